Context: an optimization exercise on an open-source flow, tuned for small area, a short achievable clock period and few clock cycles per item. The choices shown serve that exercise and are no tape-out recipe. Where RTL was checked, it was by simulation tests only, not by an equivalence proof against the original. The runs stand in the order in which they began. Some may have run side by side, so a run need not build on the results above it, and the first need not be the original design. Not every run is shown, and edits may drop behaviour that the tests do not exercise. The RTL of runs 5 to 14, 16, 22, 23, 27 to 29 and 41 to 43 was laid out without a check of its function.

### design/flow/config.mk
export PLATFORM = sky130hd
export DESIGN_NAME = inclusive_day_count_between_dates
export DESIGN_NICKNAME = inclusive_day_count_between_dates
export VERILOG_FILES = /design/flow/design.v
export SDC_FILE = /design/flow/constraint.sdc
export NUM_CORES = 4
export LEC_CHECK = 0
export CAP_MARGIN = 20
export CORE_MARGIN = 2
export CORE_UTILIZATION = 40
export SLEW_MARGIN = 20
### design/flow/run.sh
#!/bin/bash
# synth_recipe.tcl (not shown) runs the flow's synth.tcl, then flattens the netlist and writes it again
# the make line also repeats each setting of config.mk as NAME=value (left out here)
make -C /OpenROAD-flow-scripts/flow DESIGN_CONFIG=/design/flow/config.mk WORK_HOME=/design/flow/orfs CLKGATE_MAP_FILE= SYNTH_SCRIPT=/design/flow/synth_recipe.tcl finish
### design/flow/constraint.sdc
create_clock -name core_clock -period 10.0 [get_ports {clk}]
set_input_delay 2.0000 -clock core_clock [delete_from_list [all_inputs] [get_ports {clk}]]
set_output_delay 2.0000 -clock core_clock [all_outputs]
set_load 0.01 [all_outputs]
### design/flow/design.v
package idc_pkg;
	localparam int unsigned DAYS_PER_YEAR = 365;
	localparam int unsigned HUNDRED       = 100;
	localparam int unsigned RECIP_100     = 5243;   
	localparam int unsigned RECIP_SHIFT   = 19;
	localparam int unsigned COUNT_MAX     = 4194303;
	typedef struct packed {
		logic [4:0]  start_day;
		logic [3:0]  start_month;
		logic [13:0] start_year;
		logic [4:0]  end_day;
		logic [3:0]  end_month;
		logic [13:0] end_year;
	} date_pair_t;
	typedef struct packed {
		logic [21:0] day_count;
		logic        order_error;
	} result_t;
	typedef struct packed {
		logic load;      
		logic sel_end;   
		logic calc_a;    
		logic calc_b;    
		logic out_load;  
	} dp_cmd_t;
	function automatic logic [8:0] days_before_month(input logic [3:0] idx);
		case (idx)
			4'd0:    days_before_month = 9'd0;
			4'd1:    days_before_month = 9'd31;
			4'd2:    days_before_month = 9'd59;
			4'd3:    days_before_month = 9'd90;
			4'd4:    days_before_month = 9'd120;
			4'd5:    days_before_month = 9'd151;
			4'd6:    days_before_month = 9'd181;
			4'd7:    days_before_month = 9'd212;
			4'd8:    days_before_month = 9'd243;
			4'd9:    days_before_month = 9'd273;
			4'd10:   days_before_month = 9'd304;
			4'd11:   days_before_month = 9'd334;
			default: days_before_month = 9'd365;
		endcase
	endfunction
endpackage
module idc_controller (
	input  logic    clk,
	input  logic    arst_n,
	input  logic    in_valid,
	output logic    in_ready,
	output logic    out_valid,
	input  logic    out_ready,
	output idc_pkg::dp_cmd_t cmd
);
	typedef enum logic [5:0] {
		ST_IDLE = 6'b000001,
		ST_SA   = 6'b000010,
		ST_SB   = 6'b000100,
		ST_EA   = 6'b001000,
		ST_EB   = 6'b010000,
		ST_FIN  = 6'b100000
	} state_t;
	state_t state_q;
	state_t state_d;
	logic   out_valid_q;
	logic   in_fire;
	assign in_ready = (state_q == ST_IDLE);
	assign in_fire  = in_valid && in_ready;
	always_comb begin
		state_d      = state_q;
		cmd          = '0;
		cmd.load     = in_fire;
		case (state_q)
			ST_IDLE: begin
				if (in_fire) begin
					state_d = ST_SA;
				end
			end
			ST_SA: begin
				cmd.calc_a = 1'b1;
				state_d    = ST_SB;
			end
			ST_SB: begin
				cmd.calc_b = 1'b1;
				state_d    = ST_EA;
			end
			ST_EA: begin
				cmd.sel_end = 1'b1;
				cmd.calc_a  = 1'b1;
				state_d     = ST_EB;
			end
			ST_EB: begin
				cmd.sel_end = 1'b1;
				cmd.calc_b  = 1'b1;
				state_d     = ST_FIN;
			end
			ST_FIN: begin
				if (!out_valid_q || out_ready) begin
					cmd.out_load = 1'b1;
					state_d      = ST_IDLE;
				end
			end
			default: begin
				state_d = ST_IDLE;
			end
		endcase
	end
	always_ff @(posedge clk or negedge arst_n) begin
		if (!arst_n) begin
			state_q     <= ST_IDLE;
			out_valid_q <= 1'b0;
		end else begin
			state_q <= state_d;
			if (cmd.out_load) begin
				out_valid_q <= 1'b1;
			end else if (out_ready) begin
				out_valid_q <= 1'b0;
			end
		end
	end
	assign out_valid = out_valid_q;
endmodule
module idc_datapath #(
	parameter int unsigned MAX_YEAR = 9999
) (
	input  logic       clk,
	input  idc_pkg::dp_cmd_t    cmd,
	input  idc_pkg::date_pair_t in_data,
	output idc_pkg::result_t    result
);
	idc_pkg::date_pair_t dates_q;
	logic [4:0]  day_sel;
	logic [3:0]  month_sel;
	logic [13:0] year_sel;
	logic [13:0] year_c;
	logic [13:0] prior;
	logic [3:0]  month_idx;
	logic [22:0] p365_q;
	logic [26:0] p100_q;
	logic [24:0] p400_q;
	logic [26:0] py_q;
	logic [11:0] q4_q;
	logic [13:0] year_q;
	logic [9:0]  day_month_q;
	logic        late_q;
	logic [7:0]  q100;
	logic [5:0]  q400;
	logic [7:0]  yq100;
	logic [14:0] yq_x100;
	logic        rem100_zero;
	logic        leap;
	logic [22:0] serial;
	logic [22:0] start_ser_q;
	logic [22:0] end_ser_q;
	logic [23:0] diff;
	logic [23:0] cnt;
	idc_pkg::result_t     res_d;
	idc_pkg::result_t     res_q;
	always_comb begin
		day_sel   = cmd.sel_end ? dates_q.end_day   : dates_q.start_day;
		month_sel = cmd.sel_end ? dates_q.end_month : dates_q.start_month;
		year_sel  = cmd.sel_end ? dates_q.end_year  : dates_q.start_year;
		if (year_sel == 14'd0) begin
			year_c = 14'd1;
		end else if ({3'b000, year_sel} > 17'(MAX_YEAR)) begin
			year_c = 14'(MAX_YEAR);
		end else begin
			year_c = year_sel;
		end
		prior = year_c - 14'd1;
		if (month_sel == 4'd0) begin
			month_idx = 4'd0;
		end else if (month_sel > 4'd13) begin
			month_idx = 4'd12;
		end else begin
			month_idx = month_sel - 4'd1;
		end
	end
	always_ff @(posedge clk) begin
		if (cmd.load) begin
			dates_q <= in_data;
		end
		if (cmd.calc_a) begin
			p365_q      <= 23'(prior) * 23'(idc_pkg::DAYS_PER_YEAR);
			p100_q      <= 27'(prior) * 27'(idc_pkg::RECIP_100);
			p400_q      <= 25'(prior[13:2]) * 25'(idc_pkg::RECIP_100);
			py_q        <= 27'(year_c) * 27'(idc_pkg::RECIP_100);
			q4_q        <= prior[13:2];
			year_q      <= year_c;
			day_month_q <= 10'(idc_pkg::days_before_month(month_idx)) + 10'(day_sel);
			late_q      <= (month_sel >= 4'd3);
		end
	end
	always_comb begin
		q100        = p100_q[26:idc_pkg::RECIP_SHIFT];
		q400        = p400_q[24:idc_pkg::RECIP_SHIFT];
		yq100       = py_q[26:idc_pkg::RECIP_SHIFT];
		yq_x100     = 15'(yq100) * 15'(idc_pkg::HUNDRED);
		rem100_zero = ({1'b0, year_q} == yq_x100);
		leap = ((year_q[1:0] == 2'd0) && !rem100_zero)
			|| (rem100_zero && (yq100[1:0] == 2'd0));
		serial = p365_q + 23'(q4_q) - 23'(q100) + 23'(q400)
			+ 23'(day_month_q) + 23'(leap && late_q);
	end
	always_ff @(posedge clk) begin
		if (cmd.calc_b) begin
			if (cmd.sel_end) begin
				end_ser_q <= serial;
			end else begin
				start_ser_q <= serial;
			end
		end
	end
	always_comb begin
		diff = {1'b0, end_ser_q} - {1'b0, start_ser_q};
		cnt  = diff + 24'd1;
		if (diff[23]) begin
			res_d.day_count   = '0;
			res_d.order_error = 1'b1;
		end else begin
			res_d.day_count   = (cnt > 24'(idc_pkg::COUNT_MAX)) ? 22'(idc_pkg::COUNT_MAX) : cnt[21:0];
			res_d.order_error = 1'b0;
		end
	end
	always_ff @(posedge clk) begin
		if (cmd.out_load) begin
			res_q <= res_d;
		end
	end
	assign result = res_q;
endmodule
module inclusive_day_count_between_dates #(
	parameter int unsigned MAX_YEAR = 9999
) (
	input  logic        clk,
	input  logic        arst_n,
	input  logic        dates_valid,
	output logic        dates_ready,
	input  logic [4:0]  dates_start_day,
	input  logic [3:0]  dates_start_month,
	input  logic [13:0] dates_start_year,
	input  logic [4:0]  dates_end_day,
	input  logic [3:0]  dates_end_month,
	input  logic [13:0] dates_end_year,
	output logic        result_valid,
	input  logic        result_ready,
	output logic [21:0] result_day_count,
	output logic        result_order_error
);
	idc_pkg::dp_cmd_t    cmd;
	idc_pkg::result_t    res;
	idc_pkg::date_pair_t in_data;
	assign in_data.start_day   = dates_start_day;
	assign in_data.start_month = dates_start_month;
	assign in_data.start_year  = dates_start_year;
	assign in_data.end_day     = dates_end_day;
	assign in_data.end_month   = dates_end_month;
	assign in_data.end_year    = dates_end_year;
	idc_controller u_ctrl (
		.clk       (clk),
		.arst_n    (arst_n),
		.in_valid  (dates_valid),
		.in_ready  (dates_ready),
		.out_valid (result_valid),
		.out_ready (result_ready),
		.cmd       (cmd)
	);
	idc_datapath #(
		.MAX_YEAR (MAX_YEAR)
	) u_dp (
		.clk     (clk),
		.cmd     (cmd),
		.in_data (in_data),
		.result  (res)
	);
	assign result_day_count   = res.day_count;
	assign result_order_error = res.order_error;
endmodule
==> results.cfg, run 1 <==
[run_status]
outcome = no timing/DRC/antenna violations

[timing]
max_freq_mhz = 108
tightest_slew_ns = 1.04
finalCritPeriodShare = 0.928
hold_viol = 0
rsz0062_at_grt = false
relSlewSlack = 0.309
fin_crit_ns = 9.28
skew_ns = 0.0323
slew_violations = 0
report.final.setup_viol = 0
setup_tns_ns = 0

[worst_setup_path]
worstPathMaxFanout = 19
worstPathArrival_ns = 9.60
worstSetupStartpointType = register
r2r_slack_ns = 0.72
cp_slowest_stage_delay_ns = 0.54
crit_required_ns = 10.31
critPathMostFrequentCell = ha_1
end_kind = register
path_class = register to register
r2r_cells = 31
critPathSlowestCell = fa_1

[job]
cap_violations = 0

[synth]
synth.cell_area_mm2 = 0.0233
syn_nets = 2910
synth_edf_count = 197
synthArstFlopShare = 0.0343
ys.flop_type = edfxtp_1
ys_warn_count = 2
synth_top_area_cell = edfxtp_1
ys_seq_elements = 204
synth_area_per_cell_um2 = 10.6
synth_cell_types = 80
synth_seq_area_share = 0.262
postSynthCellCount = 2197
netlist_top_cells_count = inv_1, ha_1, fa_1
synth_top_area_frac = 0.254
synth.area.top_cells = edfxtp_1, ha_1, fa_1
yosysMostFrequentCell = inv_1

[detailed_routing]
ant_nets = 0
drt_pass1_iterations = 7
drcViolationCount = 0
vias = 15300
vias_per_cell = 4.92
wl_mm = 52.1
wl_per_cell_um = 16.8
drt_iter0_drc = 603

[clock_tree]
cts_buffers = 26
clock_sinks = 204
htree_num_levels = 1
cts_root_buf = clkbuf_16
ctsLongestPathBuffers = 3
clk_latency_ns = 0.56
path_clk_slew_ns = 0.06
cts_tree = built
ctsHoldBuffers = 0

[floorplan]
core-area_mm2 = 0.0576
fp.dieH_um = 245
ioPinCount = 75
dieArea_mm2 = 0.0601
num_rows = 88
initial_core_util = 0.404
die_w_um = 245

[cells_and_area]
layout.cells.non_filler = 3100
drive_above_1_share = 0.0437
fin_util = 0.451
num_antenna_cells = 0
design_area_mm2 = 0.0260
finalNetCount = 3028
areaGrowthSynthToFinish_pct = 11.6

[min_path]
whs_path_depth = 2
hp-class = register to register

[global_route]
overflow = 0
antenna_found_initial = 0
grt_pass1_vias = 16400
grt_pass1_wl_mm = 86.4
grt_use_total = 0.181
grt_start_max_net_pins = 76

[placed_design]
gp_congestion = 0.906
dp.cells = 3052
io_buffers = 74
placed_area_mm2 = 0.0251
dp_hpwl_mm = 44.6
worst max-delay path: cells and delay by family, from the launching register on:
kind                     cells  cell delay, ns
adder cells (fa/ha/maj)      8            3.13
AO/OA/AOI/OAI               10            2.31
AND/OR/NAND/NOR              5            1.50
XOR/XNOR                     4            1.01
buffers and inverters        4            0.53
flip-flops                   1            0.51
per-stage QoR:
step | worst slack [ns] | hold WS [ns]
after floorplan | 0.952 | 0.564
after global placement | 0.786 | 0.558
after detailed placement | 0.516 | 0.576
after CTS | 0.520 | 0.589
after global routing | 0.0882 | 0.650
final | 0.715 | 0.596
path summary, 6_finish.rpt:
check / start / endpoint
max reg2reg: u_ctrl.state_q[3]$_DFFE_PN0P_ / u_dp.p400_q[24]$_DFFE_PP_
min: u_ctrl.out_valid_q$_DFFE_PN0P_ / u_ctrl.out_valid_q$_DFFE_PN0P_
max in group asynchronous: arst_n / u_ctrl.state_q[0]$_DFFE_PN1P_
max: u_ctrl.state_q[3]$_DFFE_PN0P_ / u_dp.p400_q[24]$_DFFE_PP_
min in group asynchronous: arst_n / u_ctrl.state_q[3]$_DFFE_PN0P_
min reg2reg: u_ctrl.out_valid_q$_DFFE_PN0P_ / u_ctrl.out_valid_q$_DFFE_PN0P_
state kept, by name (all words and copies together), names as in the netlist:
register,count
u_dp.late_q,1
u_dp.end_ser_q,23
u_dp.day_month_q,10
u_ctrl.out_valid_q,1
u_dp.q4_q,12
u_dp.dates_q,46
u_dp.p400_q,6
u_dp.start_ser_q,23
u_dp.p365_q,22
u_dp.py_q,8
u_dp.res_q,23
u_dp.year_q,14
u_dp.p100_q,9
u_ctrl.state_q,6
cell usage in the layout, fill, tap and decap left out, types with 5 or more instances in the layout:
cell,netlist,layout
a21boi_0,6,6
ha_1,428,428
dfrtp_1,6,6
nor2b_1,11,10
nor3b_1,7,6
and3_1,14,14
mux2i_1,17,17
o211ai_1,5,5
fa_1,235,235
nand4_1,12,12
mux2_2,7,7
or3_1,13,13
a211oi_1,10,9
o31a_1,6,6
nand2b_1,8,8
inv_1,522,522
a21o_1,36,36
nor3_1,29,29
o21a_1,9,9
edfxtp_1,197,197
o21ai_0,66,66
a31oi_1,7,7
nor2_1,91,91
nand3_1,35,35
xnor2_1,99,99
buf_4,3,30
xor2_1,33,33
clkdlybuf4s50_1,0,74
a21oi_1,74,74
a31o_2,6,6
nand2_1,72,72
clkbuf_1,7,10
and2_1,11,10
nor4_1,14,14
o21bai_1,12,12
clkbuf_16,0,26
layer usage:
| metal | vias to the layer above | global-route usage | part of all wire |
|---|---|---|---|
| met3 | 51 | 0.0167 | 0.030 |
| met1 | 7420 | 0.238 | 0.46 |
| met2 | 205 | 0.326 | 0.50 |
| met5 | - | 0 | 0 |
| met4 | 0 | 0.0321 | 0.017 |
| li1 | 7583 | - | - |
cell families (layout without fill, tap and decap cells):
group | after synthesis | after routing | share of synthesized area
XOR/XNOR | 133 | 133 | 0.0504
AO/OA/AOI/OAI | 297 | 297 | 0.0842
flip-flops | 204 | 204 | 0.262
adder cells (fa/ha/maj) | 663 | 663 | 0.432
multiplexers | 24 | 24 | 0.0107
AND/OR/NAND/NOR | 340 | 340 | 0.0738
buffers and inverters | 536 | 674 | 0.0870
timing repair:
action                     CTS  global route
setup buffers                0             0
gates resized for setup      0             2
hold endpoints to repair     0             0
setup endpoints to repair    0             8
final cells by class:
class / count / area [um2]
Inverter: 522 / 1960
Clock inverter: 11 / 106
Clock buffer: 37 / 702
Tap cell: 765 / 957
Fill cell: 5360 / 31600
Sequential cell: 204 / 6090
Multi-Input combinational cell: 1457 / 15200
Timing Repair Buffer: 104 / 966
Testbench counts, summed over its fixed seeds: cycles 19,208, items 3,200.
Power of run 1 is not shown: default switching activity piles up to over one toggle a cycle in this logic, so the estimate is an artifact.
==> run 2: too many edits to list; what changed since run 1 <==
design/flow/design.v: 276 -> 2081 lines; modules unchanged: 0
  idc_controller: edited, 77 -> 30 lines, not shown
  idc_datapath: edited, 109 -> 1977 lines, shown in part
  idc_fa: new, 10 lines
  inclusive_day_count_between_dates: edited, 47 -> 44 lines, not shown
  code outside the modules changed too, not shown
==> module idc_datapath, changes in run 2, first 34 of 2074 lines <==
@@ -1,109 +1,1977 @@
-module idc_datapath #(
-	parameter int unsigned MAX_YEAR = 9999
-) (
-	input  logic       clk,
-	input  idc_pkg::dp_cmd_t    cmd,
-	input  idc_pkg::date_pair_t in_data,
-	output idc_pkg::result_t    result
+module idc_datapath (
+	input  logic        clk,
+	input  logic        en1,
+	input  logic        en2,
+	input  logic [4:0]  s_day,
+	input  logic [3:0]  s_month,
+	input  logic [13:0] s_year,
+	input  logic [4:0]  e_day,
+	input  logic [3:0]  e_month,
+	input  logic [13:0] e_year,
+	output logic [21:0] day_count,
+	output logic        order_error
 );
-	idc_pkg::date_pair_t dates_q;
-	logic [4:0]  day_sel;
-	logic [3:0]  month_sel;
-	logic [13:0] year_sel;
-	logic [13:0] year_c;
-	logic [13:0] prior;
-	logic [3:0]  month_idx;
-	logic [22:0] p365_q;
-	logic [26:0] p100_q;
-	logic [24:0] p400_q;
-	logic [26:0] py_q;
-	logic [11:0] q4_q;
-	logic [13:0] year_q;
==> module idc_fa as of run 2 <==
module idc_fa (
	input  logic a,
	input  logic b,
	input  logic c,
	output logic s,
	output logic co
);
	assign s  = a ^ b ^ c;
	assign co = (a & b) | (a & c) | (b & c);
endmodule
--- a/design/flow/config.mk
+++ b/design/flow/config.mk
@@ -9,3 +9,4 @@
 export CORE_MARGIN = 2
 export CORE_UTILIZATION = 40
 export SLEW_MARGIN = 20
+export SYNTH_HIERARCHICAL = 1
==> run 2 against run 1 <==
Effect of this change: largest cell class unchanged; sequential share of layout area fell by 1.2 points; die area fell by 54%; utilization rose by 0.66 points; synthesized area fell by 55%; critical endpoint is now u_dp.ecn_q[6]$_DFFE_PP_; register-to-register slack improved by 3.4 ns; first-iteration DRC count fell by 51%; final cell count fell by 59%; fmax rose by 54%; final area fell by 54%; highest routed layer unchanged; via count fell by 57%; clock skew fell by 0.023 ns; clock-buffer cell count fell by 27.
==> results.cfg, run 2 <==
[worst_setup_path]
path_class = input pin to register
worstSetupStartpointType = input pin
r2r_cells = 17
r2r-start = u_dp.sb_q[0]$_SDFFCE_PP1P_
end_kind = register
worstPathArrival_ns = 6.14
timing.rr.end = u_dp.r_q[17]$_DFFE_PP_
worstPathMaxFanout = 6
r2r_slack_ns = 4.09
crit_required_ns = 10.11

[synth]
synthArstFlopShare = 0.0213
ys_warn_count = 8
synth_xor_area_frac = 0.0361
netlist_top_cells_count = ha_1, fa_1, edfxtp_1
synth_simple_gate_area_frac = 0.0923
synth.cell_area_mm2 = 0.0104
synth_fa_ha_area_frac = 0.499
synth.area.top_cells = fa_1, ha_1, edfxtp_1
synth_top_area_cell = fa_1
postSynthCellCount = 873
synth_comb_area_leader = adder cells
synth.area.mux_share = 0.0161
ys.flop_type = edfxtp_1
syn_nets = 1252
yosysMostFrequentCell = ha_1
synth_edf_count = 74
synth_seq_area_share = 0.253
synth_top_area_frac = 0.277
synth_cell_types = 53
synth-compound-area-share = 0.0767
synth_area_per_cell_um2 = 11.9
ys_seq_elements = 94

[detailed_routing]
vias_per_cell = 5.09
wl_per_cell_um = 16.3
drcViolationCount = 0
drt_iter0_drc = 297
drt_pass1_iterations = 5
wl_mm = 20.9
vias = 6531
ant_nets = 0

[floorplan]
fp.dieH_um = 165
ioPinCount = 75
die_w_um = 165
num_rows = 59
core-area_mm2 = 0.0258
initial_core_util = 0.403
dieArea_mm2 = 0.0274

[clock_tree]
cts_buffers = 9
cts_root_buf = clkbuf_16
cts_tree = built
cts_setup_buffers = 0
ctsHoldBuffers = 0
path_clk_slew_ns = 0.07
ctsLongestPathBuffers = 2
clock_sinks = 94
htree_num_levels = 3
cts_resized = 0
clk_latency_ns = 0.35

[timing]
fin_crit_ns = 6.03
finalCritPeriodShare = 0.603
max_freq_mhz = 166
relSlewSlack = 0.330
tightest_slew_ns = 0.977
skew_ns = 0.00981
slew_violations = 0
rsz0062_at_grt = false
hold_viol = 0
setup_tns_ns = 0
whs_ns = 0.532
report.final.setup_viol = 0

[global_route]
antenna_found_initial = 0
grt_pass1_vias = 6615
grt_start_max_net_pins = 61
overflow = 0
grt_use_total = 0.163
grt_pass1_wl_mm = 34.2

[min_path]
whs_path_depth = 1
hp-start = u_ctrl.v1_q$_DFFE_PN0P_
hp-class = register to register
whs_endpoint = u_ctrl.v2_q$_DFFE_PN0P_

[cells_and_area]
layout.cells.non_filler = 1284
largest_register_ffs = 23
nFillCells = 2395
largestRegisters = u_dp.r_q: 23 flops, u_dp.da_q: 13 flops
layout_common_cells = ha_1, fa_1, clkdlybuf4s50_1, edfxtp_1, inv_1
areaGrowthSynthToFinish_pct = 13.4
num_antenna_cells = 0
layout_commonest_cell = ha_1
regMostFlops = u_dp.r_q
finalNetCount = 1323
drive_above_1_share = 0.0306

[job]
cap_violations = 0

[placed_design]
dp.cells = 1268
gp_congestion = 0.888
dp_hpwl_mm = 17.8
io_buffers = 74

[run_status]
outcome = no timing/DRC/antenna violations
[run 2: modules after synthesis, one instance, submodules excluded, a selection]
module / flops+latches / area (um2)
idc_datapath: 92 / 7630
idc_controller: 2 / 92.6
idc_fa: 0 / 20.0
[run 2: how the worst max path moves through the flow]
stage | startpoint | to | slack [ns] | cells after the start
after floorplan | dates_end_year[6] | u_dp.ecn_q[6]$_DFFE_PP_ | 4.46 | 12
after global placement | dates_end_year[6] | u_dp.ecn_q[6]$_DFFE_PP_ | 3.69 | 13
after detailed placement | dates_end_year[6] | u_dp.ecn_q[6]$_DFFE_PP_ | 3.60 | 13
after CTS | dates_end_year[6] | u_dp.ecn_q[6]$_DFFE_PP_ | 3.99 | 13
after global routing | dates_end_year[6] | u_dp.ecn_q[6]$_DFFE_PP_ | 3.70 | 13
final | dates_end_year[6] | u_dp.ecn_q[6]$_DFFE_PP_ | 3.97 | 13
[run 2: metrics by stage]
| step | util | setup slack, ns | area (um2) |
|---|---|---|---|
| after floorplan | - | 4.46 | 10400 |
| after global placement | 0.446 | 3.69 | 11500 |
| after detailed placement | 0.446 | 3.60 | 11500 |
| after CTS | 0.458 | 3.99 | 11800 |
| after global routing | 0.458 | 3.70 | 11800 |
| final | 0.458 | 3.97 | 11800 |
[run 2: logic make-up (layout without fill, tap and decap cells)]
kind of cell               count (synthesis)  after routing
AOI/OAI and AO/OA                        124            124
xor gates and xnor gates                  43             43
adders and majority gates                329            329
buffers and inverters                     76            152
DFF                                       94             94
muxes                                     15             15
and+or+nand+nor                          192            192
[run 2: final cells by class]
class	instances	area (um2)	area share
flip-flops and latches	94	2630	0.223
clock buffers	10	239	0.0202
inverters	61	229	0.0194
well taps	335	419	0.0354
multi-input cells	703	7510	0.635
repair buffers	75	748	0.0633
clock inverters	6	50.0	0.00423
[run 2: routing by layer]
layer  up-vias  global-route usage  share of wire
li1       3217                   -              -
met1      3167               0.227           0.48
met2       133               0.271           0.47
met3        14              0.0232          0.036
met4         0              0.0341          0.012
met5         -                   0              0
[run 2: critical path: stages]
cell and delay (ns):
clkdlybuf4s50_1 0.57, fa_1 0.49, fa_1 0.45, ha_1 0.31
ha_1 0.27, ha_1 0.28, ha_1 0.25, nor4_1 0.32
o2111ai_2 0.21, a2111oi_2 0.33, nor4b_1 0.13, or3_1 0.34
and3_1 0.18
Testbench counts for the RTL of run 2, summed over its fixed seeds: cycles 3,216, items 3,200.
Power of run 2 is left out for the same reason.
==> inputs of run 3 (changes only) <==
--- a/design/flow/config.mk
+++ b/design/flow/config.mk
@@ -8,5 +8,7 @@
 export CAP_MARGIN = 20
 export CORE_MARGIN = 2
 export CORE_UTILIZATION = 40
+export CTS_BUF_LIST = sky130_fd_sc_hd__clkbuf_8
+export SETUP_SLACK_MARGIN = 5
 export SLEW_MARGIN = 20
 export SYNTH_HIERARCHICAL = 1
==> run 3 against run 2 <==
Effect of this change: non-clock buffer count up 34; fmax up 15%; global-route usage up 0.30 points; clock skew up 0.0021 ns; still clean on timing, DRC and antenna.
==> results.cfg, run 3 <==
[worst_setup_path]
cp_top_family = adder cells
cp_num_buf_inv = 0
cp_slowest_stage_delay_ns = 0.63
r2r_slack_ns = 4.74
critPathMostFrequentCell = fa_1
r2r-start = u_dp.da_q[5]$_DFFE_PP_
crit_required_ns = 10.12
path_class = register to register
worstPathMaxFanout = 7
end_kind = register
critPathSlowestCell = fa_1
r2r_cells = 13
crit_chain = fa_1 -> fa_1 -> fa_1 -> fa_1 -> fa_1 -> ha_1 -> o21ai_1 -> a211oi_2 -> a211oi_2 -> a21oi_2 -> or3_4 -> fa_2 -> xor2_1
timing.rr.end = u_dp.r_q[17]$_DFFE_PP_
worstPathArrival_ns = 5.38
worstSetupStartpointType = register

[floorplan]
fp.dieH_um = 165
num_rows = 59
dieArea_mm2 = 0.0274
initial_core_util = 0.403
ioPinCount = 75
die_w_um = 165
core-area_mm2 = 0.0258

[detailed_routing]
ant_nets = 0
wl_mm = 21.4
vias = 6601
drcViolationCount = 0
drt_iter0_drc = 220
drt_pass1_iterations = 4
wl_per_cell_um = 16.2
vias_per_cell = 5.01

[min_path]
whs_endpoint = u_ctrl.v2_q$_DFFE_PN0P_
hp-start = u_ctrl.v1_q$_DFFE_PN0P_
hp-class = register to register
whs_path_depth = 1

[cells_and_area]
regMostFlops = u_dp.r_q
drive_above_1_share = 0.144
largest_register_ffs = 23
layout_commonest_cell = ha_1
layout_common_cells = ha_1, fa_1, edfxtp_1
num_antenna_cells = 0
nFillCells = 2357
areaGrowthSynthToFinish_pct = 18.8
fin_util = 0.479
layout.cells.non_filler = 1318
finalNetCount = 1357
largestRegisters = u_dp.r_q: 23 flops, u_dp.da_q: 13 flops

[clock_tree]
htree_num_levels = 3
path_clk_slew_ns = 0.09
clock_sinks = 94
ctsLongestPathBuffers = 2
cts_tree = built
cts_buffers = 9
cts_root_buf = clkbuf_8
clk_latency_ns = 0.38

[global_route]
grt_pass1_wl_mm = 34.6
grt_use_met3 = 0.0272
grt_pass1_vias = 6628
gr-max-usage-layer = met2
grt_use_total = 0.166
grt_start_max_net_pins = 31
overflow = 0
met2_usage = 0.277
grtUsageMet1 = 0.229
antenna_found_initial = 0

[synth]
ys_warn_count = 8
syn_nets = 1252
synth_area_per_cell_um2 = 11.9
synth.area.top_cells = fa_1, ha_1, edfxtp_1
synthArstFlopShare = 0.0213
synth_edf_count = 74
synth_top_area_cell = fa_1
synth_seq_area_share = 0.253
synth_cell_types = 53
ys_seq_elements = 94
synth.cell_area_mm2 = 0.0104
postSynthCellCount = 873
netlist_top_cells_count = ha_1, fa_1, edfxtp_1
ys.flop_type = edfxtp_1
yosysMostFrequentCell = ha_1
synth_top_area_frac = 0.277

[placed_design]
dp.cells = 1268
io_buffers = 74
gp_congestion = 0.861
dp_hpwl_mm = 17.5
dp_slack_ns = 3.76

[timing]
fin_crit_ns = 5.26
skew_ns = 0.0119
setup_ws_ns = 4.74
rsz0062_at_grt = true
slew_violations = 0
relSlewSlack = 0.335
hold_viol = 0
max_freq_mhz = 190
tightest_slew_ns = 0.970
finalCritPeriodShare = 0.526
setup_tns_ns = 0
report.final.setup_viol = 0

[job]
cap_violations = 0

[run_status]
outcome = no timing/DRC/antenna violations
-- run 3: cell counts after synthesis --
No cell type changed its count.
-- run 3: Yosys stat by module, one instance, submodules excluded, a selection --
module / area (um2) / cells / flops+latches / copies in the design
idc_datapath: 7630 / 730 / 92 / 1
idc_fa: 20.0 / 1 / 0 / 135
idc_controller: 92.6 / 8 / 2 / 1
-- run 3: cells by family after synthesis --
family	Yosys count	synth area share
buf+inv	76	0.0277
fa+ha+maj	329	0.499
simple gates	192	0.0923
compound gates	124	0.0767
xor+xnor	43	0.0361
flops	94	0.253
mux	15	0.0161
-- run 3: cell type report --
cell class                 count  area [um2]  area share
tap                          335         419      0.0338
timing repair buffer         109        1010      0.0815
multi-input combinational    703        7920       0.640
inverter                      61         229      0.0185
clock inverter                 7        47.5     0.00384
clock buffer                   9         124      0.0100
sequential                    94        2630       0.213
-- run 3: per-stage QoR --
step	hold slack, ns	area (um2)
after global routing	0.623	12400
after CTS	0.565	12300
after global placement	0.493	11700
after floorplan	0.478	10600
final	0.564	12400
after detailed placement	0.510	11700
-- run 3: per-layer routing --
metal / up-vias / share of wire
met5: - / 0
met3: 12 / 0.032
li1: 3279 / -
met1: 3211 / 0.48
met4: 0 / 0.011
met2: 99 / 0.48
-- run 3: timing repair --
item                                    CTS  global route
hold buffers                              0             0
endpoints found under the setup margin   38            27
gates cloned                              2             0
resized for setup                       116            35
pin swaps                                36            24
setup buffers                            26             6
-- run 3: worst max path at each step --
stage	start	endpoint	depth (start not counted)
final	u_dp.da_q[5]$_DFFE_PP_	u_dp.r_q[17]$_DFFE_PP_	13
after global routing	u_dp.sb_q[1]$_SDFFCE_PP1P_	u_dp.r_q[17]$_DFFE_PP_	16
after CTS	u_dp.sb_q[0]$_SDFFCE_PP1P_	u_dp.r_q[17]$_DFFE_PP_	17
after detailed placement	dates_end_year[6]	u_dp.ecn_q[6]$_DFFE_PP_	13
after global placement	dates_end_year[6]	u_dp.ecn_q[6]$_DFFE_PP_	13
after floorplan	dates_end_year[6]	u_dp.ecn_q[6]$_DFFE_PP_	12
-- run 3: worst register-to-register path, cell delays in order (launching register included) --
cell	delay (ns)
edfxtp_1	0.62
fa_1	0.63
fa_1	0.44
fa_1	0.42
fa_1	0.51
fa_1	0.42
ha_1	0.33
o21ai_1	0.22
a211oi_2	0.11
a211oi_2	0.32
a21oi_2	0.10
or3_4	0.35
fa_2	0.36
xor2_1	0.17
Power of run 3 is left out for the same reason.
==> inputs of run 4 (changes only) <==
==> design/flow/flow/run.sh (new file) <==
#!/bin/bash
# The standard layout (standard.sh, unchanged synthesis), with the
# port buffers made from the smallest buffer cell instead of the default
# choice; the resizer still upsizes them where timing needs it. ORFS writes
# each step's full log under orfs/logs; make's own output goes to
# standard.log.
set -uo pipefail
bash standard.sh "BUFFER_PORTS_ARGS=-buffer_cell sky130_fd_sc_hd__buf_1" finish > standard.log 2>&1
==> design/flow/standard.sh (new file) <==
#!/bin/bash
# synth_recipe.tcl (not shown) runs the flow's synth.tcl, then flattens the netlist and writes it again
# the make line also repeats each setting of config.mk as NAME=value (left out here)
make -C /OpenROAD-flow-scripts/flow DESIGN_CONFIG=/design/flow/config.mk WORK_HOME=/design/flow/orfs CLKGATE_MAP_FILE= SYNTH_SCRIPT=/design/flow/synth_recipe.tcl "${@:-finish}"
removed: design/flow/run.sh
==> run 4 against run 3 <==
Effect of this change: clock-buffer cell count unchanged; worst hold slack worse by 0.047 ns; register-to-register slack barely moved; still clean on timing, DRC and antenna; setup slack worse by 0.00099 ns; synthesized area unchanged; via count grew 1.3%; die area unchanged.
==> results.cfg, run 4 <==
[global_route]
grt_pass1_wl_mm = 34.8
grt_pass1_vias = 6647
grt_use_total = 0.167
overflow = 0
grt_start_max_net_pins = 51
antenna_found_initial = 0

[timing]
whs_ns = 0.517
finalCritPeriodShare = 0.526
report.final.setup_viol = 0
setup_tns_ns = 0
relSlewSlack = 0.335
fin_crit_ns = 5.26
hold_viol = 0
max_freq_mhz = 190
skew_ns = 0.0216
slew_violations = 0
tightest_slew_ns = 0.970
rsz0062_at_grt = true

[synth]
synth_seq_area_share = 0.253
synth_cell_types = 53
syn_nets = 1252
ys_warn_count = 8
synth_edf_count = 74
ys_seq_elements = 94
synth.cell_area_mm2 = 0.0104
postSynthCellCount = 873
yosysMostFrequentCell = ha_1
ys.flop_type = edfxtp_1
synthArstFlopShare = 0.0213
synth_top_area_frac = 0.277
synth_top_area_cell = fa_1
synth.area.top_cells = fa_1, ha_1, edfxtp_1
netlist_top_cells_count = ha_1, fa_1, edfxtp_1
synth_area_per_cell_um2 = 11.9

[floorplan]
core-area_mm2 = 0.0258
dieArea_mm2 = 0.0274
ioPinCount = 75
num_rows = 59
fp.dieH_um = 165
die_w_um = 165
initial_core_util = 0.403

[cells_and_area]
num_antenna_cells = 0
design_area_mm2 = 0.0120
largest_register_ffs = 23
layout_commonest_cell = ha_1
multi_input_area_mm2 = 0.00793
areaGrowthSynthToFinish_pct = 14.7
largestRegisters = u_dp.r_q: 23 flops, u_dp.da_q: 13 flops
layout.area.seq_mm2 = 0.00263
finalNetCount = 1355
fin_util = 0.463
layout_common_cells = ha_1, fa_1, edfxtp_1
regMostFlops = u_dp.r_q
nFillCells = 2386
drive_above_1_share = 0.146

[clock_tree]
htree_num_levels = 3
clock_sinks = 94
clk_latency_ns = 0.40
path_clk_slew_ns = 0.09
cts_tree = built
cts_buffers = 9
ctsLongestPathBuffers = 2
cts_root_buf = clkbuf_8

[placed_design]
gp_congestion = 0.893
io_buffers = 74
dp_hpwl_mm = 17.8
placed_area_mm2 = 0.0112

[worst_setup_path]
cp_slowest_stage_delay_ns = 0.55
critPathMostFrequentCell = fa_2
r2r_cells = 17
timing.rr.end = u_dp.r_q[17]$_DFFE_PP_
critPathSlowestCell = fa_1
worstSetupStartpointType = register
r2r-start = u_dp.sb_q[1]$_SDFFCE_PP1P_
end_kind = register
crit_chain = buf_4 -> ha_1 -> o21ai_2 -> nor2_2 -> a21oi_2 -> fa_2 -> fa_2 -> fa_1 -> fa_1 -> ha_4 -> o211ai_1 -> o211ai_1 -> a211oi_2 -> a21oi_2 -> or3_4 -> fa_2 -> xor2_1
cp-endpoint = u_dp.r_q[17]$_DFFE_PP_
worstPathArrival_ns = 5.39
worstPathMaxFanout = 5
r2r_slack_ns = 4.74
crit_start = u_dp.sb_q[1]$_SDFFCE_PP1P_
path_class = register to register
crit_required_ns = 10.13

[detailed_routing]
drt_pass1_iterations = 4
drt_iter0_drc = 305
wl_per_cell_um = 16.2
drcViolationCount = 0
ant_nets = 0
vias_per_cell = 5.08
vias = 6684
wl_mm = 21.3

[min_path]
hp-class = register to register

[run_status]
outcome = no timing/DRC/antenna violations

[job]
cap_violations = 0
run 4: cell counts after synthesis:
No cell type changed its count.
run 4: metrics by stage:
stage | worst slack, ns | std cells
floorplan | 4.63 | 873
global placement | 4.24 | 1268
detailed placement | 4.22 | 1268
CTS | 4.78 | 1313
global route | 4.57 | 1316
finish | 4.74 | 1316
run 4: layout make-up:
| type | count | share of cell area |
|---|---|---|
| multi-input combinational | 703 | 0.663 |
| sequential | 94 | 0.220 |
| timing repair buffer | 107 | 0.0473 |
| tap | 335 | 0.0351 |
| inverter | 61 | 0.0192 |
| clock buffer | 9 | 0.0104 |
| clock inverter | 7 | 0.00450 |
run 4: routing by layer:
metal / wire, um / vias to the layer above / global-route usage
li1: - / 3280 / -
met1: 10200 / 3276 / 0.235
met2: 10100 / 112 / 0.272
met4: 287 / 0 / 0.0415
met3: 736 / 16 / 0.0232
met5: 0 / - / 0
run 4: what timing repair did:
item,4_1_cts,5_1_grt
pin swaps,20,19
hold endpoints to repair,0,0
resized for setup,51,31
setup buffers,29,3
endpoints found under the setup margin,21,24
hold buffers,0,0
cloned,0,0
run 4: how the worst min path moves through the flow:
stage                            startpoint                      end  depth (start not counted)
floorplan           u_ctrl.v1_q$_DFFE_PN0P_  u_ctrl.v2_q$_DFFE_PN0P_                          1
global placement    u_ctrl.v1_q$_DFFE_PN0P_  u_ctrl.v2_q$_DFFE_PN0P_                          1
detailed placement  u_ctrl.v1_q$_DFFE_PN0P_  u_ctrl.v2_q$_DFFE_PN0P_                          1
CTS                 u_ctrl.v1_q$_DFFE_PN0P_  u_ctrl.v2_q$_DFFE_PN0P_                          1
global route        u_ctrl.v1_q$_DFFE_PN0P_  u_ctrl.v2_q$_DFFE_PN0P_                          1
finish              u_ctrl.v1_q$_DFFE_PN0P_  u_ctrl.v2_q$_DFFE_PN0P_                          1
run 4: modules after synthesis, one instance, submodules excluded, excerpt:
module,cells,times used,area [um2]
idc_controller,8,1,92.6
idc_datapath,730,1,7630
idc_fa,1,135,20.0
run 4: worst max-delay path: cells and delay by family (launching register included):
| family | cells | cell delay, ns |
|---|---|---|
| adders and majority gates | 7 | 2.63 |
| buffers and inverters | 1 | 0.18 |
| and+or+nand+nor | 2 | 0.44 |
| xor gates and xnor gates | 1 | 0.16 |
| DFF | 1 | 0.48 |
| AOI/OAI and AO/OA | 6 | 1.10 |
run 4: logic make-up (layout without fill, tap and decap cells):
family / after synthesis / after routing / share of synthesized area
adder cells (fa/ha/maj): 329 / 329 / 0.499
AND/OR/NAND/NOR: 192 / 192 / 0.0923
AO/OA/AOI/OAI: 124 / 124 / 0.0767
flip-flops: 94 / 94 / 0.253
buffers and inverters: 76 / 184 / 0.0277
XOR/XNOR: 43 / 43 / 0.0361
multiplexers: 15 / 15 / 0.0161
Power of run 4 is left out for the same reason.
==> run 5: too many edits to list; what changed since run 4 <==
design/flow/design.v: 2081 -> 2227 lines; modules unchanged: 3
  idc_datapath: edited, 1977 -> 2123 lines, not shown
==> run 5 against run 4 <==
Effect of this change: die area fell by 2.3%; synthesized cell count rose by 0.92%; critical path type is now input pin to register; setup slack got worse by 0.68 ns; global-route usage fell by 0.17 points.
==> results.cfg, run 5 <==
[run_status]
outcome = no timing/DRC/antenna violations

[min_path]
hp-class = register to register
whs_path_depth = 1

[detailed_routing]
vias = 6707
wl_mm = 21.0
drcViolationCount = 0
drt_iter0_drc = 254
drt_pass1_iterations = 4
ant_nets = 0
wl_per_cell_um = 15.9
vias_per_cell = 5.08

[global_route]
grt_start_max_net_pins = 44
overflow = 0
grt_use_total = 0.165
antenna_found_initial = 0
grt_pass1_wl_mm = 34.7
grt_pass1_vias = 6848

[worst_setup_path]
r2r_cells = 14
worstSetupStartpointType = input pin
end_kind = register
path_class = input pin to register
worstPathMaxFanout = 4
crit_required_ns = 10.11
worstPathArrival_ns = 6.05

[clock_tree]
clk_latency_ns = 0.35
ctsHoldBuffers = 0
clock_sinks = 67
cts_buffers = 9
ctsLongestPathBuffers = 2
cts_tree = built
cts_root_buf = clkbuf_8
path_clk_slew_ns = 0.07
htree_num_levels = 3

[synth]
synth.area.top_cells = fa_1, ha_1, edfxtp_1
ys_seq_elements = 67
synth_edf_count = 65
synth_area_per_cell_um2 = 11.6
ys.flop_type = edfxtp_1
synth_top_area_cell = fa_1
postSynthCellCount = 881
synth_seq_area_share = 0.197
synth_top_area_frac = 0.269
netlist_top_cells_count = ha_1, fa_1, inv_1
syn_nets = 1261
synth.cell_area_mm2 = 0.0102
synthArstFlopShare = 0.0299
ys_warn_count = 8
synth_cell_types = 70
yosysMostFrequentCell = ha_1

[floorplan]
dieArea_mm2 = 0.0267
num_rows = 58
die_w_um = 164
fp.dieH_um = 164
ioPinCount = 75
initial_core_util = 0.405
core-area_mm2 = 0.0251

[timing]
slew_violations = 0
max_freq_mhz = 168
hold_viol = 0
setup_tns_ns = 0
skew_ns = 0.00948
rsz0062_at_grt = true
fin_crit_ns = 5.94
relSlewSlack = 0.468
tightest_slew_ns = 0.798
report.final.setup_viol = 0
finalCritPeriodShare = 0.594

[job]
cap_violations = 0

[cells_and_area]
areaGrowthSynthToFinish_pct = 16.3
layout_commonest_cell = ha_1
regMostFlops = u_dp.r_q
largestRegisters = u_dp.r_q: 23 flops, u_dp.da_q: 13 flops, u_dp.v_q: 13 flops
drive_above_1_share = 0.162
layout_common_cells = ha_1, fa_1, edfxtp_1
largest_register_ffs = 23
finalNetCount = 1365
num_antenna_cells = 0

[placed_design]
gp_congestion = 0.866
io_buffers = 74
dp_hpwl_mm = 17.7
run 5: path summary, 6_finish.rpt:
kind / from / slack [ns] / end
max: dates_start_year[5] / 4.06 / u_dp.v_q[8]$_DFFE_PP_
max in group asynchronous: arst_n / 8.46 / u_ctrl.v1_q$_DFFE_PN0P_
min: u_ctrl.v1_q$_DFFE_PN0P_ / 0.56 / u_ctrl.v2_q$_DFFE_PN0P_
min in group asynchronous: arst_n / 1.42 / u_ctrl.v2_q$_DFFE_PN0P_
min reg2reg: u_ctrl.v1_q$_DFFE_PN0P_ / 0.56 / u_ctrl.v2_q$_DFFE_PN0P_
max reg2reg: u_dp.da_q[10]$_DFFE_PP_ / 5.11 / u_dp.r_q[17]$_DFFE_PP_
run 5: modules after synthesis, one instance, submodules excluded, excerpt:
module,copies in the design,flops+latches,cell area [um2]
idc_datapath,1,65,7610
idc_fa,124,0,20.0
idc_controller,1,2,92.6
run 5: routing by layer:
metal  vias to the layer above  GRT usage  wire length, um
met5                         -          0                0
met4                         0     0.0486              450
met3                        23     0.0178              627
met2                       115      0.281            10000
met1                      3246      0.223             9900
li1                       3323          -                -
run 5: kinds of logic (layout without fill, tap and decap cells):
group,count (synthesis),count (layout),synth area share
compound gates,138,138,0.0940
simple gates,191,191,0.104
flops,67,67,0.197
fa+ha+maj,330,330,0.507
xor+xnor,53,53,0.0456
buf+inv,85,193,0.0324
mux,17,17,0.0210
run 5: worst max-delay path: stages:
cell     delay (ns)
buf_12         0.10
nor4_4         0.34
o41ai_4        0.13
nand2_2        0.09
nand2_2        0.05
or2_4          0.26
ha_4           0.32
mux2i_4        0.08
mux2_4         0.27
fa_1           0.46
fa_1           0.50
ha_1           0.29
a21o_1         0.11
a21oi_2        0.06
o21a_1         0.19
a21oi_2        0.16
inv_1          0.07
fa_2           0.51
inv_1          0.03
run 5: timing repair:
item / CTS / global route
endpoints found under the setup margin: 28 / 32
resized for setup: 64 / 40
pin swaps: 29 / 26
setup buffers: 19 / 17
run 5: area by class of cell:
type / instances / area [um2]
fillers: 2310 / 13300
well taps: 330 / 413
inverters: 68 / 258
repair buffers: 110 / 619
clock buffers: 9 / 124
clock inverters: 6 / 105
flip-flops and latches: 67 / 2000
multi-input cells: 729 / 8320
run 5: through the flow:
step                 util  std cells  worst slack [ns]  instance area [um2]  hold WS, ns
floorplan               -        881              3.98                10300        0.478
global placement    0.434       1268              3.13                10900        0.499
detailed placement  0.434       1268              2.95                10900        0.510
CTS                 0.456       1302              4.14                11500        0.559
global route        0.471       1319              3.98                11800        0.584
finish              0.471       1319              4.06                11800        0.557
Power of run 5 is left out for the same reason.
==> inputs of run 6 (changes only) <==
--- a/design/flow/config.mk
+++ b/design/flow/config.mk
@@ -5,6 +5,7 @@
 export SDC_FILE = /design/flow/constraint.sdc
 export NUM_CORES = 4
 export LEC_CHECK = 0
+export ABC_CLOCK_PERIOD_IN_PS = 3000
 export CAP_MARGIN = 20
 export CORE_MARGIN = 2
 export CORE_UTILIZATION = 40
==> run 6 against run 5 <==
Effect of this change: final area is the same; utilization is the same; final cell count is the same; worst hold slack is the same; critical path type unchanged; still clean on timing, DRC and antenna; sequential cell count is the same; register-to-register slack is essentially flat; critical path depth is the same; clock-buffer cell count is the same; synthesized area is the same; global-route usage is the same; die area is the same; via count is the same.
==> results.cfg, run 6 <==
[run_status]
outcome = no timing/DRC/antenna violations

[timing]
relSlewSlack = 0.468
rsz0062_at_grt = true
report.final.setup_viol = 0
tightest_slew_ns = 0.798
skew_ns = 0.00948
hold_viol = 0
finalCritPeriodShare = 0.594
fin_crit_ns = 5.94
max_freq_mhz = 168
slew_violations = 0
setup_tns_ns = 0

[clock_tree]
cts_buffers = 9
ctsLongestPathBuffers = 2
clock_sinks = 67
htree_num_levels = 3
cts_tree = built
cts_root_buf = clkbuf_8
clk_latency_ns = 0.35
path_clk_slew_ns = 0.07

[floorplan]
die_w_um = 164
ioPinCount = 75
dieArea_mm2 = 0.0267
fp.dieH_um = 164
num_rows = 58
core-area_mm2 = 0.0251
initial_core_util = 0.405

[detailed_routing]
ant_nets = 0
drt-met1-wl_mm = 9.90
wl_mm = 21.0
wl_per_cell_um = 15.9
vias_per_cell = 5.08
top_layer = met4
dr_wl_met2_mm = 10.0
drcViolationCount = 0
met3_length_um = 627
drt_pass1_iterations = 4
drt_iter0_drc = 254
vias = 6707

[cells_and_area]
layout_commonest_cell = ha_1
regMostFlops = u_dp.r_q
layout_common_cells = ha_1, fa_1, edfxtp_1
largestRegisters = u_dp.r_q: 23 flops, u_dp.da_q: 13 flops, u_dp.v_q: 13 flops
drive_above_1_share = 0.162
finalNetCount = 1365
areaGrowthSynthToFinish_pct = 16.3
largest_register_ffs = 23
num_antenna_cells = 0
layout.cells.non_filler = 1319

[global_route]
grt_pass1_vias = 6848
grt_pass1_wl_mm = 34.7
antenna_found_initial = 0
overflow = 0
grt_use_total = 0.165
grt_start_max_net_pins = 44

[synth]
ys_warn_count = 8
syn_nets = 1261
synth.cell_area_mm2 = 0.0102
synth_top_area_frac = 0.269
netlist_top_cells_count = ha_1, fa_1, inv_1
postSynthCellCount = 881
ys.flop_type = edfxtp_1
synth_seq_area_share = 0.197
ys_seq_elements = 67
synth_edf_count = 65
synthArstFlopShare = 0.0299
synth_cell_types = 70
synth.area.top_cells = fa_1, ha_1, edfxtp_1
yosysMostFrequentCell = ha_1
synth_area_per_cell_um2 = 11.6
synth_top_area_cell = fa_1

[worst_setup_path]
critPathSlowestCell = fa_2
path_class = input pin to register
end_kind = register
crit_start = dates_start_year[5]
crit_chain = buf_12 -> nor4_4 -> o41ai_4 -> nand2_2 -> nand2_2 -> or2_4 -> ha_4 -> mux2i_4 -> mux2_4 -> fa_1 -> fa_1 -> ha_1 -> a21o_1 -> a21oi_2 -> o21a_1 -> a21oi_2 -> inv_1 -> fa_2 -> inv_1
cp_slowest_stage_delay_ns = 0.51
worstPathMaxFanout = 4
worstSetupStartpointType = input pin
worstPathArrival_ns = 6.05
crit_required_ns = 10.11
r2r-start = u_dp.da_q[10]$_DFFE_PP_

[placed_design]
dp.cells = 1268
dp_hpwl_mm = 17.7
io_buffers = 74
gp_congestion = 0.866

[min_path]
hp-class = register to register
hp-start = u_ctrl.v1_q$_DFFE_PN0P_

[job]
cap_violations = 0
## run 6: cell counts in the layout (fill, tap and decap cells not counted)
Identical to the previous run, type by type.
## run 6: layer usage
layer / vias to the layer above / GRT usage
met2: 115 / 0.281
met1: 3246 / 0.223
met5: - / 0
met3: 23 / 0.0178
met4: 0 / 0.0486
li1: 3323 / -
## run 6: cell type report
type                       instances  area [um2]
clock buffer                       9         124
clock inverter                     6         105
timing repair buffer             110         619
tap                              330         413
fill                            2310       13300
multi-input combinational        729        8320
sequential                        67        2000
inverter                          68         258
## run 6: critical path: cells and delay by family
family	cells	cell delay (ns)
buffers and inverters	3	0.20
AND/OR/NAND/NOR	4	0.74
AO/OA/AOI/OAI	5	0.65
multiplexers	2	0.35
adder cells (fa/ha/maj)	5	2.08
## run 6: kinds of logic after synthesis
family	after synthesis	synth area share
AO/OA/AOI/OAI	138	0.0940
XOR/XNOR	53	0.0456
adder cells (fa/ha/maj)	330	0.507
AND/OR/NAND/NOR	191	0.104
flip-flops	67	0.197
multiplexers	17	0.0210
buffers and inverters	85	0.0324
## run 6: modules after synthesis (local to each module, per instance), excerpt
module          cells  flip-flops and latches  copies in the design
idc_controller      8                       2                     1
idc_datapath      749                      65                     1
idc_fa              1                       0                   124
## run 6: repair_timing
item | in CTS | in global routing
hold buffers | 0 | 0
setup endpoints to repair | 28 | 32
cloned | 0 | 0
gates resized for setup | 64 | 40
setup buffers | 19 | 17
pin swaps | 29 | 26
## run 6: final timing paths
kind,slack (ns),cells past startpoint,to
min reg2reg,0.56,1,u_ctrl.v2_q$_DFFE_PN0P_
min,0.56,1,u_ctrl.v2_q$_DFFE_PN0P_
max reg2reg,5.11,14,u_dp.r_q[17]$_DFFE_PP_
max in group asynchronous,8.46,1,u_ctrl.v1_q$_DFFE_PN0P_
min in group asynchronous,1.42,1,u_ctrl.v2_q$_DFFE_PN0P_
max,4.06,19,u_dp.v_q[8]$_DFFE_PP_
## run 6: stage by stage
step	hold WS (ns)	setup WS, ns	util	instance area, um2
floorplan	0.478	3.98	-	10300
global placement	0.499	3.13	0.434	10900
detailed placement	0.510	2.95	0.434	10900
CTS	0.559	4.14	0.456	11500
global route	0.584	3.98	0.471	11800
finish	0.557	4.06	0.471	11800
Power of run 6 is left out for the same reason.
--- run 7: outline of the changes from run 6 ---
design/flow/design.v: 2227 -> 2226 lines; modules unchanged: 3
  idc_datapath: edited, 2123 -> 2122 lines, not shown
--- a/design/flow/config.mk
+++ b/design/flow/config.mk
@@ -5,7 +5,6 @@
 export SDC_FILE = /design/flow/constraint.sdc
 export NUM_CORES = 4
 export LEC_CHECK = 0
-export ABC_CLOCK_PERIOD_IN_PS = 3000
 export CAP_MARGIN = 20
 export CORE_MARGIN = 2
 export CORE_UTILIZATION = 40
==> run 7 against run 6 <==
Effect of this change: utilization is 0.29 points higher; critical path depth down 2; setup slack gained 0.83 ns; fmax increased by 16%; final cell count up 0.99%; highest routed layer unchanged; critical endpoint unchanged; register-to-register slack improved by 0.02 ns.
==> results.cfg, run 7 <==
[run_status]
outcome = no timing/DRC/antenna violations

[synth]
synth.cell_area_mm2 = 0.0101
synth_top_area_frac = 0.280
synth_area_per_cell_um2 = 11.4
syn_nets = 1263
synth_cell_types = 64
synth.area.top_cells = fa_1, ha_1, edfxtp_1
synth_seq_area_share = 0.205
postSynthCellCount = 882
netlist_top_cells_count = ha_1, fa_1, edfxtp_1
synthArstFlopShare = 0.0290
ys.flop_type = edfxtp_1
synth_top_area_cell = fa_1
ys_warn_count = 8
yosysMostFrequentCell = ha_1
ys_seq_elements = 69
synth_edf_count = 67

[detailed_routing]
wl_mm = 20.4
drt_iter0_drc = 265
vias_per_cell = 5.01
drcViolationCount = 0
ant_nets = 0
wl_per_cell_um = 15.4
vias = 6668
drt_pass1_iterations = 6

[placed_design]
io_buffers = 74
dp_slack_ns = 4.09
gp_congestion = 0.833
dp_hpwl_mm = 17.2

[worst_setup_path]
worstPathArrival_ns = 5.35
cp_slowest_stage_delay_ns = 0.52
worstPathMaxFanout = 3
cp_top_family = adder cells
r2r_slack_ns = 5.13
r2r-start = u_dp.da_q[0]$_DFFE_PP_
crit_chain = buf_12 -> inv_12 -> ha_4 -> o21ai_4 -> o21ai_4 -> fa_1 -> fa_1 -> fa_2 -> a21o_1 -> a21o_1 -> a21o_1 -> a21oi_2 -> nor2b_1 -> o21a_1 -> nor2_2 -> fa_1 -> inv_1
critPathSlowestCell = fa_1
path_class = input pin to register
end_kind = register
crit_required_ns = 10.25
crit_start = dates_end_month[0]
cp_num_buf_inv = 3
worstSetupStartpointType = input pin

[floorplan]
dieArea_mm2 = 0.0265
core-area_mm2 = 0.0250
initial_core_util = 0.403
die_w_um = 163
ioPinCount = 75
num_rows = 58
fp.dieH_um = 163

[timing]
tightest_slew_ns = 0.826
setup_tns_ns = 0
slew_violations = 0
rsz0062_at_grt = true
hold_viol = 0
setup_ws_ns = 4.89
fin_crit_ns = 5.11
finalCritPeriodShare = 0.511
relSlewSlack = 0.449
max_freq_mhz = 196
skew_ns = 0.0134
report.final.setup_viol = 0
whs_ns = 0.519

[clock_tree]
cts_root_buf = clkbuf_8
clk_latency_ns = 0.37
cts_tree = built
htree_num_levels = 3
ctsLongestPathBuffers = 2
clock_sinks = 69
cts_buffers = 9
path_clk_slew_ns = 0.08

[global_route]
overflow = 0
grt_pass1_vias = 6565
grt_start_max_net_pins = 46
grt_pass1_wl_mm = 33.5
grt_use_total = 0.162
antenna_found_initial = 0

[cells_and_area]
largest_register_ffs = 23
layout.area.seq_mm2 = 0.00206
multi_input_area_mm2 = 0.00820
layout_commonest_cell = ha_1
nFillCells = 2317
largestRegisters = u_dp.r_q: 23 flops, u_dp.da_q: 13 flops, u_dp.v_q: 11 flops
finalNetCount = 1378
layout_common_cells = ha_1, fa_1, edfxtp_1
areaGrowthSynthToFinish_pct = 17.6
num_antenna_cells = 0
drive_above_1_share = 0.179
regMostFlops = u_dp.r_q

[min_path]
hp-class = register to register
hp-start = u_ctrl.v1_q$_DFFE_PN0P_

[job]
cap_violations = 0
-- run 7: changes by cell type in the layout (fill, tap and decap cells not counted), sizes merged, moves of 6 or more --
cell and delta:
nand3 +11, buf +10, nor2 +9, o21ai -9, a21o -7, xor2 -6
-- run 7: metrics by stage --
step                cell area (um2)  instances   util
floorplan                     10200        882      -
global placement              10800       1271  0.434
detailed placement            10800       1271  0.434
CTS                           11400       1312  0.458
global route                  11800       1332  0.474
finish                        11800       1332  0.474
-- run 7: cell families (layout without fill, tap and decap cells) --
family	Yosys count	after routing	share of synthesized area
AOI/OAI and AO/OA	128	128	0.0886
xor gates and xnor gates	49	49	0.0426
adders and majority gates	331	331	0.517
buffers and inverters	81	201	0.0306
DFF	69	69	0.205
muxes	8	8	0.00796
other	2	2	0.000746
and+or+nand+nor	214	214	0.108
-- run 7: final cells by class --
cell class	count	share of cell area
inverter	65	0.0217
multi-input combinational	732	0.692
sequential	69	0.174
clock buffer	9	0.0105
tap	330	0.0349
timing repair buffer	120	0.0611
clock inverter	7	0.00560
-- run 7: worst paths after layout --
path / end / cells past startpoint
setup / recovery: u_dp.v_q[8]$_DFFE_PP_ / 17
hold / removal: u_ctrl.v2_q$_DFFE_PN0P_ / 1
setup reg to reg: u_dp.r_q[17]$_DFFE_PP_ / 15
hold reg to reg: u_ctrl.v2_q$_DFFE_PN0P_ / 1
max in group asynchronous: u_ctrl.v1_q$_DFFE_PN0P_ / 1
min in group asynchronous: u_ctrl.v2_q$_DFFE_PN0P_ / 1
-- run 7: modules after synthesis, one instance, submodules excluded, a selection --
module / cells inside / copies in the design
idc_controller: 8 / 1
idc_datapath: 746 / 1
idc_fa: 1 / 128
-- run 7: repair_timing --
action | in CTS | in global routing
pin swaps | 27 | 33
hold buffers | 0 | 0
setup buffers | 25 | 20
setup endpoints to repair | 23 | 24
resized for setup | 64 | 59
-- run 7: layer usage --
layer	routed length, um	track usage	up-vias
met4	375	0.0451	0
met5	0	0	-
met3	650	0.0222	16
met2	9870	0.269	103
met1	9550	0.222	3217
li1	-	-	3332
Power of run 7 is left out for the same reason.
==> inputs of run 8 (changes only) <==
--- a/design/flow/design.v
+++ b/design/flow/design.v
@@ -1650,171 +1650,6 @@
 	logic t_274;
 	logic t_275;
 	logic t_276;
-	logic t_277;
-	logic t_278;
-	logic t_279;
-	logic t_280;
-	logic t_281;
-	logic t_282;
-	logic t_283;
-	logic t_284;
-	logic t_285;
-	logic t_286;
-	logic t_287;
-	logic t_288;
-	logic t_289;
-	logic t_290;
-	logic t_291;
-	logic t_292;
-	logic t_293;
-	logic t_294;
-	logic t_295;
-	logic t_296;
-	logic t_297;
-	logic t_298;
-	logic t_299;
-	logic t_300;
-	logic t_301;
-	logic t_302;
-	logic t_303;
-	logic t_304;
-	logic t_305;
-	logic t_306;
-	logic t_307;
-	logic t_308;
-	logic t_309;
-	logic t_310;
-	logic t_311;
-	logic t_312;
-	logic t_313;
-	logic t_314;
-	logic t_315;
-	logic t_316;
-	logic t_317;
-	logic t_318;
-	logic t_319;
-	logic t_320;
-	logic t_321;
-	logic t_322;
-	logic t_323;
-	logic t_324;
-	logic t_325;
-	logic t_326;
-	logic t_327;
-	logic t_328;
-	logic t_329;
-	logic t_330;
-	logic t_331;
-	logic t_332;
-	logic t_333;
-	logic t_334;
-	logic t_335;
-	logic t_336;
-	logic t_337;
-	logic t_338;
-	logic t_339;
-	logic t_340;
-	logic t_341;
-	logic t_342;
-	logic t_343;
-	logic t_344;
-	logic t_345;
-	logic t_346;
-	logic t_347;
-	logic t_348;
-	logic t_349;
-	logic t_350;
-	logic t_351;
-	logic t_352;
-	logic t_353;
-	logic t_354;
-	logic t_355;
-	logic t_356;
-	logic t_357;
-	logic t_358;
-	logic t_359;
-	logic t_360;
-	logic t_361;
-	logic t_362;
-	logic t_363;
-	logic t_364;
-	logic t_365;
-	logic t_366;
-	logic t_367;
-	logic t_368;
-	logic t_369;
-	logic t_370;
-	logic t_371;
-	logic t_372;
-	logic t_373;
-	logic t_374;
-	logic t_375;
-	logic t_376;
-	logic t_377;
-	logic t_378;
-	logic t_379;
-	logic t_380;
-	logic t_381;
-	logic t_382;
-	logic t_383;
-	logic t_384;
-	logic t_385;
-	logic t_386;
-	logic t_387;
-	logic t_388;
-	logic t_389;
-	logic t_390;
-	logic t_391;
-	logic t_392;
-	logic t_393;
-	logic t_394;
-	logic t_395;
-	logic t_396;
-	logic t_397;
-	logic t_398;
-	logic t_399;
-	logic t_400;
-	logic t_401;
-	logic t_402;
-	logic t_403;
-	logic t_404;
-	logic t_405;
-	logic t_406;
-	logic t_407;
-	logic t_408;
-	logic t_409;
-	logic t_410;
-	logic t_411;
-	logic t_412;
-	logic t_413;
-	logic t_414;
-	logic t_415;
-	logic t_416;
-	logic t_417;
-	logic t_418;
-	logic t_419;
-	logic t_420;
-	logic t_421;
-	logic t_422;
-	logic t_423;
-	logic t_424;
-	logic t_425;
-	logic t_426;
-	logic t_427;
-	logic t_428;
-	logic t_429;
-	logic t_430;
-	logic t_431;
-	logic t_432;
-	logic t_433;
-	logic t_434;
-	logic t_435;
-	logic t_436;
-	logic t_437;
-	logic t_438;
-	logic t_439;
-	logic t_440;
-	logic t_441;
 	idc_fa u_t_1 (.a(da_q[0]), .b(sc_q[2]), .c(sc_q[0]), .s(t_1), .co(t_2));
 	assign t_3 = ecn_q[2] ^ ecn_q[0];
 	assign t_4 = ecn_q[2] & ecn_q[0];
@@ -1994,174 +1829,9 @@
 	assign t_274 = t_269 & t_268;
 	assign t_275 = t_270 ^ t_271;
 	assign t_276 = t_270 & t_271;
-	assign t_277 = t_147 ^ t_187;
-	assign t_278 = t_147 & t_187;
-	assign t_279 = t_188 ^ t_189;
-	assign t_280 = t_188 & t_189;
-	assign t_281 = t_190 ^ t_191;
-	assign t_282 = t_190 & t_191;
-	assign t_283 = t_192 ^ t_193;
-	assign t_284 = t_192 & t_193;
-	assign t_285 = t_194 ^ t_195;
-	assign t_286 = t_194 & t_195;
-	assign t_287 = t_196 ^ t_197;
-	assign t_288 = t_196 & t_197;
-	assign t_289 = t_198 ^ t_199;
-	assign t_290 = t_198 & t_199;
-	assign t_291 = t_201 ^ t_200;
-	assign t_292 = t_201 & t_200;
-	assign t_293 = t_203 ^ t_202;
-	assign t_294 = t_203 & t_202;
-	assign t_295 = t_204 ^ t_205;
-	assign t_296 = t_204 & t_205;
-	assign t_297 = t_206 ^ t_207;
-	assign t_298 = t_206 & t_207;
-	assign t_299 = t_208 ^ t_209;
-	assign t_300 = t_208 & t_209;
-	assign t_301 = t_210 ^ t_211;
-	assign t_302 = t_210 & t_211;
-	assign t_303 = t_229 ^ 1'b1;
-	assign t_304 = t_229 & 1'b1;
-	assign t_305 = t_230 ^ t_231;
-	assign t_306 = t_230 & t_231;
-	assign t_307 = t_247 ^ 1'b1;
-	assign t_308 = t_247 & 1'b1;
-	assign t_309 = t_248 ^ t_249;
-	assign t_310 = t_248 & t_249;
-	assign t_311 = t_251 ^ t_250;
-	assign t_312 = t_251 & t_250;
-	assign t_313 = t_263 ^ 1'b1;
-	assign t_314 = t_263 & 1'b1;
-	assign t_315 = t_265 ^ t_264;
-	assign t_316 = t_265 & t_264;
-	assign t_317 = t_267 ^ t_266;
-	assign t_318 = t_267 & t_266;
-	assign t_319 = t_273 ^ 1'b1;
-	assign t_320 = t_273 & 1'b1;
-	assign t_321 = t_274 ^ t_275;
-	assign t_322 = t_274 & t_275;
-	assign t_323 = t_280 | (t_279 & t_278);
-	assign t_324 = t_279 & t_277;
-	assign t_325 = t_284 | (t_283 & t_282);
-	assign t_326 = t_283 & t_281;
-	assign t_327 = t_288 | (t_287 & t_286);
-	assign t_328 = t_287 & t_285;
-	assign t_329 = t_292 | (t_291 & t_290);
-	assign t_330 = t_291 & t_289;
-	assign t_331 = t_296 | (t_295 & t_294);
-	assign t_332 = t_295 & t_293;
-	assign t_333 = t_300 | (t_299 & t_298);
-	assign t_334 = t_299 & t_297;
-	assign t_335 = t_304 | (t_303 & t_302);
-	assign t_336 = t_303 & t_301;
-	assign t_337 = t_308 | (t_307 & t_306);
-	assign t_338 = t_307 & t_305;
-	assign t_339 = t_312 | (t_311 & t_310);
-	assign t_340 = t_311 & t_309;
-	assign t_341 = t_316 | (t_315 & t_314);
-	assign t_342 = t_315 & t_313;
-	assign t_343 = t_320 | (t_319 & t_318);
-	assign t_344 = t_319 & t_317;
-	assign t_345 = t_282 | (t_281 & t_323);
-	assign t_346 = t_281 & t_324;
-	assign t_347 = t_325 | (t_326 & t_323);
-	assign t_348 = t_326 & t_324;
-	assign t_349 = t_290 | (t_289 & t_327);
-	assign t_350 = t_289 & t_328;
-	assign t_351 = t_329 | (t_330 & t_327);
-	assign t_352 = t_330 & t_328;
-	assign t_353 = t_298 | (t_297 & t_331);
-	assign t_354 = t_297 & t_332;
-	assign t_355 = t_333 | (t_334 & t_331);
-	assign t_356 = t_334 & t_332;
-	assign t_357 = t_306 | (t_305 & t_335);
-	assign t_358 = t_305 & t_336;
-	assign t_359 = t_337 | (t_338 & t_335);
-	assign t_360 = t_338 & t_336;
-	assign t_361 = t_314 | (t_313 & t_339);
-	assign t_362 = t_313 & t_340;
-	assign t_363 = t_341 | (t_342 & t_339);
-	assign t_364 = t_342 & t_340;
-	assign t_365 = t_322 | (t_321 & t_343);
-	assign t_366 = t_321 & t_344;
-	assign t_367 = t_286 | (t_285 & t_347);
-	assign t_368 = t_285 & t_348;
-	assign t_369 = t_327 | (t_328 & t_347);
-	assign t_370 = t_328 & t_348;
-	assign t_371 = t_349 | (t_350 & t_347);
-	assign t_372 = t_350 & t_348;
-	assign t_373 = t_351 | (t_352 & t_347);
-	assign t_374 = t_352 & t_348;
-	assign t_375 = t_302 | (t_301 & t_355);
-	assign t_376 = t_301 & t_356;
-	assign t_377 = t_335 | (t_336 & t_355);
-	assign t_378 = t_336 & t_356;
-	assign t_379 = t_357 | (t_358 & t_355);
-	assign t_380 = t_358 & t_356;
-	assign t_381 = t_359 | (t_360 & t_355);
-	assign t_382 = t_360 & t_356;
-	assign t_383 = t_318 | (t_317 & t_363);
-	assign t_384 = t_317 & t_364;
-	assign t_385 = t_343 | (t_344 & t_363);
-	assign t_386 = t_344 & t_364;
-	assign t_387 = t_365 | (t_366 & t_363);
-	assign t_388 = t_366 & t_364;
-	assign t_389 = t_294 | (t_293 & t_373);
-	assign t_390 = t_293 & t_374;
-	assign t_391 = t_331 | (t_332 & t_373);
-	assign t_392 = t_332 & t_374;
-	assign t_393 = t_353 | (t_354 & t_373);
-	assign t_394 = t_354 & t_374;
-	assign t_395 = t_355 | (t_356 & t_373);
-	assign t_396 = t_356 & t_374;
-	assign t_397 = t_375 | (t_376 & t_373);
-	assign t_398 = t_376 & t_374;
-	assign t_399 = t_377 | (t_378 & t_373);
-	assign t_400 = t_378 & t_374;
-	assign t_401 = t_379 | (t_380 & t_373);
-	assign t_402 = t_380 & t_374;
-	assign t_403 = t_381 | (t_382 & t_373);
-	assign t_404 = t_382 & t_374;
-	assign t_405 = t_310 | (t_309 & t_403);
-	assign t_406 = t_309 & t_404;
-	assign t_407 = t_339 | (t_340 & t_403);
-	assign t_408 = t_340 & t_404;
-	assign t_409 = t_361 | (t_362 & t_403);
-	assign t_410 = t_362 & t_404;
-	assign t_411 = t_363 | (t_364 & t_403);
-	assign t_412 = t_364 & t_404;
-	assign t_413 = t_383 | (t_384 & t_403);
-	assign t_414 = t_384 & t_404;
-	assign t_415 = t_385 | (t_386 & t_403);
-	assign t_416 = t_386 & t_404;
-	assign t_417 = t_387 | (t_388 & t_403);
-	assign t_418 = t_388 & t_404;
-	assign t_419 = t_277;
-	assign t_420 = t_279 ^ t_278;
-	assign t_421 = t_281 ^ t_323;
-	assign t_422 = t_283 ^ t_345;
-	assign t_423 = t_285 ^ t_347;
-	assign t_424 = t_287 ^ t_367;
-	assign t_425 = t_289 ^ t_369;
-	assign t_426 = t_291 ^ t_371;
-	assign t_427 = t_293 ^ t_373;
-	assign t_428 = t_295 ^ t_389;
-	assign t_429 = t_297 ^ t_391;
-	assign t_430 = t_299 ^ t_393;
-	assign t_431 = t_301 ^ t_395;
-	assign t_432 = t_303 ^ t_397;
-	assign t_433 = t_305 ^ t_399;
-	assign t_434 = t_307 ^ t_401;
-	assign t_435 = t_309 ^ t_403;
-	assign t_436 = t_311 ^ t_405;
-	assign t_437 = t_313 ^ t_407;
-	assign t_438 = t_315 ^ t_409;
-	assign t_439 = t_317 ^ t_411;
-	assign t_440 = t_319 ^ t_413;
-	assign t_441 = t_321 ^ t_415;
 	logic [22:0] r_d;
 	logic [22:0] r_q;
-	assign r_d = {t_441, t_440, t_439, t_438, t_437, t_436, t_435, t_434, t_433, t_432, t_431, t_430, t_429, t_428, t_427, t_426, t_425, t_424, t_423, t_422, t_421, t_420, t_419};
+	assign r_d = ({t_274, t_273, t_267, t_265, t_263, t_251, t_248, t_247, t_230, t_229, t_210, t_208, t_206, t_204, t_203, t_201, t_198, t_196, t_194, t_192, t_190, t_188, t_147} + {t_275, 1'b1, t_266, t_264, 1'b1, t_250, t_249, 1'b1, t_231, 1'b1, t_211, t_209, t_207, t_205, t_202, t_200, t_199, t_197, t_195, t_193, t_191, t_189, t_187});
 	always_ff @(posedge clk) begin
 		if (en2) begin
 			r_q <= r_d;
==> run 8 against run 7 <==
Effect of this change: still clean on timing, DRC and antenna; first-iteration DRC count up 5.7%; clock skew is 0.0060 ns higher; sequential cell count stayed put; register-to-register slack better by 0.03 ns; wire length increased by 3.7%; critical endpoint is now u_dp.ecn_q[5]$_DFFE_PP_; worst hold slack better by 0.0067 ns; synthesized area up 1.5%; via count is 3.8% higher; final cell count rose by 2.2%; utilization increased by 0.14 points; die area increased by 1.4%.
==> results.cfg, run 8 <==
[run_status]
outcome = no timing/DRC/antenna violations

[cells_and_area]
largestRegisters = u_dp.r_q: 23 flops, u_dp.da_q: 13 flops, u_dp.v_q: 11 flops
layout.area.seq_mm2 = 0.00206
num_antenna_cells = 0
layout_common_cells = ha_1, fa_1, edfxtp_1
layout_commonest_cell = ha_1
nFillCells = 2391
regMostFlops = u_dp.r_q
finalNetCount = 1403
largest_register_ffs = 23
multi_input_area_mm2 = 0.00823
drive_above_1_share = 0.188
areaGrowthSynthToFinish_pct = 16.9

[global_route]
grt_pass1_wl_mm = 34.1
antenna_found_initial = 0
overflow = 0
grt_start_max_net_pins = 46
grt_use_total = 0.162
grt_pass1_vias = 6800

[synth]
netlist_top_cells_count = ha_1, fa_1, edfxtp_1
synth_edf_count = 67
ys.flop_type = edfxtp_1
synth_area_per_cell_um2 = 11.4
synth_top_area_frac = 0.268
synthArstFlopShare = 0.0290
ys_warn_count = 8
synth.area.top_cells = fa_1, ha_1, edfxtp_1
synth_seq_area_share = 0.202
syn_nets = 1272
synth_top_area_cell = fa_1
synth.cell_area_mm2 = 0.0102
postSynthCellCount = 895
synth_cell_types = 67
ys_seq_elements = 69
yosysMostFrequentCell = ha_1

[detailed_routing]
drt_pass1_iterations = 4
wl_mm = 21.2
wl_per_cell_um = 15.6
vias_per_cell = 5.08
drcViolationCount = 0
vias = 6919
ant_nets = 0
drt_iter0_drc = 280

[job]
cap_violations = 0

[worst_setup_path]
r2r-start = u_dp.da_q[7]$_DFFE_PP_
crit_start = dates_end_year[11]
end_kind = register
r2r_slack_ns = 5.16
crit_chain = buf_12 -> fa_2 -> fa_1 -> ha_4 -> ha_4 -> ha_4 -> ha_4 -> or4_1 -> nor2_1 -> o211ai_1 -> and3_4 -> o41ai_4 -> xnor2_1 -> nor2_1
r2r_cells = 13
worstPathMaxFanout = 5
critPathMostFrequentCell = ha_4
path_class = input pin to register
worstPathArrival_ns = 5.16
crit_required_ns = 10.13
critPathSlowestCell = fa_1
worstSetupStartpointType = input pin
cp-endpoint = u_dp.ecn_q[5]$_DFFE_PP_
timing.rr.end = u_dp.r_q[22]$_DFFE_PP_
cp_slowest_stage_delay_ns = 0.57

[clock_tree]
clk_latency_ns = 0.37
path_clk_slew_ns = 0.10
htree_num_levels = 3
ctsLongestPathBuffers = 2
cts_tree = built
cts_root_buf = clkbuf_8
cts_buffers = 9
clock_sinks = 69

[timing]
tightest_slew_ns = 0.821
slew_violations = 0
max_freq_mhz = 199
setup_tns_ns = 0
rsz0062_at_grt = true
fin_crit_ns = 5.03
setup_ws_ns = 4.97
report.final.setup_viol = 0
relSlewSlack = 0.452
skew_ns = 0.0194
finalCritPeriodShare = 0.503
hold_viol = 0

[floorplan]
ioPinCount = 75
fp.dieH_um = 164
num_rows = 58
core-area_mm2 = 0.0251
dieArea_mm2 = 0.0268
initial_core_util = 0.407
die_w_um = 164

[placed_design]
dp_slack_ns = 4.24
gp_congestion = 0.843
io_buffers = 74
dp_hpwl_mm = 17.4

[min_path]
hp-class = register to register
-- run 8: repair_timing --
action | CTS | global route
resized for setup | 55 | 50
setup buffers | 23 | 38
pin swaps | 18 | 28
hold buffers | 0 | 0
setup endpoints to repair | 22 | 25
gates cloned | 0 | 0
-- run 8: logic make-up (layout without fill, tap and decap cells) --
kind of cell	Yosys count	after routing	synth area share
simple gates	211	211	0.108
compound gates	154	154	0.106
flops	69	69	0.202
buf+inv	70	206	0.0261
fa+ha+maj	327	327	0.501
mux	8	8	0.0103
xor+xnor	54	54	0.0463
other cells	2	2	0.000735
-- run 8: worst min path at each step --
stage | start | slack [ns] | end | cells after the start
after floorplan | u_ctrl.v1_q$_DFFE_PN0P_ | 0.48 | u_ctrl.v2_q$_DFFE_PN0P_ | 1
after global placement | u_ctrl.v1_q$_DFFE_PN0P_ | 0.50 | u_ctrl.v2_q$_DFFE_PN0P_ | 1
after detailed placement | u_ctrl.v1_q$_DFFE_PN0P_ | 0.50 | u_ctrl.v2_q$_DFFE_PN0P_ | 1
after CTS | u_ctrl.v1_q$_DFFE_PN0P_ | 0.53 | u_ctrl.v1_q$_DFFE_PN0P_ | 1
after global routing | u_ctrl.v1_q$_DFFE_PN0P_ | 0.55 | u_ctrl.v2_q$_DFFE_PN0P_ | 1
final | u_ctrl.v1_q$_DFFE_PN0P_ | 0.53 | u_ctrl.v1_q$_DFFE_PN0P_ | 1
-- run 8: layout make-up --
cell class,count,area share
sequential,69,0.173
clock inverter,7,0.00482
multi-input combinational,756,0.689
tap,330,0.0346
inverter,54,0.0184
clock buffer,9,0.0104
timing repair buffer,136,0.0702
-- run 8: per-module statistics from Yosys (local to each module, per instance), excerpt --
module,flops+latches,cells
idc_datapath,67,759
idc_controller,2,8
idc_fa,0,1
-- run 8: routing by layer --
layer  part of all wire  global-route usage
met5                  0                   0
met3              0.041              0.0240
met4              0.011              0.0311
met2               0.46               0.253
met1               0.49               0.241
-- run 8: critical path, delay by kind of cell --
kind | cells | cell delay (ns)
XOR/XNOR | 1 | 0.15
AND/OR/NAND/NOR | 4 | 0.79
AO/OA/AOI/OAI | 2 | 0.32
buffers and inverters | 1 | 0.11
adder cells (fa/ha/maj) | 6 | 1.78
-- run 8: through the flow --
| stage | hold slack [ns] | cells | instance area, um2 | util |
|---|---|---|---|---|
| 6_report | 0.526 | 1361 | 11900 | 0.476 |
| 5_1_grt | 0.553 | 1361 | 11900 | 0.476 |
| 4_1_cts | 0.531 | 1323 | 11500 | 0.456 |
| 3_5_place_dp | 0.498 | 1284 | 10900 | 0.435 |
| 3_3_place_gp | 0.502 | 1284 | 10900 | 0.435 |
| 2_1_floorplan | 0.478 | 895 | 10300 | - |
Power of run 8 is left out for the same reason.
--- run 9: outline of the changes from run 8 ---
design/flow/design.v: 1896 -> 2226 lines; modules unchanged: 3
  idc_datapath: edited, 1792 -> 2122 lines, shown in part
==> module idc_datapath, changes in run 9, first 75 of 552 lines <==
@@ -1211,8 +1211,8 @@
 	assign w_v_26 = te_t[7] & ts_t[7];
 	assign w_v_27 = te_t[8] ^ ts_t[8];
 	assign w_v_28 = te_t[8] & ts_t[8];
-	assign w_v_29 = w_v_1 ^ w_v_11;
-	assign w_v_30 = w_v_1 & w_v_11;
+	assign w_v_29 = w_v_11 ^ w_v_1;
+	assign w_v_30 = w_v_11 & w_v_1;
 	assign w_v_31 = w_v_12 ^ w_v_13;
 	assign w_v_32 = w_v_12 & w_v_13;
 	assign w_v_33 = w_v_14 ^ w_v_15;
@@ -1600,6 +1600,171 @@
 	logic t_274;
 	logic t_275;
 	logic t_276;
+	logic t_277;
+	logic t_278;
+	logic t_279;
+	logic t_280;
+	logic t_281;
+	logic t_282;
+	logic t_283;
+	logic t_284;
+	logic t_285;
+	logic t_286;
+	logic t_287;
+	logic t_288;
+	logic t_289;
+	logic t_290;
+	logic t_291;
+	logic t_292;
+	logic t_293;
+	logic t_294;
+	logic t_295;
+	logic t_296;
+	logic t_297;
+	logic t_298;
+	logic t_299;
+	logic t_300;
+	logic t_301;
+	logic t_302;
+	logic t_303;
+	logic t_304;
+	logic t_305;
+	logic t_306;
+	logic t_307;
+	logic t_308;
+	logic t_309;
+	logic t_310;
+	logic t_311;
+	logic t_312;
+	logic t_313;
+	logic t_314;
+	logic t_315;
+	logic t_316;
+	logic t_317;
+	logic t_318;
+	logic t_319;
+	logic t_320;
+	logic t_321;
+	logic t_322;
+	logic t_323;
+	logic t_324;
+	logic t_325;
+	logic t_326;
+	logic t_327;
+	logic t_328;
+	logic t_329;
+	logic t_330;
+	logic t_331;
+	logic t_332;
+	logic t_333;
+	logic t_334;
+	logic t_335;
+	logic t_336;
==> run 9 against run 8 <==
Effect of this change: still clean on timing, DRC and antenna; global-route usage is 0.20 points higher; synthesized cell count is 1.3% lower; via count is 4.7% lower; critical path depth is 3 higher; fmax is 2.1% lower; critical endpoint is now u_dp.v_q[8]$_DFFE_PP_.
==> results.cfg, run 9 <==
[worst_setup_path]
r2r-start = u_dp.sb_q[0]$_SDFFCE_PP1P_
worstPathMaxFanout = 3
end_kind = register
worstSetupStartpointType = input pin
crit_required_ns = 10.23
worstPathArrival_ns = 5.37
crit_start = dates_end_month[0]
path_class = input pin to register
r2r_cells = 18

[placed_design]
gp_congestion = 0.830
dp.cells = 1266
dp_hpwl_mm = 17.3
io_buffers = 74
placed_area_mm2 = 0.0108

[cells_and_area]
layout.cells.non_filler = 1312
layout_common_cells = ha_1, fa_1, edfxtp_1
design_area_mm2 = 0.0118
drive_above_1_share = 0.173
num_antenna_cells = 0
finalNetCount = 1363
largestRegisters = u_dp.r_q: 23 flops, u_dp.da_q: 13 flops, u_dp.v_q: 11 flops
regMostFlops = u_dp.r_q
largest_register_ffs = 23
layout_commonest_cell = ha_1
areaGrowthSynthToFinish_pct = 17.3

[clock_tree]
cts_tree = built
clock_sinks = 69
path_clk_slew_ns = 0.07
cts_buffers = 9
cts_root_buf = clkbuf_8
clk_latency_ns = 0.35
htree_num_levels = 3
ctsLongestPathBuffers = 2

[synth]
synth.area.top_cells = fa_1, ha_1, edfxtp_1
ys_seq_elements = 69
synth_area_per_cell_um2 = 11.4
synth_edf_count = 67
synth_cell_types = 62
netlist_top_cells_count = ha_1, fa_1, edfxtp_1
synth.cell_area_mm2 = 0.0100
ys.flop_type = edfxtp_1
synth_top_area_frac = 0.282
yosysMostFrequentCell = ha_1
postSynthCellCount = 883
syn_nets = 1262
ys_warn_count = 8
synth_top_area_cell = fa_1
synth_seq_area_share = 0.206
synthArstFlopShare = 0.0290

[timing]
fin_crit_ns = 5.14
tightest_slew_ns = 0.832
report.final.setup_viol = 0
max_freq_mhz = 195
slew_violations = 0
finalCritPeriodShare = 0.514
setup_tns_ns = 0
rsz0062_at_grt = true
relSlewSlack = 0.445
skew_ns = 0.0137
hold_viol = 0

[global_route]
gr-max-usage-layer = met2
grt_start_max_net_pins = 46
overflow = 0
grt_pass1_wl_mm = 34.3
antenna_found_initial = 0
grtUsageMet1 = 0.240
grt_pass1_vias = 6856
grt_use_total = 0.164
met2_usage = 0.268
grt_use_met3 = 0.0176

[min_path]
whs_path_depth = 1
hp-class = register to register
hp-start = u_ctrl.v1_q$_DFFE_PN0P_

[run_status]
outcome = no timing/DRC/antenna violations

[detailed_routing]
drcViolationCount = 0
drt_iter0_drc = 249
wl_per_cell_um = 15.6
vias_per_cell = 5.03
ant_nets = 0
wl_mm = 20.5
vias = 6593
drt_pass1_iterations = 4

[floorplan]
ioPinCount = 75
dieArea_mm2 = 0.0263
fp.dieH_um = 162
num_rows = 57
initial_core_util = 0.410
core-area_mm2 = 0.0245
die_w_um = 162

[job]
cap_violations = 0
[run 9: changes by cell type in the layout (fill, tap and decap cells not counted), moves of 5 or more]
cell | before | now
and3_1 | 6 | 1
nor2_1 | 51 | 59
buf_4 | 60 | 28
and2_1 | 11 | 4
buf_6 | 5 | 12
clkbuf_2 | 7 | 2
ha_1 | 179 | 166
or2_2 | 6 | 1
ha_4 | 8 | 18
nand2_1 | 39 | 48
[run 9: layer usage]
metal,vias up,part of all wire
met2,98,0.47
met1,3191,0.50
met5,-,0
li1,3290,-
met4,0,0.0084
met3,14,0.026
[run 9: critical path, stage by stage]
cell     delay, ns
buf_12        0.10
inv_12        0.03
ha_4          0.15
o21ai_4       0.13
o21ai_4       0.07
fa_1          0.47
fa_1          0.49
fa_2          0.35
a21o_1        0.16
a21o_1        0.18
a21o_1        0.16
a21oi_2       0.15
nor2b_2       0.06
o21a_1        0.21
nor2_4        0.14
fa_2          0.45
inv_1         0.06
[run 9: modules after synthesis (local to each module, per instance), a selection]
module | times used | flops+latches | area, um2 | cells
idc_datapath | 1 | 67 | 7370 | 747
idc_controller | 1 | 2 | 92.6 | 8
idc_fa | 128 | 0 | 20.0 | 1
[run 9: final timing paths]
check,end,slack (ns)
max,u_dp.v_q[8]$_DFFE_PP_,4.86
min reg2reg,u_ctrl.v2_q$_DFFE_PN0P_,0.52
max in group asynchronous,u_ctrl.v2_q$_DFFE_PN0P_,8.46
max reg2reg,u_dp.r_q[17]$_DFFE_PP_,5.10
min,u_ctrl.v2_q$_DFFE_PN0P_,0.52
min in group asynchronous,u_ctrl.v1_q$_DFFE_PN0P_,1.42
[run 9: logic make-up after synthesis]
logic type,Yosys count,share of synthesized area
fa+ha+maj,329,0.516
simple gates,218,0.108
compound gates,133,0.0896
buf+inv,74,0.0281
flops,69,0.206
xor+xnor,52,0.0454
mux,6,0.00599
other cells,2,0.000749
[run 9: repair_timing]
| action | CTS | global route |
|---|---|---|
| pin swaps | 27 | 43 |
| gates cloned | 0 | 0 |
| hold buffers | 0 | 0 |
| setup buffers | 21 | 10 |
| endpoints found under the hold margin | 0 | 0 |
| setup endpoints to repair | 29 | 27 |
| resized for setup | 68 | 68 |
[run 9: area by class of cell]
cell class,count,area [um2]
clock buffers,9,124
clock inverters,6,56.3
fillers,2230,12700
inverters,58,230
multi-input cells,740,8230
flip-flops and latches,69,2060
well taps,324,405
repair buffers,106,641
[run 9: per-stage QoR]
step           hold slack, ns  setup WS, ns   util
6_report                0.524          4.86  0.480
3_5_place_dp            0.508          4.08  0.442
3_3_place_gp            0.506          4.18  0.442
5_1_grt                 0.555          4.74  0.480
2_1_floorplan           0.478          4.66      -
4_1_cts                 0.527          4.84  0.467
Power of run 9 is left out for the same reason.
==> inputs of run 10 (changes only) <==
--- a/design/flow/design.v
+++ b/design/flow/design.v
@@ -1650,171 +1650,6 @@
 	logic t_274;
 	logic t_275;
 	logic t_276;
-	logic t_277;
-	logic t_278;
-	logic t_279;
-	logic t_280;
-	logic t_281;
-	logic t_282;
-	logic t_283;
-	logic t_284;
-	logic t_285;
-	logic t_286;
-	logic t_287;
-	logic t_288;
-	logic t_289;
-	logic t_290;
-	logic t_291;
-	logic t_292;
-	logic t_293;
-	logic t_294;
-	logic t_295;
-	logic t_296;
-	logic t_297;
-	logic t_298;
-	logic t_299;
-	logic t_300;
-	logic t_301;
-	logic t_302;
-	logic t_303;
-	logic t_304;
-	logic t_305;
-	logic t_306;
-	logic t_307;
-	logic t_308;
-	logic t_309;
-	logic t_310;
-	logic t_311;
-	logic t_312;
-	logic t_313;
-	logic t_314;
-	logic t_315;
-	logic t_316;
-	logic t_317;
-	logic t_318;
-	logic t_319;
-	logic t_320;
-	logic t_321;
-	logic t_322;
-	logic t_323;
-	logic t_324;
-	logic t_325;
-	logic t_326;
-	logic t_327;
-	logic t_328;
-	logic t_329;
-	logic t_330;
-	logic t_331;
-	logic t_332;
-	logic t_333;
-	logic t_334;
-	logic t_335;
-	logic t_336;
-	logic t_337;
-	logic t_338;
-	logic t_339;
-	logic t_340;
-	logic t_341;
-	logic t_342;
-	logic t_343;
-	logic t_344;
-	logic t_345;
-	logic t_346;
-	logic t_347;
-	logic t_348;
-	logic t_349;
-	logic t_350;
-	logic t_351;
-	logic t_352;
-	logic t_353;
-	logic t_354;
-	logic t_355;
-	logic t_356;
-	logic t_357;
-	logic t_358;
-	logic t_359;
-	logic t_360;
-	logic t_361;
-	logic t_362;
-	logic t_363;
-	logic t_364;
-	logic t_365;
-	logic t_366;
-	logic t_367;
-	logic t_368;
-	logic t_369;
-	logic t_370;
-	logic t_371;
-	logic t_372;
-	logic t_373;
-	logic t_374;
-	logic t_375;
-	logic t_376;
-	logic t_377;
-	logic t_378;
-	logic t_379;
-	logic t_380;
-	logic t_381;
-	logic t_382;
-	logic t_383;
-	logic t_384;
-	logic t_385;
-	logic t_386;
-	logic t_387;
-	logic t_388;
-	logic t_389;
-	logic t_390;
-	logic t_391;
-	logic t_392;
-	logic t_393;
-	logic t_394;
-	logic t_395;
-	logic t_396;
-	logic t_397;
-	logic t_398;
-	logic t_399;
-	logic t_400;
-	logic t_401;
-	logic t_402;
-	logic t_403;
-	logic t_404;
-	logic t_405;
-	logic t_406;
-	logic t_407;
-	logic t_408;
-	logic t_409;
-	logic t_410;
-	logic t_411;
-	logic t_412;
-	logic t_413;
-	logic t_414;
-	logic t_415;
-	logic t_416;
-	logic t_417;
-	logic t_418;
-	logic t_419;
-	logic t_420;
-	logic t_421;
-	logic t_422;
-	logic t_423;
-	logic t_424;
-	logic t_425;
-	logic t_426;
-	logic t_427;
-	logic t_428;
-	logic t_429;
-	logic t_430;
-	logic t_431;
-	logic t_432;
-	logic t_433;
-	logic t_434;
-	logic t_435;
-	logic t_436;
-	logic t_437;
-	logic t_438;
-	logic t_439;
-	logic t_440;
-	logic t_441;
 	idc_fa u_t_1 (.a(da_q[0]), .b(sc_q[2]), .c(sc_q[0]), .s(t_1), .co(t_2));
 	assign t_3 = ecn_q[2] ^ ecn_q[0];
 	assign t_4 = ecn_q[2] & ecn_q[0];
@@ -1994,174 +1829,9 @@
 	assign t_274 = t_269 & t_268;
 	assign t_275 = t_270 ^ t_271;
 	assign t_276 = t_270 & t_271;
-	assign t_277 = t_147 ^ t_187;
-	assign t_278 = t_147 & t_187;
-	assign t_279 = t_188 ^ t_189;
-	assign t_280 = t_188 & t_189;
-	assign t_281 = t_190 ^ t_191;
-	assign t_282 = t_190 & t_191;
-	assign t_283 = t_192 ^ t_193;
-	assign t_284 = t_192 & t_193;
-	assign t_285 = t_194 ^ t_195;
-	assign t_286 = t_194 & t_195;
-	assign t_287 = t_196 ^ t_197;
-	assign t_288 = t_196 & t_197;
-	assign t_289 = t_198 ^ t_199;
-	assign t_290 = t_198 & t_199;
-	assign t_291 = t_201 ^ t_200;
-	assign t_292 = t_201 & t_200;
-	assign t_293 = t_203 ^ t_202;
-	assign t_294 = t_203 & t_202;
-	assign t_295 = t_204 ^ t_205;
-	assign t_296 = t_204 & t_205;
-	assign t_297 = t_206 ^ t_207;
-	assign t_298 = t_206 & t_207;
-	assign t_299 = t_208 ^ t_209;
-	assign t_300 = t_208 & t_209;
-	assign t_301 = t_210 ^ t_211;
-	assign t_302 = t_210 & t_211;
-	assign t_303 = t_229 ^ 1'b1;
-	assign t_304 = t_229 & 1'b1;
-	assign t_305 = t_230 ^ t_231;
-	assign t_306 = t_230 & t_231;
-	assign t_307 = t_247 ^ 1'b1;
-	assign t_308 = t_247 & 1'b1;
-	assign t_309 = t_249 ^ t_248;
-	assign t_310 = t_249 & t_248;
-	assign t_311 = t_250 ^ t_251;
-	assign t_312 = t_250 & t_251;
-	assign t_313 = t_263 ^ 1'b1;
-	assign t_314 = t_263 & 1'b1;
-	assign t_315 = t_265 ^ t_264;
-	assign t_316 = t_265 & t_264;
-	assign t_317 = t_266 ^ t_267;
-	assign t_318 = t_266 & t_267;
-	assign t_319 = t_273 ^ 1'b1;
-	assign t_320 = t_273 & 1'b1;
-	assign t_321 = t_274 ^ t_275;
-	assign t_322 = t_274 & t_275;
-	assign t_323 = t_280 | (t_279 & t_278);
-	assign t_324 = t_279 & t_277;
-	assign t_325 = t_284 | (t_283 & t_282);
-	assign t_326 = t_283 & t_281;
-	assign t_327 = t_288 | (t_287 & t_286);
-	assign t_328 = t_287 & t_285;
-	assign t_329 = t_292 | (t_291 & t_290);
-	assign t_330 = t_291 & t_289;
-	assign t_331 = t_296 | (t_295 & t_294);
-	assign t_332 = t_295 & t_293;
-	assign t_333 = t_300 | (t_299 & t_298);
-	assign t_334 = t_299 & t_297;
-	assign t_335 = t_304 | (t_303 & t_302);
-	assign t_336 = t_303 & t_301;
-	assign t_337 = t_308 | (t_307 & t_306);
-	assign t_338 = t_307 & t_305;
-	assign t_339 = t_312 | (t_311 & t_310);
-	assign t_340 = t_311 & t_309;
-	assign t_341 = t_316 | (t_315 & t_314);
-	assign t_342 = t_315 & t_313;
-	assign t_343 = t_320 | (t_319 & t_318);
-	assign t_344 = t_319 & t_317;
-	assign t_345 = t_282 | (t_281 & t_323);
-	assign t_346 = t_281 & t_324;
-	assign t_347 = t_325 | (t_326 & t_323);
-	assign t_348 = t_326 & t_324;
-	assign t_349 = t_290 | (t_289 & t_327);
-	assign t_350 = t_289 & t_328;
-	assign t_351 = t_329 | (t_330 & t_327);
-	assign t_352 = t_330 & t_328;
-	assign t_353 = t_298 | (t_297 & t_331);
-	assign t_354 = t_297 & t_332;
-	assign t_355 = t_333 | (t_334 & t_331);
-	assign t_356 = t_334 & t_332;
-	assign t_357 = t_306 | (t_305 & t_335);
-	assign t_358 = t_305 & t_336;
-	assign t_359 = t_337 | (t_338 & t_335);
-	assign t_360 = t_338 & t_336;
-	assign t_361 = t_314 | (t_313 & t_339);
-	assign t_362 = t_313 & t_340;
-	assign t_363 = t_341 | (t_342 & t_339);
-	assign t_364 = t_342 & t_340;
-	assign t_365 = t_322 | (t_321 & t_343);
-	assign t_366 = t_321 & t_344;
-	assign t_367 = t_286 | (t_285 & t_347);
-	assign t_368 = t_285 & t_348;
-	assign t_369 = t_327 | (t_328 & t_347);
-	assign t_370 = t_328 & t_348;
-	assign t_371 = t_349 | (t_350 & t_347);
-	assign t_372 = t_350 & t_348;
-	assign t_373 = t_351 | (t_352 & t_347);
-	assign t_374 = t_352 & t_348;
-	assign t_375 = t_302 | (t_301 & t_355);
-	assign t_376 = t_301 & t_356;
-	assign t_377 = t_335 | (t_336 & t_355);
-	assign t_378 = t_336 & t_356;
-	assign t_379 = t_357 | (t_358 & t_355);
-	assign t_380 = t_358 & t_356;
-	assign t_381 = t_359 | (t_360 & t_355);
-	assign t_382 = t_360 & t_356;
-	assign t_383 = t_318 | (t_317 & t_363);
-	assign t_384 = t_317 & t_364;
-	assign t_385 = t_343 | (t_344 & t_363);
-	assign t_386 = t_344 & t_364;
-	assign t_387 = t_365 | (t_366 & t_363);
-	assign t_388 = t_366 & t_364;
-	assign t_389 = t_294 | (t_293 & t_373);
-	assign t_390 = t_293 & t_374;
-	assign t_391 = t_331 | (t_332 & t_373);
-	assign t_392 = t_332 & t_374;
-	assign t_393 = t_353 | (t_354 & t_373);
-	assign t_394 = t_354 & t_374;
-	assign t_395 = t_355 | (t_356 & t_373);
-	assign t_396 = t_356 & t_374;
-	assign t_397 = t_375 | (t_376 & t_373);
-	assign t_398 = t_376 & t_374;
-	assign t_399 = t_377 | (t_378 & t_373);
-	assign t_400 = t_378 & t_374;
-	assign t_401 = t_379 | (t_380 & t_373);
-	assign t_402 = t_380 & t_374;
-	assign t_403 = t_381 | (t_382 & t_373);
-	assign t_404 = t_382 & t_374;
-	assign t_405 = t_310 | (t_309 & t_403);
-	assign t_406 = t_309 & t_404;
-	assign t_407 = t_339 | (t_340 & t_403);
-	assign t_408 = t_340 & t_404;
-	assign t_409 = t_361 | (t_362 & t_403);
-	assign t_410 = t_362 & t_404;
-	assign t_411 = t_363 | (t_364 & t_403);
-	assign t_412 = t_364 & t_404;
-	assign t_413 = t_383 | (t_384 & t_403);
-	assign t_414 = t_384 & t_404;
-	assign t_415 = t_385 | (t_386 & t_403);
-	assign t_416 = t_386 & t_404;
-	assign t_417 = t_387 | (t_388 & t_403);
-	assign t_418 = t_388 & t_404;
-	assign t_419 = t_277;
-	assign t_420 = t_279 ^ t_278;
-	assign t_421 = t_281 ^ t_323;
-	assign t_422 = t_283 ^ t_345;
-	assign t_423 = t_285 ^ t_347;
-	assign t_424 = t_287 ^ t_367;
-	assign t_425 = t_289 ^ t_369;
-	assign t_426 = t_291 ^ t_371;
-	assign t_427 = t_293 ^ t_373;
-	assign t_428 = t_295 ^ t_389;
-	assign t_429 = t_297 ^ t_391;
-	assign t_430 = t_299 ^ t_393;
-	assign t_431 = t_301 ^ t_395;
-	assign t_432 = t_303 ^ t_397;
-	assign t_433 = t_305 ^ t_399;
-	assign t_434 = t_307 ^ t_401;
-	assign t_435 = t_309 ^ t_403;
-	assign t_436 = t_311 ^ t_405;
-	assign t_437 = t_313 ^ t_407;
-	assign t_438 = t_315 ^ t_409;
-	assign t_439 = t_317 ^ t_411;
-	assign t_440 = t_319 ^ t_413;
-	assign t_441 = t_321 ^ t_415;
 	logic [22:0] r_d;
 	logic [22:0] r_q;
-	assign r_d = {t_441, t_440, t_439, t_438, t_437, t_436, t_435, t_434, t_433, t_432, t_431, t_430, t_429, t_428, t_427, t_426, t_425, t_424, t_423, t_422, t_421, t_420, t_419};
+	assign r_d = ({t_274, t_273, t_266, t_265, t_263, t_250, t_249, t_247, t_230, t_229, t_210, t_208, t_206, t_204, t_203, t_201, t_198, t_196, t_194, t_192, t_190, t_188, t_147} + {t_275, 1'b1, t_267, t_264, 1'b1, t_251, t_248, 1'b1, t_231, 1'b1, t_211, t_209, t_207, t_205, t_202, t_200, t_199, t_197, t_195, t_193, t_191, t_189, t_187});
 	always_ff @(posedge clk) begin
 		if (en2) begin
 			r_q <= r_d;
==> run 10 against run 9 <==
Effect of this change: clock skew fell by 0.0026 ns; clock-buffer cell count did not move; global-route usage fell by 0.20 points; wire length rose by 2.0%; non-clock buffer count fell by 1; via count rose by 3.6%; worst hold slack got worse by 0.012 ns; critical path type unchanged; sequential cell count did not move; still clean on timing, DRC and antenna; highest routed layer unchanged; first-iteration DRC count did not move; setup slack improved by 0.080 ns; register-to-register slack got worse by 0.06 ns.
==> results.cfg, run 10 <==
[timing]
fin_crit_ns = 5.06
skew_ns = 0.0111
setup_tns_ns = 0
hold_viol = 0
rsz0062_at_grt = true
setup_ws_ns = 4.94
relSlewSlack = 0.435
tightest_slew_ns = 0.847
report.final.setup_viol = 0
max_freq_mhz = 198
slew_violations = 0
finalCritPeriodShare = 0.506

[synth]
synth.area.top_cells = fa_1, ha_1, edfxtp_1
synth_seq_area_share = 0.204
synth_comb_area_leader = adder cells
synth_edf_count = 67
synth_fa_ha_area_frac = 0.504
synth-compound-area-share = 0.0979
synth.area.mux_share = 0.0105
synth_top_area_cell = fa_1
syn_nets = 1265
synth_area_per_cell_um2 = 11.3
netlist_top_cells_count = ha_1, fa_1, edfxtp_1
synth_simple_gate_area_frac = 0.109
yosysMostFrequentCell = ha_1
synth_top_area_frac = 0.272
synthArstFlopShare = 0.0290
synth.cell_area_mm2 = 0.0101
ys_warn_count = 8
ys.flop_type = edfxtp_1
synth_xor_area_frac = 0.0468
postSynthCellCount = 890
ys_seq_elements = 69
synth_cell_types = 61

[cells_and_area]
design_area_mm2 = 0.0119
finalNetCount = 1365
largest_register_ffs = 23
drive_above_1_share = 0.172
num_antenna_cells = 0
layout_common_cells = ha_1, fa_1, edfxtp_1
areaGrowthSynthToFinish_pct = 17.9
fin_util = 0.477
layout_commonest_cell = ha_1
regMostFlops = u_dp.r_q
largestRegisters = u_dp.r_q: 23 flops, u_dp.da_q: 13 flops, u_dp.v_q: 11 flops

[worst_setup_path]
critPathMostFrequentCell = a21o_1
cp_num_buf_inv = 3
crit_required_ns = 10.24
end_kind = register
critPathSlowestCell = fa_1
cp_top_family = adder cells
worstPathMaxFanout = 2
worstSetupStartpointType = input pin
cp_slowest_stage_delay_ns = 0.52
path_class = input pin to register
worstPathArrival_ns = 5.30
crit_chain = buf_12 -> inv_12 -> ha_4 -> o21ai_4 -> o21ai_4 -> fa_1 -> fa_1 -> fa_2 -> a21o_1 -> a21o_1 -> a21o_1 -> a21oi_2 -> o21bai_2 -> a21oi_2 -> fa_2 -> inv_1

[global_route]
grt_pass1_wl_mm = 33.7
grt_use_total = 0.162
grt_pass1_vias = 6539
overflow = 0
grt_start_max_net_pins = 46
antenna_found_initial = 0

[clock_tree]
ctsLongestPathBuffers = 2
cts_buffers = 9
clk_latency_ns = 0.37
clock_sinks = 69
htree_num_levels = 3
cts_root_buf = clkbuf_8
path_clk_slew_ns = 0.08
cts_tree = built

[floorplan]
num_rows = 58
die_w_um = 163
initial_core_util = 0.405
core-area_mm2 = 0.0250
fp.dieH_um = 163
dieArea_mm2 = 0.0265
ioPinCount = 75

[detailed_routing]
drt_pass1_iterations = 5
drcViolationCount = 0
drt_iter0_drc = 249
wl_per_cell_um = 15.8
wl_mm = 20.9
ant_nets = 0
vias = 6829
vias_per_cell = 5.15

[placed_design]
dp_hpwl_mm = 17.2
io_buffers = 74
gp_congestion = 0.879
placed_area_mm2 = 0.0109
dp_slack_ns = 4.16

[min_path]
hp-class = register to register

[job]
cap_violations = 0

[run_status]
outcome = no timing/DRC/antenna violations
-- run 10: per-layer routing --
metal | global-route usage | part of all wire
met1 | 0.239 | 0.49
met2 | 0.252 | 0.46
met3 | 0.0204 | 0.031
met4 | 0.0426 | 0.015
met5 | 0 | 0
-- run 10: logic make-up after synthesis --
kind of cell	count (synthesis)
compound gates	148
xor+xnor	54
fa+ha+maj	325
buf+inv	70
flops	69
mux	8
other cells	2
simple gates	214
-- run 10: modules after synthesis, one instance, submodules excluded, excerpt --
module / cells / area (um2) / flops+latches
idc_controller: 8 / 92.6 / 2
idc_datapath: 754 / 7450 / 67
idc_fa: 1 / 20.0 / 0
-- run 10: layout make-up --
cell class                      count  area, um2
Fill cell                        2342      13100
Multi-Input combinational cell    751       8330
Sequential cell                    69       2060
Timing Repair Buffer              105        627
Tap cell                          330        413
Inverter                           54        220
Clock inverter                      7        138
Clock buffer                        9        124
-- run 10: repair_timing --
item / 4_1_cts / 5_1_grt
gates resized for setup: 49 / 73
setup buffers: 13 / 17
hold endpoints to repair: 0 / 0
hold buffers: 0 / 0
pin swaps: 19 / 37
endpoints found under the setup margin: 22 / 24
-- run 10: path summary, 6_finish.rpt --
kind                                             from  depth (start not counted)                       to  slack [ns]
setup reg to reg           u_dp.sb_q[0]$_SDFFCE_PP1P_                         14   u_dp.r_q[17]$_DFFE_PP_        5.04
setup / recovery                   dates_end_month[0]                         16    u_dp.v_q[8]$_DFFE_PP_        4.94
hold reg to reg               u_ctrl.v1_q$_DFFE_PN0P_                          1  u_ctrl.v2_q$_DFFE_PN0P_        0.51
min in group asynchronous                      arst_n                          1  u_ctrl.v1_q$_DFFE_PN0P_        1.40
max in group asynchronous                      arst_n                          1  u_ctrl.v2_q$_DFFE_PN0P_        8.47
hold / removal                u_ctrl.v1_q$_DFFE_PN0P_                          1  u_ctrl.v2_q$_DFFE_PN0P_        0.51
-- run 10: through the flow --
step | std cells | hold slack [ns]
floorplan | 890 | 0.478
global placement | 1279 | 0.499
detailed placement | 1279 | 0.497
CTS | 1308 | 0.515
global route | 1325 | 0.545
finish | 1325 | 0.512
Power of run 10 is left out for the same reason.
==> inputs of run 11 (changes only) <==
==> design/flow/flow/run.sh (replaced) <==
#!/bin/bash
# The standard layout (standard.sh, unchanged synthesis), with the
# port buffers made from the smallest buffer cell instead of the default
# choice (the resizer still upsizes them where timing needs it), and the
# resizer's setup target set further below the clock period. ORFS writes
# each step's full log under orfs/logs; make's own output goes to
# standard.log.
set -uo pipefail
bash standard.sh "BUFFER_PORTS_ARGS=-buffer_cell sky130_fd_sc_hd__buf_1" SETUP_SLACK_MARGIN=5.6 finish > standard.log 2>&1
==> run 11 against run 10 <==
Effect of this change: still clean on timing, DRC and antenna; synthesized cell count unchanged; final area increased by 6.9%; setup slack got worse by 0.0072 ns; die area unchanged; sequential cell count unchanged; synthesized area unchanged; first-iteration DRC count increased by 6.8%; sequential share of layout area decreased by 1.1 points; non-clock buffer count increased by 27; clock skew increased by 0.0016 ns; via count increased by 2.6%.
==> results.cfg, run 11 <==
[run_status]
outcome = no timing/DRC/antenna violations

[floorplan]
num_rows = 58
initial_core_util = 0.405
dieArea_mm2 = 0.0265
core-area_mm2 = 0.0250
ioPinCount = 75
die_w_um = 163
fp.dieH_um = 163

[worst_setup_path]
worstPathArrival_ns = 5.32
r2r_cells = 14
path_class = input pin to register
worstPathMaxFanout = 5
end_kind = register
worstSetupStartpointType = input pin
crit_required_ns = 10.26

[synth]
synth_seq_area_share = 0.204
postSynthCellCount = 890
ys_warn_count = 8
synth_top_area_cell = fa_1
yosysMostFrequentCell = ha_1
synth_cell_types = 61
synth.cell_area_mm2 = 0.0101
synth_edf_count = 67
syn_nets = 1265
synth.area.top_cells = fa_1, ha_1, edfxtp_1
synthArstFlopShare = 0.0290
synth_area_per_cell_um2 = 11.3
synth_top_area_frac = 0.272
ys_seq_elements = 69
ys.flop_type = edfxtp_1
netlist_top_cells_count = ha_1, fa_1, edfxtp_1

[timing]
finalCritPeriodShare = 0.506
rsz0062_at_grt = true
report.final.setup_viol = 0
skew_ns = 0.0127
max_freq_mhz = 198
tightest_slew_ns = 0.813
slew_violations = 0
hold_viol = 0
setup_tns_ns = 0
fin_crit_ns = 5.06
relSlewSlack = 0.457

[clock_tree]
cts_tree = built
cts_root_buf = clkbuf_8
ctsLongestPathBuffers = 2
htree_num_levels = 3
clk_latency_ns = 0.38
cts_buffers = 9
path_clk_slew_ns = 0.08
clock_sinks = 69

[detailed_routing]
drt-met1-wl_mm = 10.7
vias = 7007
wl_per_cell_um = 16.6
met3_length_um = 600
vias_per_cell = 5.18
dr_wl_met2_mm = 10.8
drcViolationCount = 0
drt_pass1_iterations = 4
drt_iter0_drc = 266
ant_nets = 0
top_layer = met4
wl_mm = 22.5

[cells_and_area]
drive_above_1_share = 0.269
areaGrowthSynthToFinish_pct = 26.0
layout_commonest_cell = ha_1
largest_register_ffs = 23
finalNetCount = 1394
largestRegisters = u_dp.r_q: 23 flops, u_dp.da_q: 13 flops, u_dp.v_q: 11 flops
nFillCells = 2238
regMostFlops = u_dp.r_q
num_antenna_cells = 0
layout_common_cells = ha_1, fa_1, edfxtp_1

[min_path]
whs_path_depth = 1
hp-class = register to register

[global_route]
grt_pass1_wl_mm = 36.4
grt_start_max_net_pins = 25
grt_pass1_vias = 7134
overflow = 0
antenna_found_initial = 0
grt_use_total = 0.177

[placed_design]
dp_hpwl_mm = 17.7
gp_congestion = 0.830
io_buffers = 74

[job]
cap_violations = 0
-- run 11: cell counts after synthesis --
No cell type changed its count.
-- run 11: worst paths after layout --
check	from	to	slack, ns
worst max-delay path	dates_end_month[1]	u_dp.v_q[8]$_DFFE_PP_	4.94
worst min register to register	u_ctrl.v1_q$_DFFE_PN0P_	u_ctrl.v1_q$_DFFE_PN0P_	0.89
min in group asynchronous	arst_n	u_ctrl.v2_q$_DFFE_PN0P_	1.39
max in group asynchronous	arst_n	u_ctrl.v1_q$_DFFE_PN0P_	8.48
worst max register to register	u_dp.sb_q[0]$_SDFFCE_PP1P_	u_dp.r_q[17]$_DFFE_PP_	5.18
worst min-delay path	u_ctrl.v1_q$_DFFE_PN0P_	u_ctrl.v1_q$_DFFE_PN0P_	0.89
-- run 11: per-layer routing --
layer	vias to the layer above	GRT usage
li1	3446	-
met3	20	0.0191
met4	0	0.0491
met2	113	0.293
met5	-	0
met1	3428	0.246
-- run 11: final cells by class --
class / instances / area [um2] / share of cell area
inverter: 54 / 220 / 0.0173
timing repair buffer: 132 / 938 / 0.0737
clock buffer: 9 / 124 / 0.00973
sequential: 69 / 2060 / 0.162
multi-input combinational: 753 / 8870 / 0.697
tap: 330 / 413 / 0.0324
clock inverter: 7 / 97.6 / 0.00767
-- run 11: cells by family (layout without fill, tap and decap cells) --
logic type      Yosys count  after routing  share of synthesized area
compound gates          148            148                     0.0979
xor+xnor                 54             54                     0.0468
fa+ha+maj               325            325                      0.504
buf+inv                  70            202                     0.0264
flops                    69             69                      0.204
mux                       8              8                     0.0105
other cells               2              2                   0.000743
simple gates            214            216                      0.109
-- run 11: what timing repair did --
| action | CTS | global route |
|---|---|---|
| cloned | 2 | 0 |
| hold buffers | 0 | 0 |
| gates resized for setup | 140 | 78 |
| pin swaps | 73 | 67 |
| setup buffers | 40 | 18 |
| endpoints found under the setup margin | 50 | 46 |
-- run 11: worst max-delay path, stage by stage --
cell,delay [ns]
buf_6,0.11
ha_4,0.16
o21ai_4,0.13
o21ai_4,0.09
fa_1,0.56
fa_1,0.43
fa_2,0.35
a21o_1,0.16
a21o_1,0.18
a21o_1,0.19
a21oi_2,0.16
o21bai_2,0.10
a21oi_2,0.17
fa_1,0.44
inv_1,0.06
-- run 11: per-module statistics from Yosys, one instance, submodules excluded, excerpt --
module	cell area (um2)	copies in the design	flip-flops and latches	cells
idc_controller	92.6	1	2	8
idc_datapath	7450	1	67	754
idc_fa	20.0	128	0	1
-- run 11: through the flow --
| step | utilization | cell area (um2) | setup slack (ns) | hold WS (ns) | instances |
|---|---|---|---|---|---|
| finish | 0.510 | 12700 | 4.94 | 0.895 | 1354 |
| floorplan | - | 10600 | 4.77 | 0.586 | 890 |
| global placement | 0.448 | 11200 | 4.32 | 0.604 | 1278 |
| global route | 0.510 | 12700 | 4.82 | 0.895 | 1354 |
| detailed placement | 0.448 | 11200 | 4.23 | 0.611 | 1278 |
| CTS | 0.491 | 12200 | 4.96 | 0.880 | 1336 |
Power of run 11 is left out for the same reason.
==> inputs of run 12 (changes only) <==
==> design/flow/design.v: back to that of run 9 <==
==> run 12 against run 11 <==
Effect of this change: utilization rose by 1.6 points; first-iteration DRC count rose by 20%; setup slack got worse by 0.062 ns; critical path depth rose by 1; synthesized cell count fell by 0.79%; register-to-register slack got worse by 0.06 ns; sequential share of layout area fell by 0.16 points.
==> results.cfg, run 12 <==
[synth]
synth.cell_area_mm2 = 0.0100
synth_top_area_frac = 0.282
ys.flop_type = edfxtp_1
synth_area_per_cell_um2 = 11.4
synth_cell_types = 62
yosysMostFrequentCell = ha_1
synth_seq_area_share = 0.206
synth.area.top_cells = fa_1, ha_1, edfxtp_1
synth_edf_count = 67
ys_seq_elements = 69
synthArstFlopShare = 0.0290
syn_nets = 1262
postSynthCellCount = 883
netlist_top_cells_count = ha_1, fa_1, edfxtp_1
synth_top_area_cell = fa_1
ys_warn_count = 8

[cells_and_area]
multi_input_area_mm2 = 0.00883
areaGrowthSynthToFinish_pct = 28.3
finalNetCount = 1404
regMostFlops = u_dp.r_q
largestRegisters = u_dp.r_q: 23 flops, u_dp.da_q: 13 flops, u_dp.v_q: 11 flops
largest_register_ffs = 23
drive_above_1_share = 0.276
layout_common_cells = ha_1, fa_1, edfxtp_1
layout_commonest_cell = ha_1
layout.cells.non_filler = 1354
layout.area.seq_mm2 = 0.00206
nFillCells = 2135
num_antenna_cells = 0

[timing]
rsz0062_at_grt = true
relSlewSlack = 0.447
slew_violations = 0
setup_ws_ns = 4.88
tightest_slew_ns = 0.828
skew_ns = 0.0170
max_freq_mhz = 195
fin_crit_ns = 5.12
hold_viol = 0
setup_tns_ns = 0
report.final.setup_viol = 0
finalCritPeriodShare = 0.512

[detailed_routing]
drt_iter0_drc = 319
wl_mm = 22.4
drcViolationCount = 0
wl_per_cell_um = 16.5
vias_per_cell = 5.09
drt_pass1_iterations = 4
ant_nets = 0
vias = 6894

[clock_tree]
clk_latency_ns = 0.36
cts_buffers = 9
path_clk_slew_ns = 0.08
ctsHoldBuffers = 0
cts_root_buf = clkbuf_8
cts_tree = built
clock_sinks = 69
ctsLongestPathBuffers = 2
htree_num_levels = 3

[worst_setup_path]
timing.rr.end = u_dp.r_q[17]$_DFFE_PP_
path_class = input pin to register
worstSetupStartpointType = input pin
critPathSlowestCell = fa_1
r2r-start = u_dp.sb_q[0]$_SDFFCE_PP1P_
worstPathMaxFanout = 3
r2r_slack_ns = 5.12
crit_chain = buf_12 -> inv_12 -> ha_4 -> o21ai_4 -> fa_1 -> fa_1 -> fa_2 -> a21o_1 -> a21o_1 -> a21o_1 -> a21oi_2 -> nor2b_1 -> o21a_1 -> nor2_2 -> fa_1 -> inv_1
r2r_cells = 18
worstPathArrival_ns = 5.36
cp_slowest_stage_delay_ns = 0.51
end_kind = register
crit_required_ns = 10.24

[global_route]
grt_pass1_wl_mm = 36.4
grt_use_total = 0.177
grt_pass1_vias = 7141
antenna_found_initial = 0
grt_start_max_net_pins = 25
overflow = 0

[min_path]
hp-class = register to register
hp-start = u_ctrl.v1_q$_DFFE_PN0P_
whs_path_depth = 1
whs_endpoint = u_ctrl.v2_q$_DFFE_PN0P_

[floorplan]
fp.dieH_um = 162
initial_core_util = 0.410
dieArea_mm2 = 0.0263
num_rows = 57
die_w_um = 162
core-area_mm2 = 0.0245
ioPinCount = 75

[placed_design]
io_buffers = 74
dp.cells = 1265
dp_slack_ns = 4.12
gp_congestion = 0.813
dp_hpwl_mm = 17.8

[job]
cap_violations = 0

[run_status]
outcome = no timing/DRC/antenna violations
-- run 12: worst max-delay path, delay by kind of cell --
family | cells | cell delay, ns
AND/OR/NAND/NOR | 2 | 0.22
adder cells (fa/ha/maj) | 5 | 1.99
AO/OA/AOI/OAI | 6 | 0.96
buffers and inverters | 3 | 0.18
-- run 12: layout make-up --
cell class | count | share of cell area
Clock buffer | 9 | 0.00963
Clock inverter | 7 | 0.00769
Inverter | 58 | 0.0188
Multi-Input combinational cell | 742 | 0.686
Sequential cell | 69 | 0.160
Tap cell | 324 | 0.0315
Timing Repair Buffer | 145 | 0.0855
-- run 12: per-layer routing --
layer / global-route usage / routed length (um)
met5: 0 / 0
met4: 0.0358 / 209
met3: 0.0222 / 868
met2: 0.302 / 11000
met1: 0.242 / 10300
-- run 12: worst max-delay path by stage --
stage / startpoint / end / slack [ns] / depth (start not counted)
3_5_place_dp: dates_end_month[1] / u_dp.v_q[8]$_DFFE_PP_ / 4.12 / 16
6_report: dates_end_month[0] / u_dp.v_q[8]$_DFFE_PP_ / 4.88 / 16
3_3_place_gp: dates_end_month[1] / u_dp.v_q[8]$_DFFE_PP_ / 4.17 / 16
4_1_cts: dates_end_month[0] / u_dp.v_q[8]$_DFFE_PP_ / 4.92 / 17
5_1_grt: dates_start_month[1] / u_dp.v_q[8]$_DFFE_PP_ / 4.74 / 19
2_1_floorplan: dates_end_month[0] / u_dp.v_q[8]$_DFFE_PP_ / 4.66 / 16
-- run 12: timing repair --
action | 4_1_cts | 5_1_grt
resized for setup | 134 | 75
setup buffers | 51 | 20
setup endpoints to repair | 50 | 48
pin swaps | 72 | 47
cloned | 2 | 0
-- run 12: cells by family after synthesis --
group | after synthesis | share of synthesized area
flops | 69 | 0.206
xor+xnor | 52 | 0.0454
other cells | 2 | 0.000749
mux | 6 | 0.00599
compound gates | 133 | 0.0896
simple gates | 218 | 0.108
fa+ha+maj | 329 | 0.516
buf+inv | 74 | 0.0281
-- run 12: stage by stage --
stage	cell area, um2	hold slack (ns)	util
final	12900	0.906	0.526
after global routing	12900	0.928	0.526
after CTS	12300	0.902	0.505
after detailed placement	11200	0.628	0.456
after global placement	11200	0.617	0.456
after floorplan	10600	0.586	-
-- run 12: Yosys stat by module, one instance, submodules excluded, a selection --
module	flip-flops and latches	cells inside	area, um2
idc_datapath	67	747	7370
idc_controller	2	8	92.6
idc_fa	0	1	20.0
Power of run 12 is left out for the same reason.
## Run 13: large edit since run 12, in outline
design/flow/design.v: 2226 -> 2186 lines; modules unchanged: 3
  idc_datapath: edited, 2122 -> 2082 lines, not shown
==> design/flow/flow/run.sh (replaced) <==
#!/bin/bash
# The standard layout (standard.sh, unchanged synthesis), with the
# port buffers made from the smallest buffer cell instead of the default
# choice; the resizer still upsizes them where timing needs it. ORFS writes
# each step's full log under orfs/logs; make's own output goes to
# standard.log.
set -uo pipefail
bash standard.sh "BUFFER_PORTS_ARGS=-buffer_cell sky130_fd_sc_hd__buf_1" finish > standard.log 2>&1
==> run 13 against run 12 <==
Effect of this change: critical path depth did not move; final cell count down 3.0%; die area shrank 0.26%; non-clock buffer count is 28 lower; synthesized cell count shrank 1.4%; wire length fell by 6.2%; final area shrank 7.8%; utilization shrank 4.1 points; highest routed layer unchanged.
==> results.cfg, run 13 <==
[cells_and_area]
layout_commonest_cell = ha_1
drive_above_1_share = 0.204
largestRegisters = u_dp.r_q: 23 flops, u_dp.da_q: 13 flops, u_dp.v_q: 10 flops
layout_common_cells = ha_1, fa_1, edfxtp_1
regMostFlops = u_dp.r_q
nFillCells = 2188
finalNetCount = 1364
areaGrowthSynthToFinish_pct = 18.6
largest_register_ffs = 23
num_antenna_cells = 0

[placed_design]
dp_slack_ns = 3.83
gp_congestion = 0.833
io_buffers = 74
dp_hpwl_mm = 16.9

[worst_setup_path]
worstPathArrival_ns = 5.60
crit_start = dates_end_month[0]
crit_chain = buf_12 -> inv_8 -> ha_4 -> mux4_2 -> fa_1 -> fa_1 -> fa_2 -> a21o_1 -> a21oi_2 -> o21bai_1 -> a21oi_2 -> nor2b_1 -> o21a_1 -> nor2_2 -> fa_2 -> inv_2
cp-endpoint = u_dp.v_q[8]$_DFFE_PP_
cp_top_family = adder cells
worstPathMaxFanout = 4
path_class = input pin to register
cp.depth = 16
r2r-start = u_dp.sb_q[1]$_SDFFCE_PP1P_
crit_required_ns = 10.23
r2r_cells = 20
r2r_slack_ns = 4.92
cp_num_buf_inv = 3
timing.rr.end = u_dp.r_q[17]$_DFFE_PP_
cp_slowest_stage_delay_ns = 0.54
worstSetupStartpointType = input pin
critPathSlowestCell = fa_1
end_kind = register

[synth]
ys_warn_count = 8
synth_top_area_frac = 0.278
yosysMostFrequentCell = ha_1
ys.flop_type = edfxtp_1
postSynthCellCount = 871
synth_seq_area_share = 0.203
synth.cell_area_mm2 = 0.0100
synthArstFlopShare = 0.0294
synth_top_area_cell = fa_1
syn_nets = 1251
synth.area.top_cells = fa_1, ha_1, edfxtp_1
netlist_top_cells_count = ha_1, fa_1, inv_1
ys_seq_elements = 68
synth_area_per_cell_um2 = 11.5
synth_cell_types = 68
synth_edf_count = 66

[floorplan]
dieArea_mm2 = 0.0263
ioPinCount = 75
die_w_um = 162
initial_core_util = 0.409
core-area_mm2 = 0.0245
num_rows = 57
fp.dieH_um = 162

[global_route]
antenna_found_initial = 0
grt_start_max_net_pins = 45
grt_use_total = 0.168
overflow = 0
grt_pass1_vias = 7012
grt_pass1_wl_mm = 34.9

[min_path]
hp-class = register to register

[detailed_routing]
vias_per_cell = 5.02
drt_pass1_iterations = 4
wl_per_cell_um = 16.0
vias = 6595
wl_mm = 21.0
ant_nets = 0
drcViolationCount = 0
drt_iter0_drc = 241

[timing]
relSlewSlack = 0.445
rsz0062_at_grt = true
skew_ns = 0.0126
fin_crit_ns = 5.37
max_freq_mhz = 186
tightest_slew_ns = 0.832
report.final.setup_viol = 0
finalCritPeriodShare = 0.537
hold_viol = 0
setup_tns_ns = 0
setup_ws_ns = 4.63
slew_violations = 0

[clock_tree]
cts_root_buf = clkbuf_8
htree_num_levels = 3
cts_tree = built
cts_buffers = 9
ctsLongestPathBuffers = 2
clock_sinks = 68
clk_latency_ns = 0.36
path_clk_slew_ns = 0.07

[run_status]
outcome = no timing/DRC/antenna violations

[job]
cap_violations = 0
## run 13: changes by cell type after synthesis, moves of 5 or more
cell | previous run | this run
nand3_1 | 6 | 13
inv_1 | 56 | 69
o21ai_0 | 23 | 14
a21oi_1 | 37 | 32
or2_2 | 1 | 7
nand2_1 | 51 | 41
## run 13: what timing repair did
item / CTS / global route
setup buffers: 25 / 17
gates resized for setup: 90 / 60
setup endpoints to repair: 27 / 28
pin swaps: 41 / 46
hold buffers: 0 / 0
## run 13: layout make-up
cell class	count	area (um2)	share of cell area
clock buffer	9	124	0.0105
clock inverter	7	67.6	0.00570
inverter	69	277	0.0233
multi-input combinational	719	8220	0.693
sequential	68	2030	0.171
tap	324	405	0.0342
timing repair buffer	117	727	0.0613
## run 13: cell families after synthesis
logic type / synth area share
fa+ha+maj: 0.517
compound gates: 0.0812
simple gates: 0.111
xor+xnor: 0.0421
buf+inv: 0.0319
flops: 0.203
mux: 0.0133
## run 13: how the worst min path moves through the flow
stage,start,to,depth (start not counted)
5_1_grt,u_ctrl.v1_q$_DFFE_PN0P_,u_ctrl.v1_q$_DFFE_PN0P_,1
3_5_place_dp,u_ctrl.v1_q$_DFFE_PN0P_,u_ctrl.v2_q$_DFFE_PN0P_,1
6_report,u_ctrl.v1_q$_DFFE_PN0P_,u_ctrl.v2_q$_DFFE_PN0P_,1
2_1_floorplan,u_ctrl.v1_q$_DFFE_PN0P_,u_ctrl.v2_q$_DFFE_PN0P_,1
3_3_place_gp,u_ctrl.v1_q$_DFFE_PN0P_,u_ctrl.v2_q$_DFFE_PN0P_,1
4_1_cts,u_ctrl.v1_q$_DFFE_PN0P_,u_ctrl.v2_q$_DFFE_PN0P_,1
## run 13: per-module statistics from Yosys (local to each module, per instance), a selection
module | flip-flops and latches | times used
idc_controller | 2 | 1
idc_datapath | 66 | 1
idc_fa | 0 | 126
## run 13: worst reg2reg max path, delay by kind of cell, from the launching register on
family,cells,cell delay [ns]
AOI/OAI and AO/OA,5,0.73
xor gates and xnor gates,1,0.16
adders and majority gates,7,2.63
and+or+nand+nor,6,0.81
buffers and inverters,1,0.08
DFF,1,0.41
## run 13: per-stage QoR
step / instances / hold slack, ns / util / cell area (um2)
2_1_floorplan: 871 / 0.478 / - / 10100
3_3_place_gp: 1255 / 0.499 / 0.439 / 10700
3_5_place_dp: 1255 / 0.507 / 0.439 / 10700
4_1_cts: 1296 / 0.524 / 0.469 / 11500
5_1_grt: 1313 / 0.552 / 0.484 / 11900
6_report: 1313 / 0.520 / 0.484 / 11900
## run 13: routing by layer
layer / vias to the layer above / track usage / share of wire
met2: 104 / 0.281 / 0.47
met4: 0 / 0.0298 / 0.010
met1: 3194 / 0.233 / 0.48
li1: 3281 / - / -
met3: 16 / 0.0291 / 0.034
met5: - / 0 / 0
Power of run 13 is left out for the same reason.
--- run 14: outline of the changes from run 13 ---
design/flow/design.v: 2186 -> 2194 lines; modules unchanged: 3
  idc_datapath: edited, 2082 -> 2082 lines, not shown
  idc_gp: new, 8 lines
==> module idc_gp as of run 14 <==
module idc_gp (
	input  logic gh,
	input  logic ph,
	input  logic gl,
	output logic g
);
	assign g = gh | (ph & gl);
endmodule
==> run 14 against run 13 <==
Effect of this change: critical path depth decreased by 1; synthesized cell count increased by 4.9%; die area increased by 4.0%; largest cell class unchanged.
==> results.cfg, run 14 <==
[timing]
relSlewSlack = 0.430
slew_violations = 0
skew_ns = 0.0162
setup_tns_ns = 0
report.final.setup_viol = 0
rsz0062_at_grt = true
finalCritPeriodShare = 0.504
hold_viol = 0
tightest_slew_ns = 0.846
fin_crit_ns = 5.04
max_freq_mhz = 198
whs_ns = 0.525

[detailed_routing]
drt_pass1_iterations = 5
ant_nets = 0
wl_per_cell_um = 16.1
vias = 6807
wl_mm = 21.6
vias_per_cell = 5.05
drt_iter0_drc = 324
drcViolationCount = 0

[synth]
ys.flop_type = edfxtp_1
synth_edf_count = 66
synth_seq_area_share = 0.195
synth_top_area_frac = 0.242
synth.area.top_cells = fa_1, ha_1, edfxtp_1
yosysMostFrequentCell = ha_1
synth_cell_types = 42
synth_top_area_cell = fa_1
synth_area_per_cell_um2 = 11.4
netlist_top_cells_count = ha_1, a21o_1, fa_1
ys_warn_count = 8
ys_seq_elements = 68
synth.cell_area_mm2 = 0.0104
synthArstFlopShare = 0.0294
postSynthCellCount = 914
syn_nets = 1282

[cells_and_area]
layout_commonest_cell = ha_1
largestRegisters = u_dp.r_q: 23 flops, u_dp.da_q: 13 flops, u_dp.v_q: 10 flops
nFillCells = 2381
drive_above_1_share = 0.136
finalNetCount = 1376
design_area_mm2 = 0.0121
largest_register_ffs = 23
layout_common_cells = ha_1, a21o_1, fa_1
layout.cells.non_filler = 1348
areaGrowthSynthToFinish_pct = 16.1
regMostFlops = u_dp.r_q
num_antenna_cells = 0

[worst_setup_path]
crit_chain = buf_12 -> fa_2 -> fa_1 -> ha_4 -> ha_4 -> ha_4 -> ha_4 -> and2_4 -> a21o_1 -> a21o_1 -> a21o_1 -> xnor2_2 -> xnor2_1 -> xnor2_1 -> nand2_1
path_class = input pin to register
cp_top_family = adder cells
critPathMostFrequentCell = ha_4
worstPathMaxFanout = 4
end_kind = register
worstPathArrival_ns = 5.15
critPathSlowestCell = fa_1
crit_required_ns = 10.11
cp_num_buf_inv = 1
cp_slowest_stage_delay_ns = 0.57
cp.depth = 15
worstSetupStartpointType = input pin
r2r_cells = 19

[clock_tree]
cts_buffers = 9
cts_root_buf = clkbuf_8
ctsHoldBuffers = 0
clock_sinks = 68
cts_tree = built
htree_num_levels = 3
ctsLongestPathBuffers = 2
path_clk_slew_ns = 0.08
clk_latency_ns = 0.38

[floorplan]
ioPinCount = 75
initial_core_util = 0.404
dieArea_mm2 = 0.0273
num_rows = 59
core-area_mm2 = 0.0258
die_w_um = 165
fp.dieH_um = 165

[global_route]
grt_pass1_vias = 7132
grt_start_max_net_pins = 45
antenna_found_initial = 0
grt_pass1_wl_mm = 35.5
overflow = 0
grt_use_total = 0.168

[min_path]
whs_path_depth = 1
hp-class = register to register

[placed_design]
dp_hpwl_mm = 18.0
dp.cells = 1312
gp_congestion = 0.836
placed_area_mm2 = 0.0113
io_buffers = 74

[run_status]
outcome = no timing/DRC/antenna violations

[job]
cap_violations = 0
[run 14: cell types whose count changed in the layout (fill, tap and decap cells not counted), sizes merged, moves of 11 or more]
cell / before / now
a21o: 14 / 145
a21oi: 32 / 7
and2: 5 / 40
and3: 2 / 17
buf: 110 / 89
fa: 139 / 126
inv: 71 / 54
nand2: 41 / 29
nand3: 13 / 2
nor2: 58 / 33
xor2: 13 / 50
[run 14: kinds of logic after synthesis]
kind of cell | Yosys count | share of synthesized area
compound gates | 181 | 0.125
xor+xnor | 80 | 0.0673
fa+ha+maj | 318 | 0.473
buf+inv | 62 | 0.0227
flops | 68 | 0.195
mux | 11 | 0.0136
simple gates | 194 | 0.102
[run 14: stage by stage]
stage / util / worst slack, ns
after detailed placement: 0.437 / 4.27
after global routing: 0.469 / 4.82
after CTS: 0.457 / 4.94
final: 0.469 / 4.96
after floorplan: - / 4.73
after global placement: 0.437 / 4.29
[run 14: final timing paths]
| path | endpoint | slack, ns | start |
|---|---|---|---|
| hold / removal | u_ctrl.v2_q$_DFFE_PN0P_ | 0.52 | u_ctrl.v1_q$_DFFE_PN0P_ |
| hold reg to reg | u_ctrl.v2_q$_DFFE_PN0P_ | 0.52 | u_ctrl.v1_q$_DFFE_PN0P_ |
| setup / recovery | u_dp.sc_q[6]$_SDFFCE_PN1P_ | 4.96 | dates_start_year[11] |
| min in group asynchronous | u_ctrl.v1_q$_DFFE_PN0P_ | 1.39 | arst_n |
| max in group asynchronous | u_ctrl.v2_q$_DFFE_PN0P_ | 8.48 | arst_n |
| setup reg to reg | u_dp.r_q[22]$_DFFE_PP_ | 4.98 | u_dp.sb_q[0]$_SDFFCE_PP1P_ |
[run 14: timing repair]
action                     4_1_cts  5_1_grt
setup buffers                   13        7
resized for setup               54       49
pin swaps                       27       30
setup endpoints to repair       20       16
[run 14: routing by layer]
metal / global-route usage / up-vias / share of wire
met3: 0.0190 / 16 / 0.033
met5: 0 / - / 0
met1: 0.234 / 3263 / 0.49
li1: - / 3407 / -
met2: 0.279 / 121 / 0.46
met4: 0.0458 / 0 / 0.015
[run 14: area by class of cell]
type                       count  area [um2]  area share
sequential                    68        2030       0.168
tap                          335         419      0.0347
clock inverter                 7        80.1     0.00663
multi-input combinational    784        8680       0.719
timing repair buffer          95         541      0.0448
clock buffer                   9         124      0.0103
inverter                      50         198      0.0164
[run 14: per-module statistics from Yosys, one instance, submodules excluded, a selection]
module	cell area (um2)	flip-flops and latches	cells
idc_controller	92.6	2	8
idc_datapath	6740	66	640
idc_fa	20.0	0	1
idc_gp	7.51	0	1
Power of run 14 is left out for the same reason.
## Run 15: large edit since run 14, in outline
design/flow/design.v: 2194 -> 2086 lines; modules unchanged: 4
  idc_datapath: edited, 2082 -> 1974 lines, not shown
==> run 15 against run 14 <==
Effect of this change: die area fell by 2.6%; utilization fell by 0.058 points; final area fell by 2.9%; clock skew fell by 0.0034 ns; sequential share of layout area rose by 0.51 points; still clean; worst hold slack improved by 0.028 ns; via count fell by 6.2%; non-clock buffer count fell by 7; register-to-register slack improved by 0.04 ns; sequential cell count did not move; wire length fell by 4.6%; synthesized cell count fell by 5.5%.
==> results.cfg, run 15 <==
[detailed_routing]
vias = 6385
wl_per_cell_um = 16.1
drt_iter0_drc = 224
drcViolationCount = 0
wl_mm = 20.6
drt_pass1_iterations = 4
ant_nets = 0
vias_per_cell = 4.97

[global_route]
grt_pass1_wl_mm = 33.9
grt_use_total = 0.163
overflow = 0
antenna_found_initial = 0
grt_pass1_vias = 6626
grt_start_max_net_pins = 45

[cells_and_area]
layout_common_cells = ha_1, a21o_1, fa_1
areaGrowthSynthToFinish_pct = 15.7
layout_commonest_cell = ha_1
largestRegisters = u_dp.r_q: 23 flops, u_dp.da_q: 13 flops, u_dp.v_q: 10 flops
design_area_mm2 = 0.0117
regMostFlops = u_dp.r_q
drive_above_1_share = 0.133
finalNetCount = 1317
largest_register_ffs = 23
layout.cells.non_filler = 1284
num_antenna_cells = 0
nFillCells = 2296

[placed_design]
dp.cells = 1254
dp_hpwl_mm = 17.5
placed_area_mm2 = 0.0110
gp_congestion = 0.858
io_buffers = 74

[floorplan]
initial_core_util = 0.404
num_rows = 58
ioPinCount = 75
dieArea_mm2 = 0.0266
core-area_mm2 = 0.0250
die_w_um = 163
fp.dieH_um = 163

[worst_setup_path]
end_kind = register
worstPathMaxFanout = 6
path_class = input pin to register
crit_required_ns = 10.08
r2r_slack_ns = 5.02
worstSetupStartpointType = input pin
worstPathArrival_ns = 5.08

[timing]
tightest_slew_ns = 0.825
fin_crit_ns = 5.00
rsz0062_at_grt = true
finalCritPeriodShare = 0.500
max_freq_mhz = 200
setup_tns_ns = 0
report.final.setup_viol = 0
relSlewSlack = 0.450
hold_viol = 0
skew_ns = 0.0128
slew_violations = 0

[synth]
synth_top_area_cell = fa_1
synthArstFlopShare = 0.0294
ys_seq_elements = 68
synth_area_per_cell_um2 = 11.7
netlist_top_cells_count = ha_1, fa_1, a21o_1
synth_edf_count = 66
postSynthCellCount = 864
synth.area.top_cells = fa_1, ha_1, edfxtp_1
synth_seq_area_share = 0.201
ys.flop_type = edfxtp_1
synth_top_area_frac = 0.249
ys_warn_count = 8
synth_cell_types = 43
synth.cell_area_mm2 = 0.0101
syn_nets = 1232
yosysMostFrequentCell = ha_1

[clock_tree]
ctsLongestPathBuffers = 2
clock_sinks = 68
path_clk_slew_ns = 0.08
ctsHoldBuffers = 0
cts_tree = built
clk_latency_ns = 0.36
cts_buffers = 9
cts_root_buf = clkbuf_8
htree_num_levels = 3

[min_path]
hp-class = register to register

[job]
cap_violations = 0

[run_status]
outcome = no timing/DRC/antenna violations
-- run 15: what timing repair did --
action	CTS	global route
setup endpoints to repair	23	13
pin swaps	20	19
gates cloned	0	0
setup buffers	8	6
gates resized for setup	48	45
-- run 15: cell families after synthesis --
group	after synthesis	share of synthesized area
buf+inv	62	0.0245
fa+ha+maj	318	0.486
simple gates	169	0.0928
mux	11	0.0140
flops	68	0.201
compound gates	156	0.113
xor+xnor	80	0.0692
-- run 15: worst paths after layout --
kind                                       startpoint                       to  cells after the start
min in group asynchronous                      arst_n  u_ctrl.v1_q$_DFFE_PN0P_                      1
max in group asynchronous                      arst_n  u_ctrl.v2_q$_DFFE_PN0P_                      1
setup reg to reg           u_dp.sb_q[1]$_SDFFCE_PN1P_   u_dp.r_q[22]$_DFFE_PP_                     20
hold / removal                u_ctrl.v1_q$_DFFE_PN0P_  u_ctrl.v2_q$_DFFE_PN0P_                      1
hold reg to reg               u_ctrl.v1_q$_DFFE_PN0P_  u_ctrl.v2_q$_DFFE_PN0P_                      1
setup / recovery                    dates_end_year[8]  u_dp.ecn_q[6]$_DFFE_PP_                     16
-- run 15: worst max-delay path: stages --
cell and delay (ns):
buf_6 0.12, fa_2 0.40, fa_2 0.58, ha_4 0.21, ha_4 0.27, ha_4 0.19
ha_4 0.23, nand2_4 0.07, inv_1 0.04, a21o_1 0.16, a21o_1 0.15, a21o_1 0.17
xnor2_2 0.13, xnor2_1 0.17, xnor2_1 0.13, nor2_1 0.05
-- run 15: routing by layer --
layer	global-route usage	wire length (um)
met1	0.236	10500
met2	0.263	9290
met5	0	0
met4	0.0382	311
met3	0.0185	541
-- run 15: cell type report --
| type | count | area, um2 | share of cell area |
|---|---|---|---|
| repair buffers | 88 | 474 | 0.0405 |
| clock buffers | 9 | 124 | 0.0106 |
| flip-flops and latches | 68 | 2030 | 0.173 |
| multi-input cells | 734 | 8380 | 0.715 |
| inverters | 48 | 195 | 0.0167 |
| clock inverters | 7 | 98.8 | 0.00843 |
| well taps | 330 | 413 | 0.0352 |
-- run 15: Yosys stat by module (local to each module, per instance), a selection --
module,times used,cell area [um2],flip-flops and latches
idc_datapath,1,6640,66
idc_controller,1,92.6,2
idc_fa,126,20.0,0
idc_gp,116,7.51,0
-- run 15: metrics by stage --
step | hold WS [ns] | worst slack (ns) | utilization
final | 0.553 | 5.00 | 0.468
after global routing | 0.587 | 4.80 | 0.468
after CTS | 0.560 | 4.84 | 0.457
after detailed placement | 0.499 | 4.34 | 0.438
after global placement | 0.499 | 4.38 | 0.438
after floorplan | 0.478 | 4.81 | -
Testbench counts for the RTL of run 15, summed over its fixed seeds: cycles 3,216, items 3,200.
Power of run 15 is left out for the same reason.
==> inputs of run 16 (changes only) <==
--- a/design/flow/design.v
+++ b/design/flow/design.v
@@ -1693,6 +1693,28 @@
 	logic t_411;
 	logic t_412;
 	logic t_413;
+	logic t_414;
+	logic t_415;
+	logic t_416;
+	logic t_417;
+	logic t_418;
+	logic t_419;
+	logic t_420;
+	logic t_421;
+	logic t_422;
+	logic t_423;
+	logic t_424;
+	logic t_425;
+	logic t_426;
+	logic t_427;
+	logic t_428;
+	logic t_429;
+	logic t_430;
+	logic t_431;
+	logic t_432;
+	logic t_433;
+	logic t_434;
+	logic t_435;
 	idc_fa u_t_1 (.a(da_q[0]), .b(sc_q[2]), .c(sc_q[0]), .s(t_1), .co(t_2));
 	assign t_3 = ecn_q[2] ^ ecn_q[0];
 	assign t_4 = ecn_q[2] & ecn_q[0];
@@ -1936,84 +1958,106 @@
 	assign t_336 = t_309 & t_307;
 	idc_gp u_t_337 (.gh(t_314), .ph(t_313), .gl(t_312), .g(t_337));
 	assign t_338 = t_313 & t_311;
-	idc_gp u_t_339 (.gh(t_319), .ph(t_320), .gl(t_317), .g(t_339));
-	assign t_340 = t_320 & t_318;
-	idc_gp u_t_341 (.gh(t_323), .ph(t_324), .gl(t_321), .g(t_341));
-	assign t_342 = t_324 & t_322;
-	idc_gp u_t_343 (.gh(t_327), .ph(t_328), .gl(t_325), .g(t_343));
-	assign t_344 = t_328 & t_326;
-	idc_gp u_t_345 (.gh(t_331), .ph(t_332), .gl(t_329), .g(t_345));
-	assign t_346 = t_332 & t_330;
-	idc_gp u_t_347 (.gh(t_335), .ph(t_336), .gl(t_333), .g(t_347));
-	assign t_348 = t_336 & t_334;
-	idc_gp u_t_349 (.gh(t_341), .ph(t_342), .gl(t_339), .g(t_349));
-	assign t_350 = t_342 & t_340;
-	idc_gp u_t_351 (.gh(t_345), .ph(t_346), .gl(t_343), .g(t_351));
-	assign t_352 = t_346 & t_344;
-	idc_gp u_t_353 (.gh(t_351), .ph(t_352), .gl(t_349), .g(t_353));
-	assign t_354 = t_352 & t_350;
-	idc_gp u_t_355 (.gh(t_343), .ph(t_344), .gl(t_349), .g(t_355));
-	assign t_356 = t_344 & t_350;
-	idc_gp u_t_357 (.gh(t_347), .ph(t_348), .gl(t_353), .g(t_357));
-	assign t_358 = t_348 & t_354;
-	idc_gp u_t_359 (.gh(t_321), .ph(t_322), .gl(t_339), .g(t_359));
-	assign t_360 = t_322 & t_340;
-	idc_gp u_t_361 (.gh(t_325), .ph(t_326), .gl(t_349), .g(t_361));
-	assign t_362 = t_326 & t_350;
-	idc_gp u_t_363 (.gh(t_329), .ph(t_330), .gl(t_355), .g(t_363));
-	assign t_364 = t_330 & t_356;
-	idc_gp u_t_365 (.gh(t_333), .ph(t_334), .gl(t_353), .g(t_365));
-	assign t_366 = t_334 & t_354;
-	idc_gp u_t_367 (.gh(t_337), .ph(t_338), .gl(t_357), .g(t_367));
-	assign t_368 = t_338 & t_358;
-	idc_gp u_t_369 (.gh(t_276), .ph(t_275), .gl(t_317), .g(t_369));
-	assign t_370 = t_275 & t_318;
-	idc_gp u_t_371 (.gh(t_280), .ph(t_279), .gl(t_339), .g(t_371));
-	assign t_372 = t_279 & t_340;
-	idc_gp u_t_373 (.gh(t_284), .ph(t_283), .gl(t_359), .g(t_373));
-	assign t_374 = t_283 & t_360;
-	idc_gp u_t_375 (.gh(t_288), .ph(t_287), .gl(t_349), .g(t_375));
-	assign t_376 = t_287 & t_350;
-	idc_gp u_t_377 (.gh(t_292), .ph(t_291), .gl(t_361), .g(t_377));
-	assign t_378 = t_291 & t_362;
-	idc_gp u_t_379 (.gh(t_296), .ph(t_295), .gl(t_355), .g(t_379));
-	assign t_380 = t_295 & t_356;
-	idc_gp u_t_381 (.gh(t_300), .ph(t_299), .gl(t_363), .g(t_381));
-	assign t_382 = t_299 & t_364;
-	idc_gp u_t_383 (.gh(t_304), .ph(t_303), .gl(t_353), .g(t_383));
-	assign t_384 = t_303 & t_354;
-	idc_gp u_t_385 (.gh(t_308), .ph(t_307), .gl(t_365), .g(t_385));
-	assign t_386 = t_307 & t_366;
-	idc_gp u_t_387 (.gh(t_312), .ph(t_311), .gl(t_357), .g(t_387));
-	assign t_388 = t_311 & t_358;
-	idc_gp u_t_389 (.gh(t_316), .ph(t_315), .gl(t_367), .g(t_389));
-	assign t_390 = t_315 & t_368;
-	assign t_391 = t_271;
-	assign t_392 = t_273 ^ t_272;
-	assign t_393 = t_275 ^ t_317;
-	assign t_394 = t_277 ^ t_369;
-	assign t_395 = t_279 ^ t_339;
-	assign t_396 = t_281 ^ t_371;
-	assign t_397 = t_283 ^ t_359;
-	assign t_398 = t_285 ^ t_373;
-	assign t_399 = t_287 ^ t_349;
-	assign t_400 = t_289 ^ t_375;
-	assign t_401 = t_291 ^ t_361;
-	assign t_402 = t_293 ^ t_377;
-	assign t_403 = t_295 ^ t_355;
-	assign t_404 = t_297 ^ t_379;
-	assign t_405 = t_299 ^ t_363;
-	assign t_406 = t_301 ^ t_381;
-	assign t_407 = t_303 ^ t_353;
-	assign t_408 = t_305 ^ t_383;
-	assign t_409 = t_307 ^ t_365;
-	assign t_410 = t_309 ^ t_385;
-	assign t_411 = t_311 ^ t_357;
-	assign t_412 = t_313 ^ t_387;
-	assign t_413 = t_315 ^ t_367;
+	idc_gp u_t_339 (.gh(t_276), .ph(t_275), .gl(t_317), .g(t_339));
+	assign t_340 = t_275 & t_318;
+	idc_gp u_t_341 (.gh(t_319), .ph(t_320), .gl(t_317), .g(t_341));
+	assign t_342 = t_320 & t_318;
+	idc_gp u_t_343 (.gh(t_284), .ph(t_283), .gl(t_321), .g(t_343));
+	assign t_344 = t_283 & t_322;
+	idc_gp u_t_345 (.gh(t_323), .ph(t_324), .gl(t_321), .g(t_345));
+	assign t_346 = t_324 & t_322;
+	idc_gp u_t_347 (.gh(t_292), .ph(t_291), .gl(t_325), .g(t_347));
+	assign t_348 = t_291 & t_326;
+	idc_gp u_t_349 (.gh(t_327), .ph(t_328), .gl(t_325), .g(t_349));
+	assign t_350 = t_328 & t_326;
+	idc_gp u_t_351 (.gh(t_300), .ph(t_299), .gl(t_329), .g(t_351));
+	assign t_352 = t_299 & t_330;
+	idc_gp u_t_353 (.gh(t_331), .ph(t_332), .gl(t_329), .g(t_353));
+	assign t_354 = t_332 & t_330;
+	idc_gp u_t_355 (.gh(t_308), .ph(t_307), .gl(t_333), .g(t_355));
+	assign t_356 = t_307 & t_334;
+	idc_gp u_t_357 (.gh(t_335), .ph(t_336), .gl(t_333), .g(t_357));
+	assign t_358 = t_336 & t_334;
+	idc_gp u_t_359 (.gh(t_316), .ph(t_315), .gl(t_337), .g(t_359));
+	assign t_360 = t_315 & t_338;
+	idc_gp u_t_361 (.gh(t_280), .ph(t_279), .gl(t_341), .g(t_361));
+	assign t_362 = t_279 & t_342;
+	idc_gp u_t_363 (.gh(t_321), .ph(t_322), .gl(t_341), .g(t_363));
+	assign t_364 = t_322 & t_342;
+	idc_gp u_t_365 (.gh(t_343), .ph(t_344), .gl(t_341), .g(t_365));
+	assign t_366 = t_344 & t_342;
+	idc_gp u_t_367 (.gh(t_345), .ph(t_346), .gl(t_341), .g(t_367));
+	assign t_368 = t_346 & t_342;
+	idc_gp u_t_369 (.gh(t_296), .ph(t_295), .gl(t_349), .g(t_369));
+	assign t_370 = t_295 & t_350;
+	idc_gp u_t_371 (.gh(t_329), .ph(t_330), .gl(t_349), .g(t_371));
+	assign t_372 = t_330 & t_350;
+	idc_gp u_t_373 (.gh(t_351), .ph(t_352), .gl(t_349), .g(t_373));
+	assign t_374 = t_352 & t_350;
+	idc_gp u_t_375 (.gh(t_353), .ph(t_354), .gl(t_349), .g(t_375));
+	assign t_376 = t_354 & t_350;
+	idc_gp u_t_377 (.gh(t_312), .ph(t_311), .gl(t_357), .g(t_377));
+	assign t_378 = t_311 & t_358;
+	idc_gp u_t_379 (.gh(t_337), .ph(t_338), .gl(t_357), .g(t_379));
+	assign t_380 = t_338 & t_358;
+	idc_gp u_t_381 (.gh(t_359), .ph(t_360), .gl(t_357), .g(t_381));
+	assign t_382 = t_360 & t_358;
+	idc_gp u_t_383 (.gh(t_288), .ph(t_287), .gl(t_367), .g(t_383));
+	assign t_384 = t_287 & t_368;
+	idc_gp u_t_385 (.gh(t_325), .ph(t_326), .gl(t_367), .g(t_385));
+	assign t_386 = t_326 & t_368;
+	idc_gp u_t_387 (.gh(t_347), .ph(t_348), .gl(t_367), .g(t_387));
+	assign t_388 = t_348 & t_368;
+	idc_gp u_t_389 (.gh(t_349), .ph(t_350), .gl(t_367), .g(t_389));
+	assign t_390 = t_350 & t_368;
+	idc_gp u_t_391 (.gh(t_369), .ph(t_370), .gl(t_367), .g(t_391));
+	assign t_392 = t_370 & t_368;
+	idc_gp u_t_393 (.gh(t_371), .ph(t_372), .gl(t_367), .g(t_393));
+	assign t_394 = t_372 & t_368;
+	idc_gp u_t_395 (.gh(t_373), .ph(t_374), .gl(t_367), .g(t_395));
+	assign t_396 = t_374 & t_368;
+	idc_gp u_t_397 (.gh(t_375), .ph(t_376), .gl(t_367), .g(t_397));
+	assign t_398 = t_376 & t_368;
+	idc_gp u_t_399 (.gh(t_304), .ph(t_303), .gl(t_397), .g(t_399));
+	assign t_400 = t_303 & t_398;
+	idc_gp u_t_401 (.gh(t_333), .ph(t_334), .gl(t_397), .g(t_401));
+	assign t_402 = t_334 & t_398;
+	idc_gp u_t_403 (.gh(t_355), .ph(t_356), .gl(t_397), .g(t_403));
+	assign t_404 = t_356 & t_398;
+	idc_gp u_t_405 (.gh(t_357), .ph(t_358), .gl(t_397), .g(t_405));
+	assign t_406 = t_358 & t_398;
+	idc_gp u_t_407 (.gh(t_377), .ph(t_378), .gl(t_397), .g(t_407));
+	assign t_408 = t_378 & t_398;
+	idc_gp u_t_409 (.gh(t_379), .ph(t_380), .gl(t_397), .g(t_409));
+	assign t_410 = t_380 & t_398;
+	idc_gp u_t_411 (.gh(t_381), .ph(t_382), .gl(t_397), .g(t_411));
+	assign t_412 = t_382 & t_398;
+	assign t_413 = t_271;
+	assign t_414 = t_273 ^ t_272;
+	assign t_415 = t_275 ^ t_317;
+	assign t_416 = t_277 ^ t_339;
+	assign t_417 = t_279 ^ t_341;
+	assign t_418 = t_281 ^ t_361;
+	assign t_419 = t_283 ^ t_363;
+	assign t_420 = t_285 ^ t_365;
+	assign t_421 = t_287 ^ t_367;
+	assign t_422 = t_289 ^ t_383;
+	assign t_423 = t_291 ^ t_385;
+	assign t_424 = t_293 ^ t_387;
+	assign t_425 = t_295 ^ t_389;
+	assign t_426 = t_297 ^ t_391;
+	assign t_427 = t_299 ^ t_393;
+	assign t_428 = t_301 ^ t_395;
+	assign t_429 = t_303 ^ t_397;
+	assign t_430 = t_305 ^ t_399;
+	assign t_431 = t_307 ^ t_401;
+	assign t_432 = t_309 ^ t_403;
+	assign t_433 = t_311 ^ t_405;
+	assign t_434 = t_313 ^ t_407;
+	assign t_435 = t_315 ^ t_409;
 	logic [22:0] r_d;
 	logic [22:0] r_q;
-	assign r_d = {t_413, t_412, t_411, t_410, t_409, t_408, t_407, t_406, t_405, t_404, t_403, t_402, t_401, t_400, t_399, t_398, t_397, t_396, t_395, t_394, t_393, t_392, t_391};
+	assign r_d = {t_435, t_434, t_433, t_432, t_431, t_430, t_429, t_428, t_427, t_426, t_425, t_424, t_423, t_422, t_421, t_420, t_419, t_418, t_417, t_416, t_415, t_414, t_413};
 	always_ff @(posedge clk) begin
 		if (en2) begin
 			r_q <= r_d;
==> run 16 against run 15 <==
Effect of this change: clock-buffer cell count unchanged; critical path depth increased by 3; synthesized cell count increased by 2.5%; final area increased by 2.0%; final cell count increased by 2.6%; clock skew increased by 0.0020 ns; non-clock buffer count increased by 10; utilization increased by 0.65 points; global-route usage increased by 0.087 points; worst hold slack got worse by 0.0029 ns; via count increased by 3.8%; synthesized area increased by 1.1%.
==> results.cfg, run 16 <==
[min_path]
hp-class = register to register

[run_status]
outcome = no timing/DRC/antenna violations

[synth]
synth-compound-area-share = 0.118
synth_xor_area_frac = 0.0684
ys_warn_count = 8
synth_edf_count = 66
synth_comb_area_leader = adder cells
synth_cell_types = 43
synth.cell_area_mm2 = 0.0102
netlist_top_cells_count = ha_1, a21o_1, fa_1
synth_simple_gate_area_frac = 0.0950
postSynthCellCount = 886
ys_seq_elements = 68
synth.area.mux_share = 0.0138
synthArstFlopShare = 0.0294
syn_nets = 1254
synth.area.top_cells = fa_1, ha_1, edfxtp_1
yosysMostFrequentCell = ha_1
ys.flop_type = edfxtp_1
synth_seq_area_share = 0.198
synth_area_per_cell_um2 = 11.6
synth_top_area_cell = fa_1
synth_top_area_frac = 0.246
synth_fa_ha_area_frac = 0.481

[clock_tree]
ctsLongestPathBuffers = 2
cts_root_buf = clkbuf_8
cts_buffers = 9
path_clk_slew_ns = 0.07
clock_sinks = 68
clk_latency_ns = 0.37
cts_tree = built
htree_num_levels = 3

[detailed_routing]
drcViolationCount = 0
vias = 6627
wl_per_cell_um = 16.0
vias_per_cell = 5.03
drt_pass1_iterations = 4
ant_nets = 0
drt_iter0_drc = 249
wl_mm = 21.1

[worst_setup_path]
crit_start = u_dp.sb_q[0]$_SDFFCE_PP1P_
worstSetupStartpointType = register
r2r-start = u_dp.sb_q[0]$_SDFFCE_PP1P_
r2r_slack_ns = 5.00
cp-endpoint = u_dp.r_q[22]$_DFFE_PP_
r2r_cells = 19
worstPathArrival_ns = 5.10
end_kind = register
timing.rr.end = u_dp.r_q[22]$_DFFE_PP_
path_class = register to register
worstPathMaxFanout = 6
crit_required_ns = 10.11

[timing]
tightest_slew_ns = 0.815
finalCritPeriodShare = 0.500
hold_viol = 0
max_freq_mhz = 200
skew_ns = 0.0148
relSlewSlack = 0.456
rsz0062_at_grt = true
slew_violations = 0
report.final.setup_viol = 0
fin_crit_ns = 5.00
setup_tns_ns = 0

[global_route]
grt_start_max_net_pins = 45
grt_pass1_wl_mm = 34.2
grt_use_total = 0.164
antenna_found_initial = 2
grt_pass1_vias = 6733
overflow = 0

[floorplan]
initial_core_util = 0.407
core-area_mm2 = 0.0252
die_w_um = 164
num_rows = 58
ioPinCount = 75
fp.dieH_um = 164
dieArea_mm2 = 0.0269

[placed_design]
gp_congestion = 0.880
io_buffers = 74
dp_hpwl_mm = 17.6

[cells_and_area]
nFillCells = 2291
regMostFlops = u_dp.r_q
drive_above_1_share = 0.142
finalNetCount = 1349
largestRegisters = u_dp.r_q: 23 flops, u_dp.da_q: 13 flops, u_dp.v_q: 10 flops
fin_util = 0.475
areaGrowthSynthToFinish_pct = 16.7
layout_commonest_cell = ha_1
layout_common_cells = ha_1, a21o_1, fa_1
largest_register_ffs = 23

[job]
cap_violations = 0
[run 16: changes by cell type in the layout (fill, tap and decap cells not counted), sizes merged]
| cell | change |
|---|---|
| a21o | +9 |
| and2 | -3 |
| and3 | +2 |
| buf | +10 |
| clkinv | +1 |
| diode | +1 |
| inv | +3 |
| nand2 | +3 |
| nor2 | +5 |
| nor3 | +2 |
[run 16: worst min-delay path by stage]
stage,depth (start not counted),start,endpoint
6_report,1,u_ctrl.v1_q$_DFFE_PN0P_,u_ctrl.v2_q$_DFFE_PN0P_
5_1_grt,1,u_ctrl.v1_q$_DFFE_PN0P_,u_ctrl.v1_q$_DFFE_PN0P_
4_1_cts,1,u_ctrl.v1_q$_DFFE_PN0P_,u_ctrl.v2_q$_DFFE_PN0P_
3_5_place_dp,1,u_ctrl.v1_q$_DFFE_PN0P_,u_ctrl.v2_q$_DFFE_PN0P_
3_3_place_gp,1,u_ctrl.v1_q$_DFFE_PN0P_,u_ctrl.v2_q$_DFFE_PN0P_
2_1_floorplan,1,u_ctrl.v1_q$_DFFE_PN0P_,u_ctrl.v2_q$_DFFE_PN0P_
[run 16: repair_timing]
action / in CTS / in global routing
resized for setup: 44 / 60
endpoints found under the setup margin: 19 / 14
hold endpoints to repair: 0 / 0
setup buffers: 3 / 21
pin swaps: 12 / 28
gates cloned: 0 / 0
hold buffers: 0 / 0
[run 16: Yosys stat by module (local to each module, per instance), excerpt]
module          copies in the design  flip-flops and latches  cells
idc_controller                     1                       2      8
idc_datapath                       1                      66    627
idc_fa                           126                       0      1
idc_gp                           125                       0      1
[run 16: metal layers]
layer  part of all wire  GRT usage  wire [um]
met5                  0          0          0
met4              0.016     0.0463        336
met3              0.032     0.0215        678
met2               0.45      0.258       9580
met1               0.50      0.237      10500
[run 16: cell type report]
class / instances / area, um2 / area share
Inverter: 52 / 208 / 0.0174
Multi-Input combinational cell: 752 / 8510 / 0.712
Sequential cell: 68 / 2030 / 0.170
Clock buffer: 9 / 124 / 0.0104
Tap cell: 330 / 413 / 0.0345
Antenna cell: 1 / 2.50 / 0.000209
Timing Repair Buffer: 98 / 563 / 0.0471
Clock inverter: 7 / 98.8 / 0.00827
[run 16: cells by family (layout without fill, tap and decap cells)]
kind of cell,after synthesis,in the layout
fa+ha+maj,318,318
simple gates,178,178
compound gates,165,165
xor+xnor,80,80
flops,68,68
buf+inv,66,166
mux,11,11
other cells,0,1
[run 16: worst max-delay path: stages (launching register included)]
cell	delay, ns
edfxtp_1	0.42
inv_2	0.10
ha_1	0.25
nand2_1	0.10
o21ai_2	0.07
mux2_4	0.28
inv_2	0.06
fa_1	0.43
fa_2	0.38
fa_1	0.48
fa_1	0.56
ha_4	0.22
a21o_1	0.18
a21o_1	0.17
a21o_4	0.21
a21o_4	0.23
a21o_1	0.18
xnor2_2	0.14
xnor2_1	0.13
xnor2_1	0.14
[run 16: through the flow]
step / hold WS, ns / setup slack, ns / instances / instance area [um2]
floorplan: 0.478 / 4.81 / 886 / 10500
global placement: 0.500 / 4.42 / 1276 / 11100
detailed placement: 0.501 / 4.32 / 1276 / 11100
CTS: 0.556 / 4.85 / 1295 / 11500
global route: 0.583 / 4.80 / 1317 / 12000
finish: 0.550 / 5.00 / 1317 / 12000
Power of run 16 is left out for the same reason.
==> inputs of run 17 (changes only) <==
==> design/flow/design.v: back to that of run 15 <==
--- a/design/flow/config.mk
+++ b/design/flow/config.mk
@@ -8,7 +8,7 @@
 export CAP_MARGIN = 20
 export CORE_MARGIN = 2
 export CORE_UTILIZATION = 40
-export CTS_BUF_LIST = sky130_fd_sc_hd__clkbuf_8
+export CTS_BUF_LIST = sky130_fd_sc_hd__clkbuf_4 sky130_fd_sc_hd__clkbuf_8
 export SETUP_SLACK_MARGIN = 5
 export SLEW_MARGIN = 20
 export SYNTH_HIERARCHICAL = 1
==> run 17 against run 16 <==
Effect of this change: critical endpoint is now u_dp.ecn_q[6]$_DFFE_PP_; final cell count shrank 2.5%; clock-buffer cell count is the same; worst hold slack gained 0.0029 ns; wire length shrank 2.3%; die area shrank 1.1%; synthesized area shrank 1.1%.
==> results.cfg, run 17 <==
[worst_setup_path]
path_class = input pin to register
end_kind = register
r2r_slack_ns = 5.02
crit_required_ns = 10.08
worstSetupStartpointType = input pin
worstPathMaxFanout = 6
worstPathArrival_ns = 5.08

[timing]
fin_crit_ns = 5.00
relSlewSlack = 0.450
report.final.setup_viol = 0
rsz0062_at_grt = true
max_freq_mhz = 200
slew_violations = 0
setup_tns_ns = 0
finalCritPeriodShare = 0.500
hold_viol = 0
tightest_slew_ns = 0.825
skew_ns = 0.0128

[clock_tree]
path_clk_slew_ns = 0.08
ctsLongestPathBuffers = 2
clk_latency_ns = 0.36
cts_tree = built
ctsHoldBuffers = 0
cts_buffers = 9
htree_num_levels = 3
clock_sinks = 68
cts_root_buf = clkbuf_8

[detailed_routing]
drcViolationCount = 0
ant_nets = 0
vias_per_cell = 4.97
vias = 6385
drt_pass1_iterations = 4
met3_length_um = 541
drt-met1-wl_mm = 10.5
wl_mm = 20.6
wl_per_cell_um = 16.1
top_layer = met4
dr_wl_met2_mm = 9.29
drt_iter0_drc = 224

[synth]
ys_warn_count = 8
synth.cell_area_mm2 = 0.0101
synth_area_per_cell_um2 = 11.7
postSynthCellCount = 864
yosysMostFrequentCell = ha_1
synth_edf_count = 66
synth_top_area_frac = 0.249
synth_cell_types = 43
ys_seq_elements = 68
synth_top_area_cell = fa_1
synth.area.top_cells = fa_1, ha_1, edfxtp_1
synthArstFlopShare = 0.0294
syn_nets = 1232
ys.flop_type = edfxtp_1
synth_seq_area_share = 0.201
netlist_top_cells_count = ha_1, fa_1, a21o_1

[global_route]
grt_pass1_wl_mm = 33.9
grt_use_total = 0.163
grt_pass1_vias = 6626
grt_start_max_net_pins = 45
overflow = 0
antenna_found_initial = 0

[placed_design]
gp_congestion = 0.858
placed_area_mm2 = 0.0110
dp_hpwl_mm = 17.5
io_buffers = 74
dp.cells = 1254

[cells_and_area]
layout_common_cells = ha_1, a21o_1, fa_1
finalNetCount = 1317
regMostFlops = u_dp.r_q
areaGrowthSynthToFinish_pct = 15.7
nFillCells = 2296
drive_above_1_share = 0.133
largest_register_ffs = 23
layout.cells.non_filler = 1284
num_antenna_cells = 0
design_area_mm2 = 0.0117
largestRegisters = u_dp.r_q: 23 flops, u_dp.da_q: 13 flops, u_dp.v_q: 10 flops
fin_util = 0.468
layout_commonest_cell = ha_1

[run_status]
outcome = no timing/DRC/antenna violations

[floorplan]
core-area_mm2 = 0.0250
ioPinCount = 75
dieArea_mm2 = 0.0266
initial_core_util = 0.404
fp.dieH_um = 163
die_w_um = 163
num_rows = 58

[min_path]
hp-class = register to register

[job]
cap_violations = 0
-- run 17: kinds of logic (layout without fill, tap and decap cells) --
kind of cell | after synthesis | count (layout) | share of synthesized area
xor+xnor | 80 | 80 | 0.0692
flops | 68 | 68 | 0.201
compound gates | 156 | 156 | 0.113
fa+ha+maj | 318 | 318 | 0.486
mux | 11 | 11 | 0.0140
buf+inv | 62 | 152 | 0.0245
simple gates | 169 | 169 | 0.0928
-- run 17: cell type report --
class / count / area (um2) / share of cell area
clock buffer: 9 / 124 / 0.0106
clock inverter: 7 / 98.8 / 0.00843
inverter: 48 / 195 / 0.0167
multi-input combinational: 734 / 8380 / 0.715
sequential: 68 / 2030 / 0.173
tap: 330 / 413 / 0.0352
timing repair buffer: 88 / 474 / 0.0405
-- run 17: per-module statistics from Yosys (local to each module, per instance), excerpt --
module          cell area [um2]  flip-flops and latches  times used
idc_gp                     7.51                       0         116
idc_datapath               6640                      66           1
idc_controller             92.6                       2           1
idc_fa                     20.0                       0         126
-- run 17: layer usage --
| metal | global-route usage | vias to the layer above |
|---|---|---|
| li1 | - | 3198 |
| met1 | 0.236 | 3063 |
| met2 | 0.263 | 108 |
| met3 | 0.0185 | 16 |
| met4 | 0.0382 | 0 |
| met5 | 0 | - |
-- run 17: timing repair --
| item | 4_1_cts | 5_1_grt |
|---|---|---|
| pin swaps | 20 | 19 |
| endpoints found under the hold margin | 0 | 0 |
| setup buffers | 8 | 6 |
| gates resized for setup | 48 | 45 |
| endpoints found under the setup margin | 23 | 13 |
-- run 17: metrics by stage --
step / hold WS [ns] / worst slack (ns)
2_1_floorplan: 0.478 / 4.81
3_5_place_dp: 0.499 / 4.34
6_report: 0.553 / 5.00
4_1_cts: 0.560 / 4.84
3_3_place_gp: 0.499 / 4.38
5_1_grt: 0.587 / 4.80
-- run 17: worst paths after layout --
kind                                            to                        from  depth (start not counted)
min                        u_ctrl.v2_q$_DFFE_PN0P_     u_ctrl.v1_q$_DFFE_PN0P_                          1
max reg2reg                 u_dp.r_q[22]$_DFFE_PP_  u_dp.sb_q[1]$_SDFFCE_PN1P_                         20
max                        u_dp.ecn_q[6]$_DFFE_PP_           dates_end_year[8]                         16
min reg2reg                u_ctrl.v2_q$_DFFE_PN0P_     u_ctrl.v1_q$_DFFE_PN0P_                          1
min in group asynchronous  u_ctrl.v1_q$_DFFE_PN0P_                      arst_n                          1
max in group asynchronous  u_ctrl.v2_q$_DFFE_PN0P_                      arst_n                          1
-- run 17: critical path: stages --
cell and delay [ns]:
buf_6 0.12, fa_2 0.40, fa_2 0.58, ha_4 0.21
ha_4 0.27, ha_4 0.19, ha_4 0.23, nand2_4 0.07
inv_1 0.04, a21o_1 0.16, a21o_1 0.15, a21o_1 0.17
xnor2_2 0.13, xnor2_1 0.17, xnor2_1 0.13, nor2_1 0.05
Testbench counts for the RTL of run 17, summed over its fixed seeds: cycles 3,216, items 3,200.
Power of run 17 is left out for the same reason.
==> inputs of run 18 (changes only) <==
--- a/design/flow/config.mk
+++ b/design/flow/config.mk
@@ -8,7 +8,7 @@
 export CAP_MARGIN = 20
 export CORE_MARGIN = 2
 export CORE_UTILIZATION = 40
-export CTS_BUF_LIST = sky130_fd_sc_hd__clkbuf_4 sky130_fd_sc_hd__clkbuf_8
-export SETUP_SLACK_MARGIN = 5
+export CTS_BUF_LIST = sky130_fd_sc_hd__clkbuf_8
+export SETUP_SLACK_MARGIN = 4.6
 export SLEW_MARGIN = 20
 export SYNTH_HIERARCHICAL = 1
==> run 18 against run 17 <==
Effect of this change: final area down 5.4%; highest routed layer unchanged; critical path type unchanged; synthesized area stayed put; utilization shrank 2.5 points; critical endpoint is now u_dp.sc_q[6]$_SDFFCE_PN1P_; sequential share of layout area is 0.99 points higher.
==> results.cfg, run 18 <==
[cells_and_area]
areaGrowthSynthToFinish_pct = 9.49
finalNetCount = 1311
drive_above_1_share = 0.0633
layout_common_cells = ha_1, fa_1, a21o_1
regMostFlops = u_dp.r_q
largest_register_ffs = 23
design_area_mm2 = 0.0111
layout_commonest_cell = ha_1
largestRegisters = u_dp.r_q: 23 flops, u_dp.da_q: 13 flops, u_dp.v_q: 10 flops
num_antenna_cells = 0
nFillCells = 2383

[clock_tree]
cts_root_buf = clkbuf_8
ctsHoldBuffers = 0
path_clk_slew_ns = 0.07
cts_buffers = 9
clock_sinks = 68
clk_latency_ns = 0.36
ctsLongestPathBuffers = 2
htree_num_levels = 3
cts_tree = built

[synth]
synth_comb_area_leader = adder cells
synth_seq_area_share = 0.201
ys.flop_type = edfxtp_1
synth_edf_count = 66
ys_warn_count = 8
synth.area.mux_share = 0.0140
synth_top_area_cell = fa_1
synth_fa_ha_area_frac = 0.486
ys_seq_elements = 68
synth_cell_types = 43
synth-compound-area-share = 0.113
synth_top_area_frac = 0.249
synth.cell_area_mm2 = 0.0101
netlist_top_cells_count = ha_1, fa_1, a21o_1
postSynthCellCount = 864
synth_area_per_cell_um2 = 11.7
synth_xor_area_frac = 0.0692
synth_simple_gate_area_frac = 0.0928
synth.area.top_cells = fa_1, ha_1, edfxtp_1
synthArstFlopShare = 0.0294
yosysMostFrequentCell = ha_1
syn_nets = 1232

[floorplan]
ioPinCount = 75
fp.dieH_um = 163
core-area_mm2 = 0.0250
initial_core_util = 0.404
num_rows = 58
die_w_um = 163
dieArea_mm2 = 0.0266

[worst_setup_path]
worstPathMaxFanout = 5
end_kind = register
worstSetupStartpointType = input pin
crit_required_ns = 10.11
path_class = input pin to register
worstPathArrival_ns = 5.37

[detailed_routing]
vias = 6328
drt_pass1_iterations = 4
drt_iter0_drc = 252
ant_nets = 0
wl_mm = 19.9
wl_per_cell_um = 15.6
vias_per_cell = 4.95
drcViolationCount = 0

[placed_design]
dp_slack_ns = 4.24
io_buffers = 74
placed_area_mm2 = 0.0108
gp_congestion = 0.864
dp_hpwl_mm = 17.1

[timing]
fin_crit_ns = 5.25
hold_viol = 0
slew_violations = 0
tightest_slew_ns = 1.01
max_freq_mhz = 190
setup_ws_ns = 4.75
relSlewSlack = 0.326
finalCritPeriodShare = 0.525
report.final.setup_viol = 0
setup_tns_ns = 0
whs_ns = 0.520
rsz0062_at_grt = true
skew_ns = 0.0185

[global_route]
grt_pass1_wl_mm = 33.3
grt_use_total = 0.159
grt_start_max_net_pins = 45
grt_pass1_vias = 6545
overflow = 0
antenna_found_initial = 0

[min_path]
hp-class = register to register

[job]
cap_violations = 0

[run_status]
outcome = no timing/DRC/antenna violations
## run 18: cell count changes in the layout (fill, tap and decap cells not counted), sizes merged
cell      change
buf          -12
clkbuf        +8
clkinv        -3
bufinv        -1
clkinvlp      +2
## run 18: path summary, 6_finish.rpt
check / from / end / slack [ns] / cells past startpoint
worst max-delay path: dates_start_year[6] / u_dp.sc_q[6]$_SDFFCE_PN1P_ / 4.75 / 15
worst min-delay path: u_ctrl.v1_q$_DFFE_PN0P_ / u_ctrl.v2_q$_DFFE_PN0P_ / 0.52 / 1
worst max register to register: u_dp.sb_q[1]$_SDFFCE_PN1P_ / u_dp.r_q[22]$_DFFE_PP_ / 4.80 / 19
worst min register to register: u_ctrl.v1_q$_DFFE_PN0P_ / u_ctrl.v2_q$_DFFE_PN0P_ / 0.52 / 1
max in group asynchronous: arst_n / u_ctrl.v2_q$_DFFE_PN0P_ / 8.46 / 1
min in group asynchronous: arst_n / u_ctrl.v1_q$_DFFE_PN0P_ / 1.41 / 1
## run 18: Yosys stat by module (local to each module, per instance), a selection
module / flops+latches / area [um2] / cells / copies in the design
idc_datapath: 66 / 6640 / 614 / 1
idc_fa: 0 / 20.0 / 1 / 126
idc_gp: 0 / 7.51 / 1 / 116
idc_controller: 2 / 92.6 / 8 / 1
## run 18: kinds of logic (layout without fill, tap and decap cells)
kind of cell             count (synthesis)  in the layout
AO/OA/AOI/OAI                          156            156
XOR/XNOR                                80             80
adder cells (fa/ha/maj)                318            318
buffers and inverters                   62            146
flip-flops                              68             68
multiplexers                            11             11
AND/OR/NAND/NOR                        169            169
## run 18: repair_timing
item / CTS / global route
setup endpoints to repair: 1 / 8
pin swaps: 0 / 5
resized for setup: 0 / 26
endpoints found under the hold margin: 0 / 0
setup buffers: 3 / 5
## run 18: per-stage QoR
step / std cells / util
after detailed placement: 1254 / 0.429
after CTS: 1273 / 0.439
final: 1278 / 0.443
after global placement: 1254 / 0.429
after global routing: 1278 / 0.443
after floorplan: 864 / -
## run 18: final cells by class
type                    instances  area (um2)  share of cell area
clock buffers                  11         151              0.0137
clock inverters                 5        52.6             0.00474
inverters                      48         180              0.0162
multi-input cells             734        7900               0.713
flip-flops and latches         68        2030               0.183
well taps                     330         413              0.0372
repair buffers                 82         355              0.0320
## run 18: per-layer routing
metal / up-vias / global-route usage / routed length, um
li1: 3182 / - / -
met1: 3027 / 0.230 / 10100
met2: 107 / 0.258 / 8900
met3: 12 / 0.0234 / 712
met4: 0 / 0.0278 / 188
met5: - / 0 / 0
## run 18: critical path, cell delays in order
cell,delay [ns]
buf_2,0.16
fa_1,0.44
fa_1,0.46
ha_1,0.32
ha_1,0.19
ha_1,0.29
ha_1,0.33
a21o_1,0.19
a21o_1,0.16
a21o_1,0.15
a21o_1,0.17
xnor2_2,0.13
xnor2_1,0.18
xnor2_1,0.14
nand2b_1,0.06
Power of run 18 is left out for the same reason.
## Run 19: large edit since run 18, in outline
design/flow/design.v: 2086 -> 1770 lines; modules unchanged: 4
  idc_datapath: edited, 1974 -> 1658 lines, not shown
==> run 19 against run 18 <==
Effect of this change: clock-buffer cell count fell by 2; register-to-register slack improved by 0.07 ns; fmax decreased by 0.20%; final cell count down 4.9%; clock skew is 0.012 ns lower; die area fell by 7.1%; critical path depth decreased by 3; synthesized cell count down 5.6%; global-route usage about the same; synthesized area is 7.3% lower; critical path type unchanged.
==> results.cfg, run 19 <==
[worst_setup_path]
worstSetupStartpointType = input pin
end_kind = register
r2r-start = u_dp.sb_q[0]$_SDFFCE_PP1P_
worstPathMaxFanout = 7
timing.rr.end = u_dp.r_q[22]$_DFFE_PP_
crit_required_ns = 10.12
r2r_slack_ns = 4.87
worstPathArrival_ns = 5.38
r2r_cells = 18
path_class = input pin to register

[cells_and_area]
areaGrowthSynthToFinish_pct = 9.60
multi_input_area_mm2 = 0.00710
layout_commonest_cell = ha_1
finalNetCount = 1200
regMostFlops = u_dp.r_q
num_antenna_cells = 0
largest_register_ffs = 23
largestRegisters = u_dp.r_q: 23 flops, u_dp.da_q: 13 flops, u_dp.v_q: 10 flops
layout_common_cells = ha_1, fa_1, a21o_1
drive_above_1_share = 0.0357
layout.area.seq_mm2 = 0.00203
nFillCells = 2242

[timing]
setup_ws_ns = 4.74
relSlewSlack = 0.454
tightest_slew_ns = 0.817
hold_viol = 0
setup_tns_ns = 0
slew_violations = 0
max_freq_mhz = 190
report.final.setup_viol = 0
fin_crit_ns = 5.26
skew_ns = 0.00609
rsz0062_at_grt = false
finalCritPeriodShare = 0.526

[floorplan]
die_w_um = 157
dieArea_mm2 = 0.0247
ioPinCount = 75
core-area_mm2 = 0.0233
initial_core_util = 0.404
num_rows = 56
fp.dieH_um = 157

[synth]
ys_warn_count = 8
synth_top_area_cell = fa_1
synth_cell_types = 43
synth.area.top_cells = fa_1, edfxtp_1, ha_1
ys_seq_elements = 68
syn_nets = 1124
synth.cell_area_mm2 = 0.00939
synth_seq_area_share = 0.216
postSynthCellCount = 816
ys.flop_type = edfxtp_1
yosysMostFrequentCell = ha_1
synth_edf_count = 66
netlist_top_cells_count = ha_1, fa_1, a21o_1
synth_area_per_cell_um2 = 11.5
synth_top_area_frac = 0.273
synthArstFlopShare = 0.0294

[global_route]
antenna_found_initial = 0
grt_pass1_wl_mm = 30.7
grt_start_max_net_pins = 45
overflow = 0
grt_use_met3 = 0.0209
grtUsageMet1 = 0.239
grt_use_total = 0.160
grt_pass1_vias = 5933
met2_usage = 0.246
gr-max-usage-layer = met2

[detailed_routing]
drt_pass1_iterations = 4
ant_nets = 0
drt_iter0_drc = 259
drcViolationCount = 0
wl_per_cell_um = 15.3
vias_per_cell = 4.88
vias = 5931
wl_mm = 18.6

[min_path]
hp-class = register to register
hp-start = u_ctrl.v1_q$_DFFE_PN0P_
whs_path_depth = 1
whs_endpoint = u_ctrl.v2_q$_DFFE_PN0P_

[clock_tree]
cts_buffers = 9
htree_num_levels = 3
cts_root_buf = clkbuf_8
ctsLongestPathBuffers = 2
path_clk_slew_ns = 0.07
ctsHoldBuffers = 0
clk_latency_ns = 0.37
cts_tree = built
clock_sinks = 68

[placed_design]
io_buffers = 74
dp_hpwl_mm = 16.1
dp_slack_ns = 4.38
gp_congestion = 0.789

[run_status]
outcome = no timing/DRC/antenna violations

[job]
cap_violations = 0
-- run 19: worst max-delay path, cell delays in order --
cell and delay [ns]:
buf_1 0.26, inv_1 0.19, ha_1 0.23, mux4_2 0.50, fa_1 0.53, fa_1 0.42
ha_1 0.33, a21o_1 0.22, a21o_1 0.21, a21o_1 0.19, a21o_1 0.17, xor2_1 0.14
-- run 19: Yosys stat by module, one instance, submodules excluded, a selection --
module	times used	cell area, um2	flops+latches
idc_fa	128	20.0	0
idc_controller	1	92.6	2
idc_gp	116	7.51	0
idc_datapath	1	5860	66
-- run 19: per-layer routing --
metal  wire length, um  part of all wire  vias up
met1              9510              0.51     2849
met5                 0                 0        -
met2              8320              0.45       98
met4               237             0.013        0
met3               565             0.030       13
li1                  -                 -     2971
-- run 19: area by class of cell --
cell class | count | share of cell area
multi-input combinational | 678 | 0.690
clock inverter | 7 | 0.0103
sequential | 68 | 0.197
timing repair buffer | 80 | 0.0314
inverter | 55 | 0.0201
tap | 319 | 0.0388
clock buffer | 9 | 0.0120
-- run 19: how the worst max path moves through the flow --
stage / startpoint / endpoint / slack (ns) / cells past startpoint
floorplan: result_ready / dates_ready / 4.72 / 3
global placement: dates_end_month[1] / u_dp.v_q[7]$_DFFE_PP_ / 4.47 / 12
detailed placement: dates_end_month[1] / u_dp.v_q[9]$_DFFE_PP_ / 4.38 / 12
CTS: u_dp.sb_q[1]$_SDFFCE_PN1P_ / u_dp.r_q[22]$_DFFE_PP_ / 4.64 / 18
global route: u_dp.eb_q[1]$_SDFFCE_PN1P_ / u_dp.r_q[22]$_DFFE_PP_ / 4.62 / 17
finish: dates_end_month[1] / u_dp.v_q[7]$_DFFE_PP_ / 4.74 / 12
-- run 19: timing repair --
action / in CTS / in global routing
endpoints found under the setup margin: 0 / 4
setup buffers: 0 / 5
gates resized for setup: 0 / 3
-- run 19: metrics by stage --
step	utilization	cell area (um2)	cells	hold slack, ns
global route	0.442	10300	1216	0.551
floorplan	-	9390	816	0.458
detailed placement	0.430	10000	1195	0.495
finish	0.442	10300	1216	0.513
CTS	0.440	10200	1211	0.512
global placement	0.430	10000	1195	0.493
-- run 19: logic make-up (layout without fill, tap and decap cells) --
logic type               count (synthesis)  count (layout)  synth area share
XOR/XNOR                                73              73            0.0681
flip-flops                              68              68             0.216
AO/OA/AOI/OAI                          161             161             0.122
multiplexers                             8               8            0.0101
AND/OR/NAND/NOR                        178             178             0.108
buffers and inverters                   70             151            0.0295
adder cells (fa/ha/maj)                258             258             0.446
Testbench counts for the RTL of run 19, summed over its fixed seeds: cycles 3,216, items 3,200.
Power of run 19 is left out for the same reason.
==> inputs of run 20 (changes only) <==
--- a/design/flow/config.mk
+++ b/design/flow/config.mk
@@ -9,6 +9,6 @@
 export CORE_MARGIN = 2
 export CORE_UTILIZATION = 40
 export CTS_BUF_LIST = sky130_fd_sc_hd__clkbuf_8
-export SETUP_SLACK_MARGIN = 4.6
+export SETUP_SLACK_MARGIN = 5
 export SLEW_MARGIN = 20
 export SYNTH_HIERARCHICAL = 1
==> run 20 against run 19 <==
Effect of this change: still clean; final area is 3.0% higher; clock skew is 0.0055 ns higher; via count is 1.7% higher; worst hold slack better by 0.037 ns; final cell count is 1.2% higher; wire length is 1.7% higher; sequential cell count stayed put; first-iteration DRC count is 6.6% higher; global-route usage hardly changed; die area stayed put; largest cell class unchanged.
==> results.cfg, run 20 <==
[run_status]
outcome = no timing/DRC/antenna violations

[detailed_routing]
met3_length_um = 500
dr_wl_met2_mm = 8.70
wl_mm = 19.0
ant_nets = 0
vias = 6033
wl_per_cell_um = 15.4
top_layer = met4
vias_per_cell = 4.90
drt-met1-wl_mm = 9.63
drt_iter0_drc = 276
drcViolationCount = 0
drt_pass1_iterations = 4

[clock_tree]
cts_root_buf = clkbuf_8
clk_latency_ns = 0.36
path_clk_slew_ns = 0.08
htree_num_levels = 3
cts_tree = built
ctsHoldBuffers = 0
ctsLongestPathBuffers = 2
cts_buffers = 9
clock_sinks = 68

[global_route]
grt_use_total = 0.160
grt_pass1_wl_mm = 30.8
grt_start_max_net_pins = 45
overflow = 0
antenna_found_initial = 0
grt_pass1_vias = 5895

[timing]
skew_ns = 0.0116
relSlewSlack = 0.439
tightest_slew_ns = 0.841
setup_tns_ns = 0
rsz0062_at_grt = true
setup_ws_ns = 5.01
report.final.setup_viol = 0
fin_crit_ns = 4.99
max_freq_mhz = 200
hold_viol = 0
finalCritPeriodShare = 0.499
slew_violations = 0

[placed_design]
io_buffers = 74
dp_slack_ns = 4.43
dp_hpwl_mm = 15.8
placed_area_mm2 = 0.0100
gp_congestion = 0.796

[synth]
postSynthCellCount = 816
synth.cell_area_mm2 = 0.00939
synth_area_per_cell_um2 = 11.5
synth_top_area_cell = fa_1
ys_warn_count = 8
syn_nets = 1124
yosysMostFrequentCell = ha_1
synth_cell_types = 43
netlist_top_cells_count = ha_1, fa_1, a21o_1
synth_seq_area_share = 0.216
synth_edf_count = 66
ys_seq_elements = 68
synthArstFlopShare = 0.0294
synth_top_area_frac = 0.273
ys.flop_type = edfxtp_1
synth.area.top_cells = fa_1, edfxtp_1, ha_1

[floorplan]
initial_core_util = 0.404
core-area_mm2 = 0.0233
ioPinCount = 75
dieArea_mm2 = 0.0247
fp.dieH_um = 157
die_w_um = 157
num_rows = 56

[worst_setup_path]
end_kind = register
worstPathMaxFanout = 4
worstPathArrival_ns = 5.09
path_class = register to register
r2r_cells = 20
timing.rr.end = u_dp.r_q[22]$_DFFE_PP_
worstSetupStartpointType = register
r2r_slack_ns = 5.01
crit_required_ns = 10.10
r2r-start = u_dp.sb_q[1]$_SDFFCE_PN1P_

[cells_and_area]
num_antenna_cells = 0
largestRegisters = u_dp.r_q: 23 flops, u_dp.da_q: 13 flops, u_dp.v_q: 10 flops
layout_commonest_cell = fa_1
design_area_mm2 = 0.0106
finalNetCount = 1214
layout_common_cells = fa_1, ha_1, a21o_1
drive_above_1_share = 0.0966
areaGrowthSynthToFinish_pct = 12.8
largest_register_ffs = 23
regMostFlops = u_dp.r_q

[min_path]
hp-class = register to register
whs_path_depth = 1
hp-start = u_ctrl.v1_q$_DFFE_PN0P_
whs_endpoint = u_ctrl.v2_q$_DFFE_PN0P_

[job]
cap_violations = 0
==> run 20: cell counts after synthesis <==
No cell type changed its count.
==> run 20: how the worst max path moves through the flow <==
stage,from,endpoint,slack [ns]
floorplan,dates_end_month[1],u_dp.v_q[7]$_DFFE_PP_,4.94
global placement,dates_end_month[1],u_dp.v_q[9]$_DFFE_PP_,4.48
detailed placement,dates_end_month[1],u_dp.v_q[9]$_DFFE_PP_,4.43
CTS,u_dp.sb_q[0]$_SDFFCE_PP1P_,u_dp.r_q[22]$_DFFE_PP_,4.86
global route,u_dp.sb_q[1]$_SDFFCE_PN1P_,u_dp.r_q[22]$_DFFE_PP_,4.84
finish,u_dp.sb_q[1]$_SDFFCE_PN1P_,u_dp.r_q[22]$_DFFE_PP_,5.01
==> run 20: final cells by class <==
type	instances	area, um2
Clock inverter	7	77.6
Clock buffer	9	124
Fill cell	2232	12700
Tap cell	319	399
Sequential cell	68	2030
Inverter	55	206
Timing Repair Buffer	94	478
Multi-Input combinational cell	678	7280
==> run 20: kinds of logic after synthesis <==
group / after synthesis / share of synthesized area
DFF: 68 / 0.216
xor gates and xnor gates: 73 / 0.0681
adders and majority gates: 258 / 0.446
buffers and inverters: 70 / 0.0295
and+or+nand+nor: 178 / 0.108
muxes: 8 / 0.0101
AOI/OAI and AO/OA: 161 / 0.122
==> run 20: stage by stage <==
step | hold slack, ns | std cells | utilization
after floorplan | 0.478 | 816 | -
after global placement | 0.490 | 1194 | 0.430
after detailed placement | 0.495 | 1194 | 0.430
after CTS | 0.551 | 1212 | 0.440
after global routing | 0.596 | 1230 | 0.455
final | 0.551 | 1230 | 0.455
==> run 20: what timing repair did <==
item / in CTS / in global routing
endpoints found under the setup margin: 12 / 17
pin swaps: 0 / 30
setup buffers: 2 / 18
resized for setup: 11 / 53
==> run 20: modules after synthesis, one instance, submodules excluded, a selection <==
| module | copies in the design | flops+latches | cells inside |
|---|---|---|---|
| idc_controller | 1 | 2 | 8 |
| idc_datapath | 1 | 66 | 564 |
| idc_fa | 128 | 0 | 1 |
| idc_gp | 116 | 0 | 1 |
==> run 20: worst max-delay path: stages (launching register included) <==
cell      delay [ns]
edfxtp_1        0.41
inv_2           0.08
buf_6           0.12
ha_4            0.14
nand2b_4        0.13
o21ai_2         0.06
nor2_1          0.05
a31oi_1         0.23
ha_1            0.29
fa_2            0.38
fa_1            0.51
fa_1            0.59
ha_4            0.23
a21o_1          0.15
a21o_1          0.19
a21o_1          0.24
a21o_1          0.24
a21o_1          0.20
a21o_1          0.20
xnor2_2         0.13
xnor2_1         0.15
==> run 20: metal layers <==
| metal | up-vias | global-route usage |
|---|---|---|
| li1 | 3002 | - |
| met5 | - | 0 |
| met4 | 0 | 0.0273 |
| met3 | 6 | 0.0193 |
| met2 | 89 | 0.251 |
| met1 | 2936 | 0.241 |
Power of run 20 is left out for the same reason.
==> inputs of run 21 (changes only) <==
--- a/design/flow/config.mk
+++ b/design/flow/config.mk
@@ -9,6 +9,6 @@
 export CORE_MARGIN = 2
 export CORE_UTILIZATION = 40
 export CTS_BUF_LIST = sky130_fd_sc_hd__clkbuf_8
-export SETUP_SLACK_MARGIN = 5
+export SETUP_SLACK_MARGIN = 4.2
 export SLEW_MARGIN = 20
 export SYNTH_HIERARCHICAL = 1
==> run 21 against run 20 <==
Effect of this change: clock skew decreased by 0.0056 ns; wire length decreased by 2.3%; setup slack got worse by 0.37 ns; register-to-register slack got worse by 0.37 ns; synthesized cell count unchanged; sequential share of layout area increased by 0.67 points; final cell count decreased by 1.5%; largest cell class unchanged.
==> results.cfg, run 21 <==
[detailed_routing]
drt_iter0_drc = 261
vias_per_cell = 4.88
drcViolationCount = 0
ant_nets = 0
wl_mm = 18.5
vias = 5909
drt_pass1_iterations = 4
wl_per_cell_um = 15.3

[worst_setup_path]
timing.rr.end = u_dp.r_q[22]$_DFFE_PP_
r2r_cells = 18
worstSetupStartpointType = register
r2r_slack_ns = 4.64
path_class = register to register
worstPathMaxFanout = 10
worstPathArrival_ns = 5.46
end_kind = register
r2r-start = u_dp.sb_q[1]$_SDFFCE_PN1P_
crit_required_ns = 10.10

[job]
cap_violations = 0

[synth]
synthArstFlopShare = 0.0294
postSynthCellCount = 816
ys.flop_type = edfxtp_1
syn_nets = 1124
yosysMostFrequentCell = ha_1
synth_top_area_frac = 0.273
netlist_top_cells_count = ha_1, fa_1, a21o_1
ys_warn_count = 8
synth_seq_area_share = 0.216
synth.area.top_cells = fa_1, edfxtp_1, ha_1
synth.cell_area_mm2 = 0.00939
synth_top_area_cell = fa_1
synth_cell_types = 43
synth_edf_count = 66
synth_area_per_cell_um2 = 11.5
ys_seq_elements = 68

[clock_tree]
ctsLongestPathBuffers = 2
clk_latency_ns = 0.37
clock_sinks = 68
ctsHoldBuffers = 0
cts_tree = built
cts_setup_buffers = 0
path_clk_slew_ns = 0.08
cts_resized = 0
cts_buffers = 9
cts_root_buf = clkbuf_8
htree_num_levels = 3

[cells_and_area]
largestRegisters = u_dp.r_q: 23 flops, u_dp.da_q: 13 flops, u_dp.v_q: 10 flops
areaGrowthSynthToFinish_pct = 9.02
fin_util = 0.440
layout.cells.non_filler = 1211
num_antenna_cells = 0
layout_commonest_cell = ha_1
largest_register_ffs = 23
regMostFlops = u_dp.r_q
design_area_mm2 = 0.0102
layout_common_cells = ha_1, fa_1, a21o_1
drive_above_1_share = 0.0280
finalNetCount = 1195

[placed_design]
dp_hpwl_mm = 16.1
io_buffers = 74
gp_congestion = 0.789
placed_area_mm2 = 0.0100
dp.cells = 1195

[global_route]
grt_use_met3 = 0.0209
grt_pass1_vias = 5933
grt_use_total = 0.160
grtUsageMet1 = 0.239
antenna_found_initial = 0
met2_usage = 0.246
overflow = 0
grt_pass1_wl_mm = 30.7
gr-max-usage-layer = met2
grt_start_max_net_pins = 45

[timing]
relSlewSlack = 0.454
max_freq_mhz = 187
fin_crit_ns = 5.36
hold_viol = 0
slew_violations = 0
setup_tns_ns = 0
report.final.setup_viol = 0
tightest_slew_ns = 0.817
rsz0062_at_grt = false
skew_ns = 0.00599
finalCritPeriodShare = 0.536

[floorplan]
core-area_mm2 = 0.0233
fp.dieH_um = 157
die_w_um = 157
dieArea_mm2 = 0.0247
initial_core_util = 0.404
ioPinCount = 75
num_rows = 56

[run_status]
outcome = no timing/DRC/antenna violations

[min_path]
hp-start = u_ctrl.v1_q$_DFFE_PN0P_
whs_endpoint = u_ctrl.v2_q$_DFFE_PN0P_
whs_path_depth = 1
hp-class = register to register
run 21: cell types whose count changed in the layout (fill, tap and decap cells not counted), moves of 4 or more:
cell      change
clkbuf_2      -7
buf_1        +16
clkbuf_4      -4
buf_6         -4
buf_4        -17
ha_4          -8
ha_1          +9
run 21: metal layers:
metal / vias to the layer above / routed length (um)
li1: 2963 / -
met1: 2826 / 9340
met2: 107 / 8280
met3: 13 / 666
met4: 0 / 237
met5: - / 0
run 21: stage by stage:
stage / setup WS (ns) / hold WS, ns
finish: 4.64 / 0.513
global route: 4.35 / 0.551
CTS: 4.64 / 0.512
detailed placement: 4.38 / 0.495
global placement: 4.47 / 0.493
floorplan: 4.72 / 0.458
run 21: logic make-up after synthesis:
group | Yosys count | synth area share
AOI/OAI and AO/OA | 161 | 0.122
muxes | 8 | 0.0101
and+or+nand+nor | 178 | 0.108
adders and majority gates | 258 | 0.446
DFF | 68 | 0.216
xor gates and xnor gates | 73 | 0.0681
buffers and inverters | 70 | 0.0295
run 21: modules after synthesis (local to each module, per instance), excerpt:
module          flops+latches  cells inside
idc_gp                      0             1
idc_datapath               66           564
idc_controller              2             8
idc_fa                      0             1
run 21: worst max-delay path by stage:
| stage | cells after the start | start | slack (ns) | endpoint |
|---|---|---|---|---|
| global placement | 12 | dates_end_month[1] | 4.47 | u_dp.v_q[7]$_DFFE_PP_ |
| detailed placement | 12 | dates_end_month[1] | 4.38 | u_dp.v_q[9]$_DFFE_PP_ |
| finish | 18 | u_dp.sb_q[1]$_SDFFCE_PN1P_ | 4.64 | u_dp.r_q[22]$_DFFE_PP_ |
| CTS | 18 | u_dp.sb_q[1]$_SDFFCE_PN1P_ | 4.64 | u_dp.r_q[22]$_DFFE_PP_ |
| global route | 18 | u_dp.sb_q[1]$_SDFFCE_PN1P_ | 4.35 | u_dp.r_q[22]$_DFFE_PP_ |
| floorplan | 3 | result_ready | 4.72 | dates_ready |
run 21: area by class of cell:
cell class,instances,area [um2]
fill,2244,13000
multi-input combinational,678,7080
sequential,68,2030
tap,319,399
timing repair buffer,75,285
inverter,55,206
clock buffer,9,124
clock inverter,7,106
run 21: worst max-delay path, stage by stage (launching register included):
cell and delay (ns):
edfxtp_1 0.54, inv_1 0.14, ha_1 0.36, a21oi_1 0.19, nand2_1 0.09, o21ai_0 0.18, fa_1 0.50, fa_1 0.39
fa_1 0.50, fa_1 0.41, ha_1 0.33, a21o_1 0.21, a21o_1 0.15, a21o_1 0.21, a21o_1 0.23, a21o_1 0.21
a21o_1 0.17, xnor2_1 0.13, xnor2_1 0.15
Power of run 21 is left out for the same reason.
==> run 22: too many edits to list; what changed since run 21 <==
design/flow/design.v: 1770 -> 1757 lines; modules unchanged: 4
  idc_datapath: edited, 1658 -> 1645 lines, not shown
--- a/design/flow/config.mk
+++ b/design/flow/config.mk
@@ -9,6 +9,6 @@
 export CORE_MARGIN = 2
 export CORE_UTILIZATION = 40
 export CTS_BUF_LIST = sky130_fd_sc_hd__clkbuf_8
-export SETUP_SLACK_MARGIN = 4.2
+export SETUP_SLACK_MARGIN = 5
 export SLEW_MARGIN = 20
 export SYNTH_HIERARCHICAL = 1
==> run 22 against run 21 <==
Effect of this change: worst hold slack better by 0.039 ns; still clean; critical path depth down 3; utilization up 2.8 points; fmax up 6.1%; non-clock buffer count up 26; register-to-register slack better by 0.48 ns.
==> results.cfg, run 22 <==
[run_status]
outcome = no timing/DRC/antenna violations

[synth]
synth_seq_area_share = 0.213
syn_nets = 1122
synth.cell_area_mm2 = 0.00925
synth_top_area_cell = fa_1
synth_edf_count = 64
synth_area_per_cell_um2 = 11.4
synth.area.top_cells = fa_1, edfxtp_1, ha_1
ys_seq_elements = 66
postSynthCellCount = 814
ys_warn_count = 8
synthArstFlopShare = 0.0303
yosysMostFrequentCell = ha_1
netlist_top_cells_count = ha_1, fa_1, a21o_1
synth_top_area_frac = 0.273
synth_cell_types = 42
ys.flop_type = edfxtp_1

[cells_and_area]
layout_commonest_cell = fa_1
areaGrowthSynthToFinish_pct = 14.6
largest_register_ffs = 23
multi_input_area_mm2 = 0.00724
finalNetCount = 1218
layout.area.seq_mm2 = 0.00197
layout_common_cells = fa_1, a21o_1, ha_1
drive_above_1_share = 0.132
regMostFlops = u_dp.r_q
num_antenna_cells = 0
nFillCells = 2095
largestRegisters = u_dp.r_q: 23 flops, u_dp.da_q: 13 flops, u_dp.v_q: 10 flops

[clock_tree]
cts_tree = built
clk_latency_ns = 0.36
clock_sinks = 66
htree_num_levels = 3
ctsLongestPathBuffers = 2
cts_root_buf = clkbuf_8
path_clk_slew_ns = 0.09
cts_buffers = 9
ctsHoldBuffers = 0

[detailed_routing]
vias = 6105
wl_per_cell_um = 16.0
drcViolationCount = 0
drt_iter0_drc = 263
wl_mm = 19.2
drt_pass1_iterations = 4
vias_per_cell = 5.09
ant_nets = 0

[worst_setup_path]
r2r_slack_ns = 5.12
crit_start = dates_start_year[8]
r2r-start = u_dp.sb_q[1]$_SDFFCE_PP1P_
worstPathArrival_ns = 5.17
worstSetupStartpointType = input pin
end_kind = register
worstPathMaxFanout = 2
path_class = input pin to register
crit_required_ns = 10.12

[job]
cap_violations = 0

[global_route]
grt_start_max_net_pins = 43
overflow = 0
grt_pass1_vias = 6240
grt_use_total = 0.164
antenna_found_initial = 0
grt_pass1_wl_mm = 31.4

[min_path]
hp-start = u_ctrl.v1_q$_DFFE_PN0P_
hp-class = register to register

[timing]
relSlewSlack = 0.323
max_freq_mhz = 198
skew_ns = 0.0160
tightest_slew_ns = 1.01
report.final.setup_viol = 0
rsz0062_at_grt = true
finalCritPeriodShare = 0.505
hold_viol = 0
fin_crit_ns = 5.05
slew_violations = 0
setup_tns_ns = 0

[floorplan]
initial_core_util = 0.408
core-area_mm2 = 0.0226
num_rows = 55
fp.dieH_um = 156
ioPinCount = 75
dieArea_mm2 = 0.0244
die_w_um = 156

[placed_design]
dp_hpwl_mm = 15.9
gp_congestion = 0.883
io_buffers = 74
## run 22: cell types whose count changed in the layout (fill, tap and decap cells not counted), sizes merged, moves of 4 or more
cell and change:
nor2 +8, nand2b -9, buf +15, a21oi +5, clkbuf +11, o21ai -4
## run 22: repair_timing
| action | 4_1_cts | 5_1_grt |
|---|---|---|
| resized for setup | 41 | 58 |
| setup buffers | 11 | 16 |
| endpoints found under the setup margin | 10 | 12 |
| cloned | 0 | 0 |
| pin swaps | 23 | 35 |
## run 22: worst max-delay path: stages
cell and delay, ns:
buf_8 0.11, fa_2 0.56, fa_1 0.45, ha_4 0.24, and2_4 0.14, a21o_1 0.15, a21o_1 0.18, buf_4 0.14
a21o_1 0.15, xnor2_1 0.18, nand3_1 0.10, nor4_2 0.30, nor4_1 0.09, ha_2 0.18, a31o_2 0.20
## run 22: final timing paths
kind,endpoint,cells after the start
setup reg to reg,u_dp.r_q[22]$_DFFE_PP_,19
hold / removal,u_ctrl.v2_q$_DFFE_PN0P_,1
setup / recovery,u_dp.sc_q[1]$_DFFE_PP_,15
min in group asynchronous,u_ctrl.v1_q$_DFFE_PN0P_,1
max in group asynchronous,u_ctrl.v2_q$_DFFE_PN0P_,1
hold reg to reg,u_ctrl.v2_q$_DFFE_PN0P_,1
## run 22: layer usage
layer | up-vias | routed length (um) | track usage
met3 | 18 | 618 | 0.0183
met5 | - | 0 | 0
met2 | 136 | 8830 | 0.260
met4 | 0 | 309 | 0.0402
li1 | 3000 | - | -
met1 | 2951 | 9450 | 0.240
## run 22: final cells by class
class | instances | share of cell area
Inverter | 56 | 0.0210
Tap cell | 285 | 0.0337
Multi-Input combinational cell | 676 | 0.683
Clock buffer | 9 | 0.0117
Sequential cell | 66 | 0.186
Clock inverter | 7 | 0.00791
Timing Repair Buffer | 101 | 0.0564
## run 22: modules after synthesis (local to each module, per instance), a selection
module / flops+latches / cell area [um2] / cells / times used
idc_controller: 2 / 92.6 / 8 / 1
idc_datapath: 64 / 5760 / 564 / 1
idc_gp: 0 / 7.51 / 1 / 116
idc_fa: 0 / 20.0 / 1 / 126
## run 22: stage by stage
stage | hold WS, ns | utilization | instance area, um2 | std cells | setup slack (ns)
floorplan | 0.478 | - | 9290 | 814 | 4.76
global placement | 0.489 | 0.435 | 9840 | 1157 | 4.39
finish | 0.552 | 0.468 | 10600 | 1200 | 4.95
CTS | 0.550 | 0.453 | 10300 | 1184 | 4.89
global route | 0.593 | 0.468 | 10600 | 1200 | 4.85
detailed placement | 0.500 | 0.435 | 9840 | 1157 | 4.26
## run 22: logic make-up after synthesis
| logic type | Yosys count | synth area share |
|---|---|---|
| xor+xnor | 70 | 0.0663 |
| compound gates | 161 | 0.124 |
| simple gates | 180 | 0.105 |
| flops | 66 | 0.213 |
| fa+ha+maj | 258 | 0.451 |
| mux | 7 | 0.00947 |
| buf+inv | 72 | 0.0308 |
Power of run 22 is left out for the same reason.
==> inputs of run 23 (changes only) <==
--- a/design/flow/config.mk
+++ b/design/flow/config.mk
@@ -9,6 +9,8 @@
 export CORE_MARGIN = 2
 export CORE_UTILIZATION = 40
 export CTS_BUF_LIST = sky130_fd_sc_hd__clkbuf_8
+export CTS_CLUSTER_DIAMETER = 200
+export CTS_CLUSTER_SIZE = 50
 export SETUP_SLACK_MARGIN = 5
 export SLEW_MARGIN = 20
 export SYNTH_HIERARCHICAL = 1
==> run 23 against run 22 <==
Effect of this change: still clean; non-clock buffer count unchanged; final cell count unchanged; synthesized area unchanged; via count unchanged; wire length unchanged.
==> results.cfg, run 23 <==
[run_status]
outcome = no timing/DRC/antenna violations

[detailed_routing]
wl_per_cell_um = 16.0
drt_pass1_iterations = 4
vias = 6105
wl_mm = 19.2
drcViolationCount = 0
ant_nets = 0
drt_iter0_drc = 263
vias_per_cell = 5.09

[timing]
rsz0062_at_grt = true
relSlewSlack = 0.323
tightest_slew_ns = 1.01
skew_ns = 0.0160
finalCritPeriodShare = 0.505
setup_tns_ns = 0
slew_violations = 0
whs_ns = 0.552
hold_viol = 0
fin_crit_ns = 5.05
max_freq_mhz = 198
report.final.setup_viol = 0

[floorplan]
fp.dieH_um = 156
die_w_um = 156
num_rows = 55
initial_core_util = 0.408
dieArea_mm2 = 0.0244
core-area_mm2 = 0.0226
ioPinCount = 75

[synth]
postSynthCellCount = 814
synthArstFlopShare = 0.0303
ys_warn_count = 8
synth_edf_count = 64
synth_top_area_frac = 0.273
netlist_top_cells_count = ha_1, fa_1, a21o_1
synth_area_per_cell_um2 = 11.4
synth_seq_area_share = 0.213
syn_nets = 1122
ys_seq_elements = 66
ys.flop_type = edfxtp_1
synth.area.top_cells = fa_1, edfxtp_1, ha_1
synth.cell_area_mm2 = 0.00925
synth_cell_types = 42
yosysMostFrequentCell = ha_1
synth_top_area_cell = fa_1

[global_route]
grt_use_total = 0.164
grt_pass1_vias = 6240
overflow = 0
grt_pass1_wl_mm = 31.4
antenna_found_initial = 0
grt_start_max_net_pins = 43

[worst_setup_path]
worstPathArrival_ns = 5.17
path_class = input pin to register
r2r-start = u_dp.sb_q[1]$_SDFFCE_PP1P_
r2r_slack_ns = 5.12
crit_chain = buf_8 -> fa_2 -> fa_1 -> ha_4 -> and2_4 -> a21o_1 -> a21o_1 -> buf_4 -> a21o_1 -> xnor2_1 -> nand3_1 -> nor4_2 -> nor4_1 -> ha_2 -> a31o_2
worstPathMaxFanout = 2
end_kind = register
critPathSlowestCell = fa_2
crit_required_ns = 10.12
r2r_cells = 19
timing.rr.end = u_dp.r_q[22]$_DFFE_PP_
cp_slowest_stage_delay_ns = 0.56
critPathMostFrequentCell = a21o_1
worstSetupStartpointType = input pin

[min_path]
hp-start = u_ctrl.v1_q$_DFFE_PN0P_
whs_path_depth = 1
hp-class = register to register
whs_endpoint = u_ctrl.v2_q$_DFFE_PN0P_

[clock_tree]
clk_latency_ns = 0.36
cts_buffers = 9
clock_sinks = 66
htree_num_levels = 3
ctsLongestPathBuffers = 2
path_clk_slew_ns = 0.09
cts_tree = built
cts_root_buf = clkbuf_8

[cells_and_area]
finalNetCount = 1218
layout_commonest_cell = fa_1
drive_above_1_share = 0.132
areaGrowthSynthToFinish_pct = 14.6
layout_common_cells = fa_1, a21o_1, ha_1
nFillCells = 2095
num_antenna_cells = 0
regMostFlops = u_dp.r_q
largestRegisters = u_dp.r_q: 23 flops, u_dp.da_q: 13 flops, u_dp.v_q: 10 flops
largest_register_ffs = 23

[placed_design]
dp_hpwl_mm = 15.9
gp_congestion = 0.883
io_buffers = 74

[job]
cap_violations = 0
==> run 23: cell counts in the layout (fill, tap and decap cells not counted) <==
No cell type changed its count.
==> run 23: cells by family (layout without fill, tap and decap cells) <==
family,after synthesis,in the layout,synth area share
adder cells (fa/ha/maj),258,258,0.451
flip-flops,66,66,0.213
buffers and inverters,72,173,0.0308
AO/OA/AOI/OAI,161,161,0.124
multiplexers,7,7,0.00947
AND/OR/NAND/NOR,180,180,0.105
XOR/XNOR,70,70,0.0663
==> run 23: timing repair <==
action / in CTS / in global routing
hold buffers: 0 / 0
setup endpoints to repair: 10 / 12
pin swaps: 23 / 35
gates resized for setup: 41 / 58
gates cloned: 0 / 0
setup buffers: 11 / 16
endpoints found under the hold margin: 0 / 0
==> run 23: modules after synthesis, one instance, submodules excluded, a selection <==
module / cell area, um2 / cells / copies in the design / flip-flops and latches
idc_gp: 7.51 / 1 / 116 / 0
idc_datapath: 5760 / 564 / 1 / 64
idc_fa: 20.0 / 1 / 126 / 0
idc_controller: 92.6 / 8 / 1 / 2
==> run 23: through the flow <==
step / cells / setup WS (ns) / area [um2] / utilization
floorplan: 814 / 4.76 / 9290 / -
global placement: 1157 / 4.39 / 9840 / 0.435
detailed placement: 1157 / 4.26 / 9840 / 0.435
CTS: 1184 / 4.89 / 10300 / 0.453
global route: 1200 / 4.85 / 10600 / 0.468
finish: 1200 / 4.95 / 10600 / 0.468
==> run 23: worst max-delay path by stage <==
stage,start,depth (start not counted),to,slack (ns)
final,dates_start_year[8],15,u_dp.sc_q[1]$_DFFE_PP_,4.95
after global routing,dates_start_year[8],14,u_dp.sc_q[0]$_DFFE_PP_,4.85
after CTS,dates_start_year[8],15,u_dp.sc_q[1]$_DFFE_PP_,4.89
after detailed placement,dates_start_year[5],15,u_dp.sc_q[1]$_DFFE_PP_,4.26
after global placement,dates_start_year[5],15,u_dp.sc_q[1]$_DFFE_PP_,4.39
after floorplan,dates_start_year[3],14,u_dp.sc_q[1]$_DFFE_PP_,4.76
==> run 23: routing by layer <==
metal,up-vias,part of all wire,track usage
met5,-,0,0
li1,3000,-,-
met1,2951,0.49,0.240
met2,136,0.46,0.260
met4,0,0.016,0.0402
met3,18,0.032,0.0183
==> run 23: cell type report <==
cell class              count  area, um2  share of cell area
clock buffers               9        124              0.0117
clock inverters             7       83.8             0.00791
inverters                  56        223              0.0210
multi-input cells         676       7240               0.683
flip-flops and latches     66       1970               0.186
well taps                 285        357              0.0337
repair buffers            101        598              0.0564
==> run 23: critical path: cells and delay by family <==
family | cells | cell delay [ns]
adders and majority gates | 4 | 1.43
buffers and inverters | 2 | 0.25
and+or+nand+nor | 4 | 0.63
xor gates and xnor gates | 1 | 0.18
AOI/OAI and AO/OA | 4 | 0.68
Power of run 23 is left out for the same reason.
==> inputs of run 24 (changes only) <==
==> design/flow/design.v: back to that of run 19 <==
--- a/design/flow/config.mk
+++ b/design/flow/config.mk
@@ -7,10 +7,9 @@
 export LEC_CHECK = 0
 export CAP_MARGIN = 20
 export CORE_MARGIN = 2
-export CORE_UTILIZATION = 40
+export CORE_UTILIZATION = 65
 export CTS_BUF_LIST = sky130_fd_sc_hd__clkbuf_8
-export CTS_CLUSTER_DIAMETER = 200
-export CTS_CLUSTER_SIZE = 50
+export PLACE_DENSITY = 0.75
 export SETUP_SLACK_MARGIN = 5
 export SLEW_MARGIN = 20
 export SYNTH_HIERARCHICAL = 1
==> run 24 against run 23 <==
Effect of this change: highest routed layer unchanged; final area down 1.6%; critical endpoint is now u_dp.r_q[22]$_DFFE_PP_; first-iteration DRC count is 28% higher; final cell count fell by 8.7%; register-to-register slack lost 0.27 ns; clock skew shrank 0.00076 ns.
==> results.cfg, run 24 <==
[worst_setup_path]
crit_start = u_dp.sb_q[0]$_SDFFCE_PP1P_
r2r-start = u_dp.sb_q[0]$_SDFFCE_PP1P_
crit_required_ns = 10.09
worstPathMaxFanout = 4
end_kind = register
r2r_slack_ns = 4.85
path_class = register to register
cp_slowest_stage_delay_ns = 0.57
crit_chain = inv_2 -> buf_4 -> buf_4 -> ha_1 -> nor2b_1 -> o21a_1 -> o21bai_1 -> fa_1 -> fa_1 -> fa_1 -> ha_4 -> and2_1 -> a21o_1 -> a21o_1 -> a21o_1 -> a21o_1 -> a21o_1 -> xnor2_2 -> xnor2_1
r2r_cells = 19
worstPathArrival_ns = 5.24
worstSetupStartpointType = register
timing.rr.end = u_dp.r_q[22]$_DFFE_PP_
critPathMostFrequentCell = a21o_1
critPathSlowestCell = fa_1

[synth]
synth_area_per_cell_um2 = 11.5
synth_edf_count = 66
synth_seq_area_share = 0.216
synth_top_area_frac = 0.273
synth.area.top_cells = fa_1, edfxtp_1, ha_1
ys_seq_elements = 68
synth.cell_area_mm2 = 0.00939
netlist_top_cells_count = ha_1, fa_1, a21o_1
synth_top_area_cell = fa_1
postSynthCellCount = 816
synthArstFlopShare = 0.0294
ys.flop_type = edfxtp_1
yosysMostFrequentCell = ha_1
synth_cell_types = 43
ys_warn_count = 8
syn_nets = 1124

[detailed_routing]
drcViolationCount = 0
drt_iter0_drc = 336
drt_pass1_iterations = 4
ant_nets = 0
wl_mm = 20.2
vias = 6501
wl_per_cell_um = 18.5
vias_per_cell = 5.93

[timing]
skew_ns = 0.0152
hold_viol = 0
report.final.setup_viol = 0
rsz0062_at_grt = true
tightest_slew_ns = 0.816
setup_ws_ns = 4.85
slew_violations = 0
setup_tns_ns = 0
fin_crit_ns = 5.15
relSlewSlack = 0.455
max_freq_mhz = 194
finalCritPeriodShare = 0.515

[clock_tree]
htree_num_levels = 3
cts_tree = built
clock_sinks = 68
ctsLongestPathBuffers = 2
ctsHoldBuffers = 0
cts_root_buf = clkbuf_8
path_clk_slew_ns = 0.07
clk_latency_ns = 0.36
cts_buffers = 9

[min_path]
whs_endpoint = u_ctrl.v1_q$_DFFE_PN0P_
whs_path_depth = 1
hp-start = u_ctrl.v1_q$_DFFE_PN0P_
hp-class = register to register

[global_route]
grt_use_total = 0.271
grt_pass1_vias = 6706
grt_start_max_net_pins = 45
grt_pass1_wl_mm = 31.7
antenna_found_initial = 0
overflow = 0

[cells_and_area]
drive_above_1_share = 0.0961
largestRegisters = u_dp.r_q: 23 flops, u_dp.da_q: 13 flops, u_dp.v_q: 10 flops
nFillCells = 983
layout.cells.non_filler = 1096
finalNetCount = 1219
layout_commonest_cell = fa_1
areaGrowthSynthToFinish_pct = 11.1
layout_common_cells = fa_1, ha_1, a21o_1
fin_util = 0.746
largest_register_ffs = 23
num_antenna_cells = 0
regMostFlops = u_dp.r_q

[placed_design]
io_buffers = 74
dp.cells = 1055
dp_slack_ns = 4.39
dp_hpwl_mm = 16.2
gp_congestion = 0.856

[floorplan]
num_rows = 43
die_w_um = 124
ioPinCount = 75
fp.dieH_um = 124
core-area_mm2 = 0.0140
dieArea_mm2 = 0.0154
initial_core_util = 0.671

[job]
cap_violations = 0

[run_status]
outcome = no timing/DRC/antenna violations
## run 24: cell types whose count changed in the layout (fill, tap and decap cells not counted), sizes merged, moves of 3 or more
| cell | delta |
|---|---|
| nor2 | -8 |
| a21oi | -5 |
| nand2b | +9 |
| nor4 | +3 |
| o21a | +3 |
| mux2i | +3 |
| nand4 | +3 |
| o21ai | +4 |
## run 24: repair_timing
| action | CTS | global route |
|---|---|---|
| setup endpoints to repair | 16 | 13 |
| pin swaps | 2 | 26 |
| setup buffers | 3 | 22 |
| gates resized for setup | 12 | 40 |
| hold endpoints to repair | 0 | 0 |
## run 24: Yosys stat by module (local to each module, per instance), a selection
module | cells inside | flops+latches | cell area [um2]
idc_fa | 1 | 0 | 20.0
idc_gp | 1 | 0 | 7.51
idc_datapath | 564 | 66 | 5860
idc_controller | 8 | 2 | 92.6
## run 24: worst max path at each step
| stage | end | slack (ns) | cells after the start |
|---|---|---|---|
| after detailed placement | u_dp.v_q[7]$_DFFE_PP_ | 4.39 | 12 |
| after CTS | u_dp.r_q[22]$_DFFE_PP_ | 4.88 | 19 |
| after global placement | u_dp.v_q[9]$_DFFE_PP_ | 4.53 | 12 |
| after floorplan | u_dp.v_q[7]$_DFFE_PP_ | 4.94 | 11 |
| after global routing | u_dp.r_q[22]$_DFFE_PP_ | 4.74 | 19 |
| final | u_dp.r_q[22]$_DFFE_PP_ | 4.85 | 19 |
## run 24: worst max-delay path: cells and delay by family, from the launching register on
family	cells	cell delay, ns
AND/OR/NAND/NOR	2	0.32
XOR/XNOR	2	0.29
buffers and inverters	3	0.35
flip-flops	1	0.42
adder cells (fa/ha/maj)	5	2.00
AO/OA/AOI/OAI	7	1.49
## run 24: area by class of cell
cell class / count / area [um2] / share of cell area
Sequential cell: 68 / 2030 / 0.195
Timing Repair Buffer: 99 / 494 / 0.0474
Clock inverter: 7 / 85.1 / 0.00816
Tap cell: 180 / 225 / 0.0216
Inverter: 55 / 206 / 0.0198
Clock buffer: 9 / 124 / 0.0119
Multi-Input combinational cell: 678 / 7260 / 0.696
## run 24: metal layers
| metal | wire (um) | track usage |
|---|---|---|
| met1 | 8520 | 0.352 |
| met2 | 10300 | 0.469 |
| met3 | 886 | 0.0394 |
| met4 | 534 | 0.0913 |
| met5 | 0 | 0 |
## run 24: cells by family (layout without fill, tap and decap cells)
logic type                 Yosys count  count (layout)  share of synthesized area
adders and majority gates          258             258                      0.446
AOI/OAI and AO/OA                  161             161                      0.122
and+or+nand+nor                    178             178                      0.108
buffers and inverters               70             170                     0.0295
DFF                                 68              68                      0.216
xor gates and xnor gates            73              73                     0.0681
muxes                                8               8                     0.0101
## run 24: per-stage QoR
| stage | cell area, um2 | hold slack [ns] |
|---|---|---|
| after detailed placement | 9820 | 0.518 |
| after global placement | 9820 | 0.490 |
| after floorplan | 9390 | 0.478 |
| final | 10400 | 0.563 |
| after global routing | 10400 | 0.594 |
| after CTS | 10100 | 0.566 |
Testbench counts for the RTL of run 24, summed over its fixed seeds: cycles 3,216, items 3,200.
Power of run 24 is left out for the same reason.
==> inputs of run 25 (changes only) <==
--- a/design/flow/config.mk
+++ b/design/flow/config.mk
@@ -7,9 +7,9 @@
 export LEC_CHECK = 0
 export CAP_MARGIN = 20
 export CORE_MARGIN = 2
-export CORE_UTILIZATION = 65
+export CORE_UTILIZATION = 40
 export CTS_BUF_LIST = sky130_fd_sc_hd__clkbuf_8
-export PLACE_DENSITY = 0.75
+export GPL_TIMING_DRIVEN = 1
 export SETUP_SLACK_MARGIN = 5
 export SLEW_MARGIN = 20
 export SYNTH_HIERARCHICAL = 1
==> run 25 against run 24 <==
Effect of this change: still clean; first-iteration DRC count decreased by 18%; final cell count increased by 12%; non-clock buffer count decreased by 5.
==> results.cfg, run 25 <==
[synth]
synth_edf_count = 66
yosysMostFrequentCell = ha_1
synthArstFlopShare = 0.0294
synth.area.mux_share = 0.0101
synth.area.top_cells = fa_1, edfxtp_1, ha_1
ys.flop_type = edfxtp_1
synth_area_per_cell_um2 = 11.5
ys_seq_elements = 68
synth_top_area_frac = 0.273
synth_top_area_cell = fa_1
synth_comb_area_leader = adder cells
synth.cell_area_mm2 = 0.00939
postSynthCellCount = 816
syn_nets = 1124
synth_simple_gate_area_frac = 0.108
synth_fa_ha_area_frac = 0.446
synth-compound-area-share = 0.122
synth_seq_area_share = 0.216
ys_warn_count = 8
synth_xor_area_frac = 0.0681
netlist_top_cells_count = ha_1, fa_1, a21o_1
synth_cell_types = 43

[cells_and_area]
layout_commonest_cell = fa_1
layout.cells.non_filler = 1230
largest_register_ffs = 23
num_antenna_cells = 0
finalNetCount = 1214
drive_above_1_share = 0.0966
areaGrowthSynthToFinish_pct = 12.8
regMostFlops = u_dp.r_q
layout_common_cells = fa_1, ha_1, a21o_1
largestRegisters = u_dp.r_q: 23 flops, u_dp.da_q: 13 flops, u_dp.v_q: 10 flops

[min_path]
hp-start = u_ctrl.v1_q$_DFFE_PN0P_
whs_endpoint = u_ctrl.v2_q$_DFFE_PN0P_
whs_path_depth = 1
hp-class = register to register

[worst_setup_path]
crit_chain = inv_2 -> buf_6 -> ha_4 -> nand2b_4 -> o21ai_2 -> nor2_1 -> a31oi_1 -> ha_1 -> fa_2 -> fa_1 -> fa_1 -> ha_4 -> a21o_1 -> a21o_1 -> a21o_1 -> a21o_1 -> a21o_1 -> a21o_1 -> xnor2_2 -> xnor2_1
path_class = register to register
r2r_slack_ns = 5.01
cp_slowest_stage_delay_ns = 0.59
worstPathArrival_ns = 5.09
end_kind = register
r2r-start = u_dp.sb_q[1]$_SDFFCE_PN1P_
worstPathMaxFanout = 4
crit_required_ns = 10.10
timing.rr.end = u_dp.r_q[22]$_DFFE_PP_
worstSetupStartpointType = register
r2r_cells = 20
critPathMostFrequentCell = a21o_1
critPathSlowestCell = fa_1

[timing]
max_freq_mhz = 200
tightest_slew_ns = 0.841
relSlewSlack = 0.439
fin_crit_ns = 4.99
slew_violations = 0
report.final.setup_viol = 0
whs_ns = 0.551
rsz0062_at_grt = true
skew_ns = 0.0116
setup_tns_ns = 0
hold_viol = 0
finalCritPeriodShare = 0.499

[global_route]
grt_pass1_wl_mm = 30.8
antenna_found_initial = 0
grt_use_total = 0.160
grtUsageMet1 = 0.241
overflow = 0
gr-max-usage-layer = met2
grt_start_max_net_pins = 45
grt_pass1_vias = 5895
grt_use_met3 = 0.0193
met2_usage = 0.251

[run_status]
outcome = no timing/DRC/antenna violations

[clock_tree]
clk_latency_ns = 0.36
htree_num_levels = 3
path_clk_slew_ns = 0.08
cts_buffers = 9
ctsHoldBuffers = 0
clock_sinks = 68
cts_tree = built
cts_root_buf = clkbuf_8
ctsLongestPathBuffers = 2

[job]
cap_violations = 0

[placed_design]
dp_hpwl_mm = 15.8
gp_congestion = 0.796
dp.cells = 1194
io_buffers = 74

[detailed_routing]
wl_per_cell_um = 15.4
wl_mm = 19.0
ant_nets = 0
vias_per_cell = 4.90
drt_iter0_drc = 276
drcViolationCount = 0
drt_pass1_iterations = 4
vias = 6033

[floorplan]
core-area_mm2 = 0.0233
num_rows = 56
fp.dieH_um = 157
ioPinCount = 75
initial_core_util = 0.404
die_w_um = 157
dieArea_mm2 = 0.0247
==> run 25: per-module statistics from Yosys, one instance, submodules excluded, a selection <==
module	flip-flops and latches	times used	cell area, um2
idc_fa	0	128	20.0
idc_datapath	66	1	5860
idc_controller	2	1	92.6
idc_gp	0	116	7.51
==> run 25: final cells by class <==
| class | instances | area (um2) |
|---|---|---|
| Inverter | 55 | 206 |
| Clock inverter | 7 | 77.6 |
| Timing Repair Buffer | 94 | 478 |
| Tap cell | 319 | 399 |
| Sequential cell | 68 | 2030 |
| Clock buffer | 9 | 124 |
| Fill cell | 2232 | 12700 |
| Multi-Input combinational cell | 678 | 7280 |
==> run 25: how the worst max path moves through the flow <==
| stage | to | start | cells after the start | slack (ns) |
|---|---|---|---|---|
| after global placement | u_dp.v_q[9]$_DFFE_PP_ | dates_end_month[1] | 12 | 4.48 |
| after global routing | u_dp.r_q[22]$_DFFE_PP_ | u_dp.sb_q[1]$_SDFFCE_PN1P_ | 20 | 4.84 |
| after CTS | u_dp.r_q[22]$_DFFE_PP_ | u_dp.sb_q[0]$_SDFFCE_PP1P_ | 18 | 4.86 |
| final | u_dp.r_q[22]$_DFFE_PP_ | u_dp.sb_q[1]$_SDFFCE_PN1P_ | 20 | 5.01 |
| after floorplan | u_dp.v_q[7]$_DFFE_PP_ | dates_end_month[1] | 11 | 4.94 |
| after detailed placement | u_dp.v_q[9]$_DFFE_PP_ | dates_end_month[1] | 12 | 4.43 |
==> run 25: repair_timing <==
action | 4_1_cts | 5_1_grt
setup buffers | 2 | 18
pin swaps | 0 | 30
setup endpoints to repair | 12 | 17
gates resized for setup | 11 | 53
==> run 25: critical path: cells and delay by family (launching register included) <==
kind	cells	cell delay, ns
adder cells (fa/ha/maj)	6	2.14
AO/OA/AOI/OAI	8	1.51
flip-flops	1	0.41
XOR/XNOR	2	0.28
buffers and inverters	2	0.20
AND/OR/NAND/NOR	2	0.18
==> run 25: logic make-up (layout without fill, tap and decap cells) <==
kind of cell / count (synthesis) / after routing
DFF: 68 / 68
adders and majority gates: 258 / 258
muxes: 8 / 8
and+or+nand+nor: 178 / 178
AOI/OAI and AO/OA: 161 / 161
buffers and inverters: 70 / 165
xor gates and xnor gates: 73 / 73
==> run 25: per-layer routing <==
layer,share of wire,vias up
met5,0,-
met4,0.0069,0
met3,0.026,6
met2,0.46,89
met1,0.51,2936
li1,-,3002
==> run 25: stage by stage <==
stage                     setup WS, ns  utilization  area (um2)
after floorplan                   4.94            -        9390
after global placement            4.48        0.430       10000
after detailed placement          4.43        0.430       10000
after CTS                         4.86        0.440       10200
after global routing              4.84        0.455       10600
final                             5.01        0.455       10600
Power of run 25 is left out for the same reason.
==> inputs of run 26 (changes only) <==
--- a/design/flow/flow/run.sh
+++ b/design/flow/flow/run.sh
@@ -5,4 +5,4 @@
 # each step's full log under orfs/logs; make's own output goes to
 # standard.log.
 set -uo pipefail
-bash standard.sh "BUFFER_PORTS_ARGS=-buffer_cell sky130_fd_sc_hd__buf_1" finish > standard.log 2>&1
+bash standard.sh "BUFFER_PORTS_ARGS=-buffer_cell sky130_fd_sc_hd__buf_1" SETUP_SLACK_MARGIN=5.4 finish > standard.log 2>&1
--- a/design/flow/config.mk
+++ b/design/flow/config.mk
@@ -9,7 +9,6 @@
 export CORE_MARGIN = 2
 export CORE_UTILIZATION = 40
 export CTS_BUF_LIST = sky130_fd_sc_hd__clkbuf_8
-export GPL_TIMING_DRIVEN = 1
 export SETUP_SLACK_MARGIN = 5
 export SLEW_MARGIN = 20
 export SYNTH_HIERARCHICAL = 1
==> run 26 against run 25 <==
Effect of this change: still clean on timing, DRC and antenna; global-route usage is 1.6 points higher; setup slack better by 0.13 ns; sequential cell count stayed put; non-clock buffer count is 29 higher; utilization is 2.0 points higher; first-iteration DRC count is 5.4% higher; sequential share of layout area is 0.81 points lower; highest routed layer unchanged.
==> results.cfg, run 26 <==
[synth]
synth_top_area_frac = 0.273
synth_seq_area_share = 0.216
synth.area.top_cells = fa_1, edfxtp_1, ha_1
synth_cell_types = 43
synthArstFlopShare = 0.0294
netlist_top_cells_count = ha_1, fa_1, a21o_1
synth_top_area_cell = fa_1
synth_edf_count = 66
ys_seq_elements = 68
synth.cell_area_mm2 = 0.00939
postSynthCellCount = 816
ys_warn_count = 8
yosysMostFrequentCell = ha_1
syn_nets = 1124
synth_area_per_cell_um2 = 11.5
ys.flop_type = edfxtp_1

[global_route]
grt_pass1_vias = 6450
grt_pass1_wl_mm = 33.3
overflow = 0
antenna_found_initial = 0
grt_use_total = 0.176
grt_start_max_net_pins = 25

[clock_tree]
cts_buffers = 9
ctsLongestPathBuffers = 2
htree_num_levels = 3
clk_latency_ns = 0.37
cts_root_buf = clkbuf_8
cts_tree = built
clock_sinks = 68
ctsHoldBuffers = 0
path_clk_slew_ns = 0.09

[cells_and_area]
layout_commonest_cell = fa_1
areaGrowthSynthToFinish_pct = 17.8
regMostFlops = u_dp.r_q
largest_register_ffs = 23
num_antenna_cells = 0
drive_above_1_share = 0.149
nFillCells = 2181
layout_common_cells = fa_1, a21o_1, ha_1
finalNetCount = 1245
layout.cells.non_filler = 1261
largestRegisters = u_dp.r_q: 23 flops, u_dp.da_q: 13 flops, u_dp.v_q: 10 flops

[timing]
slew_violations = 0
report.final.setup_viol = 0
setup_tns_ns = 0
max_freq_mhz = 206
tightest_slew_ns = 0.843
finalCritPeriodShare = 0.486
relSlewSlack = 0.437
rsz0062_at_grt = true
hold_viol = 0
fin_crit_ns = 4.86
skew_ns = 0.0165

[detailed_routing]
drt_pass1_iterations = 4
wl_per_cell_um = 16.2
wl_mm = 20.5
drt_iter0_drc = 291
drcViolationCount = 0
vias = 6211
vias_per_cell = 4.93
ant_nets = 0

[placed_design]
dp_hpwl_mm = 16.4
gp_congestion = 0.848
io_buffers = 74
dp.cells = 1194

[floorplan]
ioPinCount = 75
dieArea_mm2 = 0.0247
num_rows = 56
die_w_um = 157
core-area_mm2 = 0.0233
fp.dieH_um = 157
initial_core_util = 0.404

[worst_setup_path]
crit_required_ns = 10.10
worstPathMaxFanout = 6
r2r_slack_ns = 5.14
worstPathArrival_ns = 4.96
worstSetupStartpointType = register
path_class = register to register
end_kind = register

[job]
cap_violations = 0

[run_status]
outcome = no timing/DRC/antenna violations

[min_path]
hp-class = register to register
## run 26: worst paths after layout
path | from | endpoint | cells after the start
worst max-delay path | u_dp.sb_q[1]$_SDFFCE_PN1P_ | u_dp.r_q[19]$_DFFE_PP_ | 19
worst max register to register | u_dp.sb_q[1]$_SDFFCE_PN1P_ | u_dp.r_q[19]$_DFFE_PP_ | 19
worst min-delay path | u_dp.da_q[11]$_DFFE_PP_ | u_dp.r_q[22]$_DFFE_PP_ | 1
max in group asynchronous | arst_n | u_ctrl.v1_q$_DFFE_PN0P_ | 1
min in group asynchronous | arst_n | u_ctrl.v2_q$_DFFE_PN0P_ | 1
worst min register to register | u_dp.da_q[11]$_DFFE_PP_ | u_dp.r_q[22]$_DFFE_PP_ | 1
## run 26: per-layer routing
metal / global-route usage / share of wire / vias to the layer above
met5: 0 / 0 / -
met4: 0.0537 / 0.024 / 0
met3: 0.0240 / 0.035 / 22
met2: 0.284 / 0.47 / 121
met1: 0.246 / 0.47 / 3002
li1: - / - / 3066
## run 26: worst max-delay path: stages, from the launching register on
cell and delay, ns:
edfxtp_1 0.47, buf_4 0.20, ha_1 0.19, nand2b_1 0.09, nand2_1 0.09, nand3_2 0.14, o31ai_2 0.09, ha_1 0.30
fa_1 0.40, fa_1 0.53, fa_1 0.42, ha_1 0.33, and2_1 0.18, and2_1 0.14, a21o_1 0.19, a21o_1 0.20
buf_4 0.15, a21o_1 0.17, a21o_1 0.16, xor2_1 0.16
## run 26: logic make-up (layout without fill, tap and decap cells)
family                   count (synthesis)  after routing  share of synthesized area
AO/OA/AOI/OAI                          161            161                      0.122
XOR/XNOR                                73             73                     0.0681
adder cells (fa/ha/maj)                258            258                      0.446
buffers and inverters                   70            194                     0.0295
flip-flops                              68             68                      0.216
multiplexers                             8              8                     0.0101
AND/OR/NAND/NOR                        178            180                      0.108
## run 26: repair_timing
| item | 4_1_cts | 5_1_grt |
|---|---|---|
| gates resized for setup | 73 | 35 |
| endpoints found under the setup margin | 32 | 36 |
| gates cloned | 2 | 0 |
| setup buffers | 44 | 5 |
| pin swaps | 44 | 32 |
## run 26: modules after synthesis, one instance, submodules excluded, a selection
module / copies in the design / cells inside / cell area [um2] / flops+latches
idc_controller: 1 / 8 / 92.6 / 2
idc_gp: 116 / 1 / 7.51 / 0
idc_datapath: 1 / 564 / 5860 / 66
idc_fa: 128 / 1 / 20.0 / 0
## run 26: cell type report
type	count	area, um2	share of cell area
Multi-Input combinational cell	680	7380	0.667
Sequential cell	68	2030	0.184
Timing Repair Buffer	123	831	0.0751
Tap cell	319	399	0.0361
Inverter	55	219	0.0198
Clock buffer	9	124	0.0112
Clock inverter	7	81.3	0.00735
## run 26: through the flow
stage	hold WS (ns)	area, um2	util	setup WS (ns)
global route	0.872	11100	0.476	4.92
finish	0.860	11100	0.476	5.14
floorplan	0.478	9460	-	4.96
CTS	0.808	10900	0.467	5.12
detailed placement	0.489	10100	0.433	4.42
global placement	0.487	10100	0.433	4.49
Power of run 26 is left out for the same reason.
==> inputs of run 27 (changes only) <==
--- a/design/flow/design.v
+++ b/design/flow/design.v
@@ -1428,6 +1428,28 @@
 	logic t_362;
 	logic t_363;
 	logic t_364;
+	logic t_365;
+	logic t_366;
+	logic t_367;
+	logic t_368;
+	logic t_369;
+	logic t_370;
+	logic t_371;
+	logic t_372;
+	logic t_373;
+	logic t_374;
+	logic t_375;
+	logic t_376;
+	logic t_377;
+	logic t_378;
+	logic t_379;
+	logic t_380;
+	logic t_381;
+	logic t_382;
+	logic t_383;
+	logic t_384;
+	logic t_385;
+	logic t_386;
 	idc_fa u_t_1 (.a(da_q[0]), .b(sc_q[2]), .c(sc_q[0]), .s(t_1), .co(t_2));
 	assign t_3 = ecn_q[2] ^ ecn_q[0];
 	assign t_4 = ecn_q[2] & ecn_q[0];
@@ -1620,84 +1642,106 @@
 	assign t_287 = t_260 & t_258;
 	idc_gp u_t_288 (.gh(t_265), .ph(t_264), .gl(t_263), .g(t_288));
 	assign t_289 = t_264 & t_262;
-	idc_gp u_t_290 (.gh(t_270), .ph(t_271), .gl(t_268), .g(t_290));
-	assign t_291 = t_271 & t_269;
-	idc_gp u_t_292 (.gh(t_274), .ph(t_275), .gl(t_272), .g(t_292));
-	assign t_293 = t_275 & t_273;
-	idc_gp u_t_294 (.gh(t_278), .ph(t_279), .gl(t_276), .g(t_294));
-	assign t_295 = t_279 & t_277;
-	idc_gp u_t_296 (.gh(t_282), .ph(t_283), .gl(t_280), .g(t_296));
-	assign t_297 = t_283 & t_281;
-	idc_gp u_t_298 (.gh(t_286), .ph(t_287), .gl(t_284), .g(t_298));
-	assign t_299 = t_287 & t_285;
-	idc_gp u_t_300 (.gh(t_292), .ph(t_293), .gl(t_290), .g(t_300));
-	assign t_301 = t_293 & t_291;
-	idc_gp u_t_302 (.gh(t_296), .ph(t_297), .gl(t_294), .g(t_302));
-	assign t_303 = t_297 & t_295;
-	idc_gp u_t_304 (.gh(t_302), .ph(t_303), .gl(t_300), .g(t_304));
-	assign t_305 = t_303 & t_301;
-	idc_gp u_t_306 (.gh(t_294), .ph(t_295), .gl(t_300), .g(t_306));
-	assign t_307 = t_295 & t_301;
-	idc_gp u_t_308 (.gh(t_298), .ph(t_299), .gl(t_304), .g(t_308));
-	assign t_309 = t_299 & t_305;
-	idc_gp u_t_310 (.gh(t_272), .ph(t_273), .gl(t_290), .g(t_310));
-	assign t_311 = t_273 & t_291;
-	idc_gp u_t_312 (.gh(t_276), .ph(t_277), .gl(t_300), .g(t_312));
-	assign t_313 = t_277 & t_301;
-	idc_gp u_t_314 (.gh(t_280), .ph(t_281), .gl(t_306), .g(t_314));
-	assign t_315 = t_281 & t_307;
-	idc_gp u_t_316 (.gh(t_284), .ph(t_285), .gl(t_304), .g(t_316));
-	assign t_317 = t_285 & t_305;
-	idc_gp u_t_318 (.gh(t_288), .ph(t_289), .gl(t_308), .g(t_318));
-	assign t_319 = t_289 & t_309;
-	idc_gp u_t_320 (.gh(t_227), .ph(t_226), .gl(t_268), .g(t_320));
-	assign t_321 = t_226 & t_269;
-	idc_gp u_t_322 (.gh(t_231), .ph(t_230), .gl(t_290), .g(t_322));
-	assign t_323 = t_230 & t_291;
-	idc_gp u_t_324 (.gh(t_235), .ph(t_234), .gl(t_310), .g(t_324));
-	assign t_325 = t_234 & t_311;
-	idc_gp u_t_326 (.gh(t_239), .ph(t_238), .gl(t_300), .g(t_326));
-	assign t_327 = t_238 & t_301;
-	idc_gp u_t_328 (.gh(t_243), .ph(t_242), .gl(t_312), .g(t_328));
-	assign t_329 = t_242 & t_313;
-	idc_gp u_t_330 (.gh(t_247), .ph(t_246), .gl(t_306), .g(t_330));
-	assign t_331 = t_246 & t_307;
-	idc_gp u_t_332 (.gh(t_251), .ph(t_250), .gl(t_314), .g(t_332));
-	assign t_333 = t_250 & t_315;
-	idc_gp u_t_334 (.gh(t_255), .ph(t_254), .gl(t_304), .g(t_334));
-	assign t_335 = t_254 & t_305;
-	idc_gp u_t_336 (.gh(t_259), .ph(t_258), .gl(t_316), .g(t_336));
-	assign t_337 = t_258 & t_317;
-	idc_gp u_t_338 (.gh(t_263), .ph(t_262), .gl(t_308), .g(t_338));
-	assign t_339 = t_262 & t_309;
-	idc_gp u_t_340 (.gh(t_267), .ph(t_266), .gl(t_318), .g(t_340));
-	assign t_341 = t_266 & t_319;
-	assign t_342 = t_222;
-	assign t_343 = t_224 ^ t_223;
-	assign t_344 = t_226 ^ t_268;
-	assign t_345 = t_228 ^ t_320;
-	assign t_346 = t_230 ^ t_290;
-	assign t_347 = t_232 ^ t_322;
-	assign t_348 = t_234 ^ t_310;
-	assign t_349 = t_236 ^ t_324;
-	assign t_350 = t_238 ^ t_300;
-	assign t_351 = t_240 ^ t_326;
-	assign t_352 = t_242 ^ t_312;
-	assign t_353 = t_244 ^ t_328;
-	assign t_354 = t_246 ^ t_306;
-	assign t_355 = t_248 ^ t_330;
-	assign t_356 = t_250 ^ t_314;
-	assign t_357 = t_252 ^ t_332;
-	assign t_358 = t_254 ^ t_304;
-	assign t_359 = t_256 ^ t_334;
-	assign t_360 = t_258 ^ t_316;
-	assign t_361 = t_260 ^ t_336;
-	assign t_362 = t_262 ^ t_308;
-	assign t_363 = t_264 ^ t_338;
-	assign t_364 = t_266 ^ t_318;
+	idc_gp u_t_290 (.gh(t_227), .ph(t_226), .gl(t_268), .g(t_290));
+	assign t_291 = t_226 & t_269;
+	idc_gp u_t_292 (.gh(t_270), .ph(t_271), .gl(t_268), .g(t_292));
+	assign t_293 = t_271 & t_269;
+	idc_gp u_t_294 (.gh(t_235), .ph(t_234), .gl(t_272), .g(t_294));
+	assign t_295 = t_234 & t_273;
+	idc_gp u_t_296 (.gh(t_274), .ph(t_275), .gl(t_272), .g(t_296));
+	assign t_297 = t_275 & t_273;
+	idc_gp u_t_298 (.gh(t_243), .ph(t_242), .gl(t_276), .g(t_298));
+	assign t_299 = t_242 & t_277;
+	idc_gp u_t_300 (.gh(t_278), .ph(t_279), .gl(t_276), .g(t_300));
+	assign t_301 = t_279 & t_277;
+	idc_gp u_t_302 (.gh(t_251), .ph(t_250), .gl(t_280), .g(t_302));
+	assign t_303 = t_250 & t_281;
+	idc_gp u_t_304 (.gh(t_282), .ph(t_283), .gl(t_280), .g(t_304));
+	assign t_305 = t_283 & t_281;
+	idc_gp u_t_306 (.gh(t_259), .ph(t_258), .gl(t_284), .g(t_306));
+	assign t_307 = t_258 & t_285;
+	idc_gp u_t_308 (.gh(t_286), .ph(t_287), .gl(t_284), .g(t_308));
+	assign t_309 = t_287 & t_285;
+	idc_gp u_t_310 (.gh(t_267), .ph(t_266), .gl(t_288), .g(t_310));
+	assign t_311 = t_266 & t_289;
+	idc_gp u_t_312 (.gh(t_231), .ph(t_230), .gl(t_292), .g(t_312));
+	assign t_313 = t_230 & t_293;
+	idc_gp u_t_314 (.gh(t_272), .ph(t_273), .gl(t_292), .g(t_314));
+	assign t_315 = t_273 & t_293;
+	idc_gp u_t_316 (.gh(t_294), .ph(t_295), .gl(t_292), .g(t_316));
+	assign t_317 = t_295 & t_293;
+	idc_gp u_t_318 (.gh(t_296), .ph(t_297), .gl(t_292), .g(t_318));
+	assign t_319 = t_297 & t_293;
+	idc_gp u_t_320 (.gh(t_247), .ph(t_246), .gl(t_300), .g(t_320));
+	assign t_321 = t_246 & t_301;
+	idc_gp u_t_322 (.gh(t_280), .ph(t_281), .gl(t_300), .g(t_322));
+	assign t_323 = t_281 & t_301;
+	idc_gp u_t_324 (.gh(t_302), .ph(t_303), .gl(t_300), .g(t_324));
+	assign t_325 = t_303 & t_301;
+	idc_gp u_t_326 (.gh(t_304), .ph(t_305), .gl(t_300), .g(t_326));
+	assign t_327 = t_305 & t_301;
+	idc_gp u_t_328 (.gh(t_263), .ph(t_262), .gl(t_308), .g(t_328));
+	assign t_329 = t_262 & t_309;
+	idc_gp u_t_330 (.gh(t_288), .ph(t_289), .gl(t_308), .g(t_330));
+	assign t_331 = t_289 & t_309;
+	idc_gp u_t_332 (.gh(t_310), .ph(t_311), .gl(t_308), .g(t_332));
+	assign t_333 = t_311 & t_309;
+	idc_gp u_t_334 (.gh(t_239), .ph(t_238), .gl(t_318), .g(t_334));
+	assign t_335 = t_238 & t_319;
+	idc_gp u_t_336 (.gh(t_276), .ph(t_277), .gl(t_318), .g(t_336));
+	assign t_337 = t_277 & t_319;
+	idc_gp u_t_338 (.gh(t_298), .ph(t_299), .gl(t_318), .g(t_338));
+	assign t_339 = t_299 & t_319;
+	idc_gp u_t_340 (.gh(t_300), .ph(t_301), .gl(t_318), .g(t_340));
+	assign t_341 = t_301 & t_319;
+	idc_gp u_t_342 (.gh(t_320), .ph(t_321), .gl(t_318), .g(t_342));
+	assign t_343 = t_321 & t_319;
+	idc_gp u_t_344 (.gh(t_322), .ph(t_323), .gl(t_318), .g(t_344));
+	assign t_345 = t_323 & t_319;
+	idc_gp u_t_346 (.gh(t_324), .ph(t_325), .gl(t_318), .g(t_346));
+	assign t_347 = t_325 & t_319;
+	idc_gp u_t_348 (.gh(t_326), .ph(t_327), .gl(t_318), .g(t_348));
+	assign t_349 = t_327 & t_319;
+	idc_gp u_t_350 (.gh(t_255), .ph(t_254), .gl(t_348), .g(t_350));
+	assign t_351 = t_254 & t_349;
+	idc_gp u_t_352 (.gh(t_284), .ph(t_285), .gl(t_348), .g(t_352));
+	assign t_353 = t_285 & t_349;
+	idc_gp u_t_354 (.gh(t_306), .ph(t_307), .gl(t_348), .g(t_354));
+	assign t_355 = t_307 & t_349;
+	idc_gp u_t_356 (.gh(t_308), .ph(t_309), .gl(t_348), .g(t_356));
+	assign t_357 = t_309 & t_349;
+	idc_gp u_t_358 (.gh(t_328), .ph(t_329), .gl(t_348), .g(t_358));
+	assign t_359 = t_329 & t_349;
+	idc_gp u_t_360 (.gh(t_330), .ph(t_331), .gl(t_348), .g(t_360));
+	assign t_361 = t_331 & t_349;
+	idc_gp u_t_362 (.gh(t_332), .ph(t_333), .gl(t_348), .g(t_362));
+	assign t_363 = t_333 & t_349;
+	assign t_364 = t_222;
+	assign t_365 = t_224 ^ t_223;
+	assign t_366 = t_226 ^ t_268;
+	assign t_367 = t_228 ^ t_290;
+	assign t_368 = t_230 ^ t_292;
+	assign t_369 = t_232 ^ t_312;
+	assign t_370 = t_234 ^ t_314;
+	assign t_371 = t_236 ^ t_316;
+	assign t_372 = t_238 ^ t_318;
+	assign t_373 = t_240 ^ t_334;
+	assign t_374 = t_242 ^ t_336;
+	assign t_375 = t_244 ^ t_338;
+	assign t_376 = t_246 ^ t_340;
+	assign t_377 = t_248 ^ t_342;
+	assign t_378 = t_250 ^ t_344;
+	assign t_379 = t_252 ^ t_346;
+	assign t_380 = t_254 ^ t_348;
+	assign t_381 = t_256 ^ t_350;
+	assign t_382 = t_258 ^ t_352;
+	assign t_383 = t_260 ^ t_354;
+	assign t_384 = t_262 ^ t_356;
+	assign t_385 = t_264 ^ t_358;
+	assign t_386 = t_266 ^ t_360;
 	logic [22:0] r_d;
 	logic [22:0] r_q;
-	assign r_d = {t_364, t_363, t_362, t_361, t_360, t_359, t_358, t_357, t_356, t_355, t_354, t_353, t_352, t_351, t_350, t_349, t_348, t_347, t_346, t_345, t_344, t_343, t_342};
+	assign r_d = {t_386, t_385, t_384, t_383, t_382, t_381, t_380, t_379, t_378, t_377, t_376, t_375, t_374, t_373, t_372, t_371, t_370, t_369, t_368, t_367, t_366, t_365, t_364};
 	always_ff @(posedge clk) begin
 		if (en2) begin
 			r_q <= r_d;
--- a/design/flow/flow/run.sh
+++ b/design/flow/flow/run.sh
@@ -5,4 +5,4 @@
 # each step's full log under orfs/logs; make's own output goes to
 # standard.log.
 set -uo pipefail
-bash standard.sh "BUFFER_PORTS_ARGS=-buffer_cell sky130_fd_sc_hd__buf_1" SETUP_SLACK_MARGIN=5.4 finish > standard.log 2>&1
+bash standard.sh "BUFFER_PORTS_ARGS=-buffer_cell sky130_fd_sc_hd__buf_1" finish > standard.log 2>&1
==> run 27 against run 26 <==
Effect of this change: sequential share of layout area grew 0.50 points; worst hold slack got worse by 0.30 ns; via count grew 0.39%; setup slack worse by 0.054 ns; first-iteration DRC count fell by 7.6%; register-to-register slack about the same; synthesized area increased by 1.3%; critical path depth fell by 7; die area rose by 1.3%; clock-buffer cell count unchanged; sequential cell count unchanged; wire length down 4.3%.
==> results.cfg, run 27 <==
[detailed_routing]
vias_per_cell = 5.00
ant_nets = 0
drcViolationCount = 0
wl_per_cell_um = 15.7
drt_pass1_iterations = 4
drt_iter0_drc = 269
wl_mm = 19.6
vias = 6235

[floorplan]
initial_core_util = 0.406
num_rows = 56
fp.dieH_um = 158
die_w_um = 158
dieArea_mm2 = 0.0250
ioPinCount = 75
core-area_mm2 = 0.0234

[placed_design]
dp_hpwl_mm = 16.2
io_buffers = 74
gp_congestion = 0.826
dp.cells = 1213

[timing]
report.final.setup_viol = 0
hold_viol = 0
rsz0062_at_grt = false
whs_ns = 0.561
skew_ns = 0.0131
max_freq_mhz = 204
slew_violations = 0
fin_crit_ns = 4.91
tightest_slew_ns = 0.844
finalCritPeriodShare = 0.491
relSlewSlack = 0.437
setup_tns_ns = 0

[min_path]
hp-start = u_ctrl.v1_q$_DFFE_PN0P_
hp-class = register to register

[global_route]
antenna_found_initial = 0
grt_pass1_vias = 6174
grt_pass1_wl_mm = 31.7
grt_use_total = 0.162
overflow = 0
grt_start_max_net_pins = 45

[worst_setup_path]
end_kind = register
crit_required_ns = 10.10
cp_slowest_stage_delay_ns = 0.60
critPathMostFrequentCell = a21o_1
worstSetupStartpointType = input pin
worstPathMaxFanout = 7
crit_chain = buf_12 -> inv_6 -> ha_2 -> mux4_2 -> fa_1 -> fa_1 -> ha_4 -> a21o_1 -> a21o_1 -> a21o_1 -> a21o_1 -> xor2_1
critPathSlowestCell = fa_1
crit_start = dates_end_month[1]
worstPathArrival_ns = 5.01
path_class = input pin to register
r2r-start = u_dp.sb_q[0]$_SDFFCE_PP1P_

[cells_and_area]
fin_util = 0.460
largest_register_ffs = 23
areaGrowthSynthToFinish_pct = 13.2
layout.cells.non_filler = 1246
drive_above_1_share = 0.0949
finalNetCount = 1230
num_antenna_cells = 0
largestRegisters = u_dp.r_q: 23 flops, u_dp.da_q: 13 flops, u_dp.v_q: 10 flops
regMostFlops = u_dp.r_q
layout_commonest_cell = fa_1
nFillCells = 2215
layout_common_cells = fa_1, a21o_1, ha_1

[clock_tree]
clk_latency_ns = 0.35
cts_buffers = 9
cts_root_buf = clkbuf_8
clock_sinks = 68
cts_tree = built
ctsHoldBuffers = 0
path_clk_slew_ns = 0.07
ctsLongestPathBuffers = 2
htree_num_levels = 3

[synth]
synth_cell_types = 44
postSynthCellCount = 835
ys_seq_elements = 68
yosysMostFrequentCell = ha_1
synth_top_area_cell = fa_1
synth.cell_area_mm2 = 0.00951
ys.flop_type = edfxtp_1
synth_area_per_cell_um2 = 11.4
synth_seq_area_share = 0.214
ys_warn_count = 8
synth_top_area_frac = 0.269
synthArstFlopShare = 0.0294
netlist_top_cells_count = ha_1, fa_1, a21o_1
syn_nets = 1143
synth.area.top_cells = fa_1, edfxtp_1, ha_1
synth_edf_count = 66

[job]
cap_violations = 0

[run_status]
outcome = no timing/DRC/antenna violations
-- run 27: changes by cell type after synthesis --
cell     before  now
a21o_1      118  127
inv_1        55   56
nor2b_1      28   29
and3_1        0    9
and2_1       48   46
nand2_1      25   26
-- run 27: Yosys stat by module, one instance, submodules excluded, a selection --
| module | area, um2 | cells |
|---|---|---|
| idc_datapath | 5920 | 574 |
| idc_gp | 7.51 | 1 |
| idc_controller | 92.6 | 8 |
| idc_fa | 20.0 | 1 |
-- run 27: kinds of logic (layout without fill, tap and decap cells) --
logic type               count (synthesis)  in the layout  synth area share
adder cells (fa/ha/maj)                258            258             0.440
AND/OR/NAND/NOR                        187            187             0.112
AO/OA/AOI/OAI                          170            170             0.127
XOR/XNOR                                73             73            0.0672
buffers and inverters                   71            163            0.0295
flip-flops                              68             68             0.214
multiplexers                             8              8            0.0100
-- run 27: layout make-up --
| cell class | instances | area [um2] | area share |
|---|---|---|---|
| Timing Repair Buffer | 91 | 487 | 0.0452 |
| Sequential cell | 68 | 2030 | 0.189 |
| Tap cell | 319 | 399 | 0.0371 |
| Inverter | 56 | 218 | 0.0202 |
| Multi-Input combinational cell | 696 | 7410 | 0.688 |
| Clock buffer | 9 | 124 | 0.0115 |
| Clock inverter | 7 | 98.8 | 0.00918 |
-- run 27: final timing paths --
kind	end	slack, ns	cells after the start
worst max-delay path	u_dp.v_q[7]$_DFFE_PP_	5.09	12
worst min-delay path	u_ctrl.v2_q$_DFFE_PN0P_	0.56	1
worst max register to register	u_dp.r_q[22]$_DFFE_PP_	5.14	17
worst min register to register	u_ctrl.v2_q$_DFFE_PN0P_	0.56	1
max in group asynchronous	u_ctrl.v1_q$_DFFE_PN0P_	8.46	1
min in group asynchronous	u_ctrl.v2_q$_DFFE_PN0P_	1.42	1
-- run 27: what timing repair did --
action	4_1_cts	5_1_grt
resized for setup	13	64
setup endpoints to repair	14	12
endpoints found under the hold margin	0	0
setup buffers	2	15
pin swaps	0	23
-- run 27: critical path, delay by kind of cell --
kind / cells / cell delay (ns)
AOI/OAI and AO/OA: 4 / 0.77
xor gates and xnor gates: 1 / 0.14
adders and majority gates: 4 / 1.48
buffers and inverters: 2 / 0.14
muxes: 1 / 0.48
-- run 27: metal layers --
metal	track usage	wire, um
met4	0.0283	141
met2	0.256	9150
met5	0	0
met1	0.244	9500
met3	0.0194	815
-- run 27: through the flow --
step	cell area (um2)	setup WS [ns]
finish	10800	5.09
global route	10800	4.96
CTS	10400	4.87
detailed placement	10100	4.43
global placement	10100	4.48
floorplan	9520	4.94
Power of run 27 is left out for the same reason.
==> inputs of run 28 (changes only) <==
--- a/design/flow/design.v
+++ b/design/flow/design.v
@@ -822,47 +822,9 @@
 	logic [12:0] da;
 	assign da = {d_v_76, d_v_75, d_v_74, d_v_73, d_v_72, d_v_71, d_v_70, d_v_69, d_v_68, d_v_67, d_v_66, d_v_65, d_v_64};
 	logic [8:0] te_t;
-	always_comb begin
-		case (e_month)
-			4'd0: te_t = 9'd0;
-			4'd1: te_t = 9'd0;
-			4'd2: te_t = 9'd31;
-			4'd3: te_t = 9'd59;
-			4'd4: te_t = 9'd90;
-			4'd5: te_t = 9'd120;
-			4'd6: te_t = 9'd151;
-			4'd7: te_t = 9'd181;
-			4'd8: te_t = 9'd212;
-			4'd9: te_t = 9'd243;
-			4'd10: te_t = 9'd273;
-			4'd11: te_t = 9'd304;
-			4'd12: te_t = 9'd334;
-			4'd13: te_t = 9'd365;
-			4'd14: te_t = 9'd365;
-			4'd15: te_t = 9'd365;
-		endcase
-	end
+	idc_tab_te u_te_t (.sel(e_month), .val(te_t));
 	logic [8:0] ts_t;
-	always_comb begin
-		case (s_month)
-			4'd0: ts_t = 9'd365;
-			4'd1: ts_t = 9'd365;
-			4'd2: ts_t = 9'd334;
-			4'd3: ts_t = 9'd306;
-			4'd4: ts_t = 9'd275;
-			4'd5: ts_t = 9'd245;
-			4'd6: ts_t = 9'd214;
-			4'd7: ts_t = 9'd184;
-			4'd8: ts_t = 9'd153;
-			4'd9: ts_t = 9'd122;
-			4'd10: ts_t = 9'd92;
-			4'd11: ts_t = 9'd61;
-			4'd12: ts_t = 9'd31;
-			4'd13: ts_t = 9'd0;
-			4'd14: ts_t = 9'd0;
-			4'd15: ts_t = 9'd0;
-		endcase
-	end
+	idc_tab_ts u_ts_t (.sel(s_month), .val(ts_t));
 	logic [4:0] sdn;
 	assign sdn = ~s_day;
 	logic w_v_1;
@@ -1044,26 +1006,7 @@
 		end
 	end
 	logic [12:0] yb_t;
-	always_comb begin
-		case ({eb_q, sb_q})
-			4'd0: yb_t = 13'd3604;
-			4'd1: yb_t = 13'd3239;
-			4'd2: yb_t = 13'd2874;
-			4'd3: yb_t = 13'd2509;
-			4'd4: yb_t = 13'd3969;
-			4'd5: yb_t = 13'd3604;
-			4'd6: yb_t = 13'd3239;
-			4'd7: yb_t = 13'd2874;
-			4'd8: yb_t = 13'd4334;
-			4'd9: yb_t = 13'd3969;
-			4'd10: yb_t = 13'd3604;
-			4'd11: yb_t = 13'd3239;
-			4'd12: yb_t = 13'd4699;
-			4'd13: yb_t = 13'd4334;
-			4'd14: yb_t = 13'd3969;
-			4'd15: yb_t = 13'd3604;
-		endcase
-	end
+	idc_tab_yb u_yb_t (.sel({eb_q, sb_q}), .val(yb_t));
 	logic t_1;
 	logic t_2;
 	logic t_3;
@@ -1428,28 +1371,6 @@
 	logic t_362;
 	logic t_363;
 	logic t_364;
-	logic t_365;
-	logic t_366;
-	logic t_367;
-	logic t_368;
-	logic t_369;
-	logic t_370;
-	logic t_371;
-	logic t_372;
-	logic t_373;
-	logic t_374;
-	logic t_375;
-	logic t_376;
-	logic t_377;
-	logic t_378;
-	logic t_379;
-	logic t_380;
-	logic t_381;
-	logic t_382;
-	logic t_383;
-	logic t_384;
-	logic t_385;
-	logic t_386;
 	idc_fa u_t_1 (.a(da_q[0]), .b(sc_q[2]), .c(sc_q[0]), .s(t_1), .co(t_2));
 	assign t_3 = ecn_q[2] ^ ecn_q[0];
 	assign t_4 = ecn_q[2] & ecn_q[0];
@@ -1642,106 +1563,84 @@
 	assign t_287 = t_260 & t_258;
 	idc_gp u_t_288 (.gh(t_265), .ph(t_264), .gl(t_263), .g(t_288));
 	assign t_289 = t_264 & t_262;
-	idc_gp u_t_290 (.gh(t_227), .ph(t_226), .gl(t_268), .g(t_290));
-	assign t_291 = t_226 & t_269;
-	idc_gp u_t_292 (.gh(t_270), .ph(t_271), .gl(t_268), .g(t_292));
-	assign t_293 = t_271 & t_269;
-	idc_gp u_t_294 (.gh(t_235), .ph(t_234), .gl(t_272), .g(t_294));
-	assign t_295 = t_234 & t_273;
-	idc_gp u_t_296 (.gh(t_274), .ph(t_275), .gl(t_272), .g(t_296));
-	assign t_297 = t_275 & t_273;
-	idc_gp u_t_298 (.gh(t_243), .ph(t_242), .gl(t_276), .g(t_298));
-	assign t_299 = t_242 & t_277;
-	idc_gp u_t_300 (.gh(t_278), .ph(t_279), .gl(t_276), .g(t_300));
-	assign t_301 = t_279 & t_277;
-	idc_gp u_t_302 (.gh(t_251), .ph(t_250), .gl(t_280), .g(t_302));
-	assign t_303 = t_250 & t_281;
-	idc_gp u_t_304 (.gh(t_282), .ph(t_283), .gl(t_280), .g(t_304));
-	assign t_305 = t_283 & t_281;
-	idc_gp u_t_306 (.gh(t_259), .ph(t_258), .gl(t_284), .g(t_306));
-	assign t_307 = t_258 & t_285;
-	idc_gp u_t_308 (.gh(t_286), .ph(t_287), .gl(t_284), .g(t_308));
-	assign t_309 = t_287 & t_285;
-	idc_gp u_t_310 (.gh(t_267), .ph(t_266), .gl(t_288), .g(t_310));
-	assign t_311 = t_266 & t_289;
-	idc_gp u_t_312 (.gh(t_231), .ph(t_230), .gl(t_292), .g(t_312));
-	assign t_313 = t_230 & t_293;
-	idc_gp u_t_314 (.gh(t_272), .ph(t_273), .gl(t_292), .g(t_314));
-	assign t_315 = t_273 & t_293;
-	idc_gp u_t_316 (.gh(t_294), .ph(t_295), .gl(t_292), .g(t_316));
-	assign t_317 = t_295 & t_293;
-	idc_gp u_t_318 (.gh(t_296), .ph(t_297), .gl(t_292), .g(t_318));
-	assign t_319 = t_297 & t_293;
-	idc_gp u_t_320 (.gh(t_247), .ph(t_246), .gl(t_300), .g(t_320));
-	assign t_321 = t_246 & t_301;
-	idc_gp u_t_322 (.gh(t_280), .ph(t_281), .gl(t_300), .g(t_322));
-	assign t_323 = t_281 & t_301;
-	idc_gp u_t_324 (.gh(t_302), .ph(t_303), .gl(t_300), .g(t_324));
-	assign t_325 = t_303 & t_301;
-	idc_gp u_t_326 (.gh(t_304), .ph(t_305), .gl(t_300), .g(t_326));
-	assign t_327 = t_305 & t_301;
-	idc_gp u_t_328 (.gh(t_263), .ph(t_262), .gl(t_308), .g(t_328));
-	assign t_329 = t_262 & t_309;
-	idc_gp u_t_330 (.gh(t_288), .ph(t_289), .gl(t_308), .g(t_330));
-	assign t_331 = t_289 & t_309;
-	idc_gp u_t_332 (.gh(t_310), .ph(t_311), .gl(t_308), .g(t_332));
-	assign t_333 = t_311 & t_309;
-	idc_gp u_t_334 (.gh(t_239), .ph(t_238), .gl(t_318), .g(t_334));
-	assign t_335 = t_238 & t_319;
-	idc_gp u_t_336 (.gh(t_276), .ph(t_277), .gl(t_318), .g(t_336));
-	assign t_337 = t_277 & t_319;
-	idc_gp u_t_338 (.gh(t_298), .ph(t_299), .gl(t_318), .g(t_338));
-	assign t_339 = t_299 & t_319;
-	idc_gp u_t_340 (.gh(t_300), .ph(t_301), .gl(t_318), .g(t_340));
-	assign t_341 = t_301 & t_319;
-	idc_gp u_t_342 (.gh(t_320), .ph(t_321), .gl(t_318), .g(t_342));
-	assign t_343 = t_321 & t_319;
-	idc_gp u_t_344 (.gh(t_322), .ph(t_323), .gl(t_318), .g(t_344));
-	assign t_345 = t_323 & t_319;
-	idc_gp u_t_346 (.gh(t_324), .ph(t_325), .gl(t_318), .g(t_346));
-	assign t_347 = t_325 & t_319;
-	idc_gp u_t_348 (.gh(t_326), .ph(t_327), .gl(t_318), .g(t_348));
-	assign t_349 = t_327 & t_319;
-	idc_gp u_t_350 (.gh(t_255), .ph(t_254), .gl(t_348), .g(t_350));
-	assign t_351 = t_254 & t_349;
-	idc_gp u_t_352 (.gh(t_284), .ph(t_285), .gl(t_348), .g(t_352));
-	assign t_353 = t_285 & t_349;
-	idc_gp u_t_354 (.gh(t_306), .ph(t_307), .gl(t_348), .g(t_354));
-	assign t_355 = t_307 & t_349;
-	idc_gp u_t_356 (.gh(t_308), .ph(t_309), .gl(t_348), .g(t_356));
-	assign t_357 = t_309 & t_349;
-	idc_gp u_t_358 (.gh(t_328), .ph(t_329), .gl(t_348), .g(t_358));
-	assign t_359 = t_329 & t_349;
-	idc_gp u_t_360 (.gh(t_330), .ph(t_331), .gl(t_348), .g(t_360));
-	assign t_361 = t_331 & t_349;
-	idc_gp u_t_362 (.gh(t_332), .ph(t_333), .gl(t_348), .g(t_362));
-	assign t_363 = t_333 & t_349;
-	assign t_364 = t_222;
-	assign t_365 = t_224 ^ t_223;
-	assign t_366 = t_226 ^ t_268;
-	assign t_367 = t_228 ^ t_290;
-	assign t_368 = t_230 ^ t_292;
-	assign t_369 = t_232 ^ t_312;
-	assign t_370 = t_234 ^ t_314;
-	assign t_371 = t_236 ^ t_316;
-	assign t_372 = t_238 ^ t_318;
-	assign t_373 = t_240 ^ t_334;
-	assign t_374 = t_242 ^ t_336;
-	assign t_375 = t_244 ^ t_338;
-	assign t_376 = t_246 ^ t_340;
-	assign t_377 = t_248 ^ t_342;
-	assign t_378 = t_250 ^ t_344;
-	assign t_379 = t_252 ^ t_346;
-	assign t_380 = t_254 ^ t_348;
-	assign t_381 = t_256 ^ t_350;
-	assign t_382 = t_258 ^ t_352;
-	assign t_383 = t_260 ^ t_354;
-	assign t_384 = t_262 ^ t_356;
-	assign t_385 = t_264 ^ t_358;
-	assign t_386 = t_266 ^ t_360;
+	idc_gp u_t_290 (.gh(t_270), .ph(t_271), .gl(t_268), .g(t_290));
+	assign t_291 = t_271 & t_269;
+	idc_gp u_t_292 (.gh(t_274), .ph(t_275), .gl(t_272), .g(t_292));
+	assign t_293 = t_275 & t_273;
+	idc_gp u_t_294 (.gh(t_278), .ph(t_279), .gl(t_276), .g(t_294));
+	assign t_295 = t_279 & t_277;
+	idc_gp u_t_296 (.gh(t_282), .ph(t_283), .gl(t_280), .g(t_296));
+	assign t_297 = t_283 & t_281;
+	idc_gp u_t_298 (.gh(t_286), .ph(t_287), .gl(t_284), .g(t_298));
+	assign t_299 = t_287 & t_285;
+	idc_gp u_t_300 (.gh(t_292), .ph(t_293), .gl(t_290), .g(t_300));
+	assign t_301 = t_293 & t_291;
+	idc_gp u_t_302 (.gh(t_296), .ph(t_297), .gl(t_294), .g(t_302));
+	assign t_303 = t_297 & t_295;
+	idc_gp u_t_304 (.gh(t_302), .ph(t_303), .gl(t_300), .g(t_304));
+	assign t_305 = t_303 & t_301;
+	idc_gp u_t_306 (.gh(t_294), .ph(t_295), .gl(t_300), .g(t_306));
+	assign t_307 = t_295 & t_301;
+	idc_gp u_t_308 (.gh(t_298), .ph(t_299), .gl(t_304), .g(t_308));
+	assign t_309 = t_299 & t_305;
+	idc_gp u_t_310 (.gh(t_272), .ph(t_273), .gl(t_290), .g(t_310));
+	assign t_311 = t_273 & t_291;
+	idc_gp u_t_312 (.gh(t_276), .ph(t_277), .gl(t_300), .g(t_312));
+	assign t_313 = t_277 & t_301;
+	idc_gp u_t_314 (.gh(t_280), .ph(t_281), .gl(t_306), .g(t_314));
+	assign t_315 = t_281 & t_307;
+	idc_gp u_t_316 (.gh(t_284), .ph(t_285), .gl(t_304), .g(t_316));
+	assign t_317 = t_285 & t_305;
+	idc_gp u_t_318 (.gh(t_288), .ph(t_289), .gl(t_308), .g(t_318));
+	assign t_319 = t_289 & t_309;
+	idc_gp u_t_320 (.gh(t_227), .ph(t_226), .gl(t_268), .g(t_320));
+	assign t_321 = t_226 & t_269;
+	idc_gp u_t_322 (.gh(t_231), .ph(t_230), .gl(t_290), .g(t_322));
+	assign t_323 = t_230 & t_291;
+	idc_gp u_t_324 (.gh(t_235), .ph(t_234), .gl(t_310), .g(t_324));
+	assign t_325 = t_234 & t_311;
+	idc_gp u_t_326 (.gh(t_239), .ph(t_238), .gl(t_300), .g(t_326));
+	assign t_327 = t_238 & t_301;
+	idc_gp u_t_328 (.gh(t_243), .ph(t_242), .gl(t_312), .g(t_328));
+	assign t_329 = t_242 & t_313;
+	idc_gp u_t_330 (.gh(t_247), .ph(t_246), .gl(t_306), .g(t_330));
+	assign t_331 = t_246 & t_307;
+	idc_gp u_t_332 (.gh(t_251), .ph(t_250), .gl(t_314), .g(t_332));
+	assign t_333 = t_250 & t_315;
+	idc_gp u_t_334 (.gh(t_255), .ph(t_254), .gl(t_304), .g(t_334));
+	assign t_335 = t_254 & t_305;
+	idc_gp u_t_336 (.gh(t_259), .ph(t_258), .gl(t_316), .g(t_336));
+	assign t_337 = t_258 & t_317;
+	idc_gp u_t_338 (.gh(t_263), .ph(t_262), .gl(t_308), .g(t_338));
+	assign t_339 = t_262 & t_309;
+	idc_gp u_t_340 (.gh(t_267), .ph(t_266), .gl(t_318), .g(t_340));
+	assign t_341 = t_266 & t_319;
+	assign t_342 = t_222;
+	assign t_343 = t_224 ^ t_223;
+	assign t_344 = t_226 ^ t_268;
+	assign t_345 = t_228 ^ t_320;
+	assign t_346 = t_230 ^ t_290;
+	assign t_347 = t_232 ^ t_322;
+	assign t_348 = t_234 ^ t_310;
+	assign t_349 = t_236 ^ t_324;
+	assign t_350 = t_238 ^ t_300;
+	assign t_351 = t_240 ^ t_326;
+	assign t_352 = t_242 ^ t_312;
+	assign t_353 = t_244 ^ t_328;
+	assign t_354 = t_246 ^ t_306;
+	assign t_355 = t_248 ^ t_330;
+	assign t_356 = t_250 ^ t_314;
+	assign t_357 = t_252 ^ t_332;
+	assign t_358 = t_254 ^ t_304;
+	assign t_359 = t_256 ^ t_334;
+	assign t_360 = t_258 ^ t_316;
+	assign t_361 = t_260 ^ t_336;
+	assign t_362 = t_262 ^ t_308;
+	assign t_363 = t_264 ^ t_338;
+	assign t_364 = t_266 ^ t_318;
 	logic [22:0] r_d;
 	logic [22:0] r_q;
-	assign r_d = {t_386, t_385, t_384, t_383, t_382, t_381, t_380, t_379, t_378, t_377, t_376, t_375, t_374, t_373, t_372, t_371, t_370, t_369, t_368, t_367, t_366, t_365, t_364};
+	assign r_d = {t_364, t_363, t_362, t_361, t_360, t_359, t_358, t_357, t_356, t_355, t_354, t_353, t_352, t_351, t_350, t_349, t_348, t_347, t_346, t_345, t_344, t_343, t_342};
 	always_ff @(posedge clk) begin
 		if (en2) begin
 			r_q <= r_d;
@@ -1750,6 +1649,81 @@
 	assign day_count   = r_q[22] ? 22'd0 : r_q[21:0];
 	assign order_error = r_q[22] || (r_q == 23'd0);
 endmodule
+module idc_tab_te (
+	input  logic [3:0] sel,
+	output logic [8:0] val
+);
+	always_comb begin
+		case (sel)
+			4'd0: val = 9'd0;
+			4'd1: val = 9'd0;
+			4'd2: val = 9'd31;
+			4'd3: val = 9'd59;
+			4'd4: val = 9'd90;
+			4'd5: val = 9'd120;
+			4'd6: val = 9'd151;
+			4'd7: val = 9'd181;
+			4'd8: val = 9'd212;
+			4'd9: val = 9'd243;
+			4'd10: val = 9'd273;
+			4'd11: val = 9'd304;
+			4'd12: val = 9'd334;
+			4'd13: val = 9'd365;
+			4'd14: val = 9'd365;
+			4'd15: val = 9'd365;
+		endcase
+	end
+endmodule
+module idc_tab_ts (
+	input  logic [3:0] sel,
+	output logic [8:0] val
+);
+	always_comb begin
+		case (sel)
+			4'd0: val = 9'd365;
+			4'd1: val = 9'd365;
+			4'd2: val = 9'd334;
+			4'd3: val = 9'd306;
+			4'd4: val = 9'd275;
+			4'd5: val = 9'd245;
+			4'd6: val = 9'd214;
+			4'd7: val = 9'd184;
+			4'd8: val = 9'd153;
+			4'd9: val = 9'd122;
+			4'd10: val = 9'd92;
+			4'd11: val = 9'd61;
+			4'd12: val = 9'd31;
+			4'd13: val = 9'd0;
+			4'd14: val = 9'd0;
+			4'd15: val = 9'd0;
+		endcase
+	end
+endmodule
+module idc_tab_yb (
+	input  logic [3:0] sel,
+	output logic [12:0] val
+);
+	always_comb begin
+		case (sel)
+			4'd0: val = 13'd3604;
+			4'd1: val = 13'd3239;
+			4'd2: val = 13'd2874;
+			4'd3: val = 13'd2509;
+			4'd4: val = 13'd3969;
+			4'd5: val = 13'd3604;
+			4'd6: val = 13'd3239;
+			4'd7: val = 13'd2874;
+			4'd8: val = 13'd4334;
+			4'd9: val = 13'd3969;
+			4'd10: val = 13'd3604;
+			4'd11: val = 13'd3239;
+			4'd12: val = 13'd4699;
+			4'd13: val = 13'd4334;
+			4'd14: val = 13'd3969;
+			4'd15: val = 13'd3604;
+		endcase
+	end
+endmodule
 module idc_fa (
 	input  logic a,
 	input  logic b,
==> run 28 against run 27 <==
Effect of this change: wire length shrank 0.61%; via count decreased by 3.5%; setup slack got worse by 0.040 ns; fmax down 0.81%; sequential cell count stayed put; clock-buffer cell count unchanged; sequential share of layout area is essentially flat; global-route usage up 0.27 points; register-to-register slack got worse by 0.09 ns; die area increased by 0.42%; critical endpoint is now u_dp.r_q[22]$_DFFE_PP_; highest routed layer unchanged.
==> results.cfg, run 28 <==
[synth]
postSynthCellCount = 816
synthArstFlopShare = 0.0294
synth_area_per_cell_um2 = 11.7
netlist_top_cells_count = ha_1, fa_1, a21o_1
synth.area.top_cells = fa_1, edfxtp_1, ha_1
synth_cell_types = 54
synth_seq_area_share = 0.213
syn_nets = 1129
synth_edf_count = 66
synth.cell_area_mm2 = 0.00955
synth_top_area_cell = fa_1
synth_top_area_frac = 0.268
yosysMostFrequentCell = ha_1
ys_warn_count = 11
ys_seq_elements = 68
ys.flop_type = edfxtp_1

[timing]
fin_crit_ns = 4.95
slew_violations = 0
skew_ns = 0.0102
setup_tns_ns = 0
finalCritPeriodShare = 0.495
tightest_slew_ns = 0.842
report.final.setup_viol = 0
rsz0062_at_grt = true
hold_viol = 0
relSlewSlack = 0.438
max_freq_mhz = 202

[placed_design]
gp_congestion = 0.806
placed_area_mm2 = 0.0102
dp.cells = 1196
dp_hpwl_mm = 16.3
io_buffers = 74

[floorplan]
core-area_mm2 = 0.0235
fp.dieH_um = 159
initial_core_util = 0.407
die_w_um = 159
ioPinCount = 75
num_rows = 56
dieArea_mm2 = 0.0251

[worst_setup_path]
path_class = register to register
r2r_slack_ns = 5.05
crit_start = u_dp.sb_q[1]$_SDFFCE_PN1P_
worstPathMaxFanout = 6
r2r-start = u_dp.sb_q[1]$_SDFFCE_PN1P_
crit_chain = inv_2 -> ha_4 -> a21o_1 -> a21oi_2 -> fa_1 -> fa_2 -> fa_1 -> fa_1 -> ha_4 -> a21o_1 -> a21o_1 -> a21o_1 -> a21o_1 -> a21o_1 -> a21o_1 -> xnor2_1 -> xnor2_1
crit_required_ns = 10.09
worstPathArrival_ns = 5.04
worstSetupStartpointType = register
critPathSlowestCell = fa_1
cp-endpoint = u_dp.r_q[22]$_DFFE_PP_
end_kind = register
cp_slowest_stage_delay_ns = 0.61
timing.rr.end = u_dp.r_q[22]$_DFFE_PP_
critPathMostFrequentCell = a21o_1
r2r_cells = 17

[global_route]
grtUsageMet1 = 0.240
grt_use_met3 = 0.0269
overflow = 0
grt_pass1_wl_mm = 32.1
antenna_found_initial = 0
grt_pass1_vias = 6203
gr-max-usage-layer = met2
met2_usage = 0.261
grt_use_total = 0.165
grt_start_max_net_pins = 45

[cells_and_area]
areaGrowthSynthToFinish_pct = 12.4
layout.cells.non_filler = 1237
nFillCells = 2218
largest_register_ffs = 23
finalNetCount = 1226
fin_util = 0.458
num_antenna_cells = 0
regMostFlops = u_dp.r_q
drive_above_1_share = 0.107
layout_common_cells = ha_1, fa_1, a21o_1
design_area_mm2 = 0.0107
largestRegisters = u_dp.r_q: 23 flops, u_dp.da_q: 13 flops, u_dp.v_q: 10 flops

[clock_tree]
clock_sinks = 68
cts_tree = built
cts_buffers = 9
htree_num_levels = 3
path_clk_slew_ns = 0.07
cts_root_buf = clkbuf_8
ctsHoldBuffers = 0
clk_latency_ns = 0.36
ctsLongestPathBuffers = 2

[detailed_routing]
vias = 6018
vias_per_cell = 4.86
wl_per_cell_um = 15.8
ant_nets = 0
drcViolationCount = 0
drt_iter0_drc = 292
wl_mm = 19.5
drt_pass1_iterations = 4

[min_path]
hp-class = register to register
hp-start = u_ctrl.v1_q$_DFFE_PN0P_

[job]
cap_violations = 0

[run_status]
outcome = no timing/DRC/antenna violations
-- run 28: changes by cell type after synthesis, sizes merged, moves of 5 or more --
cell	delta
nand2b	-6
o21ai	-11
ha	+5
nor4	-5
a21o	-8
and3	-7
nand2	-8
mux2i	+5
-- run 28: area by class of cell --
cell class | instances | area, um2 | area share
clock inverters | 7 | 55.1 | 0.00513
repair buffers | 101 | 539 | 0.0502
flip-flops and latches | 68 | 2030 | 0.189
multi-input cells | 676 | 7380 | 0.687
well taps | 319 | 399 | 0.0372
clock buffers | 9 | 124 | 0.0115
inverters | 57 | 216 | 0.0202
-- run 28: kinds of logic after synthesis --
kind of cell	count (synthesis)	share of synthesized area
flip-flops	68	0.213
XOR/XNOR	70	0.0642
AO/OA/AOI/OAI	161	0.124
multiplexers	16	0.0215
adder cells (fa/ha/maj)	263	0.445
buffers and inverters	72	0.0337
AND/OR/NAND/NOR	166	0.0989
-- run 28: worst max-delay path, delay by kind of cell, from the launching register on --
| family | cells | cell delay (ns) |
|---|---|---|
| adders and majority gates | 6 | 2.33 |
| AOI/OAI and AO/OA | 8 | 1.43 |
| DFF | 1 | 0.48 |
| xor gates and xnor gates | 2 | 0.28 |
| buffers and inverters | 1 | 0.14 |
-- run 28: how the worst min path moves through the flow --
stage	to	slack (ns)	cells after the start
2_1_floorplan	u_ctrl.v2_q$_DFFE_PN0P_	0.48	1
3_3_place_gp	u_ctrl.v2_q$_DFFE_PN0P_	0.50	1
3_5_place_dp	u_ctrl.v2_q$_DFFE_PN0P_	0.50	1
4_1_cts	u_ctrl.v2_q$_DFFE_PN0P_	0.52	1
5_1_grt	u_ctrl.v2_q$_DFFE_PN0P_	0.56	1
6_report	u_ctrl.v2_q$_DFFE_PN0P_	0.52	1
-- run 28: repair_timing --
action	CTS	global route
pin swaps	4	27
endpoints found under the hold margin	0	0
setup endpoints to repair	18	13
setup buffers	13	12
gates resized for setup	20	38
-- run 28: metrics by stage --
stage                     setup WS [ns]  hold slack (ns)
after floorplan                    4.95            0.478
after global placement             4.43            0.498
after detailed placement           4.35            0.501
after CTS                          4.99            0.516
after global routing               4.87            0.558
final                              5.05            0.516
-- run 28: Yosys stat by module (local to each module, per instance), excerpt --
module          area [um2]  flops+latches  copies in the design  cells inside
idc_datapath          5070             66                     1           446
idc_tab_yb             413              0                     1            51
idc_tab_te             297              0                     1            34
idc_tab_ts             250              0                     1            33
idc_controller        92.6              2                     1             8
idc_fa                20.0              0                   128             1
idc_gp                7.51              0                   116             1
-- run 28: metal layers --
metal,share of wire,vias to the layer above,wire (um)
met4,0.014,0,280
met1,0.49,2855,9600
met2,0.46,109,8950
met5,0,-,0
li1,-,3037,-
met3,0.033,17,652
Power of run 28 is left out for the same reason.
==> run 29: too many edits to list; what changed since run 28 <==
design/flow/design.v: 1788 -> 1856 lines; modules unchanged: 4
  idc_datapath: edited, 1601 -> 1744 lines, not shown
  removed: idc_tab_te, idc_tab_ts, idc_tab_yb
==> run 29 against run 28 <==
Effect of this change: still clean on timing, DRC and antenna; first-iteration DRC count shrank 12%; non-clock buffer count is 6 lower; final cell count rose by 0.89%; synthesized area up 0.92%; clock-buffer cell count is the same; global-route usage down 0.53 points; worst hold slack improved by 0.031 ns; sequential cell count unchanged; utilization increased by 0.28 points; final area is 0.92% higher; wire length is 1.3% higher; highest routed layer unchanged.
==> results.cfg, run 29 <==
[worst_setup_path]
r2r_slack_ns = 5.14
cp_top_family = adder cells
path_class = input pin to register
cp_slowest_stage_delay_ns = 0.61
r2r-start = u_dp.da_q[2]$_DFFE_PP_
worstSetupStartpointType = input pin
timing.rr.end = u_dp.r_q[22]$_DFFE_PP_
r2r_cells = 14
critPathSlowestCell = fa_1
critPathMostFrequentCell = a21o_1
crit_required_ns = 10.12
cp_num_buf_inv = 2
end_kind = register
worstPathArrival_ns = 5.03
worstPathMaxFanout = 6
crit_chain = buf_12 -> inv_6 -> ha_2 -> mux4_2 -> fa_1 -> fa_1 -> ha_4 -> a21o_1 -> a21o_1 -> a21o_1 -> a21o_1 -> xor2_1

[floorplan]
die_w_um = 159
core-area_mm2 = 0.0235
fp.dieH_um = 159
dieArea_mm2 = 0.0254
num_rows = 56
ioPinCount = 75
initial_core_util = 0.410

[timing]
relSlewSlack = 0.426
fin_crit_ns = 4.92
max_freq_mhz = 203
whs_ns = 0.547
report.final.setup_viol = 0
setup_tns_ns = 0
skew_ns = 0.0133
hold_viol = 0
slew_violations = 0
finalCritPeriodShare = 0.492
tightest_slew_ns = 0.860
rsz0062_at_grt = true

[synth]
synth_fa_ha_area_frac = 0.464
synth.cell_area_mm2 = 0.00964
synth_top_area_frac = 0.289
synth.area.top_cells = fa_1, edfxtp_1, ha_1
ys_seq_elements = 68
postSynthCellCount = 829
synth_simple_gate_area_frac = 0.108
synth_comb_area_leader = adder cells
ys.flop_type = edfxtp_1
synth_top_area_cell = fa_1
synth-compound-area-share = 0.118
synth.area.mux_share = 0.00779
yosysMostFrequentCell = fa_1
synth_xor_area_frac = 0.0627
synthArstFlopShare = 0.0294
synth_edf_count = 66
synth_seq_area_share = 0.211
syn_nets = 1153
ys_warn_count = 8
synth_area_per_cell_um2 = 11.6
synth_cell_types = 42
netlist_top_cells_count = fa_1, ha_1, a21o_1

[clock_tree]
clk_latency_ns = 0.37
cts_tree = built
ctsHoldBuffers = 0
clock_sinks = 68
cts_buffers = 9
cts_root_buf = clkbuf_8
ctsLongestPathBuffers = 2
htree_num_levels = 3
path_clk_slew_ns = 0.08

[cells_and_area]
nFillCells = 2226
layout_commonest_cell = fa_1
layout_common_cells = fa_1, a21o_1, ha_1
regMostFlops = u_dp.r_q
areaGrowthSynthToFinish_pct = 12.4
drive_above_1_share = 0.0926
largestRegisters = u_dp.r_q: 23 flops, u_dp.da_q: 13 flops, u_dp.v_q: 10 flops
num_antenna_cells = 0
finalNetCount = 1248
largest_register_ffs = 23

[global_route]
grt_pass1_wl_mm = 32.5
antenna_found_initial = 0
grt_use_total = 0.160
grt_pass1_vias = 6386
grt_start_max_net_pins = 45
overflow = 0

[min_path]
whs_path_depth = 1
whs_endpoint = u_ctrl.v2_q$_DFFE_PN0P_
hp-start = u_ctrl.v1_q$_DFFE_PN0P_
hp-class = register to register

[detailed_routing]
wl_mm = 19.7
wl_per_cell_um = 15.8
drt_iter0_drc = 258
vias_per_cell = 4.93
ant_nets = 0
vias = 6156
drcViolationCount = 0
drt_pass1_iterations = 4

[placed_design]
dp_hpwl_mm = 16.6
gp_congestion = 0.863
io_buffers = 74

[job]
cap_violations = 0

[run_status]
outcome = no timing/DRC/antenna violations
[run 29: changes by cell type in the layout (fill, tap and decap cells not counted), moves of 6 or more]
cell / before / now
a21o_1: 117 / 129
a21oi_1: 10 / 3
and3_1: 2 / 12
buf_2: 6 / 0
clkbuf_2: 5 / 11
fa_1: 126 / 134
mux2i_1: 10 / 3
nand2_1: 17 / 24
o21ai_0: 3 / 12
[run 29: cell type report]
class / instances / area, um2 / share of cell area
Timing Repair Buffer: 95 / 477 / 0.0440
Clock buffer: 9 / 124 / 0.0114
Sequential cell: 68 / 2030 / 0.187
Tap cell: 319 / 399 / 0.0368
Inverter: 61 / 239 / 0.0220
Clock inverter: 7 / 83.8 / 0.00773
Multi-Input combinational cell: 689 / 7490 / 0.691
[run 29: what timing repair did]
action | in CTS | in global routing
endpoints found under the hold margin | 0 | 0
endpoints found under the setup margin | 6 | 7
setup buffers | 11 | 10
resized for setup | 6 | 50
pin swaps | 0 | 15
[run 29: modules after synthesis, one instance, submodules excluded, a selection]
module | cell area [um2] | cells | flip-flops and latches | times used
idc_controller | 92.6 | 8 | 2 | 1
idc_datapath | 5810 | 554 | 66 | 1
idc_fa | 20.0 | 1 | 0 | 139
idc_gp | 7.51 | 1 | 0 | 128
[run 29: cells by family (layout without fill, tap and decap cells)]
family	Yosys count	after routing
adders and majority gates	274	274
and+or+nand+nor	183	183
AOI/OAI and AO/OA	156	156
buffers and inverters	72	172
xor gates and xnor gates	69	69
DFF	68	68
muxes	6	6
other	1	1
[run 29: stage by stage]
| stage | worst slack, ns | util | cells | area, um2 |
|---|---|---|---|---|
| 2_1_floorplan | 4.95 | - | 829 | 9640 |
| 3_3_place_gp | 4.48 | 0.436 | 1211 | 10300 |
| 3_5_place_dp | 4.43 | 0.436 | 1211 | 10300 |
| 4_1_cts | 5.00 | 0.449 | 1238 | 10600 |
| 5_1_grt | 4.97 | 0.460 | 1248 | 10800 |
| 6_report | 5.08 | 0.460 | 1248 | 10800 |
[run 29: worst max path at each step]
stage	from	end	slack, ns	cells past startpoint
finish	dates_end_month[1]	u_dp.v_q[7]$_DFFE_PP_	5.08	12
global placement	dates_end_month[1]	u_dp.v_q[9]$_DFFE_PP_	4.48	12
floorplan	dates_end_month[2]	u_dp.v_q[7]$_DFFE_PP_	4.95	11
detailed placement	dates_end_month[1]	u_dp.v_q[9]$_DFFE_PP_	4.43	12
global route	u_dp.da_q[2]$_DFFE_PP_	u_dp.r_q[22]$_DFFE_PP_	4.97	14
CTS	u_dp.sb_q[1]$_SDFFCE_PN1P_	u_dp.r_q[22]$_DFFE_PP_	5.00	16
[run 29: per-layer routing]
| layer | global-route usage | part of all wire |
|---|---|---|
| met1 | 0.234 | 0.49 |
| met4 | 0.0360 | 0.014 |
| met5 | 0 | 0 |
| met3 | 0.0253 | 0.038 |
| met2 | 0.251 | 0.46 |
Power of run 29 is left out for the same reason.
--- run 30: outline of the changes from run 29 ---
design/flow/design.v: 1856 -> 1818 lines; modules unchanged: 4
  idc_datapath: edited, 1744 -> 1706 lines, not shown
==> run 30 against run 29 <==
Effect of this change: first-iteration DRC count is 4.7% higher; clock skew grew 0.0029 ns; critical path depth up 7; wire length fell by 0.27%; worst hold slack better by 0.0016 ns; global-route usage rose by 0.59 points; final cell count is essentially flat.
==> results.cfg, run 30 <==
[detailed_routing]
vias = 6228
wl_per_cell_um = 15.8
drt_pass1_iterations = 4
vias_per_cell = 4.99
ant_nets = 0
wl_mm = 19.7
drt_iter0_drc = 270
drcViolationCount = 0

[worst_setup_path]
crit_required_ns = 10.09
worstSetupStartpointType = register
critPathSlowestCell = fa_1
crit_start = u_dp.sb_q[0]$_SDFFCE_PP1P_
path_class = register to register
r2r-start = u_dp.sb_q[0]$_SDFFCE_PP1P_
worstPathArrival_ns = 5.07
cp_slowest_stage_delay_ns = 0.46
worstPathMaxFanout = 4
end_kind = register
cp_top_family = adder cells
critPathMostFrequentCell = a21o_1
cp_num_buf_inv = 2
crit_chain = buf_4 -> inv_2 -> ha_4 -> a21oi_2 -> nand2_1 -> o21ai_2 -> fa_1 -> fa_1 -> fa_1 -> fa_1 -> ha_1 -> and2_1 -> a21o_1 -> a21o_1 -> a21o_1 -> a21o_1 -> a21o_1 -> xnor2_1 -> xnor2_1

[synth]
synthArstFlopShare = 0.0294
ys.flop_type = edfxtp_1
ys_seq_elements = 68
ys_warn_count = 8
postSynthCellCount = 843
synth-compound-area-share = 0.128
synth_comb_area_leader = adder cells
synth_top_area_cell = fa_1
synth_top_area_frac = 0.269
synth_simple_gate_area_frac = 0.113
synth_seq_area_share = 0.213
synth_area_per_cell_um2 = 11.3
syn_nets = 1151
synth.area.mux_share = 0.00894
synth_xor_area_frac = 0.0662
synth.cell_area_mm2 = 0.00952
synth_edf_count = 66
yosysMostFrequentCell = ha_1
synth_cell_types = 45
netlist_top_cells_count = ha_1, a21o_1, fa_1
synth_fa_ha_area_frac = 0.440
synth.area.top_cells = fa_1, edfxtp_1, ha_1

[timing]
fin_crit_ns = 4.98
finalCritPeriodShare = 0.498
rsz0062_at_grt = true
relSlewSlack = 0.446
tightest_slew_ns = 0.830
report.final.setup_viol = 0
max_freq_mhz = 201
slew_violations = 0
setup_tns_ns = 0
skew_ns = 0.0163
hold_viol = 0

[placed_design]
dp_hpwl_mm = 16.6
placed_area_mm2 = 0.0101
gp_congestion = 0.842
io_buffers = 74

[clock_tree]
clk_latency_ns = 0.36
cts_tree = built
cts_root_buf = clkbuf_8
cts_buffers = 9
htree_num_levels = 3
path_clk_slew_ns = 0.08
clock_sinks = 68
ctsLongestPathBuffers = 2

[global_route]
met2_usage = 0.265
grt_use_met3 = 0.0171
overflow = 0
grt_start_max_net_pins = 45
grt_pass1_vias = 6228
antenna_found_initial = 0
gr-max-usage-layer = met2
grt_pass1_wl_mm = 32.1
grtUsageMet1 = 0.246
grt_use_total = 0.166

[floorplan]
ioPinCount = 75
fp.dieH_um = 158
initial_core_util = 0.407
core-area_mm2 = 0.0234
die_w_um = 158
num_rows = 56
dieArea_mm2 = 0.0251

[min_path]
hp-start = u_ctrl.v1_q$_DFFE_PN0P_
hp-class = register to register

[cells_and_area]
design_area_mm2 = 0.0106
layout_common_cells = a21o_1, fa_1, ha_1
areaGrowthSynthToFinish_pct = 10.9
largest_register_ffs = 23
layout_commonest_cell = a21o_1
multi_input_area_mm2 = 0.00734
drive_above_1_share = 0.0722
regMostFlops = u_dp.r_q
largestRegisters = u_dp.r_q: 23 flops, u_dp.da_q: 13 flops, u_dp.v_q: 10 flops
layout.area.seq_mm2 = 0.00203
finalNetCount = 1231
num_antenna_cells = 0
nFillCells = 2256

[job]
cap_violations = 0

[run_status]
outcome = no timing/DRC/antenna violations
[run 30: path summary, 6_finish.rpt]
kind / endpoint / slack [ns] / depth (start not counted)
max in group asynchronous: u_ctrl.v1_q$_DFFE_PN0P_ / 8.46 / 1
min reg2reg: u_ctrl.v2_q$_DFFE_PN0P_ / 0.55 / 1
max reg2reg: u_dp.r_q[22]$_DFFE_PP_ / 5.02 / 19
min in group asynchronous: u_ctrl.v2_q$_DFFE_PN0P_ / 1.41 / 1
min: u_ctrl.v2_q$_DFFE_PN0P_ / 0.55 / 1
max: u_dp.r_q[22]$_DFFE_PP_ / 5.02 / 19
[run 30: cells by family after synthesis]
| kind of cell | after synthesis |
|---|---|
| AO/OA/AOI/OAI | 171 |
| XOR/XNOR | 72 |
| adder cells (fa/ha/maj) | 258 |
| buffers and inverters | 72 |
| flip-flops | 68 |
| multiplexers | 7 |
| AND/OR/NAND/NOR | 195 |
[run 30: through the flow]
step / std cells / util / setup WS, ns / hold WS, ns
after global routing: 1247 / 0.451 / 4.82 / 0.566
after detailed placement: 1220 / 0.433 / 4.46 / 0.500
after global placement: 1220 / 0.433 / 4.51 / 0.490
after floorplan: 843 / - / 4.95 / 0.478
after CTS: 1238 / 0.442 / 4.88 / 0.551
final: 1247 / 0.451 / 5.02 / 0.548
[run 30: final cells by class]
cell class,instances,share of cell area
sequential,68,0.192
multi-input combinational,703,0.695
clock inverter,7,0.00782
timing repair buffer,85,0.0357
tap,319,0.0378
clock buffer,9,0.0117
inverter,56,0.0199
[run 30: what timing repair did]
item | in CTS | in global routing
setup endpoints to repair | 7 | 10
hold buffers | 0 | 0
resized for setup | 3 | 33
setup buffers | 2 | 9
pin swaps | 0 | 8
[run 30: per-layer routing]
metal,up-vias,share of wire,routed length (um)
met5,-,0,0
met4,0,0.0098,193
met3,15,0.029,578
met2,110,0.46,9080
met1,3019,0.50,9840
li1,3084,-,-
[run 30: worst reg2reg max path, delay by kind of cell, from the launching register on]
kind / cells / cell delay (ns)
adder cells (fa/ha/maj): 6 / 2.28
flip-flops: 1 / 0.40
AND/OR/NAND/NOR: 2 / 0.28
XOR/XNOR: 2 / 0.30
buffers and inverters: 2 / 0.25
AO/OA/AOI/OAI: 7 / 1.22
[run 30: per-module statistics from Yosys, one instance, submodules excluded, excerpt]
module          flops+latches  cell area (um2)  cells  copies in the design
idc_datapath               66             5910    579                     1
idc_controller              2             92.6      8                     1
idc_fa                      0             20.0      1                   128
idc_gp                      0             7.51      1                   128
Testbench counts for the RTL of run 30, summed over its fixed seeds: cycles 3,216, items 3,200.
Power of run 30 is left out for the same reason.
==> inputs of run 31 (changes only) <==
--- a/design/flow/config.mk
+++ b/design/flow/config.mk
@@ -8,7 +8,7 @@
 export CAP_MARGIN = 20
 export CORE_MARGIN = 2
 export CORE_UTILIZATION = 40
-export CTS_BUF_LIST = sky130_fd_sc_hd__clkbuf_8
+export CTS_BUF_LIST = sky130_fd_sc_hd__clkbuf_16
 export SETUP_SLACK_MARGIN = 5
 export SLEW_MARGIN = 20
 export SYNTH_HIERARCHICAL = 1
==> run 31 against run 30 <==
Effect of this change: final cell count did not move; sequential share of layout area down 0.19 points; first-iteration DRC count decreased by 11%; setup slack got worse by 0.0060 ns; clock skew decreased by 0.0048 ns; critical path depth stayed put; still clean on timing, DRC and antenna; via count down 0.51%; worst hold slack worse by 0.0043 ns; fmax down 0.12%; sequential cell count unchanged; register-to-register slack about the same; highest routed layer unchanged; synthesized area stayed put.
==> results.cfg, run 31 <==
[floorplan]
die_w_um = 158
initial_core_util = 0.407
core-area_mm2 = 0.0234
num_rows = 56
ioPinCount = 75
fp.dieH_um = 158
dieArea_mm2 = 0.0251

[detailed_routing]
wl_mm = 19.7
drt_pass1_iterations = 4
vias_per_cell = 4.97
wl_per_cell_um = 15.8
drcViolationCount = 0
vias = 6196
drt_iter0_drc = 239
ant_nets = 0

[clock_tree]
ctsLongestPathBuffers = 2
cts_tree = built
clock_sinks = 68
cts_root_buf = clkbuf_16
path_clk_slew_ns = 0.06
htree_num_levels = 3
ctsHoldBuffers = 0
cts_buffers = 9
clk_latency_ns = 0.34

[synth]
netlist_top_cells_count = ha_1, a21o_1, fa_1
synth.cell_area_mm2 = 0.00952
synthArstFlopShare = 0.0294
postSynthCellCount = 843
synth.area.top_cells = fa_1, edfxtp_1, ha_1
ys_warn_count = 8
syn_nets = 1151
synth_seq_area_share = 0.213
synth_edf_count = 66
ys_seq_elements = 68
synth_cell_types = 45
synth_area_per_cell_um2 = 11.3
yosysMostFrequentCell = ha_1
synth_top_area_cell = fa_1
synth_top_area_frac = 0.269
ys.flop_type = edfxtp_1

[placed_design]
dp_hpwl_mm = 16.6
io_buffers = 74
dp.cells = 1220
gp_congestion = 0.842

[timing]
fin_crit_ns = 4.98
report.final.setup_viol = 0
rsz0062_at_grt = true
skew_ns = 0.0115
setup_tns_ns = 0
max_freq_mhz = 201
tightest_slew_ns = 0.825
slew_violations = 0
finalCritPeriodShare = 0.498
whs_ns = 0.544
relSlewSlack = 0.449
hold_viol = 0

[global_route]
grt_pass1_vias = 6231
grt_pass1_wl_mm = 32.2
grt_start_max_net_pins = 45
overflow = 0
grt_use_total = 0.166
antenna_found_initial = 0

[worst_setup_path]
timing.rr.end = u_dp.r_q[22]$_DFFE_PP_
cp-endpoint = u_dp.r_q[22]$_DFFE_PP_
crit_required_ns = 10.06
worstSetupStartpointType = register
crit_start = u_dp.sb_q[0]$_SDFFCE_PP1P_
worstPathMaxFanout = 4
path_class = register to register
r2r-start = u_dp.sb_q[0]$_SDFFCE_PP1P_
r2r_slack_ns = 5.02
worstPathArrival_ns = 5.04
end_kind = register
r2r_cells = 19

[cells_and_area]
drive_above_1_share = 0.0744
layout.cells.non_filler = 1247
layout_commonest_cell = a21o_1
regMostFlops = u_dp.r_q
num_antenna_cells = 0
nFillCells = 2239
areaGrowthSynthToFinish_pct = 12.0
layout_common_cells = a21o_1, fa_1, ha_1
largest_register_ffs = 23
largestRegisters = u_dp.r_q: 23 flops, u_dp.da_q: 13 flops, u_dp.v_q: 10 flops
finalNetCount = 1231

[run_status]
outcome = no timing/DRC/antenna violations

[job]
cap_violations = 0

[min_path]
hp-class = register to register
-- run 31: layout make-up --
| class | instances | area (um2) | area share |
|---|---|---|---|
| Inverter | 56 | 210 | 0.0197 |
| Sequential cell | 68 | 2030 | 0.191 |
| Clock inverter | 7 | 82.6 | 0.00774 |
| Clock buffer | 9 | 225 | 0.0211 |
| Timing Repair Buffer | 85 | 379 | 0.0356 |
| Multi-Input combinational cell | 703 | 7340 | 0.688 |
| Tap cell | 319 | 399 | 0.0374 |
-- run 31: repair_timing --
item	CTS	global route
setup buffers	2	9
setup endpoints to repair	12	10
pin swaps	0	8
resized for setup	9	29
-- run 31: worst min-delay path by stage --
| stage | start | to | slack (ns) | cells after the start |
|---|---|---|---|---|
| 2_1_floorplan | u_ctrl.v1_q$_DFFE_PN0P_ | u_ctrl.v2_q$_DFFE_PN0P_ | 0.48 | 1 |
| 3_3_place_gp | u_ctrl.v1_q$_DFFE_PN0P_ | u_ctrl.v2_q$_DFFE_PN0P_ | 0.49 | 1 |
| 3_5_place_dp | u_ctrl.v1_q$_DFFE_PN0P_ | u_ctrl.v2_q$_DFFE_PN0P_ | 0.50 | 1 |
| 4_1_cts | u_ctrl.v1_q$_DFFE_PN0P_ | u_ctrl.v2_q$_DFFE_PN0P_ | 0.55 | 1 |
| 5_1_grt | u_ctrl.v1_q$_DFFE_PN0P_ | u_ctrl.v2_q$_DFFE_PN0P_ | 0.56 | 1 |
| 6_report | u_ctrl.v1_q$_DFFE_PN0P_ | u_ctrl.v2_q$_DFFE_PN0P_ | 0.54 | 1 |
-- run 31: cells by family after synthesis --
group | share of synthesized area
AOI/OAI and AO/OA | 0.128
xor gates and xnor gates | 0.0662
adders and majority gates | 0.440
buffers and inverters | 0.0301
DFF | 0.213
muxes | 0.00894
and+or+nand+nor | 0.113
-- run 31: through the flow --
step	area, um2	util	setup WS [ns]
2_1_floorplan	9520	-	4.95
3_3_place_gp	10100	0.433	4.51
3_5_place_dp	10100	0.433	4.46
4_1_cts	10500	0.447	4.89
5_1_grt	10700	0.456	4.82
6_report	10700	0.456	5.02
-- run 31: modules after synthesis (local to each module, per instance), a selection --
module,cells,copies in the design
idc_controller,8,1
idc_gp,1,128
idc_fa,1,128
idc_datapath,579,1
-- run 31: critical path: stages (launching register included) --
cell and delay [ns]:
edfxtp_1 0.40, buf_4 0.16, inv_2 0.09, ha_4 0.23, a21oi_2 0.15, nand2_1 0.10, o21ai_2 0.12, fa_1 0.45
fa_1 0.39, fa_1 0.42, fa_1 0.46, ha_1 0.33, and2_1 0.18, a21o_1 0.17, a21o_1 0.19, a21o_1 0.22
a21o_1 0.19, a21o_1 0.17, xnor2_1 0.13, xnor2_1 0.17
-- run 31: per-layer routing --
metal  up-vias  share of wire  global-route usage
met1      3019           0.51               0.246
met5         -              0                   0
met4         0         0.0065              0.0296
met2        84           0.46               0.266
met3        12          0.023              0.0188
li1       3081              -                   -
Power of run 31 is left out for the same reason.
==> inputs of run 32 (changes only) <==
--- a/design/flow/config.mk
+++ b/design/flow/config.mk
@@ -5,10 +5,10 @@
 export SDC_FILE = /design/flow/constraint.sdc
 export NUM_CORES = 4
 export LEC_CHECK = 0
-export CAP_MARGIN = 20
+export CAP_MARGIN = 5
 export CORE_MARGIN = 2
 export CORE_UTILIZATION = 40
-export CTS_BUF_LIST = sky130_fd_sc_hd__clkbuf_16
+export CTS_BUF_LIST = sky130_fd_sc_hd__clkbuf_8
 export SETUP_SLACK_MARGIN = 5
-export SLEW_MARGIN = 20
+export SLEW_MARGIN = 5
 export SYNTH_HIERARCHICAL = 1
==> run 32 against run 31 <==
Effect of this change: global-route usage about the same; setup slack better by 0.0060 ns; via count up 0.52%; first-iteration DRC count up 13%; die area unchanged; synthesized cell count unchanged.
==> results.cfg, run 32 <==
[global_route]
antenna_found_initial = 0
overflow = 0
gr-max-usage-layer = met2
grt_use_total = 0.166
grt_pass1_wl_mm = 32.1
grt_start_max_net_pins = 45
grt_pass1_vias = 6228
grtUsageMet1 = 0.246
grt_use_met3 = 0.0171
met2_usage = 0.265

[cells_and_area]
drive_above_1_share = 0.0722
regMostFlops = u_dp.r_q
layout_common_cells = a21o_1, fa_1, ha_1
fin_util = 0.451
num_antenna_cells = 0
areaGrowthSynthToFinish_pct = 10.9
finalNetCount = 1231
largestRegisters = u_dp.r_q: 23 flops, u_dp.da_q: 13 flops, u_dp.v_q: 10 flops
largest_register_ffs = 23
layout_commonest_cell = a21o_1
nFillCells = 2256

[placed_design]
io_buffers = 74
gp_congestion = 0.842
dp_hpwl_mm = 16.6

[worst_setup_path]
worstPathMaxFanout = 4
crit_required_ns = 10.09
cp_slowest_stage_delay_ns = 0.46
worstSetupStartpointType = register
critPathMostFrequentCell = a21o_1
worstPathArrival_ns = 5.07
end_kind = register
r2r_slack_ns = 5.02
crit_chain = buf_4 -> inv_2 -> ha_4 -> a21oi_2 -> nand2_1 -> o21ai_2 -> fa_1 -> fa_1 -> fa_1 -> fa_1 -> ha_1 -> and2_1 -> a21o_1 -> a21o_1 -> a21o_1 -> a21o_1 -> a21o_1 -> xnor2_1 -> xnor2_1
r2r_cells = 19
path_class = register to register
r2r-start = u_dp.sb_q[0]$_SDFFCE_PP1P_
critPathSlowestCell = fa_1
timing.rr.end = u_dp.r_q[22]$_DFFE_PP_

[clock_tree]
path_clk_slew_ns = 0.08
clk_latency_ns = 0.36
ctsLongestPathBuffers = 2
clock_sinks = 68
cts_tree = built
cts_root_buf = clkbuf_8
htree_num_levels = 3
cts_buffers = 9

[min_path]
hp-class = register to register
whs_endpoint = u_ctrl.v2_q$_DFFE_PN0P_
whs_path_depth = 1
hp-start = u_ctrl.v1_q$_DFFE_PN0P_

[synth]
ys.flop_type = edfxtp_1
netlist_top_cells_count = ha_1, a21o_1, fa_1
synth_edf_count = 66
synth.area.top_cells = fa_1, edfxtp_1, ha_1
synth_cell_types = 45
syn_nets = 1151
synth_comb_area_leader = adder cells
synth_area_per_cell_um2 = 11.3
yosysMostFrequentCell = ha_1
synth_fa_ha_area_frac = 0.440
synth_top_area_cell = fa_1
synth_top_area_frac = 0.269
synth.area.mux_share = 0.00894
synth_xor_area_frac = 0.0662
ys_warn_count = 8
synth.cell_area_mm2 = 0.00952
ys_seq_elements = 68
synth_simple_gate_area_frac = 0.113
postSynthCellCount = 843
synthArstFlopShare = 0.0294
synth-compound-area-share = 0.128
synth_seq_area_share = 0.213

[timing]
skew_ns = 0.0163
finalCritPeriodShare = 0.498
slew_violations = 0
max_freq_mhz = 201
tightest_slew_ns = 0.830
fin_crit_ns = 4.98
setup_tns_ns = 0
hold_viol = 0
relSlewSlack = 0.446
rsz0062_at_grt = true
report.final.setup_viol = 0
whs_ns = 0.548

[floorplan]
ioPinCount = 75
num_rows = 56
dieArea_mm2 = 0.0251
core-area_mm2 = 0.0234
initial_core_util = 0.407
fp.dieH_um = 158
die_w_um = 158

[detailed_routing]
drcViolationCount = 0
wl_per_cell_um = 15.8
ant_nets = 0
drt_pass1_iterations = 4
vias_per_cell = 4.99
vias = 6228
wl_mm = 19.7
drt_iter0_drc = 270

[run_status]
outcome = no timing/DRC/antenna violations

[job]
cap_violations = 0
run 32: cell counts after synthesis:
Identical to the previous run, type by type.
run 32: per-module statistics from Yosys, one instance, submodules excluded, excerpt:
module	cells inside	cell area, um2
idc_controller	8	92.6
idc_datapath	579	5910
idc_fa	1	20.0
idc_gp	1	7.51
run 32: layout make-up:
class | instances | area (um2) | area share
Inverter | 56 | 210 | 0.0199
Clock buffer | 9 | 124 | 0.0117
Multi-Input combinational cell | 703 | 7340 | 0.695
Clock inverter | 7 | 82.6 | 0.00782
Timing Repair Buffer | 85 | 377 | 0.0357
Sequential cell | 68 | 2030 | 0.192
Tap cell | 319 | 399 | 0.0378
run 32: kinds of logic after synthesis:
| logic type | Yosys count |
|---|---|
| adders and majority gates | 258 |
| and+or+nand+nor | 195 |
| AOI/OAI and AO/OA | 171 |
| xor gates and xnor gates | 72 |
| buffers and inverters | 72 |
| DFF | 68 |
| muxes | 7 |
run 32: stage by stage:
stage | instance area (um2) | worst slack [ns] | std cells
finish | 10600 | 5.02 | 1247
detailed placement | 10100 | 4.46 | 1220
floorplan | 9520 | 4.95 | 843
global placement | 10100 | 4.51 | 1220
global route | 10600 | 4.82 | 1247
CTS | 10400 | 4.88 | 1238
run 32: routing by layer:
layer  share of wire  vias up
met4          0.0098        0
li1                -     3084
met5               0        -
met1            0.50     3019
met2            0.46      110
met3           0.029       15
run 32: worst max-delay path: cells and delay by family, from the launching register on:
family                   cells  cell delay (ns)
adder cells (fa/ha/maj)      6             2.28
XOR/XNOR                     2             0.29
buffers and inverters        2             0.25
AO/OA/AOI/OAI                7             1.22
flip-flops                   1             0.40
AND/OR/NAND/NOR              2             0.28
run 32: worst max-delay path by stage:
stage / start / endpoint / slack (ns) / cells past startpoint
final: u_dp.sb_q[0]$_SDFFCE_PP1P_ / u_dp.r_q[22]$_DFFE_PP_ / 5.02 / 19
after global routing: u_dp.sb_q[0]$_SDFFCE_PP1P_ / u_dp.r_q[22]$_DFFE_PP_ / 4.82 / 18
after CTS: u_dp.sb_q[0]$_SDFFCE_PP1P_ / u_dp.r_q[22]$_DFFE_PP_ / 4.88 / 18
after detailed placement: dates_end_month[1] / u_dp.v_q[7]$_DFFE_PP_ / 4.46 / 12
after global placement: dates_end_month[1] / u_dp.v_q[9]$_DFFE_PP_ / 4.51 / 12
after floorplan: dates_end_month[2] / u_dp.v_q[7]$_DFFE_PP_ / 4.95 / 11
run 32: repair_timing:
action	4_1_cts	5_1_grt
resized for setup	3	33
setup buffers	2	9
setup endpoints to repair	7	10
hold endpoints to repair	0	0
pin swaps	0	8
hold buffers	0	0
Power of run 32 is left out for the same reason.
==> inputs of run 33 (changes only) <==
--- a/design/flow/config.mk
+++ b/design/flow/config.mk
@@ -5,10 +5,12 @@
 export SDC_FILE = /design/flow/constraint.sdc
 export NUM_CORES = 4
 export LEC_CHECK = 0
-export CAP_MARGIN = 5
+export CAP_MARGIN = 20
 export CORE_MARGIN = 2
 export CORE_UTILIZATION = 40
 export CTS_BUF_LIST = sky130_fd_sc_hd__clkbuf_8
+export HOLD_SLACK_MARGIN = 0
 export SETUP_SLACK_MARGIN = 5
-export SLEW_MARGIN = 5
+export SLEW_MARGIN = 20
 export SYNTH_HIERARCHICAL = 1
+export TNS_END_PERCENT = 100
==> run 33 against run 32 <==
Effect of this change: critical path depth stayed put; synthesized cell count stayed put; register-to-register slack hardly changed; non-clock buffer count stayed put; critical endpoint unchanged.
==> results.cfg, run 33 <==
[worst_setup_path]
timing.rr.end = u_dp.r_q[22]$_DFFE_PP_
end_kind = register
path_class = register to register
r2r_cells = 19
crit_required_ns = 10.09
r2r_slack_ns = 5.02
worstPathMaxFanout = 4
worstSetupStartpointType = register
worstPathArrival_ns = 5.07
r2r-start = u_dp.sb_q[0]$_SDFFCE_PP1P_

[synth]
ys_seq_elements = 68
synth.cell_area_mm2 = 0.00952
ys_warn_count = 8
synth_area_per_cell_um2 = 11.3
synth_edf_count = 66
synth_top_area_cell = fa_1
netlist_top_cells_count = ha_1, a21o_1, fa_1
synth_seq_area_share = 0.213
synthArstFlopShare = 0.0294
synth_cell_types = 45
syn_nets = 1151
yosysMostFrequentCell = ha_1
postSynthCellCount = 843
ys.flop_type = edfxtp_1
synth.area.top_cells = fa_1, edfxtp_1, ha_1
synth_top_area_frac = 0.269

[cells_and_area]
regMostFlops = u_dp.r_q
design_area_mm2 = 0.0106
areaGrowthSynthToFinish_pct = 10.9
num_antenna_cells = 0
fin_util = 0.451
finalNetCount = 1231
layout.area.seq_mm2 = 0.00203
layout.cells.non_filler = 1247
multi_input_area_mm2 = 0.00734
layout_common_cells = a21o_1, fa_1, ha_1
nFillCells = 2256
largestRegisters = u_dp.r_q: 23 flops, u_dp.da_q: 13 flops, u_dp.v_q: 10 flops
layout_commonest_cell = a21o_1
largest_register_ffs = 23
drive_above_1_share = 0.0722

[floorplan]
num_rows = 56
core-area_mm2 = 0.0234
initial_core_util = 0.407
fp.dieH_um = 158
die_w_um = 158
ioPinCount = 75
dieArea_mm2 = 0.0251

[placed_design]
gp_congestion = 0.842
placed_area_mm2 = 0.0101
io_buffers = 74
dp.cells = 1220
dp_hpwl_mm = 16.6

[global_route]
overflow = 0
grt_pass1_wl_mm = 32.1
grt_pass1_vias = 6228
antenna_found_initial = 0
grt_use_total = 0.166
grt_start_max_net_pins = 45

[clock_tree]
htree_num_levels = 3
path_clk_slew_ns = 0.08
ctsLongestPathBuffers = 2
clk_latency_ns = 0.36
cts_tree = built
clock_sinks = 68
cts_buffers = 9
cts_root_buf = clkbuf_8

[timing]
fin_crit_ns = 4.98
max_freq_mhz = 201
hold_viol = 0
tightest_slew_ns = 0.830
relSlewSlack = 0.446
setup_tns_ns = 0
rsz0062_at_grt = true
skew_ns = 0.0163
slew_violations = 0
report.final.setup_viol = 0
finalCritPeriodShare = 0.498

[detailed_routing]
drcViolationCount = 0
wl_mm = 19.7
drt_iter0_drc = 270
drt_pass1_iterations = 4
ant_nets = 0
wl_per_cell_um = 15.8
vias = 6228
vias_per_cell = 4.99

[run_status]
outcome = no timing/DRC/antenna violations

[job]
cap_violations = 0

[min_path]
hp-class = register to register
whs_endpoint = u_ctrl.v2_q$_DFFE_PN0P_
hp-start = u_ctrl.v1_q$_DFFE_PN0P_
whs_path_depth = 1
==> run 33: per-module statistics from Yosys, one instance, submodules excluded, a selection <==
module / flip-flops and latches / area [um2] / cells inside / times used
idc_datapath: 66 / 5910 / 579 / 1
idc_controller: 2 / 92.6 / 8 / 1
idc_fa: 0 / 20.0 / 1 / 128
idc_gp: 0 / 7.51 / 1 / 128
==> run 33: what timing repair did <==
action                                  in CTS  in global routing
pin swaps                                    0                  8
setup buffers                                2                  9
endpoints found under the setup margin       7                 10
hold buffers                                 0                  0
resized for setup                            3                 33
==> run 33: through the flow <==
stage                     hold WS, ns  worst slack (ns)
after floorplan                 0.478              4.95
after global placement          0.490              4.51
after detailed placement        0.500              4.46
after CTS                       0.551              4.88
after global routing            0.566              4.82
final                           0.548              5.02
==> run 33: worst max-delay path by stage <==
| stage | startpoint | end | slack, ns | cells after the start |
|---|---|---|---|---|
| global placement | dates_end_month[1] | u_dp.v_q[9]$_DFFE_PP_ | 4.51 | 12 |
| global route | u_dp.sb_q[0]$_SDFFCE_PP1P_ | u_dp.r_q[22]$_DFFE_PP_ | 4.82 | 18 |
| CTS | u_dp.sb_q[0]$_SDFFCE_PP1P_ | u_dp.r_q[22]$_DFFE_PP_ | 4.88 | 18 |
| detailed placement | dates_end_month[1] | u_dp.v_q[7]$_DFFE_PP_ | 4.46 | 12 |
| floorplan | dates_end_month[2] | u_dp.v_q[7]$_DFFE_PP_ | 4.95 | 11 |
| finish | u_dp.sb_q[0]$_SDFFCE_PP1P_ | u_dp.r_q[22]$_DFFE_PP_ | 5.02 | 19 |
==> run 33: routing by layer <==
metal | GRT usage | part of all wire | wire length, um
met1 | 0.246 | 0.50 | 9840
met2 | 0.265 | 0.46 | 9080
met3 | 0.0171 | 0.029 | 578
met4 | 0.0335 | 0.0098 | 193
met5 | 0 | 0 | 0
==> run 33: layout make-up <==
type | instances | area share
tap | 319 | 0.0378
clock buffer | 9 | 0.0117
inverter | 56 | 0.0199
multi-input combinational | 703 | 0.695
sequential | 68 | 0.192
clock inverter | 7 | 0.00782
timing repair buffer | 85 | 0.0357
==> run 33: kinds of logic after synthesis <==
family	after synthesis	synth area share
xor+xnor	72	0.0662
simple gates	195	0.113
flops	68	0.213
buf+inv	72	0.0301
mux	7	0.00894
compound gates	171	0.128
fa+ha+maj	258	0.440
==> run 33: critical path, cell delays in order, from the launching register on <==
cell,delay [ns]
edfxtp_1,0.40
buf_4,0.16
inv_2,0.09
ha_4,0.23
a21oi_2,0.15
nand2_1,0.10
o21ai_2,0.12
fa_1,0.45
fa_1,0.39
fa_1,0.42
fa_1,0.46
ha_1,0.33
and2_1,0.18
a21o_1,0.17
a21o_1,0.19
a21o_1,0.22
a21o_1,0.20
a21o_1,0.17
xnor2_1,0.13
xnor2_1,0.16
Power of run 33 is left out for the same reason.
==> inputs of run 34 (changes only) <==
--- a/design/flow/config.mk
+++ b/design/flow/config.mk
@@ -5,12 +5,11 @@
 export SDC_FILE = /design/flow/constraint.sdc
 export NUM_CORES = 4
 export LEC_CHECK = 0
+export ABC_AREA = 1
 export CAP_MARGIN = 20
 export CORE_MARGIN = 2
 export CORE_UTILIZATION = 40
 export CTS_BUF_LIST = sky130_fd_sc_hd__clkbuf_8
-export HOLD_SLACK_MARGIN = 0
 export SETUP_SLACK_MARGIN = 5
 export SLEW_MARGIN = 20
 export SYNTH_HIERARCHICAL = 1
-export TNS_END_PERCENT = 100
==> run 34 against run 33 <==
Effect of this change: wire length up 2.8%; register-to-register slack better by 0.31 ns; clock-buffer cell count unchanged; utilization is 0.91 points lower; critical path depth down 15; via count rose by 18%; non-clock buffer count fell by 8; first-iteration DRC count up 11%; critical endpoint is now dates_ready; highest routed layer unchanged.
==> results.cfg, run 34 <==
[floorplan]
core-area_mm2 = 0.0250
ioPinCount = 75
die_w_um = 163
fp.dieH_um = 163
dieArea_mm2 = 0.0267
num_rows = 58
initial_core_util = 0.406

[timing]
fin_crit_ns = 4.87
slew_violations = 0
report.final.setup_viol = 0
hold_viol = 0
rsz0062_at_grt = false
setup_tns_ns = 0
finalCritPeriodShare = 0.487
skew_ns = 0.0143
tightest_slew_ns = 0.908
whs_ns = 0.631
relSlewSlack = 0.393
max_freq_mhz = 205

[worst_setup_path]
end_kind = output pin
worstPathMaxFanout = 23
r2r_cells = 26
crit_required_ns = 8.00
worstPathArrival_ns = 2.87
r2r-start = u_dp.sb_q[1]$_SDFFCE_PN1P_
path_class = input pin to output pin
timing.rr.end = u_dp.r_q[22]$_DFFE_PP_
worstSetupStartpointType = input pin
r2r_slack_ns = 5.33

[synth]
synth_edf_count = 66
ys.flop_type = edfxtp_1
netlist_top_cells_count = nand2_1, inv_1, ha_1
synthArstFlopShare = 0.0294
synth.area.top_cells = fa_1, edfxtp_1, ha_1
synth_seq_area_share = 0.200
ys_seq_elements = 68
synth.cell_area_mm2 = 0.0102
synth_area_per_cell_um2 = 8.17
synth_top_area_cell = fa_1
postSynthCellCount = 1243
syn_nets = 1551
ys_warn_count = 8
synth_top_area_frac = 0.252
yosysMostFrequentCell = nand2_1
synth_cell_types = 38

[detailed_routing]
vias = 7361
drt_pass1_iterations = 5
drt_iter0_drc = 300
vias_per_cell = 4.44
wl_per_cell_um = 12.2
wl_mm = 20.2
ant_nets = 0
drcViolationCount = 0

[cells_and_area]
largest_register_ffs = 23
multi_input_area_mm2 = 0.00703
areaGrowthSynthToFinish_pct = 9.01
regMostFlops = u_dp.r_q
layout_common_cells = nand2_1, inv_1, ha_1
layout.area.seq_mm2 = 0.00203
layout_commonest_cell = nand2_1
drive_above_1_share = 0.0317
num_antenna_cells = 0
nFillCells = 2545
finalNetCount = 1630
layout.cells.non_filler = 1657
largestRegisters = u_dp.r_q: 23 flops, u_dp.da_q: 13 flops, u_dp.v_q: 10 flops

[clock_tree]
clk_latency_ns = 0.36
htree_num_levels = 3
ctsHoldBuffers = 0
path_clk_slew_ns = 0.08
cts_tree = built
ctsLongestPathBuffers = 2
cts_root_buf = clkbuf_8
clock_sinks = 68
cts_buffers = 9

[run_status]
outcome = no timing/DRC/antenna violations

[placed_design]
io_buffers = 74
dp_hpwl_mm = 17.2
gp_congestion = 0.898
dp.cells = 1637

[global_route]
antenna_found_initial = 0
overflow = 0
grt_pass1_vias = 7212
grt_use_total = 0.166
grt_start_max_net_pins = 25
grt_pass1_wl_mm = 35.0

[min_path]
hp-start = u_ctrl.v1_q$_DFFE_PN0P_
hp-class = register to register
whs_endpoint = u_ctrl.v2_q$_DFFE_PN0P_
whs_path_depth = 2

[job]
cap_violations = 0
-- run 34: changes by cell type after synthesis, sizes merged, moves of 4 or more --
cell,before,now
nand2,27,399
nor2b,32,0
inv,56,286
a21o,129,0
and3,13,1
nand2b,13,0
nor4,10,0
xnor2,20,10
nand3,4,10
clkbuf,9,4
or2,2,6
and2,46,0
nor2,30,92
-- run 34: cells by family (layout without fill, tap and decap cells) --
family,count (synthesis),count (layout),share of synthesized area
AND/OR/NAND/NOR,521,522,0.201
buffers and inverters,296,379,0.112
adder cells (fa/ha/maj),258,258,0.412
flip-flops,68,68,0.200
XOR/XNOR,59,59,0.0509
AO/OA/AOI/OAI,40,40,0.0222
multiplexers,1,1,0.000986
-- run 34: through the flow --
stage               setup slack, ns  cell area [um2]   util
finish                         5.13            11100  0.442
floorplan                      5.25            10200      -
CTS                            5.01            11000  0.440
detailed placement             4.82            10800  0.431
global placement               4.94            10800  0.431
global route                   4.99            11100  0.442
-- run 34: repair_timing --
item / CTS / global route
hold endpoints to repair: 0 / 0
gates cloned: 1 / 0
pin swaps: 0 / 2
setup buffers: 1 / 2
resized for setup: 0 / 11
setup endpoints to repair: 2 / 11
-- run 34: final cells by class --
| cell class | instances | area share |
|---|---|---|
| Inverter | 286 | 0.0970 |
| Multi-Input combinational cell | 880 | 0.635 |
| Sequential cell | 68 | 0.184 |
| Clock buffer | 9 | 0.0112 |
| Clock inverter | 7 | 0.00836 |
| Tap cell | 330 | 0.0373 |
| Timing Repair Buffer | 77 | 0.0272 |
-- run 34: worst max-delay path: stages --
cell     delay (ns)
buf_1          0.07
inv_1          0.19
nand3_4        0.34
buf_1          0.25
-- run 34: worst max path at each step --
stage	start	endpoint	slack, ns	cells past startpoint
final	result_ready	dates_ready	5.13	4
after global routing	u_dp.sb_q[1]$_SDFFCE_PN1P_	u_dp.r_q[22]$_DFFE_PP_	4.99	26
after CTS	u_dp.sb_q[1]$_SDFFCE_PN1P_	u_dp.r_q[22]$_DFFE_PP_	5.01	26
after detailed placement	dates_end_month[1]	u_dp.v_q[9]$_DFFE_PP_	4.82	17
after global placement	dates_end_month[1]	u_dp.v_q[7]$_DFFE_PP_	4.94	17
after floorplan	result_ready	dates_ready	5.25	3
-- run 34: layer usage --
metal | up-vias | track usage | part of all wire
li1 | 3881 | - | -
met1 | 3358 | 0.226 | 0.49
met2 | 103 | 0.276 | 0.46
met3 | 19 | 0.0203 | 0.029
met4 | 0 | 0.0519 | 0.021
met5 | - | 0 | 0
-- run 34: Yosys stat by module, one instance, submodules excluded, excerpt --
module	copies in the design	cell area [um2]	flip-flops and latches
idc_datapath	1	6060	66
idc_controller	1	90.1	2
idc_fa	128	20.0	0
idc_gp	128	11.3	0
Power of run 34 is left out for the same reason.
==> inputs of run 35 (changes only) <==
--- a/design/flow/design.v
+++ b/design/flow/design.v
@@ -870,47 +870,25 @@
 	logic [12:0] da;
 	assign da = {d_v_76, d_v_75, d_v_74, d_v_73, d_v_72, d_v_71, d_v_70, d_v_69, d_v_68, d_v_67, d_v_66, d_v_65, d_v_64};
 	logic [8:0] te_t;
-	always_comb begin
-		case (e_month)
-			4'd0: te_t = 9'd0;
-			4'd1: te_t = 9'd0;
-			4'd2: te_t = 9'd31;
-			4'd3: te_t = 9'd59;
-			4'd4: te_t = 9'd90;
-			4'd5: te_t = 9'd120;
-			4'd6: te_t = 9'd151;
-			4'd7: te_t = 9'd181;
-			4'd8: te_t = 9'd212;
-			4'd9: te_t = 9'd243;
-			4'd10: te_t = 9'd273;
-			4'd11: te_t = 9'd304;
-			4'd12: te_t = 9'd334;
-			4'd13: te_t = 9'd365;
-			4'd14: te_t = 9'd365;
-			4'd15: te_t = 9'd365;
-		endcase
-	end
+	assign te_t[0] = (e_month == 4'd2) || (e_month == 4'd3) || (e_month == 4'd6) || (e_month == 4'd7) || (e_month == 4'd9) || (e_month == 4'd10) || (e_month == 4'd13) || (e_month == 4'd14) || (e_month == 4'd15);
+	assign te_t[1] = (e_month == 4'd2) || (e_month == 4'd3) || (e_month == 4'd4) || (e_month == 4'd6) || (e_month == 4'd9) || (e_month == 4'd12);
+	assign te_t[2] = (e_month == 4'd2) || (e_month == 4'd6) || (e_month == 4'd7) || (e_month == 4'd8) || (e_month == 4'd12) || (e_month == 4'd13) || (e_month == 4'd14) || (e_month == 4'd15);
+	assign te_t[3] = (e_month == 4'd2) || (e_month == 4'd3) || (e_month == 4'd4) || (e_month == 4'd5) || (e_month == 4'd12) || (e_month == 4'd13) || (e_month == 4'd14) || (e_month == 4'd15);
+	assign te_t[4] = (e_month == 4'd2) || (e_month == 4'd3) || (e_month == 4'd4) || (e_month == 4'd5) || (e_month == 4'd6) || (e_month == 4'd7) || (e_month == 4'd8) || (e_month == 4'd9) || (e_month == 4'd10) || (e_month == 4'd11);
+	assign te_t[5] = (e_month == 4'd3) || (e_month == 4'd5) || (e_month == 4'd7) || (e_month == 4'd9) || (e_month == 4'd11) || (e_month == 4'd13) || (e_month == 4'd14) || (e_month == 4'd15);
+	assign te_t[6] = (e_month == 4'd4) || (e_month == 4'd5) || (e_month == 4'd8) || (e_month == 4'd9) || (e_month == 4'd12) || (e_month == 4'd13) || (e_month == 4'd14) || (e_month == 4'd15);
+	assign te_t[7] = (e_month == 4'd6) || (e_month == 4'd7) || (e_month == 4'd8) || (e_month == 4'd9);
+	assign te_t[8] = (e_month == 4'd10) || (e_month == 4'd11) || (e_month == 4'd12) || (e_month == 4'd13) || (e_month == 4'd14) || (e_month == 4'd15);
 	logic [8:0] ts_t;
-	always_comb begin
-		case (s_month)
-			4'd0: ts_t = 9'd365;
-			4'd1: ts_t = 9'd365;
-			4'd2: ts_t = 9'd334;
-			4'd3: ts_t = 9'd306;
-			4'd4: ts_t = 9'd275;
-			4'd5: ts_t = 9'd245;
-			4'd6: ts_t = 9'd214;
-			4'd7: ts_t = 9'd184;
-			4'd8: ts_t = 9'd153;
-			4'd9: ts_t = 9'd122;
-			4'd10: ts_t = 9'd92;
-			4'd11: ts_t = 9'd61;
-			4'd12: ts_t = 9'd31;
-			4'd13: ts_t = 9'd0;
-			4'd14: ts_t = 9'd0;
-			4'd15: ts_t = 9'd0;
-		endcase
-	end
+	assign ts_t[0] = (s_month == 4'd0) || (s_month == 4'd1) || (s_month == 4'd4) || (s_month == 4'd5) || (s_month == 4'd8) || (s_month == 4'd11) || (s_month == 4'd12);
+	assign ts_t[1] = (s_month == 4'd2) || (s_month == 4'd3) || (s_month == 4'd4) || (s_month == 4'd6) || (s_month == 4'd9) || (s_month == 4'd12);
+	assign ts_t[2] = (s_month == 4'd0) || (s_month == 4'd1) || (s_month == 4'd2) || (s_month == 4'd5) || (s_month == 4'd6) || (s_month == 4'd10) || (s_month == 4'd11) || (s_month == 4'd12);
+	assign ts_t[3] = (s_month == 4'd0) || (s_month == 4'd1) || (s_month == 4'd2) || (s_month == 4'd7) || (s_month == 4'd8) || (s_month == 4'd9) || (s_month == 4'd10) || (s_month == 4'd11) || (s_month == 4'd12);
+	assign ts_t[4] = (s_month == 4'd3) || (s_month == 4'd4) || (s_month == 4'd5) || (s_month == 4'd6) || (s_month == 4'd7) || (s_month == 4'd8) || (s_month == 4'd9) || (s_month == 4'd10) || (s_month == 4'd11) || (s_month == 4'd12);
+	assign ts_t[5] = (s_month == 4'd0) || (s_month == 4'd1) || (s_month == 4'd3) || (s_month == 4'd5) || (s_month == 4'd7) || (s_month == 4'd9) || (s_month == 4'd11);
+	assign ts_t[6] = (s_month == 4'd0) || (s_month == 4'd1) || (s_month == 4'd2) || (s_month == 4'd5) || (s_month == 4'd6) || (s_month == 4'd9) || (s_month == 4'd10);
+	assign ts_t[7] = (s_month == 4'd5) || (s_month == 4'd6) || (s_month == 4'd7) || (s_month == 4'd8);
+	assign ts_t[8] = (s_month == 4'd0) || (s_month == 4'd1) || (s_month == 4'd2) || (s_month == 4'd3) || (s_month == 4'd4);
 	logic [4:0] sdn;
 	assign sdn = ~s_day;
 	logic w_v_1;
@@ -1078,7 +1056,7 @@
 	logic [6:0]  sc_q, ecn_q;
 	logic        sl_q, eln_q;
 	logic [9:0]  v_q;
-	logic [1:0]  sb_q, eb_q;
+	logic [2:0]  db_q;
 	always_ff @(posedge clk) begin
 		if (en1) begin
 			da_q  <= {~da[12], da[11:0]};
@@ -1087,31 +1065,23 @@
 			sl_q  <= s_lp;
 			eln_q <= ~e_lp;
 			v_q   <= v;
-			sb_q  <= s_b;
-			eb_q  <= e_b;
+			db_q  <= {1'b0, e_b} - {1'b0, s_b};
 		end
 	end
 	logic [12:0] yb_t;
-	always_comb begin
-		case ({eb_q, sb_q})
-			4'd0: yb_t = 13'd3604;
-			4'd1: yb_t = 13'd3239;
-			4'd2: yb_t = 13'd2874;
-			4'd3: yb_t = 13'd2509;
-			4'd4: yb_t = 13'd3969;
-			4'd5: yb_t = 13'd3604;
-			4'd6: yb_t = 13'd3239;
-			4'd7: yb_t = 13'd2874;
-			4'd8: yb_t = 13'd4334;
-			4'd9: yb_t = 13'd3969;
-			4'd10: yb_t = 13'd3604;
-			4'd11: yb_t = 13'd3239;
-			4'd12: yb_t = 13'd4699;
-			4'd13: yb_t = 13'd4334;
-			4'd14: yb_t = 13'd3969;
-			4'd15: yb_t = 13'd3604;
-		endcase
-	end
+	assign yb_t[0] = (db_q == 3'd1) || (db_q == 3'd3) || (db_q == 3'd5) || (db_q == 3'd7);
+	assign yb_t[1] = (db_q == 3'd2) || (db_q == 3'd3) || (db_q == 3'd6) || (db_q == 3'd7);
+	assign yb_t[2] = (db_q == 3'd0) || (db_q == 3'd2) || (db_q == 3'd5) || (db_q == 3'd7);
+	assign yb_t[3] = (db_q == 3'd2) || (db_q == 3'd3) || (db_q == 3'd5) || (db_q == 3'd6);
+	assign yb_t[4] = (db_q == 3'd0) || (db_q == 3'd3) || (db_q == 3'd6);
+	assign yb_t[5] = (db_q == 3'd2) || (db_q == 3'd4) || (db_q == 3'd6) || (db_q == 3'd7);
+	assign yb_t[6] = (db_q == 3'd2) || (db_q == 3'd3) || (db_q == 3'd4) || (db_q == 3'd5);
+	assign yb_t[7] = (db_q == 3'd1) || (db_q == 3'd2) || (db_q == 3'd5) || (db_q == 3'd7);
+	assign yb_t[8] = (db_q == 3'd1) || (db_q == 3'd5) || (db_q == 3'd6);
+	assign yb_t[9] = (db_q == 3'd0) || (db_q == 3'd1) || (db_q == 3'd3) || (db_q == 3'd6);
+	assign yb_t[10] = (db_q == 3'd0) || (db_q == 3'd1) || (db_q == 3'd7);
+	assign yb_t[11] = (db_q == 3'd0) || (db_q == 3'd1) || (db_q == 3'd4) || (db_q == 3'd5) || (db_q == 3'd6) || (db_q == 3'd7);
+	assign yb_t[12] = (db_q == 3'd2) || (db_q == 3'd3);
 	logic t_1;
 	logic t_2;
 	logic t_3;
--- a/design/flow/config.mk
+++ b/design/flow/config.mk
@@ -5,7 +5,6 @@
 export SDC_FILE = /design/flow/constraint.sdc
 export NUM_CORES = 4
 export LEC_CHECK = 0
-export ABC_AREA = 1
 export CAP_MARGIN = 20
 export CORE_MARGIN = 2
 export CORE_UTILIZATION = 40
==> run 35 against run 34 <==
Effect of this change: critical path depth grew 1; fmax shrank 1.1%; clock-buffer cell count is the same; final area shrank 9.2%; global-route usage grew 0.45 points; setup slack lost 0.054 ns; first-iteration DRC count grew 14%; sequential share of layout area grew 1.6 points; utilization grew 0.18 points; synthesized cell count shrank 35%; critical path type unchanged.
==> results.cfg, run 35 <==
[timing]
fin_crit_ns = 4.93
skew_ns = 0.0186
slew_violations = 0
rsz0062_at_grt = true
tightest_slew_ns = 0.770
setup_tns_ns = 0
report.final.setup_viol = 0
hold_viol = 0
whs_ns = 0.519
relSlewSlack = 0.483
finalCritPeriodShare = 0.493
max_freq_mhz = 203

[worst_setup_path]
crit_start = result_ready
critPathSlowestCell = buf_4
cp_slowest_stage_delay_ns = 0.44
r2r_slack_ns = 5.18
crit_chain = buf_1 -> nor2b_4 -> nand2_2 -> buf_4 -> buf_1
worstPathArrival_ns = 2.93
r2r-start = u_dp.da_q[4]$_DFFE_PP_
worstPathMaxFanout = 43
critPathMostFrequentCell = buf_1
crit_required_ns = 8.00
cp-endpoint = dates_ready
worstSetupStartpointType = input pin
path_class = input pin to output pin
timing.rr.end = u_dp.r_q[22]$_DFFE_PP_
end_kind = output pin
r2r_cells = 13

[min_path]
hp-class = register to register
hp-start = u_ctrl.v1_q$_DFFE_PN0P_

[clock_tree]
cts_root_buf = clkbuf_8
clock_sinks = 67
cts_buffers = 9
ctsHoldBuffers = 0
ctsLongestPathBuffers = 2
htree_num_levels = 3
path_clk_slew_ns = 0.07
clk_latency_ns = 0.36
cts_tree = built

[synth]
yosysMostFrequentCell = a21o_1
synthArstFlopShare = 0.0299
synth_top_area_frac = 0.281
synth.area.top_cells = fa_1, edfxtp_1, ha_1
postSynthCellCount = 809
syn_nets = 1101
ys.flop_type = edfxtp_1
synth_edf_count = 65
synth.cell_area_mm2 = 0.00921
synth_area_per_cell_um2 = 11.4
synth_top_area_cell = fa_1
synth_seq_area_share = 0.217
ys_seq_elements = 67
synth_cell_types = 49
netlist_top_cells_count = a21o_1, fa_1, ha_1
ys_warn_count = 8

[cells_and_area]
layout.cells.non_filler = 1171
drive_above_1_share = 0.0598
finalNetCount = 1174
num_antenna_cells = 0
layout_common_cells = a21o_1, fa_1, ha_1
largest_register_ffs = 23
regMostFlops = u_dp.r_q
areaGrowthSynthToFinish_pct = 9.19
largestRegisters = u_dp.r_q: 23 flops, u_dp.da_q: 13 flops, u_dp.v_q: 10 flops
multi_input_area_mm2 = 0.00699
nFillCells = 2135
layout.area.seq_mm2 = 0.00200

[floorplan]
fp.dieH_um = 156
die_w_um = 156
initial_core_util = 0.407
dieArea_mm2 = 0.0242
ioPinCount = 75
num_rows = 55
core-area_mm2 = 0.0226

[run_status]
outcome = no timing/DRC/antenna violations

[detailed_routing]
vias = 5969
ant_nets = 0
drt_pass1_iterations = 4
drcViolationCount = 0
wl_mm = 19.5
drt_iter0_drc = 342
vias_per_cell = 5.10
wl_per_cell_um = 16.6

[global_route]
grt_pass1_vias = 6274
antenna_found_initial = 0
overflow = 0
grt_pass1_wl_mm = 32.3
grt_start_max_net_pins = 44
grt_use_total = 0.170

[placed_design]
io_buffers = 74
dp_hpwl_mm = 16.4
gp_congestion = 0.850
dp.cells = 1152

[job]
cap_violations = 0
-- run 35: cell count changes in the layout (fill, tap and decap cells not counted), sizes merged, moves of 31 or more --
cell / before / now
a21o: 0 / 131
inv: 287 / 54
nand2: 399 / 30
nor2b: 0 / 31
nor2: 92 / 27
and2: 0 / 45
-- run 35: per-module statistics from Yosys (local to each module, per instance), excerpt --
module | area, um2 | flops+latches | cells inside | copies in the design
idc_controller | 92.6 | 2 | 8 | 1
idc_datapath | 5590 | 65 | 545 | 1
idc_gp | 7.51 | 0 | 1 | 128
idc_fa | 20.0 | 0 | 1 | 128
-- run 35: cells by family after synthesis --
| group | count (synthesis) | synth area share |
|---|---|---|
| adder cells (fa/ha/maj) | 242 | 0.434 |
| AO/OA/AOI/OAI | 168 | 0.135 |
| AND/OR/NAND/NOR | 187 | 0.113 |
| buffers and inverters | 70 | 0.0289 |
| XOR/XNOR | 73 | 0.0694 |
| multiplexers | 2 | 0.00231 |
| flip-flops | 67 | 0.217 |
-- run 35: layout make-up --
| cell class | instances | area share |
|---|---|---|
| tap | 285 | 0.0355 |
| inverter | 53 | 0.0198 |
| sequential | 67 | 0.199 |
| multi-input combinational | 672 | 0.696 |
| timing repair buffer | 79 | 0.0332 |
| clock inverter | 6 | 0.00423 |
| clock buffer | 9 | 0.0123 |
-- run 35: timing repair --
action | in CTS | in global routing
endpoints found under the setup margin | 3 | 14
cloned | 0 | 0
gates resized for setup | 2 | 23
pin swaps | 0 | 3
setup buffers | 0 | 4
-- run 35: critical path: cells and delay by family --
| family | cells | cell delay, ns |
|---|---|---|
| buf+inv | 3 | 0.78 |
| simple gates | 2 | 0.12 |
-- run 35: how the worst min path moves through the flow --
stage                                          to  cells past startpoint
after floorplan           u_ctrl.v2_q$_DFFE_PN0P_                      1
after global placement    u_ctrl.v2_q$_DFFE_PN0P_                      1
after detailed placement  u_ctrl.v2_q$_DFFE_PN0P_                      1
after CTS                 u_ctrl.v2_q$_DFFE_PN0P_                      1
after global routing      u_ctrl.v2_q$_DFFE_PN0P_                      1
final                     u_ctrl.v2_q$_DFFE_PN0P_                      1
-- run 35: through the flow --
step	cell area, um2	utilization	setup WS (ns)
finish	10100	0.444	5.07
global route	10100	0.444	4.91
CTS	9950	0.440	4.98
detailed placement	9780	0.432	4.53
global placement	9780	0.432	4.53
floorplan	9210	-	5.02
-- run 35: per-layer routing --
metal	share of wire	routed length, um	up-vias	global-route usage
li1	-	-	2942	-
met3	0.037	724	13	0.0186
met2	0.46	8920	115	0.280
met4	0.0072	140	0	0.0345
met5	0	0	-	0
met1	0.50	9710	2899	0.246
Testbench counts for the RTL of run 35, summed over its fixed seeds: cycles 3,216, items 3,200.
Power of run 35 is left out for the same reason.
==> inputs of run 36 (changes only) <==
--- a/design/flow/config.mk
+++ b/design/flow/config.mk
@@ -9,6 +9,6 @@
 export CORE_MARGIN = 2
 export CORE_UTILIZATION = 40
 export CTS_BUF_LIST = sky130_fd_sc_hd__clkbuf_8
-export SETUP_SLACK_MARGIN = 5
+export SETUP_SLACK_MARGIN = 4.7
 export SLEW_MARGIN = 20
 export SYNTH_HIERARCHICAL = 1
==> run 36 against run 35 <==
Effect of this change: still clean; clock-buffer cell count is the same; setup slack lost 0.26 ns; critical path depth grew 7; critical endpoint is now u_dp.sl_q$_DFFE_PP_; largest cell class unchanged; highest routed layer unchanged.
==> results.cfg, run 36 <==
[detailed_routing]
vias_per_cell = 5.07
drt_pass1_iterations = 4
wl_per_cell_um = 16.9
wl_mm = 19.7
drt_iter0_drc = 332
drcViolationCount = 0
ant_nets = 0
vias = 5924

[cells_and_area]
layout_commonest_cell = a21o_1
drive_above_1_share = 0.0317
finalNetCount = 1170
regMostFlops = u_dp.r_q
layout_common_cells = a21o_1, fa_1, ha_1
num_antenna_cells = 0
nFillCells = 2142
largestRegisters = u_dp.r_q: 23 flops, u_dp.da_q: 13 flops, u_dp.v_q: 10 flops
largest_register_ffs = 23
fin_util = 0.441
areaGrowthSynthToFinish_pct = 8.44

[synth]
yosysMostFrequentCell = a21o_1
synth.cell_area_mm2 = 0.00921
synth.area.top_cells = fa_1, edfxtp_1, ha_1
netlist_top_cells_count = a21o_1, fa_1, ha_1
synth_edf_count = 65
syn_nets = 1101
synth_top_area_cell = fa_1
ys_seq_elements = 67
synth_area_per_cell_um2 = 11.4
synthArstFlopShare = 0.0299
ys_warn_count = 8
synth_seq_area_share = 0.217
synth_cell_types = 49
ys.flop_type = edfxtp_1
postSynthCellCount = 809
synth_top_area_frac = 0.281

[placed_design]
io_buffers = 74
dp_hpwl_mm = 16.7
gp_congestion = 0.849

[floorplan]
fp.dieH_um = 156
ioPinCount = 75
die_w_um = 156
initial_core_util = 0.407
dieArea_mm2 = 0.0242
num_rows = 55
core-area_mm2 = 0.0226

[min_path]
whs_path_depth = 1
hp-start = u_ctrl.v1_q$_DFFE_PN0P_
hp-class = register to register
whs_endpoint = u_ctrl.v2_q$_DFFE_PN0P_

[timing]
whs_ns = 0.524
tightest_slew_ns = 0.832
slew_violations = 0
finalCritPeriodShare = 0.519
report.final.setup_viol = 0
rsz0062_at_grt = false
skew_ns = 0.0118
setup_tns_ns = 0
max_freq_mhz = 193
relSlewSlack = 0.444
fin_crit_ns = 5.19
hold_viol = 0

[worst_setup_path]
cp_slowest_stage_delay_ns = 0.49
r2r_cells = 16
r2r-start = u_dp.db_q[1]$_DFFE_PP_
cp_num_buf_inv = 1
worstPathMaxFanout = 9
cp_top_family = adder cells
worstPathArrival_ns = 5.29
crit_required_ns = 10.10
critPathSlowestCell = fa_1
timing.rr.end = u_dp.r_q[22]$_DFFE_PP_
crit_chain = buf_1 -> fa_1 -> fa_1 -> ha_1 -> and2_1 -> and2_1 -> a21o_1 -> a21o_1 -> xnor2_1 -> nor2b_1 -> nor4_1 -> nor3_1
end_kind = register
r2r_slack_ns = 4.98
path_class = input pin to register
worstSetupStartpointType = input pin

[clock_tree]
ctsLongestPathBuffers = 2
cts_setup_buffers = 0
path_clk_slew_ns = 0.08
clk_latency_ns = 0.36
cts_root_buf = clkbuf_8
clock_sinks = 67
htree_num_levels = 3
cts_tree = built
cts_buffers = 9

[global_route]
overflow = 0
grt_use_total = 0.173
antenna_found_initial = 0
grt_pass1_wl_mm = 32.7
grt_pass1_vias = 6267
grt_start_max_net_pins = 44

[job]
cap_violations = 0

[run_status]
outcome = no timing/DRC/antenna violations
## run 36: cell counts after synthesis
Identical to the previous run, type by type.
## run 36: what timing repair did
item | CTS | global route
hold endpoints to repair | 0 | 0
setup endpoints to repair | 0 | 1
hold buffers | 0 | 0
resized for setup | 0 | 2
## run 36: cell type report
type | count | area, um2 | area share
Clock inverter | 7 | 73.8 | 0.00739
Clock buffer | 9 | 124 | 0.0124
Timing Repair Buffer | 75 | 288 | 0.0288
Sequential cell | 67 | 2000 | 0.201
Tap cell | 285 | 357 | 0.0357
Multi-Input combinational cell | 672 | 6940 | 0.695
Inverter | 53 | 199 | 0.0199
## run 36: how the worst max path moves through the flow
| stage | start | to | slack [ns] | cells past startpoint |
|---|---|---|---|---|
| final | dates_start_year[8] | u_dp.sl_q$_DFFE_PP_ | 4.81 | 12 |
| after CTS | dates_start_year[5] | u_dp.sl_q$_DFFE_PP_ | 4.76 | 12 |
| after floorplan | result_ready | dates_ready | 4.74 | 3 |
| after global routing | dates_start_year[13] | u_dp.sl_q$_DFFE_PP_ | 4.71 | 12 |
| after detailed placement | dates_start_year[5] | u_dp.sl_q$_DFFE_PP_ | 4.39 | 12 |
| after global placement | dates_start_year[5] | u_dp.sl_q$_DFFE_PP_ | 4.38 | 12 |
## run 36: per-stage QoR
stage	cell area [um2]	worst slack [ns]	std cells
final	9980	4.81	1168
after global routing	9980	4.71	1168
after CTS	9980	4.76	1168
after detailed placement	9780	4.39	1152
after global placement	9780	4.38	1152
after floorplan	9210	4.74	809
## run 36: worst register-to-register path, stage by stage, from the launching register on
cell and delay [ns]:
edfxtp_1 0.60, nor2b_1 0.28, nand2_1 0.10, o21ai_0 0.15
fa_1 0.50, fa_1 0.39, fa_1 0.51, fa_1 0.41
ha_1 0.32, a21o_1 0.20, a21o_1 0.15, a21o_1 0.21
a21o_1 0.23, a21o_1 0.21, a21o_1 0.17, xnor2_1 0.13
xnor2_1 0.16
## run 36: cell families after synthesis
| family | count (synthesis) | synth area share |
|---|---|---|
| xor gates and xnor gates | 73 | 0.0694 |
| adders and majority gates | 242 | 0.434 |
| buffers and inverters | 70 | 0.0289 |
| DFF | 67 | 0.217 |
| muxes | 2 | 0.00231 |
| AOI/OAI and AO/OA | 168 | 0.135 |
| and+or+nand+nor | 187 | 0.113 |
## run 36: per-module statistics from Yosys, one instance, submodules excluded, a selection
module | cells inside | flops+latches | times used | cell area, um2
idc_controller | 8 | 2 | 1 | 92.6
idc_datapath | 545 | 65 | 1 | 5590
idc_fa | 1 | 0 | 128 | 20.0
idc_gp | 1 | 0 | 128 | 7.51
## run 36: layer usage
metal,part of all wire,global-route usage,up-vias
li1,-,-,2935
met1,0.50,0.255,2863
met2,0.45,0.276,109
met3,0.027,0.0192,17
met4,0.014,0.0349,0
met5,0,0,-
Power of run 36 is left out for the same reason.
==> inputs of run 37 (changes only) <==
--- a/design/flow/design.v
+++ b/design/flow/design.v
@@ -26,13 +26,15 @@
 	output logic out_valid,
 	input  logic out_ready,
 	output logic en1,
-	output logic en2
+	output logic en2,
+	output logic full
 );
 	logic v1_q;
 	logic v2_q;
 	assign en2      = !v2_q || out_ready;
 	assign en1      = !v1_q || en2;
 	assign in_ready = en1;
+	assign full     = v1_q && v2_q;
 	always_ff @(posedge clk or negedge arst_n) begin
 		if (!arst_n) begin
 			v1_q <= 1'b0;
@@ -1762,16 +1764,20 @@
 );
 	logic en1;
 	logic en2;
+	logic full;
+	logic ready_unused;
 	idc_controller u_ctrl (
 		.clk       (clk),
 		.arst_n    (arst_n),
 		.in_valid  (dates_valid),
-		.in_ready  (dates_ready),
+		.in_ready  (ready_unused),
 		.out_valid (result_valid),
 		.out_ready (result_ready),
 		.en1       (en1),
-		.en2       (en2)
+		.en2       (en2),
+		.full      (full)
 	);
+	assign dates_ready = !full || result_ready;
 	idc_datapath u_dp (
 		.clk         (clk),
 		.en1         (en1),
--- a/design/flow/config.mk
+++ b/design/flow/config.mk
@@ -9,6 +9,6 @@
 export CORE_MARGIN = 2
 export CORE_UTILIZATION = 40
 export CTS_BUF_LIST = sky130_fd_sc_hd__clkbuf_8
-export SETUP_SLACK_MARGIN = 4.7
+export SETUP_SLACK_MARGIN = 5
 export SLEW_MARGIN = 20
 export SYNTH_HIERARCHICAL = 1
==> run 37 against run 36 <==
Effect of this change: setup slack gained 0.33 ns; final cell count up 0.43%; critical endpoint is now u_dp.r_q[22]$_DFFE_PP_; global-route usage down 1.1 points; utilization is 0.28 points higher; highest routed layer unchanged; critical path depth rose by 4; largest cell class unchanged; worst hold slack gained 0.017 ns; wire length fell by 5.5%; final area is 0.63% higher; clock-buffer cell count did not move; still clean on timing, DRC and antenna; via count grew 0.41%; first-iteration DRC count grew 0.30%; synthesized cell count grew 0.62%.
==> results.cfg, run 37 <==
[clock_tree]
path_clk_slew_ns = 0.07
clk_latency_ns = 0.36
cts_tree = built
ctsLongestPathBuffers = 2
clock_sinks = 67
cts_root_buf = clkbuf_8
htree_num_levels = 3
ctsHoldBuffers = 0
cts_buffers = 9

[worst_setup_path]
worstSetupStartpointType = register
crit_required_ns = 10.08
r2r_cells = 16
end_kind = register
cp_slowest_stage_delay_ns = 0.51
worstPathArrival_ns = 4.94
crit_chain = nand2b_1 -> nand2_1 -> o21ai_0 -> fa_1 -> fa_1 -> fa_1 -> fa_1 -> ha_1 -> a21o_1 -> a21o_1 -> a21o_1 -> a21o_1 -> a21o_1 -> a21o_1 -> xnor2_1 -> xnor2_1
critPathMostFrequentCell = a21o_1
critPathSlowestCell = fa_1
path_class = register to register
worstPathMaxFanout = 7

[timing]
slew_violations = 0
rsz0062_at_grt = true
skew_ns = 0.0103
hold_viol = 0
fin_crit_ns = 4.86
report.final.setup_viol = 0
finalCritPeriodShare = 0.486
max_freq_mhz = 206
relSlewSlack = 0.315
setup_tns_ns = 0
tightest_slew_ns = 1.02

[detailed_routing]
met3_length_um = 513
drt_iter0_drc = 333
drt_pass1_iterations = 4
vias_per_cell = 5.07
wl_per_cell_um = 15.9
vias = 5948
dr_wl_met2_mm = 8.47
drt-met1-wl_mm = 9.49
wl_mm = 18.6
ant_nets = 0
top_layer = met4
drcViolationCount = 0

[placed_design]
gp_congestion = 0.832
io_buffers = 74
dp_hpwl_mm = 15.9

[global_route]
grt_pass1_wl_mm = 31.0
grt_pass1_vias = 6001
overflow = 0
antenna_found_initial = 0
grt_use_total = 0.161
grt_start_max_net_pins = 43

[floorplan]
initial_core_util = 0.407
core-area_mm2 = 0.0226
num_rows = 55
ioPinCount = 75
fp.dieH_um = 156
dieArea_mm2 = 0.0243
die_w_um = 156

[cells_and_area]
largest_register_ffs = 23
finalNetCount = 1175
areaGrowthSynthToFinish_pct = 8.99
layout_common_cells = a21o_1, fa_1, ha_1
layout_commonest_cell = a21o_1
largestRegisters = u_dp.r_q: 23 flops, u_dp.da_q: 13 flops, u_dp.v_q: 10 flops
num_antenna_cells = 0
regMostFlops = u_dp.r_q
drive_above_1_share = 0.0417

[synth]
ys_warn_count = 8
synth_area_per_cell_um2 = 11.3
synth.cell_area_mm2 = 0.00922
syn_nets = 1106
postSynthCellCount = 814

[min_path]
hp-class = register to register
whs_path_depth = 1

[job]
cap_violations = 0

[run_status]
outcome = no timing/DRC/antenna violations
==> run 37: worst paths after layout <==
path | startpoint | to | slack [ns]
max in group asynchronous | arst_n | u_ctrl.v2_q$_DFFE_PN0P_ | 8.45
hold reg to reg | u_ctrl.v1_q$_DFFE_PN0P_ | u_ctrl.v2_q$_DFFE_PN0P_ | 0.54
hold / removal | u_ctrl.v1_q$_DFFE_PN0P_ | u_ctrl.v2_q$_DFFE_PN0P_ | 0.54
min in group asynchronous | arst_n | u_ctrl.v1_q$_DFFE_PN0P_ | 1.42
setup / recovery | u_dp.db_q[1]$_DFFE_PP_ | u_dp.r_q[22]$_DFFE_PP_ | 5.14
setup reg to reg | u_dp.db_q[1]$_DFFE_PP_ | u_dp.r_q[22]$_DFFE_PP_ | 5.14
==> run 37: critical path, delay by kind of cell, from the launching register on <==
kind	cells	cell delay, ns
and+or+nand+nor	2	0.24
adders and majority gates	5	2.15
AOI/OAI and AO/OA	7	1.41
xor gates and xnor gates	2	0.29
DFF	1	0.50
==> run 37: repair_timing <==
action                     4_1_cts  5_1_grt
setup endpoints to repair        2        5
gates resized for setup          1        9
setup buffers                    0        2
==> run 37: per-layer routing <==
layer / up-vias / global-route usage
met1: 2876 / 0.243
met4: 0 / 0.0275
met2: 107 / 0.257
met5: - / 0
li1: 2956 / -
met3: 9 / 0.0156
==> run 37: metrics by stage <==
stage                      util  hold WS [ns]  setup WS (ns)  cells  instance area, um2
after floorplan               -         0.472           5.04    814                9220
after global placement    0.432         0.523           4.68   1155                9790
after detailed placement  0.432         0.524           4.60   1155                9790
after CTS                 0.442         0.541           5.03   1171               10000
after global routing      0.444         0.585           4.90   1173               10000
final                     0.444         0.541           5.14   1173               10000
==> run 37: area by class of cell <==
type                       count  area (um2)
inverter                      53         199
multi-input combinational    676        6960
tap                          285         357
fill                        2161       12600
clock buffer                   9         124
timing repair buffer          76         302
sequential                    67        2000
clock inverter                 7        98.8
Testbench counts for the RTL of run 37, summed over its fixed seeds: cycles 3,216, items 3,200.
Power of run 37 is left out for the same reason.
==> inputs of run 38 (changes only) <==
==> design/flow/flow/run.sh (replaced) <==
#!/bin/bash
# The standard layout (standard.sh, unchanged synthesis), with the
# port buffers made from the smallest buffer cell instead of the default
# choice (the resizer still upsizes them where timing needs it), and the
# resizer's setup target 5.6 ns below the clock period instead of 5. ORFS writes
# each step's full log under orfs/logs; make's own output goes to
# standard.log.
set -uo pipefail
bash standard.sh "BUFFER_PORTS_ARGS=-buffer_cell sky130_fd_sc_hd__buf_1" SETUP_SLACK_MARGIN=5.6 finish > standard.log 2>&1
==> run 38 against run 37 <==
Effect of this change: synthesized area stayed put; setup slack better by 0.23 ns; final cell count is 6.4% higher; worst hold slack worse by 0.00056 ns; critical path type unchanged; critical endpoint unchanged; synthesized cell count stayed put.
==> results.cfg, run 38 <==
[run_status]
outcome = no timing/DRC/antenna violations

[detailed_routing]
wl_per_cell_um = 16.5
drt_pass1_iterations = 6
ant_nets = 0
wl_mm = 20.6
drcViolationCount = 0
drt_iter0_drc = 288
vias = 6334
vias_per_cell = 5.08

[floorplan]
num_rows = 55
core-area_mm2 = 0.0226
dieArea_mm2 = 0.0243
fp.dieH_um = 156
initial_core_util = 0.407
ioPinCount = 75
die_w_um = 156

[placed_design]
io_buffers = 74
dp_hpwl_mm = 16.2
gp_congestion = 0.786
placed_area_mm2 = 0.00984

[clock_tree]
cts_tree = built
cts_buffers = 9
htree_num_levels = 3
clock_sinks = 67
cts_root_buf = clkbuf_8
ctsLongestPathBuffers = 2
ctsHoldBuffers = 0
clk_latency_ns = 0.35
path_clk_slew_ns = 0.08

[global_route]
overflow = 0
antenna_found_initial = 0
grt_pass1_vias = 6586
grt_use_total = 0.176
grt_pass1_wl_mm = 33.7
grt_start_max_net_pins = 43

[worst_setup_path]
crit_start = u_dp.db_q[0]$_DFFE_PP_
worstPathMaxFanout = 5
end_kind = register
crit_required_ns = 10.09
r2r_slack_ns = 5.37
r2r_cells = 16
timing.rr.end = u_dp.r_q[22]$_DFFE_PP_
r2r-start = u_dp.db_q[0]$_DFFE_PP_
worstPathArrival_ns = 4.72
path_class = register to register
cp-endpoint = u_dp.r_q[22]$_DFFE_PP_
worstSetupStartpointType = register

[timing]
skew_ns = 0.0127
slew_violations = 0
max_freq_mhz = 216
report.final.setup_viol = 0
finalCritPeriodShare = 0.463
rsz0062_at_grt = true
fin_crit_ns = 4.63
tightest_slew_ns = 0.979
relSlewSlack = 0.345
setup_tns_ns = 0
hold_viol = 0
whs_ns = 0.541

[cells_and_area]
fin_util = 0.496
finalNetCount = 1250
layout_commonest_cell = a21o_1
num_antenna_cells = 0
drive_above_1_share = 0.196
layout_common_cells = a21o_1, fa_1, ha_1
design_area_mm2 = 0.0112
largestRegisters = u_dp.r_q: 23 flops, u_dp.da_q: 13 flops, u_dp.v_q: 10 flops
largest_register_ffs = 23
regMostFlops = u_dp.r_q
areaGrowthSynthToFinish_pct = 21.9

[min_path]
hp-class = register to register

[synth]
syn_nets = 1106
synth.cell_area_mm2 = 0.00922
synth_area_per_cell_um2 = 11.3
ys_warn_count = 8
postSynthCellCount = 814

[job]
cap_violations = 0
-- run 38: layout make-up --
type | count | area (um2)
clock buffer | 9 | 124
clock inverter | 7 | 82.6
fill | 2002 | 11400
inverter | 53 | 199
multi-input combinational | 676 | 7380
sequential | 67 | 2000
tap | 285 | 357
timing repair buffer | 151 | 1100
-- run 38: what timing repair did --
item | in CTS | in global routing
cloned | 1 | 0
pin swaps | 44 | 38
setup buffers | 57 | 19
setup endpoints to repair | 38 | 37
resized for setup | 95 | 45
-- run 38: per-stage QoR --
| stage | std cells | setup WS [ns] |
|---|---|---|
| 3_3_place_gp | 1155 | 4.73 |
| 6_report | 1248 | 5.37 |
| 4_1_cts | 1229 | 5.35 |
| 5_1_grt | 1248 | 5.23 |
| 2_1_floorplan | 814 | 5.16 |
| 3_5_place_dp | 1155 | 4.68 |
-- run 38: how the worst min path moves through the flow --
stage	slack, ns	startpoint	cells past startpoint	endpoint
after global placement	0.53	u_ctrl.v1_q$_DFFE_PN0P_	1	u_ctrl.v2_q$_DFFE_PN0P_
after CTS	0.55	u_ctrl.v1_q$_DFFE_PN0P_	1	u_ctrl.v2_q$_DFFE_PN0P_
after floorplan	0.47	u_ctrl.v1_q$_DFFE_PN0P_	1	u_ctrl.v2_q$_DFFE_PN0P_
final	0.54	u_ctrl.v1_q$_DFFE_PN0P_	1	u_ctrl.v2_q$_DFFE_PN0P_
after detailed placement	0.53	u_ctrl.v1_q$_DFFE_PN0P_	1	u_ctrl.v2_q$_DFFE_PN0P_
after global routing	0.57	u_ctrl.v1_q$_DFFE_PN0P_	1	u_ctrl.v2_q$_DFFE_PN0P_
-- run 38: per-layer routing --
layer  part of all wire  vias up  GRT usage
met2               0.47      107      0.292
met1               0.48     3111      0.251
li1                   -     3099          -
met3              0.028       17     0.0169
met4              0.014        0     0.0380
met5                  0        -          0
-- run 38: worst max-delay path: stages (launching register included) --
cell and delay (ns):
edfxtp_1 0.57, nand2b_4 0.21, nand2_2 0.05, o21ai_2 0.12
fa_1 0.45, fa_2 0.35, fa_2 0.54, fa_1 0.45
ha_4 0.24, a21o_1 0.19, a21o_1 0.16, a21o_1 0.19
a21o_1 0.20, a21o_1 0.20, a21o_1 0.17, xnor2_1 0.13
xnor2_1 0.16
Power of run 38 is left out for the same reason.
==> inputs of run 39 (changes only) <==
==> design/flow/flow/run.sh (replaced) <==
#!/bin/bash
# The standard layout (standard.sh, unchanged synthesis), with the
# port buffers made from the smallest buffer cell instead of the default
# choice (the resizer still upsizes them where timing needs it), and the
# resizer's setup target 5.3 ns below the clock period instead of 5. ORFS writes
# each step's full log under orfs/logs; make's own output goes to
# standard.log.
set -uo pipefail
bash standard.sh "BUFFER_PORTS_ARGS=-buffer_cell sky130_fd_sc_hd__buf_1" SETUP_SLACK_MARGIN=5.3 finish > standard.log 2>&1
==> run 39 against run 38 <==
Effect of this change: still clean on timing, DRC and antenna; fmax fell by 0.33%; sequential share of layout area up 1.3 points; final cell count shrank 3.8%; clock-buffer cell count stayed put; die area stayed put; sequential cell count stayed put; non-clock buffer count decreased by 47; final area is 6.9% lower.
==> results.cfg, run 39 <==
[clock_tree]
ctsHoldBuffers = 0
path_clk_slew_ns = 0.08
cts_buffers = 9
ctsLongestPathBuffers = 2
htree_num_levels = 3
cts_tree = built
clk_latency_ns = 0.35
cts_root_buf = clkbuf_8
clock_sinks = 67

[floorplan]
ioPinCount = 75
core-area_mm2 = 0.0226
num_rows = 55
fp.dieH_um = 156
die_w_um = 156
initial_core_util = 0.407
dieArea_mm2 = 0.0243

[worst_setup_path]
worstSetupStartpointType = register
cp_num_buf_inv = 0
crit_required_ns = 10.09
cp_slowest_stage_delay_ns = 0.56
worstPathArrival_ns = 4.73
worstPathMaxFanout = 5
critPathMostFrequentCell = a21o_1
critPathSlowestCell = fa_1
end_kind = register
crit_chain = nand2b_1 -> nand2_1 -> o21ai_2 -> fa_1 -> fa_2 -> fa_1 -> fa_1 -> ha_4 -> a21o_1 -> a21o_1 -> a21o_4 -> a21o_1 -> a21o_1 -> a21o_1 -> xnor2_1 -> xnor2_1
cp_top_family = adder cells
path_class = register to register

[synth]
postSynthCellCount = 814
synth.cell_area_mm2 = 0.00922
syn_nets = 1106
synth_area_per_cell_um2 = 11.3
ys_warn_count = 8

[timing]
setup_ws_ns = 5.36
tightest_slew_ns = 1.01
slew_violations = 0
finalCritPeriodShare = 0.464
fin_crit_ns = 4.64
report.final.setup_viol = 0
setup_tns_ns = 0
relSlewSlack = 0.324
hold_viol = 0
rsz0062_at_grt = true
max_freq_mhz = 215
skew_ns = 0.0130

[detailed_routing]
drcViolationCount = 0
wl_mm = 19.3
drt_pass1_iterations = 4
vias_per_cell = 5.04
vias = 6051
ant_nets = 0
drt_iter0_drc = 200
wl_per_cell_um = 16.1

[cells_and_area]
areaGrowthSynthToFinish_pct = 13.5
largestRegisters = u_dp.r_q: 23 flops, u_dp.da_q: 13 flops, u_dp.v_q: 10 flops
largest_register_ffs = 23
finalNetCount = 1203
layout_common_cells = a21o_1, fa_1, ha_1
nFillCells = 2111
regMostFlops = u_dp.r_q
layout_commonest_cell = a21o_1
num_antenna_cells = 0
drive_above_1_share = 0.112

[global_route]
grt_start_max_net_pins = 43
grt_use_total = 0.164
overflow = 0
antenna_found_initial = 0
grt_pass1_wl_mm = 31.5
grt_pass1_vias = 6090

[placed_design]
io_buffers = 74
dp_hpwl_mm = 16.1
dp_slack_ns = 4.68
gp_congestion = 0.816

[job]
cap_violations = 0

[run_status]
outcome = no timing/DRC/antenna violations

[min_path]
hp-class = register to register
[run 39: stage by stage]
step / instances / util / instance area (um2) / hold WS [ns]
floorplan: 814 / - / 9270 / 0.472
global placement: 1155 / 0.434 / 9820 / 0.524
detailed placement: 1155 / 0.434 / 9820 / 0.528
CTS: 1185 / 0.449 / 10200 / 0.549
global route: 1201 / 0.462 / 10500 / 0.572
finish: 1201 / 0.462 / 10500 / 0.546
[run 39: path summary, 6_finish.rpt]
| check | start | end | slack [ns] | depth (start not counted) |
|---|---|---|---|---|
| min in group asynchronous | arst_n | u_ctrl.v1_q$_DFFE_PN0P_ | 1.43 | 1 |
| max reg2reg | u_dp.db_q[1]$_DFFE_PP_ | u_dp.r_q[22]$_DFFE_PP_ | 5.36 | 16 |
| min | u_ctrl.v1_q$_DFFE_PN0P_ | u_ctrl.v2_q$_DFFE_PN0P_ | 0.55 | 1 |
| min reg2reg | u_ctrl.v1_q$_DFFE_PN0P_ | u_ctrl.v2_q$_DFFE_PN0P_ | 0.55 | 1 |
| max | u_dp.db_q[1]$_DFFE_PP_ | u_dp.r_q[22]$_DFFE_PP_ | 5.36 | 16 |
| max in group asynchronous | arst_n | u_ctrl.v2_q$_DFFE_PN0P_ | 8.45 | 1 |
[run 39: area by class of cell]
cell class                      instances  area, um2  share of cell area
Clock buffer                            9        124              0.0118
Inverter                               53        199              0.0190
Timing Repair Buffer                  104        557              0.0532
Clock inverter                          7       82.6             0.00789
Tap cell                              285        357              0.0341
Multi-Input combinational cell        676       7150               0.683
Sequential cell                        67       2000               0.191
[run 39: layer usage]
metal	part of all wire	vias up	GRT usage
li1	-	3009	-
met1	0.51	2940	0.248
met2	0.46	93	0.258
met3	0.025	9	0.0181
met4	0.0091	0	0.0306
met5	0	-	0
[run 39: what timing repair did]
| action | CTS | global route |
|---|---|---|
| pin swaps | 2 | 16 |
| setup buffers | 14 | 16 |
| endpoints found under the hold margin | 0 | 0 |
| resized for setup | 18 | 43 |
| endpoints found under the setup margin | 13 | 11 |
Power of run 39 is left out for the same reason.
==> inputs of run 40 (changes only) <==
==> design/flow/flow/run.sh (replaced) <==
#!/bin/bash
# The standard layout (standard.sh, unchanged synthesis), with the
# port buffers made from the smallest buffer cell instead of the default
# choice (the resizer still upsizes them where timing needs it), and the
# resizer's setup target 5.15 ns below the clock period instead of 5. ORFS writes
# each step's full log under orfs/logs; make's own output goes to
# standard.log.
set -uo pipefail
bash standard.sh "BUFFER_PORTS_ARGS=-buffer_cell sky130_fd_sc_hd__buf_1" SETUP_SLACK_MARGIN=5.15 finish > standard.log 2>&1
==> run 40 against run 39 <==
Effect of this change: still clean; highest routed layer unchanged; clock-buffer cell count did not move; final area down 2.2%; utilization shrank 1.0 points; setup slack worse by 0.076 ns.
==> results.cfg, run 40 <==
[timing]
finalCritPeriodShare = 0.472
relSlewSlack = 0.320
skew_ns = 0.0117
rsz0062_at_grt = true
fin_crit_ns = 4.72
max_freq_mhz = 212
report.final.setup_viol = 0
tightest_slew_ns = 1.02
setup_tns_ns = 0
slew_violations = 0
hold_viol = 0

[clock_tree]
ctsLongestPathBuffers = 2
clk_latency_ns = 0.34
path_clk_slew_ns = 0.07
cts_root_buf = clkbuf_8
cts_tree = built
cts_buffers = 9
clock_sinks = 67
htree_num_levels = 3

[synth]
ys_warn_count = 8
synth_area_per_cell_um2 = 11.3
postSynthCellCount = 814
synth.cell_area_mm2 = 0.00922
syn_nets = 1106

[global_route]
grt_pass1_vias = 6046
antenna_found_initial = 0
grt_start_max_net_pins = 43
overflow = 0
grt_pass1_wl_mm = 30.9
grt_use_total = 0.160

[cells_and_area]
finalNetCount = 1192
largestRegisters = u_dp.r_q: 23 flops, u_dp.da_q: 13 flops, u_dp.v_q: 10 flops
num_antenna_cells = 0
drive_above_1_share = 0.0808
layout_commonest_cell = a21o_1
regMostFlops = u_dp.r_q
areaGrowthSynthToFinish_pct = 11.0
layout_common_cells = a21o_1, fa_1, ha_1
largest_register_ffs = 23

[floorplan]
core-area_mm2 = 0.0226
initial_core_util = 0.407
ioPinCount = 75
num_rows = 55
die_w_um = 156
fp.dieH_um = 156
dieArea_mm2 = 0.0243

[worst_setup_path]
path_class = register to register
worstPathArrival_ns = 4.78
end_kind = register
worstSetupStartpointType = register
worstPathMaxFanout = 6
crit_required_ns = 10.06

[placed_design]
io_buffers = 74
dp_hpwl_mm = 15.9
gp_congestion = 0.833

[detailed_routing]
drcViolationCount = 0
wl_per_cell_um = 15.9
top_layer = met4
drt_iter0_drc = 250
drt-met1-wl_mm = 9.61
vias = 5987
ant_nets = 0
drt_pass1_iterations = 4
wl_mm = 18.9
met3_length_um = 589
dr_wl_met2_mm = 8.44
vias_per_cell = 5.04

[run_status]
outcome = no timing/DRC/antenna violations

[job]
cap_violations = 0

[min_path]
hp-class = register to register
run 40: layout make-up:
cell class,count,area [um2]
Tap cell,285,357
Inverter,53,199
Multi-Input combinational cell,676,7070
Fill cell,2115,12400
Timing Repair Buffer,93,440
Clock buffer,9,124
Sequential cell,67,2000
Clock inverter,6,42.5
run 40: what timing repair did:
action	CTS	global route
endpoints found under the setup margin	4	11
pin swaps	0	2
setup buffers	2	17
cloned	0	0
hold buffers	0	0
gates resized for setup	4	27
run 40: path summary, 6_finish.rpt:
path                                          from                       to  slack [ns]  depth (start not counted)
setup / recovery            u_dp.db_q[0]$_DFFE_PP_   u_dp.r_q[22]$_DFFE_PP_        5.28                         16
hold / removal             u_ctrl.v1_q$_DFFE_PN0P_  u_ctrl.v2_q$_DFFE_PN0P_        0.54                          1
setup reg to reg            u_dp.db_q[0]$_DFFE_PP_   u_dp.r_q[22]$_DFFE_PP_        5.28                         16
hold reg to reg            u_ctrl.v1_q$_DFFE_PN0P_  u_ctrl.v2_q$_DFFE_PN0P_        0.54                          1
max in group asynchronous                   arst_n  u_ctrl.v2_q$_DFFE_PN0P_        8.44                          1
min in group asynchronous                   arst_n  u_ctrl.v1_q$_DFFE_PN0P_        1.44                          1
run 40: metal layers:
layer	vias to the layer above	global-route usage
li1	2979	-
met1	2886	0.241
met2	109	0.250
met3	13	0.0161
met4	0	0.0371
met5	-	0
run 40: worst max-delay path: stages, from the launching register on:
cell,delay [ns]
edfxtp_1,0.56
nand2b_4,0.21
nand2_1,0.07
o21ai_2,0.13
fa_1,0.44
fa_1,0.40
fa_1,0.46
fa_1,0.53
ha_4,0.21
a21o_1,0.19
a21o_1,0.15
a21o_1,0.21
a21o_1,0.24
a21o_1,0.20
a21o_1,0.17
xnor2_1,0.13
xnor2_1,0.16
run 40: through the flow:
stage	worst slack [ns]	util	instance area, um2	cells	hold WS, ns
global route	5.05	0.452	10200	1189	0.563
finish	5.28	0.452	10200	1189	0.543
global placement	4.75	0.433	9800	1155	0.520
floorplan	5.15	-	9250	814	0.472
CTS	5.11	0.441	9980	1172	0.549
detailed placement	4.71	0.433	9800	1155	0.529
Power of run 40 is left out for the same reason.
==> inputs of run 41 (changes only) <==
--- a/design/flow/design.v
+++ b/design/flow/design.v
@@ -1448,6 +1448,28 @@
 	logic t_362;
 	logic t_363;
 	logic t_364;
+	logic t_365;
+	logic t_366;
+	logic t_367;
+	logic t_368;
+	logic t_369;
+	logic t_370;
+	logic t_371;
+	logic t_372;
+	logic t_373;
+	logic t_374;
+	logic t_375;
+	logic t_376;
+	logic t_377;
+	logic t_378;
+	logic t_379;
+	logic t_380;
+	logic t_381;
+	logic t_382;
+	logic t_383;
+	logic t_384;
+	logic t_385;
+	logic t_386;
 	idc_fa u_t_1 (.a(da_q[0]), .b(sc_q[2]), .c(sc_q[0]), .s(t_1), .co(t_2));
 	assign t_3 = ecn_q[2] ^ ecn_q[0];
 	assign t_4 = ecn_q[2] & ecn_q[0];
@@ -1640,84 +1662,106 @@
 	assign t_287 = t_260 & t_258;
 	idc_gp u_t_288 (.gh(t_265), .ph(t_264), .gl(t_263), .g(t_288));
 	assign t_289 = t_264 & t_262;
-	idc_gp u_t_290 (.gh(t_270), .ph(t_271), .gl(t_268), .g(t_290));
-	assign t_291 = t_271 & t_269;
-	idc_gp u_t_292 (.gh(t_274), .ph(t_275), .gl(t_272), .g(t_292));
-	assign t_293 = t_275 & t_273;
-	idc_gp u_t_294 (.gh(t_278), .ph(t_279), .gl(t_276), .g(t_294));
-	assign t_295 = t_279 & t_277;
-	idc_gp u_t_296 (.gh(t_282), .ph(t_283), .gl(t_280), .g(t_296));
-	assign t_297 = t_283 & t_281;
-	idc_gp u_t_298 (.gh(t_286), .ph(t_287), .gl(t_284), .g(t_298));
-	assign t_299 = t_287 & t_285;
-	idc_gp u_t_300 (.gh(t_292), .ph(t_293), .gl(t_290), .g(t_300));
-	assign t_301 = t_293 & t_291;
-	idc_gp u_t_302 (.gh(t_296), .ph(t_297), .gl(t_294), .g(t_302));
-	assign t_303 = t_297 & t_295;
-	idc_gp u_t_304 (.gh(t_302), .ph(t_303), .gl(t_300), .g(t_304));
-	assign t_305 = t_303 & t_301;
-	idc_gp u_t_306 (.gh(t_294), .ph(t_295), .gl(t_300), .g(t_306));
-	assign t_307 = t_295 & t_301;
-	idc_gp u_t_308 (.gh(t_298), .ph(t_299), .gl(t_304), .g(t_308));
-	assign t_309 = t_299 & t_305;
-	idc_gp u_t_310 (.gh(t_272), .ph(t_273), .gl(t_290), .g(t_310));
-	assign t_311 = t_273 & t_291;
-	idc_gp u_t_312 (.gh(t_276), .ph(t_277), .gl(t_300), .g(t_312));
-	assign t_313 = t_277 & t_301;
-	idc_gp u_t_314 (.gh(t_280), .ph(t_281), .gl(t_306), .g(t_314));
-	assign t_315 = t_281 & t_307;
-	idc_gp u_t_316 (.gh(t_284), .ph(t_285), .gl(t_304), .g(t_316));
-	assign t_317 = t_285 & t_305;
-	idc_gp u_t_318 (.gh(t_288), .ph(t_289), .gl(t_308), .g(t_318));
-	assign t_319 = t_289 & t_309;
-	idc_gp u_t_320 (.gh(t_227), .ph(t_226), .gl(t_268), .g(t_320));
-	assign t_321 = t_226 & t_269;
-	idc_gp u_t_322 (.gh(t_231), .ph(t_230), .gl(t_290), .g(t_322));
-	assign t_323 = t_230 & t_291;
-	idc_gp u_t_324 (.gh(t_235), .ph(t_234), .gl(t_310), .g(t_324));
-	assign t_325 = t_234 & t_311;
-	idc_gp u_t_326 (.gh(t_239), .ph(t_238), .gl(t_300), .g(t_326));
-	assign t_327 = t_238 & t_301;
-	idc_gp u_t_328 (.gh(t_243), .ph(t_242), .gl(t_312), .g(t_328));
-	assign t_329 = t_242 & t_313;
-	idc_gp u_t_330 (.gh(t_247), .ph(t_246), .gl(t_306), .g(t_330));
-	assign t_331 = t_246 & t_307;
-	idc_gp u_t_332 (.gh(t_251), .ph(t_250), .gl(t_314), .g(t_332));
-	assign t_333 = t_250 & t_315;
-	idc_gp u_t_334 (.gh(t_255), .ph(t_254), .gl(t_304), .g(t_334));
-	assign t_335 = t_254 & t_305;
-	idc_gp u_t_336 (.gh(t_259), .ph(t_258), .gl(t_316), .g(t_336));
-	assign t_337 = t_258 & t_317;
-	idc_gp u_t_338 (.gh(t_263), .ph(t_262), .gl(t_308), .g(t_338));
-	assign t_339 = t_262 & t_309;
-	idc_gp u_t_340 (.gh(t_267), .ph(t_266), .gl(t_318), .g(t_340));
-	assign t_341 = t_266 & t_319;
-	assign t_342 = t_222;
-	assign t_343 = t_224 ^ t_223;
-	assign t_344 = t_226 ^ t_268;
-	assign t_345 = t_228 ^ t_320;
-	assign t_346 = t_230 ^ t_290;
-	assign t_347 = t_232 ^ t_322;
-	assign t_348 = t_234 ^ t_310;
-	assign t_349 = t_236 ^ t_324;
-	assign t_350 = t_238 ^ t_300;
-	assign t_351 = t_240 ^ t_326;
-	assign t_352 = t_242 ^ t_312;
-	assign t_353 = t_244 ^ t_328;
-	assign t_354 = t_246 ^ t_306;
-	assign t_355 = t_248 ^ t_330;
-	assign t_356 = t_250 ^ t_314;
-	assign t_357 = t_252 ^ t_332;
-	assign t_358 = t_254 ^ t_304;
-	assign t_359 = t_256 ^ t_334;
-	assign t_360 = t_258 ^ t_316;
-	assign t_361 = t_260 ^ t_336;
-	assign t_362 = t_262 ^ t_308;
-	assign t_363 = t_264 ^ t_338;
-	assign t_364 = t_266 ^ t_318;
+	idc_gp u_t_290 (.gh(t_227), .ph(t_226), .gl(t_268), .g(t_290));
+	assign t_291 = t_226 & t_269;
+	idc_gp u_t_292 (.gh(t_270), .ph(t_271), .gl(t_268), .g(t_292));
+	assign t_293 = t_271 & t_269;
+	idc_gp u_t_294 (.gh(t_235), .ph(t_234), .gl(t_272), .g(t_294));
+	assign t_295 = t_234 & t_273;
+	idc_gp u_t_296 (.gh(t_274), .ph(t_275), .gl(t_272), .g(t_296));
+	assign t_297 = t_275 & t_273;
+	idc_gp u_t_298 (.gh(t_243), .ph(t_242), .gl(t_276), .g(t_298));
+	assign t_299 = t_242 & t_277;
+	idc_gp u_t_300 (.gh(t_278), .ph(t_279), .gl(t_276), .g(t_300));
+	assign t_301 = t_279 & t_277;
+	idc_gp u_t_302 (.gh(t_251), .ph(t_250), .gl(t_280), .g(t_302));
+	assign t_303 = t_250 & t_281;
+	idc_gp u_t_304 (.gh(t_282), .ph(t_283), .gl(t_280), .g(t_304));
+	assign t_305 = t_283 & t_281;
+	idc_gp u_t_306 (.gh(t_259), .ph(t_258), .gl(t_284), .g(t_306));
+	assign t_307 = t_258 & t_285;
+	idc_gp u_t_308 (.gh(t_286), .ph(t_287), .gl(t_284), .g(t_308));
+	assign t_309 = t_287 & t_285;
+	idc_gp u_t_310 (.gh(t_267), .ph(t_266), .gl(t_288), .g(t_310));
+	assign t_311 = t_266 & t_289;
+	idc_gp u_t_312 (.gh(t_231), .ph(t_230), .gl(t_292), .g(t_312));
+	assign t_313 = t_230 & t_293;
+	idc_gp u_t_314 (.gh(t_272), .ph(t_273), .gl(t_292), .g(t_314));
+	assign t_315 = t_273 & t_293;
+	idc_gp u_t_316 (.gh(t_294), .ph(t_295), .gl(t_292), .g(t_316));
+	assign t_317 = t_295 & t_293;
+	idc_gp u_t_318 (.gh(t_296), .ph(t_297), .gl(t_292), .g(t_318));
+	assign t_319 = t_297 & t_293;
+	idc_gp u_t_320 (.gh(t_247), .ph(t_246), .gl(t_300), .g(t_320));
+	assign t_321 = t_246 & t_301;
+	idc_gp u_t_322 (.gh(t_280), .ph(t_281), .gl(t_300), .g(t_322));
+	assign t_323 = t_281 & t_301;
+	idc_gp u_t_324 (.gh(t_302), .ph(t_303), .gl(t_300), .g(t_324));
+	assign t_325 = t_303 & t_301;
+	idc_gp u_t_326 (.gh(t_304), .ph(t_305), .gl(t_300), .g(t_326));
+	assign t_327 = t_305 & t_301;
+	idc_gp u_t_328 (.gh(t_263), .ph(t_262), .gl(t_308), .g(t_328));
+	assign t_329 = t_262 & t_309;
+	idc_gp u_t_330 (.gh(t_288), .ph(t_289), .gl(t_308), .g(t_330));
+	assign t_331 = t_289 & t_309;
+	idc_gp u_t_332 (.gh(t_310), .ph(t_311), .gl(t_308), .g(t_332));
+	assign t_333 = t_311 & t_309;
+	idc_gp u_t_334 (.gh(t_239), .ph(t_238), .gl(t_318), .g(t_334));
+	assign t_335 = t_238 & t_319;
+	idc_gp u_t_336 (.gh(t_276), .ph(t_277), .gl(t_318), .g(t_336));
+	assign t_337 = t_277 & t_319;
+	idc_gp u_t_338 (.gh(t_298), .ph(t_299), .gl(t_318), .g(t_338));
+	assign t_339 = t_299 & t_319;
+	idc_gp u_t_340 (.gh(t_300), .ph(t_301), .gl(t_318), .g(t_340));
+	assign t_341 = t_301 & t_319;
+	idc_gp u_t_342 (.gh(t_320), .ph(t_321), .gl(t_318), .g(t_342));
+	assign t_343 = t_321 & t_319;
+	idc_gp u_t_344 (.gh(t_322), .ph(t_323), .gl(t_318), .g(t_344));
+	assign t_345 = t_323 & t_319;
+	idc_gp u_t_346 (.gh(t_324), .ph(t_325), .gl(t_318), .g(t_346));
+	assign t_347 = t_325 & t_319;
+	idc_gp u_t_348 (.gh(t_326), .ph(t_327), .gl(t_318), .g(t_348));
+	assign t_349 = t_327 & t_319;
+	idc_gp u_t_350 (.gh(t_255), .ph(t_254), .gl(t_348), .g(t_350));
+	assign t_351 = t_254 & t_349;
+	idc_gp u_t_352 (.gh(t_284), .ph(t_285), .gl(t_348), .g(t_352));
+	assign t_353 = t_285 & t_349;
+	idc_gp u_t_354 (.gh(t_306), .ph(t_307), .gl(t_348), .g(t_354));
+	assign t_355 = t_307 & t_349;
+	idc_gp u_t_356 (.gh(t_308), .ph(t_309), .gl(t_348), .g(t_356));
+	assign t_357 = t_309 & t_349;
+	idc_gp u_t_358 (.gh(t_328), .ph(t_329), .gl(t_348), .g(t_358));
+	assign t_359 = t_329 & t_349;
+	idc_gp u_t_360 (.gh(t_330), .ph(t_331), .gl(t_348), .g(t_360));
+	assign t_361 = t_331 & t_349;
+	idc_gp u_t_362 (.gh(t_332), .ph(t_333), .gl(t_348), .g(t_362));
+	assign t_363 = t_333 & t_349;
+	assign t_364 = t_222;
+	assign t_365 = t_224 ^ t_223;
+	assign t_366 = t_226 ^ t_268;
+	assign t_367 = t_228 ^ t_290;
+	assign t_368 = t_230 ^ t_292;
+	assign t_369 = t_232 ^ t_312;
+	assign t_370 = t_234 ^ t_314;
+	assign t_371 = t_236 ^ t_316;
+	assign t_372 = t_238 ^ t_318;
+	assign t_373 = t_240 ^ t_334;
+	assign t_374 = t_242 ^ t_336;
+	assign t_375 = t_244 ^ t_338;
+	assign t_376 = t_246 ^ t_340;
+	assign t_377 = t_248 ^ t_342;
+	assign t_378 = t_250 ^ t_344;
+	assign t_379 = t_252 ^ t_346;
+	assign t_380 = t_254 ^ t_348;
+	assign t_381 = t_256 ^ t_350;
+	assign t_382 = t_258 ^ t_352;
+	assign t_383 = t_260 ^ t_354;
+	assign t_384 = t_262 ^ t_356;
+	assign t_385 = t_264 ^ t_358;
+	assign t_386 = t_266 ^ t_360;
 	logic [22:0] r_d;
 	logic [22:0] r_q;
-	assign r_d = {t_364, t_363, t_362, t_361, t_360, t_359, t_358, t_357, t_356, t_355, t_354, t_353, t_352, t_351, t_350, t_349, t_348, t_347, t_346, t_345, t_344, t_343, t_342};
+	assign r_d = {t_386, t_385, t_384, t_383, t_382, t_381, t_380, t_379, t_378, t_377, t_376, t_375, t_374, t_373, t_372, t_371, t_370, t_369, t_368, t_367, t_366, t_365, t_364};
 	always_ff @(posedge clk) begin
 		if (en2) begin
 			r_q <= r_d;
==> run 41 against run 40 <==
Effect of this change: final area is 1.1% higher; setup slack worse by 0.083 ns; utilization is 0.23 points higher; non-clock buffer count is 8 lower; sequential share of layout area is 0.22 points lower; register-to-register slack better by 0.03 ns; critical endpoint is now u_dp.sl_q$_DFFE_PP_.
==> results.cfg, run 41 <==
[timing]
tightest_slew_ns = 1.02
slew_violations = 0
skew_ns = 0.0159
hold_viol = 0
finalCritPeriodShare = 0.480
setup_tns_ns = 0
max_freq_mhz = 208
report.final.setup_viol = 0
relSlewSlack = 0.319
whs_ns = 0.542
setup_ws_ns = 5.20
fin_crit_ns = 4.80
rsz0062_at_grt = true

[detailed_routing]
ant_nets = 0
drcViolationCount = 0
wl_per_cell_um = 16.0
vias_per_cell = 5.00
drt_iter0_drc = 218
wl_mm = 19.6
drt_pass1_iterations = 4
vias = 6149

[cells_and_area]
design_area_mm2 = 0.0103
num_antenna_cells = 0
nFillCells = 2162
drive_above_1_share = 0.0742
areaGrowthSynthToFinish_pct = 10.9
multi_input_area_mm2 = 0.00716
layout.area.seq_mm2 = 0.00200
layout_commonest_cell = a21o_1
finalNetCount = 1203
largestRegisters = u_dp.r_q: 23 flops, u_dp.da_q: 13 flops, u_dp.v_q: 10 flops
regMostFlops = u_dp.r_q
layout_common_cells = a21o_1, fa_1, ha_1
largest_register_ffs = 23

[clock_tree]
clock_sinks = 67
htree_num_levels = 3
path_clk_slew_ns = 0.09
ctsHoldBuffers = 0
ctsLongestPathBuffers = 2
cts_tree = built
clk_latency_ns = 0.35
cts_root_buf = clkbuf_8
cts_buffers = 9

[placed_design]
dp_slack_ns = 4.70
gp_congestion = 0.831
dp_hpwl_mm = 16.5
placed_area_mm2 = 0.00995
io_buffers = 74

[global_route]
grt_use_total = 0.164
grt_pass1_wl_mm = 31.5
grt_pass1_vias = 6098
antenna_found_initial = 0
overflow = 0
grt_start_max_net_pins = 43

[floorplan]
ioPinCount = 75
num_rows = 55
die_w_um = 157
fp.dieH_um = 157
dieArea_mm2 = 0.0246
initial_core_util = 0.410
core-area_mm2 = 0.0228

[min_path]
hp-class = register to register
hp-start = u_ctrl.v1_q$_DFFE_PN0P_

[synth]
synth_area_per_cell_um2 = 11.2
synth.cell_area_mm2 = 0.00933
postSynthCellCount = 832
syn_nets = 1124
ys_warn_count = 8

[worst_setup_path]
cp_num_buf_inv = 1
crit_chain = clkbuf_4 -> fa_1 -> fa_1 -> ha_4 -> and2_1 -> a21o_1 -> a21o_4 -> a21o_1 -> xnor2_2 -> nor2b_2 -> nor4_2 -> nor3_1
crit_required_ns = 10.09
path_class = input pin to register
cp_top_family = adder cells
r2r-start = u_dp.da_q[4]$_DFFE_PP_
crit_start = dates_start_year[8]
worstSetupStartpointType = input pin
worstPathMaxFanout = 6
worstPathArrival_ns = 4.89
cp_slowest_stage_delay_ns = 0.57
critPathSlowestCell = fa_1
end_kind = register

[run_status]
outcome = no timing/DRC/antenna violations

[job]
cap_violations = 0
run 41: final timing paths:
path / end / slack, ns / cells past startpoint
hold / removal: u_ctrl.v2_q$_DFFE_PN0P_ / 0.54 / 1
hold reg to reg: u_ctrl.v2_q$_DFFE_PN0P_ / 0.54 / 1
min in group asynchronous: u_ctrl.v1_q$_DFFE_PN0P_ / 1.42 / 1
setup reg to reg: u_dp.r_q[22]$_DFFE_PP_ / 5.31 / 12
max in group asynchronous: u_ctrl.v2_q$_DFFE_PN0P_ / 8.45 / 1
setup / recovery: u_dp.sl_q$_DFFE_PP_ / 5.20 / 12
run 41: routing by layer:
layer / global-route usage / wire length, um / vias up
li1: - / - / 3037
met1: 0.246 / 9800 / 3008
met2: 0.259 / 9060 / 97
met3: 0.0144 / 657 / 7
met4: 0.0328 / 104 / 0
met5: 0 / 0 / -
run 41: metrics by stage:
stage,util,std cells
detailed placement,0.437,1202
global route,0.454,1229
CTS,0.447,1220
floorplan,-,832
global placement,0.437,1202
finish,0.454,1229
run 41: cell type report:
class                   count  share of cell area
clock buffers               9              0.0120
clock inverters             7             0.00798
inverters                  55              0.0200
multi-input cells         693               0.692
flip-flops and latches     67               0.193
well taps                 313              0.0379
repair buffers             85              0.0371
run 41: repair_timing:
| item | in CTS | in global routing |
|---|---|---|
| endpoints found under the setup margin | 4 | 12 |
| pin swaps | 0 | 9 |
| gates resized for setup | 4 | 30 |
| endpoints found under the hold margin | 0 | 0 |
| setup buffers | 2 | 9 |
Power of run 41 is left out for the same reason.
## Run 42: large edit since run 41, in outline
design/flow/design.v: 1838 -> 1810 lines; modules unchanged: 4
  idc_datapath: edited, 1720 -> 1692 lines, not shown
==> run 42 against run 41 <==
Effect of this change: register-to-register slack lost 0.04 ns; clock-buffer cell count is the same; still clean; final cell count shrank 2.3%; global-route usage shrank 0.096 points; utilization shrank 0.083 points; critical path depth is the same; largest cell class unchanged; critical endpoint unchanged; die area shrank 0.77%; critical path type unchanged; wire length shrank 0.98%.
==> results.cfg, run 42 <==
[run_status]
outcome = no timing/DRC/antenna violations

[global_route]
grt_start_max_net_pins = 43
grt_use_total = 0.163
grt_pass1_wl_mm = 31.2
antenna_found_initial = 0
grt_pass1_vias = 5993
overflow = 0

[min_path]
hp-class = register to register

[clock_tree]
path_clk_slew_ns = 0.08
cts_buffers = 9
clk_latency_ns = 0.35
clock_sinks = 67
ctsHoldBuffers = 0
cts_tree = built
cts_root_buf = clkbuf_8
htree_num_levels = 3
ctsLongestPathBuffers = 2

[timing]
hold_viol = 0
slew_violations = 0
setup_tns_ns = 0
relSlewSlack = 0.326
rsz0062_at_grt = true
tightest_slew_ns = 1.01
fin_crit_ns = 4.77
report.final.setup_viol = 0
skew_ns = 0.0119
finalCritPeriodShare = 0.477
max_freq_mhz = 210

[placed_design]
io_buffers = 74
dp_hpwl_mm = 16.1
gp_congestion = 0.827

[cells_and_area]
finalNetCount = 1204
largest_register_ffs = 23
drive_above_1_share = 0.0852
num_antenna_cells = 0
regMostFlops = u_dp.r_q
nFillCells = 2158
fin_util = 0.453
layout_common_cells = a21o_1, fa_1, ha_1
largestRegisters = u_dp.r_q: 23 flops, u_dp.da_q: 13 flops, u_dp.v_q: 10 flops
layout_commonest_cell = a21o_1
areaGrowthSynthToFinish_pct = 11.2

[detailed_routing]
drcViolationCount = 0
drt_iter0_drc = 321
wl_per_cell_um = 16.2
vias = 6107
ant_nets = 0
drt_pass1_iterations = 4
vias_per_cell = 5.08
wl_mm = 19.4

[synth]
synth_area_per_cell_um2 = 11.3
syn_nets = 1112
postSynthCellCount = 820
ys_warn_count = 8
synth.cell_area_mm2 = 0.00926

[floorplan]
num_rows = 55
die_w_um = 156
ioPinCount = 75
core-area_mm2 = 0.0227
fp.dieH_um = 156
initial_core_util = 0.408
dieArea_mm2 = 0.0244

[worst_setup_path]
r2r_slack_ns = 5.27
crit_required_ns = 10.10
end_kind = register
worstSetupStartpointType = input pin
worstPathMaxFanout = 9
path_class = input pin to register
worstPathArrival_ns = 4.87

[job]
cap_violations = 0
==> run 42: cell type report <==
| cell class | instances | area (um2) | area share |
|---|---|---|---|
| well taps | 285 | 357 | 0.0346 |
| multi-input cells | 682 | 7090 | 0.689 |
| clock inverters | 6 | 41.3 | 0.00401 |
| clock buffers | 9 | 124 | 0.0120 |
| inverters | 53 | 199 | 0.0193 |
| repair buffers | 99 | 483 | 0.0469 |
| flip-flops and latches | 67 | 2000 | 0.194 |
==> run 42: layer usage <==
metal,GRT usage,up-vias,wire length (um),share of wire
li1,-,3028,-,-
met1,0.248,2943,9680,0.50
met3,0.0186,14,696,0.036
met4,0.0297,0,171,0.0088
met5,0,-,0,0
met2,0.253,122,8870,0.46
==> run 42: final timing paths <==
path | start | end | cells after the start
worst min-delay path | u_ctrl.v1_q$_DFFE_PN0P_ | u_ctrl.v2_q$_DFFE_PN0P_ | 1
worst max-delay path | dates_start_year[3] | u_dp.sl_q$_DFFE_PP_ | 12
min in group asynchronous | arst_n | u_ctrl.v2_q$_DFFE_PN0P_ | 1
worst min register to register | u_ctrl.v1_q$_DFFE_PN0P_ | u_ctrl.v2_q$_DFFE_PN0P_ | 1
worst max register to register | u_dp.db_q[0]$_DFFE_PP_ | u_dp.r_q[22]$_DFFE_PP_ | 16
max in group asynchronous | arst_n | u_ctrl.v1_q$_DFFE_PN0P_ | 1
==> run 42: what timing repair did <==
action	CTS	global route
gates resized for setup	7	21
pin swaps	0	2
gates cloned	0	0
setup buffers	4	21
endpoints found under the setup margin	3	6
==> run 42: worst max-delay path: stages <==
cell and delay, ns:
buf_2 0.15, fa_1 0.56, fa_1 0.46, ha_4 0.26
and2_1 0.16, and2_1 0.15, a21o_2 0.28, a21o_1 0.19
xnor2_1 0.15, nor2b_1 0.15, nor4_2 0.27, nor3_1 0.08
==> run 42: metrics by stage <==
stage / setup slack, ns / instances / hold WS (ns) / instance area (um2)
floorplan: 5.14 / 820 / 0.472 / 9290
global placement: 4.75 / 1161 / 0.522 / 9840
detailed placement: 4.68 / 1161 / 0.522 / 9840
CTS: 5.16 / 1180 / 0.538 / 10000
global route: 5.11 / 1201 / 0.579 / 10300
finish: 5.23 / 1201 / 0.533 / 10300
Power of run 42 is left out for the same reason.
--- run 43: outline of the changes from run 42 ---
design/flow/design.v: 1810 -> 1781 lines; modules unchanged: 4
  idc_datapath: edited, 1692 -> 1663 lines, not shown
==> run 43 against run 42 <==
Effect of this change: still clean; highest routed layer unchanged; clock skew about the same; final cell count down 0.58%; final area up 0.19%; first-iteration DRC count down 21%.
==> results.cfg, run 43 <==
[worst_setup_path]
timing.rr.end = u_dp.r_q[22]$_DFFE_PP_
cp_num_buf_inv = 1
r2r_cells = 13
crit_start = dates_end_year[3]
critPathSlowestCell = fa_1
cp.depth = 14
crit_chain = buf_8 -> fa_1 -> fa_1 -> ha_4 -> and2_4 -> a21o_1 -> a21o_4 -> a21o_1 -> xor2_2 -> nor2b_4 -> nor4_2 -> a2111oi_2 -> ha_2 -> a31oi_1
end_kind = register
r2r-start = u_dp.da_q[3]$_DFFE_PP_
worstPathMaxFanout = 5
worstSetupStartpointType = input pin
worstPathArrival_ns = 5.04
path_class = input pin to register
cp-endpoint = u_dp.ecn_q[1]$_DFFE_PP_
cp_slowest_stage_delay_ns = 0.56
cp_top_family = adder cells
crit_required_ns = 10.09
r2r_slack_ns = 5.39

[cells_and_area]
layout_common_cells = a21o_1, fa_1, ha_1
layout_commonest_cell = a21o_1
largest_register_ffs = 23
num_antenna_cells = 0
finalNetCount = 1197
regMostFlops = u_dp.r_q
areaGrowthSynthToFinish_pct = 12.8
largestRegisters = u_dp.r_q: 23 flops, u_dp.da_q: 13 flops, u_dp.v_q: 10 flops
drive_above_1_share = 0.103

[detailed_routing]
drcViolationCount = 0
ant_nets = 0
vias_per_cell = 5.04
wl_mm = 19.2
drt_iter0_drc = 252
vias = 6016
wl_per_cell_um = 16.1
drt_pass1_iterations = 4

[global_route]
grt_start_max_net_pins = 41
overflow = 0
grt_pass1_wl_mm = 31.7
grt_pass1_vias = 6172
grt_use_total = 0.166
antenna_found_initial = 0

[placed_design]
io_buffers = 74
dp_hpwl_mm = 16.1
gp_congestion = 0.822

[min_path]
hp-class = register to register

[floorplan]
core-area_mm2 = 0.0226
dieArea_mm2 = 0.0241
fp.dieH_um = 155
initial_core_util = 0.405
die_w_um = 155
ioPinCount = 75
num_rows = 55

[synth]
synth.cell_area_mm2 = 0.00914
ys_warn_count = 8
postSynthCellCount = 809
syn_nets = 1102
synth_area_per_cell_um2 = 11.3

[clock_tree]
cts_tree = built
clock_sinks = 65
cts_root_buf = clkbuf_8
clk_latency_ns = 0.35
ctsLongestPathBuffers = 2
htree_num_levels = 3
ctsHoldBuffers = 0
path_clk_slew_ns = 0.08
cts_buffers = 9

[timing]
setup_tns_ns = 0
fin_crit_ns = 4.95
relSlewSlack = 0.510
max_freq_mhz = 202
hold_viol = 0
finalCritPeriodShare = 0.495
slew_violations = 0
skew_ns = 0.0121
tightest_slew_ns = 0.730
rsz0062_at_grt = true
report.final.setup_viol = 0

[job]
cap_violations = 0

[run_status]
outcome = no timing/DRC/antenna violations
-- run 43: cell type report --
cell class	instances	area (um2)
clock inverter	7	76.3
inverter	56	210
fill	2157	12300
timing repair buffer	97	529
clock buffer	9	124
tap	285	357
sequential	65	1940
multi-input combinational	675	7080
-- run 43: worst min path at each step --
stage	startpoint	to	slack [ns]	cells after the start
5_1_grt	u_ctrl.v1_q$_DFFE_PN0P_	u_ctrl.v2_q$_DFFE_PN0P_	0.55	1
4_1_cts	u_ctrl.v1_q$_DFFE_PN0P_	u_ctrl.v2_q$_DFFE_PN0P_	0.52	1
3_3_place_gp	u_ctrl.v1_q$_DFFE_PN0P_	u_ctrl.v2_q$_DFFE_PN0P_	0.50	1
2_1_floorplan	u_ctrl.v1_q$_DFFE_PN0P_	u_ctrl.v2_q$_DFFE_PN0P_	0.47	1
3_5_place_dp	u_ctrl.v1_q$_DFFE_PN0P_	u_ctrl.v2_q$_DFFE_PN0P_	0.50	1
6_report	u_ctrl.v1_q$_DFFE_PN0P_	u_ctrl.v2_q$_DFFE_PN0P_	0.51	1
-- run 43: per-layer routing --
metal	vias to the layer above	track usage	wire length, um
met1	2918	0.245	9300
met3	9	0.0175	644
met4	0	0.0323	146
li1	2994	-	-
met2	95	0.269	9110
met5	-	0	0
-- run 43: worst register-to-register path, stage by stage, from the launching register on --
cell      delay, ns
edfxtp_1       0.55
fa_1           0.51
fa_1           0.47
fa_1           0.60
fa_1           0.42
ha_1           0.32
a21o_1         0.21
a21o_1         0.15
a21o_1         0.22
a21o_1         0.23
a21o_1         0.21
a21o_1         0.17
xnor2_1        0.13
xnor2_1        0.15
-- run 43: stage by stage --
step	utilization	area (um2)	hold slack [ns]	setup WS, ns	cells
2_1_floorplan	-	9180	0.472	4.88	809
3_3_place_gp	0.433	9770	0.501	4.49	1156
3_5_place_dp	0.433	9770	0.497	4.41	1156
4_1_cts	0.447	10100	0.519	5.03	1176
5_1_grt	0.457	10300	0.546	4.97	1194
6_report	0.457	10300	0.513	5.05	1194
-- run 43: timing repair --
action,4_1_cts,5_1_grt
resized for setup,35,27
setup endpoints to repair,7,8
pin swaps,4,6
setup buffers,4,18
Power of run 43 is left out for the same reason.

[afterwards: timing with drivers on the ports]
In the flow no input, the clock included, has a driving cell. The finished layouts below were timed again as built, in two steps. Step 1, drivers: a clkbuf_16 drives clk and a buf_2 each remaining input, both assumed. Step 2 times the ports against the registers' clock, not the clock port: input delays grow and output delays shrink by t, the midpoint of the rising clock arrivals with the driver on. Slacks: ideal / step 1 / step 2; pairs: ideal / step 1.
run | t, ns | setup WS [ns] | worst register clock-pin slew, ns | cell pins on the clock port's net
run 1 | 0.595 | 0.715 / 0.715 / 0.715 | 0.07 / 0.07 | 1
run 2 | 0.386 | 3.967 / 3.985 / 3.599 | 0.07 / 0.07 | 1
run 3 | 0.416 | 4.745 / 4.745 / 4.492 | 0.09 / 0.09 | 1
run 4 | 0.426 | 4.744 / 4.744 / 4.493 | 0.10 / 0.10 | 1
run 5 | 0.383 | 4.063 / 4.051 / 3.668 | 0.07 / 0.07 | 1
run 6 | 0.383 | 4.063 / 4.051 / 3.668 | 0.07 / 0.07 | 1
run 7 | 0.404 | 4.894 / 4.876 / 4.471 | 0.08 / 0.08 | 1
run 8 | 0.398 | 4.972 / 4.966 / 4.568 | 0.10 / 0.10 | 1
run 9 | 0.382 | 4.865 / 4.830 / 4.448 | 0.08 / 0.08 | 1
run 10 | 0.400 | 4.945 / 4.918 / 4.518 | 0.08 / 0.08 | 1
run 11 | 0.420 | 4.937 / 4.919 / 4.498 | 0.08 / 0.08 | 1
run 12 | 0.394 | 4.875 / 4.851 / 4.458 | 0.09 / 0.09 | 1
run 13 | 0.386 | 4.633 / 4.606 / 4.221 | 0.08 / 0.08 | 1
run 14 | 0.403 | 4.957 / 4.937 / 4.533 | 0.09 / 0.09 | 1
run 15 | 0.388 | 4.999 / 5.002 / 4.614 | 0.09 / 0.09 | 1
run 16 | 0.404 | 5.003 / 5.003 / 4.618 | 0.08 / 0.08 | 1
run 17 | 0.388 | 4.999 / 5.002 / 4.614 | 0.09 / 0.09 | 1
run 18 | 0.388 | 4.747 / 4.759 / 4.371 | 0.08 / 0.08 | 1
run 19 | 0.400 | 4.736 / 4.752 / 4.352 | 0.08 / 0.08 | 1
run 20 | 0.387 | 5.012 / 5.012 / 4.708 | 0.09 / 0.09 | 1
run 21 | 0.400 | 4.640 / 4.640 / 4.348 | 0.08 / 0.08 | 1
run 22 | 0.382 | 4.947 / 4.944 / 4.562 | 0.09 / 0.09 | 1
run 23 | 0.382 | 4.947 / 4.944 / 4.562 | 0.09 / 0.09 | 1
run 24 | 0.386 | 4.847 / 4.847 / 4.684 | 0.08 / 0.08 | 1
run 25 | 0.387 | 5.012 / 5.012 / 4.708 | 0.09 / 0.09 | 1
run 26 | 0.394 | 5.145 / 5.145 / 4.778 | 0.09 / 0.09 | 1
run 27 | 0.380 | 5.090 / 5.062 / 4.682 | 0.08 / 0.08 | 1
run 28 | 0.388 | 5.050 / 5.050 / 4.674 | 0.07 / 0.07 | 1
run 29 | 0.394 | 5.083 / 5.045 / 4.652 | 0.09 / 0.09 | 1
run 30 | 0.390 | 5.022 / 5.022 / 4.721 | 0.09 / 0.09 | 1
run 31 | 0.367 | 5.016 / 5.016 / 4.709 | 0.06 / 0.06 | 1
run 32 | 0.390 | 5.022 / 5.022 / 4.721 | 0.09 / 0.09 | 1
run 33 | 0.390 | 5.022 / 5.022 / 4.721 | 0.09 / 0.09 | 1
run 34 | 0.390 | 5.126 / 5.107 / 4.941 | 0.08 / 0.08 | 1
run 35 | 0.384 | 5.072 / 5.048 / 4.749 | 0.08 / 0.08 | 1
run 36 | 0.386 | 4.812 / 4.823 / 4.437 | 0.08 / 0.08 | 1
run 37 | 0.382 | 5.138 / 5.138 / 4.794 | 0.08 / 0.08 | 1
run 38 | 0.379 | 5.371 / 5.371 / 4.996 | 0.08 / 0.08 | 1
run 39 | 0.374 | 5.356 / 5.351 / 4.977 | 0.09 / 0.09 | 1
run 40 | 0.369 | 5.280 / 5.280 / 4.946 | 0.08 / 0.08 | 1
run 41 | 0.375 | 5.197 / 5.198 / 4.823 | 0.09 / 0.09 | 1
run 42 | 0.374 | 5.230 / 5.245 / 4.871 | 0.08 / 0.08 | 1
run 43 | 0.378 | 5.049 / 5.042 / 4.664 | 0.08 / 0.08 | 1
After both steps every run listed still meets setup and hold. For run 11, which loses most, drivers alone change the setup slack by -0.018 ns; drivers and shift together by -0.439 ns.
